Context: an optimization exercise on an open-source flow, tuned for small area, a short achievable clock period and few clock cycles per item. The choices shown serve that exercise and are no tape-out recipe. At most, simulation tests tie the RTL to the original design; equivalence was not proved. The runs stand in the order in which they began. Some may have run side by side, so a run need not build on the results above it, and the first need not be the original design. The series may have gaps, and a smaller design here may also do less where the tests do not look. Function not checked in runs 2 to 9, 15 to 20, 22, 27 to 32, 34, 35, 41 and 43: the RTL went through the layout flow alone. Power is estimated from default activity; no workload was simulated.

==> flow/design.v <==
`default_nettype none
module goertzel_power_detect #(
   parameter int OW       = 20,
   parameter int PW       = 2*OW+1,
   parameter int HOLD_ON  = 3,
   parameter int HOLD_OFF = 3
) (
   input  logic            i_clk,
   input  logic            i_rst,
   input  logic [2*OW-1:0] s_axis_tdata,
   input  logic            s_axis_tvalid,
   output logic            s_axis_tready,
   output logic [PW-1:0]   m_axis_tdata,
   output logic            m_axis_tuser,
   output logic            m_axis_tvalid,
   input  logic            m_axis_tready,
   input  logic [PW-1:0]   i_threshold,
   output logic            o_detect
);
   localparam int c_HMAX = (HOLD_ON > HOLD_OFF) ? HOLD_ON : HOLD_OFF;
   localparam int c_CW   = $clog2(c_HMAX + 1);
   localparam logic [1:0] c_ST_IDLE = 2'd0;
   localparam logic [1:0] c_ST_ARM  = 2'd1;
   localparam logic [1:0] c_ST_ON   = 2'd2;
   localparam logic [1:0] c_ST_REL  = 2'd3;
   logic                   r_v1, r_v2, r_v3;
   logic signed [OW-1:0]   r_re, r_im;
   logic [2*OW-1:0]        r_sq_re, r_sq_im;
   logic [PW-1:0]          r_pwr;
   logic                   r_hit;
   logic signed [2*OW-1:0] w_sq_re, w_sq_im;
   logic [PW-1:0]          w_sum;
   logic                   w_hit, w_en, w_accept, w_eval;
   logic [1:0]             r_state, w_state_nxt;
   logic [c_CW-1:0]        r_cnt, w_cnt_nxt, w_cnt_inc;
   logic                   w_detect_nxt;
   assign w_en          = !r_v3 || m_axis_tready;
   assign w_accept      = s_axis_tvalid && w_en;
   assign w_eval        = w_en && r_v2;
   assign s_axis_tready = w_en;
   assign w_sq_re = r_re * r_re;
   assign w_sq_im = r_im * r_im;
   assign w_sum   = PW'(r_sq_re) + PW'(r_sq_im);
   assign w_hit   = (w_sum >= i_threshold);
   always_ff @(posedge i_clk) begin
      if (i_rst) begin
         r_v1    <= 1'b0;
         r_v2    <= 1'b0;
         r_v3    <= 1'b0;
         r_re    <= '0;
         r_im    <= '0;
         r_sq_re <= '0;
         r_sq_im <= '0;
         r_pwr   <= '0;
         r_hit   <= 1'b0;
      end else if (w_en) begin
         r_v1    <= w_accept;
         r_re    <= s_axis_tdata[2*OW-1:OW];
         r_im    <= s_axis_tdata[OW-1:0];
         r_v2    <= r_v1;
         r_sq_re <= $unsigned(w_sq_re);
         r_sq_im <= $unsigned(w_sq_im);
         r_v3    <= r_v2;
         r_pwr   <= w_sum;
         r_hit   <= w_hit;
      end
   end
   assign m_axis_tdata  = r_pwr;
   assign m_axis_tuser  = r_hit;
   assign m_axis_tvalid = r_v3;
   always_ff @(posedge i_clk) begin
      if (i_rst) begin
         r_state  <= c_ST_IDLE;
         r_cnt    <= '0;
         o_detect <= 1'b0;
      end else if (w_eval) begin
         r_state  <= w_state_nxt;
         r_cnt    <= w_cnt_nxt;
         o_detect <= w_detect_nxt;
      end
   end
   assign w_cnt_inc = r_cnt + c_CW'(1);
   always_comb begin
      w_state_nxt = r_state;
      w_cnt_nxt   = r_cnt;
      case (r_state)
         c_ST_IDLE: begin
            if (w_hit) begin
               if (HOLD_ON == 1) begin
                  w_state_nxt = c_ST_ON;
                  w_cnt_nxt   = '0;
               end else begin
                  w_state_nxt = c_ST_ARM;
                  w_cnt_nxt   = c_CW'(1);
               end
            end
         end
         c_ST_ARM: begin
            if (!w_hit) begin
               w_state_nxt = c_ST_IDLE;
               w_cnt_nxt   = '0;
            end else if (w_cnt_inc == c_CW'(HOLD_ON)) begin
               w_state_nxt = c_ST_ON;
               w_cnt_nxt   = '0;
            end else begin
               w_cnt_nxt   = w_cnt_inc;
            end
         end
         c_ST_ON: begin
            if (!w_hit) begin
               if (HOLD_OFF == 1) begin
                  w_state_nxt = c_ST_IDLE;
                  w_cnt_nxt   = '0;
               end else begin
                  w_state_nxt = c_ST_REL;
                  w_cnt_nxt   = c_CW'(1);
               end
            end
         end
         default: begin
            if (w_hit) begin
               w_state_nxt = c_ST_ON;
               w_cnt_nxt   = '0;
            end else if (w_cnt_inc == c_CW'(HOLD_OFF)) begin
               w_state_nxt = c_ST_IDLE;
               w_cnt_nxt   = '0;
            end else begin
               w_cnt_nxt   = w_cnt_inc;
            end
         end
      endcase
   end
   always_comb begin
      w_detect_nxt = (w_state_nxt == c_ST_ON) || (w_state_nxt == c_ST_REL);
   end
endmodule
`default_nettype wire
==> flow/run.sh <==
#!/bin/bash
# synth_recipe.tcl (not shown) runs the flow's synth.tcl, then flattens the netlist and writes it again
# the make line also repeats each setting of config.mk as NAME=value (left out here)
make -C /OpenROAD-flow-scripts/flow DESIGN_CONFIG=/design/flow/config.mk WORK_HOME=/design/flow/orfs CLKGATE_MAP_FILE= SYNTH_SCRIPT=/design/flow/synth_recipe.tcl finish
==> flow/config.mk <==
export PLATFORM = sky130hd
export DESIGN_NAME = goertzel_power_detect
export DESIGN_NICKNAME = goertzel_power_detect
export VERILOG_FILES = /design/flow/design.v
export SDC_FILE = /design/flow/constraint.sdc
export NUM_CORES = 4
export LEC_CHECK = 0
export CAP_MARGIN = 20
export CORE_MARGIN = 2
export CORE_UTILIZATION = 40
export SLEW_MARGIN = 20
==> flow/constraint.sdc <==
create_clock -name core_clock -period 8.0 [get_ports {i_clk}]
set_input_delay 1.6000 -clock core_clock [delete_from_list [all_inputs] [get_ports {i_clk}]]
set_output_delay 1.6000 -clock core_clock [all_outputs]
set_load 0.01 [all_outputs]
==> results.py, run 1 <==
metrics = {
    "yosys": {
        "synth_top_cell_by_area": "fa_1",
        "syn_avg_cell_area_um2": 9.06,
        "synth_nets": 5029,
        "yosys_warnings": 1,
        "synth-main-ff-cell": "dfxtp_1",
        "synth_common_cells": "inv_1 (940), fa_1 (764), nand2_1 (484)",
        "async_flop_share_pct": 0,
        "yosysTopAreaCellShare_pct": 43.5,
        "synth_edf_count": 0,
        "synthDistinctLibCells": 70,
        "synth.area.top_cells": "fa_1 (44%), ha_1 (11%), inv_1 (10%)",
        "yosysMostFrequentCell": "inv_1",
        "syn-cell-area_um2": 35200,
        "postSynthCellCount": 3880,
        "ys_seq_elements": 168,
        "synth-seq-area-share_pct": 9.57,
    },
    "clock_network": {
        "ctsHoldBuffers": 0,
        "cts_tree": "built",
        "clockRootBuffer": "clkbuf_16",
        "clockBufferDepth": 2,
        "cts_made_buffers": 17,
        "clk_pin_slew_worst_paths_ps": 80,
        "cts.sinks": 168,
        "htree_num_levels": 4,
        "insertion_delay_ps": 500,
    },
    "timing": {
        "slew_headroom_pct": 26.7,
        "fin_crit_sh_pct": 93.7,
        "max_freq_mhz": 133,
        "worst_pin_slew_ps": 1100,
        "rsz0062_at_grt": "no",
        "fin_crit_ps": 7500,
        "setup_viol": 0,
        "setup_tns_ps": 0,
        "finClkSkew_ps": 24.9,
        "finalHoldViolations": 0,
        "layout_setup_ws_ps": 504,
        "final_max_slew_viol_count": 0,
    },
    "worst_setup_path": {
        "cp_top_family": "adder cells",
        "cp_cell_sequence": "nand2_1 > fa_1 > fa_1 > inv_1 > fa_1 > fa_1 > fa_1 > fa_1 > inv_1 > fa_1 > inv_1 > ha_1 > a21oi_1 > a2bb2oi_1 > nor2_1 > nor3_1 > a21oi_1 > o21ai_0 > a21boi_1 > o41ai_1 > or3_1 > a31oi_1",
        "required_ps": 8320,
        "crit_path_end_kind": "register",
        "path_class": "reg -> reg",
        "startpoint_type": "register",
        "r2r_cells": 22,
        "crit_cells": 22,
        "crit_arrival_ps": 7820,
        "cp_common_cell": "fa_1",
        "critPathBufInv": 3,
        "worst-path-max-fanout": 20,
        "worst_path_largest_cell_delay_ps": 900,
        "worst_path_max_delay_cell": "dfxtp_1",
    },
    "final_layout": {
        "syn_to_final_growth_pct": 9.74,
        "antenna_cells": 0,
        "n_fill_cell": 8554,
        "drive_gt1_share_pct": 3.67,
        "nets": 5110,
    },
    "power": {
        "combPwrFrac_pct": 77.6,
        "ir_drop_mv": 0.224,
        "clkPwrFrac_pct": 9.5,
        "seqPwrFrac_pct": 13.0,
        "netSwitchingPower_mw": 4.92,
        "internal_power_mw": 4.89,
        "power_leakage_nw": 20.1,
        "power_density_nw_per_um2": 254,
        "switching_share_pct": 50.2,
    },
    "place": {
        "dpl.hpwl_um": 70900,
        "gp_congestion": 0.890,
        "numPortBuffers": 129,
        "pre_cts_slack_ps": 564,
    },
    "routing": {
        "ant_nets": 0,
        "vias": 25300,
        "dr.pass1.iters": 5,
        "drt_iter0_drc": 1208,
        "avgViaCountPerCell": 4.93,
        "drt_wl_total_um": 84000,
        "drcViolationCount": 0,
        "wl_per_cell_um": 16.4,
    },
    "floorplanning": {
        "ios": 130,
        "die_y_um": 300,
        "core-area_um2": 86900,
        "rows": 108,
        "initial_core_util_pct": 40.5,
        "die_area_um2": 90300,
        "die_w_um": 300,
    },
    "worst_hold_path": {
        "worstHoldPathType": "reg -> reg",
        "min_path_cells": 2,
    },
    "job": {
        "drv_cap": 0,
    },
    "global_route": {
        "antenna_found_initial": 0,
        "grt_usage_pct": 19.8,
        "overflow": 0,
        "grt_pass1_wl_um": 141000,
        "grt_max_degree": 89,
        "grt_pass1_vias": 27400,
    },
    "run_status": {
        "status": "no timing/DRC/antenna violations",
    },
}
worst register-to-register path, delay by kind of cell (launching register included):
| kind | cells | cell delay (ps) |
|---|---|---|
| fa+ha+maj | 8 | 3880 |
| flops | 1 | 900 |
| compound gates | 7 | 1560 |
| simple gates | 4 | 840 |
| buf+inv | 3 | 150 |
logic make-up (layout without fill, tap and decap cells):
family / count (synthesis) / after routing / share of synthesized area (%)
simple gates: 931 / 931 / 12.2
mux: 6 / 6 / 0.178
fa+ha+maj: 1064 / 1064 / 54.2
compound gates: 498 / 498 / 9.06
xor+xnor: 134 / 134 / 3.34
flops: 168 / 168 / 9.57
buf+inv: 1079 / 1173 / 11.5
final timing paths:
check	endpoint	slack [ps]	startpoint
max reg2reg	r_sq_re[39]	500	r_re[8]
min	r_pwr[11]	450	r_pwr[11]
max	r_sq_re[39]	500	r_re[8]
min reg2reg	r_pwr[11]	450	r_pwr[11]
power groups by stage:
| stage | combinational [mW] | sequential [mW] | clock (mW) |
|---|---|---|---|
| finish | 7.61 | 1.27 | 0.929 |
| global route | 8.78 | 1.30 | 0.980 |
| CTS | 7.68 | 1.27 | 0.950 |
| detailed placement | 7.62 | 1.29 | 0 |
| global placement | 7.55 | 1.29 | 0 |
| floorplan | 5.85 | 1.24 | 0 |
state kept, by name, indices dropped and copies added, names as in the netlist:
register,count
r_im,20
r_re,20
r_sq_im,39
r_state,2
r_v2,1
r_v1,1
r_sq_re,39
r_hit,1
r_v3,1
o_detect,1
r_pwr,41
r_cnt,2
per-stage QoR:
stage,cell area (um^2),hold WS [ps],power [mW],cells,util [%]
final,38600,452,9.81,5129,44.4
after global routing,38600,465,11.1,5129,44.4
after CTS,38600,455,9.91,5129,44.4
after detailed placement,37900,441,8.91,5097,43.7
after global placement,37900,440,8.84,5097,43.7
after floorplan,35200,429,7.09,3880,-
cell usage in the layout (no fill, tap or decap), types with 5 or more instances in the layout:
cell             synthesis  routed
a2111oi_0                5       5
a211oi_1                10      10
a21o_1                  50      50
a21oi_1                198     198
a22o_1                  19      19
a31o_2                  12      12
a31oi_1                 14      14
and2_1                 151     151
and3_1                   8       8
buf_4                    0      73
clkbuf_16                0      17
clkdlybuf4s50_1          0     128
clkinv_8                 0       5
dfxtp_1                168     166
fa_1                   764     764
ha_1                   300     300
inv_1                  940     939
nand2_1                484     484
nand2b_1                13      13
nand3_1                 24      24
nand3b_1                 6       6
nand4_1                 16      16
nor2_1                 125     123
nor2b_1                 46      45
nor3_1                  30      30
o211ai_1                10      10
o21a_1                  21      21
o21ai_0                 90      90
o21bai_1                16      16
or2_2                    5       5
or3_1                    8       8
xnor2_1                 85      85
xor2_1                  49      49
timing repair:
item	CTS	global route
endpoints found under the hold margin	0	0
setup endpoints to repair	0	1
resized for setup	0	2
setup buffers	0	0
cell type report:
class,count,area [um^2],share of cell area [%]
Clock buffer,18,439,1.14
Clock inverter,14,210,0.545
Inverter,940,3530,9.15
Multi-Input combinational cell,2633,27800,72.0
Sequential cell,168,3370,8.72
Tap cell,1155,1450,3.75
Timing Repair Buffer,201,1830,4.74
per-layer routing:
| metal | wire, um | GRT usage (%) | part of all wire, % | vias up |
|---|---|---|---|---|
| met2 | 40800 | 33.2 | 49 | 508 |
| met5 | 0 | 0 | 0 | - |
| met1 | 37000 | 26.7 | 44 | 12800 |
| li1 | - | - | - | 11900 |
| met3 | 4560 | 3.33 | 5.4 | 84 |
| met4 | 1610 | 4.92 | 1.9 | 0 |
Testbench counts, summed over its fixed seeds: cycles 2,072, items 2,048.
==> run 2: too many edits to list; what changed since run 1 <==
flow/design.v: 137 -> 2392 lines; modules unchanged: 0
  goertzel_power_detect: edited, 135 -> 2390 lines, shown in part
==> module goertzel_power_detect, changes in run 2, first 46 of 2482 lines <==
@@ -16,120 +16,2375 @@
    input  logic [PW-1:0]   i_threshold,
    output logic            o_detect
 );
+   localparam bit c_INREG  = 1'b1;
+   localparam bit c_MIDREG = 1'b0;
    localparam int c_HMAX = (HOLD_ON > HOLD_OFF) ? HOLD_ON : HOLD_OFF;
-   localparam int c_CW   = $clog2(c_HMAX + 1);
-   localparam logic [1:0] c_ST_IDLE = 2'd0;
-   localparam logic [1:0] c_ST_ARM  = 2'd1;
-   localparam logic [1:0] c_ST_ON   = 2'd2;
-   localparam logic [1:0] c_ST_REL  = 2'd3;
-   logic                   r_v1, r_v2, r_v3;
-   logic signed [OW-1:0]   r_re, r_im;
-   logic [2*OW-1:0]        r_sq_re, r_sq_im;
-   logic [PW-1:0]          r_pwr;
-   logic                   r_hit;
-   logic signed [2*OW-1:0] w_sq_re, w_sq_im;
-   logic [PW-1:0]          w_sum;
-   logic                   w_hit, w_en, w_accept, w_eval;
-   logic [1:0]             r_state, w_state_nxt;
-   logic [c_CW-1:0]        r_cnt, w_cnt_nxt, w_cnt_inc;
-   logic                   w_detect_nxt;
+   localparam int c_CW   = (c_HMAX > 1) ? $clog2(c_HMAX) : 1;
+   logic            w_en;
+   logic            w_v1, w_v2;
+   logic            r_v3;
+   logic [OW-1:0]   x_re, x_im;
+   logic [PW-1:0]   w_row_a, w_row_b;
+   logic [PW-1:0]   w_ra, w_rb;
+   logic [PW-1:0]   w_sum;
+   logic            w_hit;
+   logic [PW-1:0]   r_pwr;
+   logic            r_hit;
+   logic            r_det;
+   logic [c_CW-1:0] r_cnt;
    assign w_en          = !r_v3 || m_axis_tready;
-   assign w_accept      = s_axis_tvalid && w_en;
-   assign w_eval        = w_en && r_v2;
    assign s_axis_tready = w_en;
-   assign w_sq_re = r_re * r_re;
-   assign w_sq_im = r_im * r_im;
-   assign w_sum   = PW'(r_sq_re) + PW'(r_sq_im);
-   assign w_hit   = (w_sum >= i_threshold);
+   generate
+      if (c_INREG) begin : g_in
==> run 2 against run 1 <==
Synthesized cell count down 55%. Synthesized area down 52%. Critical path depth up 3. Via count down 50%. Clock skew down 13 ps. Still clean on timing, DRC and antenna.
==> results.py, run 2 <==
metrics = {
    "run_status": {
        "status": "no timing/DRC/antenna violations",
    },
    "floorplanning": {
        "rows": 75,
        "initial_core_util_pct": 40.4,
        "core-area_um2": 41900,
        "die_y_um": 210,
        "die_w_um": 210,
        "die_area_um2": 43900,
        "ios": 130,
    },
    "place": {
        "pre_cts_slack_ps": 152,
        "numPortBuffers": 129,
        "dpl.hpwl_um": 40000,
        "gp_congestion": 0.917,
    },
    "worst_setup_path": {
        "r2r_cells": 25,
        "startpoint_type": "register",
        "worst-path-max-fanout": 10,
        "crit_arrival_ps": 7770,
        "crit_path_end_kind": "register",
        "path_class": "reg -> reg",
        "required_ps": 8150,
    },
    "routing": {
        "dr.pass1.iters": 5,
        "drt_wl_total_um": 49600,
        "drcViolationCount": 0,
        "ant_nets": 0,
        "wl_per_cell_um": 19.8,
        "vias": 12700,
        "drt_iter0_drc": 730,
        "avgViaCountPerCell": 5.06,
    },
    "yosys": {
        "yosysMostFrequentCell": "inv_1",
        "async_flop_share_pct": 0,
        "yosys_warnings": 1,
        "ys_seq_elements": 87,
        "synth_top_cell_by_area": "fa_1",
        "synth-seq-area-share_pct": 15.2,
        "postSynthCellCount": 1749,
        "yosysTopAreaCellShare_pct": 40.2,
        "synth_common_cells": "inv_1 (420), fa_1 (340), nand2_1 (208)",
        "synth_nets": 2294,
        "synth.area.top_cells": "fa_1 (40%), edfxtp_1 (15%), inv_1 (9.3%)",
        "syn-cell-area_um2": 16900,
        "synth-main-ff-cell": "edfxtp_1",
        "synthDistinctLibCells": 76,
        "synth_edf_count": 82,
        "syn_avg_cell_area_um2": 9.67,
    },
    "global_route": {
        "overflow": 0,
        "antenna_found_initial": 0,
        "grt_max_degree": 59,
        "grt_pass1_vias": 13900,
        "grt_usage_pct": 23.5,
        "grt_pass1_wl_um": 77200,
    },
    "clock_network": {
        "insertion_delay_ps": 400,
        "htree_num_levels": 3,
        "cts_made_buffers": 9,
        "ctsHoldBuffers": 0,
        "clockRootBuffer": "clkbuf_16",
        "cts.sinks": 87,
        "cts_tree": "built",
        "clk_pin_slew_worst_paths_ps": 60,
        "clockBufferDepth": 2,
    },
    "final_layout": {
        "syn_to_final_growth_pct": 18.9,
        "final-seq-area_um2": 2560,
        "antenna_cells": 0,
        "regMostFlops": "r_pwr",
        "n_fill_cell": 4004,
        "multiInputGateArea_um2": 12500,
        "final_cell_mix": "inv_1 (418), fa_1 (340), nand2_1 (208)",
        "nets": 2506,
        "top_regs": "r_pwr x41, g_in.r_im x20, g_in.r_re x20",
        "largest_register_ffs": 41,
        "drive_gt1_share_pct": 9.57,
        "final_common_cell": "inv_1",
    },
    "timing": {
        "finClkSkew_ps": 11.4,
        "worst_pin_slew_ps": 906,
        "slew_headroom_pct": 39.6,
        "rsz0062_at_grt": "no",
        "finalHoldViolations": 0,
        "setup_viol": 0,
        "layout_setup_ws_ps": 383,
        "final_max_slew_viol_count": 0,
        "fin_crit_sh_pct": 95.2,
        "max_freq_mhz": 131,
        "setup_tns_ps": 0,
        "fin_crit_ps": 7620,
    },
    "worst_hold_path": {
        "worstHoldPathType": "reg -> reg",
        "min_path_cells": 2,
    },
    "job": {
        "drv_cap": 0,
    },
}
run 2: cells by family after synthesis:
kind of cell / after synthesis / share of synthesized area (%)
fa+ha+maj: 460 / 49.1
simple gates: 518 / 15.5
compound gates: 163 / 6.99
flops: 87 / 15.2
xor+xnor: 39 / 2.02
buf+inv: 481 / 11.1
mux: 1 / 0.0592
run 2: timing repair:
| action | 4_1_cts | 5_1_grt |
|---|---|---|
| setup endpoints to repair | 0 | 4 |
| gates resized for setup | 0 | 8 |
| setup buffers | 0 | 58 |
run 2: final timing paths:
path,start,to,slack (ps)
min,g_in.r_v1,r_v3,480
max,g_in.r_re[9],r_hit,380
max reg2reg,g_in.r_re[9],r_hit,380
min reg2reg,g_in.r_v1,r_v3,480
run 2: per-layer routing:
layer | vias up | wire length (um) | track usage, %
met3 | 77 | 2630 | 3.85
met5 | - | 0 | 0
met1 | 6486 | 19600 | 28.8
li1 | 5729 | - | -
met2 | 370 | 25600 | 41.3
met4 | 0 | 1710 | 9.51
run 2: cell type report:
class                           instances  share of cell area, %
Multi-Input combinational cell       1181                   62.2
Sequential cell                        87                   12.7
Timing Repair Buffer                  262                   12.5
Inverter                              420                   7.84
Tap cell                              539                   3.35
Clock buffer                           10                   1.14
Clock inverter                          5                  0.249
run 2: critical path, cell delays in order (launching register included):
cell	delay (ps)
edfxtp_1	600
buf_4	250
and2_1	170
fa_1	440
fa_1	520
inv_1	50
fa_1	500
inv_1	50
fa_1	590
fa_1	450
ha_1	200
ha_1	270
ha_1	430
and3_2	300
and2_2	200
a31oi_4	130
o41ai_4	560
nor2_1	130
xnor2_1	250
ha_1	300
a21o_1	170
a21oi_1	230
nand2_1	80
o21ai_1	210
and2_1	230
inv_1	60
run 2: per-stage QoR:
stage               std cells  util [%]  instance area (um^2)  hold slack [ps]
floorplan                1749         -                 16900              441
global placement         2431      45.8                 19200              464
detailed placement       2431      45.8                 19200              470
CTS                      2446      46.5                 19500              481
global route             2504      48.1                 20100              522
finish                   2504      48.1                 20100              483
Power of run 2 is not shown: default switching activity piles up to over one toggle a cycle in this logic, so the estimate is an artifact.
==> run 3: changes to the inputs <==
--- a/flow/design.v
+++ b/flow/design.v
@@ -18,7 +18,7 @@
    output logic            o_detect
 );
    localparam bit c_INREG  = 1'b1;
-   localparam bit c_MIDREG = 1'b0;
+   localparam bit c_MIDREG = 1'b1;
    localparam int c_HMAX = (HOLD_ON > HOLD_OFF) ? HOLD_ON : HOLD_OFF;
    localparam int c_CW   = (c_HMAX > 1) ? $clog2(c_HMAX) : 1;
    logic            w_en;
==> run 3 against run 2 <==
Still clean on timing, DRC and antenna. Global-route usage decreased by 2.5 points. Final area increased by 7.7%. Via count increased by 1.4%. Clock-buffer cell count increased by 8. Die area increased by 13%. Critical path depth decreased by 15. Sequential share of layout area increased by 10 points. Critical path type unchanged. Largest cell class unchanged.
==> results.py, run 3 <==
metrics = {
    "yosys": {
        "synth_common_cells": "inv_1 (395), fa_1 (340), and2_1 (238)",
        "syn_avg_cell_area_um2": 10.6,
        "synthDistinctLibCells": 62,
        "synth_edf_count": 161,
        "postSynthCellCount": 1813,
        "synth-seq-area-share_pct": 25.8,
        "synth-main-ff-cell": "edfxtp_1",
        "yosys_warnings": 1,
        "synth_nets": 2358,
        "yosysMostFrequentCell": "inv_1",
        "yosysTopAreaCellShare_pct": 35.5,
        "synth.area.top_cells": "fa_1 (35%), edfxtp_1 (25%), ha_1 (7.8%)",
        "ys_seq_elements": 167,
        "synth_top_cell_by_area": "fa_1",
        "syn-cell-area_um2": 19200,
        "async_flop_share_pct": 0,
    },
    "final_layout": {
        "top_regs": "r_pwr x41, g_mid.r_ra x40, g_mid.r_rb x39",
        "largest_register_ffs": 41,
        "final_area_um2": 21700,
        "syn_to_final_growth_pct": 12.9,
        "regMostFlops": "r_pwr",
        "drive_gt1_share_pct": 2.95,
        "final_cell_mix": "inv_1 (395), fa_1 (340), and2_1 (238)",
        "n_fill_cell": 4449,
        "final_common_cell": "inv_1",
        "nets": 2461,
        "antenna_cells": 0,
    },
    "routing": {
        "ant_nets": 0,
        "drcViolationCount": 0,
        "wl_per_cell_um": 19.3,
        "dr.pass1.iters": 5,
        "drt_iter0_drc": 749,
        "vias": 12800,
        "avgViaCountPerCell": 5.05,
        "drt_wl_total_um": 49200,
    },
    "worst_hold_path": {
        "min_to": "r_v3",
        "hold_start": "g_mid.r_v2",
        "worstHoldPathType": "reg -> reg",
        "min_path_cells": 2,
    },
    "clock_network": {
        "insertion_delay_ps": 480,
        "cts_tree": "built",
        "cts_setup_buffers": 0,
        "cts_made_buffers": 17,
        "htree_num_levels": 4,
        "cts_resized": 0,
        "clockRootBuffer": "clkbuf_16",
        "ctsHoldBuffers": 0,
        "cts.sinks": 167,
        "clk_pin_slew_worst_paths_ps": 80,
        "clockBufferDepth": 2,
    },
    "power": {
        "power_mw": 8.14,
        "power_leakage_nw": 9.96,
        "power_density_nw_per_um2": 376,
        "ir_drop_mv": 0.171,
    },
    "timing": {
        "finalHoldViolations": 0,
        "setup_tns_ps": 0,
        "setup_viol": 0,
        "slew_headroom_pct": 28.0,
        "max_freq_mhz": 202,
        "final_max_slew_viol_count": 0,
        "worst_pin_slew_ps": 1080,
        "finClkSkew_ps": 21.3,
        "rsz0062_at_grt": "no",
        "fin_worst_hold_slack_ps": 485,
        "fin_crit_ps": 4940,
        "fin_crit_sh_pct": 61.8,
    },
    "worst_setup_path": {
        "r2r_cells": 10,
        "reg2reg_slack_ps": 3060,
        "required_ps": 8220,
        "startpoint_type": "register",
        "worst-path-max-fanout": 20,
        "path_class": "reg -> reg",
        "crit_path_end_kind": "register",
        "timing.rr.start": "g_in.r_re[11]",
        "crit_arrival_ps": 5160,
        "r2r_end": "g_mid.r_rb[21]",
    },
    "place": {
        "placed_cell_area_um2": 21100,
        "gp_congestion": 0.873,
        "dpl.hpwl_um": 35600,
        "numPortBuffers": 129,
    },
    "global_route": {
        "grt_pass1_wl_um": 79200,
        "grt_max_degree": 80,
        "antenna_found_initial": 0,
        "grt_pass1_vias": 14200,
        "grt_usage_pct": 21.0,
        "overflow": 0,
    },
    "floorplanning": {
        "die_y_um": 223,
        "core-area_um2": 47500,
        "initial_core_util_pct": 40.4,
        "die_w_um": 223,
        "ios": 130,
        "rows": 80,
        "die_area_um2": 49700,
    },
    "job": {
        "drv_cap": 0,
    },
    "run_status": {
        "status": "no timing/DRC/antenna violations",
    },
}
-- run 3: cell types whose count changed in the layout (fill, tap and decap cells not counted), moves of 5 or more --
cell	delta
xnor2_1	-13
inv_1	-23
clkbuf_16	+8
edfxtp_1	+79
inv_6	+6
and2_1	+43
buf_4	-99
nand2_1	-41
xor2_1	+5
o21ai_1	-6
buf_12	-18
nand3_1	+9
o21ai_0	+11
-- run 3: how the worst max path moves through the flow --
stage | start | end | cells past startpoint
2_1_floorplan | m_axis_tready | s_axis_tready | 2
3_3_place_gp | m_axis_tready | s_axis_tready | 3
3_5_place_dp | g_mid.r_ra[3] | r_cnt[0] | 15
4_1_cts | g_mid.r_ra[3] | r_cnt[0] | 15
5_1_grt | g_mid.r_ra[2] | r_cnt[0] | 16
6_report | g_in.r_re[11] | g_mid.r_rb[21] | 10
-- run 3: area by class of cell --
| cell class | instances | area (um^2) | share of cell area, % |
|---|---|---|---|
| inverter | 395 | 1480 | 6.84 |
| clock inverter | 14 | 114 | 0.525 |
| sequential | 167 | 4950 | 22.9 |
| multi-input combinational | 1191 | 12500 | 57.8 |
| timing repair buffer | 144 | 1400 | 6.48 |
| clock buffer | 18 | 429 | 1.98 |
| tap | 615 | 769 | 3.55 |
-- run 3: through the flow --
stage | setup slack [ps] | utilization, % | cells
global route | 2720 | 45.6 | 2544
CTS | 3100 | 45.6 | 2544
floorplan | 143 | - | 1813
global placement | 3130 | 44.4 | 2512
detailed placement | 3100 | 44.4 | 2512
finish | 3060 | 45.6 | 2544
-- run 3: cell families after synthesis --
group,Yosys count,share of synthesized area [%]
XOR/XNOR,31,1.41
flip-flops,167,25.8
AND/OR/NAND/NOR,536,14.7
buffers and inverters,455,9.00
adder cells (fa/ha/maj),460,43.3
multiplexers,3,0.163
AO/OA/AOI/OAI,161,5.61
-- run 3: routing by layer --
metal	global-route usage, %	vias up	routed length [um]
li1	-	5832	-
met1	27.4	6436	21300
met2	34.2	458	22900
met3	4.73	114	3420
met4	7.75	0	1490
met5	0	-	0
-- run 3: worst max-delay path, cell delays in order, from the launching register on --
cell      delay [ps]
edfxtp_1        1050
nand2_1          190
fa_1             500
fa_1             460
fa_1             420
fa_1             420
fa_1             400
fa_1             460
fa_1             490
inv_1             40
ha_1             260
-- run 3: power by group --
part	switching (mW)	leakage (nW)	internal, mW	total (mW)
Sequential	0.157	1.78	1.68	1.84
Combinational	3.11	7.91	2.38	5.49
Clock	0.403	0.268	0.405	0.809
--- run 4: outline of the changes from run 3 ---
flow/design.v: 2392 -> 2032 lines; modules unchanged: 0
  goertzel_power_detect: edited, 2390 -> 2011 lines, shown in part
  goertzel_fa: new, 10 lines
  goertzel_ha: new, 9 lines
==> module goertzel_power_detect as of run 4, first 35 of 2011 lines <==
module goertzel_power_detect #(
   parameter int OW       = 20,
   parameter int PW       = 2*OW+1,
   parameter int HOLD_ON  = 3,
   parameter int HOLD_OFF = 3
) (
   input  logic            i_clk,
   input  logic            i_rst,
   input  logic [2*OW-1:0] s_axis_tdata,
   input  logic            s_axis_tvalid,
   output logic            s_axis_tready,
   output logic [PW-1:0]   m_axis_tdata,
   output logic            m_axis_tuser,
   output logic            m_axis_tvalid,
   input  logic            m_axis_tready,
   input  logic [PW-1:0]   i_threshold,
   output logic            o_detect
);
   localparam bit c_INREG  = 1'b1;
   localparam bit c_MIDREG = 1'b1;
   localparam int c_HMAX = (HOLD_ON > HOLD_OFF) ? HOLD_ON : HOLD_OFF;
   localparam int c_CW   = (c_HMAX > 1) ? $clog2(c_HMAX) : 1;
   logic            w_en;
   logic            w_v1, w_v2;
   logic            r_v3;
   logic [OW-1:0]   x_re, x_im;
   logic [PW-1:0]   w_row_a, w_row_b;
   logic [PW-1:0]   w_ra, w_rb;
   logic [PW-1:0]   w_sum;
   logic            w_hit;
   logic [PW-1:0]   r_pwr;
   logic            r_hit;
   logic            r_det;
   logic [c_CW-1:0] r_cnt;
   assign w_en          = !r_v3 || m_axis_tready;
==> module goertzel_fa as of run 4 <==
module goertzel_fa (
   input  logic i_a,
   input  logic i_b,
   input  logic i_c,
   output logic o_s,
   output logic o_c
);
   assign o_s = i_a ^ i_b ^ i_c;
   assign o_c = (i_a & i_b) | (i_a & i_c) | (i_b & i_c);
endmodule
==> module goertzel_ha as of run 4 <==
module goertzel_ha (
   input  logic i_a,
   input  logic i_b,
   output logic o_s,
   output logic o_c
);
   assign o_s = i_a ^ i_b;
   assign o_c = i_a & i_b;
endmodule
--- a/flow/config.mk
+++ b/flow/config.mk
@@ -9,3 +9,5 @@
 export CORE_MARGIN = 2
 export CORE_UTILIZATION = 40
 export SLEW_MARGIN = 20
+export SYNTH_HIERARCHICAL = 1
+export SYNTH_MINIMUM_KEEP_SIZE = 0
==> run 4 against run 3 <==
Worst setup slack improved by 85 ps. Die area shrank 6.2%. Critical path depth down 7. Global-route usage is 0.23 points lower. Sequential share of layout area grew 1.3 points. Synthesized cell count shrank 21%. Final area fell by 5.2%. Synthesized area is 6.3% lower. Routed wire length decreased by 5.5%. Total power fell by 3.3%. Flip-flop and latch count did not move. Sequential power about the same. Largest cell class unchanged. Largest power group unchanged.
==> results.py, run 4 <==
metrics = {
    "yosys": {
        "ys_seq_elements": 167,
        "synth.area.top_cells": "fa_1 (38%), edfxtp_1 (27%), and2_1 (12%)",
        "synthDistinctLibCells": 64,
        "synth-seq-area-share_pct": 27.6,
        "synth_common_cells": "and2_1 (343), fa_1 (343), edfxtp_1 (161)",
        "yosysTopAreaCellShare_pct": 38.2,
        "postSynthCellCount": 1430,
        "yosys_warnings": 7,
        "syn_avg_cell_area_um2": 12.6,
        "synth_top_cell_by_area": "fa_1",
        "synth-main-ff-cell": "edfxtp_1",
        "synth_nets": 1975,
        "syn-cell-area_um2": 18000,
        "async_flop_share_pct": 0,
        "synth_edf_count": 161,
    },
    "clock_network": {
        "cts_made_buffers": 17,
        "cts_resized": 0,
        "clockBufferDepth": 2,
        "cts_setup_buffers": 0,
        "insertion_delay_ps": 460,
        "clockRootBuffer": "clkbuf_16",
        "htree_num_levels": 4,
        "ctsHoldBuffers": 0,
        "clk_pin_slew_worst_paths_ps": 70,
        "cts_tree": "built",
        "cts.sinks": 167,
    },
    "worst_setup_path": {
        "crit_path_end_kind": "output port",
        "path_class": "in -> out",
        "startpoint_type": "input port",
        "worst-path-max-fanout": 39,
        "required_ps": 6400,
        "crit_arrival_ps": 3260,
    },
    "final_layout": {
        "top_regs": "r_pwr x41, g_mid.r_ra x40, g_mid.r_rb x39",
        "final_cell_mix": "and2_1 (343), fa_1 (343), edfxtp_1 (161)",
        "nets": 2085,
        "regMostFlops": "r_pwr",
        "largest_register_ffs": 41,
        "syn_to_final_growth_pct": 14.2,
        "drive_gt1_share_pct": 3.93,
        "antenna_cells": 0,
    },
    "routing": {
        "dr.pass1.iters": 5,
        "vias": 11300,
        "drt_iter0_drc": 663,
        "avgViaCountPerCell": 5.28,
        "wl_per_cell_um": 21.7,
        "ant_nets": 0,
        "drcViolationCount": 0,
        "drt_wl_total_um": 46500,
    },
    "power": {
        "power_leakage_nw": 8.57,
        "power_density_nw_per_um2": 383,
        "ir_drop_mv": 0.195,
    },
    "floorplanning": {
        "initial_core_util_pct": 40.6,
        "rows": 77,
        "ios": 130,
        "core-area_um2": 44300,
        "die_y_um": 216,
        "die_w_um": 216,
        "die_area_um2": 46700,
    },
    "place": {
        "dpl.hpwl_um": 33600,
        "pre_cts_slack_ps": 3100,
        "numPortBuffers": 129,
        "gp_congestion": 0.854,
    },
    "timing": {
        "max_freq_mhz": 206,
        "layout_setup_ws_ps": 3140,
        "worst_pin_slew_ps": 1000,
        "finalHoldViolations": 0,
        "finClkSkew_ps": 15.5,
        "rsz0062_at_grt": "no",
        "slew_headroom_pct": 33.1,
        "final_max_slew_viol_count": 0,
        "setup_tns_ps": 0,
        "fin_crit_sh_pct": 60.7,
        "fin_crit_ps": 4860,
        "setup_viol": 0,
    },
    "run_status": {
        "status": "no timing/DRC/antenna violations",
    },
    "global_route": {
        "overflow": 0,
        "antenna_found_initial": 0,
        "grt_pass1_vias": 12700,
        "grt_usage_pct": 20.7,
        "grt_max_degree": 77,
        "grt_pass1_wl_um": 72600,
    },
    "job": {
        "drv_cap": 0,
    },
    "worst_hold_path": {
        "worstHoldPathType": "reg -> reg",
    },
}
## run 4: critical path: stages
cell and delay, ps:
clkdlybuf4s50_1 460, nand2b_4 500, clkdlybuf4s50_1 690
## run 4: power by group
group | leakage (nW) | internal (mW) | switching (mW)
Clock | 0.303 | 0.454 | 0.408
Combinational | 6.49 | 2.36 | 2.81
Sequential | 1.78 | 1.68 | 0.161
Total | 8.57 | 4.49 | 3.38
## run 4: through the flow
stage	utilization (%)	instances	power, mW	hold slack [ps]	instance area [um^2]
after CTS	46.3	2145	7.91	508	20500
after global routing	46.3	2145	8.75	542	20500
after detailed placement	44.9	2113	6.99	489	19900
after global placement	44.9	2113	6.79	474	19900
after floorplan	-	1430	5.25	442	18000
final	46.3	2145	7.87	498	20500
## run 4: layout make-up
class,count,area [um^2]
Timing Repair Buffer,141,1380
Inverter,60,225
Multi-Input combinational cell,1153,12600
Clock inverter,15,193
Clock buffer,17,425
Tap cell,592,741
Sequential cell,167,4950
Fill cell,4016,23800
## run 4: modules after synthesis (local to each module, per instance)
module                 times used  cell area, um^2
goertzel_fa                   342             20.0
goertzel_ha                    37             12.5
goertzel_power_detect           1            10700
## run 4: final timing paths
kind	start	slack [ps]	to	depth (start not counted)
setup / recovery	m_axis_tready	3140	s_axis_tready	3
hold / removal	g_mid.r_v2	500	r_v3	2
setup reg to reg	g_in.r_re[10]	3180	g_mid.r_rb[21]	9
hold reg to reg	g_mid.r_v2	500	r_v3	2
## run 4: logic make-up (layout without fill, tap and decap cells)
logic type | Yosys count | in the layout | share of synthesized area (%)
compound gates | 159 | 159 | 6.00
flops | 167 | 167 | 27.6
mux | 3 | 3 | 0.167
buf+inv | 110 | 233 | 2.31
xor+xnor | 27 | 27 | 1.32
simple gates | 504 | 504 | 16.3
fa+ha+maj | 460 | 460 | 46.3
## run 4: layer usage
metal | vias to the layer above | share of wire, % | global-route usage [%]
met1 | 5875 | 45 | 28.7
met2 | 375 | 45 | 32.0
met3 | 51 | 7.6 | 5.98
met5 | - | 0 | 0
li1 | 5025 | - | -
met4 | 0 | 1.7 | 5.59
==> run 5: changes to the inputs <==
--- a/flow/config.mk
+++ b/flow/config.mk
@@ -8,6 +8,7 @@
 export CAP_MARGIN = 20
 export CORE_MARGIN = 2
 export CORE_UTILIZATION = 40
+export SETUP_SLACK_MARGIN = 3.5
 export SLEW_MARGIN = 20
 export SYNTH_HIERARCHICAL = 1
 export SYNTH_MINIMUM_KEEP_SIZE = 0
==> run 5 against run 4 <==
First-iteration DRC count grew 20%. Combinational power grew 4%. Sequential power shrank 3%. Global-route usage grew 2.0 points. Die area is the same. Largest cell class unchanged. Highest routed layer unchanged.
==> results.py, run 5 <==
metrics = {
    "run_status": {
        "status": "no timing/DRC/antenna violations",
    },
    "worst_setup_path": {
        "r2r_end": "r_cnt[0]",
        "worst_path_max_delay_cell": "edfxtp_1",
        "crit_arrival_ps": 4850,
        "cp_top_family": "compound AO/OA/AOI/OAI gates",
        "required_ps": 8360,
        "timing.rr.start": "g_mid.r_ra[2]",
        "crit_path_end_kind": "register",
        "reg2reg_slack_ps": 3510,
        "startpoint_type": "register",
        "critPathBufInv": 1,
        "worst-path-max-fanout": 3,
        "path_class": "reg -> reg",
        "startpoint": "g_mid.r_ra[2]",
        "endpoint": "r_cnt[0]",
        "r2r_cells": 20,
        "cp_common_cell": "a21o_1",
        "crit_cells": 20,
        "cp_cell_sequence": "ha_2 > fa_2 > a21o_1 > a311o_1 > a21o_1 > a221o_1 > o21ai_2 > a221oi_2 > mux2i_1 > o2111ai_2 > ha_1 > a21o_1 > a21o_1 > a211oi_2 > o21ai_1 > o211ai_1 > a31oi_4 > nor2_2 > inv_2 > a311o_1",
        "worst_path_largest_cell_delay_ps": 370,
    },
    "clock_network": {
        "cts_tree": "built",
        "clk_pin_slew_worst_paths_ps": 70,
        "clockRootBuffer": "clkbuf_16",
        "clockBufferDepth": 2,
        "cts_made_buffers": 17,
        "htree_num_levels": 4,
        "cts.sinks": 167,
        "insertion_delay_ps": 480,
    },
    "final_layout": {
        "top_regs": "r_pwr x41, g_mid.r_ra x40, g_mid.r_rb x39",
        "n_fill_cell": 3953,
        "antenna_cells": 0,
        "largest_register_ffs": 41,
        "regMostFlops": "r_pwr",
        "final_common_cell": "and2_1",
        "nets": 2174,
        "final_area_um2": 21400,
        "drive_gt1_share_pct": 10.4,
        "final_cells": 2234,
        "syn_to_final_growth_pct": 18.9,
        "final-seq-area_um2": 4950,
        "multiInputGateArea_um2": 12700,
        "final_cell_mix": "and2_1 (343), fa_1 (338), edfxtp_1 (161)",
    },
    "yosys": {
        "synth-main-ff-cell": "edfxtp_1",
        "synthDistinctLibCells": 64,
        "synth_edf_count": 161,
        "syn_avg_cell_area_um2": 12.6,
        "synth_common_cells": "and2_1 (343), fa_1 (343), edfxtp_1 (161)",
        "synth.area.top_cells": "fa_1 (38%), edfxtp_1 (27%), and2_1 (12%)",
        "yosys_warnings": 7,
        "postSynthCellCount": 1430,
        "async_flop_share_pct": 0,
        "synth_nets": 1975,
        "synth_top_cell_by_area": "fa_1",
        "ys_seq_elements": 167,
        "synth-seq-area-share_pct": 27.6,
        "yosysTopAreaCellShare_pct": 38.2,
        "syn-cell-area_um2": 18000,
    },
    "routing": {
        "drt_iter0_drc": 793,
        "drt_wl_total_um": 50700,
        "avgViaCountPerCell": 5.29,
        "ant_nets": 0,
        "drcViolationCount": 0,
        "route.layer.met1.wl_um": 22000,
        "dr.pass1.iters": 7,
        "met2_wirelength_um": 23500,
        "route.met3.wl_um": 4070,
        "wl_per_cell_um": 22.7,
        "vias": 11800,
        "routed.top_layer": "met4",
    },
    "global_route": {
        "grt_max_degree": 78,
        "grt_usage_pct": 22.7,
        "overflow": 0,
        "grt_pass1_vias": 12900,
        "antenna_found_initial": 0,
        "grt_pass1_wl_um": 78000,
    },
    "floorplanning": {
        "die_area_um2": 46700,
        "ios": 130,
        "core-area_um2": 44300,
        "die_y_um": 216,
        "initial_core_util_pct": 40.6,
        "rows": 77,
        "die_w_um": 216,
    },
    "power": {
        "power_density_nw_per_um2": 374,
        "power_leakage_nw": 9.02,
        "ir_drop_mv": 0.180,
    },
    "place": {
        "gp_congestion": 0.823,
        "pre_cts_slack_ps": 3100,
        "placed_cell_area_um2": 19900,
        "dpl.hpwl_um": 33400,
        "numPlacedInstances": 2112,
        "numPortBuffers": 129,
    },
    "timing": {
        "finalHoldViolations": 0,
        "max_freq_mhz": 223,
        "layout_setup_ws_ps": 3510,
        "final_max_slew_viol_count": 0,
        "fin_crit_ps": 4490,
        "rsz0062_at_grt": "yes",
        "fin_worst_hold_slack_ps": 494,
        "slew_headroom_pct": 38.3,
        "worst_pin_slew_ps": 925,
        "fin_crit_sh_pct": 56.1,
        "finClkSkew_ps": 21.2,
        "setup_viol": 0,
        "setup_tns_ps": 0,
    },
    "worst_hold_path": {
        "worstHoldPathType": "reg -> reg",
    },
    "job": {
        "drv_cap": 0,
    },
}
==> run 5: routing by layer <==
metal / GRT usage, % / vias to the layer above
li1: - / 5201
met5: 0 / -
met2: 35.8 / 451
met3: 5.81 / 70
met1: 30.9 / 6098
met4: 6.76 / 0
==> run 5: how the worst min path moves through the flow <==
| stage | from | end | slack, ps | cells after the start |
|---|---|---|---|---|
| floorplan | g_mid.r_v2 | r_v3 | 440 | 2 |
| global placement | g_in.r_v1 | g_mid.r_v2 | 470 | 2 |
| detailed placement | g_mid.r_v2 | r_v3 | 480 | 2 |
| CTS | g_mid.r_v2 | r_v3 | 500 | 2 |
| global route | g_mid.r_v2 | r_v3 | 530 | 2 |
| finish | g_mid.r_v2 | r_v3 | 490 | 2 |
==> run 5: cells by family after synthesis <==
| logic type | count (synthesis) | synth area share (%) |
|---|---|---|
| and+or+nand+nor | 504 | 16.3 |
| adders and majority gates | 460 | 46.3 |
| DFF | 167 | 27.6 |
| AOI/OAI and AO/OA | 159 | 6.00 |
| buffers and inverters | 110 | 2.31 |
| xor gates and xnor gates | 27 | 1.32 |
| muxes | 3 | 0.167 |
==> run 5: where the power goes <==
| part | internal, mW | leakage, nW | switching [mW] | total, mW |
|---|---|---|---|---|
| Clock | 0.422 | 0.293 | 0.411 | 0.833 |
| Combinational | 2.44 | 6.95 | 2.93 | 5.37 |
| Sequential | 1.68 | 1.78 | 0.110 | 1.79 |
| Total | 4.54 | 9.02 | 3.45 | 8.00 |
==> run 5: final cells by class <==
type / instances / share of cell area (%)
clock buffers: 17 / 1.99
clock inverters: 15 / 0.773
inverters: 60 / 1.05
multi-input cells: 1155 / 59.6
flip-flops and latches: 167 / 23.2
well taps: 592 / 3.46
repair buffers: 228 / 9.93
==> run 5: worst register-to-register path, stage by stage, from the launching register on <==
cell	delay, ps
edfxtp_1	370
ha_2	210
fa_2	350
a21o_1	180
a311o_1	300
a21o_1	190
a221o_1	370
o21ai_2	200
a221oi_2	100
mux2i_1	190
o2111ai_2	150
ha_1	320
a21o_1	160
a21o_1	180
a211oi_2	230
o21ai_1	100
o211ai_1	140
a31oi_4	150
nor2_2	160
inv_2	70
a311o_1	260
==> run 5: repair_timing <==
action	CTS	global route
hold buffers	0	0
setup buffers	57	31
endpoints found under the setup margin	22	17
pin swaps	10	7
gates resized for setup	9	24
gates cloned	2	0
==> run 5: through the flow <==
step,power [mW],utilization (%)
after floorplan,5.25,-
after global placement,6.79,44.9
after detailed placement,6.96,44.9
after CTS,7.93,47.4
after global routing,8.87,48.2
final,8.00,48.2
==> run 5: Yosys stat by module (local to each module, per instance) <==
module                 times used  flip-flops and latches  area [um^2]
goertzel_fa                   342                       0         20.0
goertzel_power_detect           1                     167        10700
goertzel_ha                    37                       0         12.5
==> run 6: changes to the inputs <==
==> flow/flow/run.sh (new file) <==
#!/bin/bash
# Standard ORFS layout (standard.sh, standard synthesis unchanged),
# with the port buffers made from the smallest buffer cell.
set -euo pipefail
bash standard.sh BUFFER_PORTS_ARGS="-buffer_cell sky130_fd_sc_hd__buf_1" finish > standard_flow.log 2>&1
==> flow/standard.sh (new file) <==
#!/bin/bash
# synth_recipe.tcl (not shown) runs the flow's synth.tcl, then flattens the netlist and writes it again
# the make line also repeats each setting of config.mk as NAME=value (left out here)
make -C /OpenROAD-flow-scripts/flow DESIGN_CONFIG=/design/flow/config.mk WORK_HOME=/design/flow/orfs CLKGATE_MAP_FILE= SYNTH_SCRIPT=/design/flow/synth_recipe.tcl "${@:-finish}"
--- a/flow/config.mk
+++ b/flow/config.mk
@@ -8,7 +8,6 @@
 export CAP_MARGIN = 20
 export CORE_MARGIN = 2
 export CORE_UTILIZATION = 40
-export SETUP_SLACK_MARGIN = 3.5
 export SLEW_MARGIN = 20
 export SYNTH_HIERARCHICAL = 1
 export SYNTH_MINIMUM_KEEP_SIZE = 0
removed: flow/run.sh
==> run 6 against run 5 <==
Still clean on timing, DRC and antenna. Maximum frequency is 7.2% lower. First-iteration DRC count decreased by 2.5%. Via count shrank 4.8%. Worst hold slack got worse by 4.6 ps. Final area decreased by 7.9%. Clock-buffer cell count unchanged. Register-to-register slack lost 350 ps. Core utilization decreased by 3.8 points. Combinational power is 7.4% lower. Clock power grew 2%. Global-route usage decreased by 2.1 points. Routed wire length is 9.0% lower. Critical path type unchanged.
==> results.py, run 6 <==
metrics = {
    "power": {
        "power_leakage_nw": 8.19,
        "power_mw": 7.67,
        "power_density_nw_per_um2": 389,
        "ir_drop_mv": 0.140,
    },
    "worst_setup_path": {
        "crit_arrival_ps": 5190,
        "startpoint_type": "register",
        "crit_path_end_kind": "register",
        "path_class": "reg -> reg",
        "worst-path-max-fanout": 3,
        "required_ps": 8350,
    },
    "timing": {
        "setup_viol": 0,
        "fin_crit_sh_pct": 60.5,
        "setup_tns_ps": 0,
        "finalHoldViolations": 0,
        "max_freq_mhz": 207,
        "final_max_slew_viol_count": 0,
        "fin_crit_ps": 4840,
        "rsz0062_at_grt": "no",
        "worst_pin_slew_ps": 1050,
        "slew_headroom_pct": 30.0,
        "finClkSkew_ps": 13.1,
    },
    "global_route": {
        "grt_pass1_wl_um": 71600,
        "grt_usage_pct": 20.6,
        "grt_max_degree": 77,
        "grt_pass1_vias": 12400,
        "overflow": 0,
        "antenna_found_initial": 0,
    },
    "yosys": {
        "synth.area.top_cells": "fa_1 (38%), edfxtp_1 (27%), and2_1 (12%)",
        "synthDistinctLibCells": 64,
        "synth_xor_area_share_pct": 1.32,
        "yosysTopAreaCellShare_pct": 38.2,
        "synth_common_cells": "and2_1 (343), fa_1 (343), edfxtp_1 (161)",
        "synth_mux_area_share_pct": 0.167,
        "syn-cell-area_um2": 18000,
        "ys_seq_elements": 167,
        "synth_comb_area_leader": "adder cells",
        "postSynthCellCount": 1430,
        "synth-main-ff-cell": "edfxtp_1",
        "synth_top_cell_by_area": "fa_1",
        "synth-seq-area-share_pct": 27.6,
        "synth-adder-area-share_pct": 46.3,
        "async_flop_share_pct": 0,
        "yosys_warnings": 7,
        "synth_nets": 1975,
        "syn_avg_cell_area_um2": 12.6,
        "synth_edf_count": 161,
        "synthSimpleGateAreaFrac_pct": 16.3,
        "synth-compound-area-share_pct": 6.00,
    },
    "routing": {
        "drcViolationCount": 0,
        "avgViaCountPerCell": 5.25,
        "dr.pass1.iters": 5,
        "vias": 11300,
        "ant_nets": 0,
        "drt_iter0_drc": 773,
        "drt_wl_total_um": 46100,
        "wl_per_cell_um": 21.5,
    },
    "worst_hold_path": {
        "worstHoldPathType": "reg -> reg",
    },
    "floorplanning": {
        "core-area_um2": 44300,
        "die_y_um": 216,
        "die_w_um": 216,
        "ios": 130,
        "die_area_um2": 46700,
        "rows": 77,
        "initial_core_util_pct": 40.6,
    },
    "final_layout": {
        "drive_gt1_share_pct": 3.68,
        "regMostFlops": "r_pwr",
        "syn_to_final_growth_pct": 9.57,
        "final_cell_mix": "and2_1 (343), fa_1 (343), edfxtp_1 (161)",
        "nets": 2082,
        "final_util_pct": 44.4,
        "n_fill_cell": 4113,
        "largest_register_ffs": 41,
        "top_regs": "r_pwr x41, g_mid.r_ra x40, g_mid.r_rb x39",
        "antenna_cells": 0,
    },
    "clock_network": {
        "cts_made_buffers": 17,
        "cts_resized": 0,
        "clockBufferDepth": 2,
        "clk_pin_slew_worst_paths_ps": 70,
        "cts_setup_buffers": 0,
        "ctsHoldBuffers": 0,
        "cts_tree": "built",
        "cts.sinks": 167,
        "insertion_delay_ps": 460,
        "htree_num_levels": 4,
        "clockRootBuffer": "clkbuf_16",
    },
    "place": {
        "dpl.hpwl_um": 33800,
        "gp_congestion": 0.864,
        "numPortBuffers": 129,
    },
    "job": {
        "drv_cap": 0,
    },
    "run_status": {
        "status": "no timing/DRC/antenna violations",
    },
}
-- run 6: cell type report --
class,instances,area [um^2],area share [%]
inverter,60,225,1.14
clock buffer,17,425,2.16
sequential,167,4950,25.2
clock inverter,15,185,0.940
multi-input combinational,1153,12600,64.0
tap,592,741,3.76
timing repair buffer,138,552,2.80
-- run 6: modules after synthesis, one instance, submodules excluded --
module	cells	flip-flops and latches	area (um^2)
goertzel_fa	1	0	20.0
goertzel_ha	1	0	12.5
goertzel_power_detect	1051	167	10700
-- run 6: metrics by stage --
step | instances | cell area (um^2) | hold slack, ps | setup WS, ps
after floorplan | 1430 | 18000 | 442 | 143
after global placement | 2110 | 19100 | 471 | 3210
after detailed placement | 2110 | 19100 | 489 | 3210
after CTS | 2142 | 19700 | 500 | 3180
after global routing | 2142 | 19700 | 523 | 2750
final | 2142 | 19700 | 490 | 3160
-- run 6: metal layers --
metal	global-route usage, %	part of all wire, %
met5	0	0
met2	32.5	45
met1	27.8	45
met4	5.02	1.7
met3	6.47	8.3
-- run 6: cells by family after synthesis --
kind of cell / Yosys count
adders and majority gates: 460
AOI/OAI and AO/OA: 159
DFF: 167
buffers and inverters: 110
xor gates and xnor gates: 27
muxes: 3
and+or+nand+nor: 504
-- run 6: report_power, final --
part / leakage [nW] / switching (mW) / internal, mW
sequential: 1.78 / 0.165 / 1.68
clock: 0.296 / 0.404 / 0.447
combinational: 6.12 / 2.79 / 2.19
-- run 6: final timing paths --
check	from	end	slack [ps]	cells past startpoint
max reg2reg	g_mid.r_ra[2]	r_cnt[0]	3160	20
min	g_mid.r_v2	r_v3	490	2
min reg2reg	g_mid.r_v2	r_v3	490	2
max	g_mid.r_ra[2]	r_cnt[0]	3160	20
-- run 6: critical path, cell delays in order (launching register included) --
cell and delay [ps]:
edfxtp_1 370, ha_1 230, fa_1 400, a21o_1 230
a311o_1 420, a21o_1 220, a221o_1 370, o21ai_1 220
a221oi_1 130, mux2i_1 180, o2111ai_1 180, ha_1 330
a21o_1 170, a21o_1 170, a211oi_1 200, o21ai_0 110
o211ai_1 110, a31oi_1 150, nor2_1 170, inv_1 100
a311o_1 270
==> run 7: too many edits to list; what changed since run 6 <==
flow/design.v: 2032 -> 2234 lines; modules unchanged: 2
  goertzel_power_detect: edited, 2011 -> 2213 lines, shown in part
==> module goertzel_power_detect as of run 7, first 43 of 2213 lines <==
module goertzel_power_detect #(
   parameter int OW       = 20,
   parameter int PW       = 2*OW+1,
   parameter int HOLD_ON  = 3,
   parameter int HOLD_OFF = 3
) (
   input  logic            i_clk,
   input  logic            i_rst,
   input  logic [2*OW-1:0] s_axis_tdata,
   input  logic            s_axis_tvalid,
   output logic            s_axis_tready,
   output logic [PW-1:0]   m_axis_tdata,
   output logic            m_axis_tuser,
   output logic            m_axis_tvalid,
   input  logic            m_axis_tready,
   input  logic [PW-1:0]   i_threshold,
   output logic            o_detect
);
   localparam bit c_INREG  = 1'b1;
   localparam bit c_MIDREG = 1'b1;
   localparam int c_HMAX = (HOLD_ON > HOLD_OFF) ? HOLD_ON : HOLD_OFF;
   localparam int c_CW   = (c_HMAX > 1) ? $clog2(c_HMAX) : 1;
   logic            w_en;
   logic            w_v1, w_v2;
   logic            r_v3;
   logic [OW-1:0]   x_re, x_im;
   logic [67-1:0] w_mid_d, w_mid_q;
   logic [PW-1:0]   w_ra, w_rb;
   logic [PW-1:0]   w_sum;
   logic            w_hit;
   logic [PW-1:0]   r_pwr;
   logic            r_hit;
   logic            r_det;
   logic [c_CW-1:0] r_cnt, w_cnt_nxt;
   logic            w_det_nxt;
   assign w_en          = !r_v3 || m_axis_tready;
   assign s_axis_tready = w_en;
   generate
      if (c_INREG) begin : g_in
         logic          r_v1;
         logic [OW-1:0] r_re, r_im;
         always_ff @(posedge i_clk) begin
            if (i_rst)     r_v1 <= 1'b0;
--- a/flow/config.mk
+++ b/flow/config.mk
@@ -5,9 +5,11 @@
 export SDC_FILE = /design/flow/constraint.sdc
 export NUM_CORES = 4
 export LEC_CHECK = 0
+export ABC_CLOCK_PERIOD_IN_PS = 3000
 export CAP_MARGIN = 20
 export CORE_MARGIN = 2
 export CORE_UTILIZATION = 40
+export SETUP_SLACK_MARGIN = 3.5
 export SLEW_MARGIN = 20
 export SYNTH_HIERARCHICAL = 1
 export SYNTH_MINIMUM_KEEP_SIZE = 0
==> run 7 against run 6 <==
Core utilization up 2.9 points. Routed wire length grew 4.0%. Critical path depth down 11. Non-clock buffer count rose by 94. Global-route usage up 1.9 points. Clock-buffer cell count unchanged. Combinational power up 4.6%. Die area decreased by 4.4%. Synthesized cell count increased by 7.3%. Critical path type unchanged. Largest cell class unchanged. Largest power group unchanged.
==> results.py, run 7 <==
metrics = {
    "final_layout": {
        "nets": 2242,
        "final_common_cell": "nand2_1",
        "multiInputGateArea_um2": 11600,
        "final_util_pct": 47.3,
        "final-seq-area_um2": 4590,
        "largest_register_ffs": 67,
        "n_fill_cell": 3794,
        "final_cell_mix": "nand2_1 (390), fa_1 (354), inv_1 (191)",
        "regMostFlops": "g_mid.r_mid",
        "final_area_um2": 19900,
        "syn_to_final_growth_pct": 16.0,
        "final_cells": 2251,
        "drive_gt1_share_pct": 9.23,
        "antenna_cells": 0,
        "top_regs": "g_mid.r_mid x67, r_pwr x41",
    },
    "worst_setup_path": {
        "cp_common_cell": "fa_1",
        "worst-path-max-fanout": 11,
        "crit_path_end_kind": "register",
        "r2r_cells": 9,
        "worst_path_max_delay_cell": "edfxtp_1",
        "worst_path_largest_cell_delay_ps": 670,
        "startpoint": "g_in.r_re[0]",
        "timing.rr.start": "g_in.r_re[0]",
        "cp_cell_sequence": "nand2_1 > fa_1 > fa_1 > fa_1 > fa_1 > fa_1 > fa_1 > inv_1 > ha_1",
        "endpoint": "g_mid.r_mid[30]",
        "required_ps": 8220,
        "r2r_end": "g_mid.r_mid[30]",
        "startpoint_type": "register",
        "path_class": "reg -> reg",
        "crit_arrival_ps": 4580,
        "reg2reg_slack_ps": 3640,
    },
    "floorplanning": {
        "die_area_um2": 44600,
        "initial_core_util_pct": 40.8,
        "rows": 75,
        "die_y_um": 211,
        "die_w_um": 211,
        "core-area_um2": 42100,
        "ios": 130,
    },
    "place": {
        "dpl.hpwl_um": 30900,
        "gp_congestion": 0.851,
        "placed_cell_area_um2": 18100,
        "numPortBuffers": 129,
        "numPlacedInstances": 2123,
        "pre_cts_slack_ps": 3080,
    },
    "clock_network": {
        "clockBufferDepth": 2,
        "cts_tree": "built",
        "cts_made_buffers": 17,
        "clk_pin_slew_worst_paths_ps": 70,
        "clockRootBuffer": "clkbuf_16",
        "ctsHoldBuffers": 0,
        "cts.sinks": 155,
        "htree_num_levels": 4,
        "insertion_delay_ps": 470,
    },
    "timing": {
        "max_freq_mhz": 229,
        "setup_tns_ps": 0,
        "rsz0062_at_grt": "no",
        "setup_viol": 0,
        "worst_pin_slew_ps": 644,
        "final_max_slew_viol_count": 0,
        "slew_headroom_pct": 56.5,
        "layout_setup_ws_ps": 3640,
        "fin_crit_sh_pct": 54.5,
        "finClkSkew_ps": 7.66,
        "finalHoldViolations": 0,
        "fin_worst_hold_slack_ps": 449,
        "fin_crit_ps": 4360,
    },
    "global_route": {
        "overflow": 0,
        "grt_usage_pct": 22.5,
        "grt_max_degree": 103,
        "grt_pass1_wl_um": 74200,
        "grt_pass1_vias": 12900,
        "antenna_found_initial": 0,
    },
    "power": {
        "power_density_nw_per_um2": 390,
        "power_mw": 7.77,
        "power_leakage_nw": 8.24,
        "ir_drop_mv": 0.166,
    },
    "yosys": {
        "syn_avg_cell_area_um2": 11.2,
        "postSynthCellCount": 1535,
        "synth.area.top_cells": "fa_1 (41%), edfxtp_1 (26%), nand2_1 (8.5%)",
        "synthDistinctLibCells": 54,
        "synth-main-ff-cell": "edfxtp_1",
        "synth_edf_count": 149,
        "yosysTopAreaCellShare_pct": 41.4,
        "synth_nets": 2078,
        "synth-seq-area-share_pct": 26.7,
        "async_flop_share_pct": 0,
        "yosysMostFrequentCell": "nand2_1",
        "synth_top_cell_by_area": "fa_1",
        "syn-cell-area_um2": 17200,
        "synth_common_cells": "nand2_1 (390), fa_1 (355), inv_1 (193)",
        "yosys_warnings": 7,
        "ys_seq_elements": 155,
    },
    "job": {
        "drv_cap": 0,
    },
    "routing": {
        "drt_wl_total_um": 48000,
        "drt_iter0_drc": 1123,
        "wl_per_cell_um": 21.3,
        "avgViaCountPerCell": 5.35,
        "dr.pass1.iters": 5,
        "ant_nets": 0,
        "vias": 12000,
        "drcViolationCount": 0,
    },
    "run_status": {
        "status": "no timing/DRC/antenna violations",
    },
    "worst_hold_path": {
        "worstHoldPathType": "reg -> reg",
    },
}
-- run 7: cell count changes after synthesis, sizes merged, moves of 11 or more --
cell and change:
and2 -326, buf +30, edfxtp -12, fa +12
ha -14, inv +133, nand2 +330, nor2 -11
-- run 7: repair_timing --
item,4_1_cts,5_1_grt
endpoints found under the setup margin,38,29
pin swaps,1,14
gates resized for setup,2,14
setup buffers,77,19
-- run 7: how the worst min path moves through the flow --
| stage | start | to | depth (start not counted) |
|---|---|---|---|
| 6_report | g_mid.r_mid[0] | r_pwr[0] | 0 |
| 5_1_grt | g_mid.r_mid[0] | r_pwr[0] | 0 |
| 4_1_cts | g_mid.r_v2 | r_v3 | 2 |
| 3_5_place_dp | g_mid.r_mid[0] | r_pwr[0] | 0 |
| 3_3_place_gp | g_mid.r_v2 | r_v3 | 2 |
| 2_1_floorplan | g_mid.r_v2 | r_v3 | 2 |
-- run 7: cell type report --
cell class,instances,share of cell area [%]
repair buffers,232,8.76
multi-input cells,1100,58.1
inverters,193,3.63
clock buffers,17,2.13
clock inverters,15,0.891
well taps,539,3.38
flip-flops and latches,155,23.0
-- run 7: critical path, delay by kind of cell (launching register included) --
kind | cells | cell delay (ps)
DFF | 1 | 670
and+or+nand+nor | 1 | 140
buffers and inverters | 1 | 40
adders and majority gates | 7 | 3260
-- run 7: where the power goes --
group | switching, mW | internal [mW] | leakage (nW) | total [mW]
clock | 0.399 | 0.446 | 0.290 | 0.845
combinational | 2.96 | 2.23 | 6.31 | 5.20
sequential | 0.120 | 1.61 | 1.64 | 1.73
total | 3.48 | 4.29 | 8.24 | 7.77
-- run 7: logic make-up after synthesis --
| group | Yosys count | share of synthesized area, % |
|---|---|---|
| buffers and inverters | 280 | 6.12 |
| and+or+nand+nor | 483 | 11.6 |
| muxes | 5 | 0.299 |
| DFF | 155 | 26.7 |
| AOI/OAI and AO/OA | 124 | 4.82 |
| adders and majority gates | 458 | 48.9 |
| xor gates and xnor gates | 30 | 1.53 |
-- run 7: Yosys stat by module, one instance, submodules excluded --
module / flops+latches / copies in the design
goertzel_power_detect: 155 / 1
goertzel_fa: 0 / 354
goertzel_ha: 0 / 3
-- run 7: layer usage --
| layer | part of all wire, % | GRT usage, % | vias to the layer above |
|---|---|---|---|
| met3 | 9.8 | 5.72 | 140 |
| met2 | 46 | 35.2 | 631 |
| met4 | 3.9 | 9.81 | 0 |
| met1 | 41 | 29.7 | 6081 |
| li1 | - | - | 5184 |
| met5 | 0 | 0 | - |
==> run 8: changes to the inputs <==
--- a/flow/config.mk
+++ b/flow/config.mk
@@ -5,7 +5,6 @@
 export SDC_FILE = /design/flow/constraint.sdc
 export NUM_CORES = 4
 export LEC_CHECK = 0
-export ABC_CLOCK_PERIOD_IN_PS = 3000
 export CAP_MARGIN = 20
 export CORE_MARGIN = 2
 export CORE_UTILIZATION = 40
==> run 8 against run 7 <==
Still clean on timing, DRC and antenna. Sequential power about the same. Critical path depth unchanged. Synthesized cell count unchanged. Register-to-register slack about the same. Sequential share of layout area unchanged. Clock power about the same. Routed wire length unchanged. Final area unchanged. Worst hold slack unchanged. Critical path type unchanged.
==> results.py, run 8 <==
metrics = {
    "power": {
        "power_leakage_nw": 8.24,
        "ir_drop_mv": 0.166,
        "power_density_nw_per_um2": 390,
    },
    "yosys": {
        "synth_nets": 2078,
        "synth_top_cell_by_area": "fa_1",
        "synthDistinctLibCells": 54,
        "ys_seq_elements": 155,
        "postSynthCellCount": 1535,
        "async_flop_share_pct": 0,
        "yosysTopAreaCellShare_pct": 41.4,
        "synth.area.top_cells": "fa_1 (41%), edfxtp_1 (26%), nand2_1 (8.5%)",
        "syn_avg_cell_area_um2": 11.2,
        "yosysMostFrequentCell": "nand2_1",
        "synth_common_cells": "nand2_1 (390), fa_1 (355), inv_1 (193)",
        "synth-seq-area-share_pct": 26.7,
        "synth_edf_count": 149,
        "synth-main-ff-cell": "edfxtp_1",
        "yosys_warnings": 7,
        "syn-cell-area_um2": 17200,
    },
    "clock_network": {
        "cts_tree": "built",
        "ctsHoldBuffers": 0,
        "clk_pin_slew_worst_paths_ps": 70,
        "insertion_delay_ps": 470,
        "clockBufferDepth": 2,
        "cts_made_buffers": 17,
        "htree_num_levels": 4,
        "cts.sinks": 155,
        "clockRootBuffer": "clkbuf_16",
    },
    "routing": {
        "avgViaCountPerCell": 5.35,
        "ant_nets": 0,
        "vias": 12000,
        "dr.pass1.iters": 5,
        "wl_per_cell_um": 21.3,
        "drt_wl_total_um": 48000,
        "drt_iter0_drc": 1123,
        "drcViolationCount": 0,
    },
    "floorplanning": {
        "rows": 75,
        "die_y_um": 211,
        "die_area_um2": 44600,
        "core-area_um2": 42100,
        "ios": 130,
        "initial_core_util_pct": 40.8,
        "die_w_um": 211,
    },
    "final_layout": {
        "regMostFlops": "g_mid.r_mid",
        "drive_gt1_share_pct": 9.23,
        "syn_to_final_growth_pct": 16.0,
        "top_regs": "g_mid.r_mid x67, r_pwr x41",
        "final_common_cell": "nand2_1",
        "nets": 2242,
        "largest_register_ffs": 67,
        "final_cell_mix": "nand2_1 (390), fa_1 (354), inv_1 (191)",
        "final_util_pct": 47.3,
        "antenna_cells": 0,
    },
    "timing": {
        "setup_tns_ps": 0,
        "finClkSkew_ps": 7.66,
        "rsz0062_at_grt": "no",
        "fin_crit_ps": 4360,
        "fin_crit_sh_pct": 54.5,
        "finalHoldViolations": 0,
        "slew_headroom_pct": 56.5,
        "final_max_slew_viol_count": 0,
        "max_freq_mhz": 229,
        "setup_viol": 0,
        "worst_pin_slew_ps": 644,
    },
    "worst_setup_path": {
        "crit_arrival_ps": 4580,
        "startpoint_type": "register",
        "required_ps": 8220,
        "cp_top_family": "adder cells",
        "worst-path-max-fanout": 11,
        "worst_path_largest_cell_delay_ps": 670,
        "worst_path_max_delay_cell": "edfxtp_1",
        "cp_common_cell": "fa_1",
        "crit_path_end_kind": "register",
        "cp_cell_sequence": "nand2_1 > fa_1 > fa_1 > fa_1 > fa_1 > fa_1 > fa_1 > inv_1 > ha_1",
        "path_class": "reg -> reg",
        "critPathBufInv": 1,
    },
    "global_route": {
        "grt_pass1_vias": 12900,
        "grt_pass1_wl_um": 74200,
        "grt_max_degree": 103,
        "grt_usage_pct": 22.5,
        "antenna_found_initial": 0,
        "overflow": 0,
    },
    "place": {
        "numPortBuffers": 129,
        "gp_congestion": 0.851,
        "dpl.hpwl_um": 30900,
    },
    "worst_hold_path": {
        "worstHoldPathType": "reg -> reg",
    },
    "job": {
        "drv_cap": 0,
    },
    "run_status": {
        "status": "no timing/DRC/antenna violations",
    },
}
-- run 8: cells by family (layout without fill, tap and decap cells) --
kind of cell	count (synthesis)	after routing	share of synthesized area, %
xor gates and xnor gates	30	30	1.53
adders and majority gates	458	458	48.9
and+or+nand+nor	483	483	11.6
muxes	5	5	0.299
DFF	155	155	26.7
buffers and inverters	280	457	6.12
AOI/OAI and AO/OA	124	124	4.82
-- run 8: worst reg2reg max path, delay by kind of cell, from the launching register on --
family | cells | cell delay, ps
fa+ha+maj | 7 | 3260
buf+inv | 1 | 40
flops | 1 | 670
simple gates | 1 | 150
-- run 8: final cells by class --
cell class	count	area, um^2
fill	3794	22200
clock inverter	15	178
sequential	155	4590
tap	539	674
timing repair buffer	232	1750
multi-input combinational	1100	11600
clock buffer	17	425
inverter	193	724
-- run 8: worst paths after layout --
path	from	end	slack [ps]	cells past startpoint
setup / recovery	g_in.r_re[0]	g_mid.r_mid[30]	3640	9
hold / removal	g_mid.r_mid[0]	r_pwr[0]	450	0
setup reg to reg	g_in.r_re[0]	g_mid.r_mid[30]	3640	9
hold reg to reg	g_mid.r_mid[0]	r_pwr[0]	450	0
-- run 8: power breakdown --
part	internal [mW]	switching (mW)	total, mW
logic	2.23	2.96	5.20
clock network	0.446	0.399	0.845
registers	1.61	0.120	1.73
total	4.29	3.48	7.77
-- run 8: repair_timing --
| item | 4_1_cts | 5_1_grt |
|---|---|---|
| setup buffers | 77 | 19 |
| pin swaps | 1 | 14 |
| gates resized for setup | 2 | 14 |
| endpoints found under the hold margin | 0 | 0 |
| setup endpoints to repair | 38 | 29 |
-- run 8: modules after synthesis (local to each module, per instance) --
module / copies in the design / cells inside
goertzel_power_detect: 1 / 1178
goertzel_ha: 3 / 1
goertzel_fa: 354 / 1
-- run 8: stage by stage --
step | hold WS, ps | std cells | setup slack (ps) | total power, mW | cell area, um^2
6_report | 449 | 2251 | 3640 | 7.77 | 19900
5_1_grt | 462 | 2251 | 3480 | 8.70 | 19900
4_1_cts | 449 | 2232 | 3460 | 7.73 | 19600
3_5_place_dp | 436 | 2123 | 3080 | 6.74 | 18100
3_3_place_gp | 434 | 2123 | 3140 | 6.58 | 18100
2_1_floorplan | 419 | 1535 | 3500 | 5.23 | 17200
-- run 8: per-layer routing --
| metal | wire (um) | vias to the layer above | global-route usage (%) |
|---|---|---|---|
| met3 | 4730 | 140 | 5.72 |
| met5 | 0 | - | 0 |
| li1 | - | 5184 | - |
| met1 | 19500 | 6081 | 29.7 |
| met4 | 1870 | 0 | 9.81 |
| met2 | 21900 | 631 | 35.2 |
==> run 9: changes to the inputs <==
--- a/flow/design.v
+++ b/flow/design.v
@@ -19,6 +19,7 @@
 );
    localparam bit c_INREG  = 1'b1;
    localparam bit c_MIDREG = 1'b1;
+   localparam bit c_INMUX  = 1'b0;
    localparam int c_HMAX = (HOLD_ON > HOLD_OFF) ? HOLD_ON : HOLD_OFF;
    localparam int c_CW   = (c_HMAX > 1) ? $clog2(c_HMAX) : 1;
    logic            w_en;
@@ -38,15 +39,20 @@
    assign s_axis_tready = w_en;
    generate
       if (c_INREG) begin : g_in
-         logic          r_v1;
-         logic [OW-1:0] r_re, r_im;
+         logic            r_v1;
+         logic [OW-1:0]   r_re, r_im;
+         logic [2*OW-1:0] w_in_d;
+         if (c_INMUX) begin : g_mux
+            goertzel_hold #(.W(2*OW)) u_hold (
+               .i_load(w_en), .i_new(s_axis_tdata), .i_old({r_re, r_im}), .o_d(w_in_d));
+         end else begin : g_nmux
+            assign w_in_d = w_en ? s_axis_tdata : {r_re, r_im};
+         end
          always_ff @(posedge i_clk) begin
             if (i_rst)     r_v1 <= 1'b0;
             else if (w_en) r_v1 <= s_axis_tvalid;
-            if (w_en) begin
-               r_re <= s_axis_tdata[2*OW-1:OW];
-               r_im <= s_axis_tdata[OW-1:0];
-            end
+            r_re <= w_in_d[2*OW-1:OW];
+            r_im <= w_in_d[OW-1:0];
          end
          assign w_v1 = r_v1;
          assign x_re = r_re;
@@ -2222,6 +2228,16 @@
    assign o_s = i_a ^ i_b ^ i_c;
    assign o_c = (i_a & i_b) | (i_a & i_c) | (i_b & i_c);
 endmodule
+module goertzel_hold #(
+   parameter int W = 1
+) (
+   input  logic         i_load,
+   input  logic [W-1:0] i_new,
+   input  logic [W-1:0] i_old,
+   output logic [W-1:0] o_d
+);
+   assign o_d = i_load ? i_new : i_old;
+endmodule
 module goertzel_ha (
    input  logic i_a,
    input  logic i_b,
--- a/flow/config.mk
+++ b/flow/config.mk
@@ -8,6 +8,7 @@
 export CAP_MARGIN = 20
 export CORE_MARGIN = 2
 export CORE_UTILIZATION = 40
+export CTS_BUF_LIST = sky130_fd_sc_hd__clkbuf_8
 export SETUP_SLACK_MARGIN = 3.5
 export SLEW_MARGIN = 20
 export SYNTH_HIERARCHICAL = 1
==> run 9 against run 8 <==
Still clean. Core utilization down 0.40 points. Synthesized area is the same. Total power fell by 2.7%. Largest cell class unchanged. Highest routed layer unchanged.
==> results.py, run 9 <==
metrics = {
    "timing": {
        "fin_worst_hold_slack_ps": 453,
        "layout_setup_ws_ps": 3630,
        "slew_headroom_pct": 58.7,
        "max_freq_mhz": 229,
        "final_max_slew_viol_count": 0,
        "fin_crit_ps": 4370,
        "setup_tns_ps": 0,
        "setup_viol": 0,
        "fin_crit_sh_pct": 54.6,
        "finalHoldViolations": 0,
        "rsz0062_at_grt": "yes",
        "finClkSkew_ps": 17.1,
        "worst_pin_slew_ps": 611,
    },
    "floorplanning": {
        "die_w_um": 211,
        "rows": 75,
        "die_y_um": 211,
        "core-area_um2": 42100,
        "initial_core_util_pct": 40.8,
        "ios": 130,
        "die_area_um2": 44600,
    },
    "yosys": {
        "yosys_warnings": 7,
        "synth_nets": 2078,
        "yosysMostFrequentCell": "nand2_1",
        "synth.area.top_cells": "fa_1 (41%), edfxtp_1 (26%), nand2_1 (8.5%)",
        "async_flop_share_pct": 0,
        "synth_top_cell_by_area": "fa_1",
        "yosysTopAreaCellShare_pct": 41.4,
        "ys_seq_elements": 155,
        "synth_common_cells": "nand2_1 (390), fa_1 (355), inv_1 (193)",
        "synthDistinctLibCells": 54,
        "synth-seq-area-share_pct": 26.7,
        "syn_avg_cell_area_um2": 11.2,
        "synth-main-ff-cell": "edfxtp_1",
        "synth_edf_count": 149,
        "postSynthCellCount": 1535,
        "syn-cell-area_um2": 17200,
    },
    "run_status": {
        "status": "no timing/DRC/antenna violations",
    },
    "worst_setup_path": {
        "path_class": "reg -> reg",
        "worst_path_max_delay_cell": "fa_1",
        "required_ps": 8300,
        "startpoint_type": "register",
        "cp_common_cell": "fa_1",
        "critPathBufInv": 4,
        "cp_cell_sequence": "buf_4 > nand2_1 > fa_1 > fa_1 > fa_1 > inv_1 > fa_1 > inv_1 > fa_1 > fa_1 > inv_1 > ha_1",
        "worst-path-max-fanout": 20,
        "worst_path_largest_cell_delay_ps": 540,
        "crit_arrival_ps": 4660,
        "crit_path_end_kind": "register",
        "cp_top_family": "adder cells",
    },
    "power": {
        "netSwitchingPower_mw": 3.46,
        "power_leakage_nw": 8.18,
        "power_density_nw_per_um2": 382,
        "clkPwrFrac_pct": 8.4,
        "switching_share_pct": 45.8,
        "power_mw": 7.56,
        "ir_drop_mv": 0.179,
        "seqPwrFrac_pct": 22.8,
        "internal_power_mw": 4.10,
        "combPwrFrac_pct": 68.8,
    },
    "routing": {
        "avgViaCountPerCell": 5.39,
        "vias": 12200,
        "drt_wl_total_um": 48100,
        "drcViolationCount": 0,
        "ant_nets": 0,
        "dr.pass1.iters": 6,
        "drt_iter0_drc": 1112,
        "wl_per_cell_um": 21.3,
    },
    "clock_network": {
        "cts_made_buffers": 17,
        "clk_pin_slew_worst_paths_ps": 100,
        "clockRootBuffer": "clkbuf_8",
        "cts.sinks": 155,
        "clockBufferDepth": 2,
        "htree_num_levels": 4,
        "cts_tree": "built",
        "insertion_delay_ps": 540,
        "ctsHoldBuffers": 0,
    },
    "place": {
        "placed_cell_area_um2": 18100,
        "dpl.hpwl_um": 30900,
        "numPlacedInstances": 2123,
        "gp_congestion": 0.851,
        "pre_cts_slack_ps": 3080,
        "numPortBuffers": 129,
    },
    "global_route": {
        "grt_usage_pct": 22.6,
        "grt_pass1_vias": 12900,
        "antenna_found_initial": 0,
        "grt_pass1_wl_um": 74400,
        "overflow": 0,
        "grt_max_degree": 103,
    },
    "job": {
        "drv_cap": 0,
    },
    "final_layout": {
        "final_util_pct": 46.9,
        "regMostFlops": "g_mid.r_mid",
        "largest_register_ffs": 67,
        "final_cell_mix": "nand2_1 (390), fa_1 (354), inv_1 (193)",
        "final_area_um2": 19800,
        "top_regs": "g_mid.r_mid x67, r_pwr x41",
        "nets": 2246,
        "syn_to_final_growth_pct": 15.1,
        "antenna_cells": 0,
        "n_fill_cell": 3806,
        "final_cells": 2255,
        "drive_gt1_share_pct": 9.15,
        "final_common_cell": "nand2_1",
    },
    "worst_hold_path": {
        "worstHoldPathType": "reg -> reg",
    },
}
[run 9: changes by cell type in the layout (fill, tap and decap cells not counted)]
cell and change:
a2111oi_0 +1, a2111oi_2 -1, buf_12 +2, buf_4 +3, buf_6 -1, clkbuf_16 -17
clkbuf_8 +17, ha_2 +1, ha_4 -1, inv_1 +2, inv_2 -2, nor3_1 +2
nor3_2 -2
[run 9: power groups by stage]
| stage | clock [mW] | combinational (mW) | sequential (mW) |
|---|---|---|---|
| finish | 0.632 | 5.20 | 1.72 |
| detailed placement | 0 | 4.91 | 1.83 |
| global placement | 0 | 4.76 | 1.82 |
| global route | 0.685 | 6.02 | 1.76 |
| floorplan | 0 | 3.46 | 1.77 |
| CTS | 0.659 | 5.13 | 1.74 |
[run 9: what timing repair did]
action | CTS | global route
pin swaps | 1 | 7
endpoints found under the setup margin | 39 | 19
gates cloned | 0 | 0
setup buffers | 85 | 15
resized for setup | 2 | 6
[run 9: layout make-up]
cell class | instances | area, um^2 | share of cell area, %
Inverter | 193 | 724 | 3.66
Multi-Input combinational cell | 1100 | 11600 | 58.5
Sequential cell | 155 | 4590 | 23.2
Tap cell | 539 | 674 | 3.41
Timing Repair Buffer | 236 | 1800 | 9.10
Clock buffer | 17 | 234 | 1.18
Clock inverter | 15 | 178 | 0.899
[run 9: Yosys stat by module (local to each module, per instance)]
module,copies in the design,flops+latches,cells inside,area (um^2)
goertzel_power_detect,1,155,1178,10100
goertzel_fa,354,0,1,20.0
goertzel_ha,3,0,1,12.5
[run 9: worst paths after layout]
check                                    from         endpoint  slack [ps]  depth (start not counted)
worst max-delay path            g_in.r_im[14]  g_mid.r_mid[40]        3630                         12
worst min-delay path               g_mid.r_v2             r_v3         450                          2
worst max register to register  g_in.r_im[14]  g_mid.r_mid[40]        3630                         12
worst min register to register     g_mid.r_v2             r_v3         450                          2
[run 9: logic make-up (layout without fill, tap and decap cells)]
group	after synthesis	after routing	share of synthesized area (%)
buffers and inverters	280	461	6.12
DFF	155	155	26.7
muxes	5	5	0.299
adders and majority gates	458	458	48.9
AOI/OAI and AO/OA	124	124	4.82
xor gates and xnor gates	30	30	1.53
and+or+nand+nor	483	483	11.6
[run 9: layer usage]
| metal | track usage, % | routed length [um] | vias to the layer above | share of wire (%) |
|---|---|---|---|---|
| met4 | 10.1 | 2050 | 0 | 4.3 |
| met1 | 29.6 | 19400 | 6128 | 40 |
| met5 | 0 | 0 | - | 0 |
| met2 | 35.2 | 21700 | 690 | 45 |
| met3 | 6.21 | 4910 | 146 | 10 |
| li1 | - | - | 5188 | - |
[run 9: worst min-delay path, stage by stage, from the launching register on]
cell and delay (ps):
dfxtp_1 320, inv_1 50, a21oi_1 50
==> run 10: changes to the inputs <==
--- a/flow/design.v
+++ b/flow/design.v
@@ -19,7 +19,7 @@
 );
    localparam bit c_INREG  = 1'b1;
    localparam bit c_MIDREG = 1'b1;
-   localparam bit c_INMUX  = 1'b0;
+   localparam bit c_INMUX  = 1'b1;
    localparam int c_HMAX = (HOLD_ON > HOLD_OFF) ? HOLD_ON : HOLD_OFF;
    localparam int c_CW   = (c_HMAX > 1) ? $clog2(c_HMAX) : 1;
    logic            w_en;
--- a/flow/config.mk
+++ b/flow/config.mk
@@ -8,7 +8,6 @@
 export CAP_MARGIN = 20
 export CORE_MARGIN = 2
 export CORE_UTILIZATION = 40
-export CTS_BUF_LIST = sky130_fd_sc_hd__clkbuf_8
 export SETUP_SLACK_MARGIN = 3.5
 export SLEW_MARGIN = 20
 export SYNTH_HIERARCHICAL = 1
==> run 10 against run 9 <==
Still clean. Routed wire length is 8.1% lower. Total power is 2.7% higher. Clock-buffer cell count is 3 higher. Critical path type unchanged.
==> results.py, run 10 <==
metrics = {
    "global_route": {
        "grt_max_degree": 66,
        "overflow": 0,
        "grt_pass1_vias": 12700,
        "antenna_found_initial": 0,
        "grt_usage_pct": 20.8,
        "grt_pass1_wl_um": 70100,
    },
    "worst_setup_path": {
        "r2r_cells": 11,
        "startpoint_type": "register",
        "worst-path-max-fanout": 21,
        "endpoint": "g_mid.r_mid[38]",
        "r2r_end": "g_mid.r_mid[38]",
        "timing.rr.start": "g_in.r_re[4]",
        "required_ps": 8200,
        "path_class": "reg -> reg",
        "reg2reg_slack_ps": 3620,
        "crit_arrival_ps": 4590,
        "crit_path_end_kind": "register",
        "startpoint": "g_in.r_re[4]",
    },
    "floorplanning": {
        "ios": 130,
        "die_area_um2": 44900,
        "die_y_um": 212,
        "rows": 76,
        "core-area_um2": 42900,
        "die_w_um": 212,
        "initial_core_util_pct": 40.3,
    },
    "place": {
        "pre_cts_slack_ps": 3030,
        "dpl.hpwl_um": 31700,
        "placed_cell_area_um2": 18200,
        "numPlacedInstances": 2213,
        "numPortBuffers": 129,
        "gp_congestion": 0.901,
    },
    "final_layout": {
        "antenna_cells": 0,
        "drive_gt1_share_pct": 8.76,
        "syn_to_final_growth_pct": 10.0,
        "top_regs": "g_mid.r_mid x67, r_pwr x41",
        "final_util_pct": 44.3,
        "nets": 2196,
        "regMostFlops": "g_mid.r_mid",
        "final_cells": 2251,
        "final_area_um2": 19000,
        "final_common_cell": "nand2_1",
        "final_cell_mix": "nand2_1 (390), fa_1 (354), inv_1 (193)",
        "largest_register_ffs": 67,
    },
    "routing": {
        "drt_wl_total_um": 44200,
        "avgViaCountPerCell": 5.20,
        "dr.pass1.iters": 5,
        "drcViolationCount": 0,
        "wl_per_cell_um": 19.6,
        "drt_iter0_drc": 856,
        "vias": 11700,
        "ant_nets": 0,
    },
    "yosys": {
        "yosys_warnings": 7,
        "synth-seq-area-share_pct": 24.3,
        "ys_seq_elements": 155,
        "async_flop_share_pct": 0,
        "yosysTopAreaCellShare_pct": 41.1,
        "synth_top_cell_by_area": "fa_1",
        "synth_common_cells": "nand2_1 (390), fa_1 (355), inv_1 (193)",
        "synth_xor_area_share_pct": 1.52,
        "synthDistinctLibCells": 55,
        "postSynthCellCount": 1579,
        "synth-compound-area-share_pct": 4.79,
        "synth-adder-area-share_pct": 48.6,
        "synth.area.top_cells": "fa_1 (41%), edfxtp_1 (19%), nand2_1 (8.5%)",
        "syn-cell-area_um2": 17300,
        "synth-main-ff-cell": "edfxtp_1",
        "synthSimpleGateAreaFrac_pct": 11.6,
        "synth_mux_area_share_pct": 2.90,
        "synth_nets": 2122,
        "syn_avg_cell_area_um2": 10.9,
        "yosysMostFrequentCell": "nand2_1",
        "synth_comb_area_leader": "adder cells",
        "synth_edf_count": 109,
    },
    "power": {
        "internal_power_mw": 4.25,
        "combPwrFrac_pct": 66.5,
        "clkPwrFrac_pct": 10.4,
        "seqPwrFrac_pct": 23.1,
        "power_mw": 7.77,
        "netSwitchingPower_mw": 3.52,
        "ir_drop_mv": 0.184,
        "switching_share_pct": 45.3,
        "power_density_nw_per_um2": 409,
        "power_leakage_nw": 7.75,
    },
    "timing": {
        "rsz0062_at_grt": "yes",
        "fin_worst_hold_slack_ps": 452,
        "finalHoldViolations": 0,
        "max_freq_mhz": 228,
        "slew_headroom_pct": 45.3,
        "finClkSkew_ps": 21.8,
        "setup_viol": 0,
        "fin_crit_ps": 4380,
        "final_max_slew_viol_count": 0,
        "fin_crit_sh_pct": 54.8,
        "setup_tns_ps": 0,
        "layout_setup_ws_ps": 3620,
        "worst_pin_slew_ps": 821,
    },
    "clock_network": {
        "cts.sinks": 155,
        "ctsHoldBuffers": 0,
        "clockRootBuffer": "clkbuf_16",
        "clk_pin_slew_worst_paths_ps": 70,
        "cts_tree": "built",
        "htree_num_levels": 4,
        "cts_made_buffers": 17,
        "insertion_delay_ps": 470,
        "clockBufferDepth": 2,
    },
    "run_status": {
        "status": "no timing/DRC/antenna violations",
    },
    "job": {
        "drv_cap": 0,
    },
    "worst_hold_path": {
        "min_path_cells": 2,
        "worstHoldPathType": "reg -> reg",
    },
}
## run 10: cell count changes after synthesis, sizes merged
cell    previous run  this run
buf               33        37
edfxtp           149       109
dfxtp              6        46
mux2               1        41
## run 10: cell type report
class / instances / area (um^2)
clock buffer: 20 / 468
clock inverter: 12 / 101
fill: 3985 / 23900
inverter: 193 / 724
multi-input combinational: 1140 / 12000
sequential: 155 / 4310
tap: 585 / 732
timing repair buffer: 146 / 646
## run 10: worst min-delay path by stage
stage,start,endpoint
6_report,g_mid.r_v2,r_v3
5_1_grt,g_mid.r_mid[0],r_pwr[0]
4_1_cts,g_mid.r_v2,r_v3
3_5_place_dp,g_mid.r_v2,r_v3
3_3_place_gp,g_mid.r_v2,r_v3
2_1_floorplan,g_mid.r_v2,r_v3
## run 10: power by group through the flow
stage	clock network [mW]	logic, mW	registers [mW]
after CTS	0.840	5.14	1.80
after floorplan	0	3.57	1.76
after global routing	0.869	6.04	1.83
after detailed placement	0	5.09	1.81
after global placement	0	4.96	1.81
final	0.811	5.16	1.79
## run 10: modules after synthesis, one instance, submodules excluded, excerpt
module	times used	cell area, um^2
goertzel_fa	354	20.0
goertzel_ha	3	12.5
goertzel_power_detect	1	9660
## run 10: cells by family after synthesis
logic type      after synthesis
compound gates              124
mux                          45
buf+inv                     284
flops                       155
fa+ha+maj                   458
simple gates                483
xor+xnor                     30
## run 10: worst max-delay path: stages, from the launching register on
cell,delay [ps]
dfxtp_2,730
nand2_1,160
fa_1,460
fa_1,530
fa_1,490
inv_1,60
fa_1,420
inv_1,80
fa_1,420
fa_1,490
inv_1,40
ha_1,260
## run 10: what timing repair did
item,4_1_cts,5_1_grt
setup buffers,1,5
pin swaps,1,10
setup endpoints to repair,42,24
hold endpoints to repair,0,0
gates resized for setup,43,39
## run 10: per-layer routing
| layer | global-route usage, % | part of all wire, % | vias up | wire length (um) |
|---|---|---|---|---|
| met5 | 0 | 0 | - | 0 |
| met4 | 6.70 | 2.3 | 0 | 1030 |
| met3 | 4.54 | 7.9 | 87 | 3510 |
| met2 | 32.9 | 46 | 533 | 20300 |
| met1 | 28.6 | 44 | 5950 | 19300 |
| li1 | - | - | 5136 | - |
Testbench counts for the RTL of run 10, summed over its fixed seeds: cycles 2,072, items 2,048.
==> run 11: changes to the inputs <==
--- a/flow/config.mk
+++ b/flow/config.mk
@@ -8,6 +8,7 @@
 export CAP_MARGIN = 20
 export CORE_MARGIN = 2
 export CORE_UTILIZATION = 40
+export CTS_BUF_LIST = sky130_fd_sc_hd__clkbuf_8
 export SETUP_SLACK_MARGIN = 3.5
 export SLEW_MARGIN = 20
 export SYNTH_HIERARCHICAL = 1
==> run 11 against run 10 <==
Clock-buffer cell count down 2. Worst setup slack worse by 9.8 ps. Maximum frequency down 0.22%. Highest routed layer unchanged. Via count up 0.75%. Combinational power up 1%. Total power down 1.9%.
==> results.py, run 11 <==
metrics = {
    "yosys": {
        "syn_avg_cell_area_um2": 10.9,
        "postSynthCellCount": 1579,
        "synth.area.top_cells": "fa_1 (41%), edfxtp_1 (19%), nand2_1 (8.5%)",
        "synth-seq-area-share_pct": 24.3,
        "synth_edf_count": 109,
        "synth-main-ff-cell": "edfxtp_1",
        "synthDistinctLibCells": 55,
        "ys_seq_elements": 155,
        "syn-cell-area_um2": 17300,
        "synth_nets": 2122,
        "synth_top_cell_by_area": "fa_1",
        "async_flop_share_pct": 0,
        "synth_common_cells": "nand2_1 (390), fa_1 (355), inv_1 (193)",
        "yosysTopAreaCellShare_pct": 41.1,
        "yosys_warnings": 7,
        "yosysMostFrequentCell": "nand2_1",
    },
    "worst_setup_path": {
        "worst-path-max-fanout": 21,
        "path_class": "reg -> reg",
        "crit_path_end_kind": "register",
        "crit_arrival_ps": 4660,
        "required_ps": 8270,
        "startpoint_type": "register",
        "r2r_cells": 11,
    },
    "routing": {
        "avgViaCountPerCell": 5.23,
        "vias": 11800,
        "dr.pass1.iters": 5,
        "wl_per_cell_um": 19.6,
        "ant_nets": 0,
        "drt_iter0_drc": 879,
        "drt_wl_total_um": 44200,
        "drcViolationCount": 0,
    },
    "power": {
        "netSwitchingPower_mw": 3.51,
        "internal_power_mw": 4.11,
        "power_leakage_nw": 7.70,
        "power_density_nw_per_um2": 403,
        "clkPwrFrac_pct": 8.1,
        "switching_share_pct": 46.0,
        "combPwrFrac_pct": 68.4,
        "ir_drop_mv": 0.194,
        "seqPwrFrac_pct": 23.5,
        "power_mw": 7.62,
    },
    "final_layout": {
        "top_regs": "g_mid.r_mid x67, r_pwr x41",
        "largest_register_ffs": 67,
        "syn_to_final_growth_pct": 9.35,
        "regMostFlops": "g_mid.r_mid",
        "final_common_cell": "nand2_1",
        "nets": 2201,
        "final_cell_mix": "nand2_1 (390), fa_1 (353), inv_1 (193)",
        "drive_gt1_share_pct": 9.34,
        "final_area_um2": 18900,
    },
    "floorplanning": {
        "die_area_um2": 44900,
        "die_w_um": 212,
        "ios": 130,
        "initial_core_util_pct": 40.3,
        "rows": 76,
        "core-area_um2": 42900,
        "die_y_um": 212,
    },
    "timing": {
        "final_max_slew_viol_count": 0,
        "fin_crit_sh_pct": 54.9,
        "finClkSkew_ps": 30.8,
        "worst_pin_slew_ps": 820,
        "setup_tns_ps": 0,
        "max_freq_mhz": 228,
        "finalHoldViolations": 0,
        "fin_crit_ps": 4390,
        "slew_headroom_pct": 45.3,
        "fin_worst_hold_slack_ps": 456,
        "rsz0062_at_grt": "yes",
        "layout_setup_ws_ps": 3610,
        "setup_viol": 0,
    },
    "clock_network": {
        "clk_pin_slew_worst_paths_ps": 100,
        "clockBufferDepth": 2,
        "insertion_delay_ps": 530,
        "cts_made_buffers": 17,
        "htree_num_levels": 4,
        "cts_tree": "built",
        "clockRootBuffer": "clkbuf_8",
        "cts.sinks": 155,
        "ctsHoldBuffers": 0,
    },
    "global_route": {
        "overflow": 0,
        "grt_pass1_vias": 12600,
        "antenna_found_initial": 1,
        "grt_max_degree": 66,
        "grt_pass1_wl_um": 69800,
        "grt_usage_pct": 20.8,
    },
    "place": {
        "dpl.hpwl_um": 31700,
        "gp_congestion": 0.901,
        "numPortBuffers": 129,
        "pre_cts_slack_ps": 3030,
        "placed_cell_area_um2": 18200,
    },
    "worst_hold_path": {
        "worstHoldPathType": "reg -> reg",
        "min_path_cells": 2,
    },
    "job": {
        "drv_cap": 0,
    },
    "run_status": {
        "status": "no timing/DRC/antenna violations",
    },
}
run 11: cell counts after synthesis:
Identical to the previous run, type by type.
run 11: layer usage:
metal  up-vias  wire [um]  GRT usage, %
met5         -          0             0
met4         0       1120          7.33
met3        94       3750          5.09
met2       553      20400          32.7
met1      6008      18900          28.0
li1       5139          -             -
run 11: per-module statistics from Yosys, one instance, submodules excluded, excerpt:
module | flip-flops and latches | copies in the design | cells inside
goertzel_fa | 0 | 354 | 1
goertzel_power_detect | 155 | 1 | 1178
goertzel_ha | 0 | 3 | 1
run 11: area by class of cell:
type                       count  area [um^2]
antenna                        1         2.50
clock buffer                  18          248
clock inverter                14          135
fill                        3994        24000
inverter                     193          724
multi-input combinational   1140        12100
sequential                   155         4310
tap                          585          732
timing repair buffer         151          683
run 11: final timing paths:
kind | start | end | slack [ps]
hold / removal | g_mid.r_v2 | r_v3 | 460
hold reg to reg | g_mid.r_v2 | r_v3 | 460
setup / recovery | g_in.r_re[4] | g_mid.r_mid[38] | 3610
setup reg to reg | g_in.r_re[4] | g_mid.r_mid[38] | 3610
run 11: timing repair:
item                                    4_1_cts  5_1_grt
setup buffers                                 1       10
endpoints found under the setup margin       43       25
resized for setup                            44       45
pin swaps                                     1       16
run 11: cell families after synthesis:
| family | count (synthesis) | synth area share, % |
|---|---|---|
| AO/OA/AOI/OAI | 124 | 4.79 |
| XOR/XNOR | 30 | 1.52 |
| adder cells (fa/ha/maj) | 458 | 48.6 |
| buffers and inverters | 284 | 6.35 |
| flip-flops | 155 | 24.3 |
| multiplexers | 45 | 2.90 |
| AND/OR/NAND/NOR | 483 | 11.6 |
run 11: power by group through the flow:
| stage | sequential (mW) | clock (mW) | combinational (mW) |
|---|---|---|---|
| 2_1_floorplan | 1.76 | 0 | 3.57 |
| 6_report | 1.79 | 0.614 | 5.22 |
| 3_5_place_dp | 1.81 | 0 | 5.09 |
| 5_1_grt | 1.82 | 0.668 | 6.11 |
| 3_3_place_gp | 1.81 | 0 | 4.96 |
| 4_1_cts | 1.80 | 0.644 | 5.14 |
run 11: through the flow:
stage	util, %	instances
2_1_floorplan	-	1579
3_3_place_gp	42.5	2213
3_5_place_dp	42.5	2213
4_1_cts	43.5	2246
5_1_grt	44.0	2256
6_report	44.0	2257
run 11: worst max-delay path, stage by stage (launching register included):
cell and delay, ps:
dfxtp_2 730, nand2_1 160, fa_1 460, fa_1 530, fa_1 490, inv_1 60
fa_1 420, inv_1 80, fa_1 420, fa_1 490, inv_1 40, ha_1 260
==> run 12: changes to the inputs <==
--- a/flow/config.mk
+++ b/flow/config.mk
@@ -9,7 +9,7 @@
 export CORE_MARGIN = 2
 export CORE_UTILIZATION = 40
 export CTS_BUF_LIST = sky130_fd_sc_hd__clkbuf_8
-export SETUP_SLACK_MARGIN = 3.5
+export SETUP_SLACK_MARGIN = 4.0
 export SLEW_MARGIN = 20
 export SYNTH_HIERARCHICAL = 1
 export SYNTH_MINIMUM_KEEP_SIZE = 0
==> run 12 against run 11 <==
Maximum frequency increased by 3.2%. Total power increased by 13%. Die area unchanged. Core utilization increased by 7.4 points. Register-to-register slack improved by 130 ps. Via count increased by 9.7%. Routed wire length increased by 24%. Synthesized cell count unchanged. Final area increased by 17%. Critical path type unchanged. Largest cell class unchanged.
==> results.py, run 12 <==
metrics = {
    "power": {
        "power_leakage_nw": 9.02,
        "ir_drop_mv": 0.265,
        "power_density_nw_per_um2": 389,
        "power_mw": 8.58,
    },
    "worst_hold_path": {
        "min_to": "r_v3",
        "min_path_cells": 2,
        "worstHoldPathType": "reg -> reg",
        "hold_start": "g_mid.r_v2",
    },
    "place": {
        "pre_cts_slack_ps": 3210,
        "gp_congestion": 0.843,
        "numPortBuffers": 129,
        "dpl.hpwl_um": 31400,
    },
    "timing": {
        "fin_worst_hold_slack_ps": 463,
        "fin_crit_ps": 4260,
        "layout_setup_ws_ps": 3740,
        "setup_tns_ps": 0,
        "finClkSkew_ps": 15.2,
        "max_freq_mhz": 235,
        "worst_pin_slew_ps": 837,
        "finalHoldViolations": 0,
        "fin_crit_sh_pct": 53.2,
        "setup_viol": 0,
        "slew_headroom_pct": 44.2,
        "rsz0062_at_grt": "yes",
        "final_max_slew_viol_count": 0,
    },
    "clock_network": {
        "cts_tree": "built",
        "cts_made_buffers": 17,
        "clk_pin_slew_worst_paths_ps": 100,
        "clockRootBuffer": "clkbuf_8",
        "ctsHoldBuffers": 0,
        "htree_num_levels": 4,
        "clockBufferDepth": 2,
        "cts.sinks": 155,
        "insertion_delay_ps": 530,
    },
    "floorplanning": {
        "die_w_um": 212,
        "ios": 130,
        "rows": 76,
        "core-area_um2": 42900,
        "initial_core_util_pct": 40.3,
        "die_y_um": 212,
        "die_area_um2": 44900,
    },
    "yosys": {
        "yosysTopAreaCellShare_pct": 41.1,
        "synth_edf_count": 109,
        "synth.area.top_cells": "fa_1 (41%), edfxtp_1 (19%), nand2_1 (8.5%)",
        "synthDistinctLibCells": 55,
        "ys_seq_elements": 155,
        "synth_top_cell_by_area": "fa_1",
        "synth_common_cells": "nand2_1 (390), fa_1 (355), inv_1 (193)",
        "yosysMostFrequentCell": "nand2_1",
        "postSynthCellCount": 1579,
        "yosys_warnings": 7,
        "syn-cell-area_um2": 17300,
        "synth-seq-area-share_pct": 24.3,
        "async_flop_share_pct": 0,
        "synth-main-ff-cell": "edfxtp_1",
        "synth_nets": 2122,
        "syn_avg_cell_area_um2": 10.9,
    },
    "worst_setup_path": {
        "timing.rr.start": "g_in.r_re[10]",
        "worst-path-max-fanout": 5,
        "r2r_end": "g_mid.r_mid[43]",
        "cp_top_family": "adder cells",
        "r2r_cells": 11,
        "critPathBufInv": 3,
        "crit_arrival_ps": 4550,
        "startpoint_type": "register",
        "worst_path_largest_cell_delay_ps": 620,
        "cp_common_cell": "fa_2",
        "required_ps": 8290,
        "reg2reg_slack_ps": 3740,
        "path_class": "reg -> reg",
        "cp_cell_sequence": "buf_12 > buf_6 > nand2_4 > fa_2 > fa_2 > fa_2 > fa_2 > fa_2 > fa_2 > inv_2 > ha_4",
        "worst_path_max_delay_cell": "fa_2",
        "crit_path_end_kind": "register",
    },
    "final_layout": {
        "drive_gt1_share_pct": 29.4,
        "final_cell_mix": "nand2_1 (347), fa_1 (219), inv_1 (172)",
        "final_common_cell": "nand2_1",
        "multiInputGateArea_um2": 12700,
        "largest_register_ffs": 67,
        "nets": 2381,
        "final_util_pct": 51.4,
        "top_regs": "g_mid.r_mid x67, r_pwr x41",
        "final-seq-area_um2": 4340,
        "antenna_cells": 0,
        "n_fill_cell": 3731,
        "regMostFlops": "g_mid.r_mid",
        "syn_to_final_growth_pct": 27.6,
    },
    "routing": {
        "dr.pass1.iters": 8,
        "vias": 12900,
        "drcViolationCount": 0,
        "ant_nets": 0,
        "drt_iter0_drc": 1215,
        "drt_wl_total_um": 54800,
        "wl_per_cell_um": 22.5,
        "avgViaCountPerCell": 5.31,
    },
    "global_route": {
        "antenna_found_initial": 1,
        "grt_usage_pct": 25.1,
        "grt_max_degree": 65,
        "overflow": 0,
        "grt_pass1_wl_um": 81500,
        "grt_pass1_vias": 13600,
    },
    "job": {
        "drv_cap": 0,
    },
    "run_status": {
        "status": "no timing/DRC/antenna violations",
    },
}
[run 12: power breakdown]
| group | switching [mW] | internal [mW] | total [mW] | leakage [nW] |
|---|---|---|---|---|
| logic | 3.45 | 2.81 | 6.26 | 7.25 |
| registers | 0.142 | 1.59 | 1.73 | 1.57 |
| clock network | 0.357 | 0.225 | 0.583 | 0.192 |
| total | 3.95 | 4.63 | 8.58 | 9.02 |
[run 12: worst max path at each step]
stage | from | endpoint | slack (ps) | cells after the start
2_1_floorplan | g_in.r_re[18] | g_mid.r_mid[36] | 3880 | 13
3_3_place_gp | g_mid.r_mid[9] | r_hit | 3260 | 19
3_5_place_dp | g_mid.r_mid[9] | r_hit | 3210 | 19
4_1_cts | g_mid.r_mid[9] | r_hit | 3720 | 19
5_1_grt | g_mid.r_mid[9] | r_hit | 3430 | 19
6_report | g_in.r_re[10] | g_mid.r_mid[43] | 3740 | 11
[run 12: per-module statistics from Yosys, one instance, submodules excluded, a selection]
module,cells inside,cell area (um^2),times used,flops+latches
goertzel_power_detect,1178,9660,1,155
goertzel_fa,1,20.0,354,0
goertzel_ha,1,12.5,3,0
[run 12: tightest hold or removal path, cell delays in order, from the launching register on]
cell and delay [ps]:
dfxtp_1 330, inv_1 50, a21oi_1 50
[run 12: cell families (layout without fill, tap and decap cells)]
| kind of cell | count (synthesis) | in the layout | share of synthesized area, % |
|---|---|---|---|
| multiplexers | 45 | 45 | 2.90 |
| AND/OR/NAND/NOR | 483 | 484 | 11.6 |
| XOR/XNOR | 30 | 30 | 1.52 |
| adder cells (fa/ha/maj) | 458 | 458 | 48.6 |
| buffers and inverters | 284 | 555 | 6.35 |
| AO/OA/AOI/OAI | 124 | 124 | 4.79 |
| flip-flops | 155 | 155 | 24.3 |
[run 12: metal layers]
layer	global-route usage [%]	wire (um)	vias to the layer above
met4	12.4	3030	2
met5	0	9	-
met1	31.9	21700	6421
met2	38.7	24500	783
li1	-	-	5521
met3	8.13	5610	207
[run 12: cell type report]
| class | instances | share of cell area [%] |
|---|---|---|
| inverter | 193 | 3.29 |
| clock inverter | 15 | 0.607 |
| clock buffer | 17 | 1.06 |
| multi-input combinational | 1141 | 57.8 |
| tap | 585 | 3.32 |
| sequential | 155 | 19.7 |
| timing repair buffer | 330 | 14.2 |
[run 12: repair_timing]
| item | in CTS | in global routing |
|---|---|---|
| pin swaps | 43 | 84 |
| cloned | 5 | 0 |
| resized for setup | 185 | 157 |
| setup endpoints to repair | 52 | 38 |
| setup buffers | 153 | 39 |
[run 12: per-stage QoR]
step,area [um^2],instances
finish,22000,2436
global route,22000,2436
CTS,21100,2397
detailed placement,18400,2207
global placement,18400,2207
floorplan,18100,1579
==> run 13: changes to the inputs <==
--- a/flow/config.mk
+++ b/flow/config.mk
@@ -7,9 +7,10 @@
 export LEC_CHECK = 0
 export CAP_MARGIN = 20
 export CORE_MARGIN = 2
-export CORE_UTILIZATION = 40
+export CORE_UTILIZATION = 60
 export CTS_BUF_LIST = sky130_fd_sc_hd__clkbuf_8
-export SETUP_SLACK_MARGIN = 4.0
+export PLACE_DENSITY = 0.75
+export SETUP_SLACK_MARGIN = 3.5
 export SLEW_MARGIN = 20
 export SYNTH_HIERARCHICAL = 1
 export SYNTH_MINIMUM_KEEP_SIZE = 0
==> run 13 against run 12 <==
Clock-buffer cell count grew 2. Total power decreased by 12%. Synthesized area stayed put. Core utilization rose by 13 points. Highest routed layer is now met4. Flip-flop and latch count unchanged.
==> results.py, run 13 <==
metrics = {
    "worst_setup_path": {
        "worst-path-max-fanout": 4,
        "path_class": "reg -> reg",
        "crit_path_end_kind": "register",
        "r2r_cells": 19,
        "crit_arrival_ps": 4640,
        "required_ps": 8230,
        "startpoint_type": "register",
    },
    "power": {
        "power_leakage_nw": 7.66,
        "switching_share_pct": 45.9,
        "netSwitchingPower_mw": 3.47,
        "ir_drop_mv": 0.201,
        "power_density_nw_per_um2": 409,
        "power_mw": 7.56,
        "combPwrFrac_pct": 68.5,
        "internal_power_mw": 4.09,
        "clkPwrFrac_pct": 7.8,
        "seqPwrFrac_pct": 23.7,
    },
    "yosys": {
        "syn-cell-area_um2": 17300,
        "synth.area.top_cells": "fa_1 (41%), edfxtp_1 (19%), nand2_1 (8.5%)",
        "ys_seq_elements": 155,
        "synth_comb_area_leader": "adder cells",
        "synth-seq-area-share_pct": 24.3,
        "synth_nets": 2122,
        "synth_edf_count": 109,
        "synth_top_cell_by_area": "fa_1",
        "synth-adder-area-share_pct": 48.6,
        "synthDistinctLibCells": 55,
        "yosysMostFrequentCell": "nand2_1",
        "syn_avg_cell_area_um2": 10.9,
        "synthSimpleGateAreaFrac_pct": 11.6,
        "async_flop_share_pct": 0,
        "synth_xor_area_share_pct": 1.52,
        "yosysTopAreaCellShare_pct": 41.1,
        "yosys_warnings": 7,
        "synth_mux_area_share_pct": 2.90,
        "synth-compound-area-share_pct": 4.79,
        "synth-main-ff-cell": "edfxtp_1",
        "synth_common_cells": "nand2_1 (390), fa_1 (355), inv_1 (193)",
        "postSynthCellCount": 1579,
    },
    "global_route": {
        "overflow": 0,
        "grt_usage_pct": 28.4,
        "antenna_found_initial": 0,
        "grt_pass1_vias": 12900,
        "grt_pass1_wl_um": 66300,
        "grt_max_degree": 68,
    },
    "routing": {
        "wl_per_cell_um": 19.9,
        "avgViaCountPerCell": 5.81,
        "vias": 11900,
        "dr.pass1.iters": 5,
        "drt_wl_total_um": 40800,
        "drt_iter0_drc": 1092,
        "ant_nets": 0,
        "drcViolationCount": 0,
    },
    "final_layout": {
        "largest_register_ffs": 67,
        "final-seq-area_um2": 4300,
        "n_fill_cell": 2210,
        "drive_gt1_share_pct": 8.11,
        "regMostFlops": "g_mid.r_mid",
        "syn_to_final_growth_pct": 7.10,
        "final_common_cell": "nand2_1",
        "nets": 2195,
        "antenna_cells": 0,
        "final_area_um2": 18500,
        "final_cell_mix": "nand2_1 (390), fa_1 (354), inv_1 (194)",
        "top_regs": "g_mid.r_mid x67, r_pwr x41",
        "multiInputGateArea_um2": 12000,
        "final_cells": 2049,
    },
    "timing": {
        "fin_crit_sh_pct": 55.2,
        "fin_crit_ps": 4410,
        "setup_tns_ps": 0,
        "setup_viol": 0,
        "rsz0062_at_grt": "yes",
        "slew_headroom_pct": 41.0,
        "worst_pin_slew_ps": 885,
        "fin_worst_hold_slack_ps": 467,
        "final_max_slew_viol_count": 0,
        "finalHoldViolations": 0,
        "max_freq_mhz": 227,
        "finClkSkew_ps": 23.3,
    },
    "clock_network": {
        "clockRootBuffer": "clkbuf_8",
        "clockBufferDepth": 2,
        "insertion_delay_ps": 490,
        "htree_num_levels": 4,
        "cts_made_buffers": 17,
        "cts_tree": "built",
        "cts.sinks": 155,
        "clk_pin_slew_worst_paths_ps": 90,
    },
    "floorplanning": {
        "core-area_um2": 28500,
        "die_y_um": 174,
        "ios": 130,
        "initial_core_util_pct": 60.5,
        "die_w_um": 174,
        "die_area_um2": 30200,
        "rows": 62,
    },
    "place": {
        "numPortBuffers": 129,
        "gp_congestion": 0.926,
        "numPlacedInstances": 2013,
        "dpl.hpwl_um": 29400,
        "placed_cell_area_um2": 18000,
    },
    "worst_hold_path": {
        "min_path_cells": 0,
        "worstHoldPathType": "reg -> reg",
    },
    "job": {
        "drv_cap": 0,
    },
    "run_status": {
        "status": "no timing/DRC/antenna violations",
    },
}
==> run 13: cell counts after synthesis <==
No cell type changed its count.
==> run 13: cells by family after synthesis <==
kind of cell | count (synthesis)
simple gates | 483
mux | 45
compound gates | 124
fa+ha+maj | 458
buf+inv | 284
flops | 155
xor+xnor | 30
==> run 13: cell type report <==
cell class / count / area share (%)
clock buffers: 19 / 1.41
multi-input cells: 1140 / 64.9
well taps: 384 / 2.60
inverters: 193 / 3.92
clock inverters: 13 / 0.615
repair buffers: 145 / 3.33
flip-flops and latches: 155 / 23.3
==> run 13: critical path: stages, from the launching register on <==
cell and delay, ps:
edfxtp_1 380, ha_1 240, inv_1 80, fa_2 250, nor4b_4 60, nor3_1 220, o31ai_1 120, a21o_1 230
a21o_1 240, a2111oi_0 560, nor3_1 120, buf_4 170, ha_1 280, a21o_1 180, a221oi_1 240, o22ai_1 120
a211oi_2 240, o211ai_1 150, a21oi_2 190, o31ai_1 100
==> run 13: worst paths after layout <==
check	startpoint	endpoint	slack, ps
min reg2reg	g_mid.r_mid[0]	r_pwr[0]	470
max reg2reg	g_mid.r_mid[8]	r_hit	3590
max	g_mid.r_mid[8]	r_hit	3590
min	g_mid.r_mid[0]	r_pwr[0]	470
==> run 13: metrics by stage <==
step           worst slack [ps]  utilization (%)
2_1_floorplan              3510                -
3_3_place_gp               3160             62.9
3_5_place_dp               3120             62.9
4_1_cts                    3490             64.5
5_1_grt                    3370             64.8
6_report                   3590             64.8
==> run 13: modules after synthesis, one instance, submodules excluded, excerpt <==
| module | flops+latches | cells | copies in the design |
|---|---|---|---|
| goertzel_power_detect | 155 | 1178 | 1 |
| goertzel_fa | 0 | 1 | 354 |
| goertzel_ha | 0 | 1 | 3 |
==> run 13: timing repair <==
item                                    CTS  global route
endpoints found under the setup margin   40            24
hold buffers                              0             0
pin swaps                                 1             0
hold endpoints to repair                  0             0
setup buffers                             2             2
resized for setup                        36            31
==> run 13: power by group through the flow <==
stage | Combinational, mW | Clock [mW] | Sequential [mW]
after detailed placement | 5.04 | 0 | 1.81
final | 5.18 | 0.591 | 1.79
after floorplan | 3.57 | 0 | 1.76
after CTS | 5.10 | 0.607 | 1.79
after global routing | 5.98 | 0.632 | 1.82
after global placement | 4.78 | 0 | 1.80
==> run 13: layer usage <==
metal  routed length [um]  part of all wire (%)  GRT usage, %  up-vias
met5                    0                     0             0        -
met4                 1070                   2.6          9.63        0
met3                 4620                    11          7.92      111
met2                18700                    46          44.1      757
met1                16400                    40          39.2     5916
li1                     -                     -             -     5127
==> run 14: changes to the inputs <==
--- a/flow/config.mk
+++ b/flow/config.mk
@@ -5,11 +5,11 @@
 export SDC_FILE = /design/flow/constraint.sdc
 export NUM_CORES = 4
 export LEC_CHECK = 0
+export ABC_AREA = 1
 export CAP_MARGIN = 20
 export CORE_MARGIN = 2
-export CORE_UTILIZATION = 60
+export CORE_UTILIZATION = 40
 export CTS_BUF_LIST = sky130_fd_sc_hd__clkbuf_8
-export PLACE_DENSITY = 0.75
 export SETUP_SLACK_MARGIN = 3.5
 export SLEW_MARGIN = 20
 export SYNTH_HIERARCHICAL = 1
==> run 14 against run 13 <==
Still clean on timing, DRC and antenna. Maximum frequency rose by 0.84%. Clock skew is 5.5 ps lower. Total power grew 6.3%. Critical path depth decreased by 10. Worst setup slack better by 37 ps. First-iteration DRC count decreased by 11%. Critical path type unchanged. Largest power group unchanged.
==> results.py, run 14 <==
metrics = {
    "floorplanning": {
        "die_w_um": 218,
        "initial_core_util_pct": 40.4,
        "ios": 130,
        "die_y_um": 218,
        "die_area_um2": 47600,
        "core-area_um2": 45400,
        "rows": 78,
    },
    "clock_network": {
        "htree_num_levels": 4,
        "clk_pin_slew_worst_paths_ps": 100,
        "cts.sinks": 155,
        "cts_tree": "built",
        "clockRootBuffer": "clkbuf_8",
        "ctsHoldBuffers": 0,
        "clockBufferDepth": 2,
        "insertion_delay_ps": 510,
        "cts_made_buffers": 17,
    },
    "timing": {
        "fin_crit_sh_pct": 54.7,
        "max_freq_mhz": 229,
        "setup_tns_ps": 0,
        "rsz0062_at_grt": "no",
        "setup_viol": 0,
        "finalHoldViolations": 0,
        "final_max_slew_viol_count": 0,
        "finClkSkew_ps": 17.8,
        "fin_crit_ps": 4380,
        "worst_pin_slew_ps": 806,
        "slew_headroom_pct": 46.3,
    },
    "final_layout": {
        "final_cell_mix": "nand2_1 (760), fa_1 (355), inv_1 (342)",
        "n_fill_cell": 4490,
        "antenna_cells": 0,
        "largest_register_ffs": 67,
        "nets": 2644,
        "drive_gt1_share_pct": 5.82,
        "syn_to_final_growth_pct": 8.18,
        "final_common_cell": "nand2_1",
        "top_regs": "g_mid.r_mid x67, r_pwr x41",
        "regMostFlops": "g_mid.r_mid",
    },
    "yosys": {
        "postSynthCellCount": 2026,
        "synth.area.top_cells": "fa_1 (39%), edfxtp_1 (18%), nand2_1 (16%)",
        "synth_mux_area_share_pct": 0.0545,
        "synth-seq-area-share_pct": 22.9,
        "ys_seq_elements": 155,
        "yosys_warnings": 7,
        "yosysTopAreaCellShare_pct": 38.7,
        "synth_comb_area_leader": "adder cells",
        "synthDistinctLibCells": 32,
        "synth_edf_count": 109,
        "syn_avg_cell_area_um2": 9.06,
        "synth_top_cell_by_area": "fa_1",
        "yosysMostFrequentCell": "nand2_1",
        "synth-adder-area-share_pct": 45.7,
        "synth-compound-area-share_pct": 1.36,
        "async_flop_share_pct": 0,
        "synth_common_cells": "nand2_1 (760), fa_1 (355), inv_1 (343)",
        "syn-cell-area_um2": 18400,
        "synthSimpleGateAreaFrac_pct": 19.8,
        "synth_nets": 2569,
        "synth-main-ff-cell": "edfxtp_1",
        "synth_xor_area_share_pct": 0.764,
    },
    "worst_setup_path": {
        "startpoint_type": "register",
        "critPathBufInv": 1,
        "worst-path-max-fanout": 21,
        "cp_top_family": "adder cells",
        "cp_cell_sequence": "nand2_1 > fa_1 > fa_1 > fa_1 > fa_1 > fa_1 > fa_1 > inv_1 > ha_1",
        "crit_arrival_ps": 4630,
        "required_ps": 8260,
        "path_class": "reg -> reg",
        "worst_path_max_delay_cell": "dfxtp_4",
        "cp_common_cell": "fa_1",
        "crit_path_end_kind": "register",
        "worst_path_largest_cell_delay_ps": 590,
    },
    "routing": {
        "drt_iter0_drc": 970,
        "ant_nets": 0,
        "drcViolationCount": 0,
        "avgViaCountPerCell": 4.98,
        "dr.pass1.iters": 6,
        "vias": 13500,
        "drt_wl_total_um": 48700,
        "wl_per_cell_um": 17.9,
    },
    "job": {
        "drv_cap": 0,
    },
    "worst_hold_path": {
        "worstHoldPathType": "reg -> reg",
    },
    "run_status": {
        "status": "no timing/DRC/antenna violations",
    },
    "place": {
        "dpl.hpwl_um": 36000,
        "numPortBuffers": 129,
        "gp_congestion": 0.907,
    },
    "global_route": {
        "grt_pass1_vias": 14500,
        "overflow": 0,
        "grt_max_degree": 154,
        "grt_usage_pct": 21.4,
        "grt_pass1_wl_um": 77800,
        "antenna_found_initial": 0,
    },
    "power": {
        "power_mw": 8.04,
        "power_leakage_nw": 9.00,
        "power_density_nw_per_um2": 405,
        "ir_drop_mv": 0.181,
    },
}
## run 14: cell types whose count changed in the layout (fill, tap and decap cells not counted), sizes merged, moves of 5 or more
cell	before	now
and2	18	2
a21o	21	1
nor2	20	70
a21oi	40	34
nor2b	5	0
mux2	41	0
and3	5	0
a211oi	6	0
nand2	390	792
xnor2	17	0
inv	200	355
o21ai	19	10
nand3	12	25
## run 14: path summary, 6_finish.rpt
check                               startpoint         endpoint  slack [ps]  cells after the start
worst max-delay path             g_in.r_re[15]  g_mid.r_mid[43]        3620                      9
worst min-delay path            g_mid.r_mid[0]         r_pwr[0]         470                      0
worst max register to register   g_in.r_re[15]  g_mid.r_mid[43]        3620                      9
worst min register to register  g_mid.r_mid[0]         r_pwr[0]         470                      0
## run 14: logic make-up (layout without fill, tap and decap cells)
family                     count (synthesis)  in the layout
xor gates and xnor gates                  16             16
AOI/OAI and AO/OA                         48             48
and+or+nand+nor                          911            911
DFF                                      155            155
muxes                                      1              1
buffers and inverters                    437            525
adders and majority gates                458            458
## run 14: layer usage
metal / GRT usage [%] / wire [um] / share of wire (%)
met4: 6.51 / 1260 / 2.6
met2: 35.5 / 23100 / 47
met5: 0 / 0 / 0
met1: 28.1 / 20600 / 42
met3: 4.55 / 3780 / 7.8
## run 14: metrics by stage
stage          instances  area, um^2  worst slack [ps]  hold WS, ps  util [%]
2_1_floorplan       2026       18400              3380          426         -
3_3_place_gp        2679       19300              3080          441      42.5
3_5_place_dp        2679       19300              3040          445      42.5
4_1_cts             2711       19800              3480          471      43.5
5_1_grt             2714       19900              3500          492      43.8
6_report            2714       19900              3620          466      43.8
## run 14: power by group
group	internal [mW]	switching (mW)	total (mW)
Sequential	1.61	0.203	1.81
Combinational	2.26	3.36	5.62
Clock	0.258	0.352	0.611
Total	4.12	3.92	8.04
## run 14: final cells by class
cell class,instances,area (um^2),share of cell area (%)
Inverter,348,1320,6.64
Multi-Input combinational cell,1434,12400,62.6
Clock inverter,15,159,0.800
Tap cell,600,751,3.78
Clock buffer,17,234,1.18
Sequential cell,155,4300,21.7
Timing Repair Buffer,145,658,3.31
## run 14: timing repair
item / in CTS / in global routing
setup endpoints to repair: 41 / 21
pin swaps: 0 / 0
gates resized for setup: 40 / 25
setup buffers: 0 / 3
## run 14: Yosys stat by module, one instance, submodules excluded, excerpt
module | cell area (um^2) | times used
goertzel_ha | 12.5 | 3
goertzel_fa | 20.0 | 354
goertzel_power_detect | 10600 | 1
## Run 15: large edit since run 14, in outline
flow/design.v: 2250 -> 2017 lines; modules unchanged: 3
  goertzel_power_detect: edited, 2219 -> 1972 lines, shown in part
  goertzel_abs: new, 14 lines
==> module goertzel_power_detect, changes in run 15, first 35 of 1652 lines <==
@@ -19,13 +19,14 @@
    localparam bit c_INREG  = 1'b1;
    localparam bit c_MIDREG = 1'b1;
    localparam bit c_INMUX  = 1'b1;
+   localparam bit c_ABS    = 1'b1;
    localparam int c_HMAX = (HOLD_ON > HOLD_OFF) ? HOLD_ON : HOLD_OFF;
    localparam int c_CW   = (c_HMAX > 1) ? $clog2(c_HMAX) : 1;
    logic            w_en;
    logic            w_v1, w_v2;
    logic            r_v3;
    logic [OW-1:0]   x_re, x_im;
-   logic [67-1:0] w_mid_d, w_mid_q;
+   logic [64-1:0] w_mid_d, w_mid_q;
    logic [PW-1:0]   w_ra, w_rb;
    logic [PW-1:0]   w_sum;
    logic            w_hit;
@@ -36,6 +37,15 @@
    logic            w_det_nxt;
    assign w_en          = !r_v3 || m_axis_tready;
    assign s_axis_tready = w_en;
+   logic [2*OW-1:0] w_in_new;
+   generate
+      if (c_ABS) begin : g_abs
+         goertzel_abs #(.W(OW)) u_abs_re (.i_x(s_axis_tdata[2*OW-1:OW]), .o_m(w_in_new[2*OW-1:OW]));
+         goertzel_abs #(.W(OW)) u_abs_im (.i_x(s_axis_tdata[OW-1:0]),     .o_m(w_in_new[OW-1:0]));
+      end else begin : g_nabs
+         assign w_in_new = s_axis_tdata;
+      end
+   endgenerate
    generate
       if (c_INREG) begin : g_in
          logic            r_v1;
@@ -43,9 +53,9 @@
          logic [2*OW-1:0] w_in_d;
          if (c_INMUX) begin : g_mux
==> module goertzel_abs as of run 15 <==
module goertzel_abs #(
   parameter int W = 2
) (
   input  logic [W-1:0] i_x,
   output logic [W-1:0] o_m
);
   logic [W-1:0] w_y, w_c;
   assign w_y = i_x ^ {W{i_x[W-1]}};
   always_comb begin
      w_c[0] = i_x[W-1];
      for (int i = 1; i < W; i++) w_c[i] = w_c[i-1] & w_y[i-1];
   end
   assign o_m = w_y ^ w_c;
endmodule
--- a/flow/config.mk
+++ b/flow/config.mk
@@ -5,7 +5,6 @@
 export SDC_FILE = /design/flow/constraint.sdc
 export NUM_CORES = 4
 export LEC_CHECK = 0
-export ABC_AREA = 1
 export CAP_MARGIN = 20
 export CORE_MARGIN = 2
 export CORE_UTILIZATION = 40
==> run 15 against run 14 <==
Still clean on timing, DRC and antenna. Final area decreased by 3.8%. Clock-buffer cell count stayed put. Synthesized cell count shrank 23%. Worst hold slack got worse by 11 ps. Highest routed layer unchanged.
==> results.py, run 15 <==
metrics = {
    "final_layout": {
        "nets": 2173,
        "n_fill_cell": 3848,
        "largest_register_ffs": 64,
        "final_common_cell": "nand2_1",
        "drive_gt1_share_pct": 11.4,
        "top_regs": "g_mid.r_mid x64, r_pwr x41",
        "syn_to_final_growth_pct": 12.0,
        "final_cell_mix": "nand2_1 (357), fa_1 (318), inv_1 (167)",
        "final_util_pct": 45.4,
        "regMostFlops": "g_mid.r_mid",
        "final_area_um2": 19100,
    },
    "place": {
        "gp_congestion": 0.825,
        "placed_cell_area_um2": 18400,
        "dpl.hpwl_um": 31700,
        "pre_cts_slack_ps": 2590,
        "numPortBuffers": 129,
    },
    "global_route": {
        "grt_pass1_wl_um": 70900,
        "antenna_found_initial": 0,
        "grt_max_degree": 67,
        "grt_usage_pct": 21.1,
        "overflow": 0,
        "grt_pass1_vias": 12900,
    },
    "clock_network": {
        "clk_pin_slew_worst_paths_ps": 80,
        "insertion_delay_ps": 520,
        "cts_tree": "built",
        "clockRootBuffer": "clkbuf_8",
        "cts.sinks": 152,
        "htree_num_levels": 4,
        "ctsHoldBuffers": 0,
        "clockBufferDepth": 2,
        "cts_made_buffers": 17,
    },
    "yosys": {
        "syn_avg_cell_area_um2": 11.0,
        "synth-seq-area-share_pct": 24.1,
        "ys_seq_elements": 152,
        "yosysTopAreaCellShare_pct": 37.3,
        "syn-cell-area_um2": 17100,
        "yosysMostFrequentCell": "nand2_1",
        "synth_nets": 2092,
        "postSynthCellCount": 1554,
        "synth.area.top_cells": "fa_1 (37%), edfxtp_1 (19%), ha_1 (9.9%)",
        "synth_edf_count": 106,
        "synth_common_cells": "nand2_1 (357), fa_1 (318), inv_1 (164)",
        "synth-main-ff-cell": "edfxtp_1",
        "async_flop_share_pct": 0,
        "synthDistinctLibCells": 66,
        "synth_top_cell_by_area": "fa_1",
        "yosys_warnings": 8,
    },
    "worst_setup_path": {
        "reg2reg_slack_ps": 3600,
        "required_ps": 8410,
        "timing.rr.start": "g_in.r_re[10]",
        "critPathBufInv": 2,
        "crit_arrival_ps": 5090,
        "worst_path_largest_cell_delay_ps": 250,
        "startpoint_type": "input port",
        "cp_cell_sequence": "buf_8 > buf_12 > xor2_4 > ha_4 > ha_4 > ha_4 > ha_4 > ha_4 > ha_4 > ha_4 > ha_4 > ha_4 > ha_4 > ha_4 > ha_4 > ha_4 > ha_4 > ha_4 > ha_4 > ha_4 > ha_4 > mux2_4",
        "cp_common_cell": "ha_4",
        "cp_top_family": "adder cells",
        "r2r_cells": 9,
        "worst_path_max_delay_cell": "mux2_4",
        "worst-path-max-fanout": 4,
        "r2r_end": "g_mid.r_mid[38]",
        "path_class": "in -> reg",
        "crit_path_end_kind": "register",
    },
    "timing": {
        "finalHoldViolations": 0,
        "worst_pin_slew_ps": 903,
        "layout_setup_ws_ps": 3310,
        "final_max_slew_viol_count": 0,
        "fin_crit_sh_pct": 58.6,
        "slew_headroom_pct": 39.8,
        "rsz0062_at_grt": "yes",
        "setup_tns_ps": 0,
        "setup_viol": 0,
        "max_freq_mhz": 213,
        "finClkSkew_ps": 13.5,
        "fin_crit_ps": 4690,
    },
    "routing": {
        "ant_nets": 0,
        "drt_iter0_drc": 719,
        "dr.pass1.iters": 5,
        "avgViaCountPerCell": 5.30,
        "drt_wl_total_um": 43800,
        "drcViolationCount": 0,
        "vias": 11600,
        "wl_per_cell_um": 20.0,
    },
    "worst_hold_path": {
        "min_path_cells": 2,
        "worstHoldPathType": "reg -> reg",
        "hold_start": "g_mid.r_v2",
        "min_to": "r_v3",
    },
    "floorplanning": {
        "die_w_um": 210,
        "die_area_um2": 44300,
        "die_y_um": 210,
        "initial_core_util_pct": 40.6,
        "core-area_um2": 42000,
        "ios": 130,
        "rows": 75,
    },
    "job": {
        "drv_cap": 0,
    },
    "run_status": {
        "status": "no timing/DRC/antenna violations",
    },
}
==> run 15: routing by layer <==
layer | track usage (%) | up-vias | part of all wire [%]
li1 | - | 5133 | -
met1 | 26.7 | 5895 | 41
met2 | 35.1 | 471 | 48
met3 | 3.75 | 108 | 6.9
met4 | 10.4 | 0 | 3.8
met5 | 0 | - | 0
==> run 15: cell type report <==
type	count	area, um^2	share of cell area, %
Timing Repair Buffer	155	788	4.13
Sequential cell	152	4150	21.7
Antenna cell	1	2.50	0.0131
Tap cell	539	674	3.53
Multi-Input combinational cell	1145	12500	65.4
Clock inverter	15	139	0.727
Clock buffer	17	234	1.22
Inverter	164	616	3.22
==> run 15: tightest hold or removal path: cells and delay by family (launching register included) <==
family | cells | cell delay [ps]
AO/OA/AOI/OAI | 1 | 50
buffers and inverters | 1 | 50
flip-flops | 1 | 320
==> run 15: kinds of logic after synthesis <==
kind of cell,after synthesis,synth area share (%)
flops,152,24.1
compound gates,116,4.73
mux,46,3.01
fa+ha+maj,453,47.2
xor+xnor,66,3.39
simple gates,464,11.4
buf+inv,257,6.14
==> run 15: how the worst max path moves through the flow <==
stage                           from             to  slack [ps]  depth (start not counted)
CTS                 s_axis_tdata[19]  g_in.r_im[18]        3350                         22
floorplan           s_axis_tdata[19]  g_in.r_im[18]        2790                         22
detailed placement  s_axis_tdata[19]  g_in.r_im[18]        2590                         22
global route        s_axis_tdata[39]  g_in.r_re[18]        3270                         22
global placement    s_axis_tdata[19]  g_in.r_im[18]        2640                         22
finish              s_axis_tdata[39]  g_in.r_re[18]        3310                         22
==> run 15: modules after synthesis (local to each module, per instance), a selection <==
module / copies in the design / flip-flops and latches / area, um^2
goertzel_power_detect: 1 / 152 / 9270
goertzel_fa: 318 / 0 / 20.0
goertzel_ha: 4 / 0 / 12.5
==> run 15: timing repair <==
item                                    4_1_cts  5_1_grt
setup buffers                                 8        1
resized for setup                            54       10
endpoints found under the setup margin       40       28
pin swaps                                     3        1
gates cloned                                  2        0
endpoints found under the hold margin         0        0
==> run 15: per-stage QoR <==
stage	hold slack, ps	cells
2_1_floorplan	419	1554
3_3_place_gp	435	2144
3_5_place_dp	446	2144
4_1_cts	459	2186
5_1_grt	503	2187
6_report	455	2188
Power of run 15 is not shown: the default activity estimate is doubtful for this run.
## Run 16: large edit since run 15, in outline
flow/design.v: 2017 -> 2014 lines; modules unchanged: 4
  goertzel_power_detect: edited, 1972 -> 1969 lines, shown in part
==> module goertzel_power_detect as of run 16, first 51 of 1969 lines <==
module goertzel_power_detect #(
   parameter int OW       = 20,
   parameter int PW       = 2*OW+1,
   parameter int HOLD_ON  = 3,
   parameter int HOLD_OFF = 3
) (
   input  logic            i_clk,
   input  logic            i_rst,
   input  logic [2*OW-1:0] s_axis_tdata,
   input  logic            s_axis_tvalid,
   output logic            s_axis_tready,
   output logic [PW-1:0]   m_axis_tdata,
   output logic            m_axis_tuser,
   output logic            m_axis_tvalid,
   input  logic            m_axis_tready,
   input  logic [PW-1:0]   i_threshold,
   output logic            o_detect
);
   localparam bit c_INREG  = 1'b1;
   localparam bit c_MIDREG = 1'b1;
   localparam bit c_INMUX  = 1'b1;
   localparam bit c_ABS    = 1'b1;
   localparam int c_HMAX = (HOLD_ON > HOLD_OFF) ? HOLD_ON : HOLD_OFF;
   localparam int c_CW   = (c_HMAX > 1) ? $clog2(c_HMAX) : 1;
   logic            w_en;
   logic            w_v1, w_v2;
   logic            r_v3;
   logic [OW-1:0]   x_re, x_im;
   logic [63-1:0] w_mid_d, w_mid_q;
   logic [PW-1:0]   w_ra, w_rb;
   logic [PW-1:0]   w_sum;
   logic            w_hit;
   logic [PW-1:0]   r_pwr;
   logic            r_hit;
   logic            r_det;
   logic [c_CW-1:0] r_cnt, w_cnt_nxt;
   logic            w_det_nxt;
   assign w_en          = !r_v3 || m_axis_tready;
   assign s_axis_tready = w_en;
   logic [2*OW-1:0] w_in_new;
   generate
      if (c_ABS) begin : g_abs
         goertzel_abs #(.W(OW)) u_abs_re (.i_x(s_axis_tdata[2*OW-1:OW]), .o_m(w_in_new[2*OW-1:OW]));
         goertzel_abs #(.W(OW)) u_abs_im (.i_x(s_axis_tdata[OW-1:0]),     .o_m(w_in_new[OW-1:0]));
      end else begin : g_nabs
         assign w_in_new = s_axis_tdata;
      end
   endgenerate
   generate
      if (c_INREG) begin : g_in
         logic            r_v1;
==> run 16 against run 15 <==
Routed wire length fell by 1.7%. Final area fell by 0.70%. Worst hold slack got worse by 4.2 ps. Maximum frequency barely moved. Clock skew fell by 0.72 ps. First-iteration DRC count fell by 0.83%. Register-to-register slack got worse by 80 ps. Global-route usage fell by 0.39 points. Cell count fell by 1.1%. Critical endpoint unchanged.
==> results.py, run 16 <==
metrics = {
    "yosys": {
        "synth_edf_count": 105,
        "postSynthCellCount": 1527,
        "ys_seq_elements": 151,
        "yosysTopAreaCellShare_pct": 37.8,
        "syn-cell-area_um2": 16900,
        "synth_common_cells": "nand2_1 (358), fa_1 (320), inv_1 (164)",
        "synth.area.top_cells": "fa_1 (38%), edfxtp_1 (19%), ha_1 (9.7%)",
        "async_flop_share_pct": 0,
        "synthDistinctLibCells": 65,
        "synth-seq-area-share_pct": 24.1,
        "syn_avg_cell_area_um2": 11.1,
        "synth-main-ff-cell": "edfxtp_1",
        "synth_top_cell_by_area": "fa_1",
        "yosysMostFrequentCell": "nand2_1",
        "yosys_warnings": 8,
        "synth_nets": 2063,
    },
    "place": {
        "dpl.hpwl_um": 31300,
        "gp_congestion": 0.826,
        "placed_cell_area_um2": 18300,
        "numPortBuffers": 129,
    },
    "routing": {
        "drt_wl_total_um": 43000,
        "vias": 11300,
        "wl_per_cell_um": 19.9,
        "routed.top_layer": "met4",
        "route.layer.met1.wl_um": 18300,
        "drcViolationCount": 0,
        "dr.pass1.iters": 7,
        "avgViaCountPerCell": 5.20,
        "ant_nets": 0,
        "route.met3.wl_um": 2530,
        "met2_wirelength_um": 21000,
        "drt_iter0_drc": 713,
    },
    "worst_setup_path": {
        "r2r_end": "g_mid.r_mid[32]",
        "reg2reg_slack_ps": 3520,
        "worst_path_largest_cell_delay_ps": 240,
        "timing.rr.start": "g_in.r_re[2]",
        "startpoint_type": "input port",
        "cp_common_cell": "ha_4",
        "r2r_cells": 8,
        "critPathBufInv": 2,
        "required_ps": 8400,
        "cp_cell_sequence": "buf_8 > buf_12 > xor2_2 > ha_4 > ha_4 > ha_4 > ha_4 > ha_4 > ha_4 > ha_4 > ha_4 > ha_4 > ha_4 > ha_4 > ha_4 > ha_4 > ha_4 > ha_4 > ha_4 > ha_4 > ha_4 > mux2_4",
        "crit_arrival_ps": 5080,
        "path_class": "in -> reg",
        "worst_path_max_delay_cell": "mux2_4",
        "cp_top_family": "adder cells",
        "worst-path-max-fanout": 3,
        "crit_cells": 22,
        "crit_path_end_kind": "register",
    },
    "clock_network": {
        "cts.sinks": 151,
        "clockBufferDepth": 2,
        "insertion_delay_ps": 510,
        "cts_tree": "built",
        "clockRootBuffer": "clkbuf_8",
        "htree_num_levels": 4,
        "clk_pin_slew_worst_paths_ps": 80,
        "ctsHoldBuffers": 0,
        "cts_made_buffers": 17,
    },
    "final_layout": {
        "nets": 2147,
        "n_fill_cell": 3881,
        "drive_gt1_share_pct": 11.4,
        "regMostFlops": "g_mid.r_mid",
        "final_area_um2": 19000,
        "top_regs": "g_mid.r_mid x63, r_pwr x41",
        "largest_register_ffs": 63,
        "final_cell_mix": "nand2_1 (358), fa_1 (320), inv_1 (166)",
        "syn_to_final_growth_pct": 12.1,
        "final_common_cell": "nand2_1",
    },
    "floorplanning": {
        "die_w_um": 210,
        "rows": 75,
        "ios": 130,
        "core-area_um2": 41900,
        "initial_core_util_pct": 40.4,
        "die_y_um": 210,
        "die_area_um2": 44000,
    },
    "global_route": {
        "overflow": 0,
        "grt_usage_pct": 20.7,
        "antenna_found_initial": 1,
        "grt_pass1_wl_um": 69300,
        "grt_max_degree": 49,
        "grt_pass1_vias": 12700,
    },
    "timing": {
        "setup_viol": 0,
        "max_freq_mhz": 213,
        "final_max_slew_viol_count": 0,
        "finalHoldViolations": 0,
        "fin_crit_ps": 4690,
        "worst_pin_slew_ps": 770,
        "slew_headroom_pct": 48.3,
        "fin_crit_sh_pct": 58.6,
        "rsz0062_at_grt": "yes",
        "finClkSkew_ps": 12.7,
        "setup_tns_ps": 0,
    },
    "job": {
        "drv_cap": 0,
    },
    "worst_hold_path": {
        "worstHoldPathType": "reg -> reg",
        "min_to": "r_v3",
        "hold_start": "g_mid.r_v2",
        "min_path_cells": 2,
    },
    "run_status": {
        "status": "no timing/DRC/antenna violations",
    },
}
-- run 16: cell types whose count changed in the layout (fill, tap and decap cells not counted), sizes merged, moves of 3 or more --
cell / previous run / this run
nor2: 27 / 18
xnor2: 23 / 20
a21o: 14 / 23
ha: 135 / 131
nor2b: 5 / 2
nand3: 17 / 13
a211oi: 7 / 2
xor2: 43 / 47
nor3b: 3 / 0
and2: 13 / 16
-- run 16: layout make-up --
class	count	area [um^2]	area share [%]
antenna	1	2.50	0.0132
clock buffer	17	234	1.23
clock inverter	15	163	0.858
inverter	164	616	3.25
multi-input combinational	1122	12400	65.2
sequential	151	4140	21.8
tap	539	674	3.56
timing repair buffer	155	785	4.14
-- run 16: kinds of logic (layout without fill, tap and decap cells) --
logic type | Yosys count | count (layout) | share of synthesized area (%)
buf+inv | 254 | 351 | 6.25
mux | 46 | 46 | 3.02
compound gates | 117 | 117 | 4.89
fa+ha+maj | 451 | 451 | 47.5
simple gates | 441 | 441 | 10.8
xor+xnor | 67 | 67 | 3.47
other cells | 0 | 1 | 0
flops | 151 | 151 | 24.1
-- run 16: worst max path at each step --
stage | from | to
floorplan | s_axis_tdata[19] | g_in.r_im[18]
global placement | s_axis_tdata[19] | g_in.r_im[18]
detailed placement | s_axis_tdata[19] | g_in.r_im[18]
CTS | s_axis_tdata[39] | g_in.r_re[18]
global route | s_axis_tdata[39] | g_in.r_re[18]
finish | s_axis_tdata[39] | g_in.r_re[18]
-- run 16: metrics by stage --
stage	utilization [%]	hold slack, ps	instances	setup WS (ps)
after floorplan	-	419	1527	2790
after global placement	43.6	434	2123	2620
after detailed placement	43.6	445	2123	2590
after CTS	45.2	458	2163	3370
after global routing	45.3	480	2164	3280
final	45.3	451	2164	3310
-- run 16: modules after synthesis (local to each module, per instance), excerpt --
module	copies in the design	area, um^2
goertzel_power_detect	1	9120
goertzel_ha	4	12.5
goertzel_fa	319	20.0
-- run 16: per-layer routing --
metal | global-route usage (%) | vias to the layer above
met5 | 0 | -
met4 | 8.80 | 0
met3 | 3.67 | 87
met2 | 34.8 | 414
met1 | 26.5 | 5729
li1 | - | 5024
-- run 16: worst register-to-register path: stages (launching register included) --
cell	delay [ps]
dfxtp_2	660
nand2_1	190
fa_1	540
fa_1	450
fa_1	570
fa_1	430
fa_1	470
fa_1	520
fa_1	400
-- run 16: timing repair --
item                                    4_1_cts  5_1_grt
gates cloned                                  2        0
endpoints found under the setup margin       43       19
pin swaps                                     5        0
setup buffers                                 6        0
resized for setup                            52       14
Power of run 16 is not shown: the default activity estimate is doubtful for this run.
## Run 17: large edit since run 16, in outline
flow/design.v: 2014 -> 2335 lines; modules unchanged: 3
  goertzel_power_detect: edited, 1969 -> 2281 lines, shown in part
  goertzel_abs: edited, 14 -> 23 lines
==> module goertzel_power_detect as of run 17, first 36 of 2281 lines <==
module goertzel_power_detect #(
   parameter int OW       = 20,
   parameter int PW       = 2*OW+1,
   parameter int HOLD_ON  = 3,
   parameter int HOLD_OFF = 3
) (
   input  logic            i_clk,
   input  logic            i_rst,
   input  logic [2*OW-1:0] s_axis_tdata,
   input  logic            s_axis_tvalid,
   output logic            s_axis_tready,
   output logic [PW-1:0]   m_axis_tdata,
   output logic            m_axis_tuser,
   output logic            m_axis_tvalid,
   input  logic            m_axis_tready,
   input  logic [PW-1:0]   i_threshold,
   output logic            o_detect
);
   localparam bit c_INREG  = 1'b1;
   localparam bit c_MIDREG = 1'b1;
   localparam bit c_INMUX  = 1'b1;
   localparam bit c_ABS    = 1'b0;
   localparam int c_HMAX = (HOLD_ON > HOLD_OFF) ? HOLD_ON : HOLD_OFF;
   localparam int c_CW   = (c_HMAX > 1) ? $clog2(c_HMAX) : 1;
   logic            w_en;
   logic            w_v1, w_v2;
   logic            r_v3;
   logic [OW-1:0]   x_re, x_im;
   logic [75-1:0] w_mid_d, w_mid_q;
   logic [PW-1:0]   w_ra, w_rb;
   logic [PW-1:0]   w_sum;
   logic            w_hit;
   logic [PW-1:0]   r_pwr;
   logic            r_hit;
   logic            r_det;
   logic [c_CW-1:0] r_cnt, w_cnt_nxt;
==> module goertzel_abs as of run 17 <==
module goertzel_abs #(
   parameter int W = 2
) (
   input  logic [W-1:0] i_x,
   output logic [W-1:0] o_m
);
   localparam int c_L = $clog2(W);
   logic [W-1:0] w_y, w_c;
   logic [W-1:0] w_p [0:c_L];
   assign w_y = i_x ^ {W{i_x[W-1]}};
   always_comb begin
      w_p[0] = w_y;
      for (int k = 1; k <= c_L; k++) begin
         for (int i = 0; i < W; i++) begin
            if (i >= (1 << (k - 1))) w_p[k][i] = w_p[k-1][i] & w_p[k-1][i - (1 << (k - 1))];
            else                     w_p[k][i] = w_p[k-1][i];
         end
      end
      w_c[0] = i_x[W-1];
      for (int i = 1; i < W; i++) w_c[i] = i_x[W-1] & w_p[c_L][i-1];
   end
   assign o_m = w_y ^ w_c;
endmodule
==> run 17 against run 16 <==
Register-to-register slack better by 90 ps. Worst setup slack better by 290 ps. Routed wire length is 8.0% higher. Final area is 2.4% higher. Core utilization is 1.3 points lower. Synthesized cell count is 8.2% higher. Clock-buffer cell count stayed put. Clock skew is 8.4 ps higher. Worst hold slack better by 11 ps. First-iteration DRC count is 16% higher. Maximum frequency is 6.7% higher. Critical path type is now reg -> reg. Highest routed layer unchanged.
==> results.py, run 17 <==
metrics = {
    "routing": {
        "drt_wl_total_um": 46500,
        "drcViolationCount": 0,
        "ant_nets": 0,
        "avgViaCountPerCell": 5.15,
        "vias": 12100,
        "dr.pass1.iters": 5,
        "wl_per_cell_um": 19.8,
        "drt_iter0_drc": 827,
    },
    "floorplanning": {
        "initial_core_util_pct": 40.4,
        "die_w_um": 215,
        "rows": 77,
        "die_y_um": 215,
        "ios": 130,
        "die_area_um2": 46200,
        "core-area_um2": 44100,
    },
    "yosys": {
        "async_flop_share_pct": 0,
        "yosysMostFrequentCell": "nand2_1",
        "postSynthCellCount": 1652,
        "synthDistinctLibCells": 59,
        "ys_seq_elements": 162,
        "synth_edf_count": 116,
        "synth_common_cells": "nand2_1 (364), fa_1 (349), inv_1 (220)",
        "synth_nets": 2198,
        "synth.area.top_cells": "fa_1 (39%), edfxtp_1 (20%), ha_1 (7.9%)",
        "synth-main-ff-cell": "edfxtp_1",
        "syn_avg_cell_area_um2": 10.8,
        "synth_top_cell_by_area": "fa_1",
        "yosysTopAreaCellShare_pct": 39.2,
        "synth-seq-area-share_pct": 24.7,
        "syn-cell-area_um2": 17800,
        "yosys_warnings": 7,
    },
    "timing": {
        "finClkSkew_ps": 21.1,
        "setup_viol": 0,
        "rsz0062_at_grt": "yes",
        "final_max_slew_viol_count": 0,
        "finalHoldViolations": 0,
        "worst_pin_slew_ps": 786,
        "fin_crit_ps": 4390,
        "fin_worst_hold_slack_ps": 462,
        "max_freq_mhz": 228,
        "fin_crit_sh_pct": 54.9,
        "layout_setup_ws_ps": 3610,
        "slew_headroom_pct": 47.6,
        "setup_tns_ps": 0,
    },
    "final_layout": {
        "final_common_cell": "nand2_1",
        "nets": 2288,
        "final_cell_mix": "nand2_1 (364), fa_1 (347), inv_1 (220)",
        "multiInputGateArea_um2": 12300,
        "top_regs": "g_mid.r_mid x74, r_pwr x41",
        "drive_gt1_share_pct": 8.15,
        "final_cells": 2348,
        "regMostFlops": "g_mid.r_mid",
        "largest_register_ffs": 74,
        "final-seq-area_um2": 4420,
        "syn_to_final_growth_pct": 9.08,
        "n_fill_cell": 4239,
        "final_util_pct": 44.0,
    },
    "worst_setup_path": {
        "required_ps": 8260,
        "crit_arrival_ps": 4660,
        "startpoint_type": "register",
        "crit_path_end_kind": "register",
        "worst-path-max-fanout": 3,
        "path_class": "reg -> reg",
    },
    "power": {
        "power_leakage_nw": 8.01,
        "ir_drop_mv": 0.171,
        "power_density_nw_per_um2": 392,
    },
    "clock_network": {
        "clockRootBuffer": "clkbuf_8",
        "clockBufferDepth": 2,
        "ctsHoldBuffers": 0,
        "htree_num_levels": 4,
        "clk_pin_slew_worst_paths_ps": 100,
        "cts.sinks": 162,
        "cts_made_buffers": 17,
        "insertion_delay_ps": 530,
        "cts_tree": "built",
    },
    "global_route": {
        "grt_pass1_vias": 13200,
        "grt_max_degree": 64,
        "overflow": 0,
        "antenna_found_initial": 1,
        "grt_usage_pct": 20.8,
        "grt_pass1_wl_um": 73000,
    },
    "job": {
        "drv_cap": 0,
    },
    "run_status": {
        "status": "no timing/DRC/antenna violations",
    },
    "worst_hold_path": {
        "worstHoldPathType": "reg -> reg",
    },
    "place": {
        "gp_congestion": 0.868,
        "pre_cts_slack_ps": 3140,
        "numPortBuffers": 129,
        "numPlacedInstances": 2310,
        "dpl.hpwl_um": 34500,
    },
}
==> run 17: timing repair <==
item                                    in CTS  in global routing
endpoints found under the hold margin        0                  0
resized for setup                           18                  9
endpoints found under the setup margin       9                 19
pin swaps                                    8                  9
setup buffers                                2                  3
==> run 17: layout make-up <==
class / instances / share of cell area [%]
antenna: 1 / 0.0129
inverter: 220 / 4.25
clock buffer: 17 / 1.20
timing repair buffer: 163 / 3.81
sequential: 162 / 22.7
multi-input combinational: 1178 / 63.1
clock inverter: 15 / 1.10
tap: 592 / 3.81
==> run 17: cell families after synthesis <==
kind of cell	after synthesis	share of synthesized area [%]
flip-flops	162	24.7
buffers and inverters	312	6.78
multiplexers	47	2.94
AND/OR/NAND/NOR	503	12.1
adder cells (fa/ha/maj)	461	47.1
XOR/XNOR	30	1.47
AO/OA/AOI/OAI	137	4.88
==> run 17: Yosys stat by module, one instance, submodules excluded, a selection <==
module	cells inside	cell area, um^2	flip-flops and latches
goertzel_fa	1	20.0	0
goertzel_power_detect	1243	10100	162
goertzel_ha	1	12.5	0
==> run 17: worst paths after layout <==
path / from / endpoint / slack (ps) / cells past startpoint
min reg2reg: g_mid.r_v2 / r_v3 / 460 / 2
max reg2reg: g_mid.r_mid[8] / r_hit / 3610 / 18
max: g_mid.r_mid[8] / r_hit / 3610 / 18
min: g_mid.r_v2 / r_v3 / 460 / 2
==> run 17: critical path, cell delays in order, from the launching register on <==
cell	delay, ps
edfxtp_1	330
inv_1	60
fa_2	400
fa_2	390
a21oi_2	180
o211ai_1	200
a21oi_2	260
nor2_2	80
a21oi_2	190
o221a_2	230
xnor2_1	150
ha_1	290
a21o_1	160
a21o_1	160
a21oi_1	140
o21ai_1	120
or4b_4	540
a41oi_2	170
a21oi_1	90
==> run 17: per-stage QoR <==
| stage | cell area, um^2 | power (mW) |
|---|---|---|
| finish | 19400 | 7.61 |
| global route | 19400 | 8.44 |
| CTS | 19400 | 7.58 |
| detailed placement | 18900 | 6.82 |
| global placement | 18900 | 6.68 |
| floorplan | 17800 | 5.29 |
==> run 17: metal layers <==
layer	vias up	track usage, %	share of wire, %
met3	78	4.74	7.3
met1	6151	27.9	44
met4	0	6.90	2.5
met2	481	33.4	47
met5	-	0	0
li1	5379	-	-
==> run 17: where the power goes <==
group / internal, mW / switching (mW) / total (mW) / leakage [nW]
Combinational: 2.22 / 2.97 / 5.19 / 6.19
Sequential: 1.59 / 0.139 / 1.72 / 1.60
Clock: 0.323 / 0.377 / 0.700 / 0.227
==> run 18: too many edits to list; what changed since run 17 <==
flow/design.v: 2335 -> 1990 lines; modules unchanged: 4
  goertzel_power_detect: edited, 2281 -> 1936 lines, shown in part
==> module goertzel_power_detect as of run 18, first 51 of 1936 lines <==
module goertzel_power_detect #(
   parameter int OW       = 20,
   parameter int PW       = 2*OW+1,
   parameter int HOLD_ON  = 3,
   parameter int HOLD_OFF = 3
) (
   input  logic            i_clk,
   input  logic            i_rst,
   input  logic [2*OW-1:0] s_axis_tdata,
   input  logic            s_axis_tvalid,
   output logic            s_axis_tready,
   output logic [PW-1:0]   m_axis_tdata,
   output logic            m_axis_tuser,
   output logic            m_axis_tvalid,
   input  logic            m_axis_tready,
   input  logic [PW-1:0]   i_threshold,
   output logic            o_detect
);
   localparam bit c_INREG  = 1'b1;
   localparam bit c_MIDREG = 1'b1;
   localparam bit c_INMUX  = 1'b1;
   localparam bit c_ABS    = 1'b1;
   localparam int c_HMAX = (HOLD_ON > HOLD_OFF) ? HOLD_ON : HOLD_OFF;
   localparam int c_CW   = (c_HMAX > 1) ? $clog2(c_HMAX) : 1;
   logic            w_en;
   logic            w_v1, w_v2;
   logic            r_v3;
   logic [OW-1:0]   x_re, x_im;
   logic [72-1:0] w_mid_d, w_mid_q;
   logic [PW-1:0]   w_ra, w_rb;
   logic [PW-1:0]   w_sum;
   logic            w_hit;
   logic [PW-1:0]   r_pwr;
   logic            r_hit;
   logic            r_det;
   logic [c_CW-1:0] r_cnt, w_cnt_nxt;
   logic            w_det_nxt;
   assign w_en          = !r_v3 || m_axis_tready;
   assign s_axis_tready = w_en;
   logic [2*OW-1:0] w_in_new;
   generate
      if (c_ABS) begin : g_abs
         goertzel_abs #(.W(OW)) u_abs_re (.i_x(s_axis_tdata[2*OW-1:OW]), .o_m(w_in_new[2*OW-1:OW]));
         goertzel_abs #(.W(OW)) u_abs_im (.i_x(s_axis_tdata[OW-1:0]),     .o_m(w_in_new[OW-1:0]));
      end else begin : g_nabs
         assign w_in_new = s_axis_tdata;
      end
   endgenerate
   generate
      if (c_INREG) begin : g_in
         logic            r_v1;
==> run 18 against run 17 <==
Flip-flop and latch count is 3 lower. Worst hold slack worse by 15 ps. Still clean on timing, DRC and antenna. Register-to-register slack hardly changed. First-iteration DRC count decreased by 15%. Final area is 3.4% lower. Critical path depth shrank 1. Non-clock buffer count fell by 10. Clock skew up 1.7 ps. Sequential share of layout area is 0.30 points higher. Worst setup slack improved by 1.9 ps. Die area decreased by 3.0%.
==> results.py, run 18 <==
metrics = {
    "worst_setup_path": {
        "r2r_cells": 17,
        "startpoint_type": "register",
        "reg2reg_slack_ps": 3610,
        "startpoint": "g_mid.r_mid[71]",
        "worst-path-max-fanout": 3,
        "r2r_end": "r_hit",
        "required_ps": 8290,
        "timing.rr.start": "g_mid.r_mid[71]",
        "crit_path_end_kind": "register",
        "endpoint": "r_hit",
        "crit_arrival_ps": 4680,
        "path_class": "reg -> reg",
    },
    "clock_network": {
        "cts_made_buffers": 17,
        "htree_num_levels": 4,
        "clockRootBuffer": "clkbuf_8",
        "clockBufferDepth": 2,
        "ctsHoldBuffers": 0,
        "clk_pin_slew_worst_paths_ps": 100,
        "cts.sinks": 159,
        "insertion_delay_ps": 530,
        "cts_tree": "built",
    },
    "yosys": {
        "syn_avg_cell_area_um2": 10.8,
        "synthDistinctLibCells": 71,
        "synth_nets": 2093,
        "synth.area.top_cells": "fa_1 (36%), edfxtp_1 (20%), nand2_1 (7.5%)",
        "syn-cell-area_um2": 17300,
        "synth_common_cells": "nand2_1 (344), fa_1 (312), inv_1 (179)",
        "postSynthCellCount": 1604,
        "yosys_warnings": 9,
        "synth-seq-area-share_pct": 25.0,
        "synth_top_cell_by_area": "fa_1",
        "ys_seq_elements": 159,
        "synth_edf_count": 113,
        "async_flop_share_pct": 0,
        "yosysMostFrequentCell": "nand2_1",
        "synth-main-ff-cell": "edfxtp_1",
        "yosysTopAreaCellShare_pct": 36.2,
    },
    "global_route": {
        "grt_max_degree": 78,
        "antenna_found_initial": 0,
        "grt.busiest_layer": "met2",
        "met1_usage_pct": 27.5,
        "overflow": 0,
        "grt_pass1_vias": 12700,
        "use_met2_pct": 33.1,
        "grt_usage_pct": 20.4,
        "grt_pass1_wl_um": 69300,
        "met3_usage_pct": 3.96,
    },
    "timing": {
        "slew_headroom_pct": 28.1,
        "final_max_slew_viol_count": 0,
        "fin_worst_hold_slack_ps": 447,
        "finalHoldViolations": 0,
        "rsz0062_at_grt": "yes",
        "max_freq_mhz": 228,
        "fin_crit_sh_pct": 54.9,
        "setup_tns_ps": 0,
        "setup_viol": 0,
        "worst_pin_slew_ps": 1080,
        "fin_crit_ps": 4390,
        "finClkSkew_ps": 22.8,
    },
    "floorplanning": {
        "ios": 130,
        "die_y_um": 212,
        "core-area_um2": 42900,
        "die_area_um2": 44900,
        "die_w_um": 212,
        "rows": 76,
        "initial_core_util_pct": 40.3,
    },
    "routing": {
        "vias": 11900,
        "drt_iter0_drc": 703,
        "drcViolationCount": 0,
        "avgViaCountPerCell": 5.19,
        "ant_nets": 0,
        "wl_per_cell_um": 19.1,
        "drt_wl_total_um": 43600,
        "dr.pass1.iters": 5,
    },
    "place": {
        "placed_cell_area_um2": 18200,
        "dpl.hpwl_um": 32300,
        "gp_congestion": 0.882,
        "numPortBuffers": 128,
    },
    "worst_hold_path": {
        "min_path_cells": 0,
        "worstHoldPathType": "reg -> reg",
    },
    "final_layout": {
        "syn_to_final_growth_pct": 8.71,
        "final-seq-area_um2": 4330,
        "multiInputGateArea_um2": 12000,
        "top_regs": "g_mid.r_mid x72, r_pwr x40",
        "final_common_cell": "nand2_1",
        "nets": 2173,
        "regMostFlops": "g_mid.r_mid",
        "drive_gt1_share_pct": 9.07,
        "final_area_um2": 18800,
        "largest_register_ffs": 72,
        "n_fill_cell": 4083,
        "final_cell_mix": "nand2_1 (343), fa_1 (311), inv_1 (179)",
    },
    "run_status": {
        "status": "no timing/DRC/antenna violations",
    },
    "job": {
        "drv_cap": 0,
    },
}
## run 18: changes by cell type after synthesis, moves of 10 or more
cell	change
inv_1	-41
xnor2_1	+41
fa_1	-37
and2_1	-29
ha_1	-20
nand2_1	-20
o31ai_1	+10
## run 18: through the flow
step / util (%) / worst slack (ps) / cells
2_1_floorplan: - / 3880 / 1604
3_3_place_gp: 42.6 / 2890 / 2244
3_5_place_dp: 42.6 / 2700 / 2244
4_1_cts: 43.5 / 3550 / 2278
5_1_grt: 43.8 / 3440 / 2282
6_report: 43.8 / 3610 / 2283
## run 18: how the worst min path moves through the flow
stage / startpoint / endpoint
2_1_floorplan: g_in.r_im[19] / g_mid.r_mid[69]
3_3_place_gp: g_in.r_im[19] / g_mid.r_mid[69]
3_5_place_dp: g_in.r_re[19] / g_mid.r_mid[70]
4_1_cts: g_in.r_re[19] / g_mid.r_mid[70]
5_1_grt: g_in.r_im[19] / g_mid.r_mid[69]
6_report: g_in.r_re[19] / g_mid.r_mid[70]
## run 18: area by class of cell
| type | count | area share, % |
|---|---|---|
| clock buffer | 17 | 1.25 |
| inverter | 180 | 3.60 |
| antenna | 1 | 0.0133 |
| multi-input combinational | 1173 | 64.0 |
| timing repair buffer | 153 | 3.56 |
| tap | 585 | 3.90 |
| clock inverter | 15 | 0.680 |
| sequential | 159 | 23.0 |
## run 18: routing by layer
layer / share of wire (%) / vias up
li1: - / 5327
met1: 43 / 6052
met2: 48 / 425
met3: 7.0 / 52
met4: 2.1 / 0
met5: 0 / -
## run 18: repair_timing
action / in CTS / in global routing
resized for setup: 9 / 22
setup buffers: 2 / 4
pin swaps: 3 / 4
setup endpoints to repair: 1 / 16
hold endpoints to repair: 0 / 0
## run 18: modules after synthesis, one instance, submodules excluded, a selection
module	flops+latches	area, um^2	cells inside
goertzel_power_detect	159	9440	1112
goertzel_fa	0	20.0	1
goertzel_ha	0	12.5	1
## run 18: cell families (layout without fill, tap and decap cells)
group,count (synthesis),after routing,synth area share [%]
adders and majority gates,404,404,42.8
AOI/OAI and AO/OA,178,178,7.20
and+or+nand+nor,474,474,12.3
DFF,159,159,25.0
buffers and inverters,272,365,6.14
xor gates and xnor gates,69,69,3.50
other,1,2,0.0217
muxes,47,47,3.02
## run 18: worst max-delay path: stages, from the launching register on
cell	delay, ps
edfxtp_1	380
fa_2	220
inv_1	50
fa_1	410
a21oi_2	230
o211ai_2	190
a221oi_4	360
buf_4	170
o211ai_2	120
a21oi_2	210
xnor2_1	190
ha_1	300
a21o_1	190
a21oi_4	210
nand2_4	120
a2111oi_4	420
o31ai_4	190
o2bb2ai_1	170
Power of run 18 is not shown: the default activity estimate is doubtful for this run.
==> run 19: changes to the inputs <==
--- a/flow/design.v
+++ b/flow/design.v
@@ -27,7 +27,7 @@
    logic            w_v1, w_v2;
    logic            r_v3;
    logic [OW-1:0]   x_re, x_im;
-   logic [72-1:0] w_mid_d, w_mid_q;
+   logic [76-1:0] w_mid_d, w_mid_q;
    logic [PW-1:0]   w_ra, w_rb;
    logic [PW-1:0]   w_sum;
    logic            w_hit;
@@ -1123,20 +1123,6 @@
    logic w_t1047;
    logic w_t1048;
    logic w_t1049;
-   logic w_t1050;
-   logic w_t1051;
-   logic w_t1052;
-   logic w_t1053;
-   logic w_t1054;
-   logic w_t1055;
-   logic w_t1056;
-   logic w_t1057;
-   logic w_t1058;
-   logic w_t1059;
-   logic w_t1060;
-   logic w_t1061;
-   logic w_t1062;
-   logic w_t1063;
    assign w_t343 = ~(x_im[17] & x_im[18]);
    assign w_t342 = ~(x_im[16] & x_im[18]);
    assign w_t341 = x_im[16] & x_im[17];
@@ -1873,19 +1859,11 @@
    goertzel_fa u_fa1047 (.i_a(w_t1044), .i_b(w_t965), .i_c(w_t964), .o_s(w_t1045), .o_c(w_t1046));
    assign w_t1047 = ~w_t967;
    goertzel_fa u_fa1050 (.i_a(w_t343), .i_b(w_t1047), .i_c(w_t966), .o_s(w_t1048), .o_c(w_t1049));
-   goertzel_ha u_ha1052 (.i_a(x_im[0]), .i_b(x_re[0]), .o_s(w_t1050), .o_c(w_t1051));
-   goertzel_ha u_ha1054 (.i_a(w_t893), .i_b(w_t969), .o_s(w_t1052), .o_c(w_t1053));
-   assign w_t1054 = ~w_t972;
-   goertzel_fa u_fa1057 (.i_a(w_t970), .i_b(w_t1053), .i_c(w_t1054), .o_s(w_t1055), .o_c(w_t1056));
-   assign w_t1057 = ~w_t1056;
-   goertzel_fa u_fa1060 (.i_a(w_t973), .i_b(w_t975), .i_c(w_t1057), .o_s(w_t1058), .o_c(w_t1059));
-   goertzel_fa u_fa1062 (.i_a(w_t976), .i_b(w_t978), .i_c(w_t1059), .o_s(w_t1060), .o_c(w_t1061));
-   goertzel_fa u_fa1064 (.i_a(w_t979), .i_b(w_t981), .i_c(w_t1061), .o_s(w_t1062), .o_c(w_t1063));
-   assign w_mid_d = {w_t1063, x_re[19], x_im[19], w_t1049, w_t968, w_t1046, w_t1048, w_t1043, w_t1045, w_t1041, w_t1042, w_t1038, w_t1040, w_t1036, w_t1037, w_t1034, w_t1035, w_t1032, w_t1033, w_t1030, w_t1031, w_t1028, w_t1029, w_t1026, w_t1027, w_t1024, w_t1025, w_t1022, w_t1023, w_t1020, w_t1021, w_t1018, w_t1019, w_t1016, w_t1017, w_t1014, w_t1015, w_t1012, w_t1013, w_t1010, w_t1011, w_t1008, w_t1009, w_t1005, w_t1007, w_t1003, w_t1004, w_t1001, w_t1002, w_t999, w_t1000, w_t996, w_t998, w_t994, w_t995, w_t992, w_t993, w_t990, w_t991, w_t987, w_t989, w_t985, w_t986, w_t984, w_t982, w_t1062, w_t1060, w_t1058, w_t1055, w_t1052, w_t1051, w_t1050};
+   assign w_mid_d = {x_re[19], x_im[19], w_t1049, w_t968, w_t1046, w_t1048, w_t1043, w_t1045, w_t1041, w_t1042, w_t1038, w_t1040, w_t1036, w_t1037, w_t1034, w_t1035, w_t1032, w_t1033, w_t1030, w_t1031, w_t1028, w_t1029, w_t1026, w_t1027, w_t1024, w_t1025, w_t1022, w_t1023, w_t1020, w_t1021, w_t1018, w_t1019, w_t1016, w_t1017, w_t1014, w_t1015, w_t1012, w_t1013, w_t1010, w_t1011, w_t1008, w_t1009, w_t1005, w_t1007, w_t1003, w_t1004, w_t1001, w_t1002, w_t999, w_t1000, w_t996, w_t998, w_t994, w_t995, w_t992, w_t993, w_t990, w_t991, w_t987, w_t989, w_t985, w_t986, w_t982, w_t984, w_t979, w_t981, w_t976, w_t978, w_t973, w_t975, w_t970, w_t972, w_t893, w_t969, x_re[0], x_im[0]};
    generate
       if (c_MIDREG) begin : g_mid
          logic              r_v2;
-         logic [72-1:0] r_mid;
+         logic [76-1:0] r_mid;
          always_ff @(posedge i_clk) begin
             if (i_rst)     r_v2 <= 1'b0;
             else if (w_en) r_v2 <= w_v1;
@@ -1898,9 +1876,9 @@
          assign w_mid_q = w_mid_d;
       end
    endgenerate
-   assign w_ra = {1'b0, 1'b0, w_mid_q[69], w_mid_q[67], w_mid_q[65], w_mid_q[63], w_mid_q[61], w_mid_q[59], w_mid_q[57], w_mid_q[55], w_mid_q[53], w_mid_q[51], w_mid_q[49], w_mid_q[47], w_mid_q[45], w_mid_q[43], w_mid_q[41], w_mid_q[39], w_mid_q[37], w_mid_q[35], w_mid_q[33], w_mid_q[31], w_mid_q[29], w_mid_q[27], w_mid_q[25], w_mid_q[23], w_mid_q[21], w_mid_q[19], w_mid_q[17], w_mid_q[15], w_mid_q[13], w_mid_q[11], w_mid_q[9], w_mid_q[7], w_mid_q[6], w_mid_q[5], w_mid_q[4], w_mid_q[3], w_mid_q[2], w_mid_q[1], w_mid_q[0]} ^ 41'h1ffffffff0;
-   assign w_rb = {1'b0, 1'b0, w_mid_q[70], w_mid_q[68], w_mid_q[66], w_mid_q[64], w_mid_q[62], w_mid_q[60], w_mid_q[58], w_mid_q[56], w_mid_q[54], w_mid_q[52], w_mid_q[50], w_mid_q[48], w_mid_q[46], w_mid_q[44], w_mid_q[42], w_mid_q[40], w_mid_q[38], w_mid_q[36], w_mid_q[34], w_mid_q[32], w_mid_q[30], w_mid_q[28], w_mid_q[26], w_mid_q[24], w_mid_q[22], w_mid_q[20], w_mid_q[18], w_mid_q[16], w_mid_q[14], w_mid_q[12], w_mid_q[10], w_mid_q[8], 1'b0, 1'b0, 1'b0, 1'b0, 1'b0, 1'b0, 1'b0} ^ 41'h3fffffff80;
-   assign w_sum = {w_ra[PW-1:7] + w_rb[PW-1:7] + (PW-7)'(w_mid_q[71] ^ 1'b1), w_ra[6:0]};
+   assign w_ra = {1'b0, 1'b0, w_mid_q[74], w_mid_q[72], w_mid_q[70], w_mid_q[68], w_mid_q[66], w_mid_q[64], w_mid_q[62], w_mid_q[60], w_mid_q[58], w_mid_q[56], w_mid_q[54], w_mid_q[52], w_mid_q[50], w_mid_q[48], w_mid_q[46], w_mid_q[44], w_mid_q[42], w_mid_q[40], w_mid_q[38], w_mid_q[36], w_mid_q[34], w_mid_q[32], w_mid_q[30], w_mid_q[28], w_mid_q[26], w_mid_q[24], w_mid_q[22], w_mid_q[20], w_mid_q[18], w_mid_q[16], w_mid_q[14], w_mid_q[12], w_mid_q[10], w_mid_q[8], w_mid_q[6], w_mid_q[4], w_mid_q[2], 1'b0, w_mid_q[0]} ^ 41'h1ffffffff8;
+   assign w_rb = {1'b0, 1'b0, w_mid_q[75], w_mid_q[73], w_mid_q[71], w_mid_q[69], w_mid_q[67], w_mid_q[65], w_mid_q[63], w_mid_q[61], w_mid_q[59], w_mid_q[57], w_mid_q[55], w_mid_q[53], w_mid_q[51], w_mid_q[49], w_mid_q[47], w_mid_q[45], w_mid_q[43], w_mid_q[41], w_mid_q[39], w_mid_q[37], w_mid_q[35], w_mid_q[33], w_mid_q[31], w_mid_q[29], w_mid_q[27], w_mid_q[25], w_mid_q[23], w_mid_q[21], w_mid_q[19], w_mid_q[17], w_mid_q[15], w_mid_q[13], w_mid_q[11], w_mid_q[9], w_mid_q[7], w_mid_q[5], w_mid_q[3], 1'b0, w_mid_q[1]} ^ 41'h3ffffffff0;
+   assign w_sum = w_ra + w_rb;
    assign w_hit = (w_sum >= i_threshold);
    always_ff @(posedge i_clk) begin
       if (i_rst)     r_v3 <= 1'b0;
==> run 19 against run 18 <==
Synthesized area increased by 1.6%. Final area increased by 1.7%. Worst setup slack worse by 15 ps. Synthesized cell count grew 2.2%. Sequential share of layout area grew 0.31 points. Routed wire length grew 3.9%. Clock skew is 1.4 ps higher. Maximum frequency shrank 0.35%.
==> results.py, run 19 <==
metrics = {
    "run_status": {
        "status": "no timing/DRC/antenna violations",
    },
    "worst_setup_path": {
        "path_class": "reg -> reg",
        "worst_path_largest_cell_delay_ps": 980,
        "cp_cell_sequence": "nand2_1 > fa_1 > fa_1 > fa_1 > fa_1 > fa_1 > fa_1",
        "worst-path-max-fanout": 20,
        "crit_path_end_kind": "register",
        "cp_top_family": "adder cells",
        "cp_common_cell": "fa_1",
        "critPathBufInv": 0,
        "worst_path_max_delay_cell": "dfxtp_1",
        "required_ps": 8250,
        "crit_arrival_ps": 4660,
        "startpoint_type": "register",
    },
    "yosys": {
        "synth_top_cell_by_area": "fa_1",
        "ys_seq_elements": 163,
        "yosys_warnings": 9,
        "synth_common_cells": "nand2_1 (358), fa_1 (307), inv_1 (175)",
        "synthDistinctLibCells": 69,
        "yosysMostFrequentCell": "nand2_1",
        "synth_nets": 2129,
        "syn_avg_cell_area_um2": 10.7,
        "async_flop_share_pct": 0,
        "yosysTopAreaCellShare_pct": 35.0,
        "synth.area.top_cells": "fa_1 (35%), edfxtp_1 (20%), nand2_1 (7.7%)",
        "synth-seq-area-share_pct": 25.3,
        "syn-cell-area_um2": 17500,
        "synth_edf_count": 117,
        "postSynthCellCount": 1640,
        "synth-main-ff-cell": "edfxtp_1",
    },
    "floorplanning": {
        "rows": 76,
        "die_y_um": 213,
        "ios": 130,
        "die_area_um2": 45600,
        "initial_core_util_pct": 40.6,
        "core-area_um2": 43200,
        "die_w_um": 213,
    },
    "timing": {
        "finClkSkew_ps": 24.2,
        "setup_tns_ps": 0,
        "slew_headroom_pct": 30.8,
        "fin_crit_ps": 4410,
        "fin_crit_sh_pct": 55.1,
        "worst_pin_slew_ps": 1040,
        "final_max_slew_viol_count": 0,
        "max_freq_mhz": 227,
        "finalHoldViolations": 0,
        "rsz0062_at_grt": "yes",
        "setup_viol": 0,
    },
    "global_route": {
        "grt_pass1_vias": 13000,
        "grt_usage_pct": 20.7,
        "grt_max_degree": 132,
        "grt_pass1_wl_um": 71200,
        "overflow": 0,
        "antenna_found_initial": 0,
    },
    "clock_network": {
        "cts_made_buffers": 17,
        "cts_tree": "built",
        "insertion_delay_ps": 530,
        "cts.sinks": 163,
        "clk_pin_slew_worst_paths_ps": 110,
        "clockBufferDepth": 2,
        "clockRootBuffer": "clkbuf_8",
        "htree_num_levels": 4,
    },
    "routing": {
        "wl_per_cell_um": 19.6,
        "drt_iter0_drc": 823,
        "vias": 12200,
        "ant_nets": 0,
        "dr.pass1.iters": 5,
        "drcViolationCount": 0,
        "drt_wl_total_um": 45300,
        "avgViaCountPerCell": 5.28,
    },
    "final_layout": {
        "top_regs": "g_mid.r_mid x76, r_pwr x40",
        "syn_to_final_growth_pct": 8.81,
        "multiInputGateArea_um2": 12200,
        "final_common_cell": "nand2_1",
        "drive_gt1_share_pct": 8.69,
        "largest_register_ffs": 76,
        "nets": 2203,
        "final_area_um2": 19100,
        "n_fill_cell": 4092,
        "final_util_pct": 44.2,
        "final_cell_mix": "nand2_1 (357), fa_1 (306), inv_1 (175)",
        "regMostFlops": "g_mid.r_mid",
        "final-seq-area_um2": 4460,
    },
    "job": {
        "drv_cap": 0,
    },
    "place": {
        "placed_cell_area_um2": 18500,
        "dpl.hpwl_um": 32700,
        "numPortBuffers": 128,
        "gp_congestion": 0.861,
    },
    "worst_hold_path": {
        "worstHoldPathType": "reg -> reg",
    },
}
[run 19: changes by cell type in the layout (fill, tap and decap cells not counted), sizes merged, moves of 4 or more]
cell | previous run | this run
xor2 | 5 | 13
fa | 312 | 307
a21o | 20 | 39
nand4 | 9 | 16
buf | 153 | 149
o21ai | 40 | 34
inv | 187 | 183
edfxtp | 113 | 117
nand2 | 345 | 358
ha | 92 | 97
a21oi | 52 | 48
[run 19: area by class of cell]
class | count | area share [%]
Tap cell | 585 | 3.83
Multi-Input combinational cell | 1208 | 63.9
Inverter | 175 | 3.44
Clock inverter | 15 | 0.865
Antenna cell | 1 | 0.0131
Sequential cell | 163 | 23.4
Timing Repair Buffer | 149 | 3.41
Clock buffer | 17 | 1.23
[run 19: modules after synthesis (local to each module, per instance), a selection]
module / flops+latches / cells / times used / cell area, um^2
goertzel_power_detect: 163 / 1154 / 1 / 9820
goertzel_fa: 0 / 1 / 306 / 20.0
goertzel_ha: 0 / 1 / 8 / 12.5
[run 19: kinds of logic (layout without fill, tap and decap cells)]
group | Yosys count | count (layout) | share of synthesized area [%]
adder cells (fa/ha/maj) | 404 | 404 | 41.9
multiplexers | 47 | 47 | 2.97
flip-flops | 163 | 163 | 25.3
AND/OR/NAND/NOR | 496 | 496 | 12.7
buffers and inverters | 269 | 356 | 5.95
other | 1 | 2 | 0.0214
XOR/XNOR | 75 | 75 | 3.74
AO/OA/AOI/OAI | 185 | 185 | 7.43
[run 19: repair_timing]
action | in CTS | in global routing
setup buffers | 2 | 5
hold buffers | 0 | 0
pin swaps | 3 | 12
endpoints found under the setup margin | 3 | 24
resized for setup | 13 | 29
[run 19: worst reg2reg max path, delay by kind of cell, from the launching register on]
kind                       cells  cell delay [ps]
DFF                            1              980
adders and majority gates      6             2970
and+or+nand+nor                1              190
[run 19: final timing paths]
path,start,endpoint,slack [ps],cells past startpoint
setup reg to reg,g_in.r_im[2],g_mid.r_mid[42],3590,7
hold reg to reg,g_in.r_re[19],g_mid.r_mid[75],440,0
setup / recovery,g_in.r_im[2],g_mid.r_mid[42],3590,7
hold / removal,g_in.r_re[19],g_mid.r_mid[75],440,0
[run 19: stage by stage]
stage,setup slack [ps],hold slack (ps),std cells
after CTS,3490,442,2307
final,3590,436,2313
after global placement,2450,417,2273
after detailed placement,2390,415,2273
after floorplan,3850,404,1640
after global routing,3460,464,2312
[run 19: routing by layer]
layer / track usage [%] / wire length (um)
met1: 27.6 / 19300
met5: 0 / 0
met3: 4.98 / 3530
met4: 7.52 / 1130
met2: 33.1 / 21300
Power of run 19 is not shown: the default activity estimate is doubtful for this run.
==> run 20: changes to the inputs <==
==> flow/design.v: back to that of run 18 <==
--- a/flow/config.mk
+++ b/flow/config.mk
@@ -9,7 +9,7 @@
 export CORE_MARGIN = 2
 export CORE_UTILIZATION = 40
 export CTS_BUF_LIST = sky130_fd_sc_hd__clkbuf_8
-export SETUP_SLACK_MARGIN = 3.5
+export SETUP_SLACK_MARGIN = 3.8
 export SLEW_MARGIN = 20
 export SYNTH_HIERARCHICAL = 1
 export SYNTH_MINIMUM_KEEP_SIZE = 0
==> run 20 against run 19 <==
Clock-buffer cell count did not move. Still clean on timing, DRC and antenna. Flip-flop and latch count shrank 4. Maximum frequency increased by 3.9%. Via count is 3.0% lower.
==> results.py, run 20 <==
metrics = {
    "timing": {
        "setup_viol": 0,
        "final_max_slew_viol_count": 0,
        "rsz0062_at_grt": "yes",
        "setup_tns_ps": 0,
        "worst_pin_slew_ps": 1070,
        "finClkSkew_ps": 21.9,
        "slew_headroom_pct": 29.0,
        "finalHoldViolations": 0,
        "fin_crit_ps": 4240,
        "fin_crit_sh_pct": 53.0,
        "max_freq_mhz": 236,
        "layout_setup_ws_ps": 3760,
    },
    "worst_setup_path": {
        "worst_path_largest_cell_delay_ps": 460,
        "path_class": "reg -> reg",
        "worst-path-max-fanout": 3,
        "cp_common_cell": "a21oi_4",
        "endpoint": "r_hit",
        "required_ps": 8290,
        "cp_top_family": "compound AO/OA/AOI/OAI gates",
        "critPathBufInv": 2,
        "r2r_cells": 17,
        "cp_cell_sequence": "fa_2 > inv_2 > fa_2 > a21oi_4 > o211ai_4 > a221oi_4 > buf_4 > o211ai_4 > a21oi_4 > xnor2_2 > ha_1 > a21o_1 > a21oi_4 > nand2_4 > a2111oi_4 > o31ai_4 > o2bb2ai_2",
        "worst_path_max_delay_cell": "a2111oi_4",
        "crit_path_end_kind": "register",
        "crit_arrival_ps": 4530,
        "reg2reg_slack_ps": 3760,
        "crit_cells": 17,
        "startpoint": "g_mid.r_mid[71]",
        "startpoint_type": "register",
        "timing.rr.start": "g_mid.r_mid[71]",
        "r2r_end": "r_hit",
    },
    "routing": {
        "wl_per_cell_um": 19.1,
        "drt_iter0_drc": 649,
        "vias": 11800,
        "drcViolationCount": 0,
        "avgViaCountPerCell": 5.17,
        "ant_nets": 0,
        "dr.pass1.iters": 5,
        "drt_wl_total_um": 43700,
    },
    "global_route": {
        "antenna_found_initial": 0,
        "grt.busiest_layer": "met2",
        "use_met2_pct": 33.2,
        "grt_usage_pct": 20.4,
        "grt_pass1_vias": 12700,
        "met3_usage_pct": 3.93,
        "overflow": 0,
        "met1_usage_pct": 27.5,
        "grt_pass1_wl_um": 69400,
        "grt_max_degree": 78,
    },
    "clock_network": {
        "insertion_delay_ps": 530,
        "clockRootBuffer": "clkbuf_8",
        "cts_tree": "built",
        "clockBufferDepth": 2,
        "ctsHoldBuffers": 0,
        "cts_made_buffers": 17,
        "htree_num_levels": 4,
        "cts.sinks": 159,
        "clk_pin_slew_worst_paths_ps": 100,
    },
    "yosys": {
        "synth_top_cell_by_area": "fa_1",
        "async_flop_share_pct": 0,
        "syn-cell-area_um2": 17300,
        "syn_avg_cell_area_um2": 10.8,
        "synth-main-ff-cell": "edfxtp_1",
        "postSynthCellCount": 1604,
        "synth-seq-area-share_pct": 25.0,
        "synthDistinctLibCells": 71,
        "synth.area.top_cells": "fa_1 (36%), edfxtp_1 (20%), nand2_1 (7.5%)",
        "synth_edf_count": 113,
        "synth_nets": 2093,
        "yosysMostFrequentCell": "nand2_1",
        "yosys_warnings": 9,
        "yosysTopAreaCellShare_pct": 36.2,
        "synth_common_cells": "nand2_1 (344), fa_1 (312), inv_1 (179)",
        "ys_seq_elements": 159,
    },
    "floorplanning": {
        "die_w_um": 212,
        "ios": 130,
        "die_area_um2": 44900,
        "initial_core_util_pct": 40.3,
        "rows": 76,
        "die_y_um": 212,
        "core-area_um2": 42900,
    },
    "final_layout": {
        "regMostFlops": "g_mid.r_mid",
        "multiInputGateArea_um2": 12100,
        "drive_gt1_share_pct": 10.9,
        "nets": 2180,
        "antenna_cells": 0,
        "largest_register_ffs": 72,
        "final-seq-area_um2": 4340,
        "top_regs": "g_mid.r_mid x72, r_pwr x40",
        "final_cell_mix": "nand2_1 (343), fa_1 (310), inv_1 (178)",
        "syn_to_final_growth_pct": 9.61,
        "final_util_pct": 44.1,
        "final_common_cell": "nand2_1",
        "n_fill_cell": 4068,
    },
    "place": {
        "gp_congestion": 0.882,
        "dpl.hpwl_um": 32300,
        "pre_cts_slack_ps": 2700,
        "numPortBuffers": 128,
    },
    "run_status": {
        "status": "no timing/DRC/antenna violations",
    },
    "worst_hold_path": {
        "worstHoldPathType": "reg -> reg",
    },
    "job": {
        "drv_cap": 0,
    },
}
run 20: routing by layer:
metal,up-vias,routed length [um],share of wire (%)
li1,5345,-,-
met1,6059,19200,44
met2,381,20700,47
met3,55,2820,6.5
met4,0,928,2.1
met5,-,0,0
run 20: worst reg2reg max path, stage by stage, from the launching register on:
cell	delay [ps]
edfxtp_1	390
fa_2	270
inv_2	50
fa_2	380
a21oi_4	190
o211ai_4	130
a221oi_4	350
buf_4	180
o211ai_4	100
a21oi_4	210
xnor2_2	100
ha_1	320
a21o_1	210
a21oi_4	180
nand2_4	120
a2111oi_4	460
o31ai_4	200
o2bb2ai_2	160
run 20: cell families after synthesis:
logic type,after synthesis,synth area share [%]
other cells,1,0.0217
flops,159,25.0
simple gates,474,12.3
fa+ha+maj,404,42.8
xor+xnor,69,3.50
mux,47,3.02
compound gates,178,7.20
buf+inv,272,6.14
run 20: worst min-delay path by stage:
| stage | depth (start not counted) | from | end | slack (ps) |
|---|---|---|---|---|
| detailed placement | 0 | g_in.r_re[19] | g_mid.r_mid[70] | 430 |
| global route | 0 | g_in.r_im[19] | g_mid.r_mid[69] | 480 |
| finish | 0 | g_in.r_re[19] | g_mid.r_mid[70] | 450 |
| floorplan | 0 | g_in.r_im[19] | g_mid.r_mid[69] | 400 |
| global placement | 0 | g_in.r_im[19] | g_mid.r_mid[69] | 420 |
| CTS | 0 | g_in.r_re[19] | g_mid.r_mid[70] | 450 |
run 20: Yosys stat by module, one instance, submodules excluded, a selection:
module / flops+latches / copies in the design / cells / area (um^2)
goertzel_fa: 0 / 310 / 1 / 20.0
goertzel_ha: 0 / 10 / 1 / 12.5
goertzel_power_detect: 159 / 1 / 1112 / 9440
run 20: layout make-up:
type                            count  area share [%]
Timing Repair Buffer              160            3.81
Sequential cell                   159            22.9
Multi-Input combinational cell   1173            63.9
Clock buffer                       17            1.24
Tap cell                          585            3.87
Clock inverter                     15           0.674
Inverter                          180            3.57
run 20: stage by stage:
step	hold WS (ps)	std cells	instance area (um^2)
finish	447	2289	18900
global route	475	2289	18900
CTS	454	2278	18800
detailed placement	430	2244	18200
global placement	420	2244	18200
floorplan	404	1604	17300
run 20: what timing repair did:
| action | in CTS | in global routing |
|---|---|---|
| cloned | 0 | 0 |
| resized for setup | 43 | 19 |
| setup buffers | 2 | 11 |
| pin swaps | 6 | 27 |
| endpoints found under the setup margin | 26 | 2 |
Power of run 20 is not shown: the default activity estimate is doubtful for this run.
==> run 21: changes to the inputs <==
--- a/flow/design.v
+++ b/flow/design.v
@@ -27,7 +27,7 @@
    logic            w_v1, w_v2;
    logic            r_v3;
    logic [OW-1:0]   x_re, x_im;
-   logic [72-1:0] w_mid_d, w_mid_q;
+   logic [76-1:0] w_mid_d, w_mid_q;
    logic [PW-1:0]   w_ra, w_rb;
    logic [PW-1:0]   w_sum;
    logic            w_hit;
@@ -1123,20 +1123,6 @@
    logic w_t1047;
    logic w_t1048;
    logic w_t1049;
-   logic w_t1050;
-   logic w_t1051;
-   logic w_t1052;
-   logic w_t1053;
-   logic w_t1054;
-   logic w_t1055;
-   logic w_t1056;
-   logic w_t1057;
-   logic w_t1058;
-   logic w_t1059;
-   logic w_t1060;
-   logic w_t1061;
-   logic w_t1062;
-   logic w_t1063;
    assign w_t343 = ~(x_im[17] & x_im[18]);
    assign w_t342 = ~(x_im[16] & x_im[18]);
    assign w_t341 = x_im[16] & x_im[17];
@@ -1873,19 +1859,11 @@
    goertzel_fa u_fa1047 (.i_a(w_t1044), .i_b(w_t965), .i_c(w_t964), .o_s(w_t1045), .o_c(w_t1046));
    assign w_t1047 = ~w_t967;
    goertzel_fa u_fa1050 (.i_a(w_t343), .i_b(w_t1047), .i_c(w_t966), .o_s(w_t1048), .o_c(w_t1049));
-   goertzel_ha u_ha1052 (.i_a(x_im[0]), .i_b(x_re[0]), .o_s(w_t1050), .o_c(w_t1051));
-   goertzel_ha u_ha1054 (.i_a(w_t893), .i_b(w_t969), .o_s(w_t1052), .o_c(w_t1053));
-   assign w_t1054 = ~w_t972;
-   goertzel_fa u_fa1057 (.i_a(w_t970), .i_b(w_t1053), .i_c(w_t1054), .o_s(w_t1055), .o_c(w_t1056));
-   assign w_t1057 = ~w_t1056;
-   goertzel_fa u_fa1060 (.i_a(w_t973), .i_b(w_t975), .i_c(w_t1057), .o_s(w_t1058), .o_c(w_t1059));
-   goertzel_fa u_fa1062 (.i_a(w_t976), .i_b(w_t978), .i_c(w_t1059), .o_s(w_t1060), .o_c(w_t1061));
-   goertzel_fa u_fa1064 (.i_a(w_t979), .i_b(w_t981), .i_c(w_t1061), .o_s(w_t1062), .o_c(w_t1063));
-   assign w_mid_d = {w_t1063, x_re[19], x_im[19], w_t1049, w_t968, w_t1046, w_t1048, w_t1043, w_t1045, w_t1041, w_t1042, w_t1038, w_t1040, w_t1036, w_t1037, w_t1034, w_t1035, w_t1032, w_t1033, w_t1030, w_t1031, w_t1028, w_t1029, w_t1026, w_t1027, w_t1024, w_t1025, w_t1022, w_t1023, w_t1020, w_t1021, w_t1018, w_t1019, w_t1016, w_t1017, w_t1014, w_t1015, w_t1012, w_t1013, w_t1010, w_t1011, w_t1008, w_t1009, w_t1005, w_t1007, w_t1003, w_t1004, w_t1001, w_t1002, w_t999, w_t1000, w_t996, w_t998, w_t994, w_t995, w_t992, w_t993, w_t990, w_t991, w_t987, w_t989, w_t985, w_t986, w_t984, w_t982, w_t1062, w_t1060, w_t1058, w_t1055, w_t1052, w_t1051, w_t1050};
+   assign w_mid_d = {x_re[19], x_im[19], w_t1049, w_t968, w_t1046, w_t1048, w_t1043, w_t1045, w_t1041, w_t1042, w_t1038, w_t1040, w_t1036, w_t1037, w_t1034, w_t1035, w_t1032, w_t1033, w_t1030, w_t1031, w_t1028, w_t1029, w_t1026, w_t1027, w_t1024, w_t1025, w_t1022, w_t1023, w_t1020, w_t1021, w_t1018, w_t1019, w_t1016, w_t1017, w_t1014, w_t1015, w_t1012, w_t1013, w_t1010, w_t1011, w_t1008, w_t1009, w_t1005, w_t1007, w_t1003, w_t1004, w_t1001, w_t1002, w_t999, w_t1000, w_t996, w_t998, w_t994, w_t995, w_t992, w_t993, w_t990, w_t991, w_t987, w_t989, w_t985, w_t986, w_t982, w_t984, w_t979, w_t981, w_t976, w_t978, w_t973, w_t975, w_t970, w_t972, w_t893, w_t969, x_re[0], x_im[0]};
    generate
       if (c_MIDREG) begin : g_mid
          logic              r_v2;
-         logic [72-1:0] r_mid;
+         logic [76-1:0] r_mid;
          always_ff @(posedge i_clk) begin
             if (i_rst)     r_v2 <= 1'b0;
             else if (w_en) r_v2 <= w_v1;
@@ -1898,10 +1876,139 @@
          assign w_mid_q = w_mid_d;
       end
    endgenerate
-   assign w_ra = {1'b0, 1'b0, w_mid_q[69], w_mid_q[67], w_mid_q[65], w_mid_q[63], w_mid_q[61], w_mid_q[59], w_mid_q[57], w_mid_q[55], w_mid_q[53], w_mid_q[51], w_mid_q[49], w_mid_q[47], w_mid_q[45], w_mid_q[43], w_mid_q[41], w_mid_q[39], w_mid_q[37], w_mid_q[35], w_mid_q[33], w_mid_q[31], w_mid_q[29], w_mid_q[27], w_mid_q[25], w_mid_q[23], w_mid_q[21], w_mid_q[19], w_mid_q[17], w_mid_q[15], w_mid_q[13], w_mid_q[11], w_mid_q[9], w_mid_q[7], w_mid_q[6], w_mid_q[5], w_mid_q[4], w_mid_q[3], w_mid_q[2], w_mid_q[1], w_mid_q[0]} ^ 41'h1ffffffff0;
-   assign w_rb = {1'b0, 1'b0, w_mid_q[70], w_mid_q[68], w_mid_q[66], w_mid_q[64], w_mid_q[62], w_mid_q[60], w_mid_q[58], w_mid_q[56], w_mid_q[54], w_mid_q[52], w_mid_q[50], w_mid_q[48], w_mid_q[46], w_mid_q[44], w_mid_q[42], w_mid_q[40], w_mid_q[38], w_mid_q[36], w_mid_q[34], w_mid_q[32], w_mid_q[30], w_mid_q[28], w_mid_q[26], w_mid_q[24], w_mid_q[22], w_mid_q[20], w_mid_q[18], w_mid_q[16], w_mid_q[14], w_mid_q[12], w_mid_q[10], w_mid_q[8], 1'b0, 1'b0, 1'b0, 1'b0, 1'b0, 1'b0, 1'b0} ^ 41'h3fffffff80;
-   assign w_sum = {w_ra[PW-1:7] + w_rb[PW-1:7] + (PW-7)'(w_mid_q[71] ^ 1'b1), w_ra[6:0]};
-   assign w_hit = (w_sum >= i_threshold);
+   assign w_ra = {1'b0, 1'b0, w_mid_q[74], w_mid_q[72], w_mid_q[70], w_mid_q[68], w_mid_q[66], w_mid_q[64], w_mid_q[62], w_mid_q[60], w_mid_q[58], w_mid_q[56], w_mid_q[54], w_mid_q[52], w_mid_q[50], w_mid_q[48], w_mid_q[46], w_mid_q[44], w_mid_q[42], w_mid_q[40], w_mid_q[38], w_mid_q[36], w_mid_q[34], w_mid_q[32], w_mid_q[30], w_mid_q[28], w_mid_q[26], w_mid_q[24], w_mid_q[22], w_mid_q[20], w_mid_q[18], w_mid_q[16], w_mid_q[14], w_mid_q[12], w_mid_q[10], w_mid_q[8], w_mid_q[6], w_mid_q[4], w_mid_q[2], 1'b0, w_mid_q[0]} ^ 41'h1ffffffff8;
+   assign w_rb = {1'b0, 1'b0, w_mid_q[75], w_mid_q[73], w_mid_q[71], w_mid_q[69], w_mid_q[67], w_mid_q[65], w_mid_q[63], w_mid_q[61], w_mid_q[59], w_mid_q[57], w_mid_q[55], w_mid_q[53], w_mid_q[51], w_mid_q[49], w_mid_q[47], w_mid_q[45], w_mid_q[43], w_mid_q[41], w_mid_q[39], w_mid_q[37], w_mid_q[35], w_mid_q[33], w_mid_q[31], w_mid_q[29], w_mid_q[27], w_mid_q[25], w_mid_q[23], w_mid_q[21], w_mid_q[19], w_mid_q[17], w_mid_q[15], w_mid_q[13], w_mid_q[11], w_mid_q[9], w_mid_q[7], w_mid_q[5], w_mid_q[3], 1'b0, w_mid_q[1]} ^ 41'h3ffffffff0;
+   assign w_sum = w_ra + w_rb;
+   logic w_t1050;
+   logic w_t1051;
+   logic w_t1052;
+   logic w_t1053;
+   logic w_t1054;
+   logic w_t1055;
+   logic w_t1056;
+   logic w_t1057;
+   logic w_t1058;
+   logic w_t1059;
+   logic w_t1060;
+   logic w_t1061;
+   logic w_t1062;
+   logic w_t1063;
+   logic w_t1064;
+   logic w_t1065;
+   logic w_t1066;
+   logic w_t1067;
+   logic w_t1068;
+   logic w_t1069;
+   logic w_t1070;
+   logic w_t1071;
+   logic w_t1072;
+   logic w_t1073;
+   logic w_t1074;
+   logic w_t1075;
+   logic w_t1076;
+   logic w_t1077;
+   logic w_t1078;
+   logic w_t1079;
+   logic w_t1080;
+   logic w_t1081;
+   logic w_t1082;
+   logic w_t1083;
+   logic w_t1084;
+   logic w_t1085;
+   logic w_t1086;
+   logic w_t1087;
+   logic w_t1088;
+   logic w_t1089;
+   logic w_t1090;
+   logic w_t1091;
+   logic w_t1092;
+   logic w_t1093;
+   logic w_t1094;
+   logic w_t1095;
+   logic w_t1096;
+   logic w_t1097;
+   logic w_t1098;
+   logic w_t1099;
+   logic w_t1100;
+   logic w_t1101;
+   logic w_t1102;
+   logic w_t1103;
+   logic w_t1104;
+   logic w_t1105;
+   logic w_t1106;
+   logic w_t1107;
+   logic w_t1108;
+   logic w_t1109;
+   logic w_t1110;
+   logic w_t1111;
+   logic w_t1112;
+   logic w_t1113;
+   logic w_t1114;
+   logic w_t1115;
+   logic w_t1116;
+   logic w_t1117;
+   logic w_t1118;
+   logic w_t1119;
+   logic w_t1120;
+   logic w_t1121;
+   logic w_t1122;
+   logic w_t1123;
+   logic w_t1124;
+   logic w_t1125;
+   logic w_t1126;
+   logic w_t1127;
+   logic w_t1128;
+   logic w_t1129;
+   logic w_t1130;
+   assign w_t1050 = ~i_threshold[0];
+   goertzel_fa u_fa1053 (.i_a(w_mid_q[0]), .i_b(w_mid_q[1]), .i_c(w_t1050), .o_s(w_t1051), .o_c(w_t1052));
+   assign w_t1053 = ~i_threshold[2];
+   goertzel_fa u_fa1056 (.i_a(w_mid_q[2]), .i_b(w_mid_q[3]), .i_c(w_t1053), .o_s(w_t1054), .o_c(w_t1055));
+   assign w_t1056 = ~w_mid_q[5];
+   goertzel_fa u_fa1059 (.i_a(w_mid_q[4]), .i_b(w_t1056), .i_c(i_threshold[3]), .o_s(w_t1057), .o_c(w_t1058));
+   goertzel_fa u_fa1061 (.i_a(w_mid_q[6]), .i_b(w_mid_q[7]), .i_c(i_threshold[4]), .o_s(w_t1059), .o_c(w_t1060));
+   goertzel_fa u_fa1063 (.i_a(w_mid_q[8]), .i_b(w_mid_q[9]), .i_c(i_threshold[5]), .o_s(w_t1061), .o_c(w_t1062));
+   goertzel_fa u_fa1065 (.i_a(w_mid_q[10]), .i_b(w_mid_q[11]), .i_c(i_threshold[6]), .o_s(w_t1063), .o_c(w_t1064));
+   goertzel_fa u_fa1067 (.i_a(w_mid_q[12]), .i_b(w_mid_q[13]), .i_c(i_threshold[7]), .o_s(w_t1065), .o_c(w_t1066));
+   goertzel_fa u_fa1069 (.i_a(w_mid_q[14]), .i_b(w_mid_q[15]), .i_c(i_threshold[8]), .o_s(w_t1067), .o_c(w_t1068));
+   goertzel_fa u_fa1071 (.i_a(w_mid_q[16]), .i_b(w_mid_q[17]), .i_c(i_threshold[9]), .o_s(w_t1069), .o_c(w_t1070));
+   goertzel_fa u_fa1073 (.i_a(w_mid_q[18]), .i_b(w_mid_q[19]), .i_c(i_threshold[10]), .o_s(w_t1071), .o_c(w_t1072));
+   goertzel_fa u_fa1075 (.i_a(w_mid_q[20]), .i_b(w_mid_q[21]), .i_c(i_threshold[11]), .o_s(w_t1073), .o_c(w_t1074));
+   goertzel_fa u_fa1077 (.i_a(w_mid_q[22]), .i_b(w_mid_q[23]), .i_c(i_threshold[12]), .o_s(w_t1075), .o_c(w_t1076));
+   goertzel_fa u_fa1079 (.i_a(w_mid_q[24]), .i_b(w_mid_q[25]), .i_c(i_threshold[13]), .o_s(w_t1077), .o_c(w_t1078));
+   goertzel_fa u_fa1081 (.i_a(w_mid_q[26]), .i_b(w_mid_q[27]), .i_c(i_threshold[14]), .o_s(w_t1079), .o_c(w_t1080));
+   goertzel_fa u_fa1083 (.i_a(w_mid_q[28]), .i_b(w_mid_q[29]), .i_c(i_threshold[15]), .o_s(w_t1081), .o_c(w_t1082));
+   goertzel_fa u_fa1085 (.i_a(w_mid_q[30]), .i_b(w_mid_q[31]), .i_c(i_threshold[16]), .o_s(w_t1083), .o_c(w_t1084));
+   goertzel_fa u_fa1087 (.i_a(w_mid_q[32]), .i_b(w_mid_q[33]), .i_c(i_threshold[17]), .o_s(w_t1085), .o_c(w_t1086));
+   goertzel_fa u_fa1089 (.i_a(w_mid_q[34]), .i_b(w_mid_q[35]), .i_c(i_threshold[18]), .o_s(w_t1087), .o_c(w_t1088));
+   goertzel_fa u_fa1091 (.i_a(w_mid_q[36]), .i_b(w_mid_q[37]), .i_c(i_threshold[19]), .o_s(w_t1089), .o_c(w_t1090));
+   goertzel_fa u_fa1093 (.i_a(w_mid_q[38]), .i_b(w_mid_q[39]), .i_c(i_threshold[20]), .o_s(w_t1091), .o_c(w_t1092));
+   goertzel_fa u_fa1095 (.i_a(w_mid_q[40]), .i_b(w_mid_q[41]), .i_c(i_threshold[21]), .o_s(w_t1093), .o_c(w_t1094));
+   goertzel_fa u_fa1097 (.i_a(w_mid_q[42]), .i_b(w_mid_q[43]), .i_c(i_threshold[22]), .o_s(w_t1095), .o_c(w_t1096));
+   goertzel_fa u_fa1099 (.i_a(w_mid_q[44]), .i_b(w_mid_q[45]), .i_c(i_threshold[23]), .o_s(w_t1097), .o_c(w_t1098));
+   goertzel_fa u_fa1101 (.i_a(w_mid_q[46]), .i_b(w_mid_q[47]), .i_c(i_threshold[24]), .o_s(w_t1099), .o_c(w_t1100));
+   goertzel_fa u_fa1103 (.i_a(w_mid_q[48]), .i_b(w_mid_q[49]), .i_c(i_threshold[25]), .o_s(w_t1101), .o_c(w_t1102));
+   goertzel_fa u_fa1105 (.i_a(w_mid_q[50]), .i_b(w_mid_q[51]), .i_c(i_threshold[26]), .o_s(w_t1103), .o_c(w_t1104));
+   goertzel_fa u_fa1107 (.i_a(w_mid_q[52]), .i_b(w_mid_q[53]), .i_c(i_threshold[27]), .o_s(w_t1105), .o_c(w_t1106));
+   goertzel_fa u_fa1109 (.i_a(w_mid_q[54]), .i_b(w_mid_q[55]), .i_c(i_threshold[28]), .o_s(w_t1107), .o_c(w_t1108));
+   goertzel_fa u_fa1111 (.i_a(w_mid_q[56]), .i_b(w_mid_q[57]), .i_c(i_threshold[29]), .o_s(w_t1109), .o_c(w_t1110));
+   goertzel_fa u_fa1113 (.i_a(w_mid_q[58]), .i_b(w_mid_q[59]), .i_c(i_threshold[30]), .o_s(w_t1111), .o_c(w_t1112));
+   goertzel_fa u_fa1115 (.i_a(w_mid_q[60]), .i_b(w_mid_q[61]), .i_c(i_threshold[31]), .o_s(w_t1113), .o_c(w_t1114));
+   goertzel_fa u_fa1117 (.i_a(w_mid_q[62]), .i_b(w_mid_q[63]), .i_c(i_threshold[32]), .o_s(w_t1115), .o_c(w_t1116));
+   goertzel_fa u_fa1119 (.i_a(w_mid_q[64]), .i_b(w_mid_q[65]), .i_c(i_threshold[33]), .o_s(w_t1117), .o_c(w_t1118));
+   goertzel_fa u_fa1121 (.i_a(w_mid_q[66]), .i_b(w_mid_q[67]), .i_c(i_threshold[34]), .o_s(w_t1119), .o_c(w_t1120));
+   goertzel_fa u_fa1123 (.i_a(w_mid_q[68]), .i_b(w_mid_q[69]), .i_c(i_threshold[35]), .o_s(w_t1121), .o_c(w_t1122));
+   goertzel_fa u_fa1125 (.i_a(w_mid_q[70]), .i_b(w_mid_q[71]), .i_c(i_threshold[36]), .o_s(w_t1123), .o_c(w_t1124));
+   assign w_t1125 = ~w_mid_q[72];
+   goertzel_fa u_fa1128 (.i_a(w_t1125), .i_b(w_mid_q[73]), .i_c(i_threshold[37]), .o_s(w_t1126), .o_c(w_t1127));
+   assign w_t1128 = ~i_threshold[38];
+   goertzel_fa u_fa1131 (.i_a(w_mid_q[74]), .i_b(w_mid_q[75]), .i_c(w_t1128), .o_s(w_t1129), .o_c(w_t1130));
+   logic [PW-1:0] w_sp, w_kp;
+   logic [PW:0]   w_cmp;
+   assign w_sp  = {i_threshold[40], i_threshold[39], w_t1129, w_t1126, w_t1123, w_t1121, w_t1119, w_t1117, w_t1115, w_t1113, w_t1111, w_t1109, w_t1107, w_t1105, w_t1103, w_t1101, w_t1099, w_t1097, w_t1095, w_t1093, w_t1091, w_t1089, w_t1087, w_t1085, w_t1083, w_t1081, w_t1079, w_t1077, w_t1075, w_t1073, w_t1071, w_t1069, w_t1067, w_t1065, w_t1063, w_t1061, w_t1059, w_t1057, w_t1054, i_threshold[1], w_t1051} ^ 41'h1bffffffffa;
+   assign w_kp  = {1'b0, 1'b0, w_t1130, w_t1127, w_t1124, w_t1122, w_t1120, w_t1118, w_t1116, w_t1114, w_t1112, w_t1110, w_t1108, w_t1106, w_t1104, w_t1102, w_t1100, w_t1098, w_t1096, w_t1094, w_t1092, w_t1090, w_t1088, w_t1086, w_t1084, w_t1082, w_t1080, w_t1078, w_t1076, w_t1074, w_t1072, w_t1070, w_t1068, w_t1066, w_t1064, w_t1062, w_t1060, w_t1058, w_t1055, 1'b0, w_t1052} ^ 41'h3ffffffff8;
+   assign w_cmp = {1'b0, w_sp} + {w_kp, 1'b1};
+   assign w_hit = w_cmp[PW];
    always_ff @(posedge i_clk) begin
       if (i_rst)     r_v3 <= 1'b0;
       else if (w_en) r_v3 <= w_v2;
==> run 21 against run 20 <==
Via count increased by 7.6%. Final area is 5.2% higher. Non-clock buffer count is 9 lower. Largest cell class unchanged. Critical path type unchanged. Clock-buffer cell count stayed put. Clock skew is 1.3 ps higher. Die area is 6.9% higher. Cell count up 6.0%. Highest routed layer unchanged. Sequential share of layout area fell by 0.49 points. Synthesized area grew 7.0%. Register-to-register slack gained 160 ps.
==> results.py, run 21 <==
metrics = {
    "yosys": {
        "ys_seq_elements": 163,
        "yosysMostFrequentCell": "nand2_1",
        "synth_edf_count": 117,
        "async_flop_share_pct": 0,
        "synth-main-ff-cell": "edfxtp_1",
        "synth-seq-area-share_pct": 24.0,
        "synth_top_cell_by_area": "fa_1",
        "syn_avg_cell_area_um2": 10.6,
        "synth_nets": 2265,
        "yosys_warnings": 9,
        "postSynthCellCount": 1740,
        "synthDistinctLibCells": 67,
        "synth_common_cells": "nand2_1 (351), fa_1 (345), inv_1 (215)",
        "yosysTopAreaCellShare_pct": 37.4,
        "syn-cell-area_um2": 18500,
        "synth.area.top_cells": "fa_1 (37%), edfxtp_1 (19%), nand2_1 (7.1%)",
    },
    "timing": {
        "finalHoldViolations": 0,
        "slew_headroom_pct": 34.2,
        "setup_viol": 0,
        "fin_crit_ps": 4080,
        "worst_pin_slew_ps": 987,
        "rsz0062_at_grt": "no",
        "final_max_slew_viol_count": 0,
        "finClkSkew_ps": 23.3,
        "setup_tns_ps": 0,
        "fin_crit_sh_pct": 51.0,
        "layout_setup_ws_ps": 3920,
        "max_freq_mhz": 245,
        "fin_worst_hold_slack_ps": 447,
    },
    "clock_network": {
        "cts_tree": "built",
        "cts.sinks": 163,
        "cts_setup_buffers": 0,
        "ctsHoldBuffers": 0,
        "clockBufferDepth": 2,
        "insertion_delay_ps": 530,
        "htree_num_levels": 4,
        "cts_made_buffers": 17,
        "clk_pin_slew_worst_paths_ps": 100,
        "clockRootBuffer": "clkbuf_8",
    },
    "final_layout": {
        "final_common_cell": "nand2_1",
        "nets": 2338,
        "top_regs": "g_mid.r_mid x76, r_pwr x40",
        "largest_register_ffs": 76,
        "final_cell_mix": "nand2_1 (351), fa_1 (345), inv_1 (216)",
        "drive_gt1_share_pct": 7.28,
        "syn_to_final_growth_pct": 7.75,
        "regMostFlops": "g_mid.r_mid",
    },
    "floorplanning": {
        "die_w_um": 219,
        "die_area_um2": 47900,
        "initial_core_util_pct": 40.6,
        "core-area_um2": 45500,
        "die_y_um": 219,
        "ios": 130,
        "rows": 78,
    },
    "global_route": {
        "antenna_found_initial": 1,
        "grt_max_degree": 77,
        "grt_usage_pct": 21.0,
        "overflow": 0,
        "grt_pass1_vias": 13800,
        "grt_pass1_wl_um": 76000,
    },
    "worst_setup_path": {
        "r2r_cells": 10,
        "worst_path_largest_cell_delay_ps": 550,
        "cp_top_family": "adder cells",
        "timing.rr.start": "g_in.r_im[12]",
        "reg2reg_slack_ps": 3920,
        "r2r_end": "g_mid.r_mid[34]",
        "crit_path_end_kind": "register",
        "path_class": "reg -> reg",
        "startpoint_type": "register",
        "crit_arrival_ps": 4350,
        "required_ps": 8270,
        "critPathBufInv": 3,
        "worst_path_max_delay_cell": "fa_1",
        "worst-path-max-fanout": 17,
        "cp_cell_sequence": "buf_4 > nand2_1 > fa_1 > fa_1 > fa_1 > inv_1 > fa_1 > inv_1 > fa_1 > fa_1",
        "cp_common_cell": "fa_1",
    },
    "routing": {
        "avgViaCountPerCell": 5.25,
        "drt_iter0_drc": 833,
        "vias": 12700,
        "drt_wl_total_um": 48000,
        "dr.pass1.iters": 5,
        "drcViolationCount": 0,
        "wl_per_cell_um": 19.8,
        "ant_nets": 0,
    },
    "worst_hold_path": {
        "worstHoldPathType": "reg -> reg",
        "min_path_cells": 0,
        "min_to": "g_mid.r_mid[74]",
        "hold_start": "g_in.r_im[19]",
    },
    "place": {
        "pre_cts_slack_ps": 3430,
        "numPortBuffers": 128,
        "dpl.hpwl_um": 36600,
        "gp_congestion": 0.871,
    },
    "job": {
        "drv_cap": 0,
    },
    "run_status": {
        "status": "no timing/DRC/antenna violations",
    },
}
[run 21: through the flow]
step	std cells	instance area [um^2]	util (%)
after floorplan	1740	18500	-
after global placement	2394	19500	42.9
after detailed placement	2394	19500	42.9
after CTS	2426	19900	43.8
after global routing	2427	19900	43.8
final	2427	19900	43.8
[run 21: final cells by class]
type / instances / area (um^2)
fillers: 4394 / 25600
multi-input cells: 1265 / 12800
flip-flops and latches: 163 / 4470
inverters: 215 / 807
well taps: 600 / 751
repair buffers: 151 / 653
clock buffers: 17 / 234
clock inverters: 15 / 146
diodes: 1 / 2.50
[run 21: worst max path at each step]
stage                    start              end  cells after the start  slack (ps)
3_3_place_gp   i_threshold[24]            r_hit                     12        3340
3_5_place_dp   i_threshold[24]            r_hit                     12        3430
5_1_grt          g_in.r_im[17]  g_mid.r_mid[38]                      7        3800
4_1_cts           g_in.r_re[5]  g_mid.r_mid[44]                      8        3800
2_1_floorplan    m_axis_tready    s_axis_tready                      1        3850
6_report         g_in.r_im[12]  g_mid.r_mid[34]                     10        3920
[run 21: modules after synthesis (local to each module, per instance), a selection]
module / cell area, um^2 / flip-flops and latches
goertzel_fa: 20.0 / 0
goertzel_power_detect: 9990 / 163
goertzel_ha: 12.5 / 0
[run 21: per-layer routing]
layer	track usage [%]	routed length, um
met2	32.7	21800
met1	28.3	20900
met5	0	0
met4	8.65	1580
met3	4.84	3750
[run 21: logic make-up (layout without fill, tap and decap cells)]
| logic type | after synthesis | in the layout | synth area share [%] |
|---|---|---|---|
| adder cells (fa/ha/maj) | 440 | 440 | 43.8 |
| buffers and inverters | 312 | 398 | 6.53 |
| multiplexers | 47 | 47 | 2.82 |
| AND/OR/NAND/NOR | 514 | 514 | 12.5 |
| XOR/XNOR | 73 | 73 | 3.46 |
| flip-flops | 163 | 163 | 24.0 |
| other | 1 | 2 | 0.0203 |
| AO/OA/AOI/OAI | 190 | 190 | 6.91 |
[run 21: what timing repair did]
| action | 4_1_cts | 5_1_grt |
|---|---|---|
| resized for setup | 20 | 6 |
| cloned | 0 | 0 |
| endpoints found under the setup margin | 26 | 10 |
Testbench counts for the RTL of run 21, summed over its fixed seeds: cycles 2,072, items 2,048.
Power of run 21 is not shown: the default activity estimate is doubtful for this run.
==> run 22: changes to the inputs <==
==> flow/design.v: back to that of run 18 <==
--- a/flow/config.mk
+++ b/flow/config.mk
@@ -9,7 +9,7 @@
 export CORE_MARGIN = 2
 export CORE_UTILIZATION = 40
 export CTS_BUF_LIST = sky130_fd_sc_hd__clkbuf_8
-export SETUP_SLACK_MARGIN = 3.8
+export SETUP_SLACK_MARGIN = 4.0
 export SLEW_MARGIN = 20
 export SYNTH_HIERARCHICAL = 1
 export SYNTH_MINIMUM_KEEP_SIZE = 0
==> run 22 against run 21 <==
Maximum frequency fell by 3.9%. Worst setup slack got worse by 170 ps. Critical path type unchanged. Die area fell by 6.4%. Highest routed layer unchanged. Still clean on timing, DRC and antenna. First-iteration DRC count fell by 1.9%.
==> results.py, run 22 <==
metrics = {
    "worst_setup_path": {
        "worst-path-max-fanout": 4,
        "crit_arrival_ps": 4520,
        "path_class": "reg -> reg",
        "startpoint_type": "register",
        "required_ps": 8280,
        "crit_path_end_kind": "register",
    },
    "clock_network": {
        "cts_made_buffers": 17,
        "cts_tree": "built",
        "clockRootBuffer": "clkbuf_8",
        "insertion_delay_ps": 520,
        "cts.sinks": 159,
        "clockBufferDepth": 2,
        "clk_pin_slew_worst_paths_ps": 90,
        "htree_num_levels": 4,
    },
    "routing": {
        "drt_iter0_drc": 817,
        "avgViaCountPerCell": 5.18,
        "drt_wl_total_um": 43200,
        "vias": 11900,
        "ant_nets": 0,
        "dr.pass1.iters": 5,
        "drcViolationCount": 0,
        "wl_per_cell_um": 18.9,
    },
    "yosys": {
        "synth-main-ff-cell": "edfxtp_1",
        "async_flop_share_pct": 0,
        "synthDistinctLibCells": 71,
        "syn_avg_cell_area_um2": 10.8,
        "yosys_warnings": 9,
        "synth_top_cell_by_area": "fa_1",
        "ys_seq_elements": 159,
        "synth-seq-area-share_pct": 25.0,
        "synth_edf_count": 113,
        "syn-cell-area_um2": 17300,
        "synth_nets": 2093,
        "postSynthCellCount": 1604,
        "synth_common_cells": "nand2_1 (344), fa_1 (312), inv_1 (179)",
        "synth.area.top_cells": "fa_1 (36%), edfxtp_1 (20%), nand2_1 (7.5%)",
        "yosysTopAreaCellShare_pct": 36.2,
        "yosysMostFrequentCell": "nand2_1",
    },
    "floorplanning": {
        "die_w_um": 212,
        "rows": 76,
        "ios": 130,
        "initial_core_util_pct": 40.3,
        "core-area_um2": 42900,
        "die_area_um2": 44900,
        "die_y_um": 212,
    },
    "timing": {
        "finClkSkew_ps": 13.2,
        "setup_tns_ps": 0,
        "final_max_slew_viol_count": 0,
        "slew_headroom_pct": 30.8,
        "setup_viol": 0,
        "rsz0062_at_grt": "yes",
        "finalHoldViolations": 0,
        "max_freq_mhz": 236,
        "fin_crit_ps": 4240,
        "worst_pin_slew_ps": 1040,
        "fin_crit_sh_pct": 53.0,
    },
    "final_layout": {
        "final_cell_mix": "nand2_1 (343), fa_1 (310), inv_1 (180)",
        "syn_to_final_growth_pct": 10.7,
        "antenna_cells": 0,
        "nets": 2180,
        "n_fill_cell": 4065,
        "regMostFlops": "g_mid.r_mid",
        "top_regs": "g_mid.r_mid x72, r_pwr x40",
        "final_common_cell": "nand2_1",
        "largest_register_ffs": 72,
        "drive_gt1_share_pct": 11.1,
    },
    "global_route": {
        "grt_usage_pct": 20.6,
        "overflow": 0,
        "antenna_found_initial": 0,
        "grt_pass1_wl_um": 69800,
        "grt_max_degree": 76,
        "grt_pass1_vias": 12800,
    },
    "worst_hold_path": {
        "worstHoldPathType": "reg -> reg",
    },
    "place": {
        "dpl.hpwl_um": 31800,
        "gp_congestion": 0.881,
        "numPortBuffers": 128,
    },
    "run_status": {
        "status": "no timing/DRC/antenna violations",
    },
    "job": {
        "drv_cap": 0,
    },
}
==> run 22: cell types whose count changed in the layout (fill, tap and decap cells not counted), moves of 8 or more <==
cell,previous run,this run
inv_1,216,180
fa_1,345,310
dfxtp_4,4,24
nor2_1,51,31
a21oi_1,52,38
dfxtp_2,18,5
a21oi_2,0,11
a21o_1,28,20
nand2_1,351,343
==> run 22: path summary, 6_finish.rpt <==
| kind | startpoint | endpoint | slack (ps) | depth (start not counted) |
|---|---|---|---|---|
| setup reg to reg | g_mid.r_mid[71] | r_hit | 3760 | 18 |
| hold / removal | g_in.r_re[19] | g_mid.r_mid[70] | 450 | 0 |
| setup / recovery | g_mid.r_mid[71] | r_hit | 3760 | 18 |
| hold reg to reg | g_in.r_re[19] | g_mid.r_mid[70] | 450 | 0 |
==> run 22: layer usage <==
metal	up-vias	part of all wire (%)	track usage (%)
li1	5358	-	-
met1	6017	43	27.1
met2	423	47	32.9
met3	54	8.2	5.09
met4	0	2.4	7.72
met5	-	0	0
==> run 22: stage by stage <==
step	instance area [um^2]	worst slack, ps	hold slack [ps]	cells	util (%)
after global placement	18200	2920	414	2243	42.5
after global routing	19100	3620	468	2289	44.6
final	19100	3760	445	2289	44.6
after floorplan	17300	3880	404	1604	-
after CTS	18900	3860	446	2284	44.1
after detailed placement	18200	2870	422	2243	42.5
==> run 22: modules after synthesis (local to each module, per instance), excerpt <==
module                 flops+latches  area (um^2)  cells inside
goertzel_power_detect            159         9440          1112
goertzel_fa                        0         20.0             1
goertzel_ha                        0         12.5             1
==> run 22: critical path, stage by stage, from the launching register on <==
cell and delay [ps]:
edfxtp_1 380, fa_2 260, inv_2 50, fa_2 390, a21oi_4 210, o211ai_4 140
a221oi_4 380, o21ai_2 150, a21o_1 180, a21oi_2 160, xnor2_2 100, ha_2 180
a21o_1 150, a21o_1 160, a21oi_2 170, nand2_4 120, a2111oi_4 450, o31ai_4 190
o2bb2ai_1 160
==> run 22: what timing repair did <==
action	in CTS	in global routing
hold buffers	0	0
pin swaps	20	25
resized for setup	57	48
setup endpoints to repair	31	23
setup buffers	9	5
==> run 22: cells by family (layout without fill, tap and decap cells) <==
logic type / count (synthesis) / after routing / synth area share [%]
simple gates: 474 / 474 / 12.3
compound gates: 178 / 178 / 7.20
xor+xnor: 69 / 69 / 3.50
mux: 47 / 47 / 3.02
fa+ha+maj: 404 / 404 / 42.8
buf+inv: 272 / 372 / 6.14
flops: 159 / 159 / 25.0
other cells: 1 / 1 / 0.0217
==> run 22: layout make-up <==
type,count,area (um^2),area share (%)
clock inverter,13,161,0.844
clock buffer,19,262,1.37
timing repair buffer,160,767,4.01
tap,585,732,3.83
inverter,180,676,3.53
multi-input combinational,1173,12100,63.4
sequential,159,4410,23.1
Power of run 22 is not shown: the default activity estimate is doubtful for this run.
==> run 23: changes to the inputs <==
==> flow/design.v: back to that of run 21 <==
--- a/flow/config.mk
+++ b/flow/config.mk
@@ -9,7 +9,7 @@
 export CORE_MARGIN = 2
 export CORE_UTILIZATION = 40
 export CTS_BUF_LIST = sky130_fd_sc_hd__clkbuf_8
-export SETUP_SLACK_MARGIN = 4.0
+export SETUP_SLACK_MARGIN = 3.95
 export SLEW_MARGIN = 20
 export SYNTH_HIERARCHICAL = 1
 export SYNTH_MINIMUM_KEEP_SIZE = 0
==> run 23 against run 22 <==
Critical path depth down 15. Non-clock buffer count decreased by 15. Highest routed layer unchanged. Register-to-register slack better by 300 ps. Still clean on timing, DRC and antenna.
==> results.py, run 23 <==
metrics = {
    "run_status": {
        "status": "no timing/DRC/antenna violations",
    },
    "floorplanning": {
        "die_y_um": 219,
        "core-area_um2": 45500,
        "ios": 130,
        "initial_core_util_pct": 40.6,
        "die_area_um2": 47900,
        "die_w_um": 219,
        "rows": 78,
    },
    "yosys": {
        "synth-main-ff-cell": "edfxtp_1",
        "synth-seq-area-share_pct": 24.0,
        "yosys_warnings": 9,
        "syn-cell-area_um2": 18500,
        "ys_seq_elements": 163,
        "postSynthCellCount": 1740,
        "synth_common_cells": "nand2_1 (351), fa_1 (345), inv_1 (215)",
        "synthDistinctLibCells": 67,
        "synth_edf_count": 117,
        "synth_nets": 2265,
        "syn_avg_cell_area_um2": 10.6,
        "async_flop_share_pct": 0,
        "yosysMostFrequentCell": "nand2_1",
        "yosysTopAreaCellShare_pct": 37.4,
        "synth.area.top_cells": "fa_1 (37%), edfxtp_1 (19%), nand2_1 (7.1%)",
        "synth_top_cell_by_area": "fa_1",
    },
    "routing": {
        "ant_nets": 0,
        "avgViaCountPerCell": 5.21,
        "vias": 12600,
        "wl_per_cell_um": 19.7,
        "drt_iter0_drc": 893,
        "drt_wl_total_um": 47700,
        "drcViolationCount": 0,
        "dr.pass1.iters": 5,
    },
    "final_layout": {
        "largest_register_ffs": 76,
        "syn_to_final_growth_pct": 8.19,
        "nets": 2332,
        "final_common_cell": "nand2_1",
        "drive_gt1_share_pct": 7.36,
        "regMostFlops": "g_mid.r_mid",
        "top_regs": "g_mid.r_mid x76, r_pwr x40",
        "final_area_um2": 20000,
        "final_cell_mix": "nand2_1 (351), fa_1 (345), inv_1 (215)",
    },
    "global_route": {
        "antenna_found_initial": 1,
        "grt_max_degree": 58,
        "grt_usage_pct": 20.8,
        "grt_pass1_wl_um": 74900,
        "overflow": 0,
        "grt_pass1_vias": 13600,
    },
    "timing": {
        "setup_viol": 0,
        "setup_tns_ps": 0,
        "fin_crit_ps": 3990,
        "max_freq_mhz": 250,
        "slew_headroom_pct": 49.3,
        "worst_pin_slew_ps": 761,
        "fin_crit_sh_pct": 49.9,
        "finClkSkew_ps": 24.3,
        "fin_worst_hold_slack_ps": 436,
        "finalHoldViolations": 0,
        "final_max_slew_viol_count": 0,
        "rsz0062_at_grt": "no",
        "layout_setup_ws_ps": 4010,
    },
    "job": {
        "drv_cap": 0,
    },
    "worst_setup_path": {
        "path_class": "in -> out",
        "required_ps": 6400,
        "worst-path-max-fanout": 24,
        "startpoint_type": "input port",
        "crit_path_end_kind": "output port",
        "crit_arrival_ps": 2390,
    },
    "place": {
        "numPortBuffers": 128,
        "placed_cell_area_um2": 19400,
        "gp_congestion": 0.885,
        "dpl.hpwl_um": 36400,
        "pre_cts_slack_ps": 3390,
    },
    "worst_hold_path": {
        "worstHoldPathType": "reg -> reg",
    },
    "clock_network": {
        "ctsHoldBuffers": 0,
        "htree_num_levels": 4,
        "clockBufferDepth": 2,
        "clk_pin_slew_worst_paths_ps": 90,
        "cts.sinks": 163,
        "cts_tree": "built",
        "cts_made_buffers": 17,
        "insertion_delay_ps": 540,
        "clockRootBuffer": "clkbuf_8",
    },
}
[run 23: area by class of cell]
cell class              count  area, um^2
fillers                  4346       25500
multi-input cells        1265       12900
flip-flops and latches    163        4540
inverters                 215         807
well taps                 600         751
repair buffers            145         638
clock buffers              17         234
clock inverters            15         171
diodes                      1        2.50
[run 23: what timing repair did]
action,4_1_cts,5_1_grt
pin swaps,0,0
setup buffers,0,0
resized for setup,33,31
endpoints found under the setup margin,29,21
[run 23: logic make-up (layout without fill, tap and decap cells)]
group / Yosys count / after routing / synth area share (%)
AND/OR/NAND/NOR: 514 / 514 / 12.5
other: 1 / 2 / 0.0203
flip-flops: 163 / 163 / 24.0
adder cells (fa/ha/maj): 440 / 440 / 43.8
AO/OA/AOI/OAI: 190 / 190 / 6.91
multiplexers: 47 / 47 / 2.82
buffers and inverters: 312 / 392 / 6.53
XOR/XNOR: 73 / 73 / 3.46
[run 23: worst max-delay path: stages]
cell	delay (ps)
buf_1	120
nand2b_4	450
buf_1	200
[run 23: metrics by stage]
step | utilization (%) | cells
detailed placement | 42.8 | 2388
finish | 44.0 | 2421
CTS | 43.8 | 2420
floorplan | - | 1740
global route | 44.0 | 2421
global placement | 42.8 | 2388
[run 23: final timing paths]
kind | depth (start not counted) | from | end | slack, ps
max | 3 | m_axis_tready | s_axis_tready | 4010
min reg2reg | 0 | g_in.r_re[19] | g_mid.r_mid[75] | 440
max reg2reg | 10 | g_in.r_re[2] | g_mid.r_mid[40] | 4060
min | 0 | g_in.r_re[19] | g_mid.r_mid[75] | 440
[run 23: Yosys stat by module (local to each module, per instance), excerpt]
module                 times used  flip-flops and latches  cell area, um^2
goertzel_power_detect           1                     163             9990
goertzel_ha                     8                       0             12.5
goertzel_fa                   344                       0             20.0
[run 23: routing by layer]
metal / GRT usage, % / part of all wire, % / vias to the layer above
li1: - / - / 5722
met1: 28.6 / 45 / 6359
met2: 32.2 / 46 / 456
met3: 4.71 / 7.4 / 71
met4: 7.70 / 2.2 / 0
met5: 0 / 0 / -
Testbench counts for the RTL of run 23, summed over its fixed seeds: cycles 2,072, items 2,048.
Power of run 23 is not shown: the default activity estimate is doubtful for this run.
==> run 24: changes to the inputs <==
--- a/flow/config.mk
+++ b/flow/config.mk
@@ -9,7 +9,7 @@
 export CORE_MARGIN = 2
 export CORE_UTILIZATION = 40
 export CTS_BUF_LIST = sky130_fd_sc_hd__clkbuf_8
-export SETUP_SLACK_MARGIN = 3.95
+export SETUP_SLACK_MARGIN = 4.3
 export SLEW_MARGIN = 20
 export SYNTH_HIERARCHICAL = 1
 export SYNTH_MINIMUM_KEEP_SIZE = 0
==> run 24 against run 23 <==
Non-clock buffer count rose by 102. Worst hold slack improved by 19 ps. Sequential share of layout area fell by 1.5 points. Via count rose by 5.4%. Routed wire length rose by 9.9%. Core utilization rose by 3.2 points. Global-route usage rose by 1.9 points. Cell count rose by 4.2%. Critical path depth rose by 7. Synthesized cell count did not move. Maximum frequency rose by 4.7%.
==> results.py, run 24 <==
metrics = {
    "clock_network": {
        "cts_tree": "built",
        "cts_made_buffers": 17,
        "cts.sinks": 163,
        "clockBufferDepth": 2,
        "insertion_delay_ps": 530,
        "htree_num_levels": 4,
        "clk_pin_slew_worst_paths_ps": 100,
        "clockRootBuffer": "clkbuf_8",
    },
    "place": {
        "gp_congestion": 0.897,
        "placed_cell_area_um2": 19500,
        "numPortBuffers": 128,
        "numPlacedInstances": 2386,
        "dpl.hpwl_um": 36400,
    },
    "floorplanning": {
        "die_area_um2": 47900,
        "die_w_um": 219,
        "die_y_um": 219,
        "core-area_um2": 45500,
        "initial_core_util_pct": 40.6,
        "rows": 78,
        "ios": 130,
    },
    "routing": {
        "drcViolationCount": 0,
        "vias": 13300,
        "ant_nets": 0,
        "avgViaCountPerCell": 5.27,
        "dr.pass1.iters": 7,
        "drt_iter0_drc": 987,
        "drt_wl_total_um": 52400,
        "wl_per_cell_um": 20.8,
    },
    "yosys": {
        "ys_seq_elements": 163,
        "syn-cell-area_um2": 18500,
        "postSynthCellCount": 1740,
        "synth_nets": 2265,
        "async_flop_share_pct": 0,
        "synth.area.top_cells": "fa_1 (37%), edfxtp_1 (19%), nand2_1 (7.1%)",
        "synth_top_cell_by_area": "fa_1",
        "synth-seq-area-share_pct": 24.0,
        "synth-main-ff-cell": "edfxtp_1",
        "synthDistinctLibCells": 67,
        "yosys_warnings": 9,
        "synth_edf_count": 117,
        "syn_avg_cell_area_um2": 10.6,
        "yosysMostFrequentCell": "nand2_1",
        "yosysTopAreaCellShare_pct": 37.4,
        "synth_common_cells": "nand2_1 (351), fa_1 (345), inv_1 (215)",
    },
    "timing": {
        "setup_viol": 0,
        "worst_pin_slew_ps": 894,
        "finClkSkew_ps": 17.9,
        "max_freq_mhz": 262,
        "fin_crit_ps": 3810,
        "fin_crit_sh_pct": 47.7,
        "setup_tns_ps": 0,
        "finalHoldViolations": 0,
        "slew_headroom_pct": 40.4,
        "rsz0062_at_grt": "yes",
        "final_max_slew_viol_count": 0,
    },
    "power": {
        "power_density_nw_per_um2": 438,
        "power_leakage_nw": 8.69,
        "ir_drop_mv": 0.259,
        "seqPwrFrac_pct": 21.8,
        "power_mw": 9.40,
        "netSwitchingPower_mw": 4.33,
        "internal_power_mw": 5.07,
        "switching_share_pct": 46.1,
        "combPwrFrac_pct": 71.3,
        "clkPwrFrac_pct": 6.9,
    },
    "worst_setup_path": {
        "endpoint": "g_mid.r_mid[32]",
        "worst_path_largest_cell_delay_ps": 550,
        "crit_path_end_kind": "register",
        "path_class": "reg -> reg",
        "startpoint": "g_in.r_re[8]",
        "required_ps": 8280,
        "cp_cell_sequence": "buf_12 > nand2_1 > fa_1 > fa_2 > inv_1 > fa_1 > inv_1 > fa_2 > fa_2 > fa_1",
        "worst-path-max-fanout": 7,
        "crit_arrival_ps": 4090,
        "timing.rr.start": "g_in.r_re[8]",
        "startpoint_type": "register",
        "r2r_cells": 10,
        "worst_path_max_delay_cell": "fa_2",
        "r2r_end": "g_mid.r_mid[32]",
        "reg2reg_slack_ps": 4190,
    },
    "global_route": {
        "grt_usage_pct": 22.7,
        "grt_pass1_vias": 14400,
        "antenna_found_initial": 0,
        "overflow": 0,
        "grt_pass1_wl_um": 80800,
        "grt_max_degree": 68,
    },
    "final_layout": {
        "largest_register_ffs": 76,
        "final_common_cell": "nand2_1",
        "top_regs": "g_mid.r_mid x76, r_pwr x40",
        "final_cells": 2523,
        "regMostFlops": "g_mid.r_mid",
        "final_cell_mix": "nand2_1 (338), fa_1 (293), inv_1 (214)",
        "final_area_um2": 21400,
        "syn_to_final_growth_pct": 16.0,
        "antenna_cells": 0,
        "drive_gt1_share_pct": 16.9,
        "nets": 2436,
    },
    "worst_hold_path": {
        "worstHoldPathType": "reg -> reg",
    },
    "job": {
        "drv_cap": 0,
    },
    "run_status": {
        "status": "no timing/DRC/antenna violations",
    },
}
run 24: metal layers:
metal / track usage (%) / up-vias / wire length [um]
met1: 30.3 / 6715 / 22300
met5: 0 / - / 0
met2: 36.0 / 545 / 24100
met4: 8.99 / 0 / 1780
met3: 4.93 / 99 / 4210
li1: - / 5934 / -
run 24: cell families (layout without fill, tap and decap cells):
family | after synthesis | in the layout | share of synthesized area, %
compound gates | 190 | 190 | 6.91
xor+xnor | 73 | 73 | 3.46
fa+ha+maj | 440 | 440 | 43.8
buf+inv | 312 | 493 | 6.53
flops | 163 | 163 | 24.0
mux | 47 | 47 | 2.82
other cells | 1 | 1 | 0.0203
simple gates | 514 | 516 | 12.5
run 24: per-module statistics from Yosys, one instance, submodules excluded, a selection:
module,flip-flops and latches,cell area [um^2],copies in the design,cells
goertzel_power_detect,163,9990,1,1216
goertzel_fa,0,20.0,344,1
goertzel_ha,0,12.5,8,1
run 24: power groups by stage:
stage          logic, mW  clock network [mW]  registers, mW
5_1_grt             7.60               0.698           2.10
4_1_cts             6.51               0.674           2.06
3_3_place_gp        5.97                   0           2.13
6_report            6.70               0.650           2.05
2_1_floorplan       4.54                   0           2.00
3_5_place_dp        6.26                   0           2.14
run 24: repair_timing:
action,4_1_cts,5_1_grt
setup buffers,78,22
endpoints found under the setup margin,44,28
gates resized for setup,97,72
hold buffers,0,0
cloned,5,1
pin swaps,10,44
run 24: worst min path at each step:
| stage | startpoint | to | slack [ps] | depth (start not counted) |
|---|---|---|---|---|
| after floorplan | g_in.r_im[19] | g_mid.r_mid[74] | 400 | 0 |
| after global placement | g_in.r_im[19] | g_mid.r_mid[74] | 420 | 0 |
| after detailed placement | g_in.r_im[19] | g_mid.r_mid[74] | 440 | 0 |
| after CTS | g_in.r_im[19] | g_mid.r_mid[74] | 460 | 0 |
| after global routing | g_in.r_im[19] | g_mid.r_mid[74] | 480 | 0 |
| final | g_in.r_im[19] | g_mid.r_mid[74] | 450 | 0 |
run 24: metrics by stage:
| step | setup WS [ps] | hold WS, ps | utilization (%) |
|---|---|---|---|
| after floorplan | 3850 | 404 | - |
| after global placement | 3420 | 423 | 42.9 |
| after detailed placement | 3360 | 441 | 42.9 |
| after CTS | 4240 | 463 | 46.2 |
| after global routing | 4160 | 481 | 47.1 |
| final | 4190 | 455 | 47.1 |
run 24: area by class of cell:
cell class | count | area [um^2]
Timing Repair Buffer | 247 | 1800
Inverter | 215 | 807
Clock buffer | 17 | 234
Sequential cell | 163 | 4550
Multi-Input combinational cell | 1267 | 13100
Fill cell | 4263 | 24000
Tap cell | 600 | 751
Clock inverter | 14 | 164
run 24: critical path, delay by kind of cell (launching register included):
kind,cells,cell delay (ps)
adder cells (fa/ha/maj),6,2840
AND/OR/NAND/NOR,1,80
buffers and inverters,3,260
flip-flops,1,370
==> run 25: changes to the inputs <==
--- a/flow/config.mk
+++ b/flow/config.mk
@@ -9,7 +9,7 @@
 export CORE_MARGIN = 2
 export CORE_UTILIZATION = 40
 export CTS_BUF_LIST = sky130_fd_sc_hd__clkbuf_8
-export SETUP_SLACK_MARGIN = 4.3
+export SETUP_SLACK_MARGIN = 4.5
 export SLEW_MARGIN = 20
 export SYNTH_HIERARCHICAL = 1
 export SYNTH_MINIMUM_KEEP_SIZE = 0
==> run 25 against run 24 <==
Routed wire length up 4.9%. Maximum frequency up 0.58%. Still clean on timing, DRC and antenna. Flip-flop and latch count unchanged. Critical endpoint is now g_mid.r_mid[42]. First-iteration DRC count up 0.91%. Critical path depth down 1.
==> results.py, run 25 <==
metrics = {
    "run_status": {
        "status": "no timing/DRC/antenna violations",
    },
    "yosys": {
        "synth.area.top_cells": "fa_1 (37%), edfxtp_1 (19%), nand2_1 (7.1%)",
        "synth_top_cell_by_area": "fa_1",
        "synth-seq-area-share_pct": 24.0,
        "yosys_warnings": 9,
        "syn_avg_cell_area_um2": 10.6,
        "ys_seq_elements": 163,
        "synth_edf_count": 117,
        "yosysTopAreaCellShare_pct": 37.4,
        "yosysMostFrequentCell": "nand2_1",
        "synth-main-ff-cell": "edfxtp_1",
        "synthDistinctLibCells": 67,
        "async_flop_share_pct": 0,
        "syn-cell-area_um2": 18500,
        "synth_common_cells": "nand2_1 (351), fa_1 (345), inv_1 (215)",
        "synth_nets": 2265,
        "postSynthCellCount": 1740,
    },
    "routing": {
        "avgViaCountPerCell": 5.27,
        "drcViolationCount": 0,
        "drt_wl_total_um": 54900,
        "vias": 13500,
        "ant_nets": 0,
        "wl_per_cell_um": 21.4,
        "dr.pass1.iters": 5,
        "drt_iter0_drc": 996,
    },
    "clock_network": {
        "clk_pin_slew_worst_paths_ps": 110,
        "cts.sinks": 163,
        "htree_num_levels": 4,
        "clockBufferDepth": 2,
        "clockRootBuffer": "clkbuf_8",
        "cts_tree": "built",
        "insertion_delay_ps": 530,
        "cts_made_buffers": 17,
    },
    "timing": {
        "max_freq_mhz": 264,
        "fin_crit_sh_pct": 47.4,
        "rsz0062_at_grt": "yes",
        "setup_viol": 0,
        "finClkSkew_ps": 15.5,
        "slew_headroom_pct": 59.4,
        "setup_tns_ps": 0,
        "worst_pin_slew_ps": 600,
        "fin_crit_ps": 3790,
        "final_max_slew_viol_count": 0,
        "finalHoldViolations": 0,
    },
    "worst_setup_path": {
        "r2r_end": "g_mid.r_mid[42]",
        "crit_path_end_kind": "register",
        "path_class": "reg -> reg",
        "startpoint": "g_in.r_re[8]",
        "crit_arrival_ps": 4070,
        "reg2reg_slack_ps": 4210,
        "required_ps": 8280,
        "worst-path-max-fanout": 6,
        "r2r_cells": 9,
        "timing.rr.start": "g_in.r_re[8]",
        "startpoint_type": "register",
        "endpoint": "g_mid.r_mid[42]",
    },
    "final_layout": {
        "top_regs": "g_mid.r_mid x76, r_pwr x40",
        "drive_gt1_share_pct": 24.3,
        "final_common_cell": "nand2_1",
        "n_fill_cell": 4156,
        "final_cell_mix": "nand2_1 (314), fa_1 (223), inv_1 (203)",
        "nets": 2482,
        "regMostFlops": "g_mid.r_mid",
        "final_util_pct": 48.7,
        "largest_register_ffs": 76,
        "syn_to_final_growth_pct": 19.7,
        "antenna_cells": 0,
    },
    "job": {
        "drv_cap": 0,
    },
    "global_route": {
        "grt_pass1_wl_um": 82700,
        "antenna_found_initial": 0,
        "overflow": 0,
        "grt_max_degree": 54,
        "grt_pass1_vias": 14300,
        "grt_usage_pct": 23.4,
    },
    "floorplanning": {
        "initial_core_util_pct": 40.6,
        "core-area_um2": 45500,
        "die_area_um2": 47900,
        "rows": 78,
        "die_w_um": 219,
        "ios": 130,
        "die_y_um": 219,
    },
    "worst_hold_path": {
        "min_path_cells": 0,
        "worstHoldPathType": "reg -> reg",
    },
    "place": {
        "dpl.hpwl_um": 36200,
        "gp_congestion": 0.888,
        "numPortBuffers": 128,
    },
}
## run 25: cell types whose count changed in the layout (fill, tap and decap cells not counted), sizes merged
cell,delta
bufbuf,-2
bufinv,-1
clkbuf,+2
buf,+48
clkinvlp,-1
nand2b,-1
clkinv,+2
## run 25: layout make-up
| cell class | instances | area (um^2) | share of cell area [%] |
|---|---|---|---|
| repair buffers | 294 | 2210 | 9.98 |
| multi-input cells | 1266 | 13400 | 60.6 |
| clock buffers | 18 | 248 | 1.12 |
| inverters | 215 | 807 | 3.65 |
| well taps | 600 | 751 | 3.39 |
| clock inverters | 14 | 140 | 0.633 |
| flip-flops and latches | 163 | 4570 | 20.6 |
## run 25: metrics by stage
step | area, um^2 | worst slack [ps] | cells | hold WS [ps]
5_1_grt | 22100 | 4160 | 2570 | 462
6_report | 22100 | 4210 | 2570 | 436
2_1_floorplan | 19400 | 3850 | 1740 | 404
3_5_place_dp | 19700 | 3680 | 2381 | 415
4_1_cts | 21400 | 4270 | 2531 | 439
3_3_place_gp | 19700 | 3730 | 2381 | 419
## run 25: per-module statistics from Yosys, one instance, submodules excluded, a selection
module | cells | area, um^2
goertzel_ha | 1 | 12.5
goertzel_fa | 1 | 20.0
goertzel_power_detect | 1216 | 9990
## run 25: timing repair
item,CTS,global route
setup buffers,116,38
gates cloned,2,1
endpoints found under the setup margin,86,51
pin swaps,32,44
hold buffers,0,0
resized for setup,121,111
## run 25: worst min path at each step
| stage | start | end | slack (ps) |
|---|---|---|---|
| CTS | g_in.r_re[19] | g_mid.r_mid[75] | 440 |
| detailed placement | g_in.r_re[19] | g_mid.r_mid[75] | 420 |
| global placement | g_in.r_im[19] | g_mid.r_mid[74] | 420 |
| finish | g_in.r_re[19] | g_mid.r_mid[75] | 440 |
| global route | g_in.r_re[19] | g_mid.r_mid[75] | 460 |
| floorplan | g_in.r_im[19] | g_mid.r_mid[74] | 400 |
## run 25: logic make-up (layout without fill, tap and decap cells)
group           after synthesis  after routing  share of synthesized area [%]
compound gates              190            190                           6.91
xor+xnor                     73             73                           3.46
fa+ha+maj                   440            440                           43.8
buf+inv                     312            541                           6.53
flops                       163            163                           24.0
mux                          47             47                           2.82
other cells                   1              1                         0.0203
simple gates                514            515                           12.5
## run 25: critical path, cell delays in order, from the launching register on
cell,delay (ps)
dfxtp_4,420
buf_6,140
buf_6,110
nand2_4,50
fa_2,530
fa_2,450
fa_2,490
fa_2,360
fa_2,560
fa_2,430
## run 25: layer usage
layer	track usage, %	share of wire (%)	routed length [um]	vias up
met3	6.06	8.8	4840	102
met4	8.00	3.3	1810	0
met1	31.1	42	23100	6791
met2	37.4	46	25200	622
met5	0	0	0	-
li1	-	-	-	6030
Power of run 25 is not shown: the default activity estimate is doubtful for this run.
==> run 26: changes to the inputs <==
--- a/flow/config.mk
+++ b/flow/config.mk
@@ -9,7 +9,7 @@
 export CORE_MARGIN = 2
 export CORE_UTILIZATION = 40
 export CTS_BUF_LIST = sky130_fd_sc_hd__clkbuf_8
-export SETUP_SLACK_MARGIN = 4.5
+export SETUP_SLACK_MARGIN = 4.1
 export SLEW_MARGIN = 20
 export SYNTH_HIERARCHICAL = 1
 export SYNTH_MINIMUM_KEEP_SIZE = 0
==> run 26 against run 25 <==
Sequential share of layout area up 1.5 points. Largest cell class unchanged. Critical path depth up 1. Die area unchanged. Highest routed layer unchanged. Worst hold slack better by 23 ps. Critical path type unchanged. Clock-buffer cell count down 1.
==> results.py, run 26 <==
metrics = {
    "run_status": {
        "status": "no timing/DRC/antenna violations",
    },
    "worst_hold_path": {
        "min_to": "r_v3",
        "worstHoldPathType": "reg -> reg",
        "min_path_cells": 2,
        "hold_start": "g_mid.r_v2",
    },
    "worst_setup_path": {
        "worst-path-max-fanout": 19,
        "reg2reg_slack_ps": 4170,
        "cp_cell_sequence": "buf_8 > nand2_1 > fa_1 > inv_1 > fa_1 > inv_1 > fa_1 > fa_1 > fa_1 > fa_1",
        "crit_arrival_ps": 4120,
        "worst_path_max_delay_cell": "fa_1",
        "r2r_cells": 10,
        "crit_path_end_kind": "register",
        "r2r_end": "g_mid.r_mid[40]",
        "worst_path_largest_cell_delay_ps": 510,
        "startpoint_type": "register",
        "path_class": "reg -> reg",
        "timing.rr.start": "g_in.r_re[3]",
        "required_ps": 8290,
        "cp_common_cell": "fa_1",
    },
    "global_route": {
        "overflow": 0,
        "grt_pass1_wl_um": 75600,
        "antenna_found_initial": 1,
        "grt_pass1_vias": 13700,
        "grt_usage_pct": 21.0,
        "grt_max_degree": 73,
    },
    "floorplanning": {
        "die_area_um2": 47900,
        "die_w_um": 219,
        "die_y_um": 219,
        "core-area_um2": 45500,
        "initial_core_util_pct": 40.6,
        "rows": 78,
        "ios": 130,
    },
    "yosys": {
        "synth_common_cells": "nand2_1 (351), fa_1 (345), inv_1 (215)",
        "yosys_warnings": 9,
        "async_flop_share_pct": 0,
        "synthDistinctLibCells": 67,
        "synth_edf_count": 117,
        "synth.area.top_cells": "fa_1 (37%), edfxtp_1 (19%), nand2_1 (7.1%)",
        "syn_avg_cell_area_um2": 10.6,
        "synth-main-ff-cell": "edfxtp_1",
        "yosysMostFrequentCell": "nand2_1",
        "postSynthCellCount": 1740,
        "synth_top_cell_by_area": "fa_1",
        "ys_seq_elements": 163,
        "synth_nets": 2265,
        "yosysTopAreaCellShare_pct": 37.4,
        "syn-cell-area_um2": 18500,
        "synth-seq-area-share_pct": 24.0,
    },
    "routing": {
        "dr.pass1.iters": 5,
        "drt_iter0_drc": 808,
        "vias": 12800,
        "drcViolationCount": 0,
        "wl_per_cell_um": 20.2,
        "ant_nets": 0,
        "avgViaCountPerCell": 5.22,
        "drt_wl_total_um": 49700,
    },
    "timing": {
        "fin_worst_hold_slack_ps": 459,
        "setup_tns_ps": 0,
        "final_max_slew_viol_count": 0,
        "rsz0062_at_grt": "no",
        "max_freq_mhz": 261,
        "finalHoldViolations": 0,
        "fin_crit_ps": 3830,
        "setup_viol": 0,
        "worst_pin_slew_ps": 926,
        "slew_headroom_pct": 38.3,
        "fin_crit_sh_pct": 47.9,
        "finClkSkew_ps": 17.4,
    },
    "clock_network": {
        "clockBufferDepth": 2,
        "clockRootBuffer": "clkbuf_8",
        "clk_pin_slew_worst_paths_ps": 110,
        "ctsHoldBuffers": 0,
        "cts_tree": "built",
        "htree_num_levels": 4,
        "cts_made_buffers": 17,
        "cts.sinks": 163,
        "insertion_delay_ps": 530,
    },
    "place": {
        "dpl.hpwl_um": 36300,
        "numPortBuffers": 128,
        "gp_congestion": 0.875,
    },
    "final_layout": {
        "drive_gt1_share_pct": 10.0,
        "final_cell_mix": "nand2_1 (351), fa_1 (342), inv_1 (215)",
        "syn_to_final_growth_pct": 10.9,
        "largest_register_ffs": 76,
        "nets": 2374,
        "regMostFlops": "g_mid.r_mid",
        "top_regs": "g_mid.r_mid x76, r_pwr x40",
        "final_common_cell": "nand2_1",
    },
    "job": {
        "drv_cap": 0,
    },
}
==> run 26: per-layer routing <==
metal,up-vias,part of all wire [%],GRT usage [%]
met4,0,3.0,7.34
met2,518,46,33.7
met5,-,0,0
met1,6422,43,28.4
li1,5812,-,-
met3,94,7.9,4.53
==> run 26: logic make-up (layout without fill, tap and decap cells) <==
kind of cell | Yosys count | after routing | synth area share [%]
and+or+nand+nor | 514 | 516 | 12.5
adders and majority gates | 440 | 440 | 43.8
muxes | 47 | 47 | 2.82
AOI/OAI and AO/OA | 190 | 190 | 6.91
other | 1 | 2 | 0.0203
DFF | 163 | 163 | 24.0
xor gates and xnor gates | 73 | 73 | 3.46
buffers and inverters | 312 | 432 | 6.53
==> run 26: cell type report <==
cell class / instances / area [um^2]
fillers: 4316 / 25000
well taps: 600 / 751
inverters: 215 / 807
multi-input cells: 1267 / 12900
clock buffers: 17 / 234
flip-flops and latches: 163 / 4530
repair buffers: 185 / 1160
clock inverters: 15 / 134
diodes: 1 / 2.50
==> run 26: worst max path at each step <==
stage                    start               to  slack (ps)  cells after the start
3_3_place_gp   i_threshold[24]            r_hit        3520                     12
6_report          g_in.r_re[3]  g_mid.r_mid[40]        4170                     10
4_1_cts          g_in.r_re[15]  g_mid.r_mid[44]        4080                      8
3_5_place_dp   i_threshold[24]            r_hit        3500                     12
5_1_grt           g_in.r_re[3]  g_mid.r_mid[40]        4090                     10
2_1_floorplan    m_axis_tready    s_axis_tready        3850                      1
==> run 26: critical path, delay by kind of cell, from the launching register on <==
family	cells	cell delay [ps]
adders and majority gates	6	2780
buffers and inverters	3	310
DFF	1	390
and+or+nand+nor	1	90
==> run 26: per-module statistics from Yosys (local to each module, per instance), excerpt <==
| module | copies in the design | flops+latches |
|---|---|---|
| goertzel_fa | 344 | 0 |
| goertzel_ha | 8 | 0 |
| goertzel_power_detect | 1 | 163 |
==> run 26: per-stage QoR <==
stage	setup WS [ps]	area, um^2	cells	util [%]
floorplan	3850	18600	1740	-
global placement	3520	19500	2393	42.8
detailed placement	3500	19500	2393	42.8
CTS	4080	20000	2429	44.0
global route	4090	20500	2463	45.1
finish	4170	20500	2463	45.1
==> run 26: what timing repair did <==
item                       in CTS  in global routing
gates cloned                    2                  1
setup buffers                   2                 32
setup endpoints to repair      35                 25
pin swaps                       0                  2
resized for setup              50                 56
Power of run 26 is not shown: the default activity estimate is doubtful for this run.
==> run 27: too many edits to list; what changed since run 26 <==
flow/design.v: 2097 -> 2079 lines; modules unchanged: 4
  goertzel_power_detect: edited, 2043 -> 2025 lines, shown in part
==> module goertzel_power_detect, changes in run 27, first 63 of 1621 lines <==
@@ -20,6 +20,7 @@
    localparam bit c_MIDREG = 1'b1;
    localparam bit c_INMUX  = 1'b1;
    localparam bit c_ABS    = 1'b1;
+   localparam bit c_INV    = 1'b1;
    localparam int c_HMAX = (HOLD_ON > HOLD_OFF) ? HOLD_ON : HOLD_OFF;
    localparam int c_CW   = (c_HMAX > 1) ? $clog2(c_HMAX) : 1;
    logic            w_en;
@@ -40,8 +41,10 @@
    logic [2*OW-1:0] w_in_new;
    generate
       if (c_ABS) begin : g_abs
-         goertzel_abs #(.W(OW)) u_abs_re (.i_x(s_axis_tdata[2*OW-1:OW]), .o_m(w_in_new[2*OW-1:OW]));
-         goertzel_abs #(.W(OW)) u_abs_im (.i_x(s_axis_tdata[OW-1:0]),     .o_m(w_in_new[OW-1:0]));
+         logic [2*OW-1:0] w_abs;
+         goertzel_abs #(.W(OW)) u_abs_re (.i_x(s_axis_tdata[2*OW-1:OW]), .o_m(w_abs[2*OW-1:OW]));
+         goertzel_abs #(.W(OW)) u_abs_im (.i_x(s_axis_tdata[OW-1:0]),     .o_m(w_abs[OW-1:0]));
+         assign w_in_new = c_INV ? ~w_abs : w_abs;
       end else begin : g_nabs
          assign w_in_new = s_axis_tdata;
       end
@@ -1081,406 +1084,366 @@
    logic w_t1006;
    logic w_t1007;
    logic w_t1008;
-   logic w_t1009;
-   logic w_t1010;
-   logic w_t1011;
-   logic w_t1012;
-   logic w_t1013;
-   logic w_t1014;
-   logic w_t1015;
-   logic w_t1016;
-   logic w_t1017;
-   logic w_t1018;
-   logic w_t1019;
-   logic w_t1020;
-   logic w_t1021;
-   logic w_t1022;
-   logic w_t1023;
-   logic w_t1024;
-   logic w_t1025;
-   logic w_t1026;
-   logic w_t1027;
-   logic w_t1028;
-   logic w_t1029;
-   logic w_t1030;
-   logic w_t1031;
-   logic w_t1032;
-   logic w_t1033;
-   logic w_t1034;
-   logic w_t1035;
-   logic w_t1036;
-   logic w_t1037;
-   logic w_t1038;
-   logic w_t1039;
-   logic w_t1040;
-   logic w_t1041;
-   logic w_t1042;
-   logic w_t1043;
-   logic w_t1044;
-   logic w_t1045;
-   logic w_t1046;
==> run 27 against run 26 <==
Non-clock buffer count decreased by 16. Final area decreased by 2.8%. Synthesized area decreased by 2.3%. Die area is 2.3% lower. Clock-buffer cell count unchanged. Cell count shrank 4.8%. Critical path depth shrank 6. Maximum frequency decreased by 1.3%.
==> results.py, run 27 <==
metrics = {
    "timing": {
        "fin_worst_hold_slack_ps": 443,
        "layout_setup_ws_ps": 4120,
        "rsz0062_at_grt": "yes",
        "max_freq_mhz": 258,
        "setup_tns_ps": 0,
        "slew_headroom_pct": 33.5,
        "worst_pin_slew_ps": 988,
        "fin_crit_ps": 3880,
        "fin_crit_sh_pct": 48.5,
        "final_max_slew_viol_count": 0,
        "finalHoldViolations": 0,
        "finClkSkew_ps": 23.4,
        "setup_viol": 0,
    },
    "place": {
        "pre_cts_slack_ps": 3470,
        "numPortBuffers": 128,
        "dpl.hpwl_um": 34800,
        "placed_cell_area_um2": 19100,
        "gp_congestion": 0.852,
    },
    "clock_network": {
        "cts_made_buffers": 17,
        "cts_tree": "built",
        "ctsHoldBuffers": 0,
        "clockRootBuffer": "clkbuf_8",
        "clk_pin_slew_worst_paths_ps": 90,
        "clockBufferDepth": 2,
        "htree_num_levels": 4,
        "cts.sinks": 163,
        "insertion_delay_ps": 530,
    },
    "global_route": {
        "grt_pass1_wl_um": 75800,
        "grt_usage_pct": 21.1,
        "antenna_found_initial": 0,
        "overflow": 0,
        "grt_max_degree": 69,
        "grt_pass1_vias": 14000,
    },
    "power": {
        "power_density_nw_per_um2": 434,
        "combPwrFrac_pct": 68.8,
        "power_leakage_nw": 8.65,
        "netSwitchingPower_mw": 3.94,
        "seqPwrFrac_pct": 23.6,
        "clkPwrFrac_pct": 7.6,
        "ir_drop_mv": 0.188,
        "switching_share_pct": 45.5,
        "internal_power_mw": 4.71,
    },
    "floorplanning": {
        "ios": 130,
        "die_y_um": 216,
        "rows": 77,
        "initial_core_util_pct": 40.7,
        "die_w_um": 216,
        "die_area_um2": 46900,
        "core-area_um2": 44400,
    },
    "routing": {
        "wl_per_cell_um": 19.9,
        "drt_wl_total_um": 46700,
        "drt_iter0_drc": 893,
        "dr.pass1.iters": 5,
        "avgViaCountPerCell": 5.31,
        "ant_nets": 0,
        "vias": 12500,
        "drcViolationCount": 0,
    },
    "final_layout": {
        "regMostFlops": "g_mid.r_mid",
        "final_common_cell": "nor2_1",
        "nets": 2265,
        "n_fill_cell": 4122,
        "syn_to_final_growth_pct": 10.3,
        "final_area_um2": 19900,
        "final_cell_mix": "nor2_1 (371), fa_1 (341), inv_1 (135)",
        "drive_gt1_share_pct": 10.2,
        "top_regs": "g_mid.r_mid x76, r_pwr x40",
        "antenna_cells": 0,
        "largest_register_ffs": 76,
    },
    "yosys": {
        "syn_avg_cell_area_um2": 11.0,
        "async_flop_share_pct": 0,
        "postSynthCellCount": 1644,
        "yosysTopAreaCellShare_pct": 38.3,
        "synth.area.top_cells": "fa_1 (38%), edfxtp_1 (19%), nor2_1 (7.8%)",
        "yosysMostFrequentCell": "nor2_1",
        "ys_seq_elements": 163,
        "synth_top_cell_by_area": "fa_1",
        "syn-cell-area_um2": 18100,
        "synth-seq-area-share_pct": 24.6,
        "yosys_warnings": 9,
        "synth-main-ff-cell": "edfxtp_1",
        "synthDistinctLibCells": 64,
        "synth_nets": 2169,
        "synth_common_cells": "nor2_1 (374), fa_1 (345), inv_1 (136)",
        "synth_edf_count": 117,
    },
    "worst_setup_path": {
        "required_ps": 6400,
        "crit_path_end_kind": "output port",
        "cp_cell_sequence": "buf_8 > nor2b_4 > clkinvlp_4 > buf_6",
        "worst_path_largest_cell_delay_ps": 240,
        "crit_arrival_ps": 2280,
        "cp_top_family": "buffers and inverters",
        "path_class": "in -> out",
        "critPathBufInv": 3,
        "worst-path-max-fanout": 2,
        "startpoint_type": "input port",
        "worst_path_max_delay_cell": "clkinvlp_4",
    },
    "worst_hold_path": {
        "worstHoldPathType": "reg -> reg",
    },
    "job": {
        "drv_cap": 0,
    },
    "run_status": {
        "status": "no timing/DRC/antenna violations",
    },
}
[run 27: changes by cell type after synthesis, moves of 5 or more]
cell      before  now
buf_1          8   28
nand2_1      351   39
or2_2          1    6
inv_1        215  136
nor2_1        51  374
and2_1        27    1
clkbuf_1      83   60
nand2b_1       7    0
[run 27: timing repair]
action / CTS / global route
pin swaps: 0 / 2
setup buffers: 8 / 7
resized for setup: 51 / 47
endpoints found under the setup margin: 30 / 20
cloned: 1 / 0
[run 27: final cells by class]
cell class,count,area (um^2),share of cell area (%)
Timing Repair inverter,1,5.00,0.0251
Tap cell,592,741,3.72
Clock inverter,15,189,0.948
Inverter,136,514,2.58
Multi-Input combinational cell,1252,12800,64.1
Clock buffer,17,234,1.17
Sequential cell,163,4510,22.6
Timing Repair Buffer,169,971,4.87
[run 27: power by group through the flow]
stage	Combinational [mW]	Sequential [mW]	Clock, mW
2_1_floorplan	4.27	1.99	0
3_3_place_gp	5.72	2.07	0
3_5_place_dp	5.92	2.07	0
4_1_cts	5.95	2.06	0.684
5_1_grt	6.87	2.10	0.716
6_report	5.95	2.04	0.655
[run 27: cells by family after synthesis]
| family | after synthesis | share of synthesized area (%) |
|---|---|---|
| adder cells (fa/ha/maj) | 440 | 44.8 |
| XOR/XNOR | 73 | 3.54 |
| other | 1 | 0.0208 |
| flip-flops | 163 | 24.6 |
| buffers and inverters | 229 | 4.95 |
| AO/OA/AOI/OAI | 194 | 7.23 |
| multiplexers | 46 | 2.83 |
| AND/OR/NAND/NOR | 498 | 12.0 |
[run 27: per-module statistics from Yosys (local to each module, per instance), a selection]
module | copies in the design | cell area [um^2] | cells
goertzel_power_detect | 1 | 9560 | 1119
goertzel_fa | 344 | 20.0 | 1
goertzel_ha | 9 | 12.5 | 1
[run 27: worst paths after layout]
check	start	to	slack, ps	cells after the start
setup / recovery	m_axis_tready	s_axis_tready	4120	4
hold / removal	g_in.r_im[19]	g_mid.r_mid[74]	440	0
setup reg to reg	g_in.r_re[9]	g_mid.r_mid[40]	4170	8
hold reg to reg	g_in.r_im[19]	g_mid.r_mid[74]	440	0
[run 27: per-stage QoR]
step | instances | util (%) | total power, mW
floorplan | 1644 | - | 6.26
global placement | 2297 | 43.0 | 7.79
detailed placement | 2297 | 43.0 | 7.99
CTS | 2338 | 44.4 | 8.70
global route | 2345 | 44.9 | 9.68
finish | 2345 | 44.9 | 8.65
[run 27: layer usage]
| metal | track usage [%] | vias up | wire length, um |
|---|---|---|---|
| met4 | 9.47 | 0 | 1770 |
| met1 | 27.0 | 6325 | 19500 |
| met5 | 0 | - | 0 |
| li1 | - | 5564 | - |
| met2 | 34.3 | 471 | 22400 |
| met3 | 4.56 | 97 | 3070 |
==> run 28: changes to the inputs <==
--- a/flow/config.mk
+++ b/flow/config.mk
@@ -9,7 +9,7 @@
 export CORE_MARGIN = 2
 export CORE_UTILIZATION = 40
 export CTS_BUF_LIST = sky130_fd_sc_hd__clkbuf_8
-export SETUP_SLACK_MARGIN = 4.1
+export SETUP_SLACK_MARGIN = 4.25
 export SLEW_MARGIN = 20
 export SYNTH_HIERARCHICAL = 1
 export SYNTH_MINIMUM_KEEP_SIZE = 0
==> run 28 against run 27 <==
Worst hold slack about the same. Routed wire length increased by 8.5%. Critical path type unchanged. Sequential power about the same. Synthesized cell count unchanged. Clock power decreased by 1%. Cell count increased by 2.8%. Clock-buffer cell count unchanged. Synthesized area unchanged. Non-clock buffer count increased by 66. Largest power group unchanged. Largest cell class unchanged. Flip-flop and latch count unchanged. Die area unchanged. Worst setup slack improved by 2.2 ps.
==> results.py, run 28 <==
metrics = {
    "place": {
        "numPortBuffers": 128,
        "numPlacedInstances": 2293,
        "pre_cts_slack_ps": 3620,
        "dpl.hpwl_um": 34800,
        "gp_congestion": 0.842,
    },
    "timing": {
        "layout_setup_ws_ps": 4120,
        "fin_crit_ps": 3880,
        "fin_crit_sh_pct": 48.5,
        "final_max_slew_viol_count": 0,
        "finClkSkew_ps": 16.6,
        "setup_viol": 0,
        "worst_pin_slew_ps": 789,
        "rsz0062_at_grt": "yes",
        "setup_tns_ps": 0,
        "finalHoldViolations": 0,
        "max_freq_mhz": 258,
        "slew_headroom_pct": 47.4,
    },
    "yosys": {
        "synthDistinctLibCells": 64,
        "ys_seq_elements": 163,
        "yosysTopAreaCellShare_pct": 38.3,
        "synth_edf_count": 117,
        "synth-main-ff-cell": "edfxtp_1",
        "syn-cell-area_um2": 18100,
        "synth-seq-area-share_pct": 24.6,
        "synth.area.top_cells": "fa_1 (38%), edfxtp_1 (19%), nor2_1 (7.8%)",
        "synth_top_cell_by_area": "fa_1",
        "synth_common_cells": "nor2_1 (374), fa_1 (345), inv_1 (136)",
        "postSynthCellCount": 1644,
        "async_flop_share_pct": 0,
        "yosys_warnings": 9,
        "yosysMostFrequentCell": "nor2_1",
        "synth_nets": 2169,
        "syn_avg_cell_area_um2": 11.0,
    },
    "global_route": {
        "grt_max_degree": 113,
        "grt_usage_pct": 21.9,
        "grt_pass1_wl_um": 77700,
        "antenna_found_initial": 1,
        "overflow": 0,
        "grt_pass1_vias": 13900,
    },
    "clock_network": {
        "ctsHoldBuffers": 0,
        "clockRootBuffer": "clkbuf_8",
        "clk_pin_slew_worst_paths_ps": 100,
        "cts_made_buffers": 17,
        "htree_num_levels": 4,
        "cts.sinks": 163,
        "clockBufferDepth": 2,
        "insertion_delay_ps": 530,
        "cts_tree": "built",
    },
    "job": {
        "drv_cap": 0,
    },
    "worst_setup_path": {
        "worst_path_max_delay_cell": "clkinvlp_4",
        "worst-path-max-fanout": 2,
        "endpoint": "s_axis_tready",
        "crit_path_end_kind": "output port",
        "startpoint_type": "input port",
        "r2r_end": "g_mid.r_mid[44]",
        "path_class": "in -> out",
        "timing.rr.start": "g_in.r_re[15]",
        "reg2reg_slack_ps": 4250,
        "required_ps": 6400,
        "cp_cell_sequence": "buf_8 > nor2b_4 > clkinvlp_4 > buf_6",
        "startpoint": "m_axis_tready",
        "crit_arrival_ps": 2280,
        "worst_path_largest_cell_delay_ps": 230,
        "r2r_cells": 8,
    },
    "final_layout": {
        "final_cells": 2410,
        "final_common_cell": "nor2_1",
        "final-seq-area_um2": 4550,
        "antenna_cells": 0,
        "largest_register_ffs": 76,
        "drive_gt1_share_pct": 17.7,
        "nets": 2330,
        "syn_to_final_growth_pct": 15.7,
        "n_fill_cell": 4068,
        "top_regs": "g_mid.r_mid x76, r_pwr x40",
        "regMostFlops": "g_mid.r_mid",
        "final_cell_mix": "nor2_1 (342), fa_1 (310), inv_1 (134)",
        "multiInputGateArea_um2": 13000,
    },
    "power": {
        "ir_drop_mv": 0.189,
        "power_leakage_nw": 9.04,
        "power_density_nw_per_um2": 430,
    },
    "routing": {
        "ant_nets": 0,
        "wl_per_cell_um": 21.0,
        "avgViaCountPerCell": 5.40,
        "drt_iter0_drc": 1137,
        "drt_wl_total_um": 50700,
        "vias": 13000,
        "dr.pass1.iters": 5,
        "drcViolationCount": 0,
    },
    "floorplanning": {
        "rows": 77,
        "die_y_um": 216,
        "die_area_um2": 46900,
        "initial_core_util_pct": 40.7,
        "ios": 130,
        "die_w_um": 216,
        "core-area_um2": 44400,
    },
    "run_status": {
        "status": "no timing/DRC/antenna violations",
    },
    "worst_hold_path": {
        "worstHoldPathType": "reg -> reg",
    },
}
==> run 28: cell counts after synthesis <==
No cell type changed its count.
==> run 28: per-layer routing <==
layer,global-route usage [%],routed length [um],vias to the layer above
met2,36.1,24100,580
met1,28.3,20800,6618
met4,7.24,1690,2
li1,-,-,5695
met3,5.31,4100,107
met5,0,11,-
==> run 28: Yosys stat by module (local to each module, per instance), a selection <==
| module | cells | area, um^2 | flops+latches |
|---|---|---|---|
| goertzel_fa | 1 | 20.0 | 0 |
| goertzel_ha | 1 | 12.5 | 0 |
| goertzel_power_detect | 1119 | 9560 | 163 |
==> run 28: worst min-delay path by stage <==
stage / start / to / slack (ps) / cells past startpoint
floorplan: g_in.r_im[19] / g_mid.r_mid[74] / 400 / 0
global placement: g_in.r_im[19] / g_mid.r_mid[74] / 420 / 0
detailed placement: g_in.r_im[19] / g_mid.r_mid[74] / 420 / 0
CTS: g_in.r_im[19] / g_mid.r_mid[74] / 450 / 0
global route: g_in.r_im[19] / g_mid.r_mid[74] / 460 / 0
finish: g_in.r_im[19] / g_mid.r_mid[74] / 440 / 0
==> run 28: logic make-up after synthesis <==
| kind of cell | count (synthesis) | share of synthesized area [%] |
|---|---|---|
| compound gates | 194 | 7.23 |
| xor+xnor | 73 | 3.54 |
| fa+ha+maj | 440 | 44.8 |
| buf+inv | 229 | 4.95 |
| flops | 163 | 24.6 |
| mux | 46 | 2.83 |
| other cells | 1 | 0.0208 |
| simple gates | 498 | 12.0 |
==> run 28: worst max-delay path, delay by kind of cell <==
family	cells	cell delay, ps
AND/OR/NAND/NOR	1	140
buffers and inverters	3	530
==> run 28: report_power, final <==
group | switching [mW] | total, mW | internal (mW) | leakage, nW
registers | 0.278 | 2.03 | 1.75 | 1.65
clock network | 0.380 | 0.646 | 0.266 | 0.209
logic | 3.45 | 6.32 | 2.86 | 7.18
==> run 28: final cells by class <==
class                      instances  area share, %
multi-input combinational       1252           62.0
timing repair buffer             235           8.19
clock buffer                      17           1.12
sequential                       163           21.8
tap                              592           3.55
inverter                         136           2.47
clock inverter                    15          0.881
==> run 28: through the flow <==
step	utilization (%)	total power, mW	hold WS (ps)	area (um^2)
4_1_cts	45.5	8.88	450	20200
5_1_grt	47.0	9.99	464	20900
3_3_place_gp	43.0	7.91	416	19100
2_1_floorplan	-	6.29	404	18300
6_report	47.0	8.99	443	20900
3_5_place_dp	43.0	8.09	425	19100
==> run 28: what timing repair did <==
item	CTS	global route
endpoints found under the setup margin	39	23
pin swaps	4	26
setup buffers	39	41
cloned	2	3
resized for setup	106	91
==> run 29: changes to the inputs <==
--- a/flow/config.mk
+++ b/flow/config.mk
@@ -9,7 +9,7 @@
 export CORE_MARGIN = 2
 export CORE_UTILIZATION = 40
 export CTS_BUF_LIST = sky130_fd_sc_hd__clkbuf_8
-export SETUP_SLACK_MARGIN = 4.25
+export SETUP_SLACK_MARGIN = 3.95
 export SLEW_MARGIN = 20
 export SYNTH_HIERARCHICAL = 1
 export SYNTH_MINIMUM_KEEP_SIZE = 0
==> run 29 against run 28 <==
Sequential power about the same. Worst hold slack got worse by 2.9 ps. Critical path depth rose by 3. Sequential share of layout area is 1.1 points higher. Maximum frequency shrank 2.4%. Total power is 4.7% lower. Combinational power shrank 6.5%.
==> results.py, run 29 <==
metrics = {
    "timing": {
        "rsz0062_at_grt": "yes",
        "fin_crit_sh_pct": 49.7,
        "setup_viol": 0,
        "slew_headroom_pct": 39.2,
        "layout_setup_ws_ps": 4030,
        "fin_crit_ps": 3970,
        "finClkSkew_ps": 18.0,
        "worst_pin_slew_ps": 913,
        "setup_tns_ps": 0,
        "fin_worst_hold_slack_ps": 440,
        "max_freq_mhz": 252,
        "finalHoldViolations": 0,
        "final_max_slew_viol_count": 0,
    },
    "global_route": {
        "antenna_found_initial": 0,
        "grt_pass1_wl_um": 74200,
        "overflow": 0,
        "grt_usage_pct": 20.7,
        "grt_pass1_vias": 13700,
        "grt_max_degree": 110,
    },
    "routing": {
        "drt_wl_total_um": 46000,
        "ant_nets": 0,
        "route.layer.met1.wl_um": 19000,
        "drcViolationCount": 0,
        "routed.top_layer": "met4",
        "drt_iter0_drc": 776,
        "wl_per_cell_um": 19.8,
        "met2_wirelength_um": 22100,
        "vias": 12400,
        "route.met3.wl_um": 2990,
        "dr.pass1.iters": 5,
        "avgViaCountPerCell": 5.33,
    },
    "yosys": {
        "synth-seq-area-share_pct": 24.6,
        "synth_top_cell_by_area": "fa_1",
        "synthDistinctLibCells": 64,
        "yosys_warnings": 9,
        "synth_common_cells": "nor2_1 (374), fa_1 (345), inv_1 (136)",
        "yosysMostFrequentCell": "nor2_1",
        "async_flop_share_pct": 0,
        "postSynthCellCount": 1644,
        "syn-cell-area_um2": 18100,
        "syn_avg_cell_area_um2": 11.0,
        "synth.area.top_cells": "fa_1 (38%), edfxtp_1 (19%), nor2_1 (7.8%)",
        "ys_seq_elements": 163,
        "synth-main-ff-cell": "edfxtp_1",
        "synth_edf_count": 117,
        "synth_nets": 2169,
        "yosysTopAreaCellShare_pct": 38.3,
    },
    "final_layout": {
        "final_cell_mix": "nor2_1 (374), fa_1 (345), inv_1 (135)",
        "regMostFlops": "g_mid.r_mid",
        "largest_register_ffs": 76,
        "n_fill_cell": 4187,
        "top_regs": "g_mid.r_mid x76, r_pwr x40",
        "antenna_cells": 0,
        "final_cells": 2326,
        "multiInputGateArea_um2": 12700,
        "nets": 2246,
        "final-seq-area_um2": 4480,
        "drive_gt1_share_pct": 8.42,
        "final_area_um2": 19600,
        "syn_to_final_growth_pct": 8.28,
        "final_common_cell": "nor2_1",
        "final_util_pct": 44.0,
    },
    "place": {
        "dpl.hpwl_um": 34800,
        "numPlacedInstances": 2294,
        "numPortBuffers": 128,
        "pre_cts_slack_ps": 3600,
        "placed_cell_area_um2": 19100,
        "gp_congestion": 0.868,
    },
    "clock_network": {
        "cts_made_buffers": 17,
        "ctsHoldBuffers": 0,
        "htree_num_levels": 4,
        "insertion_delay_ps": 540,
        "cts.sinks": 163,
        "clockBufferDepth": 2,
        "cts_tree": "built",
        "cts_setup_buffers": 0,
        "clk_pin_slew_worst_paths_ps": 100,
        "clockRootBuffer": "clkbuf_8",
    },
    "worst_setup_path": {
        "crit_arrival_ps": 4250,
        "crit_path_end_kind": "register",
        "worst_path_max_delay_cell": "dfxtp_2",
        "startpoint_type": "register",
        "worst-path-max-fanout": 20,
        "required_ps": 8280,
        "cp_top_family": "adder cells",
        "cp_common_cell": "fa_1",
        "startpoint": "g_in.r_re[0]",
        "critPathBufInv": 0,
        "worst_path_largest_cell_delay_ps": 650,
        "path_class": "reg -> reg",
        "reg2reg_slack_ps": 4030,
        "timing.rr.start": "g_in.r_re[0]",
        "cp_cell_sequence": "nor2_1 > fa_1 > fa_1 > fa_1 > fa_1 > fa_1 > fa_1",
    },
    "floorplanning": {
        "ios": 130,
        "die_area_um2": 46900,
        "die_w_um": 216,
        "initial_core_util_pct": 40.7,
        "die_y_um": 216,
        "rows": 77,
        "core-area_um2": 44400,
    },
    "power": {
        "internal_power_mw": 4.62,
        "power_density_nw_per_um2": 438,
        "seqPwrFrac_pct": 24.0,
        "combPwrFrac_pct": 68.9,
        "power_mw": 8.57,
        "switching_share_pct": 46.1,
        "clkPwrFrac_pct": 7.1,
        "ir_drop_mv": 0.195,
        "netSwitchingPower_mw": 3.95,
        "power_leakage_nw": 8.49,
    },
    "worst_hold_path": {
        "worstHoldPathType": "reg -> reg",
        "hold_start": "g_in.r_im[19]",
    },
    "run_status": {
        "status": "no timing/DRC/antenna violations",
    },
    "job": {
        "drv_cap": 0,
    },
}
-- run 29: cell counts after synthesis --
Identical to the previous run, type by type.
-- run 29: cell type report --
cell class / count / share of cell area, %
flip-flops and latches: 163 / 22.9
inverters: 136 / 2.63
clock inverters: 15 / 0.806
well taps: 592 / 3.79
repair buffers: 151 / 3.52
multi-input cells: 1252 / 65.1
clock buffers: 17 / 1.20
-- run 29: kinds of logic (layout without fill, tap and decap cells) --
logic type / after synthesis / count (layout) / synth area share, %
multiplexers: 46 / 46 / 2.83
other: 1 / 1 / 0.0208
flip-flops: 163 / 163 / 24.6
adder cells (fa/ha/maj): 440 / 440 / 44.8
AND/OR/NAND/NOR: 498 / 498 / 12.0
buffers and inverters: 229 / 319 / 4.95
XOR/XNOR: 73 / 73 / 3.54
AO/OA/AOI/OAI: 194 / 194 / 7.23
-- run 29: power groups by stage --
| stage | Clock (mW) | Combinational (mW) | Sequential (mW) |
|---|---|---|---|
| final | 0.607 | 5.91 | 2.06 |
| after global placement | 0 | 5.77 | 2.08 |
| after global routing | 0.663 | 6.81 | 2.11 |
| after floorplan | 0 | 4.26 | 1.99 |
| after CTS | 0.634 | 5.95 | 2.07 |
| after detailed placement | 0 | 5.93 | 2.09 |
-- run 29: per-module statistics from Yosys, one instance, submodules excluded, a selection --
module | cells | cell area, um^2
goertzel_ha | 1 | 12.5
goertzel_power_detect | 1119 | 9560
goertzel_fa | 1 | 20.0
-- run 29: worst paths after layout --
path	to	cells past startpoint
worst min-delay path	g_mid.r_mid[74]	0
worst min register to register	g_mid.r_mid[74]	0
worst max-delay path	g_mid.r_mid[40]	7
worst max register to register	g_mid.r_mid[40]	7
-- run 29: routing by layer --
layer / GRT usage, % / vias to the layer above
li1: - / 5527
met3: 4.76 / 102
met2: 33.6 / 430
met1: 26.3 / 6336
met5: 0 / -
met4: 9.52 / 0
-- run 29: repair_timing --
action                                 in CTS  in global routing
gates resized for setup                    22                 13
endpoints found under the hold margin       0                  0
setup endpoints to repair                  25                 10
-- run 29: worst reg2reg max path: cells and delay by family (launching register included) --
kind | cells | cell delay [ps]
flip-flops | 1 | 650
adder cells (fa/ha/maj) | 6 | 2950
AND/OR/NAND/NOR | 1 | 130
==> run 30: changes to the inputs <==
--- a/flow/design.v
+++ b/flow/design.v
@@ -42,10 +42,10 @@
    logic [2*OW-1:0] w_in_new;
    generate
       if (c_ABS) begin : g_abs
-         logic [2*OW-1:0] w_abs;
-         goertzel_abs #(.W(OW)) u_abs_re (.i_x(s_axis_tdata[2*OW-1:OW]), .o_m(w_abs[2*OW-1:OW]));
-         goertzel_abs #(.W(OW)) u_abs_im (.i_x(s_axis_tdata[OW-1:0]),     .o_m(w_abs[OW-1:0]));
-         assign w_in_new = c_INV ? ~w_abs : w_abs;
+         goertzel_abs #(.W(OW), .INV(c_INV)) u_abs_re (
+            .i_x(s_axis_tdata[2*OW-1:OW]), .o_m(w_in_new[2*OW-1:OW]));
+         goertzel_abs #(.W(OW), .INV(c_INV)) u_abs_im (
+            .i_x(s_axis_tdata[OW-1:0]), .o_m(w_in_new[OW-1:0]));
       end else begin : g_nabs
          assign w_in_new = s_axis_tdata;
       end
@@ -2045,7 +2045,8 @@
    assign o_d = i_load ? i_new : i_old;
 endmodule
 module goertzel_abs #(
-   parameter int W = 2
+   parameter int W   = 2,
+   parameter bit INV = 1'b0    
 ) (
    input  logic [W-1:0] i_x,
    output logic [W-1:0] o_m
@@ -2065,7 +2066,7 @@
       w_c[0] = i_x[W-1];
       for (int i = 1; i < W; i++) w_c[i] = i_x[W-1] & w_p[c_L][i-1];
    end
-   assign o_m = w_y ^ w_c;
+   assign o_m = w_y ^ w_c ^ {W{INV}};
 endmodule
 module goertzel_ha (
    input  logic i_a,
--- a/flow/config.mk
+++ b/flow/config.mk
@@ -9,7 +9,7 @@
 export CORE_MARGIN = 2
 export CORE_UTILIZATION = 40
 export CTS_BUF_LIST = sky130_fd_sc_hd__clkbuf_8
-export SETUP_SLACK_MARGIN = 3.95
+export SETUP_SLACK_MARGIN = 4.0
 export SLEW_MARGIN = 20
 export SYNTH_HIERARCHICAL = 1
 export SYNTH_MINIMUM_KEEP_SIZE = 0
==> run 30 against run 29 <==
Still clean. Via count is essentially flat. Die area increased by 0.13%. Non-clock buffer count increased by 3. Core utilization rose by 0.17 points. Final area up 0.39%. Worst hold slack better by 16 ps. Flip-flop and latch count unchanged. Critical path type is now in -> out. Critical endpoint is now s_axis_tready. Largest power group unchanged.
==> results.py, run 30 <==
metrics = {
    "run_status": {
        "status": "no timing/DRC/antenna violations",
    },
    "floorplanning": {
        "die_y_um": 217,
        "ios": 130,
        "die_area_um2": 46900,
        "initial_core_util_pct": 40.7,
        "core-area_um2": 44400,
        "die_w_um": 217,
        "rows": 77,
    },
    "global_route": {
        "grt_max_degree": 65,
        "antenna_found_initial": 0,
        "grt_usage_pct": 21.0,
        "overflow": 0,
        "grt_pass1_wl_um": 75000,
        "grt_pass1_vias": 13500,
    },
    "yosys": {
        "synth_top_cell_by_area": "fa_1",
        "ys_seq_elements": 163,
        "yosysTopAreaCellShare_pct": 38.2,
        "async_flop_share_pct": 0,
        "synth_edf_count": 117,
        "yosysMostFrequentCell": "nor2_1",
        "synth_common_cells": "nor2_1 (382), fa_1 (345), edfxtp_1 (117)",
        "postSynthCellCount": 1627,
        "synth_nets": 2152,
        "synthDistinctLibCells": 66,
        "syn_avg_cell_area_um2": 11.1,
        "synth.area.top_cells": "fa_1 (38%), edfxtp_1 (19%), nor2_1 (7.9%)",
        "synth-seq-area-share_pct": 24.5,
        "yosys_warnings": 9,
        "syn-cell-area_um2": 18100,
        "synth-main-ff-cell": "edfxtp_1",
    },
    "worst_setup_path": {
        "r2r_end": "g_mid.r_mid[46]",
        "crit_arrival_ps": 2360,
        "path_class": "in -> out",
        "crit_path_end_kind": "output port",
        "worst_path_largest_cell_delay_ps": 260,
        "worst-path-max-fanout": 4,
        "r2r_cells": 8,
        "cp_cell_sequence": "buf_4 > nor2b_4 > clkinvlp_4 > buf_6",
        "startpoint_type": "input port",
        "worst_path_max_delay_cell": "clkinvlp_4",
        "required_ps": 6400,
        "timing.rr.start": "g_in.r_im[10]",
        "reg2reg_slack_ps": 4120,
    },
    "clock_network": {
        "cts_made_buffers": 17,
        "insertion_delay_ps": 530,
        "cts_tree": "built",
        "clockBufferDepth": 2,
        "ctsHoldBuffers": 0,
        "clk_pin_slew_worst_paths_ps": 100,
        "cts.sinks": 163,
        "clockRootBuffer": "clkbuf_8",
        "htree_num_levels": 4,
    },
    "routing": {
        "drt_iter0_drc": 958,
        "drt_wl_total_um": 46800,
        "dr.pass1.iters": 7,
        "avgViaCountPerCell": 5.37,
        "drcViolationCount": 0,
        "wl_per_cell_um": 20.3,
        "ant_nets": 0,
        "vias": 12400,
    },
    "final_layout": {
        "final_area_um2": 19600,
        "largest_register_ffs": 76,
        "final_cells": 2310,
        "syn_to_final_growth_pct": 8.56,
        "final_cell_mix": "nor2_1 (382), fa_1 (345), buf_1 (126)",
        "final_util_pct": 44.2,
        "drive_gt1_share_pct": 9.25,
        "final_common_cell": "nor2_1",
        "regMostFlops": "g_mid.r_mid",
        "nets": 2230,
        "antenna_cells": 0,
        "top_regs": "g_mid.r_mid x76, r_pwr x40",
    },
    "power": {
        "power_density_nw_per_um2": 439,
        "ir_drop_mv": 0.239,
        "power_leakage_nw": 8.45,
        "power_mw": 8.61,
    },
    "timing": {
        "finClkSkew_ps": 16.8,
        "max_freq_mhz": 252,
        "fin_crit_ps": 3960,
        "fin_worst_hold_slack_ps": 456,
        "final_max_slew_viol_count": 0,
        "finalHoldViolations": 0,
        "layout_setup_ws_ps": 4040,
        "fin_crit_sh_pct": 49.5,
        "rsz0062_at_grt": "no",
        "setup_viol": 0,
        "setup_tns_ps": 0,
        "slew_headroom_pct": 43.0,
        "worst_pin_slew_ps": 856,
    },
    "place": {
        "dpl.hpwl_um": 35700,
        "placed_cell_area_um2": 19100,
        "pre_cts_slack_ps": 3600,
        "numPlacedInstances": 2277,
        "numPortBuffers": 128,
        "gp_congestion": 0.893,
    },
    "worst_hold_path": {
        "min_path_cells": 2,
        "min_to": "g_mid.r_v2",
        "worstHoldPathType": "reg -> reg",
        "hold_start": "g_mid.r_v2",
    },
    "job": {
        "drv_cap": 0,
    },
}
## run 30: changes by cell type after synthesis, sizes merged, moves of 6 or more
cell   previous run  this run
o21ai            37        31
nand4            14        22
xor2             13        45
nor2            374       382
or4               6         0
xnor2            60        38
inv             136        96
o31ai             9         3
## run 30: cell families (layout without fill, tap and decap cells)
group           Yosys count  count (layout)  share of synthesized area (%)
fa+ha+maj               440             440                           44.8
flops                   163             163                           24.5
xor+xnor                 83              83                           4.02
mux                      44              44                           2.72
simple gates            521             521                           12.8
buf+inv                 191             282                           4.21
other cells               1               1                         0.0207
compound gates          184             184                           6.89
## run 30: worst max path at each step
stage	startpoint	end	cells past startpoint	slack (ps)
global placement	i_threshold[18]	r_hit	11	3640
detailed placement	i_threshold[18]	r_hit	11	3600
CTS	g_in.r_re[17]	g_mid.r_mid[48]	7	3990
floorplan	m_axis_tready	s_axis_tready	2	3220
global route	m_axis_tready	s_axis_tready	4	4000
finish	m_axis_tready	s_axis_tready	4	4040
## run 30: routing by layer
metal  vias to the layer above  track usage, %  part of all wire [%]
li1                       5514               -                     -
met1                      6326            26.6                    42
met2                       459            34.4                    47
met3                        97            5.19                   6.9
met4                         0            8.97                   3.9
met5                         -               0                     0
## run 30: power by group
group	leakage (nW)	switching [mW]	internal [mW]
sequential	1.65	0.312	1.75
combinational	6.61	3.28	2.65
clock	0.193	0.388	0.234
## run 30: cell type report
class                           instances  area [um^2]
Clock inverter                         15          156
Fill cell                            4154        24800
Timing Repair Buffer                  154          726
Inverter                               96          364
Clock buffer                           17          234
Tap cell                              592          741
Sequential cell                       163         4520
Multi-Input combinational cell       1273        12900
## run 30: per-module statistics from Yosys, one instance, submodules excluded, excerpt
module	copies in the design	cells inside	cell area [um^2]	flip-flops and latches
goertzel_ha	9	1	12.5	0
goertzel_power_detect	1	1080	9420	163
goertzel_fa	344	1	20.0	0
## run 30: worst max-delay path: cells and delay by family
kind	cells	cell delay (ps)
buffers and inverters	3	590
and+or+nand+nor	1	170
## run 30: timing repair
action	CTS	global route
pin swaps	0	0
setup buffers	0	1
gates resized for setup	25	36
endpoints found under the setup margin	28	21
==> run 31: changes to the inputs <==
--- a/flow/config.mk
+++ b/flow/config.mk
@@ -5,11 +5,11 @@
 export SDC_FILE = /design/flow/constraint.sdc
 export NUM_CORES = 4
 export LEC_CHECK = 0
-export CAP_MARGIN = 20
+export CAP_MARGIN = 0
 export CORE_MARGIN = 2
 export CORE_UTILIZATION = 40
 export CTS_BUF_LIST = sky130_fd_sc_hd__clkbuf_8
 export SETUP_SLACK_MARGIN = 4.0
-export SLEW_MARGIN = 20
+export SLEW_MARGIN = 0
 export SYNTH_HIERARCHICAL = 1
 export SYNTH_MINIMUM_KEEP_SIZE = 0
==> run 31 against run 30 <==
Die area unchanged. Largest power group unchanged. Still clean. Core utilization unchanged. Synthesized cell count unchanged. Global-route usage unchanged. Critical endpoint unchanged. Routed wire length unchanged. Clock-buffer cell count unchanged. Clock skew unchanged. Synthesized area unchanged. First-iteration DRC count unchanged.
==> results.py, run 31 <==
metrics = {
    "global_route": {
        "grt_usage_pct": 21.0,
        "grt_max_degree": 65,
        "grt_pass1_wl_um": 75000,
        "antenna_found_initial": 0,
        "overflow": 0,
        "grt_pass1_vias": 13500,
    },
    "routing": {
        "drt_iter0_drc": 958,
        "drt_wl_total_um": 46800,
        "ant_nets": 0,
        "dr.pass1.iters": 7,
        "drcViolationCount": 0,
        "vias": 12400,
        "avgViaCountPerCell": 5.37,
        "wl_per_cell_um": 20.3,
    },
    "power": {
        "power_leakage_nw": 8.45,
        "power_mw": 8.61,
        "power_density_nw_per_um2": 439,
        "ir_drop_mv": 0.239,
    },
    "timing": {
        "finClkSkew_ps": 16.8,
        "setup_viol": 0,
        "finalHoldViolations": 0,
        "fin_crit_ps": 3960,
        "max_freq_mhz": 252,
        "fin_crit_sh_pct": 49.5,
        "final_max_slew_viol_count": 0,
        "slew_headroom_pct": 43.0,
        "rsz0062_at_grt": "no",
        "setup_tns_ps": 0,
        "worst_pin_slew_ps": 856,
    },
    "clock_network": {
        "cts_tree": "built",
        "clockRootBuffer": "clkbuf_8",
        "cts_made_buffers": 17,
        "insertion_delay_ps": 530,
        "clockBufferDepth": 2,
        "ctsHoldBuffers": 0,
        "clk_pin_slew_worst_paths_ps": 100,
        "htree_num_levels": 4,
        "cts.sinks": 163,
    },
    "floorplanning": {
        "core-area_um2": 44400,
        "rows": 77,
        "die_area_um2": 46900,
        "initial_core_util_pct": 40.7,
        "ios": 130,
        "die_w_um": 217,
        "die_y_um": 217,
    },
    "final_layout": {
        "n_fill_cell": 4154,
        "antenna_cells": 0,
        "nets": 2230,
        "largest_register_ffs": 76,
        "top_regs": "g_mid.r_mid x76, r_pwr x40",
        "drive_gt1_share_pct": 9.25,
        "regMostFlops": "g_mid.r_mid",
        "syn_to_final_growth_pct": 8.56,
        "final-seq-area_um2": 4520,
        "final_common_cell": "nor2_1",
        "final_util_pct": 44.2,
        "final_cell_mix": "nor2_1 (382), fa_1 (345), buf_1 (126)",
        "multiInputGateArea_um2": 12900,
    },
    "worst_setup_path": {
        "crit_path_end_kind": "output port",
        "required_ps": 6400,
        "worst-path-max-fanout": 4,
        "cp_cell_sequence": "buf_4 > nor2b_4 > clkinvlp_4 > buf_6",
        "crit_arrival_ps": 2360,
        "critPathBufInv": 3,
        "startpoint_type": "input port",
        "path_class": "in -> out",
        "cp_top_family": "buffers and inverters",
        "worst_path_max_delay_cell": "clkinvlp_4",
        "worst_path_largest_cell_delay_ps": 260,
    },
    "yosys": {
        "ys_seq_elements": 163,
        "postSynthCellCount": 1627,
        "yosysMostFrequentCell": "nor2_1",
        "yosysTopAreaCellShare_pct": 38.2,
        "syn-cell-area_um2": 18100,
        "synthDistinctLibCells": 66,
        "yosys_warnings": 9,
        "synth.area.top_cells": "fa_1 (38%), edfxtp_1 (19%), nor2_1 (7.9%)",
        "synth_edf_count": 117,
        "syn_avg_cell_area_um2": 11.1,
        "synth-seq-area-share_pct": 24.5,
        "synth_nets": 2152,
        "synth_common_cells": "nor2_1 (382), fa_1 (345), edfxtp_1 (117)",
        "synth-main-ff-cell": "edfxtp_1",
        "async_flop_share_pct": 0,
        "synth_top_cell_by_area": "fa_1",
    },
    "place": {
        "dpl.hpwl_um": 35700,
        "gp_congestion": 0.893,
        "numPortBuffers": 128,
    },
    "run_status": {
        "status": "no timing/DRC/antenna violations",
    },
    "worst_hold_path": {
        "worstHoldPathType": "reg -> reg",
    },
    "job": {
        "drv_cap": 0,
    },
}
==> run 31: routing by layer <==
metal	wire (um)	track usage (%)
met4	1840	8.97
met3	3230	5.19
met1	19600	26.6
met2	22100	34.4
met5	0	0
==> run 31: timing repair <==
item,CTS,global route
setup endpoints to repair,28,21
gates resized for setup,25,36
hold endpoints to repair,0,0
setup buffers,0,1
==> run 31: cell families after synthesis <==
kind of cell               count (synthesis)  share of synthesized area (%)
buffers and inverters                    191                           4.21
and+or+nand+nor                          521                           12.8
AOI/OAI and AO/OA                        184                           6.89
muxes                                     44                           2.72
other                                      1                         0.0207
adders and majority gates                440                           44.8
DFF                                      163                           24.5
xor gates and xnor gates                  83                           4.02
==> run 31: path summary, 6_finish.rpt <==
| kind | from | endpoint | slack, ps | cells past startpoint |
|---|---|---|---|---|
| setup / recovery | m_axis_tready | s_axis_tready | 4040 | 4 |
| setup reg to reg | g_in.r_im[10] | g_mid.r_mid[46] | 4120 | 8 |
| hold reg to reg | g_mid.r_v2 | g_mid.r_v2 | 460 | 2 |
| hold / removal | g_mid.r_v2 | g_mid.r_v2 | 460 | 2 |
==> run 31: stage by stage <==
stage	hold WS, ps	area (um^2)	setup slack (ps)	instances
floorplan	404	18100	3220	1627
global placement	441	19100	3640	2277
detailed placement	446	19100	3600	2277
CTS	461	19500	3990	2309
global route	476	19600	4000	2310
finish	456	19600	4040	2310
==> run 31: per-module statistics from Yosys (local to each module, per instance), excerpt <==
module | area, um^2 | times used
goertzel_power_detect | 9420 | 1
goertzel_ha | 12.5 | 9
goertzel_fa | 20.0 | 344
==> run 31: final cells by class <==
| class | instances | share of cell area (%) |
|---|---|---|
| multi-input combinational | 1273 | 65.7 |
| sequential | 163 | 23.0 |
| tap | 592 | 3.77 |
| timing repair buffer | 154 | 3.70 |
| inverter | 96 | 1.86 |
| clock buffer | 17 | 1.19 |
| clock inverter | 15 | 0.797 |
==> run 31: report_power, final <==
| group | leakage, nW | internal (mW) | switching (mW) |
|---|---|---|---|
| combinational | 6.61 | 2.65 | 3.28 |
| sequential | 1.65 | 1.75 | 0.312 |
| clock | 0.193 | 0.234 | 0.388 |
| total | 8.45 | 4.63 | 3.98 |
==> run 31: worst reg2reg max path: stages (launching register included) <==
cell and delay, ps:
dfxtp_4 450, buf_4 270, nor2_1 100, fa_1 450
fa_1 570, fa_1 470, fa_1 400, fa_1 500
fa_1 420
==> run 32: changes to the inputs <==
--- a/flow/design.v
+++ b/flow/design.v
@@ -22,6 +22,7 @@
    localparam bit c_INMUX  = 1'b1;
    localparam bit c_ABS    = 1'b1;
    localparam bit c_INV    = 1'b1;
+   localparam bit c_TREG   = 1'b1;
    localparam int c_HMAX = (HOLD_ON > HOLD_OFF) ? HOLD_ON : HOLD_OFF;
    localparam int c_CW   = (c_HMAX > 1) ? $clog2(c_HMAX) : 1;
    logic            w_en;
@@ -1798,6 +1799,16 @@
    endgenerate
    assign w_ra = {1'b0, 1'b0, w_mid_q[74], w_mid_q[72], w_mid_q[70], w_mid_q[68], w_mid_q[66], w_mid_q[64], w_mid_q[62], w_mid_q[60], w_mid_q[58], w_mid_q[56], w_mid_q[54], w_mid_q[52], w_mid_q[50], w_mid_q[48], w_mid_q[46], w_mid_q[44], w_mid_q[42], w_mid_q[40], w_mid_q[38], w_mid_q[36], w_mid_q[34], w_mid_q[32], w_mid_q[30], w_mid_q[28], w_mid_q[26], w_mid_q[24], w_mid_q[22], w_mid_q[20], w_mid_q[18], w_mid_q[16], w_mid_q[14], w_mid_q[12], w_mid_q[10], w_mid_q[8], w_mid_q[6], w_mid_q[4], w_mid_q[2], 1'b0, w_mid_q[0]} ^ 41'h6000000001;
    assign w_rb = {1'b0, 1'b0, w_mid_q[75], w_mid_q[73], w_mid_q[71], w_mid_q[69], w_mid_q[67], w_mid_q[65], w_mid_q[63], w_mid_q[61], w_mid_q[59], w_mid_q[57], w_mid_q[55], w_mid_q[53], w_mid_q[51], w_mid_q[49], w_mid_q[47], w_mid_q[45], w_mid_q[43], w_mid_q[41], w_mid_q[39], w_mid_q[37], w_mid_q[35], w_mid_q[33], w_mid_q[31], w_mid_q[29], w_mid_q[27], w_mid_q[25], w_mid_q[23], w_mid_q[21], w_mid_q[19], w_mid_q[17], w_mid_q[15], w_mid_q[13], w_mid_q[11], w_mid_q[9], w_mid_q[7], w_mid_q[5], w_mid_q[3], 1'b0, w_mid_q[1]} ^ 41'h4000000001;
+   logic [PW-1:0] w_thr;
+   generate
+      if (c_TREG) begin : g_treg
+         logic [PW-1:0] r_thr;
+         always_ff @(posedge i_clk) r_thr <= i_threshold;
+         assign w_thr = r_thr;
+      end else begin : g_ntreg
+         assign w_thr = i_threshold;
+      end
+   endgenerate
    assign w_sum = w_ra + w_rb;
    logic w_t1009;
    logic w_t1010;
@@ -1911,83 +1922,83 @@
    logic w_t1118;
    logic w_t1119;
    logic w_t1120;
-   goertzel_fa u_fa1011 (.i_a(w_mid_q[0]), .i_b(w_mid_q[1]), .i_c(i_threshold[0]), .o_s(w_t1009), .o_c(w_t1010));
-   assign w_t1011 = ~i_threshold[2];
+   goertzel_fa u_fa1011 (.i_a(w_mid_q[0]), .i_b(w_mid_q[1]), .i_c(w_thr[0]), .o_s(w_t1009), .o_c(w_t1010));
+   assign w_t1011 = ~w_thr[2];
    goertzel_fa u_fa1014 (.i_a(w_mid_q[2]), .i_b(w_mid_q[3]), .i_c(w_t1011), .o_s(w_t1012), .o_c(w_t1013));
-   assign w_t1014 = ~i_threshold[3];
+   assign w_t1014 = ~w_thr[3];
    goertzel_fa u_fa1017 (.i_a(w_mid_q[4]), .i_b(w_mid_q[5]), .i_c(w_t1014), .o_s(w_t1015), .o_c(w_t1016));
-   assign w_t1017 = ~i_threshold[4];
+   assign w_t1017 = ~w_thr[4];
    goertzel_fa u_fa1020 (.i_a(w_mid_q[6]), .i_b(w_mid_q[7]), .i_c(w_t1017), .o_s(w_t1018), .o_c(w_t1019));
-   assign w_t1020 = ~i_threshold[5];
+   assign w_t1020 = ~w_thr[5];
    goertzel_fa u_fa1023 (.i_a(w_mid_q[8]), .i_b(w_mid_q[9]), .i_c(w_t1020), .o_s(w_t1021), .o_c(w_t1022));
-   assign w_t1023 = ~i_threshold[6];
+   assign w_t1023 = ~w_thr[6];
    goertzel_fa u_fa1026 (.i_a(w_mid_q[10]), .i_b(w_mid_q[11]), .i_c(w_t1023), .o_s(w_t1024), .o_c(w_t1025));
-   assign w_t1026 = ~i_threshold[7];
+   assign w_t1026 = ~w_thr[7];
    goertzel_fa u_fa1029 (.i_a(w_mid_q[12]), .i_b(w_mid_q[13]), .i_c(w_t1026), .o_s(w_t1027), .o_c(w_t1028));
-   assign w_t1029 = ~i_threshold[8];
+   assign w_t1029 = ~w_thr[8];
    goertzel_fa u_fa1032 (.i_a(w_mid_q[14]), .i_b(w_mid_q[15]), .i_c(w_t1029), .o_s(w_t1030), .o_c(w_t1031));
-   assign w_t1032 = ~i_threshold[9];
+   assign w_t1032 = ~w_thr[9];
    goertzel_fa u_fa1035 (.i_a(w_mid_q[16]), .i_b(w_mid_q[17]), .i_c(w_t1032), .o_s(w_t1033), .o_c(w_t1034));
-   assign w_t1035 = ~i_threshold[10];
+   assign w_t1035 = ~w_thr[10];
    goertzel_fa u_fa1038 (.i_a(w_mid_q[18]), .i_b(w_mid_q[19]), .i_c(w_t1035), .o_s(w_t1036), .o_c(w_t1037));
-   assign w_t1038 = ~i_threshold[11];
+   assign w_t1038 = ~w_thr[11];
    goertzel_fa u_fa1041 (.i_a(w_mid_q[20]), .i_b(w_mid_q[21]), .i_c(w_t1038), .o_s(w_t1039), .o_c(w_t1040));
-   assign w_t1041 = ~i_threshold[12];
+   assign w_t1041 = ~w_thr[12];
    goertzel_fa u_fa1044 (.i_a(w_mid_q[22]), .i_b(w_mid_q[23]), .i_c(w_t1041), .o_s(w_t1042), .o_c(w_t1043));
-   assign w_t1044 = ~i_threshold[13];
+   assign w_t1044 = ~w_thr[13];
    goertzel_fa u_fa1047 (.i_a(w_mid_q[24]), .i_b(w_mid_q[25]), .i_c(w_t1044), .o_s(w_t1045), .o_c(w_t1046));
-   assign w_t1047 = ~i_threshold[14];
+   assign w_t1047 = ~w_thr[14];
    goertzel_fa u_fa1050 (.i_a(w_mid_q[26]), .i_b(w_mid_q[27]), .i_c(w_t1047), .o_s(w_t1048), .o_c(w_t1049));
-   assign w_t1050 = ~i_threshold[15];
+   assign w_t1050 = ~w_thr[15];
    goertzel_fa u_fa1053 (.i_a(w_mid_q[28]), .i_b(w_mid_q[29]), .i_c(w_t1050), .o_s(w_t1051), .o_c(w_t1052));
-   assign w_t1053 = ~i_threshold[16];
+   assign w_t1053 = ~w_thr[16];
    goertzel_fa u_fa1056 (.i_a(w_mid_q[30]), .i_b(w_mid_q[31]), .i_c(w_t1053), .o_s(w_t1054), .o_c(w_t1055));
-   assign w_t1056 = ~i_threshold[17];
+   assign w_t1056 = ~w_thr[17];
    goertzel_fa u_fa1059 (.i_a(w_mid_q[32]), .i_b(w_mid_q[33]), .i_c(w_t1056), .o_s(w_t1057), .o_c(w_t1058));
-   assign w_t1059 = ~i_threshold[18];
+   assign w_t1059 = ~w_thr[18];
    goertzel_fa u_fa1062 (.i_a(w_mid_q[34]), .i_b(w_mid_q[35]), .i_c(w_t1059), .o_s(w_t1060), .o_c(w_t1061));
-   assign w_t1062 = ~i_threshold[19];
+   assign w_t1062 = ~w_thr[19];
    goertzel_fa u_fa1065 (.i_a(w_mid_q[36]), .i_b(w_mid_q[37]), .i_c(w_t1062), .o_s(w_t1063), .o_c(w_t1064));
-   assign w_t1065 = ~i_threshold[20];
+   assign w_t1065 = ~w_thr[20];
    goertzel_fa u_fa1068 (.i_a(w_mid_q[38]), .i_b(w_mid_q[39]), .i_c(w_t1065), .o_s(w_t1066), .o_c(w_t1067));
-   assign w_t1068 = ~i_threshold[21];
+   assign w_t1068 = ~w_thr[21];
    goertzel_fa u_fa1071 (.i_a(w_mid_q[40]), .i_b(w_mid_q[41]), .i_c(w_t1068), .o_s(w_t1069), .o_c(w_t1070));
-   assign w_t1071 = ~i_threshold[22];
+   assign w_t1071 = ~w_thr[22];
    goertzel_fa u_fa1074 (.i_a(w_mid_q[42]), .i_b(w_mid_q[43]), .i_c(w_t1071), .o_s(w_t1072), .o_c(w_t1073));
-   assign w_t1074 = ~i_threshold[23];
+   assign w_t1074 = ~w_thr[23];
    goertzel_fa u_fa1077 (.i_a(w_mid_q[44]), .i_b(w_mid_q[45]), .i_c(w_t1074), .o_s(w_t1075), .o_c(w_t1076));
-   assign w_t1077 = ~i_threshold[24];
+   assign w_t1077 = ~w_thr[24];
    goertzel_fa u_fa1080 (.i_a(w_mid_q[46]), .i_b(w_mid_q[47]), .i_c(w_t1077), .o_s(w_t1078), .o_c(w_t1079));
-   assign w_t1080 = ~i_threshold[25];
+   assign w_t1080 = ~w_thr[25];
    goertzel_fa u_fa1083 (.i_a(w_mid_q[48]), .i_b(w_mid_q[49]), .i_c(w_t1080), .o_s(w_t1081), .o_c(w_t1082));
-   assign w_t1083 = ~i_threshold[26];
+   assign w_t1083 = ~w_thr[26];
    goertzel_fa u_fa1086 (.i_a(w_mid_q[50]), .i_b(w_mid_q[51]), .i_c(w_t1083), .o_s(w_t1084), .o_c(w_t1085));
-   assign w_t1086 = ~i_threshold[27];
+   assign w_t1086 = ~w_thr[27];
    goertzel_fa u_fa1089 (.i_a(w_mid_q[52]), .i_b(w_mid_q[53]), .i_c(w_t1086), .o_s(w_t1087), .o_c(w_t1088));
-   assign w_t1089 = ~i_threshold[28];
+   assign w_t1089 = ~w_thr[28];
    goertzel_fa u_fa1092 (.i_a(w_mid_q[54]), .i_b(w_mid_q[55]), .i_c(w_t1089), .o_s(w_t1090), .o_c(w_t1091));
-   assign w_t1092 = ~i_threshold[29];
+   assign w_t1092 = ~w_thr[29];
    goertzel_fa u_fa1095 (.i_a(w_mid_q[56]), .i_b(w_mid_q[57]), .i_c(w_t1092), .o_s(w_t1093), .o_c(w_t1094));
-   assign w_t1095 = ~i_threshold[30];
+   assign w_t1095 = ~w_thr[30];
    goertzel_fa u_fa1098 (.i_a(w_mid_q[58]), .i_b(w_mid_q[59]), .i_c(w_t1095), .o_s(w_t1096), .o_c(w_t1097));
-   assign w_t1098 = ~i_threshold[31];
+   assign w_t1098 = ~w_thr[31];
    goertzel_fa u_fa1101 (.i_a(w_mid_q[60]), .i_b(w_mid_q[61]), .i_c(w_t1098), .o_s(w_t1099), .o_c(w_t1100));
-   assign w_t1101 = ~i_threshold[32];
+   assign w_t1101 = ~w_thr[32];
    goertzel_fa u_fa1104 (.i_a(w_mid_q[62]), .i_b(w_mid_q[63]), .i_c(w_t1101), .o_s(w_t1102), .o_c(w_t1103));
-   assign w_t1104 = ~i_threshold[33];
+   assign w_t1104 = ~w_thr[33];
    goertzel_fa u_fa1107 (.i_a(w_mid_q[64]), .i_b(w_mid_q[65]), .i_c(w_t1104), .o_s(w_t1105), .o_c(w_t1106));
-   assign w_t1107 = ~i_threshold[34];
+   assign w_t1107 = ~w_thr[34];
    goertzel_fa u_fa1110 (.i_a(w_mid_q[66]), .i_b(w_mid_q[67]), .i_c(w_t1107), .o_s(w_t1108), .o_c(w_t1109));
-   assign w_t1110 = ~i_threshold[35];
+   assign w_t1110 = ~w_thr[35];
    goertzel_fa u_fa1113 (.i_a(w_mid_q[68]), .i_b(w_mid_q[69]), .i_c(w_t1110), .o_s(w_t1111), .o_c(w_t1112));
-   assign w_t1113 = ~i_threshold[36];
+   assign w_t1113 = ~w_thr[36];
    goertzel_fa u_fa1116 (.i_a(w_mid_q[70]), .i_b(w_mid_q[71]), .i_c(w_t1113), .o_s(w_t1114), .o_c(w_t1115));
    assign w_t1116 = ~w_mid_q[73];
-   goertzel_fa u_fa1119 (.i_a(w_mid_q[72]), .i_b(w_t1116), .i_c(i_threshold[37]), .o_s(w_t1117), .o_c(w_t1118));
-   goertzel_fa u_fa1121 (.i_a(w_mid_q[74]), .i_b(w_mid_q[75]), .i_c(i_threshold[38]), .o_s(w_t1119), .o_c(w_t1120));
+   goertzel_fa u_fa1119 (.i_a(w_mid_q[72]), .i_b(w_t1116), .i_c(w_thr[37]), .o_s(w_t1117), .o_c(w_t1118));
+   goertzel_fa u_fa1121 (.i_a(w_mid_q[74]), .i_b(w_mid_q[75]), .i_c(w_thr[38]), .o_s(w_t1119), .o_c(w_t1120));
    logic [PW-1:0] w_sp, w_kp;
    logic [PW:0]   w_cmp;
-   assign w_sp  = {i_threshold[40], i_threshold[39], w_t1119, w_t1117, w_t1114, w_t1111, w_t1108, w_t1105, w_t1102, w_t1099, w_t1096, w_t1093, w_t1090, w_t1087, w_t1084, w_t1081, w_t1078, w_t1075, w_t1072, w_t1069, w_t1066, w_t1063, w_t1060, w_t1057, w_t1054, w_t1051, w_t1048, w_t1045, w_t1042, w_t1039, w_t1036, w_t1033, w_t1030, w_t1027, w_t1024, w_t1021, w_t1018, w_t1015, w_t1012, i_threshold[1], w_t1009} ^ 41'h1e000000003;
+   assign w_sp  = {w_thr[40], w_thr[39], w_t1119, w_t1117, w_t1114, w_t1111, w_t1108, w_t1105, w_t1102, w_t1099, w_t1096, w_t1093, w_t1090, w_t1087, w_t1084, w_t1081, w_t1078, w_t1075, w_t1072, w_t1069, w_t1066, w_t1063, w_t1060, w_t1057, w_t1054, w_t1051, w_t1048, w_t1045, w_t1042, w_t1039, w_t1036, w_t1033, w_t1030, w_t1027, w_t1024, w_t1021, w_t1018, w_t1015, w_t1012, w_thr[1], w_t1009} ^ 41'h1e000000003;
    assign w_kp  = {1'b0, 1'b0, w_t1120, w_t1118, w_t1115, w_t1112, w_t1109, w_t1106, w_t1103, w_t1100, w_t1097, w_t1094, w_t1091, w_t1088, w_t1085, w_t1082, w_t1079, w_t1076, w_t1073, w_t1070, w_t1067, w_t1064, w_t1061, w_t1058, w_t1055, w_t1052, w_t1049, w_t1046, w_t1043, w_t1040, w_t1037, w_t1034, w_t1031, w_t1028, w_t1025, w_t1022, w_t1019, w_t1016, w_t1013, 1'b0, w_t1010} ^ 41'h6000000001;
    assign w_cmp = {1'b0, w_sp} + {w_kp, 1'b1};
    assign w_hit = w_cmp[PW];
@@ -2052,21 +2063,20 @@
    output logic [W-1:0] o_m
 );
    localparam int c_L = $clog2(W);
-   logic [W-1:0] w_y, w_c;
-   logic [W-1:0] w_p [0:c_L];
-   assign w_y = i_x ^ {W{i_x[W-1]}};
+   logic [W-1:0] w_o [0:c_L];
+   logic [W-1:0] w_f;
    always_comb begin
-      w_p[0] = w_y;
+      w_o[0] = i_x;
       for (int k = 1; k <= c_L; k++) begin
          for (int i = 0; i < W; i++) begin
-            if (i >= (1 << (k - 1))) w_p[k][i] = w_p[k-1][i] & w_p[k-1][i - (1 << (k - 1))];
-            else                     w_p[k][i] = w_p[k-1][i];
+            if (i >= (1 << (k - 1))) w_o[k][i] = w_o[k-1][i] | w_o[k-1][i - (1 << (k - 1))];
+            else                     w_o[k][i] = w_o[k-1][i];
          end
       end
-      w_c[0] = i_x[W-1];
-      for (int i = 1; i < W; i++) w_c[i] = i_x[W-1] & w_p[c_L][i-1];
+      w_f[0] = 1'b0;
+      for (int i = 1; i < W; i++) w_f[i] = i_x[W-1] & w_o[c_L][i-1];
    end
-   assign o_m = w_y ^ w_c ^ {W{INV}};
+   assign o_m = i_x ^ w_f ^ {W{INV}};
 endmodule
 module goertzel_ha (
    input  logic i_a,
--- a/flow/config.mk
+++ b/flow/config.mk
@@ -5,11 +5,11 @@
 export SDC_FILE = /design/flow/constraint.sdc
 export NUM_CORES = 4
 export LEC_CHECK = 0
-export CAP_MARGIN = 0
+export CAP_MARGIN = 20
 export CORE_MARGIN = 2
 export CORE_UTILIZATION = 40
 export CTS_BUF_LIST = sky130_fd_sc_hd__clkbuf_8
-export SETUP_SLACK_MARGIN = 4.0
-export SLEW_MARGIN = 0
+export SETUP_SLACK_MARGIN = 4.1
+export SLEW_MARGIN = 20
 export SYNTH_HIERARCHICAL = 1
 export SYNTH_MINIMUM_KEEP_SIZE = 0
==> run 32 against run 31 <==
Highest routed layer unchanged. Flip-flop and latch count rose by 41. Die area increased by 2.6%. Maximum frequency is 2.6% higher. First-iteration DRC count is 27% lower. Synthesized cell count is 0.18% lower. Core utilization up 1.3 points. Cell count rose by 2.6%. Synthesized area rose by 2.6%. Final area rose by 5.5%.
==> results.py, run 32 <==
metrics = {
    "yosys": {
        "yosysTopAreaCellShare_pct": 37.2,
        "synth_common_cells": "nor2_1 (374), fa_1 (345), edfxtp_1 (117)",
        "syn-cell-area_um2": 18600,
        "synth_top_cell_by_area": "fa_1",
        "ys_seq_elements": 204,
        "async_flop_share_pct": 0,
        "postSynthCellCount": 1624,
        "syn_avg_cell_area_um2": 11.4,
        "yosysMostFrequentCell": "nor2_1",
        "synth_edf_count": 117,
        "synth_nets": 2147,
        "synth-main-ff-cell": "edfxtp_1",
        "synthDistinctLibCells": 63,
        "synth.area.top_cells": "fa_1 (37%), edfxtp_1 (19%), dfxtp_1 (9.4%)",
        "synth-seq-area-share_pct": 28.3,
        "yosys_warnings": 9,
    },
    "worst_hold_path": {
        "worstHoldPathType": "reg -> reg",
    },
    "routing": {
        "avgViaCountPerCell": 5.27,
        "dr.pass1.iters": 5,
        "met2_wirelength_um": 23300,
        "wl_per_cell_um": 20.0,
        "ant_nets": 0,
        "routed.top_layer": "met4",
        "drt_wl_total_um": 47500,
        "vias": 12500,
        "drcViolationCount": 0,
        "route.layer.met1.wl_um": 19700,
        "route.met3.wl_um": 2940,
        "drt_iter0_drc": 700,
    },
    "final_layout": {
        "final_cells": 2369,
        "multiInputGateArea_um2": 12600,
        "antenna_cells": 0,
        "largest_register_ffs": 76,
        "regMostFlops": "g_mid.r_mid",
        "nets": 2260,
        "top_regs": "g_mid.r_mid x76, g_treg.r_thr x41, r_pwr x40",
        "syn_to_final_growth_pct": 11.6,
        "final-seq-area_um2": 5340,
        "final_cell_mix": "nor2_1 (374), fa_1 (345), buf_1 (126)",
        "drive_gt1_share_pct": 11.1,
        "final_common_cell": "nor2_1",
        "n_fill_cell": 4235,
    },
    "clock_network": {
        "clockRootBuffer": "clkbuf_8",
        "clockBufferDepth": 3,
        "insertion_delay_ps": 580,
        "cts_made_buffers": 40,
        "ctsHoldBuffers": 0,
        "cts_tree": "built",
        "htree_num_levels": 2,
        "clk_pin_slew_worst_paths_ps": 60,
        "cts.sinks": 204,
    },
    "worst_setup_path": {
        "crit_arrival_ps": 2260,
        "startpoint_type": "input port",
        "worst-path-max-fanout": 2,
        "crit_path_end_kind": "output port",
        "path_class": "in -> out",
        "required_ps": 6400,
    },
    "timing": {
        "worst_pin_slew_ps": 934,
        "fin_crit_sh_pct": 48.3,
        "finClkSkew_ps": 16.0,
        "finalHoldViolations": 0,
        "fin_worst_hold_slack_ps": 426,
        "slew_headroom_pct": 37.7,
        "final_max_slew_viol_count": 0,
        "fin_crit_ps": 3860,
        "max_freq_mhz": 259,
        "setup_viol": 0,
        "rsz0062_at_grt": "yes",
        "setup_tns_ps": 0,
    },
    "global_route": {
        "grt_pass1_vias": 13700,
        "grt_max_degree": 70,
        "overflow": 0,
        "antenna_found_initial": 0,
        "grt_pass1_wl_um": 74300,
        "grt_usage_pct": 20.4,
    },
    "run_status": {
        "status": "no timing/DRC/antenna violations",
    },
    "job": {
        "drv_cap": 0,
    },
    "floorplanning": {
        "rows": 78,
        "die_area_um2": 48100,
        "ios": 130,
        "die_w_um": 219,
        "die_y_um": 219,
        "core-area_um2": 45600,
        "initial_core_util_pct": 40.7,
    },
    "place": {
        "numPortBuffers": 128,
        "dpl.hpwl_um": 34600,
        "gp_congestion": 0.868,
        "numPlacedInstances": 2281,
    },
    "power": {
        "power_density_nw_per_um2": 432,
        "netSwitchingPower_mw": 3.91,
        "clkPwrFrac_pct": 11.6,
        "combPwrFrac_pct": 63.7,
        "switching_share_pct": 43.6,
        "internal_power_mw": 5.05,
        "seqPwrFrac_pct": 24.7,
        "ir_drop_mv": 0.208,
        "power_leakage_nw": 9.06,
    },
}
## run 32: final cells by class
type / instances / share of cell area (%)
Clock buffer: 47 / 3.12
Multi-Input combinational cell: 1231 / 60.7
Tap cell: 600 / 3.62
Timing Repair Buffer: 163 / 4.31
Inverter: 96 / 1.76
Clock inverter: 27 / 0.737
Timing Repair inverter: 1 / 0.0242
Sequential cell: 204 / 25.8
## run 32: what timing repair did
| action | in CTS | in global routing |
|---|---|---|
| gates cloned | 1 | 1 |
| pin swaps | 0 | 1 |
| setup buffers | 3 | 9 |
| resized for setup | 47 | 32 |
| setup endpoints to repair | 30 | 21 |
## run 32: per-stage QoR
| step | cell area [um^2] | setup slack (ps) | power, mW | util (%) |
|---|---|---|---|---|
| floorplan | 18600 | 3220 | 6.25 | - |
| finish | 20700 | 4140 | 8.95 | 45.5 |
| detailed placement | 19600 | 3510 | 7.95 | 43.0 |
| CTS | 20500 | 4090 | 9.04 | 45.0 |
| global route | 20700 | 4080 | 9.98 | 45.5 |
| global placement | 19600 | 3530 | 7.76 | 43.0 |
## run 32: per-module statistics from Yosys (local to each module, per instance), excerpt
module | cells inside | flops+latches | area, um^2 | times used
goertzel_fa | 1 | 0 | 20.0 | 344
goertzel_power_detect | 1121 | 204 | 10200 | 1
goertzel_ha | 1 | 0 | 12.5 | 9
## run 32: cells by family after synthesis
family                   share of synthesized area [%]
AO/OA/AOI/OAI                                     6.68
XOR/XNOR                                          3.26
adder cells (fa/ha/maj)                           43.5
buffers and inverters                             4.01
flip-flops                                        28.3
multiplexers                                      2.65
other                                           0.0202
AND/OR/NAND/NOR                                   11.6
## run 32: power by group through the flow
stage	Clock, mW	Combinational [mW]	Sequential, mW
2_1_floorplan	0	4.08	2.17
3_3_place_gp	0	5.51	2.24
3_5_place_dp	0	5.71	2.25
4_1_cts	1.08	5.73	2.23
5_1_grt	1.12	6.59	2.26
6_report	1.04	5.70	2.22
## run 32: path summary, 6_finish.rpt
path | cells past startpoint | end | from | slack [ps]
worst max register to register | 8 | g_mid.r_mid[30] | g_in.r_im[0] | 4170
worst min-delay path | 0 | g_mid.r_mid[75] | g_in.r_re[19] | 430
worst max-delay path | 4 | s_axis_tready | m_axis_tready | 4140
worst min register to register | 0 | g_mid.r_mid[75] | g_in.r_re[19] | 430
## run 32: layer usage
layer | up-vias | global-route usage, %
li1 | 5550 | -
met1 | 6428 | 26.0
met5 | - | 0
met4 | 0 | 7.73
met2 | 415 | 34.6
met3 | 102 | 3.65
## run 32: critical path, cell delays in order
cell,delay [ps]
buf_8,100
nor2b_4,130
clkinvlp_4,230
buf_6,190
==> run 33: changes to the inputs <==
--- a/flow/design.v
+++ b/flow/design.v
@@ -22,7 +22,6 @@
    localparam bit c_INMUX  = 1'b1;
    localparam bit c_ABS    = 1'b1;
    localparam bit c_INV    = 1'b1;
-   localparam bit c_TREG   = 1'b1;
    localparam int c_HMAX = (HOLD_ON > HOLD_OFF) ? HOLD_ON : HOLD_OFF;
    localparam int c_CW   = (c_HMAX > 1) ? $clog2(c_HMAX) : 1;
    logic            w_en;
@@ -1799,16 +1798,6 @@
    endgenerate
    assign w_ra = {1'b0, 1'b0, w_mid_q[74], w_mid_q[72], w_mid_q[70], w_mid_q[68], w_mid_q[66], w_mid_q[64], w_mid_q[62], w_mid_q[60], w_mid_q[58], w_mid_q[56], w_mid_q[54], w_mid_q[52], w_mid_q[50], w_mid_q[48], w_mid_q[46], w_mid_q[44], w_mid_q[42], w_mid_q[40], w_mid_q[38], w_mid_q[36], w_mid_q[34], w_mid_q[32], w_mid_q[30], w_mid_q[28], w_mid_q[26], w_mid_q[24], w_mid_q[22], w_mid_q[20], w_mid_q[18], w_mid_q[16], w_mid_q[14], w_mid_q[12], w_mid_q[10], w_mid_q[8], w_mid_q[6], w_mid_q[4], w_mid_q[2], 1'b0, w_mid_q[0]} ^ 41'h6000000001;
    assign w_rb = {1'b0, 1'b0, w_mid_q[75], w_mid_q[73], w_mid_q[71], w_mid_q[69], w_mid_q[67], w_mid_q[65], w_mid_q[63], w_mid_q[61], w_mid_q[59], w_mid_q[57], w_mid_q[55], w_mid_q[53], w_mid_q[51], w_mid_q[49], w_mid_q[47], w_mid_q[45], w_mid_q[43], w_mid_q[41], w_mid_q[39], w_mid_q[37], w_mid_q[35], w_mid_q[33], w_mid_q[31], w_mid_q[29], w_mid_q[27], w_mid_q[25], w_mid_q[23], w_mid_q[21], w_mid_q[19], w_mid_q[17], w_mid_q[15], w_mid_q[13], w_mid_q[11], w_mid_q[9], w_mid_q[7], w_mid_q[5], w_mid_q[3], 1'b0, w_mid_q[1]} ^ 41'h4000000001;
-   logic [PW-1:0] w_thr;
-   generate
-      if (c_TREG) begin : g_treg
-         logic [PW-1:0] r_thr;
-         always_ff @(posedge i_clk) r_thr <= i_threshold;
-         assign w_thr = r_thr;
-      end else begin : g_ntreg
-         assign w_thr = i_threshold;
-      end
-   endgenerate
    assign w_sum = w_ra + w_rb;
    logic w_t1009;
    logic w_t1010;
@@ -1922,83 +1911,83 @@
    logic w_t1118;
    logic w_t1119;
    logic w_t1120;
-   goertzel_fa u_fa1011 (.i_a(w_mid_q[0]), .i_b(w_mid_q[1]), .i_c(w_thr[0]), .o_s(w_t1009), .o_c(w_t1010));
-   assign w_t1011 = ~w_thr[2];
+   goertzel_fa u_fa1011 (.i_a(w_mid_q[0]), .i_b(w_mid_q[1]), .i_c(i_threshold[0]), .o_s(w_t1009), .o_c(w_t1010));
+   assign w_t1011 = ~i_threshold[2];
    goertzel_fa u_fa1014 (.i_a(w_mid_q[2]), .i_b(w_mid_q[3]), .i_c(w_t1011), .o_s(w_t1012), .o_c(w_t1013));
-   assign w_t1014 = ~w_thr[3];
+   assign w_t1014 = ~i_threshold[3];
    goertzel_fa u_fa1017 (.i_a(w_mid_q[4]), .i_b(w_mid_q[5]), .i_c(w_t1014), .o_s(w_t1015), .o_c(w_t1016));
-   assign w_t1017 = ~w_thr[4];
+   assign w_t1017 = ~i_threshold[4];
    goertzel_fa u_fa1020 (.i_a(w_mid_q[6]), .i_b(w_mid_q[7]), .i_c(w_t1017), .o_s(w_t1018), .o_c(w_t1019));
-   assign w_t1020 = ~w_thr[5];
+   assign w_t1020 = ~i_threshold[5];
    goertzel_fa u_fa1023 (.i_a(w_mid_q[8]), .i_b(w_mid_q[9]), .i_c(w_t1020), .o_s(w_t1021), .o_c(w_t1022));
-   assign w_t1023 = ~w_thr[6];
+   assign w_t1023 = ~i_threshold[6];
    goertzel_fa u_fa1026 (.i_a(w_mid_q[10]), .i_b(w_mid_q[11]), .i_c(w_t1023), .o_s(w_t1024), .o_c(w_t1025));
-   assign w_t1026 = ~w_thr[7];
+   assign w_t1026 = ~i_threshold[7];
    goertzel_fa u_fa1029 (.i_a(w_mid_q[12]), .i_b(w_mid_q[13]), .i_c(w_t1026), .o_s(w_t1027), .o_c(w_t1028));
-   assign w_t1029 = ~w_thr[8];
+   assign w_t1029 = ~i_threshold[8];
    goertzel_fa u_fa1032 (.i_a(w_mid_q[14]), .i_b(w_mid_q[15]), .i_c(w_t1029), .o_s(w_t1030), .o_c(w_t1031));
-   assign w_t1032 = ~w_thr[9];
+   assign w_t1032 = ~i_threshold[9];
    goertzel_fa u_fa1035 (.i_a(w_mid_q[16]), .i_b(w_mid_q[17]), .i_c(w_t1032), .o_s(w_t1033), .o_c(w_t1034));
-   assign w_t1035 = ~w_thr[10];
+   assign w_t1035 = ~i_threshold[10];
    goertzel_fa u_fa1038 (.i_a(w_mid_q[18]), .i_b(w_mid_q[19]), .i_c(w_t1035), .o_s(w_t1036), .o_c(w_t1037));
-   assign w_t1038 = ~w_thr[11];
+   assign w_t1038 = ~i_threshold[11];
    goertzel_fa u_fa1041 (.i_a(w_mid_q[20]), .i_b(w_mid_q[21]), .i_c(w_t1038), .o_s(w_t1039), .o_c(w_t1040));
-   assign w_t1041 = ~w_thr[12];
+   assign w_t1041 = ~i_threshold[12];
    goertzel_fa u_fa1044 (.i_a(w_mid_q[22]), .i_b(w_mid_q[23]), .i_c(w_t1041), .o_s(w_t1042), .o_c(w_t1043));
-   assign w_t1044 = ~w_thr[13];
+   assign w_t1044 = ~i_threshold[13];
    goertzel_fa u_fa1047 (.i_a(w_mid_q[24]), .i_b(w_mid_q[25]), .i_c(w_t1044), .o_s(w_t1045), .o_c(w_t1046));
-   assign w_t1047 = ~w_thr[14];
+   assign w_t1047 = ~i_threshold[14];
    goertzel_fa u_fa1050 (.i_a(w_mid_q[26]), .i_b(w_mid_q[27]), .i_c(w_t1047), .o_s(w_t1048), .o_c(w_t1049));
-   assign w_t1050 = ~w_thr[15];
+   assign w_t1050 = ~i_threshold[15];
    goertzel_fa u_fa1053 (.i_a(w_mid_q[28]), .i_b(w_mid_q[29]), .i_c(w_t1050), .o_s(w_t1051), .o_c(w_t1052));
-   assign w_t1053 = ~w_thr[16];
+   assign w_t1053 = ~i_threshold[16];
    goertzel_fa u_fa1056 (.i_a(w_mid_q[30]), .i_b(w_mid_q[31]), .i_c(w_t1053), .o_s(w_t1054), .o_c(w_t1055));
-   assign w_t1056 = ~w_thr[17];
+   assign w_t1056 = ~i_threshold[17];
    goertzel_fa u_fa1059 (.i_a(w_mid_q[32]), .i_b(w_mid_q[33]), .i_c(w_t1056), .o_s(w_t1057), .o_c(w_t1058));
-   assign w_t1059 = ~w_thr[18];
+   assign w_t1059 = ~i_threshold[18];
    goertzel_fa u_fa1062 (.i_a(w_mid_q[34]), .i_b(w_mid_q[35]), .i_c(w_t1059), .o_s(w_t1060), .o_c(w_t1061));
-   assign w_t1062 = ~w_thr[19];
+   assign w_t1062 = ~i_threshold[19];
    goertzel_fa u_fa1065 (.i_a(w_mid_q[36]), .i_b(w_mid_q[37]), .i_c(w_t1062), .o_s(w_t1063), .o_c(w_t1064));
-   assign w_t1065 = ~w_thr[20];
+   assign w_t1065 = ~i_threshold[20];
    goertzel_fa u_fa1068 (.i_a(w_mid_q[38]), .i_b(w_mid_q[39]), .i_c(w_t1065), .o_s(w_t1066), .o_c(w_t1067));
-   assign w_t1068 = ~w_thr[21];
+   assign w_t1068 = ~i_threshold[21];
    goertzel_fa u_fa1071 (.i_a(w_mid_q[40]), .i_b(w_mid_q[41]), .i_c(w_t1068), .o_s(w_t1069), .o_c(w_t1070));
-   assign w_t1071 = ~w_thr[22];
+   assign w_t1071 = ~i_threshold[22];
    goertzel_fa u_fa1074 (.i_a(w_mid_q[42]), .i_b(w_mid_q[43]), .i_c(w_t1071), .o_s(w_t1072), .o_c(w_t1073));
-   assign w_t1074 = ~w_thr[23];
+   assign w_t1074 = ~i_threshold[23];
    goertzel_fa u_fa1077 (.i_a(w_mid_q[44]), .i_b(w_mid_q[45]), .i_c(w_t1074), .o_s(w_t1075), .o_c(w_t1076));
-   assign w_t1077 = ~w_thr[24];
+   assign w_t1077 = ~i_threshold[24];
    goertzel_fa u_fa1080 (.i_a(w_mid_q[46]), .i_b(w_mid_q[47]), .i_c(w_t1077), .o_s(w_t1078), .o_c(w_t1079));
-   assign w_t1080 = ~w_thr[25];
+   assign w_t1080 = ~i_threshold[25];
    goertzel_fa u_fa1083 (.i_a(w_mid_q[48]), .i_b(w_mid_q[49]), .i_c(w_t1080), .o_s(w_t1081), .o_c(w_t1082));
-   assign w_t1083 = ~w_thr[26];
+   assign w_t1083 = ~i_threshold[26];
    goertzel_fa u_fa1086 (.i_a(w_mid_q[50]), .i_b(w_mid_q[51]), .i_c(w_t1083), .o_s(w_t1084), .o_c(w_t1085));
-   assign w_t1086 = ~w_thr[27];
+   assign w_t1086 = ~i_threshold[27];
    goertzel_fa u_fa1089 (.i_a(w_mid_q[52]), .i_b(w_mid_q[53]), .i_c(w_t1086), .o_s(w_t1087), .o_c(w_t1088));
-   assign w_t1089 = ~w_thr[28];
+   assign w_t1089 = ~i_threshold[28];
    goertzel_fa u_fa1092 (.i_a(w_mid_q[54]), .i_b(w_mid_q[55]), .i_c(w_t1089), .o_s(w_t1090), .o_c(w_t1091));
-   assign w_t1092 = ~w_thr[29];
+   assign w_t1092 = ~i_threshold[29];
    goertzel_fa u_fa1095 (.i_a(w_mid_q[56]), .i_b(w_mid_q[57]), .i_c(w_t1092), .o_s(w_t1093), .o_c(w_t1094));
-   assign w_t1095 = ~w_thr[30];
+   assign w_t1095 = ~i_threshold[30];
    goertzel_fa u_fa1098 (.i_a(w_mid_q[58]), .i_b(w_mid_q[59]), .i_c(w_t1095), .o_s(w_t1096), .o_c(w_t1097));
-   assign w_t1098 = ~w_thr[31];
+   assign w_t1098 = ~i_threshold[31];
    goertzel_fa u_fa1101 (.i_a(w_mid_q[60]), .i_b(w_mid_q[61]), .i_c(w_t1098), .o_s(w_t1099), .o_c(w_t1100));
-   assign w_t1101 = ~w_thr[32];
+   assign w_t1101 = ~i_threshold[32];
    goertzel_fa u_fa1104 (.i_a(w_mid_q[62]), .i_b(w_mid_q[63]), .i_c(w_t1101), .o_s(w_t1102), .o_c(w_t1103));
-   assign w_t1104 = ~w_thr[33];
+   assign w_t1104 = ~i_threshold[33];
    goertzel_fa u_fa1107 (.i_a(w_mid_q[64]), .i_b(w_mid_q[65]), .i_c(w_t1104), .o_s(w_t1105), .o_c(w_t1106));
-   assign w_t1107 = ~w_thr[34];
+   assign w_t1107 = ~i_threshold[34];
    goertzel_fa u_fa1110 (.i_a(w_mid_q[66]), .i_b(w_mid_q[67]), .i_c(w_t1107), .o_s(w_t1108), .o_c(w_t1109));
-   assign w_t1110 = ~w_thr[35];
+   assign w_t1110 = ~i_threshold[35];
    goertzel_fa u_fa1113 (.i_a(w_mid_q[68]), .i_b(w_mid_q[69]), .i_c(w_t1110), .o_s(w_t1111), .o_c(w_t1112));
-   assign w_t1113 = ~w_thr[36];
+   assign w_t1113 = ~i_threshold[36];
    goertzel_fa u_fa1116 (.i_a(w_mid_q[70]), .i_b(w_mid_q[71]), .i_c(w_t1113), .o_s(w_t1114), .o_c(w_t1115));
    assign w_t1116 = ~w_mid_q[73];
-   goertzel_fa u_fa1119 (.i_a(w_mid_q[72]), .i_b(w_t1116), .i_c(w_thr[37]), .o_s(w_t1117), .o_c(w_t1118));
-   goertzel_fa u_fa1121 (.i_a(w_mid_q[74]), .i_b(w_mid_q[75]), .i_c(w_thr[38]), .o_s(w_t1119), .o_c(w_t1120));
+   goertzel_fa u_fa1119 (.i_a(w_mid_q[72]), .i_b(w_t1116), .i_c(i_threshold[37]), .o_s(w_t1117), .o_c(w_t1118));
+   goertzel_fa u_fa1121 (.i_a(w_mid_q[74]), .i_b(w_mid_q[75]), .i_c(i_threshold[38]), .o_s(w_t1119), .o_c(w_t1120));
    logic [PW-1:0] w_sp, w_kp;
    logic [PW:0]   w_cmp;
-   assign w_sp  = {w_thr[40], w_thr[39], w_t1119, w_t1117, w_t1114, w_t1111, w_t1108, w_t1105, w_t1102, w_t1099, w_t1096, w_t1093, w_t1090, w_t1087, w_t1084, w_t1081, w_t1078, w_t1075, w_t1072, w_t1069, w_t1066, w_t1063, w_t1060, w_t1057, w_t1054, w_t1051, w_t1048, w_t1045, w_t1042, w_t1039, w_t1036, w_t1033, w_t1030, w_t1027, w_t1024, w_t1021, w_t1018, w_t1015, w_t1012, w_thr[1], w_t1009} ^ 41'h1e000000003;
+   assign w_sp  = {i_threshold[40], i_threshold[39], w_t1119, w_t1117, w_t1114, w_t1111, w_t1108, w_t1105, w_t1102, w_t1099, w_t1096, w_t1093, w_t1090, w_t1087, w_t1084, w_t1081, w_t1078, w_t1075, w_t1072, w_t1069, w_t1066, w_t1063, w_t1060, w_t1057, w_t1054, w_t1051, w_t1048, w_t1045, w_t1042, w_t1039, w_t1036, w_t1033, w_t1030, w_t1027, w_t1024, w_t1021, w_t1018, w_t1015, w_t1012, i_threshold[1], w_t1009} ^ 41'h1e000000003;
    assign w_kp  = {1'b0, 1'b0, w_t1120, w_t1118, w_t1115, w_t1112, w_t1109, w_t1106, w_t1103, w_t1100, w_t1097, w_t1094, w_t1091, w_t1088, w_t1085, w_t1082, w_t1079, w_t1076, w_t1073, w_t1070, w_t1067, w_t1064, w_t1061, w_t1058, w_t1055, w_t1052, w_t1049, w_t1046, w_t1043, w_t1040, w_t1037, w_t1034, w_t1031, w_t1028, w_t1025, w_t1022, w_t1019, w_t1016, w_t1013, 1'b0, w_t1010} ^ 41'h6000000001;
    assign w_cmp = {1'b0, w_sp} + {w_kp, 1'b1};
    assign w_hit = w_cmp[PW];
--- a/flow/config.mk
+++ b/flow/config.mk
@@ -9,7 +9,7 @@
 export CORE_MARGIN = 2
 export CORE_UTILIZATION = 40
 export CTS_BUF_LIST = sky130_fd_sc_hd__clkbuf_8
-export SETUP_SLACK_MARGIN = 4.1
+export SETUP_SLACK_MARGIN = 4.0
 export SLEW_MARGIN = 20
 export SYNTH_HIERARCHICAL = 1
 export SYNTH_MINIMUM_KEEP_SIZE = 0
==> run 33 against run 32 <==
Largest power group unchanged. Cell count decreased by 4.2%. Core utilization decreased by 1.5 points. Highest routed layer unchanged. Via count decreased by 2.8%. Final area decreased by 6.7%. Sequential power decreased by about 10%. Largest cell class unchanged. Critical path depth unchanged.
==> results.py, run 33 <==
metrics = {
    "yosys": {
        "synth.area.top_cells": "fa_1 (39%), edfxtp_1 (20%), nor2_1 (7.9%)",
        "async_flop_share_pct": 0,
        "synth_nets": 2106,
        "postSynthCellCount": 1583,
        "yosysTopAreaCellShare_pct": 38.9,
        "synth-seq-area-share_pct": 25.0,
        "synth-main-ff-cell": "edfxtp_1",
        "syn_avg_cell_area_um2": 11.2,
        "ys_seq_elements": 163,
        "synth_top_cell_by_area": "fa_1",
        "synth_common_cells": "nor2_1 (374), fa_1 (345), edfxtp_1 (117)",
        "syn-cell-area_um2": 17700,
        "synthDistinctLibCells": 63,
        "synth_edf_count": 117,
        "yosys_warnings": 9,
        "yosysMostFrequentCell": "nor2_1",
    },
    "final_layout": {
        "final_common_cell": "nor2_1",
        "n_fill_cell": 4173,
        "final_cells": 2269,
        "final_util_pct": 43.9,
        "top_regs": "g_mid.r_mid x76, r_pwr x40",
        "nets": 2186,
        "largest_register_ffs": 76,
        "drive_gt1_share_pct": 9.43,
        "syn_to_final_growth_pct": 9.02,
        "final_cell_mix": "nor2_1 (374), fa_1 (345), buf_1 (126)",
        "regMostFlops": "g_mid.r_mid",
    },
    "timing": {
        "max_freq_mhz": 255,
        "fin_crit_sh_pct": 49.0,
        "setup_viol": 0,
        "rsz0062_at_grt": "yes",
        "fin_worst_hold_slack_ps": 463,
        "fin_crit_ps": 3920,
        "setup_tns_ps": 0,
        "slew_headroom_pct": 35.7,
        "finalHoldViolations": 0,
        "finClkSkew_ps": 17.9,
        "final_max_slew_viol_count": 0,
        "worst_pin_slew_ps": 964,
    },
    "place": {
        "gp_congestion": 0.877,
        "numPlacedInstances": 2233,
        "numPortBuffers": 128,
        "dpl.hpwl_um": 34100,
    },
    "clock_network": {
        "clockBufferDepth": 2,
        "cts_tree": "built",
        "cts.sinks": 163,
        "cts_made_buffers": 17,
        "htree_num_levels": 4,
        "insertion_delay_ps": 510,
        "clk_pin_slew_worst_paths_ps": 90,
        "ctsHoldBuffers": 0,
        "clockRootBuffer": "clkbuf_8",
    },
    "routing": {
        "avgViaCountPerCell": 5.35,
        "drt_wl_total_um": 45500,
        "drt_iter0_drc": 878,
        "dr.pass1.iters": 7,
        "ant_nets": 0,
        "vias": 12100,
        "wl_per_cell_um": 20.1,
        "drcViolationCount": 0,
    },
    "worst_setup_path": {
        "cp_cell_sequence": "buf_6 > nor2b_4 > clkinvlp_4 > buf_6",
        "path_class": "in -> out",
        "worst-path-max-fanout": 4,
        "cp_common_cell": "buf_6",
        "worst_path_max_delay_cell": "clkinvlp_4",
        "crit_path_end_kind": "output port",
        "worst_path_largest_cell_delay_ps": 250,
        "crit_arrival_ps": 2320,
        "required_ps": 6400,
        "startpoint_type": "input port",
    },
    "global_route": {
        "overflow": 0,
        "antenna_found_initial": 0,
        "grt_pass1_vias": 13400,
        "grt_usage_pct": 20.9,
        "grt_pass1_wl_um": 73900,
        "grt_max_degree": 58,
    },
    "run_status": {
        "status": "no timing/DRC/antenna violations",
    },
    "power": {
        "seqPwrFrac_pct": 23.8,
        "netSwitchingPower_mw": 3.81,
        "power_density_nw_per_um2": 434,
        "power_mw": 8.39,
        "switching_share_pct": 45.5,
        "combPwrFrac_pct": 68.2,
        "power_leakage_nw": 8.39,
        "internal_power_mw": 4.57,
        "ir_drop_mv": 0.202,
        "clkPwrFrac_pct": 8.1,
    },
    "floorplanning": {
        "die_w_um": 215,
        "initial_core_util_pct": 40.3,
        "ios": 130,
        "rows": 77,
        "die_y_um": 215,
        "die_area_um2": 46000,
        "core-area_um2": 44000,
    },
    "job": {
        "drv_cap": 0,
    },
    "worst_hold_path": {
        "worstHoldPathType": "reg -> reg",
    },
}
[run 33: changes by cell type in the layout (fill, tap and decap cells not counted), sizes merged]
cell | before | now
buf | 162 | 154
bufinv | 1 | 3
clkbuf | 48 | 17
clkinv | 8 | 3
clkinvlp | 6 | 2
dfxtp | 87 | 46
diode | 0 | 1
inv | 109 | 103
[run 33: worst paths after layout]
check / slack [ps] / to / depth (start not counted) / from
worst max-delay path: 4080 / s_axis_tready / 4 / m_axis_tready
worst min-delay path: 460 / g_mid.r_mid[1] / 0 / g_in.r_re[0]
worst max register to register: 4100 / g_mid.r_mid[48] / 8 / g_in.r_im[6]
worst min register to register: 460 / g_mid.r_mid[1] / 0 / g_in.r_re[0]
[run 33: logic make-up after synthesis]
family,synth area share [%]
other cells,0.0211
buf+inv,4.20
fa+ha+maj,45.5
mux,2.77
flops,25.0
simple gates,12.1
compound gates,6.99
xor+xnor,3.41
[run 33: per-stage QoR]
stage	instance area [um^2]	setup slack (ps)
finish	19300	4080
global route	19300	3980
CTS	19200	4010
floorplan	17800	3220
detailed placement	18800	3600
global placement	18800	3580
[run 33: timing repair]
| item | CTS | global route |
|---|---|---|
| endpoints found under the setup margin | 28 | 18 |
| cloned | 0 | 0 |
| setup buffers | 1 | 2 |
| gates resized for setup | 19 | 35 |
[run 33: worst max-delay path: cells and delay by family]
kind          cells  cell delay (ps)
buf+inv           3              540
simple gates      1              170
[run 33: per-module statistics from Yosys, one instance, submodules excluded, a selection]
| module | cells | times used | area, um^2 |
|---|---|---|---|
| goertzel_power_detect | 1080 | 1 | 9420 |
| goertzel_fa | 1 | 344 | 20.0 |
| goertzel_ha | 1 | 9 | 12.5 |
[run 33: cell type report]
type                    count  area, um^2  area share (%)
multi-input cells        1231       12600            65.0
flip-flops and latches    163        4500            23.3
well taps                 592         741            3.83
repair buffers            154         724            3.75
inverters                  96         364            1.88
clock buffers              17         234            1.21
clock inverters            15         195            1.01
diodes                      1        2.50          0.0129
[run 33: power groups by stage]
stage / Clock [mW] / Sequential (mW) / Combinational (mW)
floorplan: 0 / 1.95 / 4.08
global placement: 0 / 2.01 / 5.50
detailed placement: 0 / 2.02 / 5.74
CTS: 0.709 / 2.00 / 5.75
global route: 0.733 / 2.05 / 6.54
finish: 0.678 / 1.99 / 5.72
[run 33: routing by layer]
layer | GRT usage [%] | wire length, um | vias to the layer above
met3 | 3.87 | 2580 | 95
met4 | 8.22 | 1630 | 0
met1 | 26.9 | 19100 | 6250
met2 | 35.0 | 22200 | 445
met5 | 0 | 0 | -
li1 | - | - | 5354
Testbench counts for the RTL of run 33, summed over its fixed seeds: cycles 2,072, items 2,048.
==> run 34: changes to the inputs <==
--- a/flow/design.v
+++ b/flow/design.v
@@ -22,6 +22,7 @@
    localparam bit c_INMUX  = 1'b1;
    localparam bit c_ABS    = 1'b1;
    localparam bit c_INV    = 1'b1;
+   localparam bit c_TREG   = 1'b0;
    localparam int c_HMAX = (HOLD_ON > HOLD_OFF) ? HOLD_ON : HOLD_OFF;
    localparam int c_CW   = (c_HMAX > 1) ? $clog2(c_HMAX) : 1;
    logic            w_en;
@@ -1798,6 +1799,16 @@
    endgenerate
    assign w_ra = {1'b0, 1'b0, w_mid_q[74], w_mid_q[72], w_mid_q[70], w_mid_q[68], w_mid_q[66], w_mid_q[64], w_mid_q[62], w_mid_q[60], w_mid_q[58], w_mid_q[56], w_mid_q[54], w_mid_q[52], w_mid_q[50], w_mid_q[48], w_mid_q[46], w_mid_q[44], w_mid_q[42], w_mid_q[40], w_mid_q[38], w_mid_q[36], w_mid_q[34], w_mid_q[32], w_mid_q[30], w_mid_q[28], w_mid_q[26], w_mid_q[24], w_mid_q[22], w_mid_q[20], w_mid_q[18], w_mid_q[16], w_mid_q[14], w_mid_q[12], w_mid_q[10], w_mid_q[8], w_mid_q[6], w_mid_q[4], w_mid_q[2], 1'b0, w_mid_q[0]} ^ 41'h6000000001;
    assign w_rb = {1'b0, 1'b0, w_mid_q[75], w_mid_q[73], w_mid_q[71], w_mid_q[69], w_mid_q[67], w_mid_q[65], w_mid_q[63], w_mid_q[61], w_mid_q[59], w_mid_q[57], w_mid_q[55], w_mid_q[53], w_mid_q[51], w_mid_q[49], w_mid_q[47], w_mid_q[45], w_mid_q[43], w_mid_q[41], w_mid_q[39], w_mid_q[37], w_mid_q[35], w_mid_q[33], w_mid_q[31], w_mid_q[29], w_mid_q[27], w_mid_q[25], w_mid_q[23], w_mid_q[21], w_mid_q[19], w_mid_q[17], w_mid_q[15], w_mid_q[13], w_mid_q[11], w_mid_q[9], w_mid_q[7], w_mid_q[5], w_mid_q[3], 1'b0, w_mid_q[1]} ^ 41'h4000000001;
+   logic [PW-1:0] w_thr;
+   generate
+      if (c_TREG) begin : g_treg
+         logic [PW-1:0] r_thr;
+         always_ff @(posedge i_clk) r_thr <= i_threshold;
+         assign w_thr = r_thr;
+      end else begin : g_ntreg
+         assign w_thr = i_threshold;
+      end
+   endgenerate
    assign w_sum = w_ra + w_rb;
    logic w_t1009;
    logic w_t1010;
@@ -1911,83 +1922,83 @@
    logic w_t1118;
    logic w_t1119;
    logic w_t1120;
-   goertzel_fa u_fa1011 (.i_a(w_mid_q[0]), .i_b(w_mid_q[1]), .i_c(i_threshold[0]), .o_s(w_t1009), .o_c(w_t1010));
-   assign w_t1011 = ~i_threshold[2];
+   goertzel_fa u_fa1011 (.i_a(w_mid_q[0]), .i_b(w_mid_q[1]), .i_c(w_thr[0]), .o_s(w_t1009), .o_c(w_t1010));
+   assign w_t1011 = ~w_thr[2];
    goertzel_fa u_fa1014 (.i_a(w_mid_q[2]), .i_b(w_mid_q[3]), .i_c(w_t1011), .o_s(w_t1012), .o_c(w_t1013));
-   assign w_t1014 = ~i_threshold[3];
+   assign w_t1014 = ~w_thr[3];
    goertzel_fa u_fa1017 (.i_a(w_mid_q[4]), .i_b(w_mid_q[5]), .i_c(w_t1014), .o_s(w_t1015), .o_c(w_t1016));
-   assign w_t1017 = ~i_threshold[4];
+   assign w_t1017 = ~w_thr[4];
    goertzel_fa u_fa1020 (.i_a(w_mid_q[6]), .i_b(w_mid_q[7]), .i_c(w_t1017), .o_s(w_t1018), .o_c(w_t1019));
-   assign w_t1020 = ~i_threshold[5];
+   assign w_t1020 = ~w_thr[5];
    goertzel_fa u_fa1023 (.i_a(w_mid_q[8]), .i_b(w_mid_q[9]), .i_c(w_t1020), .o_s(w_t1021), .o_c(w_t1022));
-   assign w_t1023 = ~i_threshold[6];
+   assign w_t1023 = ~w_thr[6];
    goertzel_fa u_fa1026 (.i_a(w_mid_q[10]), .i_b(w_mid_q[11]), .i_c(w_t1023), .o_s(w_t1024), .o_c(w_t1025));
-   assign w_t1026 = ~i_threshold[7];
+   assign w_t1026 = ~w_thr[7];
    goertzel_fa u_fa1029 (.i_a(w_mid_q[12]), .i_b(w_mid_q[13]), .i_c(w_t1026), .o_s(w_t1027), .o_c(w_t1028));
-   assign w_t1029 = ~i_threshold[8];
+   assign w_t1029 = ~w_thr[8];
    goertzel_fa u_fa1032 (.i_a(w_mid_q[14]), .i_b(w_mid_q[15]), .i_c(w_t1029), .o_s(w_t1030), .o_c(w_t1031));
-   assign w_t1032 = ~i_threshold[9];
+   assign w_t1032 = ~w_thr[9];
    goertzel_fa u_fa1035 (.i_a(w_mid_q[16]), .i_b(w_mid_q[17]), .i_c(w_t1032), .o_s(w_t1033), .o_c(w_t1034));
-   assign w_t1035 = ~i_threshold[10];
+   assign w_t1035 = ~w_thr[10];
    goertzel_fa u_fa1038 (.i_a(w_mid_q[18]), .i_b(w_mid_q[19]), .i_c(w_t1035), .o_s(w_t1036), .o_c(w_t1037));
-   assign w_t1038 = ~i_threshold[11];
+   assign w_t1038 = ~w_thr[11];
    goertzel_fa u_fa1041 (.i_a(w_mid_q[20]), .i_b(w_mid_q[21]), .i_c(w_t1038), .o_s(w_t1039), .o_c(w_t1040));
-   assign w_t1041 = ~i_threshold[12];
+   assign w_t1041 = ~w_thr[12];
    goertzel_fa u_fa1044 (.i_a(w_mid_q[22]), .i_b(w_mid_q[23]), .i_c(w_t1041), .o_s(w_t1042), .o_c(w_t1043));
-   assign w_t1044 = ~i_threshold[13];
+   assign w_t1044 = ~w_thr[13];
    goertzel_fa u_fa1047 (.i_a(w_mid_q[24]), .i_b(w_mid_q[25]), .i_c(w_t1044), .o_s(w_t1045), .o_c(w_t1046));
-   assign w_t1047 = ~i_threshold[14];
+   assign w_t1047 = ~w_thr[14];
    goertzel_fa u_fa1050 (.i_a(w_mid_q[26]), .i_b(w_mid_q[27]), .i_c(w_t1047), .o_s(w_t1048), .o_c(w_t1049));
-   assign w_t1050 = ~i_threshold[15];
+   assign w_t1050 = ~w_thr[15];
    goertzel_fa u_fa1053 (.i_a(w_mid_q[28]), .i_b(w_mid_q[29]), .i_c(w_t1050), .o_s(w_t1051), .o_c(w_t1052));
-   assign w_t1053 = ~i_threshold[16];
+   assign w_t1053 = ~w_thr[16];
    goertzel_fa u_fa1056 (.i_a(w_mid_q[30]), .i_b(w_mid_q[31]), .i_c(w_t1053), .o_s(w_t1054), .o_c(w_t1055));
-   assign w_t1056 = ~i_threshold[17];
+   assign w_t1056 = ~w_thr[17];
    goertzel_fa u_fa1059 (.i_a(w_mid_q[32]), .i_b(w_mid_q[33]), .i_c(w_t1056), .o_s(w_t1057), .o_c(w_t1058));
-   assign w_t1059 = ~i_threshold[18];
+   assign w_t1059 = ~w_thr[18];
    goertzel_fa u_fa1062 (.i_a(w_mid_q[34]), .i_b(w_mid_q[35]), .i_c(w_t1059), .o_s(w_t1060), .o_c(w_t1061));
-   assign w_t1062 = ~i_threshold[19];
+   assign w_t1062 = ~w_thr[19];
    goertzel_fa u_fa1065 (.i_a(w_mid_q[36]), .i_b(w_mid_q[37]), .i_c(w_t1062), .o_s(w_t1063), .o_c(w_t1064));
-   assign w_t1065 = ~i_threshold[20];
+   assign w_t1065 = ~w_thr[20];
    goertzel_fa u_fa1068 (.i_a(w_mid_q[38]), .i_b(w_mid_q[39]), .i_c(w_t1065), .o_s(w_t1066), .o_c(w_t1067));
-   assign w_t1068 = ~i_threshold[21];
+   assign w_t1068 = ~w_thr[21];
    goertzel_fa u_fa1071 (.i_a(w_mid_q[40]), .i_b(w_mid_q[41]), .i_c(w_t1068), .o_s(w_t1069), .o_c(w_t1070));
-   assign w_t1071 = ~i_threshold[22];
+   assign w_t1071 = ~w_thr[22];
    goertzel_fa u_fa1074 (.i_a(w_mid_q[42]), .i_b(w_mid_q[43]), .i_c(w_t1071), .o_s(w_t1072), .o_c(w_t1073));
-   assign w_t1074 = ~i_threshold[23];
+   assign w_t1074 = ~w_thr[23];
    goertzel_fa u_fa1077 (.i_a(w_mid_q[44]), .i_b(w_mid_q[45]), .i_c(w_t1074), .o_s(w_t1075), .o_c(w_t1076));
-   assign w_t1077 = ~i_threshold[24];
+   assign w_t1077 = ~w_thr[24];
    goertzel_fa u_fa1080 (.i_a(w_mid_q[46]), .i_b(w_mid_q[47]), .i_c(w_t1077), .o_s(w_t1078), .o_c(w_t1079));
-   assign w_t1080 = ~i_threshold[25];
+   assign w_t1080 = ~w_thr[25];
    goertzel_fa u_fa1083 (.i_a(w_mid_q[48]), .i_b(w_mid_q[49]), .i_c(w_t1080), .o_s(w_t1081), .o_c(w_t1082));
-   assign w_t1083 = ~i_threshold[26];
+   assign w_t1083 = ~w_thr[26];
    goertzel_fa u_fa1086 (.i_a(w_mid_q[50]), .i_b(w_mid_q[51]), .i_c(w_t1083), .o_s(w_t1084), .o_c(w_t1085));
-   assign w_t1086 = ~i_threshold[27];
+   assign w_t1086 = ~w_thr[27];
    goertzel_fa u_fa1089 (.i_a(w_mid_q[52]), .i_b(w_mid_q[53]), .i_c(w_t1086), .o_s(w_t1087), .o_c(w_t1088));
-   assign w_t1089 = ~i_threshold[28];
+   assign w_t1089 = ~w_thr[28];
    goertzel_fa u_fa1092 (.i_a(w_mid_q[54]), .i_b(w_mid_q[55]), .i_c(w_t1089), .o_s(w_t1090), .o_c(w_t1091));
-   assign w_t1092 = ~i_threshold[29];
+   assign w_t1092 = ~w_thr[29];
    goertzel_fa u_fa1095 (.i_a(w_mid_q[56]), .i_b(w_mid_q[57]), .i_c(w_t1092), .o_s(w_t1093), .o_c(w_t1094));
-   assign w_t1095 = ~i_threshold[30];
+   assign w_t1095 = ~w_thr[30];
    goertzel_fa u_fa1098 (.i_a(w_mid_q[58]), .i_b(w_mid_q[59]), .i_c(w_t1095), .o_s(w_t1096), .o_c(w_t1097));
-   assign w_t1098 = ~i_threshold[31];
+   assign w_t1098 = ~w_thr[31];
    goertzel_fa u_fa1101 (.i_a(w_mid_q[60]), .i_b(w_mid_q[61]), .i_c(w_t1098), .o_s(w_t1099), .o_c(w_t1100));
-   assign w_t1101 = ~i_threshold[32];
+   assign w_t1101 = ~w_thr[32];
    goertzel_fa u_fa1104 (.i_a(w_mid_q[62]), .i_b(w_mid_q[63]), .i_c(w_t1101), .o_s(w_t1102), .o_c(w_t1103));
-   assign w_t1104 = ~i_threshold[33];
+   assign w_t1104 = ~w_thr[33];
    goertzel_fa u_fa1107 (.i_a(w_mid_q[64]), .i_b(w_mid_q[65]), .i_c(w_t1104), .o_s(w_t1105), .o_c(w_t1106));
-   assign w_t1107 = ~i_threshold[34];
+   assign w_t1107 = ~w_thr[34];
    goertzel_fa u_fa1110 (.i_a(w_mid_q[66]), .i_b(w_mid_q[67]), .i_c(w_t1107), .o_s(w_t1108), .o_c(w_t1109));
-   assign w_t1110 = ~i_threshold[35];
+   assign w_t1110 = ~w_thr[35];
    goertzel_fa u_fa1113 (.i_a(w_mid_q[68]), .i_b(w_mid_q[69]), .i_c(w_t1110), .o_s(w_t1111), .o_c(w_t1112));
-   assign w_t1113 = ~i_threshold[36];
+   assign w_t1113 = ~w_thr[36];
    goertzel_fa u_fa1116 (.i_a(w_mid_q[70]), .i_b(w_mid_q[71]), .i_c(w_t1113), .o_s(w_t1114), .o_c(w_t1115));
    assign w_t1116 = ~w_mid_q[73];
-   goertzel_fa u_fa1119 (.i_a(w_mid_q[72]), .i_b(w_t1116), .i_c(i_threshold[37]), .o_s(w_t1117), .o_c(w_t1118));
-   goertzel_fa u_fa1121 (.i_a(w_mid_q[74]), .i_b(w_mid_q[75]), .i_c(i_threshold[38]), .o_s(w_t1119), .o_c(w_t1120));
+   goertzel_fa u_fa1119 (.i_a(w_mid_q[72]), .i_b(w_t1116), .i_c(w_thr[37]), .o_s(w_t1117), .o_c(w_t1118));
+   goertzel_fa u_fa1121 (.i_a(w_mid_q[74]), .i_b(w_mid_q[75]), .i_c(w_thr[38]), .o_s(w_t1119), .o_c(w_t1120));
    logic [PW-1:0] w_sp, w_kp;
    logic [PW:0]   w_cmp;
-   assign w_sp  = {i_threshold[40], i_threshold[39], w_t1119, w_t1117, w_t1114, w_t1111, w_t1108, w_t1105, w_t1102, w_t1099, w_t1096, w_t1093, w_t1090, w_t1087, w_t1084, w_t1081, w_t1078, w_t1075, w_t1072, w_t1069, w_t1066, w_t1063, w_t1060, w_t1057, w_t1054, w_t1051, w_t1048, w_t1045, w_t1042, w_t1039, w_t1036, w_t1033, w_t1030, w_t1027, w_t1024, w_t1021, w_t1018, w_t1015, w_t1012, i_threshold[1], w_t1009} ^ 41'h1e000000003;
+   assign w_sp  = {w_thr[40], w_thr[39], w_t1119, w_t1117, w_t1114, w_t1111, w_t1108, w_t1105, w_t1102, w_t1099, w_t1096, w_t1093, w_t1090, w_t1087, w_t1084, w_t1081, w_t1078, w_t1075, w_t1072, w_t1069, w_t1066, w_t1063, w_t1060, w_t1057, w_t1054, w_t1051, w_t1048, w_t1045, w_t1042, w_t1039, w_t1036, w_t1033, w_t1030, w_t1027, w_t1024, w_t1021, w_t1018, w_t1015, w_t1012, w_thr[1], w_t1009} ^ 41'h1e000000003;
    assign w_kp  = {1'b0, 1'b0, w_t1120, w_t1118, w_t1115, w_t1112, w_t1109, w_t1106, w_t1103, w_t1100, w_t1097, w_t1094, w_t1091, w_t1088, w_t1085, w_t1082, w_t1079, w_t1076, w_t1073, w_t1070, w_t1067, w_t1064, w_t1061, w_t1058, w_t1055, w_t1052, w_t1049, w_t1046, w_t1043, w_t1040, w_t1037, w_t1034, w_t1031, w_t1028, w_t1025, w_t1022, w_t1019, w_t1016, w_t1013, 1'b0, w_t1010} ^ 41'h6000000001;
    assign w_cmp = {1'b0, w_sp} + {w_kp, 1'b1};
    assign w_hit = w_cmp[PW];
--- a/flow/config.mk
+++ b/flow/config.mk
@@ -9,7 +9,7 @@
 export CORE_MARGIN = 2
 export CORE_UTILIZATION = 40
 export CTS_BUF_LIST = sky130_fd_sc_hd__clkbuf_8
-export SETUP_SLACK_MARGIN = 4.0
+export SETUP_SLACK_MARGIN = 4.15
 export SLEW_MARGIN = 20
 export SYNTH_HIERARCHICAL = 1
 export SYNTH_MINIMUM_KEEP_SIZE = 0
==> run 34 against run 33 <==
Maximum frequency increased by 1.4%. Flip-flop and latch count unchanged. Register-to-register slack improved by 120 ps. Clock-buffer cell count unchanged. Non-clock buffer count rose by 28. Global-route usage grew 0.26 points. Combinational power is 0.7% higher. Largest cell class unchanged. Highest routed layer unchanged. Clock power fell by 8.1%. Final area rose by 2.0%. Via count grew 1.8%. Routed wire length grew 3.5%. Sequential power barely moved.
==> results.py, run 34 <==
metrics = {
    "global_route": {
        "overflow": 0,
        "grt_max_degree": 68,
        "grt_pass1_vias": 13400,
        "grt_pass1_wl_um": 74200,
        "antenna_found_initial": 0,
        "grt_usage_pct": 21.2,
    },
    "routing": {
        "dr.pass1.iters": 5,
        "drcViolationCount": 0,
        "drt_wl_total_um": 47100,
        "ant_nets": 0,
        "vias": 12400,
        "avgViaCountPerCell": 5.38,
        "wl_per_cell_um": 20.5,
        "drt_iter0_drc": 849,
    },
    "worst_hold_path": {
        "min_to": "g_mid.r_v2",
        "min_path_cells": 2,
        "hold_start": "g_mid.r_v2",
        "worstHoldPathType": "reg -> reg",
    },
    "yosys": {
        "synthDistinctLibCells": 63,
        "async_flop_share_pct": 0,
        "synthSimpleGateAreaFrac_pct": 12.1,
        "yosysMostFrequentCell": "nor2_1",
        "synth_xor_area_share_pct": 3.41,
        "synth_edf_count": 117,
        "synth-seq-area-share_pct": 25.0,
        "synth.area.top_cells": "fa_1 (39%), edfxtp_1 (20%), nor2_1 (7.9%)",
        "synth_comb_area_leader": "adder cells",
        "synth_top_cell_by_area": "fa_1",
        "synth-compound-area-share_pct": 6.99,
        "synth_nets": 2106,
        "syn_avg_cell_area_um2": 11.2,
        "yosysTopAreaCellShare_pct": 38.9,
        "synth-adder-area-share_pct": 45.5,
        "synth_mux_area_share_pct": 2.77,
        "syn-cell-area_um2": 17700,
        "postSynthCellCount": 1583,
        "synth_common_cells": "nor2_1 (374), fa_1 (345), edfxtp_1 (117)",
        "synth-main-ff-cell": "edfxtp_1",
        "yosys_warnings": 9,
        "ys_seq_elements": 163,
    },
    "final_layout": {
        "syn_to_final_growth_pct": 11.2,
        "regMostFlops": "g_mid.r_mid",
        "nets": 2214,
        "largest_register_ffs": 76,
        "drive_gt1_share_pct": 11.6,
        "final_area_um2": 19700,
        "final_util_pct": 44.8,
        "top_regs": "g_mid.r_mid x76, r_pwr x40",
        "final_common_cell": "nor2_1",
        "final_cell_mix": "nor2_1 (372), fa_1 (343), buf_1 (126)",
        "final_cells": 2297,
    },
    "clock_network": {
        "clk_pin_slew_worst_paths_ps": 100,
        "clockBufferDepth": 2,
        "insertion_delay_ps": 560,
        "cts.sinks": 163,
        "ctsHoldBuffers": 0,
        "cts_made_buffers": 17,
        "clockRootBuffer": "clkbuf_8",
        "cts_tree": "built",
        "htree_num_levels": 4,
    },
    "place": {
        "dpl.hpwl_um": 34600,
        "pre_cts_slack_ps": 3660,
        "placed_cell_area_um2": 18800,
        "gp_congestion": 0.881,
        "numPlacedInstances": 2234,
        "numPortBuffers": 128,
    },
    "worst_setup_path": {
        "r2r_cells": 8,
        "timing.rr.start": "g_in.r_im[2]",
        "startpoint_type": "input port",
        "crit_path_end_kind": "output port",
        "r2r_end": "g_mid.r_mid[42]",
        "worst-path-max-fanout": 2,
        "required_ps": 6400,
        "reg2reg_slack_ps": 4220,
        "crit_arrival_ps": 2270,
        "path_class": "in -> out",
    },
    "timing": {
        "worst_pin_slew_ps": 955,
        "finClkSkew_ps": 20.2,
        "slew_headroom_pct": 36.3,
        "fin_worst_hold_slack_ps": 460,
        "setup_tns_ps": 0,
        "setup_viol": 0,
        "fin_crit_ps": 3870,
        "final_max_slew_viol_count": 0,
        "rsz0062_at_grt": "yes",
        "fin_crit_sh_pct": 48.3,
        "layout_setup_ws_ps": 4130,
        "max_freq_mhz": 259,
        "finalHoldViolations": 0,
    },
    "job": {
        "drv_cap": 0,
    },
    "power": {
        "power_mw": 8.35,
        "power_density_nw_per_um2": 424,
        "ir_drop_mv": 0.204,
        "power_leakage_nw": 8.58,
    },
    "run_status": {
        "status": "no timing/DRC/antenna violations",
    },
    "floorplanning": {
        "die_area_um2": 46000,
        "initial_core_util_pct": 40.3,
        "die_w_um": 215,
        "core-area_um2": 44000,
        "ios": 130,
        "rows": 77,
        "die_y_um": 215,
    },
}
## run 34: cell counts after synthesis
No cell type changed its count.
## run 34: power by group
part / leakage, nW / total [mW] / switching (mW) / internal [mW]
Combinational: 6.74 / 5.76 / 3.19 / 2.57
Sequential: 1.65 / 1.97 / 0.261 / 1.71
Clock: 0.197 / 0.623 / 0.388 / 0.234
Total: 8.58 / 8.35 / 3.84 / 4.52
## run 34: per-layer routing
| layer | track usage (%) | vias up | wire, um |
|---|---|---|---|
| met2 | 35.9 | 463 | 23500 |
| met4 | 6.48 | 0 | 1030 |
| li1 | - | 5399 | - |
| met3 | 4.50 | 81 | 3050 |
| met1 | 27.2 | 6418 | 19500 |
| met5 | 0 | - | 0 |
## run 34: layout make-up
type                       count  area (um^2)
fill                        4142        24300
multi-input combinational   1231        12600
sequential                   163         4520
timing repair buffer         182         1140
tap                          592          741
inverter                      96          364
clock buffer                  17          234
clock inverter                15          153
antenna                        1         2.50
## run 34: how the worst max path moves through the flow
stage,start,depth (start not counted),slack (ps),to
floorplan,m_axis_tready,2,3220,s_axis_tready
global placement,i_threshold[18],11,3680,r_hit
detailed placement,g_in.r_im[18],7,3660,g_mid.r_mid[42]
CTS,m_axis_tready,4,4090,s_axis_tready
global route,m_axis_tready,4,4100,s_axis_tready
finish,m_axis_tready,4,4130,s_axis_tready
## run 34: worst max-delay path, cell delays in order
cell and delay [ps]:
buf_8 100, nor2b_4 140, clkinvlp_4 230, buf_6 190
## run 34: Yosys stat by module (local to each module, per instance), excerpt
module / cells inside / flops+latches / cell area [um^2] / times used
goertzel_fa: 1 / 0 / 20.0 / 344
goertzel_ha: 1 / 0 / 12.5 / 9
goertzel_power_detect: 1080 / 163 / 9420 / 1
## run 34: cells by family (layout without fill, tap and decap cells)
| group | Yosys count | count (layout) |
|---|---|---|
| adders and majority gates | 438 | 438 |
| DFF | 163 | 163 |
| other | 1 | 2 |
| xor gates and xnor gates | 69 | 69 |
| AOI/OAI and AO/OA | 182 | 182 |
| and+or+nand+nor | 497 | 497 |
| muxes | 44 | 44 |
| buffers and inverters | 189 | 310 |
## run 34: what timing repair did
action	4_1_cts	5_1_grt
resized for setup	54	54
cloned	0	0
setup buffers	2	28
setup endpoints to repair	31	20
==> run 35: changes to the inputs <==
--- a/flow/config.mk
+++ b/flow/config.mk
@@ -9,7 +9,7 @@
 export CORE_MARGIN = 2
 export CORE_UTILIZATION = 40
 export CTS_BUF_LIST = sky130_fd_sc_hd__clkbuf_8
-export SETUP_SLACK_MARGIN = 4.15
+export SETUP_SLACK_MARGIN = 3.85
 export SLEW_MARGIN = 20
 export SYNTH_HIERARCHICAL = 1
 export SYNTH_MINIMUM_KEEP_SIZE = 0
==> run 35 against run 34 <==
Critical path depth is 4 higher. Flip-flop and latch count stayed put. Non-clock buffer count is 27 lower. First-iteration DRC count is 13% higher. Synthesized cell count stayed put. Combinational power is 1% lower. Clock skew is 2.5 ps lower. Maximum frequency is 4.0% lower. Via count is 2.2% lower. Worst hold slack better by 0.79 ps. Critical path type is now reg -> reg. Critical endpoint is now g_mid.r_mid[32].
==> results.py, run 35 <==
metrics = {
    "final_layout": {
        "syn_to_final_growth_pct": 8.53,
        "nets": 2188,
        "final_common_cell": "nor2_1",
        "top_regs": "g_mid.r_mid x76, r_pwr x40",
        "regMostFlops": "g_mid.r_mid",
        "drive_gt1_share_pct": 9.06,
        "largest_register_ffs": 76,
        "final_cell_mix": "nor2_1 (374), fa_1 (345), buf_1 (128)",
    },
    "yosys": {
        "postSynthCellCount": 1583,
        "synth_edf_count": 117,
        "syn-cell-area_um2": 17700,
        "async_flop_share_pct": 0,
        "synth-main-ff-cell": "edfxtp_1",
        "synth.area.top_cells": "fa_1 (39%), edfxtp_1 (20%), nor2_1 (7.9%)",
        "yosysMostFrequentCell": "nor2_1",
        "synth-seq-area-share_pct": 25.0,
        "yosys_warnings": 9,
        "synth_top_cell_by_area": "fa_1",
        "synthDistinctLibCells": 63,
        "ys_seq_elements": 163,
        "syn_avg_cell_area_um2": 11.2,
        "synth_nets": 2106,
        "yosysTopAreaCellShare_pct": 38.9,
        "synth_common_cells": "nor2_1 (374), fa_1 (345), edfxtp_1 (117)",
    },
    "clock_network": {
        "clk_pin_slew_worst_paths_ps": 100,
        "cts_tree": "built",
        "clockBufferDepth": 2,
        "htree_num_levels": 4,
        "insertion_delay_ps": 520,
        "cts.sinks": 163,
        "clockRootBuffer": "clkbuf_8",
        "cts_made_buffers": 17,
    },
    "global_route": {
        "overflow": 0,
        "grt.busiest_layer": "met2",
        "grt_max_degree": 74,
        "use_met2_pct": 35.2,
        "met1_usage_pct": 27.4,
        "grt_pass1_wl_um": 74100,
        "grt_pass1_vias": 13500,
        "antenna_found_initial": 1,
        "grt_usage_pct": 21.0,
        "met3_usage_pct": 3.69,
    },
    "timing": {
        "slew_headroom_pct": 37.2,
        "finalHoldViolations": 0,
        "rsz0062_at_grt": "no",
        "fin_worst_hold_slack_ps": 461,
        "worst_pin_slew_ps": 943,
        "setup_viol": 0,
        "max_freq_mhz": 248,
        "setup_tns_ps": 0,
        "final_max_slew_viol_count": 0,
        "fin_crit_ps": 4030,
        "fin_crit_sh_pct": 50.3,
        "finClkSkew_ps": 17.7,
    },
    "power": {
        "ir_drop_mv": 0.243,
        "internal_power_mw": 4.57,
        "combPwrFrac_pct": 68.0,
        "seqPwrFrac_pct": 23.7,
        "switching_share_pct": 45.3,
        "power_density_nw_per_um2": 434,
        "clkPwrFrac_pct": 8.3,
        "netSwitchingPower_mw": 3.79,
        "power_leakage_nw": 8.38,
    },
    "routing": {
        "vias": 12100,
        "wl_per_cell_um": 20.2,
        "drt_iter0_drc": 957,
        "avgViaCountPerCell": 5.32,
        "drcViolationCount": 0,
        "dr.pass1.iters": 5,
        "ant_nets": 0,
        "drt_wl_total_um": 45800,
    },
    "place": {
        "dpl.hpwl_um": 34000,
        "gp_congestion": 0.850,
        "numPortBuffers": 128,
    },
    "floorplanning": {
        "rows": 77,
        "initial_core_util_pct": 40.3,
        "die_w_um": 215,
        "ios": 130,
        "die_y_um": 215,
        "die_area_um2": 46000,
        "core-area_um2": 44000,
    },
    "worst_setup_path": {
        "worst-path-max-fanout": 12,
        "r2r_cells": 8,
        "r2r_end": "g_mid.r_mid[32]",
        "reg2reg_slack_ps": 3970,
        "crit_path_end_kind": "register",
        "startpoint_type": "register",
        "crit_arrival_ps": 4290,
        "timing.rr.start": "g_in.r_re[8]",
        "required_ps": 8260,
        "path_class": "reg -> reg",
    },
    "worst_hold_path": {
        "min_path_cells": 2,
        "hold_start": "g_in.r_v1",
        "min_to": "g_in.r_v1",
        "worstHoldPathType": "reg -> reg",
    },
    "job": {
        "drv_cap": 0,
    },
    "run_status": {
        "status": "no timing/DRC/antenna violations",
    },
}
run 35: cell counts after synthesis:
No cell type changed its count.
run 35: how the worst max path moves through the flow:
stage | start | to | slack [ps] | depth (start not counted)
floorplan | m_axis_tready | s_axis_tready | 3220 | 2
global placement | m_axis_tready | g_in.r_im[1] | 3520 | 6
detailed placement | m_axis_tready | g_in.r_im[3] | 3410 | 6
CTS | m_axis_tready | s_axis_tready | 3960 | 4
global route | g_in.r_im[18] | g_mid.r_mid[40] | 3860 | 7
finish | g_in.r_re[8] | g_mid.r_mid[32] | 3970 | 8
run 35: cell type report:
class	instances	area [um^2]
antenna	1	2.50
clock buffer	17	234
clock inverter	15	201
fill	4205	24800
inverter	96	364
multi-input combinational	1231	12600
sequential	163	4450
tap	592	741
timing repair buffer	155	683
timing repair inverter	1	5.00
run 35: power by group through the flow:
stage	Sequential, mW	Combinational, mW	Clock, mW
final	1.98	5.69	0.694
after detailed placement	2.01	5.74	0
after floorplan	1.95	4.08	0
after global routing	2.03	6.57	0.747
after global placement	2.00	5.51	0
after CTS	1.99	5.75	0.720
run 35: what timing repair did:
item | CTS | global route
endpoints found under the setup margin | 24 | 0
hold buffers | 0 | 0
setup buffers | 1 | 0
resized for setup | 15 | 0
run 35: worst max-delay path: stages, from the launching register on:
cell and delay, ps:
dfxtp_2 560, buf_4 270, nor2_1 100, fa_1 550, fa_1 550, fa_1 420
fa_1 400, fa_1 510, fa_1 410
run 35: layer usage:
metal / wire [um] / up-vias
met5: 0 / -
met4: 1310 / 0
met3: 2800 / 74
met2: 22500 / 416
met1: 19200 / 6247
li1: - / 5348
run 35: kinds of logic (layout without fill, tap and decap cells):
group           Yosys count  after routing  share of synthesized area (%)
buf+inv                 189            284                           4.20
other cells               1              2                         0.0211
xor+xnor                 69             69                           3.41
simple gates            497            497                           12.1
flops                   163            163                           25.0
compound gates          182            182                           6.99
mux                      44             44                           2.77
fa+ha+maj               438            438                           45.5
run 35: stage by stage:
| step | power [mW] | setup WS (ps) | utilization (%) | area, um^2 | instances |
|---|---|---|---|---|---|
| floorplan | 6.02 | 3220 | - | 17700 | 1583 |
| global placement | 7.51 | 3520 | 42.7 | 18800 | 2236 |
| detailed placement | 7.75 | 3410 | 42.7 | 18800 | 2236 |
| CTS | 8.46 | 3960 | 43.7 | 19200 | 2270 |
| global route | 9.36 | 3860 | 43.7 | 19200 | 2271 |
| finish | 8.36 | 3970 | 43.7 | 19200 | 2271 |
run 35: per-module statistics from Yosys (local to each module, per instance), a selection:
module                 area (um^2)  copies in the design  cells inside
goertzel_power_detect         9420                     1          1080
goertzel_fa                   20.0                   344             1
goertzel_ha                   12.5                     9             1
==> run 36: changes to the inputs <==
--- a/flow/design.v
+++ b/flow/design.v
@@ -23,6 +23,7 @@
    localparam bit c_ABS    = 1'b1;
    localparam bit c_INV    = 1'b1;
    localparam bit c_TREG   = 1'b0;
+   localparam bit c_TDUP   = 1'b1;
    localparam int c_HMAX = (HOLD_ON > HOLD_OFF) ? HOLD_ON : HOLD_OFF;
    localparam int c_CW   = (c_HMAX > 1) ? $clog2(c_HMAX) : 1;
    logic            w_en;
@@ -38,8 +39,19 @@
    logic            r_det;
    logic [c_CW-1:0] r_cnt, w_cnt_nxt;
    logic            w_det_nxt;
-   assign w_en          = !r_v3 || m_axis_tready;
-   assign s_axis_tready = w_en;
+   assign w_en = !r_v3 || m_axis_tready;
+   generate
+      if (c_TDUP) begin : g_tdup
+         logic r_nv3;
+         always_ff @(posedge i_clk) begin
+            if (i_rst)     r_nv3 <= 1'b1;
+            else if (w_en) r_nv3 <= !w_v2;
+         end
+         assign s_axis_tready = r_nv3 || m_axis_tready;
+      end else begin : g_ntdup
+         assign s_axis_tready = w_en;
+      end
+   endgenerate
    logic [2*OW-1:0] w_in_new;
    generate
       if (c_ABS) begin : g_abs
@@ -1997,11 +2009,129 @@
    goertzel_fa u_fa1119 (.i_a(w_mid_q[72]), .i_b(w_t1116), .i_c(w_thr[37]), .o_s(w_t1117), .o_c(w_t1118));
    goertzel_fa u_fa1121 (.i_a(w_mid_q[74]), .i_b(w_mid_q[75]), .i_c(w_thr[38]), .o_s(w_t1119), .o_c(w_t1120));
    logic [PW-1:0] w_sp, w_kp;
-   logic [PW:0]   w_cmp;
    assign w_sp  = {w_thr[40], w_thr[39], w_t1119, w_t1117, w_t1114, w_t1111, w_t1108, w_t1105, w_t1102, w_t1099, w_t1096, w_t1093, w_t1090, w_t1087, w_t1084, w_t1081, w_t1078, w_t1075, w_t1072, w_t1069, w_t1066, w_t1063, w_t1060, w_t1057, w_t1054, w_t1051, w_t1048, w_t1045, w_t1042, w_t1039, w_t1036, w_t1033, w_t1030, w_t1027, w_t1024, w_t1021, w_t1018, w_t1015, w_t1012, w_thr[1], w_t1009} ^ 41'h1e000000003;
    assign w_kp  = {1'b0, 1'b0, w_t1120, w_t1118, w_t1115, w_t1112, w_t1109, w_t1106, w_t1103, w_t1100, w_t1097, w_t1094, w_t1091, w_t1088, w_t1085, w_t1082, w_t1079, w_t1076, w_t1073, w_t1070, w_t1067, w_t1064, w_t1061, w_t1058, w_t1055, w_t1052, w_t1049, w_t1046, w_t1043, w_t1040, w_t1037, w_t1034, w_t1031, w_t1028, w_t1025, w_t1022, w_t1019, w_t1016, w_t1013, 1'b0, w_t1010} ^ 41'h6000000001;
-   assign w_cmp = {1'b0, w_sp} + {w_kp, 1'b1};
-   assign w_hit = w_cmp[PW];
+   logic w_cg0_0, w_cp0_0;
+   assign w_cg0_0 = (w_sp[1] & w_kp[0]) | ((w_sp[1] | w_kp[0]) & w_sp[0]);
+   assign w_cp0_0 = (w_sp[1] | w_kp[0]) & 1'b1;
+   logic w_cg0_1, w_cp0_1;
+   assign w_cg0_1 = (w_sp[3] & w_kp[2]) | ((w_sp[3] | w_kp[2]) & (w_sp[2] & w_kp[1]));
+   assign w_cp0_1 = (w_sp[3] | w_kp[2]) & (w_sp[2] | w_kp[1]);
+   logic w_cg0_2, w_cp0_2;
+   assign w_cg0_2 = (w_sp[5] & w_kp[4]) | ((w_sp[5] | w_kp[4]) & (w_sp[4] & w_kp[3]));
+   assign w_cp0_2 = (w_sp[5] | w_kp[4]) & (w_sp[4] | w_kp[3]);
+   logic w_cg0_3, w_cp0_3;
+   assign w_cg0_3 = (w_sp[7] & w_kp[6]) | ((w_sp[7] | w_kp[6]) & (w_sp[6] & w_kp[5]));
+   assign w_cp0_3 = (w_sp[7] | w_kp[6]) & (w_sp[6] | w_kp[5]);
+   logic w_cg0_4, w_cp0_4;
+   assign w_cg0_4 = (w_sp[9] & w_kp[8]) | ((w_sp[9] | w_kp[8]) & (w_sp[8] & w_kp[7]));
+   assign w_cp0_4 = (w_sp[9] | w_kp[8]) & (w_sp[8] | w_kp[7]);
+   logic w_cg0_5, w_cp0_5;
+   assign w_cg0_5 = (w_sp[11] & w_kp[10]) | ((w_sp[11] | w_kp[10]) & (w_sp[10] & w_kp[9]));
+   assign w_cp0_5 = (w_sp[11] | w_kp[10]) & (w_sp[10] | w_kp[9]);
+   logic w_cg0_6, w_cp0_6;
+   assign w_cg0_6 = (w_sp[13] & w_kp[12]) | ((w_sp[13] | w_kp[12]) & (w_sp[12] & w_kp[11]));
+   assign w_cp0_6 = (w_sp[13] | w_kp[12]) & (w_sp[12] | w_kp[11]);
+   logic w_cg0_7, w_cp0_7;
+   assign w_cg0_7 = (w_sp[15] & w_kp[14]) | ((w_sp[15] | w_kp[14]) & (w_sp[14] & w_kp[13]));
+   assign w_cp0_7 = (w_sp[15] | w_kp[14]) & (w_sp[14] | w_kp[13]);
+   logic w_cg0_8, w_cp0_8;
+   assign w_cg0_8 = (w_sp[17] & w_kp[16]) | ((w_sp[17] | w_kp[16]) & (w_sp[16] & w_kp[15]));
+   assign w_cp0_8 = (w_sp[17] | w_kp[16]) & (w_sp[16] | w_kp[15]);
+   logic w_cg0_9, w_cp0_9;
+   assign w_cg0_9 = (w_sp[19] & w_kp[18]) | ((w_sp[19] | w_kp[18]) & (w_sp[18] & w_kp[17]));
+   assign w_cp0_9 = (w_sp[19] | w_kp[18]) & (w_sp[18] | w_kp[17]);
+   logic w_cg0_10, w_cp0_10;
+   assign w_cg0_10 = (w_sp[21] & w_kp[20]) | ((w_sp[21] | w_kp[20]) & (w_sp[20] & w_kp[19]));
+   assign w_cp0_10 = (w_sp[21] | w_kp[20]) & (w_sp[20] | w_kp[19]);
+   logic w_cg0_11, w_cp0_11;
+   assign w_cg0_11 = (w_sp[23] & w_kp[22]) | ((w_sp[23] | w_kp[22]) & (w_sp[22] & w_kp[21]));
+   assign w_cp0_11 = (w_sp[23] | w_kp[22]) & (w_sp[22] | w_kp[21]);
+   logic w_cg0_12, w_cp0_12;
+   assign w_cg0_12 = (w_sp[25] & w_kp[24]) | ((w_sp[25] | w_kp[24]) & (w_sp[24] & w_kp[23]));
+   assign w_cp0_12 = (w_sp[25] | w_kp[24]) & (w_sp[24] | w_kp[23]);
+   logic w_cg0_13, w_cp0_13;
+   assign w_cg0_13 = (w_sp[27] & w_kp[26]) | ((w_sp[27] | w_kp[26]) & (w_sp[26] & w_kp[25]));
+   assign w_cp0_13 = (w_sp[27] | w_kp[26]) & (w_sp[26] | w_kp[25]);
+   logic w_cg0_14, w_cp0_14;
+   assign w_cg0_14 = (w_sp[29] & w_kp[28]) | ((w_sp[29] | w_kp[28]) & (w_sp[28] & w_kp[27]));
+   assign w_cp0_14 = (w_sp[29] | w_kp[28]) & (w_sp[28] | w_kp[27]);
+   logic w_cg0_15, w_cp0_15;
+   assign w_cg0_15 = (w_sp[31] & w_kp[30]) | ((w_sp[31] | w_kp[30]) & (w_sp[30] & w_kp[29]));
+   assign w_cp0_15 = (w_sp[31] | w_kp[30]) & (w_sp[30] | w_kp[29]);
+   logic w_cg0_16, w_cp0_16;
+   assign w_cg0_16 = (w_sp[33] & w_kp[32]) | ((w_sp[33] | w_kp[32]) & (w_sp[32] & w_kp[31]));
+   assign w_cp0_16 = (w_sp[33] | w_kp[32]) & (w_sp[32] | w_kp[31]);
+   logic w_cg0_17, w_cp0_17;
+   assign w_cg0_17 = (w_sp[35] & w_kp[34]) | ((w_sp[35] | w_kp[34]) & (w_sp[34] & w_kp[33]));
+   assign w_cp0_17 = (w_sp[35] | w_kp[34]) & (w_sp[34] | w_kp[33]);
+   logic w_cg0_18, w_cp0_18;
+   assign w_cg0_18 = (w_sp[37] & w_kp[36]) | ((w_sp[37] | w_kp[36]) & (w_sp[36] & w_kp[35]));
+   assign w_cp0_18 = (w_sp[37] | w_kp[36]) & (w_sp[36] | w_kp[35]);
+   logic w_cg0_19, w_cp0_19;
+   assign w_cg0_19 = (w_sp[39] & w_kp[38]) | ((w_sp[39] | w_kp[38]) & (w_sp[38] & w_kp[37]));
+   assign w_cp0_19 = (w_sp[39] | w_kp[38]) & (w_sp[38] | w_kp[37]);
+   logic w_cg1_0, w_cp1_0;
+   assign w_cg1_0 = w_cg0_1 | (w_cp0_1 & w_cg0_0);
+   assign w_cp1_0 = w_cp0_1 & w_cp0_0;
+   logic w_cg1_1, w_cp1_1;
+   assign w_cg1_1 = w_cg0_3 | (w_cp0_3 & w_cg0_2);
+   assign w_cp1_1 = w_cp0_3 & w_cp0_2;
+   logic w_cg1_2, w_cp1_2;
+   assign w_cg1_2 = w_cg0_5 | (w_cp0_5 & w_cg0_4);
+   assign w_cp1_2 = w_cp0_5 & w_cp0_4;
+   logic w_cg1_3, w_cp1_3;
+   assign w_cg1_3 = w_cg0_7 | (w_cp0_7 & w_cg0_6);
+   assign w_cp1_3 = w_cp0_7 & w_cp0_6;
+   logic w_cg1_4, w_cp1_4;
+   assign w_cg1_4 = w_cg0_9 | (w_cp0_9 & w_cg0_8);
+   assign w_cp1_4 = w_cp0_9 & w_cp0_8;
+   logic w_cg1_5, w_cp1_5;
+   assign w_cg1_5 = w_cg0_11 | (w_cp0_11 & w_cg0_10);
+   assign w_cp1_5 = w_cp0_11 & w_cp0_10;
+   logic w_cg1_6, w_cp1_6;
+   assign w_cg1_6 = w_cg0_13 | (w_cp0_13 & w_cg0_12);
+   assign w_cp1_6 = w_cp0_13 & w_cp0_12;
+   logic w_cg1_7, w_cp1_7;
+   assign w_cg1_7 = w_cg0_15 | (w_cp0_15 & w_cg0_14);
+   assign w_cp1_7 = w_cp0_15 & w_cp0_14;
+   logic w_cg1_8, w_cp1_8;
+   assign w_cg1_8 = w_cg0_17 | (w_cp0_17 & w_cg0_16);
+   assign w_cp1_8 = w_cp0_17 & w_cp0_16;
+   logic w_cg1_9, w_cp1_9;
+   assign w_cg1_9 = w_cg0_19 | (w_cp0_19 & w_cg0_18);
+   assign w_cp1_9 = w_cp0_19 & w_cp0_18;
+   logic w_cg2_0, w_cp2_0;
+   assign w_cg2_0 = w_cg1_1 | (w_cp1_1 & w_cg1_0);
+   assign w_cp2_0 = w_cp1_1 & w_cp1_0;
+   logic w_cg2_1, w_cp2_1;
+   assign w_cg2_1 = w_cg1_3 | (w_cp1_3 & w_cg1_2);
+   assign w_cp2_1 = w_cp1_3 & w_cp1_2;
+   logic w_cg2_2, w_cp2_2;
+   assign w_cg2_2 = w_cg1_5 | (w_cp1_5 & w_cg1_4);
+   assign w_cp2_2 = w_cp1_5 & w_cp1_4;
+   logic w_cg2_3, w_cp2_3;
+   assign w_cg2_3 = w_cg1_7 | (w_cp1_7 & w_cg1_6);
+   assign w_cp2_3 = w_cp1_7 & w_cp1_6;
+   logic w_cg2_4, w_cp2_4;
+   assign w_cg2_4 = w_cg1_9 | (w_cp1_9 & w_cg1_8);
+   assign w_cp2_4 = w_cp1_9 & w_cp1_8;
+   logic w_cg3_0, w_cp3_0;
+   assign w_cg3_0 = w_cg2_1 | (w_cp2_1 & w_cg2_0);
+   assign w_cp3_0 = w_cp2_1 & w_cp2_0;
+   logic w_cg3_1, w_cp3_1;
+   assign w_cg3_1 = w_cg2_3 | (w_cp2_3 & w_cg2_2);
+   assign w_cp3_1 = w_cp2_3 & w_cp2_2;
+   logic w_cg3_2, w_cp3_2;
+   assign w_cg3_2 = (w_sp[40] & w_kp[39]) | ((w_sp[40] | w_kp[39]) & w_cg2_4);
+   assign w_cp3_2 = (w_sp[40] | w_kp[39]) & w_cp2_4;
+   logic w_cg4_0, w_cp4_0;
+   assign w_cg4_0 = w_cg3_1 | (w_cp3_1 & w_cg3_0);
+   assign w_cp4_0 = w_cp3_1 & w_cp3_0;
+   logic w_cg5_0, w_cp5_0;
+   assign w_cg5_0 = w_cg3_2 | (w_cp3_2 & w_cg4_0);
+   assign w_cp5_0 = w_cp3_2 & w_cp4_0;
+   assign w_hit = w_kp[PW-1] ^ w_cg5_0;
    always_ff @(posedge i_clk) begin
       if (i_rst)     r_v3 <= 1'b0;
       else if (w_en) r_v3 <= w_v2;
--- a/flow/config.mk
+++ b/flow/config.mk
@@ -9,7 +9,7 @@
 export CORE_MARGIN = 2
 export CORE_UTILIZATION = 40
 export CTS_BUF_LIST = sky130_fd_sc_hd__clkbuf_8
-export SETUP_SLACK_MARGIN = 3.85
+export SETUP_SLACK_MARGIN = 4.0
 export SLEW_MARGIN = 20
 export SYNTH_HIERARCHICAL = 1
 export SYNTH_MINIMUM_KEEP_SIZE = 0
==> run 36 against run 35 <==
Global-route usage is essentially flat. Clock-buffer cell count grew 1. Core utilization grew 0.14 points. Register-to-register slack gained 120 ps. Combinational power shrank 3%. Sequential share of layout area grew 1.1 points. Non-clock buffer count shrank 16. Die area shrank 1.9%. Cell count shrank 2.1%.
==> results.py, run 36 <==
metrics = {
    "final_layout": {
        "final_common_cell": "nor2_1",
        "n_fill_cell": 4060,
        "final_area_um2": 18900,
        "largest_register_ffs": 76,
        "top_regs": "g_mid.r_mid x76, r_pwr x40",
        "drive_gt1_share_pct": 9.21,
        "final_cells": 2224,
        "regMostFlops": "g_mid.r_mid",
        "final_cell_mix": "nor2_1 (387), fa_1 (345), buf_1 (128)",
        "multiInputGateArea_um2": 12200,
        "final-seq-area_um2": 4570,
        "nets": 2111,
        "antenna_cells": 0,
        "final_util_pct": 43.9,
        "syn_to_final_growth_pct": 8.33,
    },
    "routing": {
        "drt_iter0_drc": 969,
        "dr.pass1.iters": 7,
        "drt_wl_total_um": 44900,
        "vias": 11900,
        "ant_nets": 0,
        "drcViolationCount": 0,
        "avgViaCountPerCell": 5.34,
        "wl_per_cell_um": 20.2,
    },
    "yosys": {
        "synthSimpleGateAreaFrac_pct": 12.6,
        "postSynthCellCount": 1563,
        "async_flop_share_pct": 0,
        "synthDistinctLibCells": 62,
        "synth_edf_count": 117,
        "synth_common_cells": "nor2_1 (387), fa_1 (345), edfxtp_1 (117)",
        "synth-adder-area-share_pct": 44.0,
        "synth-seq-area-share_pct": 25.6,
        "synth-compound-area-share_pct": 7.12,
        "syn-cell-area_um2": 17400,
        "syn_avg_cell_area_um2": 11.1,
        "yosysTopAreaCellShare_pct": 39.7,
        "yosys_warnings": 9,
        "synth_top_cell_by_area": "fa_1",
        "synth.area.top_cells": "fa_1 (40%), edfxtp_1 (20%), nor2_1 (8.3%)",
        "synth-main-ff-cell": "edfxtp_1",
        "synth_nets": 2048,
        "synth_xor_area_share_pct": 3.62,
        "synth_mux_area_share_pct": 2.77,
        "synth_comb_area_leader": "adder cells",
        "yosysMostFrequentCell": "nor2_1",
        "ys_seq_elements": 164,
    },
    "worst_setup_path": {
        "required_ps": 8250,
        "path_class": "reg -> reg",
        "worst-path-max-fanout": 11,
        "crit_arrival_ps": 4160,
        "crit_path_end_kind": "register",
        "startpoint_type": "register",
    },
    "global_route": {
        "grt_max_degree": 69,
        "overflow": 0,
        "grt_usage_pct": 21.0,
        "grt_pass1_vias": 12800,
        "antenna_found_initial": 0,
        "grt_pass1_wl_um": 70800,
    },
    "place": {
        "placed_cell_area_um2": 18300,
        "numPortBuffers": 128,
        "gp_congestion": 0.856,
        "pre_cts_slack_ps": 3600,
        "numPlacedInstances": 2192,
        "dpl.hpwl_um": 33600,
    },
    "timing": {
        "setup_viol": 0,
        "max_freq_mhz": 256,
        "fin_worst_hold_slack_ps": 437,
        "layout_setup_ws_ps": 4090,
        "slew_headroom_pct": 40.6,
        "setup_tns_ps": 0,
        "finClkSkew_ps": 13.7,
        "fin_crit_ps": 3910,
        "rsz0062_at_grt": "yes",
        "final_max_slew_viol_count": 0,
        "finalHoldViolations": 0,
        "worst_pin_slew_ps": 891,
        "fin_crit_sh_pct": 48.8,
    },
    "clock_network": {
        "cts_tree": "built",
        "ctsHoldBuffers": 0,
        "clockRootBuffer": "clkbuf_8",
        "cts_made_buffers": 17,
        "htree_num_levels": 4,
        "clk_pin_slew_worst_paths_ps": 80,
        "insertion_delay_ps": 520,
        "clockBufferDepth": 2,
        "cts.sinks": 164,
    },
    "run_status": {
        "status": "no timing/DRC/antenna violations",
    },
    "job": {
        "drv_cap": 0,
    },
    "worst_hold_path": {
        "worstHoldPathType": "reg -> reg",
    },
    "floorplanning": {
        "die_area_um2": 45200,
        "die_y_um": 213,
        "core-area_um2": 43000,
        "rows": 76,
        "initial_core_util_pct": 40.5,
        "die_w_um": 213,
        "ios": 130,
    },
    "power": {
        "power_density_nw_per_um2": 438,
        "ir_drop_mv": 0.232,
        "power_mw": 8.25,
        "power_leakage_nw": 7.89,
    },
}
## run 36: metal layers
metal | vias to the layer above | global-route usage [%] | share of wire, %
met5 | - | 0 | 0
met4 | 0 | 6.15 | 1.7
met3 | 52 | 5.73 | 8.7
met2 | 504 | 32.6 | 46
met1 | 6063 | 28.8 | 44
li1 | 5250 | - | -
## run 36: repair_timing
action                                  in CTS  in global routing
endpoints found under the setup margin      31                 24
setup buffers                                0                  0
resized for setup                           35                 32
## run 36: cells by family (layout without fill, tap and decap cells)
| group | after synthesis | in the layout |
|---|---|---|
| AO/OA/AOI/OAI | 179 | 179 |
| XOR/XNOR | 72 | 72 |
| adder cells (fa/ha/maj) | 407 | 407 |
| buffers and inverters | 182 | 258 |
| flip-flops | 164 | 164 |
| multiplexers | 43 | 43 |
| other | 1 | 1 |
| AND/OR/NAND/NOR | 515 | 515 |
## run 36: power breakdown
part | total, mW | switching (mW) | internal (mW)
logic | 5.54 | 3.06 | 2.49
registers | 2.07 | 0.350 | 1.72
clock network | 0.639 | 0.325 | 0.315
## run 36: cell type report
type,instances,share of cell area (%)
multi-input combinational,1217,64.9
sequential,164,24.3
tap,585,3.88
timing repair buffer,139,3.05
inverter,87,1.75
clock buffer,18,1.31
clock inverter,14,0.850
## run 36: Yosys stat by module (local to each module, per instance), a selection
module | times used | cells inside | area (um^2)
goertzel_power_detect | 1 | 1060 | 9080
goertzel_ha | 9 | 1 | 12.5
goertzel_fa | 344 | 1 | 20.0
## run 36: critical path, stage by stage, from the launching register on
cell and delay [ps]:
dfxtp_4 430, buf_4 240, nor2_1 90, fa_1 470, fa_1 580, fa_1 460
fa_1 450, fa_1 520, fa_1 410
## run 36: worst paths after layout
path	startpoint	endpoint	slack (ps)	depth (start not counted)
worst max-delay path	g_in.r_re[16]	g_mid.r_mid[48]	4090	8
worst min-delay path	g_in.r_re[19]	g_mid.r_mid[75]	440	0
worst max register to register	g_in.r_re[16]	g_mid.r_mid[48]	4090	8
worst min register to register	g_in.r_re[19]	g_mid.r_mid[75]	440	0
Testbench counts for the RTL of run 36, summed over its fixed seeds: cycles 2,072, items 2,048.
==> run 37: changes to the inputs <==
--- a/flow/config.mk
+++ b/flow/config.mk
@@ -9,7 +9,7 @@
 export CORE_MARGIN = 2
 export CORE_UTILIZATION = 40
 export CTS_BUF_LIST = sky130_fd_sc_hd__clkbuf_8
-export SETUP_SLACK_MARGIN = 4.0
+export SETUP_SLACK_MARGIN = 4.2
 export SLEW_MARGIN = 20
 export SYNTH_HIERARCHICAL = 1
 export SYNTH_MINIMUM_KEEP_SIZE = 0
==> run 37 against run 36 <==
Clock skew rose by 2.6 ps. Maximum frequency rose by 3.9%. Flip-flop and latch count did not move. Largest cell class unchanged. Sequential power fell by 3%. Critical path type unchanged. Critical endpoint is now g_mid.r_mid[38]. Highest routed layer unchanged.
==> results.py, run 37 <==
metrics = {
    "routing": {
        "met2_wirelength_um": 21100,
        "route.met3.wl_um": 4290,
        "wl_per_cell_um": 20.9,
        "drt_wl_total_um": 47300,
        "drcViolationCount": 0,
        "ant_nets": 0,
        "dr.pass1.iters": 7,
        "routed.top_layer": "met4",
        "drt_iter0_drc": 1200,
        "route.layer.met1.wl_um": 20500,
        "avgViaCountPerCell": 5.44,
        "vias": 12300,
    },
    "final_layout": {
        "drive_gt1_share_pct": 13.0,
        "final_common_cell": "nor2_1",
        "regMostFlops": "g_mid.r_mid",
        "syn_to_final_growth_pct": 11.1,
        "final_cell_mix": "nor2_1 (378), fa_1 (334), buf_1 (128)",
        "nets": 2150,
        "n_fill_cell": 4013,
        "largest_register_ffs": 76,
        "final_cells": 2264,
        "top_regs": "g_mid.r_mid x76, r_pwr x40",
    },
    "power": {
        "clkPwrFrac_pct": 7.9,
        "combPwrFrac_pct": 68.5,
        "switching_share_pct": 45.5,
        "power_leakage_nw": 8.11,
        "netSwitchingPower_mw": 3.88,
        "seqPwrFrac_pct": 23.6,
        "ir_drop_mv": 0.203,
        "internal_power_mw": 4.64,
        "power_density_nw_per_um2": 441,
    },
    "global_route": {
        "overflow": 0,
        "grt_pass1_wl_um": 72100,
        "grt_usage_pct": 21.2,
        "grt_pass1_vias": 13000,
        "antenna_found_initial": 1,
        "grt_max_degree": 160,
    },
    "timing": {
        "final_max_slew_viol_count": 0,
        "setup_viol": 0,
        "worst_pin_slew_ps": 932,
        "setup_tns_ps": 0,
        "max_freq_mhz": 266,
        "rsz0062_at_grt": "yes",
        "finClkSkew_ps": 16.3,
        "slew_headroom_pct": 37.9,
        "finalHoldViolations": 0,
        "fin_crit_sh_pct": 47.0,
        "fin_crit_ps": 3760,
    },
    "clock_network": {
        "cts.sinks": 164,
        "htree_num_levels": 4,
        "insertion_delay_ps": 530,
        "clk_pin_slew_worst_paths_ps": 100,
        "cts_made_buffers": 17,
        "clockBufferDepth": 2,
        "clockRootBuffer": "clkbuf_8",
        "cts_tree": "built",
    },
    "worst_setup_path": {
        "cp_cell_sequence": "clkbuf_4 > nor2_1 > fa_1 > fa_1 > fa_1 > fa_2 > fa_1 > fa_1",
        "worst-path-max-fanout": 6,
        "worst_path_largest_cell_delay_ps": 540,
        "cp_common_cell": "fa_1",
        "cp_top_family": "adder cells",
        "critPathBufInv": 1,
        "crit_arrival_ps": 4020,
        "crit_path_end_kind": "register",
        "startpoint_type": "register",
        "path_class": "reg -> reg",
        "worst_path_max_delay_cell": "fa_2",
        "required_ps": 8260,
    },
    "floorplanning": {
        "initial_core_util_pct": 40.5,
        "core-area_um2": 43000,
        "ios": 130,
        "die_area_um2": 45200,
        "die_w_um": 213,
        "rows": 76,
        "die_y_um": 213,
    },
    "yosys": {
        "synth_top_cell_by_area": "fa_1",
        "synth-seq-area-share_pct": 25.6,
        "yosysMostFrequentCell": "nor2_1",
        "async_flop_share_pct": 0,
        "yosysTopAreaCellShare_pct": 39.7,
        "postSynthCellCount": 1563,
        "synth_edf_count": 117,
        "syn-cell-area_um2": 17400,
        "synth_common_cells": "nor2_1 (387), fa_1 (345), edfxtp_1 (117)",
        "yosys_warnings": 9,
        "ys_seq_elements": 164,
        "synth-main-ff-cell": "edfxtp_1",
        "syn_avg_cell_area_um2": 11.1,
        "synth.area.top_cells": "fa_1 (40%), edfxtp_1 (20%), nor2_1 (8.3%)",
        "synthDistinctLibCells": 62,
        "synth_nets": 2048,
    },
    "place": {
        "numPortBuffers": 128,
        "gp_congestion": 0.850,
        "dpl.hpwl_um": 33000,
        "numPlacedInstances": 2188,
    },
    "job": {
        "drv_cap": 0,
    },
    "worst_hold_path": {
        "worstHoldPathType": "reg -> reg",
    },
    "run_status": {
        "status": "no timing/DRC/antenna violations",
    },
}
[run 37: cell counts after synthesis]
Identical to the previous run, type by type.
[run 37: through the flow]
stage	total power [mW]	area (um^2)	hold slack, ps	utilization [%]	setup slack (ps)
4_1_cts	8.44	19000	449	44.2	4170
3_3_place_gp	7.49	18300	417	42.6	3650
5_1_grt	9.42	19300	458	45.0	4140
6_report	8.52	19300	447	45.0	4240
2_1_floorplan	6.00	17600	404	-	3820
3_5_place_dp	7.70	18300	426	42.6	3600
[run 37: final timing paths]
check | from | endpoint | slack [ps] | depth (start not counted)
max reg2reg | g_in.r_re[8] | g_mid.r_mid[38] | 4240 | 8
min reg2reg | g_in.r_im[19] | g_mid.r_mid[74] | 450 | 0
max | g_in.r_re[8] | g_mid.r_mid[38] | 4240 | 8
min | g_in.r_im[19] | g_mid.r_mid[74] | 450 | 0
[run 37: per-layer routing]
layer,GRT usage [%],up-vias
li1,-,5325
met1,29.5,6287
met2,32.9,624
met3,4.40,80
met4,7.45,0
met5,0,-
[run 37: power groups by stage]
stage          clock [mW]  combinational, mW  sequential (mW)
5_1_grt             0.731               6.63             2.06
3_3_place_gp            0               5.41             2.08
3_5_place_dp            0               5.61             2.09
2_1_floorplan           0               4.05             1.96
4_1_cts             0.707               5.69             2.05
6_report            0.677               5.83             2.01
[run 37: area by class of cell]
class | instances | area (um^2) | area share [%]
diodes | 1 | 2.50 | 0.0129
clock buffers | 19 | 262 | 1.35
clock inverters | 13 | 171 | 0.886
inverters | 87 | 330 | 1.71
multi-input cells | 1217 | 12300 | 63.6
flip-flops and latches | 164 | 4580 | 23.7
well taps | 585 | 732 | 3.78
repair buffers | 178 | 963 | 4.98
[run 37: timing repair]
| item | 4_1_cts | 5_1_grt |
|---|---|---|
| hold buffers | 0 | 0 |
| gates cloned | 0 | 0 |
| gates resized for setup | 74 | 27 |
| pin swaps | 0 | 3 |
| setup buffers | 15 | 28 |
| endpoints found under the setup margin | 38 | 26 |
[run 37: kinds of logic after synthesis]
kind of cell               Yosys count  synth area share [%]
and+or+nand+nor                    515                  12.6
adders and majority gates          407                  44.0
buffers and inverters              182                  4.18
AOI/OAI and AO/OA                  179                  7.12
DFF                                164                  25.6
xor gates and xnor gates            72                  3.62
muxes                               43                  2.77
other                                1                0.0215
[run 37: modules after synthesis (local to each module, per instance), a selection]
module	cells	area (um^2)	flip-flops and latches
goertzel_fa	1	20.0	0
goertzel_ha	1	12.5	0
goertzel_power_detect	1060	9080	164
==> run 38: changes to the inputs <==
--- a/flow/config.mk
+++ b/flow/config.mk
@@ -9,7 +9,7 @@
 export CORE_MARGIN = 2
 export CORE_UTILIZATION = 40
 export CTS_BUF_LIST = sky130_fd_sc_hd__clkbuf_8
-export SETUP_SLACK_MARGIN = 4.2
+export SETUP_SLACK_MARGIN = 4.4
 export SLEW_MARGIN = 20
 export SYNTH_HIERARCHICAL = 1
 export SYNTH_MINIMUM_KEEP_SIZE = 0
==> run 38 against run 37 <==
Still clean. Final area increased by 4.9%. First-iteration DRC count is 5.4% lower. Maximum frequency rose by 0.84%. Sequential power barely moved. Core utilization is 2.2 points higher. Clock-buffer cell count down 2. Worst hold slack worse by 10 ps. Combinational power rose by 3.8%. Die area unchanged. Critical path type unchanged. Largest cell class unchanged.
==> results.py, run 38 <==
metrics = {
    "run_status": {
        "status": "no timing/DRC/antenna violations",
    },
    "clock_network": {
        "clk_pin_slew_worst_paths_ps": 90,
        "htree_num_levels": 4,
        "cts.sinks": 164,
        "ctsHoldBuffers": 0,
        "clockBufferDepth": 2,
        "cts_tree": "built",
        "cts_made_buffers": 17,
        "insertion_delay_ps": 520,
        "clockRootBuffer": "clkbuf_8",
    },
    "global_route": {
        "grt_usage_pct": 22.6,
        "grt_pass1_wl_um": 76000,
        "grt_pass1_vias": 13300,
        "grt_max_degree": 160,
        "overflow": 0,
        "antenna_found_initial": 1,
    },
    "timing": {
        "slew_headroom_pct": 40.4,
        "setup_viol": 0,
        "fin_worst_hold_slack_ps": 437,
        "fin_crit_sh_pct": 46.6,
        "rsz0062_at_grt": "yes",
        "worst_pin_slew_ps": 894,
        "final_max_slew_viol_count": 0,
        "finClkSkew_ps": 14.6,
        "finalHoldViolations": 0,
        "max_freq_mhz": 268,
        "layout_setup_ws_ps": 4270,
        "setup_tns_ps": 0,
        "fin_crit_ps": 3730,
    },
    "power": {
        "netSwitchingPower_mw": 3.92,
        "combPwrFrac_pct": 69.7,
        "ir_drop_mv": 0.224,
        "clkPwrFrac_pct": 7.4,
        "seqPwrFrac_pct": 22.9,
        "switching_share_pct": 45.1,
        "internal_power_mw": 4.77,
        "power_density_nw_per_um2": 428,
        "power_leakage_nw": 8.48,
    },
    "yosys": {
        "ys_seq_elements": 164,
        "synthDistinctLibCells": 62,
        "synth-main-ff-cell": "edfxtp_1",
        "yosysMostFrequentCell": "nor2_1",
        "async_flop_share_pct": 0,
        "synth-seq-area-share_pct": 25.6,
        "yosys_warnings": 9,
        "yosysTopAreaCellShare_pct": 39.7,
        "synth_top_cell_by_area": "fa_1",
        "synth_edf_count": 117,
        "syn_avg_cell_area_um2": 11.1,
        "postSynthCellCount": 1563,
        "syn-cell-area_um2": 17400,
        "synth_nets": 2048,
        "synth.area.top_cells": "fa_1 (40%), edfxtp_1 (20%), nor2_1 (8.3%)",
        "synth_common_cells": "nor2_1 (387), fa_1 (345), edfxtp_1 (117)",
    },
    "worst_setup_path": {
        "r2r_cells": 8,
        "crit_arrival_ps": 3990,
        "path_class": "reg -> reg",
        "startpoint_type": "register",
        "crit_path_end_kind": "register",
        "r2r_end": "g_mid.r_mid[48]",
        "timing.rr.start": "g_in.r_im[4]",
        "worst_path_largest_cell_delay_ps": 540,
        "reg2reg_slack_ps": 4270,
        "cp_cell_sequence": "buf_4 > nor2_1 > fa_1 > fa_1 > fa_2 > fa_2 > fa_1 > fa_2",
        "worst_path_max_delay_cell": "fa_1",
        "worst-path-max-fanout": 5,
        "required_ps": 8260,
    },
    "routing": {
        "ant_nets": 0,
        "avgViaCountPerCell": 5.39,
        "drt_iter0_drc": 1135,
        "vias": 12500,
        "dr.pass1.iters": 5,
        "wl_per_cell_um": 21.3,
        "drcViolationCount": 0,
        "drt_wl_total_um": 49500,
    },
    "final_layout": {
        "nets": 2212,
        "drive_gt1_share_pct": 20.8,
        "largest_register_ffs": 76,
        "syn_to_final_growth_pct": 16.6,
        "antenna_cells": 0,
        "regMostFlops": "g_mid.r_mid",
        "n_fill_cell": 3956,
        "final_cell_mix": "nor2_1 (345), fa_1 (291), buf_1 (126)",
        "final_common_cell": "nor2_1",
        "top_regs": "g_mid.r_mid x76, r_pwr x40",
    },
    "job": {
        "drv_cap": 0,
    },
    "floorplanning": {
        "rows": 76,
        "die_w_um": 213,
        "core-area_um2": 43000,
        "ios": 130,
        "die_area_um2": 45200,
        "initial_core_util_pct": 40.5,
        "die_y_um": 213,
    },
    "worst_hold_path": {
        "min_path_cells": 0,
        "hold_start": "g_in.r_re[19]",
        "min_to": "g_mid.r_mid[75]",
        "worstHoldPathType": "reg -> reg",
    },
    "place": {
        "pre_cts_slack_ps": 3610,
        "numPortBuffers": 128,
        "dpl.hpwl_um": 33400,
        "gp_congestion": 0.854,
    },
}
-- run 38: cell counts after synthesis --
No cell type changed its count.
-- run 38: cells by family (layout without fill, tap and decap cells) --
| logic type | after synthesis | count (layout) | share of synthesized area [%] |
|---|---|---|---|
| flops | 164 | 164 | 25.6 |
| xor+xnor | 72 | 72 | 3.62 |
| fa+ha+maj | 407 | 407 | 44.0 |
| buf+inv | 182 | 359 | 4.18 |
| mux | 43 | 43 | 2.77 |
| other cells | 1 | 1 | 0.0215 |
| compound gates | 179 | 179 | 7.12 |
| simple gates | 515 | 515 | 12.6 |
-- run 38: routing by layer --
metal / up-vias / track usage [%] / part of all wire, %
li1: 5453 / - / -
met1: 6331 / 31.2 / 43
met2: 665 / 33.8 / 44
met3: 93 / 6.23 / 9.8
met4: 0 / 8.92 / 3.3
met5: - / 0 / 0
-- run 38: repair_timing --
| item | 4_1_cts | 5_1_grt |
|---|---|---|
| setup buffers | 75 | 23 |
| pin swaps | 22 | 13 |
| endpoints found under the setup margin | 48 | 36 |
| gates resized for setup | 163 | 48 |
| cloned | 3 | 0 |
-- run 38: area by class of cell --
class / instances / area [um^2] / area share (%)
Tap cell: 585 / 732 / 3.61
Clock buffer: 17 / 234 / 1.15
Sequential cell: 164 / 4590 / 22.6
Clock inverter: 15 / 164 / 0.808
Timing Repair Buffer: 240 / 1700 / 8.35
Multi-Input combinational cell: 1217 / 12600 / 61.8
Inverter: 87 / 330 / 1.63
-- run 38: worst max path at each step --
stage          slack (ps)          start  cells after the start              end
4_1_cts              4340   g_in.r_re[8]                      8  g_mid.r_mid[48]
5_1_grt              4240   g_in.r_re[9]                      8  g_mid.r_mid[42]
3_5_place_dp         3610   g_in.r_im[8]                      7  g_mid.r_mid[40]
6_report             4270   g_in.r_im[4]                      8  g_mid.r_mid[48]
2_1_floorplan        3820  m_axis_tready                      4     g_in.r_im[0]
3_3_place_gp         3620   g_in.r_im[7]                      7  g_mid.r_mid[40]
-- run 38: Yosys stat by module, one instance, submodules excluded, excerpt --
module | copies in the design | area (um^2) | flip-flops and latches | cells inside
goertzel_power_detect | 1 | 9080 | 164 | 1060
goertzel_ha | 9 | 12.5 | 0 | 1
goertzel_fa | 344 | 20.0 | 0 | 1
-- run 38: power groups by stage --
stage | sequential (mW) | combinational, mW | clock (mW)
after floorplan | 1.96 | 4.10 | 0
after global placement | 2.07 | 5.44 | 0
after detailed placement | 2.07 | 5.61 | 0
after CTS | 2.00 | 5.93 | 0.668
after global routing | 2.03 | 6.82 | 0.700
final | 1.99 | 6.05 | 0.646
-- run 38: through the flow --
step | utilization [%] | total power, mW | std cells | instance area, um^2
final | 47.2 | 8.68 | 2325 | 20300
after global routing | 47.2 | 9.55 | 2325 | 20300
after CTS | 46.4 | 8.59 | 2302 | 20000
after detailed placement | 42.8 | 7.69 | 2192 | 18400
after global placement | 42.8 | 7.50 | 2192 | 18400
after floorplan | - | 6.05 | 1563 | 17800
-- run 38: worst max-delay path, delay by kind of cell, from the launching register on --
family | cells | cell delay (ps)
adders and majority gates | 6 | 2760
buffers and inverters | 1 | 210
and+or+nand+nor | 1 | 80
DFF | 1 | 420
==> run 39: changes to the inputs <==
--- a/flow/config.mk
+++ b/flow/config.mk
@@ -9,7 +9,7 @@
 export CORE_MARGIN = 2
 export CORE_UTILIZATION = 40
 export CTS_BUF_LIST = sky130_fd_sc_hd__clkbuf_8
-export SETUP_SLACK_MARGIN = 4.4
+export SETUP_SLACK_MARGIN = 4.3
 export SLEW_MARGIN = 20
 export SYNTH_HIERARCHICAL = 1
 export SYNTH_MINIMUM_KEEP_SIZE = 0
==> run 39 against run 38 <==
Still clean on timing, DRC and antenna. Via count increased by 0.54%. Sequential share of layout area increased by 0.098 points. Combinational power about the same. Cell count decreased by 0.90%. First-iteration DRC count increased by 6.5%. Largest power group unchanged.
==> results.py, run 39 <==
metrics = {
    "global_route": {
        "grt_max_degree": 160,
        "grt.busiest_layer": "met2",
        "met1_usage_pct": 30.9,
        "antenna_found_initial": 1,
        "met3_usage_pct": 5.44,
        "grt_pass1_wl_um": 75800,
        "grt_pass1_vias": 13200,
        "use_met2_pct": 35.0,
        "grt_usage_pct": 22.6,
        "overflow": 0,
    },
    "clock_network": {
        "htree_num_levels": 4,
        "cts.sinks": 164,
        "cts_tree": "built",
        "ctsHoldBuffers": 0,
        "clockBufferDepth": 2,
        "cts_made_buffers": 17,
        "clk_pin_slew_worst_paths_ps": 90,
        "clockRootBuffer": "clkbuf_8",
        "insertion_delay_ps": 530,
    },
    "timing": {
        "max_freq_mhz": 267,
        "setup_viol": 0,
        "worst_pin_slew_ps": 903,
        "finClkSkew_ps": 23.2,
        "fin_crit_sh_pct": 46.7,
        "final_max_slew_viol_count": 0,
        "slew_headroom_pct": 39.8,
        "setup_tns_ps": 0,
        "finalHoldViolations": 0,
        "fin_crit_ps": 3740,
        "rsz0062_at_grt": "yes",
    },
    "final_layout": {
        "drive_gt1_share_pct": 19.0,
        "final-seq-area_um2": 4580,
        "final_cells": 2304,
        "final_common_cell": "nor2_1",
        "top_regs": "g_mid.r_mid x76, r_pwr x40",
        "final_cell_mix": "nor2_1 (345), fa_1 (305), buf_1 (126)",
        "syn_to_final_growth_pct": 16.0,
        "largest_register_ffs": 76,
        "nets": 2190,
        "final_util_pct": 47.0,
        "n_fill_cell": 3949,
        "multiInputGateArea_um2": 12500,
        "regMostFlops": "g_mid.r_mid",
    },
    "worst_setup_path": {
        "crit_cells": 7,
        "worst-path-max-fanout": 11,
        "critPathBufInv": 0,
        "cp_top_family": "adder cells",
        "cp_cell_sequence": "nor2_1 > fa_1 > fa_2 > fa_1 > fa_2 > fa_1 > fa_1",
        "worst_path_max_delay_cell": "fa_2",
        "startpoint_type": "register",
        "r2r_cells": 7,
        "cp_common_cell": "fa_1",
        "required_ps": 8260,
        "crit_arrival_ps": 4000,
        "worst_path_largest_cell_delay_ps": 600,
        "crit_path_end_kind": "register",
        "path_class": "reg -> reg",
    },
    "worst_hold_path": {
        "min_path_cells": 0,
        "worstHoldPathType": "reg -> reg",
    },
    "yosys": {
        "synthDistinctLibCells": 62,
        "synth_top_cell_by_area": "fa_1",
        "synth_common_cells": "nor2_1 (387), fa_1 (345), edfxtp_1 (117)",
        "yosysTopAreaCellShare_pct": 39.7,
        "yosys_warnings": 9,
        "synth_edf_count": 117,
        "async_flop_share_pct": 0,
        "ys_seq_elements": 164,
        "syn-cell-area_um2": 17400,
        "syn_avg_cell_area_um2": 11.1,
        "synth-main-ff-cell": "edfxtp_1",
        "synth-seq-area-share_pct": 25.6,
        "postSynthCellCount": 1563,
        "yosysMostFrequentCell": "nor2_1",
        "synth_nets": 2048,
        "synth.area.top_cells": "fa_1 (40%), edfxtp_1 (20%), nor2_1 (8.3%)",
    },
    "run_status": {
        "status": "no timing/DRC/antenna violations",
    },
    "floorplanning": {
        "die_w_um": 213,
        "die_y_um": 213,
        "ios": 130,
        "core-area_um2": 43000,
        "die_area_um2": 45200,
        "rows": 76,
        "initial_core_util_pct": 40.5,
    },
    "routing": {
        "drt_iter0_drc": 1209,
        "wl_per_cell_um": 21.5,
        "avgViaCountPerCell": 5.47,
        "drcViolationCount": 0,
        "drt_wl_total_um": 49500,
        "vias": 12600,
        "dr.pass1.iters": 5,
        "ant_nets": 0,
    },
    "power": {
        "seqPwrFrac_pct": 22.7,
        "power_density_nw_per_um2": 433,
        "power_leakage_nw": 8.44,
        "ir_drop_mv": 0.173,
        "netSwitchingPower_mw": 3.93,
        "combPwrFrac_pct": 68.9,
        "switching_share_pct": 44.9,
        "clkPwrFrac_pct": 8.4,
        "internal_power_mw": 4.82,
    },
    "job": {
        "drv_cap": 0,
    },
    "place": {
        "numPortBuffers": 128,
        "numPlacedInstances": 2197,
        "gp_congestion": 0.866,
        "dpl.hpwl_um": 33600,
    },
}
-- run 39: cell counts after synthesis --
Identical to the previous run, type by type.
-- run 39: worst register-to-register path, cell delays in order (launching register included) --
cell and delay [ps]:
dfxtp_4 520, nor2_1 110, fa_1 510, fa_2 600, fa_1 450, fa_2 380
fa_1 500, fa_1 410
-- run 39: cells by family (layout without fill, tap and decap cells) --
kind of cell | after synthesis | in the layout | share of synthesized area [%]
compound gates | 179 | 179 | 7.12
xor+xnor | 72 | 72 | 3.62
fa+ha+maj | 407 | 407 | 44.0
buf+inv | 182 | 337 | 4.18
flops | 164 | 164 | 25.6
mux | 43 | 43 | 2.77
other cells | 1 | 2 | 0.0215
simple gates | 515 | 515 | 12.6
-- run 39: timing repair --
action / in CTS / in global routing
gates cloned: 4 / 0
setup buffers: 49 / 21
endpoints found under the setup margin: 45 / 29
pin swaps: 14 / 30
gates resized for setup: 131 / 78
-- run 39: stage by stage --
stage / setup slack (ps) / hold WS, ps / area (um^2) / total power [mW]
floorplan: 3820 / 404 / 17700 / 6.02
global placement: 3560 / 415 / 18400 / 7.48
detailed placement: 3540 / 423 / 18400 / 7.64
CTS: 4270 / 447 / 19800 / 8.57
global route: 4180 / 464 / 20200 / 9.55
finish: 4260 / 449 / 20200 / 8.75
-- run 39: final timing paths --
path                                    start         endpoint  slack, ps
worst min register to register  g_in.r_im[19]  g_mid.r_mid[74]        450
worst max-delay path            g_in.r_re[14]  g_mid.r_mid[44]       4260
worst min-delay path            g_in.r_im[19]  g_mid.r_mid[74]        450
worst max register to register  g_in.r_re[14]  g_mid.r_mid[44]       4260
-- run 39: Yosys stat by module (local to each module, per instance), excerpt --
module,area (um^2),flip-flops and latches,times used,cells inside
goertzel_fa,20.0,0,344,1
goertzel_power_detect,9080,164,1,1060
goertzel_ha,12.5,0,9,1
-- run 39: final cells by class --
| cell class | count | area share [%] |
|---|---|---|
| clock buffers | 19 | 1.30 |
| clock inverters | 13 | 1.02 |
| flip-flops and latches | 164 | 22.7 |
| inverters | 87 | 1.64 |
| diodes | 1 | 0.0124 |
| well taps | 585 | 3.63 |
| repair buffers | 218 | 7.73 |
| multi-input cells | 1217 | 62.0 |
-- run 39: power groups by stage --
stage / sequential [mW] / combinational, mW / clock [mW]
after floorplan: 1.96 / 4.07 / 0
after CTS: 1.99 / 5.82 / 0.760
final: 1.99 / 6.03 / 0.731
after detailed placement: 2.06 / 5.59 / 0
after global placement: 2.05 / 5.43 / 0
after global routing: 2.03 / 6.73 / 0.789
-- run 39: layer usage --
layer,routed length (um),vias to the layer above,share of wire (%)
met4,1600,0,3.2
met2,22200,700,45
met5,0,-,0
li1,-,5416,-
met3,4780,123,9.7
met1,20900,6371,42
==> run 40: changes to the inputs <==
--- a/flow/config.mk
+++ b/flow/config.mk
@@ -7,9 +7,10 @@
 export LEC_CHECK = 0
 export CAP_MARGIN = 20
 export CORE_MARGIN = 2
-export CORE_UTILIZATION = 40
+export CORE_UTILIZATION = 55
 export CTS_BUF_LIST = sky130_fd_sc_hd__clkbuf_8
-export SETUP_SLACK_MARGIN = 4.3
+export PLACE_DENSITY = 0.7
+export SETUP_SLACK_MARGIN = 4.2
 export SLEW_MARGIN = 20
 export SYNTH_HIERARCHICAL = 1
 export SYNTH_MINIMUM_KEEP_SIZE = 0
==> run 40 against run 39 <==
Clock power down 21%. Final area shrank 5.3%. Sequential power about the same. Routed wire length is 8.7% lower. Flip-flop and latch count did not move. Clock-buffer cell count down 2. Critical path depth rose by 1. Synthesized cell count unchanged.
==> results.py, run 40 <==
metrics = {
    "yosys": {
        "synth-seq-area-share_pct": 25.6,
        "syn_avg_cell_area_um2": 11.1,
        "yosysTopAreaCellShare_pct": 39.7,
        "postSynthCellCount": 1563,
        "synth.area.top_cells": "fa_1 (40%), edfxtp_1 (20%), nor2_1 (8.3%)",
        "yosys_warnings": 9,
        "yosysMostFrequentCell": "nor2_1",
        "synth_nets": 2048,
        "async_flop_share_pct": 0,
        "synth-main-ff-cell": "edfxtp_1",
        "synth_common_cells": "nor2_1 (387), fa_1 (345), edfxtp_1 (117)",
        "synth_top_cell_by_area": "fa_1",
        "syn-cell-area_um2": 17400,
        "synth_edf_count": 117,
        "ys_seq_elements": 164,
        "synthDistinctLibCells": 62,
    },
    "timing": {
        "setup_viol": 0,
        "fin_crit_ps": 3780,
        "max_freq_mhz": 265,
        "worst_pin_slew_ps": 899,
        "final_max_slew_viol_count": 0,
        "slew_headroom_pct": 40.1,
        "setup_tns_ps": 0,
        "finClkSkew_ps": 21.1,
        "rsz0062_at_grt": "yes",
        "finalHoldViolations": 0,
        "fin_crit_sh_pct": 47.2,
    },
    "routing": {
        "dr.pass1.iters": 5,
        "vias": 12500,
        "drt_iter0_drc": 1311,
        "drt_wl_total_um": 45200,
        "drcViolationCount": 0,
        "wl_per_cell_um": 21.6,
        "avgViaCountPerCell": 6.01,
        "ant_nets": 0,
    },
    "worst_setup_path": {
        "r2r_end": "g_mid.r_mid[44]",
        "worst_path_largest_cell_delay_ps": 580,
        "crit_arrival_ps": 4020,
        "endpoint": "g_mid.r_mid[44]",
        "worst_path_max_delay_cell": "fa_1",
        "cp_top_family": "adder cells",
        "reg2reg_slack_ps": 4220,
        "startpoint_type": "register",
        "timing.rr.start": "g_in.r_re[1]",
        "path_class": "reg -> reg",
        "worst-path-max-fanout": 11,
        "crit_path_end_kind": "register",
        "required_ps": 8240,
        "critPathBufInv": 1,
        "crit_cells": 8,
        "cp_cell_sequence": "buf_6 > nor2_1 > fa_1 > fa_1 > fa_1 > fa_1 > fa_1 > fa_1",
        "cp_common_cell": "fa_1",
        "startpoint": "g_in.r_re[1]",
        "r2r_cells": 8,
    },
    "global_route": {
        "grt_max_degree": 70,
        "antenna_found_initial": 0,
        "overflow": 0,
        "grt_pass1_wl_um": 68800,
        "grt_pass1_vias": 12900,
        "grt_usage_pct": 27.4,
    },
    "run_status": {
        "status": "no timing/DRC/antenna violations",
    },
    "floorplanning": {
        "initial_core_util_pct": 55.4,
        "rows": 65,
        "die_area_um2": 33100,
        "ios": 130,
        "die_y_um": 182,
        "core-area_um2": 31400,
        "die_w_um": 182,
    },
    "place": {
        "dpl.hpwl_um": 31200,
        "numPlacedInstances": 2009,
        "numPortBuffers": 128,
        "gp_congestion": 0.906,
        "placed_cell_area_um2": 18100,
    },
    "job": {
        "drv_cap": 0,
    },
    "final_layout": {
        "final_area_um2": 19100,
        "top_regs": "g_mid.r_mid x76, r_pwr x40",
        "final_cells": 2089,
        "nets": 2159,
        "final_util_pct": 60.9,
        "drive_gt1_share_pct": 13.2,
        "antenna_cells": 0,
        "syn_to_final_growth_pct": 9.84,
        "regMostFlops": "g_mid.r_mid",
        "largest_register_ffs": 76,
        "final_common_cell": "nor2_1",
        "final_cell_mix": "nor2_1 (379), fa_1 (334), buf_1 (128)",
    },
    "clock_network": {
        "cts_made_buffers": 17,
        "clk_pin_slew_worst_paths_ps": 100,
        "ctsHoldBuffers": 0,
        "insertion_delay_ps": 500,
        "clockRootBuffer": "clkbuf_8",
        "htree_num_levels": 4,
        "clockBufferDepth": 2,
        "cts_tree": "built",
        "cts.sinks": 164,
    },
    "worst_hold_path": {
        "worstHoldPathType": "reg -> reg",
    },
    "power": {
        "ir_drop_mv": 0.192,
        "power_leakage_nw": 8.10,
        "power_density_nw_per_um2": 440,
    },
}
[run 40: power breakdown]
| part | internal (mW) | leakage (nW) | switching [mW] |
|---|---|---|---|
| Sequential | 1.72 | 1.66 | 0.287 |
| Clock | 0.240 | 0.161 | 0.339 |
| Combinational | 2.61 | 6.28 | 3.22 |
[run 40: layer usage]
metal / wire length, um / track usage, % / vias up
met5: 0 / 0 / -
met4: 1630 / 10.2 / 0
met3: 5260 / 8.14 / 143
met2: 20000 / 41.2 / 767
met1: 18300 / 37.9 / 6288
li1: - / - / 5349
[run 40: layout make-up]
cell class                      count  area (um^2)
Clock inverter                     15          116
Timing Repair Buffer              187         1050
Clock buffer                       17          234
Inverter                           87          330
Multi-Input combinational cell   1217        12300
Tap cell                          402          503
Fill cell                        2552        12300
Sequential cell                   164         4580
[run 40: kinds of logic after synthesis]
group | count (synthesis) | share of synthesized area [%]
adder cells (fa/ha/maj) | 407 | 44.0
AO/OA/AOI/OAI | 179 | 7.12
multiplexers | 43 | 2.77
other | 1 | 0.0215
flip-flops | 164 | 25.6
XOR/XNOR | 72 | 3.62
AND/OR/NAND/NOR | 515 | 12.6
buffers and inverters | 182 | 4.18
[run 40: worst min-delay path by stage]
stage               cells after the start  slack [ps]     startpoint              end
floorplan                               0         400  g_in.r_im[19]  g_mid.r_mid[74]
global placement                        0         410  g_in.r_re[19]  g_mid.r_mid[75]
detailed placement                      0         420  g_in.r_re[19]  g_mid.r_mid[75]
CTS                                     0         440  g_in.r_re[19]  g_mid.r_mid[75]
global route                            0         460  g_in.r_im[19]  g_mid.r_mid[74]
finish                                  0         440  g_in.r_re[19]  g_mid.r_mid[75]
[run 40: per-module statistics from Yosys, one instance, submodules excluded, excerpt]
module                 times used  cell area (um^2)  cells inside  flops+latches
goertzel_power_detect           1              9080          1060            164
goertzel_fa                   344              20.0             1              0
goertzel_ha                     9              12.5             1              0
[run 40: timing repair]
item,4_1_cts,5_1_grt
resized for setup,78,29
pin swaps,0,4
setup buffers,15,33
endpoints found under the setup margin,37,23
[run 40: worst reg2reg max path: cells and delay by family (launching register included)]
| family | cells | cell delay, ps |
|---|---|---|
| flip-flops | 1 | 380 |
| buffers and inverters | 1 | 170 |
| AND/OR/NAND/NOR | 1 | 80 |
| adder cells (fa/ha/maj) | 6 | 2890 |
[run 40: stage by stage]
stage	power (mW)	hold slack, ps	setup slack [ps]
6_report	8.42	441	4220
5_1_grt	9.25	463	4150
4_1_cts	8.23	442	4210
3_5_place_dp	7.60	418	3660
3_3_place_gp	7.36	413	3720
2_1_floorplan	6.00	404	3820
## Run 41: large edit since run 40, in outline
flow/design.v: 2220 -> 2262 lines; modules unchanged: 4
  goertzel_power_detect: edited, 2166 -> 2208 lines, shown in part
==> module goertzel_power_detect as of run 41, first 45 of 2208 lines <==
module goertzel_power_detect #(
   parameter int OW       = 20,
   parameter int PW       = 2*OW+1,
   parameter int HOLD_ON  = 3,
   parameter int HOLD_OFF = 3
) (
   input  logic            i_clk,
   input  logic            i_rst,
   input  logic [2*OW-1:0] s_axis_tdata,
   input  logic            s_axis_tvalid,
   output logic            s_axis_tready,
   output logic [PW-1:0]   m_axis_tdata,
   output logic            m_axis_tuser,
   output logic            m_axis_tvalid,
   input  logic            m_axis_tready,
   input  logic [PW-1:0]   i_threshold,
   output logic            o_detect
);
   localparam bit c_INREG  = 1'b1;
   localparam bit c_MIDREG = 1'b1;
   localparam bit c_INMUX  = 1'b1;
   localparam bit c_ABS    = 1'b1;
   localparam bit c_INV    = 1'b1;
   localparam bit c_TREG   = 1'b0;
   localparam bit c_TDUP   = 1'b1;
   localparam int c_HMAX = (HOLD_ON > HOLD_OFF) ? HOLD_ON : HOLD_OFF;
   localparam int c_CW   = (c_HMAX > 1) ? $clog2(c_HMAX) : 1;
   logic            w_en;
   logic            w_v1, w_v2;
   logic            r_v3;
   logic [OW-1:0]   x_re, x_im;
   logic [77-1:0] w_mid_d, w_mid_q;
   logic [PW-1:0]   w_ra, w_rb;
   logic [PW-1:0]   w_sum;
   logic            w_hit;
   logic [PW-1:0]   r_pwr;
   logic            r_hit;
   logic            r_det;
   logic [c_CW-1:0] r_cnt, w_cnt_nxt;
   logic            w_det_nxt;
   assign w_en = !r_v3 || m_axis_tready;
   generate
      if (c_TDUP) begin : g_tdup
         logic r_nv3;
         always_ff @(posedge i_clk) begin
--- a/flow/config.mk
+++ b/flow/config.mk
@@ -7,9 +7,8 @@
 export LEC_CHECK = 0
 export CAP_MARGIN = 20
 export CORE_MARGIN = 2
-export CORE_UTILIZATION = 55
+export CORE_UTILIZATION = 40
 export CTS_BUF_LIST = sky130_fd_sc_hd__clkbuf_8
-export PLACE_DENSITY = 0.7
 export SETUP_SLACK_MARGIN = 4.2
 export SLEW_MARGIN = 20
 export SYNTH_HIERARCHICAL = 1
==> run 41 against run 40 <==
Final area grew 4.6%. Worst setup slack gained 26 ps. Core utilization shrank 15 points. Combinational power is essentially flat. Cell count grew 11%. Critical endpoint is now g_mid.r_mid[46]. Critical path type unchanged. Clock-buffer cell count grew 4. Die area grew 38%. Sequential share of layout area shrank 0.79 points. Worst hold slack gained 2.5 ps. Largest power group unchanged. First-iteration DRC count shrank 15%. Non-clock buffer count grew 18.
==> results.py, run 41 <==
metrics = {
    "final_layout": {
        "final_common_cell": "nor2_1",
        "syn_to_final_growth_pct": 13.6,
        "final_cell_mix": "nor2_1 (385), fa_1 (326), buf_1 (129)",
        "final_area_um2": 20000,
        "top_regs": "g_mid.r_mid x77, r_pwr x41",
        "antenna_cells": 0,
        "n_fill_cell": 3978,
        "drive_gt1_share_pct": 14.4,
        "largest_register_ffs": 77,
        "regMostFlops": "g_mid.r_mid",
        "nets": 2223,
    },
    "timing": {
        "setup_tns_ps": 0,
        "finClkSkew_ps": 13.7,
        "final_max_slew_viol_count": 0,
        "slew_headroom_pct": 34.1,
        "max_freq_mhz": 267,
        "worst_pin_slew_ps": 988,
        "rsz0062_at_grt": "yes",
        "finalHoldViolations": 0,
        "fin_crit_ps": 3750,
        "setup_viol": 0,
        "fin_crit_sh_pct": 46.9,
    },
    "place": {
        "gp_congestion": 0.889,
        "numPortBuffers": 129,
        "dpl.hpwl_um": 33900,
        "placed_cell_area_um2": 18600,
    },
    "global_route": {
        "met3_usage_pct": 4.66,
        "met1_usage_pct": 28.5,
        "antenna_found_initial": 0,
        "grt_pass1_wl_um": 73200,
        "grt_usage_pct": 21.4,
        "overflow": 0,
        "grt_max_degree": 82,
        "grt_pass1_vias": 13200,
        "use_met2_pct": 34.0,
        "grt.busiest_layer": "met2",
    },
    "yosys": {
        "ys_seq_elements": 166,
        "synth-seq-area-share_pct": 25.6,
        "syn-cell-area_um2": 17600,
        "synthDistinctLibCells": 61,
        "synth_top_cell_by_area": "fa_1",
        "synth.area.top_cells": "fa_1 (39%), edfxtp_1 (20%), nor2_1 (8.6%)",
        "postSynthCellCount": 1579,
        "synth_common_cells": "nor2_1 (402), fa_1 (344), edfxtp_1 (119)",
        "async_flop_share_pct": 0,
        "synth_nets": 2085,
        "yosysMostFrequentCell": "nor2_1",
        "syn_avg_cell_area_um2": 11.2,
        "synth_edf_count": 119,
        "yosysTopAreaCellShare_pct": 39.1,
        "yosys_warnings": 9,
        "synth-main-ff-cell": "edfxtp_1",
    },
    "floorplanning": {
        "rows": 76,
        "die_y_um": 214,
        "die_area_um2": 45700,
        "initial_core_util_pct": 40.7,
        "die_w_um": 214,
        "ios": 130,
        "core-area_um2": 43300,
    },
    "worst_setup_path": {
        "startpoint_type": "register",
        "cp_top_family": "adder cells",
        "required_ps": 8260,
        "path_class": "reg -> reg",
        "worst_path_largest_cell_delay_ps": 510,
        "cp_common_cell": "fa_1",
        "worst-path-max-fanout": 14,
        "worst_path_max_delay_cell": "fa_1",
        "cp_cell_sequence": "buf_12 > buf_12 > nor2_1 > fa_1 > fa_1 > fa_1 > fa_1 > fa_1 > fa_1",
        "crit_arrival_ps": 4010,
        "crit_path_end_kind": "register",
        "critPathBufInv": 2,
    },
    "clock_network": {
        "clk_pin_slew_worst_paths_ps": 90,
        "cts.sinks": 166,
        "clockBufferDepth": 2,
        "insertion_delay_ps": 510,
        "clockRootBuffer": "clkbuf_8",
        "cts_made_buffers": 17,
        "cts_tree": "built",
        "htree_num_levels": 4,
    },
    "routing": {
        "wl_per_cell_um": 21.0,
        "drcViolationCount": 0,
        "ant_nets": 0,
        "vias": 12500,
        "drt_iter0_drc": 1119,
        "drt_wl_total_um": 48500,
        "dr.pass1.iters": 6,
        "avgViaCountPerCell": 5.42,
    },
    "power": {
        "power_mw": 8.56,
        "power_density_nw_per_um2": 428,
        "ir_drop_mv": 0.184,
        "power_leakage_nw": 8.60,
    },
    "worst_hold_path": {
        "worstHoldPathType": "reg -> reg",
    },
    "run_status": {
        "status": "no timing/DRC/antenna violations",
    },
    "job": {
        "drv_cap": 0,
    },
}
run 41: final timing paths:
| path | start | to | slack (ps) | cells after the start |
|---|---|---|---|---|
| worst min register to register | g_tdup.r_nv3 | g_tdup.r_nv3 | 440 | 2 |
| worst max-delay path | g_in.r_im[8] | g_mid.r_mid[46] | 4250 | 9 |
| worst max register to register | g_in.r_im[8] | g_mid.r_mid[46] | 4250 | 9 |
| worst min-delay path | g_tdup.r_nv3 | g_tdup.r_nv3 | 440 | 2 |
run 41: area by class of cell:
cell class | instances | area [um^2] | share of cell area, %
multi-input combinational | 1234 | 12500 | 62.5
sequential | 166 | 4640 | 23.2
timing repair buffer | 205 | 1330 | 6.63
tap | 585 | 732 | 3.66
inverter | 93 | 353 | 1.76
clock buffer | 21 | 289 | 1.45
clock inverter | 11 | 166 | 0.832
run 41: cells by family (layout without fill, tap and decap cells):
| logic type | Yosys count | count (layout) | synth area share, % |
|---|---|---|---|
| XOR/XNOR | 68 | 68 | 3.38 |
| buffers and inverters | 179 | 330 | 3.99 |
| flip-flops | 166 | 166 | 25.6 |
| AND/OR/NAND/NOR | 515 | 515 | 12.4 |
| adder cells (fa/ha/maj) | 423 | 423 | 44.7 |
| AO/OA/AOI/OAI | 185 | 185 | 7.13 |
| multiplexers | 43 | 43 | 2.74 |
run 41: routing by layer:
metal	up-vias	wire, um	share of wire, %
met5	-	0	0
met4	0	2060	4.2
met3	121	4290	8.8
met2	616	22300	46
met1	6338	19900	41
li1	5471	-	-
run 41: what timing repair did:
item                                    CTS  global route
pin swaps                                 0            21
hold buffers                              0             0
cloned                                    0             1
hold endpoints to repair                  0             0
resized for setup                        72            60
endpoints found under the setup margin   38            21
setup buffers                            11            48
run 41: worst min-delay path, delay by kind of cell, from the launching register on:
kind,cells,cell delay [ps]
flip-flops,1,310
AND/OR/NAND/NOR,2,90
run 41: stage by stage:
| stage | utilization (%) | worst slack, ps | cells | hold slack, ps |
|---|---|---|---|---|
| global placement | 43.0 | 3660 | 2222 | 428 |
| CTS | 44.6 | 4170 | 2265 | 448 |
| floorplan | - | 3790 | 1579 | 415 |
| global route | 46.2 | 4150 | 2315 | 482 |
| detailed placement | 43.0 | 3570 | 2222 | 434 |
| finish | 46.2 | 4250 | 2315 | 444 |
run 41: power by group:
part	switching [mW]	internal, mW
clock network	0.324	0.374
registers	0.306	1.74
logic	3.19	2.64
total	3.82	4.75
run 41: modules after synthesis (local to each module, per instance), a selection:
| module | cell area, um^2 | flops+latches | cells inside | times used |
|---|---|---|---|---|
| goertzel_power_detect | 9170 | 166 | 1066 | 1 |
| goertzel_ha | 12.5 | 0 | 1 | 20 |
| goertzel_fa | 20.0 | 0 | 1 | 343 |
==> run 42: changes to the inputs <==
==> flow/design.v: back to that of run 36 <==
--- a/flow/config.mk
+++ b/flow/config.mk
@@ -9,7 +9,7 @@
 export CORE_MARGIN = 2
 export CORE_UTILIZATION = 40
 export CTS_BUF_LIST = sky130_fd_sc_hd__clkbuf_8
-export SETUP_SLACK_MARGIN = 4.2
+export SETUP_SLACK_MARGIN = 4.1
 export SLEW_MARGIN = 20
 export SYNTH_HIERARCHICAL = 1
 export SYNTH_MINIMUM_KEEP_SIZE = 0
==> run 42 against run 41 <==
Core utilization shrank 1.9 points. Worst hold slack worse by 3.7 ps. Worst setup slack worse by 60 ps. Final area decreased by 4.8%. Routed wire length shrank 6.3%. Synthesized cell count decreased by 1.0%. Sequential power hardly changed. Highest routed layer unchanged.
==> results.py, run 42 <==
metrics = {
    "run_status": {
        "status": "no timing/DRC/antenna violations",
    },
    "worst_setup_path": {
        "reg2reg_slack_ps": 4190,
        "cp_common_cell": "fa_1",
        "worst_path_largest_cell_delay_ps": 590,
        "required_ps": 8260,
        "crit_path_end_kind": "register",
        "worst-path-max-fanout": 5,
        "cp_cell_sequence": "buf_4 > nor2_1 > fa_1 > fa_1 > fa_1 > fa_1 > fa_1 > fa_1",
        "crit_arrival_ps": 4070,
        "r2r_cells": 8,
        "path_class": "reg -> reg",
        "timing.rr.start": "g_in.r_re[8]",
        "critPathBufInv": 1,
        "cp_top_family": "adder cells",
        "startpoint_type": "register",
        "worst_path_max_delay_cell": "fa_1",
        "r2r_end": "g_mid.r_mid[40]",
    },
    "clock_network": {
        "htree_num_levels": 4,
        "clockBufferDepth": 2,
        "cts.sinks": 164,
        "clk_pin_slew_worst_paths_ps": 100,
        "clockRootBuffer": "clkbuf_8",
        "cts_tree": "built",
        "cts_made_buffers": 17,
        "insertion_delay_ps": 520,
    },
    "power": {
        "power_density_nw_per_um2": 439,
        "power_leakage_nw": 7.98,
        "ir_drop_mv": 0.169,
    },
    "final_layout": {
        "nets": 2126,
        "final_util_pct": 44.3,
        "top_regs": "g_mid.r_mid x76, r_pwr x40",
        "syn_to_final_growth_pct": 9.43,
        "final-seq-area_um2": 4570,
        "drive_gt1_share_pct": 10.6,
        "regMostFlops": "g_mid.r_mid",
        "final_cell_mix": "nor2_1 (386), fa_1 (343), buf_1 (128)",
        "final_common_cell": "nor2_1",
        "largest_register_ffs": 76,
        "multiInputGateArea_um2": 12300,
        "n_fill_cell": 4104,
    },
    "global_route": {
        "grt_pass1_vias": 13000,
        "met3_usage_pct": 4.95,
        "antenna_found_initial": 0,
        "overflow": 0,
        "grt.busiest_layer": "met2",
        "use_met2_pct": 32.4,
        "grt_pass1_wl_um": 71000,
        "grt_usage_pct": 20.8,
        "met1_usage_pct": 29.0,
        "grt_max_degree": 73,
    },
    "floorplanning": {
        "ios": 130,
        "die_y_um": 213,
        "die_w_um": 213,
        "core-area_um2": 43000,
        "rows": 76,
        "die_area_um2": 45200,
        "initial_core_util_pct": 40.5,
    },
    "timing": {
        "fin_crit_sh_pct": 47.6,
        "fin_crit_ps": 3810,
        "final_max_slew_viol_count": 0,
        "finalHoldViolations": 0,
        "setup_viol": 0,
        "layout_setup_ws_ps": 4190,
        "max_freq_mhz": 262,
        "slew_headroom_pct": 37.9,
        "rsz0062_at_grt": "no",
        "setup_tns_ps": 0,
        "fin_worst_hold_slack_ps": 440,
        "worst_pin_slew_ps": 931,
        "finClkSkew_ps": 10.1,
    },
    "yosys": {
        "synth_common_cells": "nor2_1 (387), fa_1 (345), edfxtp_1 (117)",
        "synth.area.top_cells": "fa_1 (40%), edfxtp_1 (20%), nor2_1 (8.3%)",
        "synth_mux_area_share_pct": 2.77,
        "synth_comb_area_leader": "adder cells",
        "synth-adder-area-share_pct": 44.0,
        "synth_top_cell_by_area": "fa_1",
        "synth-compound-area-share_pct": 7.12,
        "syn_avg_cell_area_um2": 11.1,
        "synth_edf_count": 117,
        "synth-seq-area-share_pct": 25.6,
        "yosysMostFrequentCell": "nor2_1",
        "synth_xor_area_share_pct": 3.62,
        "ys_seq_elements": 164,
        "synthSimpleGateAreaFrac_pct": 12.6,
        "syn-cell-area_um2": 17400,
        "postSynthCellCount": 1563,
        "async_flop_share_pct": 0,
        "synth_nets": 2048,
        "yosys_warnings": 9,
        "synth-main-ff-cell": "edfxtp_1",
        "synthDistinctLibCells": 62,
        "yosysTopAreaCellShare_pct": 39.7,
    },
    "place": {
        "gp_congestion": 0.879,
        "dpl.hpwl_um": 33400,
        "pre_cts_slack_ps": 3620,
        "numPortBuffers": 128,
    },
    "routing": {
        "wl_per_cell_um": 20.3,
        "drt_iter0_drc": 871,
        "avgViaCountPerCell": 5.35,
        "ant_nets": 0,
        "dr.pass1.iters": 5,
        "drt_wl_total_um": 45500,
        "vias": 12000,
        "drcViolationCount": 0,
    },
    "job": {
        "drv_cap": 0,
    },
    "worst_hold_path": {
        "min_to": "g_mid.r_mid[75]",
        "hold_start": "g_in.r_re[19]",
        "min_path_cells": 0,
        "worstHoldPathType": "reg -> reg",
    },
}
[run 42: changes by cell type in the layout (fill, tap and decap cells not counted), sizes merged, moves of 6 or more]
cell	change
ha	-22
buf	-50
nor2	-15
a21o	-8
a31oi	-6
a21oi	-13
nand2	+7
[run 42: final cells by class]
| cell class | count | share of cell area [%] |
|---|---|---|
| multi-input combinational | 1217 | 64.3 |
| tap | 585 | 3.84 |
| clock inverter | 15 | 0.729 |
| sequential | 164 | 24.0 |
| timing repair buffer | 154 | 4.09 |
| antenna | 1 | 0.0131 |
| clock buffer | 17 | 1.23 |
| inverter | 87 | 1.73 |
[run 42: power breakdown]
| group | internal, mW | switching [mW] |
|---|---|---|
| sequential | 1.72 | 0.313 |
| combinational | 2.55 | 3.18 |
| clock | 0.254 | 0.352 |
| total | 4.52 | 3.84 |
[run 42: repair_timing]
item,4_1_cts,5_1_grt
cloned,0,0
hold buffers,0,0
pin swaps,0,4
endpoints found under the setup margin,32,20
setup buffers,0,15
gates resized for setup,66,20
[run 42: per-layer routing]
| metal | vias to the layer above | routed length, um |
|---|---|---|
| li1 | 5285 | - |
| met1 | 6110 | 19700 |
| met2 | 518 | 20700 |
| met3 | 74 | 4020 |
| met4 | 0 | 1060 |
| met5 | - | 0 |
[run 42: logic make-up after synthesis]
logic type                 Yosys count
adders and majority gates          407
AOI/OAI and AO/OA                  179
xor gates and xnor gates            72
other                                1
and+or+nand+nor                    515
buffers and inverters              182
muxes                               43
DFF                                164
[run 42: worst max-delay path by stage]
stage	start	cells after the start	end
finish	g_in.r_re[8]	8	g_mid.r_mid[40]
global route	g_in.r_im[17]	8	g_mid.r_mid[38]
CTS	g_in.r_re[9]	7	g_mid.r_mid[44]
detailed placement	g_in.r_re[14]	7	g_mid.r_mid[40]
global placement	g_in.r_re[14]	7	g_mid.r_mid[44]
floorplan	m_axis_tready	4	g_in.r_im[0]
[run 42: per-module statistics from Yosys, one instance, submodules excluded, excerpt]
module                 copies in the design  flops+latches
goertzel_fa                             344              0
goertzel_power_detect                     1            164
goertzel_ha                               9              0
[run 42: metrics by stage]
| stage | std cells | instance area, um^2 | power [mW] |
|---|---|---|---|
| 2_1_floorplan | 1563 | 17500 | 5.99 |
| 3_3_place_gp | 2192 | 18300 | 7.50 |
| 3_5_place_dp | 2192 | 18300 | 7.70 |
| 4_1_cts | 2224 | 18800 | 8.34 |
| 5_1_grt | 2239 | 19000 | 9.25 |
| 6_report | 2240 | 19000 | 8.37 |
Testbench counts for the RTL of run 42, summed over its fixed seeds: cycles 2,072, items 2,048.
==> run 43: too many edits to list; what changed since run 42 <==
flow/design.v: 2220 -> 2241 lines; modules unchanged: 4
  goertzel_power_detect: edited, 2166 -> 2187 lines, shown in part
==> module goertzel_power_detect as of run 43, first 45 of 2187 lines <==
module goertzel_power_detect #(
   parameter int OW       = 20,
   parameter int PW       = 2*OW+1,
   parameter int HOLD_ON  = 3,
   parameter int HOLD_OFF = 3
) (
   input  logic            i_clk,
   input  logic            i_rst,
   input  logic [2*OW-1:0] s_axis_tdata,
   input  logic            s_axis_tvalid,
   output logic            s_axis_tready,
   output logic [PW-1:0]   m_axis_tdata,
   output logic            m_axis_tuser,
   output logic            m_axis_tvalid,
   input  logic            m_axis_tready,
   input  logic [PW-1:0]   i_threshold,
   output logic            o_detect
);
   localparam bit c_INREG  = 1'b1;
   localparam bit c_MIDREG = 1'b1;
   localparam bit c_INMUX  = 1'b1;
   localparam bit c_ABS    = 1'b1;
   localparam bit c_INV    = 1'b0;
   localparam bit c_TREG   = 1'b0;
   localparam bit c_TDUP   = 1'b1;
   localparam int c_HMAX = (HOLD_ON > HOLD_OFF) ? HOLD_ON : HOLD_OFF;
   localparam int c_CW   = (c_HMAX > 1) ? $clog2(c_HMAX) : 1;
   logic            w_en;
   logic            w_v1, w_v2;
   logic            r_v3;
   logic [OW-1:0]   x_re, x_im;
   logic [76-1:0] w_mid_d, w_mid_q;
   logic [PW-1:0]   w_ra, w_rb;
   logic [PW-1:0]   w_sum;
   logic            w_hit;
   logic [PW-1:0]   r_pwr;
   logic            r_hit;
   logic            r_det;
   logic [c_CW-1:0] r_cnt, w_cnt_nxt;
   logic            w_det_nxt;
   assign w_en = !r_v3 || m_axis_tready;
   generate
      if (c_TDUP) begin : g_tdup
         logic r_nv3;
         always_ff @(posedge i_clk) begin
--- a/flow/config.mk
+++ b/flow/config.mk
@@ -9,7 +9,7 @@
 export CORE_MARGIN = 2
 export CORE_UTILIZATION = 40
 export CTS_BUF_LIST = sky130_fd_sc_hd__clkbuf_8
-export SETUP_SLACK_MARGIN = 4.1
+export SETUP_SLACK_MARGIN = 4.15
 export SLEW_MARGIN = 20
 export SYNTH_HIERARCHICAL = 1
 export SYNTH_MINIMUM_KEEP_SIZE = 0
==> run 43 against run 42 <==
Register-to-register slack barely moved. Sequential share of layout area fell by 1.4 points. Cell count rose by 5.6%. Critical path depth did not move. Core utilization rose by 1.6 points. Critical path type unchanged. Clock-buffer cell count did not move. Still clean. Non-clock buffer count rose by 61. Largest cell class unchanged. Total power rose by 4.3%. Combinational power rose by 5.1%. Via count rose by 4.5%.
==> results.py, run 43 <==
metrics = {
    "final_layout": {
        "n_fill_cell": 4141,
        "drive_gt1_share_pct": 13.0,
        "multiInputGateArea_um2": 12300,
        "final-seq-area_um2": 4560,
        "final_cell_mix": "nand2_1 (377), fa_1 (337), inv_1 (146)",
        "syn_to_final_growth_pct": 14.1,
        "final_common_cell": "nand2_1",
        "nets": 2245,
        "top_regs": "g_mid.r_mid x76, r_pwr x40",
        "largest_register_ffs": 76,
        "regMostFlops": "g_mid.r_mid",
    },
    "place": {
        "pre_cts_slack_ps": 3580,
        "gp_congestion": 0.924,
        "numPortBuffers": 128,
        "dpl.hpwl_um": 35000,
    },
    "timing": {
        "slew_headroom_pct": 34.3,
        "fin_worst_hold_slack_ps": 441,
        "finalHoldViolations": 0,
        "final_max_slew_viol_count": 0,
        "worst_pin_slew_ps": 985,
        "layout_setup_ws_ps": 4190,
        "rsz0062_at_grt": "yes",
        "fin_crit_sh_pct": 47.6,
        "fin_crit_ps": 3810,
        "max_freq_mhz": 263,
        "finClkSkew_ps": 23.1,
        "setup_tns_ps": 0,
        "setup_viol": 0,
    },
    "routing": {
        "vias": 12500,
        "drcViolationCount": 0,
        "dr.pass1.iters": 5,
        "drt_wl_total_um": 48900,
        "ant_nets": 0,
        "wl_per_cell_um": 20.6,
        "drt_iter0_drc": 868,
        "avgViaCountPerCell": 5.29,
    },
    "worst_setup_path": {
        "startpoint_type": "register",
        "timing.rr.start": "g_in.r_im[8]",
        "crit_arrival_ps": 4080,
        "path_class": "reg -> reg",
        "crit_path_end_kind": "register",
        "required_ps": 8280,
        "reg2reg_slack_ps": 4190,
        "r2r_cells": 8,
        "r2r_end": "g_mid.r_mid[44]",
        "worst-path-max-fanout": 16,
    },
    "worst_hold_path": {
        "min_to": "g_mid.r_mid[75]",
        "worstHoldPathType": "reg -> reg",
        "hold_start": "g_in.r_re[19]",
        "min_path_cells": 0,
    },
    "clock_network": {
        "htree_num_levels": 4,
        "ctsHoldBuffers": 0,
        "cts_made_buffers": 17,
        "clockBufferDepth": 2,
        "clockRootBuffer": "clkbuf_8",
        "cts_tree": "built",
        "insertion_delay_ps": 530,
        "clk_pin_slew_worst_paths_ps": 110,
        "cts.sinks": 164,
    },
    "global_route": {
        "antenna_found_initial": 0,
        "overflow": 0,
        "grt_max_degree": 160,
        "grt_pass1_wl_um": 75300,
        "grt_usage_pct": 21.3,
        "grt_pass1_vias": 13500,
    },
    "power": {
        "power_leakage_nw": 7.76,
        "ir_drop_mv": 0.271,
        "power_mw": 8.73,
        "power_density_nw_per_um2": 433,
    },
    "yosys": {
        "synth.area.top_cells": "fa_1 (39%), edfxtp_1 (20%), nand2_1 (8.0%)",
        "synth_nets": 2104,
        "synth_common_cells": "nand2_1 (377), fa_1 (345), inv_1 (146)",
        "synth-seq-area-share_pct": 25.2,
        "async_flop_share_pct": 0,
        "yosys_warnings": 9,
        "synth-main-ff-cell": "edfxtp_1",
        "ys_seq_elements": 164,
        "synthDistinctLibCells": 66,
        "syn_avg_cell_area_um2": 10.9,
        "syn-cell-area_um2": 17700,
        "synth_top_cell_by_area": "fa_1",
        "synth_edf_count": 117,
        "postSynthCellCount": 1619,
        "yosysMostFrequentCell": "nand2_1",
        "yosysTopAreaCellShare_pct": 39.1,
    },
    "floorplanning": {
        "core-area_um2": 43900,
        "rows": 77,
        "die_y_um": 214,
        "ios": 130,
        "die_area_um2": 45900,
        "initial_core_util_pct": 40.2,
        "die_w_um": 214,
    },
    "run_status": {
        "status": "no timing/DRC/antenna violations",
    },
    "job": {
        "drv_cap": 0,
    },
}
run 43: changes by cell type after synthesis, sizes merged, moves of 7 or more:
cell,change
a21oi,+11
a222oi,+7
a31oi,-8
and2,+26
and3,-7
inv,+59
nand2,+330
nor2,-354
o31ai,+13
or2,-8
xnor2,+30
xor2,-32
run 43: final cells by class:
| class | count | area share, % |
|---|---|---|
| clock buffer | 17 | 1.16 |
| timing repair buffer | 215 | 7.69 |
| sequential | 164 | 22.6 |
| tap | 592 | 3.67 |
| multi-input combinational | 1215 | 61.0 |
| inverter | 147 | 2.75 |
| antenna | 1 | 0.0124 |
| clock inverter | 15 | 1.17 |
run 43: cell families after synthesis:
| family | count (synthesis) | share of synthesized area [%] |
|---|---|---|
| AO/OA/AOI/OAI | 200 | 7.61 |
| XOR/XNOR | 70 | 3.47 |
| adder cells (fa/ha/maj) | 403 | 43.1 |
| multiplexers | 43 | 2.72 |
| buffers and inverters | 240 | 5.44 |
| AND/OR/NAND/NOR | 498 | 12.4 |
| other | 1 | 0.0212 |
| flip-flops | 164 | 25.2 |
run 43: what timing repair did:
| item | CTS | global route |
|---|---|---|
| cloned | 0 | 4 |
| endpoints found under the hold margin | 0 | 0 |
| pin swaps | 0 | 13 |
| endpoints found under the setup margin | 39 | 23 |
| gates resized for setup | 78 | 51 |
| setup buffers | 20 | 38 |
run 43: worst max-delay path, stage by stage, from the launching register on:
cell	delay (ps)
dfxtp_2	370
buf_12	160
nand2_1	80
fa_1	490
fa_1	600
fa_1	470
fa_1	430
fa_1	530
fa_1	410
run 43: worst max path at each step:
| stage | start | end | cells past startpoint |
|---|---|---|---|
| 2_1_floorplan | m_axis_tready | g_in.r_im[0] | 4 |
| 4_1_cts | g_in.r_im[1] | g_mid.r_mid[32] | 10 |
| 3_3_place_gp | i_threshold[10] | r_hit | 10 |
| 6_report | g_in.r_im[8] | g_mid.r_mid[44] | 8 |
| 5_1_grt | g_in.r_re[11] | g_mid.r_mid[40] | 8 |
| 3_5_place_dp | g_in.r_re[8] | g_mid.r_mid[32] | 9 |
run 43: per-stage QoR:
stage / instance area (um^2) / instances / util [%]
floorplan: 17800 / 1619 / -
global placement: 18700 / 2271 / 42.6
detailed placement: 18700 / 2271 / 42.6
CTS: 19600 / 2323 / 44.5
global route: 20200 / 2365 / 45.9
finish: 20200 / 2366 / 45.9
run 43: per-layer routing:
metal  track usage (%)  up-vias  wire, um
met5                 0        -         0
met3              3.97       82      3830
met2              34.8      551     22900
met4              6.48        0      1220
met1              29.1     6360     20900
li1                  -     5534         -
run 43: where the power goes:
| part | switching, mW | internal [mW] | total (mW) |
|---|---|---|---|
| clock network | 0.343 | 0.401 | 0.744 |
| logic | 3.36 | 2.65 | 6.02 |
| registers | 0.254 | 1.72 | 1.97 |
run 43: per-module statistics from Yosys (local to each module, per instance), a selection:
module / copies in the design / flops+latches
goertzel_fa: 344 / 0
goertzel_ha: 8 / 0
goertzel_power_detect: 1 / 164

## what the ideal ports hide
In the flow no input, the clock included, has a driving cell. The finished layouts below were timed again as built, in two steps. Step 1 (the two cells are an assumption about what drives the block):
set clk [get_ports {i_clk}]
set_driving_cell -lib_cell sky130_fd_sc_hd__clkbuf_16 $clk
set_driving_cell -lib_cell sky130_fd_sc_hd__buf_2 [delete_from_list [all_inputs] $clk]
Step 2 adds t to the input delays and takes it off the output delays; t is the mean of the earliest and latest rising clock arrival at the registers after step 1. Input paths then give back, and output paths get back, about the clock's delay inside the block. Three values: no drivers, after step 1, after step 2; two values: the first two.
run	t, ns	setup slack, ns	hold WS [ns]	worst slew at a driven data input, ns
run 1	0.554	0.504 / 0.504 / 0.504	0.452 / 0.452 / 0.452	0.06
run 2	0.447	0.383 / 0.383 / 0.383	0.483 / 0.483 / 0.483	0.05
run 3	0.524	3.059 / 3.059 / 3.059	0.485 / 0.485 / 0.485	0.04
run 4	0.509	3.144 / 3.119 / 3.119	0.498 / 0.498 / 0.498	0.06
run 5	0.523	3.510 / 3.510 / 3.510	0.494 / 0.494 / 0.494	0.05
run 6	0.510	3.164 / 3.164 / 3.164	0.490 / 0.490 / 0.490	0.05
run 7	0.518	3.641 / 3.641 / 3.641	0.449 / 0.449 / 0.449	0.06
run 8	0.518	3.641 / 3.641 / 3.641	0.449 / 0.449 / 0.449	0.06
run 9	0.583	3.632 / 3.632 / 3.632	0.453 / 0.453 / 0.453	0.05
run 10	0.508	3.616 / 3.616 / 3.616	0.452 / 0.452 / 0.452	0.05
run 11	0.568	3.606 / 3.606 / 3.606	0.456 / 0.456 / 0.456	0.05
run 12	0.572	3.740 / 3.740 / 3.740	0.463 / 0.463 / 0.463	0.04
run 13	0.523	3.588 / 3.588 / 3.588	0.467 / 0.467 / 0.467	0.04
run 14	0.553	3.625 / 3.625 / 3.625	0.466 / 0.466 / 0.466	0.06
run 15	0.571	3.314 / 3.329 / 2.758	0.455 / 0.455 / 0.455	0.05
run 16	0.556	3.315 / 3.326 / 2.770	0.451 / 0.451 / 0.451	0.06
run 17	0.575	3.607 / 3.607 / 3.607	0.462 / 0.462 / 0.462	0.04
run 18	0.570	3.609 / 3.609 / 3.609	0.447 / 0.447 / 0.447	0.05
run 19	0.562	3.594 / 3.594 / 3.594	0.436 / 0.436 / 0.436	0.05
run 20	0.564	3.760 / 3.760 / 3.760	0.447 / 0.447 / 0.447	0.05
run 21	0.572	3.923 / 3.923 / 3.453	0.447 / 0.447 / 0.447	0.06
run 22	0.565	3.757 / 3.757 / 3.757	0.445 / 0.445 / 0.445	0.04
run 23	0.577	4.008 / 3.984 / 3.578	0.436 / 0.436 / 0.436	0.06
run 24	0.571	4.188 / 4.188 / 3.809	0.455 / 0.455 / 0.455	0.06
run 25	0.575	4.210 / 4.210 / 3.881	0.436 / 0.436 / 0.436	0.06
run 26	0.577	4.168 / 4.168 / 3.647	0.459 / 0.459 / 0.459	0.06
run 27	0.565	4.118 / 4.069 / 3.603	0.443 / 0.443 / 0.443	0.06
run 28	0.577	4.120 / 4.070 / 3.851	0.443 / 0.443 / 0.443	0.07
run 29	0.578	4.025 / 4.023 / 3.635	0.440 / 0.440 / 0.440	0.04
run 30	0.570	4.039 / 4.017 / 3.552	0.456 / 0.456 / 0.456	0.05
run 31	0.570	4.039 / 4.017 / 3.552	0.456 / 0.456 / 0.456	0.05
run 32	0.623	4.138 / 4.089 / 4.089	0.426 / 0.426 / 0.426	0.06
run 33	0.560	4.080 / 4.046 / 3.710	0.463 / 0.463 / 0.463	0.05
run 34	0.606	4.135 / 4.089 / 3.678	0.460 / 0.460 / 0.460	0.06
run 35	0.561	3.973 / 3.973 / 3.568	0.461 / 0.461 / 0.461	0.05
run 36	0.559	4.095 / 4.095 / 3.603	0.437 / 0.437 / 0.437	0.06
run 37	0.570	4.240 / 4.232 / 3.726	0.447 / 0.447 / 0.447	0.06
run 38	0.564	4.271 / 4.271 / 3.877	0.437 / 0.437 / 0.437	0.06
run 39	0.565	4.261 / 4.261 / 3.832	0.449 / 0.449 / 0.449	0.07
run 40	0.534	4.223 / 4.223 / 3.817	0.441 / 0.441 / 0.441	0.06
run 41	0.558	4.249 / 4.226 / 4.130	0.444 / 0.444 / 0.444	0.05
run 42	0.565	4.189 / 4.189 / 3.781	0.440 / 0.440 / 0.440	0.06
run 43	0.574	4.194 / 4.194 / 3.731	0.441 / 0.441 / 0.441	0.05
After both steps every run listed still meets setup and hold. The setup slack of run 15, which loses most, moves by +0.015 ns with the drivers and by -0.556 ns with both steps.
